This is an optimization exercise on Yosys and OpenROAD, whose aim is small area and a short achievable clock period, not a production implementation. Function was checked by simulation only, so behaviour that the tests miss may differ from the original. Order is by start time. A run may have started before the one above it ended, and the first run may already hold edits. Not every run is shown, and edits may drop behaviour that the tests do not exercise. No activity file was given, so power comes from the tool's default toggle rates.

==> flow/design.v <==
module fu_mul_lat3_32b (
  input  logic        clk,
  input  logic        reset,
  input  logic        io_glock,
  input  logic [31:0] io_o1data,
  input  logic        io_o1load,
  input  logic [31:0] io_t1data,
  input  logic        io_t1load,
  input  logic [1:0]  io_t1opcode,
  output logic [31:0] io_r1data,
  output logic        io_r1valid
);
  typedef enum logic [1:0] {
    OP_MUL    = 2'd0,
    OP_MULHU  = 2'd1,
    OP_MULHS  = 2'd2,
    OP_MULHSU = 2'd3
  } opcode_e;
  logic [31:0] o1_q;
  logic [31:0] s1A_q, s1B_q;
  opcode_e     s1Op_q;
  logic        s1Valid_q;
  logic [63:0] s2Prod_q;
  opcode_e     s2Op_q;
  logic        s2Valid_q;
  logic [31:0] r1Data_q;
  logic        r1Valid_q;
  logic               trigger;
  logic [31:0]        s1B_d;
  logic signed [32:0] aExt, bExt;
  logic signed [65:0] prodFull;
  logic [63:0]        s2Prod_d;
  logic [31:0]        r1Data_d;
  assign trigger = io_t1load & ~io_glock;
  assign s1B_d   = io_o1load ? io_o1data : o1_q;
  always_comb begin
    aExt     = $signed({(s1Op_q == OP_MULHS || s1Op_q == OP_MULHSU) & s1A_q[31], s1A_q});
    bExt     = $signed({(s1Op_q == OP_MULHS) & s1B_q[31], s1B_q});
    prodFull = aExt * bExt;
    s2Prod_d = prodFull[63:0];
  end
  always_comb begin
    r1Data_d = (s2Op_q == OP_MUL) ? s2Prod_q[31:0] : s2Prod_q[63:32];
  end
  always_ff @(posedge clk or negedge reset) begin
    if (!reset) begin
      o1_q      <= '0;
      s1A_q     <= '0;
      s1B_q     <= '0;
      s1Op_q    <= OP_MUL;
      s1Valid_q <= 1'b0;
      s2Prod_q  <= '0;
      s2Op_q    <= OP_MUL;
      s2Valid_q <= 1'b0;
      r1Data_q  <= '0;
      r1Valid_q <= 1'b0;
    end else if (!io_glock) begin
      if (io_o1load) begin
        o1_q <= io_o1data;
      end
      s1Valid_q <= trigger;
      if (trigger) begin
        s1A_q  <= io_t1data;
        s1B_q  <= s1B_d;
        s1Op_q <= opcode_e'(io_t1opcode);
      end
      s2Prod_q  <= s2Prod_d;
      s2Op_q    <= s1Op_q;
      s2Valid_q <= s1Valid_q;
      r1Valid_q <= s2Valid_q;
      if (s2Valid_q) begin
        r1Data_q <= r1Data_d;
      end
    end
  end
  assign io_r1data  = r1Data_q;
  assign io_r1valid = r1Valid_q;
endmodule
==> flow/run.sh <==
#!/bin/bash
# synth_recipe.tcl (not shown) runs the flow's synth.tcl, then flattens the netlist and writes it again
# the make line also repeats each setting of config.mk as NAME=value (left out here)
make -C /OpenROAD-flow-scripts/flow DESIGN_CONFIG=/design/flow/config.mk WORK_HOME=/design/flow/orfs CLKGATE_MAP_FILE= SYNTH_SCRIPT=/design/flow/synth_recipe.tcl finish
==> flow/config.mk <==
export PLATFORM = sky130hd
export DESIGN_NAME = fu_mul_lat3_32b
export DESIGN_NICKNAME = fu_mul_lat3_32b
export VERILOG_FILES = /design/flow/design.v
export SDC_FILE = /design/flow/constraint.sdc
export NUM_CORES = 4
export LEC_CHECK = 0
export CAP_MARGIN = 20
export CORE_MARGIN = 2
export CORE_UTILIZATION = 55
export CTS_CLUSTER_SIZE = 20
export SLEW_MARGIN = 20
==> flow/constraint.sdc <==
create_clock -name core_clock -period 8.5 [get_ports {clk}]
set_input_delay 1.7000 -clock core_clock [delete_from_list [all_inputs] [get_ports {clk}]]
set_output_delay 1.7000 -clock core_clock [all_outputs]
set_load 0.01 [all_outputs]
==> results of run 1 <==
[how the worst max path moves through the flow]
stage,endpoint,slack [ns],depth (start not counted)
detailed placement,s2Prod_q[52],0.32,23
floorplan,s2Prod_q[63],0.42,25
global route,s2Prod_q[61],0.008,26
global placement,s2Prod_q[52],0.32,23
finish,s2Prod_q[61],0.39,26
CTS,s2Prod_q[52],0.29,23
[logic make-up after synthesis]
logic type      after synthesis  synth area share
buf+inv                    1494             0.122
simple gates               1381             0.132
fa+ha+maj                  1337             0.547
compound gates              331            0.0450
flops                       199             0.108
mux                         144            0.0334
xor+xnor                     68            0.0129
[worst min-delay path: stages (launching register included)]
cell	delay, ns
sky130_fd_sc_hd__dfrtp_1	0.35
sky130_fd_sc_hd__nand2_1	0.05
sky130_fd_sc_hd__o21ai_0	0.06
[stage by stage]
stage / hold slack (ns) / util / cell area, um2 / std cells
6_report: 0.485 / 0.596 / 49600 / 6063
5_1_grt: 0.506 / 0.596 / 49600 / 6062
4_1_cts: 0.488 / 0.595 / 49600 / 6061
3_5_place_dp: 0.469 / 0.588 / 49000 / 6029
3_3_place_gp: 0.462 / 0.588 / 49000 / 6029
2_1_floorplan: 0.438 / - / 46100 / 4954
[cell usage in the layout (no fill, tap or decap), drive strengths merged, types with 3 or more instances in the layout]
| master | synthesis | routed |
|---|---|---|
| inv | 1203 | 1209 |
| fa | 1125 | 1125 |
| nand2 | 954 | 954 |
| and2 | 267 | 267 |
| ha | 212 | 212 |
| dfrtp | 199 | 199 |
| buf | 12 | 186 |
| o21ai | 152 | 152 |
| clkdlybuf4s50 | 0 | 100 |
| mux2 | 79 | 79 |
| nor2 | 69 | 69 |
| a21oi | 67 | 67 |
| mux2i | 65 | 65 |
| xnor2 | 45 | 45 |
| a21o | 29 | 29 |
| xor2 | 23 | 23 |
| clkbuf | 279 | 19 |
| nand4 | 17 | 17 |
| and3 | 15 | 15 |
| o21bai | 15 | 15 |
| nand3 | 12 | 12 |
| nor3 | 12 | 12 |
| or2 | 11 | 11 |
| a211oi | 10 | 10 |
| o21a | 9 | 9 |
| o211ai | 7 | 7 |
| nand2b | 6 | 6 |
| a31oi | 6 | 6 |
| o31ai | 5 | 5 |
| clkinv | 0 | 5 |
| nand3b | 3 | 3 |
| o221ai | 3 | 3 |
| nor2b | 3 | 3 |
| a221oi | 3 | 3 |
| and4 | 3 | 3 |
[layer usage]
layer,vias up,track usage,wire length [um]
met2,804,0.550,64800
met4,0,0.125,5780
met3,222,0.0290,4930
met1,17100,0.397,49900
li1,14300,-,-
met5,-,0,0
[cell type report]
class	count	area [um2]	area share
clock inverter	13	176	0.00356
antenna	2	5.00	0.000101
multi-input combinational	3261	35500	0.716
clock buffer	19	433	0.00873
timing repair buffer	286	2640	0.0532
tap	1080	1350	0.0272
inverter	1203	4520	0.0910
sequential	199	4990	0.101
[sequential cells by signal (all words and copies together) (netlist names)]
signal,count
r1Data_q,32
s1A_q,32
s2Prod_q,64
r1Valid_q,1
s2Valid_q,1
s1B_q,32
s1Op_q,2
s1Valid_q,1
s2Op_q,2
o1_q,32
==> results.sh, run 1 <==
export IMPL_initial_utilization=0.553
export IMPL_arrival_ns=8.53
export IMPL_min_from="s2Prod_q[50]"
export IMPL_final_antenna_violating_net_count=0
export IMPL_outcome="complete, no violations"
export IMPL_globalplace_congestion=0.921
export IMPL_max_stage_delay_ns=0.84
export IMPL_timing_hold_violations_final=0
export IMPL_fmax_mhz=123
export IMPL_dp_hpwl_um=106000
export IMPL_netlist_area_um2=46100
export IMPL_yosysTopAreaCell="sky130_fd_sc_hd__fa_1"
export IMPL_clockRootBuffer="sky130_fd_sc_hd__clkbuf_16"
export IMPL_synth_yosys_warnings=1
export IMPL_drive_gt1_frac=0.0677
export IMPL_synth_cell_type_count=73
export IMPL_setup_viol=0
export IMPL_placementRows=106
export IMPL_grt_first_pass_wirelength_um=203000
export IMPL_htree_levels=4
export IMPL_first_global_vias=35600
export IMPL_grt_remaining_overflow=0
export IMPL_route_detailed_wl_per_inst_um=20.7
export IMPL_worstSetupEndpointType="register"
export IMPL_cts_tree="done"
export IMPL_synth_enable_flop_cells=0
export IMPL_synth_yosys_seq_area_share=0.108
export IMPL_worstHoldEndpoint="s2Prod_q[50]"
export IMPL_top_level_ports=104
export IMPL_worst_clock_skew_ns=0.0271
export IMPL_crit_required_ns=8.92
export IMPL_num_nets_final=6376
export IMPL_tightestPinTransition_ns=1.02
export IMPL_syn_avg_cell_area_um2=9.30
export IMPL_r2r_end="s2Prod_q[61]"
export IMPL_fin_ws_ns=0.389
export IMPL_synthCells=4954
export IMPL_port_buffers=103
export IMPL_clock_sink_count=199
export IMPL_route_detailed_vias_per_inst=5.36
export IMPL_syn_to_final_growth_pct=7.70
export IMPL_pin_count_of_the_biggest_net_entering_global_routing=102
export IMPL_crit_family="adder cells"
export IMPL_ys_seq_elements=199
export IMPL_crit_path_start="s1A_q[23]"
export IMPL_core_area_um2=83300
export IMPL_timing_max_slew_rel_slack=0.316
export IMPL_dp_slack_ns=0.323
export IMPL_cts_resized=0
export IMPL_cap_viol_max_count=0
export IMPL_number_of_setup_buffers_added_after_cts=0
export IMPL_postSynth_topFlopCell="sky130_fd_sc_hd__dfrtp_1"
export IMPL_path_common_cell="sky130_fd_sc_hd__fa_1"
export IMPL_drt_pre_antenna_iters=5
export IMPL_detail_route_iter0_violations=1967
export IMPL_worst_r2r_path_depth=26
export IMPL_worst_path_max_fanout=16
export IMPL_post_synth_main_area_contributors="sky130_fd_sc_hd__fa_1 (49%), sky130_fd_sc_hd__dfrtp_1 (11%), sky130_fd_sc_hd__inv_1 (9.8%)"
export IMPL_grt_setup_unrepaired="false"
export IMPL_critical_path_startpoint_type="register"
export IMPL_holdCritPathClass="register to register"
export IMPL_post_route_drc_count=0
export IMPL_clock_insertion_delay_worst_skew_ns=0.50
export IMPL_synthArstFlopShare=1.00
export IMPL_period_share=0.954
export IMPL_totalNegativeSetupSlack_ns=0
export IMPL_cts_made_buffers=17
export IMPL_timing_reg2reg_setup_slack_ns=0.39
export IMPL_period_minus_slack_ns=8.11
export IMPL_route_vias_total=32500
export IMPL_grt_util_all_layers=0.312
export IMPL_regToRegStartpoint="s1A_q[23]"
export IMPL_cp_num_buf_inv=7
export IMPL_synthDominantCellAreaShare=0.489
export IMPL_yosys_cell_count_top_type="sky130_fd_sc_hd__inv_1"
export IMPL_syn_nets=6362
export IMPL_die_w_um=293
export IMPL_slowest_stage_cell_cp="sky130_fd_sc_hd__dfrtp_1"
export IMPL_cts_hold_fix_buffers=0
export IMPL_count_of_fill_cells_added_during_filler_insertion=7433
export IMPL_floorplan_die_area_um2=86100
export IMPL_antenna_found_initial=4
export IMPL_timing_final_max_slew_violations=0
export IMPL_totalWireLength_um=125000
export IMPL_cts_buffer_depth=2
export IMPL_clk_pin_slew_worst_paths_ns=0.10
export IMPL_hold_path_depth=2
export IMPL_netlist_top_cells_count="sky130_fd_sc_hd__inv_1 (1202), sky130_fd_sc_hd__fa_1 (1125), sky130_fd_sc_hd__nand2_1 (954)"
export IMPL_crit_type="register to register"
export IMPL_floorplan_die_height_um=293
Power of run 1 is not shown: default switching activity piles up to over one toggle a cycle in this logic, so the estimate is an artifact.
## Run 2: large edit since run 1, in outline
flow/design.v: 78 -> 1963 lines; modules unchanged: 0
  fu_mul_lat3_32b: edited, 78 -> 1963 lines, shown in part
==> module fu_mul_lat3_32b, changes in run 2, first 57 of 1996 lines <==
@@ -10,67 +10,1952 @@
   output logic [31:0] io_r1data,
   output logic        io_r1valid
 );
-  typedef enum logic [1:0] {
-    OP_MUL    = 2'd0,
-    OP_MULHU  = 2'd1,
-    OP_MULHS  = 2'd2,
-    OP_MULHSU = 2'd3
-  } opcode_e;
   logic [31:0] o1_q;
-  logic [31:0] s1A_q, s1B_q;
-  opcode_e     s1Op_q;
+  logic [32:0] s1A_q;      
+  logic [34:0] s1A3_q;     
+  logic        s1SB_q;     
+  logic        s1Hi_q;     
   logic        s1Valid_q;
-  logic [63:0] s2Prod_q;
-  opcode_e     s2Op_q;
+  logic [125:0] s2Cs_q;
+  logic        s2Hi_q;
   logic        s2Valid_q;
   logic [31:0] r1Data_q;
   logic        r1Valid_q;
-  logic               trigger;
-  logic [31:0]        s1B_d;
-  logic signed [32:0] aExt, bExt;
-  logic signed [65:0] prodFull;
-  logic [63:0]        s2Prod_d;
-  logic [31:0]        r1Data_d;
+  logic        trigger;
+  logic [32:0] aExt;
+  logic [34:0] a3;
   assign trigger = io_t1load & ~io_glock;
-  assign s1B_d   = io_o1load ? io_o1data : o1_q;
+  assign aExt = {io_t1opcode[1] & io_t1data[31], io_t1data};
+  assign a3 = {{2{aExt[32]}}, aExt} + {aExt[32], aExt, 1'b0};
+  logic [33:0] bx;   
+  assign bx = {s1SB_q & o1_q[31], o1_q, 1'b0};
+  logic [10:0] x1, x2, x3, x4, ng;
   always_comb begin
-    aExt     = $signed({(s1Op_q == OP_MULHS || s1Op_q == OP_MULHSU) & s1A_q[31], s1A_q});
-    bExt     = $signed({(s1Op_q == OP_MULHS) & s1B_q[31], s1B_q});
-    prodFull = aExt * bExt;
-    s2Prod_d = prodFull[63:0];
-  end
-  always_comb begin
-    r1Data_d = (s2Op_q == OP_MUL) ? s2Prod_q[31:0] : s2Prod_q[63:32];
+    for (int i = 0; i < 11; i++) begin
+      logic y2, y1, y0, ym;
+      ym = bx[3*i];
+      y0 = bx[3*i+1];
+      y1 = bx[3*i+2];
+      y2 = bx[3*i+3];
+      x1[i] = (y0 ^ ym) & ~(y1 ^ y2);
+      x3[i] = (y0 ^ ym) & (y1 ^ y2);
==> results.sh, run 2 <==
export IMPL_worstSetupEndpointType="register"
export IMPL_worstHoldEndpoint="s2Hi_q"
export IMPL_ys_seq_elements=262
export IMPL_top_level_ports=104
export IMPL_first_global_vias=29300
export IMPL_syn_nets=4113
export IMPL_clock_insertion_delay_worst_skew_ns=0.64
export IMPL_synthArstFlopShare=0.256
export IMPL_netlist_top_cells_count="sky130_fd_sc_hd__clkbuf_1 (384), sky130_fd_sc_hd__inv_1 (310), sky130_fd_sc_hd__a221oi_1 (291)"
export IMPL_totalWireLength_um=130000
export IMPL_setup_viol=0
export IMPL_arrival_ns=6.25
export IMPL_num_nets_final=3937
export IMPL_clk_pin_slew_worst_paths_ns=0.06
export IMPL_layout_cells_most_common_list="sky130_fd_sc_hd__inv_1 (309), sky130_fd_sc_hd__a221oi_1 (291), sky130_fd_sc_hd__a22o_1 (283)"
export IMPL_synth_yosys_seq_area_share=0.224
export IMPL_yosysTopAreaCell="sky130_fd_sc_hd__edfxtp_1"
export IMPL_cts_made_buffers=31
export IMPL_cts_hold_fix_buffers=0
export IMPL_timing_max_slew_rel_slack=0.186
export IMPL_floorplan_die_height_um=251
export IMPL_outcome="complete, no violations"
export IMPL_holdCritPathClass="register to register"
export IMPL_timing_hold_violations_final=0
export IMPL_worst_path_max_fanout=43
export IMPL_timing_reg2reg_setup_slack_ns=2.62
export IMPL_fmax_mhz=170
export IMPL_floorplan_die_area_um2=63200
export IMPL_final_common_cell="sky130_fd_sc_hd__inv_1"
export IMPL_hold_path_depth=0
export IMPL_route_vias_total=30200
export IMPL_grt_remaining_overflow=0
export IMPL_post_synth_main_area_contributors="sky130_fd_sc_hd__edfxtp_1 (17%), sky130_fd_sc_hd__fa_1 (16%), sky130_fd_sc_hd__a221oi_1 (7.6%)"
export IMPL_antenna_found_initial=5
export IMPL_synthCells=3610
export IMPL_cts_buffer_depth=3
export IMPL_grt_util_all_layers=0.404
export IMPL_min_from="s1Hi_q"
export IMPL_timing_final_max_slew_violations=0
export IMPL_largest_register_ff_count=126
export IMPL_regToRegStartpoint="o1_q[17]"
export IMPL_synth_yosys_warnings=1
export IMPL_yosys_cell_count_top_type="sky130_fd_sc_hd__clkbuf_1"
export IMPL_dp_hpwl_um=86300
export IMPL_clockRootBuffer="sky130_fd_sc_hd__clkbuf_16"
export IMPL_initial_utilization=0.557
export IMPL_synth_enable_flop_cells=195
export IMPL_totalNegativeSetupSlack_ns=0
export IMPL_clock_sink_count=262
export IMPL_globalplace_congestion=1.00
export IMPL_critical_path_startpoint_type="register"
export IMPL_syn_to_final_growth_pct=7.10
export IMPL_cts_tree="done"
export IMPL_core_area_um2=60400
export IMPL_largest_register="s2Cs_q"
export IMPL_period_minus_slack_ns=5.88
export IMPL_crit_type="register to register"
export IMPL_period_share=0.691
export IMPL_final_core_utilization=0.597
export IMPL_cap_viol_max_count=0
export IMPL_pin_count_of_the_biggest_net_entering_global_routing=77
export IMPL_crit_required_ns=8.87
export IMPL_netlist_area_um2=33600
export IMPL_r2r_end="s2Cs_q[67]"
export IMPL_port_buffers=103
export IMPL_syn_avg_cell_area_um2=9.32
export IMPL_number_of_setup_buffers_added_after_cts=0
export IMPL_postSynth_topFlopCell="sky130_fd_sc_hd__edfxtp_1"
export IMPL_drive_gt1_frac=0.0827
export IMPL_detail_route_iter0_violations=4936
export IMPL_synthDominantCellAreaShare=0.174
export IMPL_final_antenna_violating_net_count=0
export IMPL_synth_cell_type_count=80
export IMPL_worst_r2r_path_depth=16
export IMPL_worst_clock_skew_ns=0.0543
export IMPL_grt_setup_unrepaired="false"
export IMPL_grt_first_pass_wirelength_um=191000
export IMPL_route_detailed_vias_per_inst=7.11
export IMPL_post_route_drc_count=0
export IMPL_tightestPinTransition_ns=1.22
export IMPL_placementRows=90
export IMPL_route_detailed_wl_per_inst_um=30.5
export IMPL_cts_resized=0
export IMPL_drt_pre_antenna_iters=7
export IMPL_largest_registers="s2Cs_q: 126 flops, s1A3_q: 35 flops"
export IMPL_die_w_um=251
export IMPL_htree_levels=1
==> run 2: cell count changes after synthesis, sizes merged, moves of 237 or more <==
cell and delta:
inv -893, fa -854, nand2 -756, a221oi +288
a22o +283, and2 -250, xor2 +237
==> run 2: worst max path at each step <==
| stage | start | to | depth (start not counted) |
|---|---|---|---|
| floorplan | io_glock | r1Data_q[4] | 6 |
| global placement | o1_q[17] | s2Cs_q[67] | 16 |
| detailed placement | o1_q[17] | s2Cs_q[67] | 16 |
| CTS | o1_q[17] | s2Cs_q[67] | 16 |
| global route | o1_q[8] | s2Cs_q[67] | 16 |
| finish | o1_q[17] | s2Cs_q[67] | 16 |
==> run 2: kinds of logic after synthesis <==
kind of cell             share of synthesized area
AO/OA/AOI/OAI                                0.267
buffers and inverters                       0.0819
AND/OR/NAND/NOR                             0.0683
XOR/XNOR                                     0.118
adder cells (fa/ha/maj)                      0.221
flip-flops                                   0.224
multiplexers                                0.0203
==> run 2: area by class of cell <==
type | count | area, um2
Fill cell | 5180 | 24300
Multi-Input combinational cell | 2617 | 23500
Sequential cell | 262 | 7550
Timing Repair Buffer | 212 | 1850
Inverter | 310 | 1170
Tap cell | 782 | 978
Clock buffer | 42 | 867
Clock inverter | 16 | 134
Antenna cell | 1 | 2.50
==> run 2: layer usage <==
layer,vias to the layer above,track usage,share of wire
met3,606,0.175,0.16
met1,14500,0.525,0.38
met4,8,0.231,0.073
met2,2362,0.556,0.39
met5,-,0.0116,0.0011
li1,12700,-,-
==> run 2: stage by stage <==
stage / hold slack [ns] / cells / setup slack [ns] / cell area (um2)
floorplan: 0.400 / 3610 / 2.99 / 33600
global placement: 0.405 / 4183 / 2.78 / 35000
detailed placement: 0.415 / 4183 / 2.74 / 35000
CTS: 0.426 / 4241 / 2.73 / 36000
global route: 0.438 / 4241 / 2.47 / 36000
finish: 0.420 / 4242 / 2.62 / 36000
==> run 2: critical path, stage by stage, from the launching register on <==
cell and delay [ns]:
sky130_fd_sc_hd__dfrtp_2 0.44, sky130_fd_sc_hd__buf_4 0.68, sky130_fd_sc_hd__or4b_2 0.65, sky130_fd_sc_hd__o21ai_2 0.07, sky130_fd_sc_hd__buf_4 0.44, sky130_fd_sc_hd__a22o_1 0.20
sky130_fd_sc_hd__a221oi_1 0.05, sky130_fd_sc_hd__xor2_1 0.21, sky130_fd_sc_hd__fa_1 0.53, sky130_fd_sc_hd__inv_1 0.06, sky130_fd_sc_hd__fa_1 0.41, sky130_fd_sc_hd__fa_1 0.39
sky130_fd_sc_hd__inv_1 0.08, sky130_fd_sc_hd__fa_1 0.44, sky130_fd_sc_hd__fa_1 0.38, sky130_fd_sc_hd__inv_1 0.09, sky130_fd_sc_hd__fa_1 0.42
Power of run 2 is left out for the same reason.
==> inputs of run 3 (changes only) <==
--- a/flow/config.mk
+++ b/flow/config.mk
@@ -5,8 +5,10 @@
 export SDC_FILE = /design/flow/constraint.sdc
 export NUM_CORES = 4
 export LEC_CHECK = 0
+export ABC_CLOCK_PERIOD_IN_PS = 4000
 export CAP_MARGIN = 20
 export CORE_MARGIN = 2
 export CORE_UTILIZATION = 55
 export CTS_CLUSTER_SIZE = 20
+export SETUP_SLACK_MARGIN = 4.0
 export SLEW_MARGIN = 20
==> results.sh, run 3 <==
export IMPL_outcome="complete, no violations"
export IMPL_post_route_drc_count=0
export IMPL_route_detailed_vias_per_inst=7.26
export IMPL_syn_to_final_growth_pct=18.2
export IMPL_fmax_mhz=204
export IMPL_pin_count_of_the_biggest_net_entering_global_routing=81
export IMPL_count_of_fill_cells_added_during_filler_insertion=4882
export IMPL_worstSetupEndpointType="register"
export IMPL_core_area_um2=60400
export IMPL_ys_seq_elements=262
export IMPL_period_minus_slack_ns=4.91
export IMPL_largest_registers="s2Cs_q: 126 flops, s1A3_q: 35 flops"
export IMPL_detail_route_iter0_violations=5159
export IMPL_postSynth_topFlopCell="sky130_fd_sc_hd__edfxtp_1"
export IMPL_dp_hpwl_um=87300
export IMPL_initial_utilization=0.557
export IMPL_period_share=0.578
export IMPL_worst_r2r_path_depth=12
export IMPL_first_global_vias=30400
export IMPL_cts_buffer_depth=3
export IMPL_port_buffers=103
export IMPL_route_detailed_wl_per_inst_um=32.8
export IMPL_clk_pin_slew_worst_paths_ns=0.06
export IMPL_timing_max_slew_rel_slack=0.175
export IMPL_cts_tree="done"
export IMPL_timing_hold_violations_final=0
export IMPL_drt_pre_antenna_iters=11
export IMPL_htree_levels=1
export IMPL_worst_path_max_fanout=8
export IMPL_groute_layer_met2_usage=0.620
export IMPL_grt_util_all_layers=0.442
export IMPL_syn_avg_cell_area_um2=9.32
export IMPL_timing_final_max_slew_violations=0
export IMPL_tightestPinTransition_ns=1.24
export IMPL_grt_first_pass_wirelength_um=206000
export IMPL_layout_cells_most_common_list="sky130_fd_sc_hd__a22o_1 (282), sky130_fd_sc_hd__xor2_1 (253), sky130_fd_sc_hd__inv_1 (244)"
export IMPL_synth_yosys_warnings=1
export IMPL_final_common_cell="sky130_fd_sc_hd__a22o_1"
export IMPL_top_level_ports=104
export IMPL_syn_nets=4113
export IMPL_cts_made_buffers=31
export IMPL_post_synth_main_area_contributors="sky130_fd_sc_hd__edfxtp_1 (17%), sky130_fd_sc_hd__fa_1 (16%), sky130_fd_sc_hd__a221oi_1 (7.6%)"
export IMPL_totalNegativeSetupSlack_ns=0
export IMPL_largest_register_ff_count=126
export IMPL_netlist_area_um2=33600
export IMPL_crit_type="register to register"
export IMPL_grt_met3_usage=0.212
export IMPL_synthCells=3610
export IMPL_grt_busiest_layer="met2"
export IMPL_netlist_top_cells_count="sky130_fd_sc_hd__clkbuf_1 (384), sky130_fd_sc_hd__inv_1 (310), sky130_fd_sc_hd__a221oi_1 (291)"
export IMPL_yosys_cell_count_top_type="sky130_fd_sc_hd__clkbuf_1"
export IMPL_grtUsageMet1=0.553
export IMPL_clockRootBuffer="sky130_fd_sc_hd__clkbuf_16"
export IMPL_floorplan_die_area_um2=63200
export IMPL_grt_remaining_overflow=0
export IMPL_largest_register="s2Cs_q"
export IMPL_floorplan_die_height_um=251
export IMPL_worst_clock_skew_ns=0.0590
export IMPL_yosysTopAreaCell="sky130_fd_sc_hd__edfxtp_1"
export IMPL_synthDominantCellAreaShare=0.174
export IMPL_cap_viol_max_count=0
export IMPL_drive_gt1_frac=0.207
export IMPL_synth_yosys_seq_area_share=0.224
export IMPL_die_w_um=251
export IMPL_hold_path_depth=0
export IMPL_route_vias_total=31900
export IMPL_num_nets_final=4086
export IMPL_totalWireLength_um=144000
export IMPL_clock_insertion_delay_worst_skew_ns=0.65
export IMPL_synthArstFlopShare=0.256
export IMPL_antenna_found_initial=3
export IMPL_final_antenna_violating_net_count=0
export IMPL_synth_enable_flop_cells=195
export IMPL_synth_cell_type_count=80
export IMPL_critical_path_startpoint_type="register"
export IMPL_globalplace_congestion=0.984
export IMPL_holdCritPathClass="register to register"
export IMPL_clock_sink_count=262
export IMPL_crit_required_ns=8.85
export IMPL_placementRows=90
export IMPL_final_hold_worst_slack_ns=0.446
export IMPL_cts_hold_fix_buffers=0
export IMPL_setup_viol=0
export IMPL_grt_setup_unrepaired="true"
export IMPL_arrival_ns=5.26
-- run 3: logic make-up after synthesis --
| logic type | count (synthesis) | share of synthesized area |
|---|---|---|
| AND/OR/NAND/NOR | 486 | 0.0683 |
| multiplexers | 63 | 0.0203 |
| buffers and inverters | 731 | 0.0819 |
| AO/OA/AOI/OAI | 1184 | 0.267 |
| XOR/XNOR | 452 | 0.118 |
| adder cells (fa/ha/maj) | 432 | 0.221 |
| flip-flops | 262 | 0.224 |
-- run 3: stage by stage --
stage | cells | worst slack [ns] | area [um2] | utilization
2_1_floorplan | 3610 | 3.92 | 34100 | -
3_3_place_gp | 4175 | 2.81 | 35100 | 0.582
3_5_place_dp | 4175 | 2.74 | 35100 | 0.582
4_1_cts | 4345 | 3.71 | 38700 | 0.641
5_1_grt | 4389 | 3.58 | 39800 | 0.659
6_report | 4392 | 3.59 | 39800 | 0.659
-- run 3: path summary, 6_finish.rpt --
path,from,endpoint,slack [ns]
hold reg to reg,s1Hi_q,s2Hi_q,0.45
hold / removal,s1Hi_q,s2Hi_q,0.45
min in group asynchronous,reset,o1_q[11],1.23
setup / recovery,o1_q[17],s2Cs_q[73],3.59
max in group asynchronous,reset,o1_q[0],6.46
setup reg to reg,o1_q[17],s2Cs_q[73],3.59
-- run 3: final cells by class --
cell class                      instances  area [um2]  area share
Tap cell                              782         978      0.0246
Sequential cell                       262        7570       0.190
Antenna cell                            3        7.51    0.000189
Clock buffer                           35         791      0.0199
Clock inverter                         22         176     0.00444
Inverter                              310        1170      0.0295
Timing Repair inverter                  1        5.00    0.000126
Timing Repair Buffer                  353        4130       0.104
Multi-Input combinational cell       2624       24900       0.627
-- run 3: timing repair --
action,CTS,global route
pin swaps,94,137
endpoints found under the hold margin,0,0
setup buffers,87,38
resized for setup,292,175
gates cloned,26,6
endpoints found under the setup margin,100,79
-- run 3: worst max-delay path: stages (launching register included) --
cell and delay, ns:
sky130_fd_sc_hd__dfrtp_2 0.46, sky130_fd_sc_hd__or4b_4 0.57, sky130_fd_sc_hd__o21ai_4 0.15, sky130_fd_sc_hd__buf_12 0.19
sky130_fd_sc_hd__a22o_1 0.12, sky130_fd_sc_hd__a221oi_1 0.05, sky130_fd_sc_hd__xor2_1 0.44, sky130_fd_sc_hd__fa_1 0.57
sky130_fd_sc_hd__fa_2 0.57, sky130_fd_sc_hd__inv_2 0.04, sky130_fd_sc_hd__fa_1 0.47, sky130_fd_sc_hd__fa_1 0.54
sky130_fd_sc_hd__fa_2 0.43
-- run 3: routing by layer --
layer | up-vias | part of all wire
li1 | 13100 | -
met1 | 15300 | 0.36
met2 | 2677 | 0.39
met3 | 822 | 0.16
met4 | 8 | 0.083
met5 | - | 0.0022
Power of run 3 is left out for the same reason.
==> run 4: too many edits to list; what changed since run 3 <==
flow/design.v: 1963 -> 2070 lines; modules unchanged: 0
  fu_mul_lat3_32b: edited, 1963 -> 2070 lines, shown in part
==> module fu_mul_lat3_32b, changes in run 4, first 51 of 3158 lines <==
@@ -10,13 +10,14 @@
   output logic [31:0] io_r1data,
   output logic        io_r1valid
 );
-  logic [31:0] o1_q;
+  logic [9:0]  o1X1_q, o1X2_q, o1X3_q, o1X4_q, o1Ng_q;
+  logic [2:0]  o1Top_q;    
   logic [32:0] s1A_q;      
   logic [34:0] s1A3_q;     
   logic        s1SB_q;     
   logic        s1Hi_q;     
   logic        s1Valid_q;
-  logic [125:0] s2Cs_q;
+  logic [142:0] s2Cs_q;   
   logic        s2Hi_q;
   logic        s2Valid_q;
   logic [31:0] r1Data_q;
@@ -27,23 +28,36 @@
   assign trigger = io_t1load & ~io_glock;
   assign aExt = {io_t1opcode[1] & io_t1data[31], io_t1data};
   assign a3 = {{2{aExt[32]}}, aExt} + {aExt[32], aExt, 1'b0};
-  logic [33:0] bx;   
-  assign bx = {s1SB_q & o1_q[31], o1_q, 1'b0};
   logic [10:0] x1, x2, x3, x4, ng;
+  logic [30:0] wbx;   
+  logic [9:0]  wX1, wX2, wX3, wX4, wNg;
+  assign wbx = {io_o1data[29:0], 1'b0};
   always_comb begin
-    for (int i = 0; i < 11; i++) begin
-      logic y2, y1, y0, ym;
-      ym = bx[3*i];
-      y0 = bx[3*i+1];
-      y1 = bx[3*i+2];
-      y2 = bx[3*i+3];
-      x1[i] = (y0 ^ ym) & ~(y1 ^ y2);
-      x3[i] = (y0 ^ ym) & (y1 ^ y2);
-      x2[i] = ~(y0 ^ ym) & (y1 ^ y0);
-      x4[i] = ~(y0 ^ ym) & ~(y1 ^ y0) & (y1 ^ y2);
-      ng[i] = y2;
+    for (int i = 0; i < 10; i++) begin
+      wX1[i] = (wbx[3*i+1] ^ wbx[3*i]) & ~(wbx[3*i+2] ^ wbx[3*i+3]);
+      wX3[i] = (wbx[3*i+1] ^ wbx[3*i]) & (wbx[3*i+2] ^ wbx[3*i+3]);
+      wX2[i] = ~(wbx[3*i+1] ^ wbx[3*i]) & (wbx[3*i+2] ^ wbx[3*i+1]);
+      wX4[i] = ~(wbx[3*i+1] ^ wbx[3*i]) & ~(wbx[3*i+2] ^ wbx[3*i+1]) & (wbx[3*i+2] ^ wbx[3*i+3]);
+      wNg[i] = wbx[3*i+3];
     end
   end
+  logic [3:0] tbx;   
+  logic [0:0] tX1, tX2, tX3, tX4, tNg;
+  assign tbx = {s1SB_q & o1Top_q[2], o1Top_q};
+  always_comb begin
==> results.sh, run 4 <==
export IMPL_worst_clock_skew_ns=0.0159
export IMPL_synthDominantCellAreaShare=0.185
export IMPL_layout_cells_most_common_list="sky130_fd_sc_hd__xnor2_1 (363), sky130_fd_sc_hd__a22o_1 (311), sky130_fd_sc_hd__a221oi_1 (311)"
export IMPL_dp_hpwl_um=82300
export IMPL_timing_max_slew_rel_slack=0.264
export IMPL_holdCritPathClass="register to register"
export IMPL_route_detailed_wl_per_inst_um=29.2
export IMPL_post_route_drc_count=0
export IMPL_synth_enable_flop_cells=212
export IMPL_synth_cell_type_count=95
export IMPL_route_vias_total=29700
export IMPL_grt_first_pass_wirelength_um=185000
export IMPL_arrival_ns=4.75
export IMPL_antenna_found_initial=1
export IMPL_crit_required_ns=8.80
export IMPL_ys_seq_elements=299
export IMPL_cts_made_buffers=35
export IMPL_clock_sink_count=299
export IMPL_grt_remaining_overflow=0
export IMPL_final_common_cell="sky130_fd_sc_hd__xnor2_1"
export IMPL_grt_setup_unrepaired="true"
export IMPL_die_w_um=254
export IMPL_totalNegativeSetupSlack_ns=0
export IMPL_initial_utilization=0.558
export IMPL_first_global_vias=29300
export IMPL_floorplan_die_area_um2=64700
export IMPL_regArea_um2=8550
export IMPL_critical_path_startpoint_type="input pin"
export IMPL_number_of_setup_buffers_added_after_cts=0
export IMPL_outcome="complete, no violations"
export IMPL_top_level_ports=104
export IMPL_cts_tree="done"
export IMPL_insertedDiodeCount=0
export IMPL_dp_slack_ns=3.33
export IMPL_cts_buffer_depth=3
export IMPL_tightestPinTransition_ns=1.10
export IMPL_port_buffers=103
export IMPL_yosysTopAreaCell="sky130_fd_sc_hd__edfxtp_1"
export IMPL_synth_yosys_seq_area_share=0.248
export IMPL_yosys_cell_count_top_type="sky130_fd_sc_hd__clkbuf_1"
export IMPL_floorplan_die_height_um=254
export IMPL_pin_count_of_the_biggest_net_entering_global_routing=78
export IMPL_core_area_um2=61800
export IMPL_netlist_top_cells_count="sky130_fd_sc_hd__clkbuf_1 (384), sky130_fd_sc_hd__xnor2_1 (363), sky130_fd_sc_hd__a221oi_1 (311), sky130_fd_sc_hd__a22o_1 (311), sky130_fd_sc_hd__inv_1 (275)"
export IMPL_fmax_mhz=225
export IMPL_timing_hold_violations_final=0
export IMPL_route_detailed_vias_per_inst=7.02
export IMPL_globalplace_congestion=0.948
export IMPL_postSynth_topFlopCell="sky130_fd_sc_hd__edfxtp_1"
export IMPL_syn_avg_cell_area_um2=9.66
export IMPL_worst_path_max_fanout=4
export IMPL_period_minus_slack_ns=4.45
export IMPL_largest_register="s2Cs_q"
export IMPL_final_antenna_violating_net_count=0
export IMPL_netlist_area_um2=34500
export IMPL_timing_reg2reg_setup_slack_ns=4.16
export IMPL_synthCells=3568
export IMPL_clockRootBuffer="sky130_fd_sc_hd__clkbuf_16"
export IMPL_drt_pre_antenna_iters=9
export IMPL_synthArstFlopShare=0.291
export IMPL_num_nets_final=3887
export IMPL_clk_pin_slew_worst_paths_ns=0.06
export IMPL_clock_insertion_delay_worst_skew_ns=0.56
export IMPL_grt_util_all_layers=0.380
export IMPL_worstSetupEndpointType="register"
export IMPL_fin_ws_ns=4.05
export IMPL_placementRows=91
export IMPL_synth_yosys_warnings=1
export IMPL_cap_viol_max_count=0
export IMPL_crit_type="input pin to register"
export IMPL_setup_viol=0
export IMPL_syn_nets=4086
export IMPL_drive_gt1_frac=0.0654
export IMPL_period_share=0.524
export IMPL_timing_final_max_slew_violations=0
export IMPL_syn_to_final_growth_pct=6.71
export IMPL_htree_levels=2
export IMPL_multiInputGateArea_um2=23200
export IMPL_largest_register_ff_count=143
export IMPL_detail_route_iter0_violations=3976
export IMPL_post_synth_main_area_contributors="sky130_fd_sc_hd__edfxtp_1 (18%), sky130_fd_sc_hd__fa_1 (16%), sky130_fd_sc_hd__xnor2_1 (9.2%)"
export IMPL_largest_registers="s2Cs_q: 143 flops, s1A3_q: 35 flops, r1Data_q: 32 flops"
export IMPL_totalWireLength_um=124000
export IMPL_count_of_fill_cells_added_during_filler_insertion=5367
-- run 4: cell count changes after synthesis, sizes merged, moves of 24 or more --
| cell | change |
|---|---|
| xor2 | -140 |
| xnor2 | +171 |
| a21oi | -46 |
| o21ai | -27 |
| mux2 | -36 |
| inv | -33 |
| a22oi | -24 |
| a22o | +28 |
-- run 4: metal layers --
layer,share of wire,track usage,up-vias
met5,0.000097,0,-
met4,0.060,0.179,2
met3,0.14,0.146,571
met2,0.41,0.544,2259
met1,0.39,0.505,14300
li1,-,-,12600
-- run 4: final cells by class --
| class | instances | area share |
|---|---|---|
| tap | 837 | 0.0285 |
| timing repair buffer | 199 | 0.0479 |
| sequential | 299 | 0.232 |
| inverter | 278 | 0.0285 |
| clock inverter | 22 | 0.00670 |
| clock buffer | 39 | 0.0248 |
| multi-input combinational | 2556 | 0.631 |
-- run 4: kinds of logic (layout without fill, tap and decap cells) --
family | after synthesis | count (layout) | share of synthesized area
compound gates | 1159 | 1159 | 0.263
buf+inv | 713 | 538 | 0.0800
xor+xnor | 483 | 483 | 0.123
simple gates | 460 | 460 | 0.0637
fa+ha+maj | 447 | 447 | 0.221
flops | 299 | 299 | 0.248
mux | 7 | 7 | 0.00218
-- run 4: timing repair --
action	CTS	global route
setup endpoints to repair	1	5
resized for setup	1	2
hold buffers	0	0
-- run 4: through the flow --
| step | cells | hold WS [ns] | utilization | instance area, um2 |
|---|---|---|---|---|
| floorplan | 3568 | 0.400 | - | 34500 |
| global placement | 4168 | 0.455 | 0.576 | 35600 |
| detailed placement | 4169 | 0.462 | 0.576 | 35600 |
| CTS | 4230 | 0.475 | 0.595 | 36800 |
| global route | 4230 | 0.502 | 0.595 | 36800 |
| finish | 4230 | 0.473 | 0.595 | 36800 |
-- run 4: worst max-delay path, stage by stage --
cell and delay [ns]:
sky130_fd_sc_hd__clkdlybuf4s50_1 0.47, sky130_fd_sc_hd__ha_1 0.23, sky130_fd_sc_hd__inv_1 0.07, sky130_fd_sc_hd__fa_1 0.20, sky130_fd_sc_hd__nor2b_1 0.05, sky130_fd_sc_hd__o21a_1 0.17
sky130_fd_sc_hd__o21ai_0 0.16, sky130_fd_sc_hd__nand2b_1 0.16, sky130_fd_sc_hd__a31oi_4 0.31, sky130_fd_sc_hd__o21ai_2 0.17, sky130_fd_sc_hd__a311o_1 0.34, sky130_fd_sc_hd__a211oi_2 0.31
sky130_fd_sc_hd__nor2b_1 0.09, sky130_fd_sc_hd__o41a_1 0.31
-- run 4: worst paths after layout --
check,cells after the start,endpoint,startpoint
max,14,s1A3_q[33],io_t1data[1]
min,2,r1Data_q[10],r1Data_q[10]
max reg2reg,8,s2Cs_q[105],o1Ng_q[7]
min reg2reg,2,r1Data_q[10],r1Data_q[10]
max in group asynchronous,2,o1Ng_q[8],reset
min in group asynchronous,1,r1Data_q[4],reset
Power of run 4 is not shown: the default activity estimate is doubtful for this run.
--- run 5: outline of the changes from run 4 ---
flow/design.v: 2070 -> 2083 lines; modules unchanged: 0
  fu_mul_lat3_32b: edited, 2070 -> 2083 lines, shown in part
==> module fu_mul_lat3_32b, changes in run 5, first 81 of 1485 lines <==
@@ -17,7 +17,7 @@
   logic        s1SB_q;     
   logic        s1Hi_q;     
   logic        s1Valid_q;
-  logic [142:0] s2Cs_q;   
+  logic [139:0] s2Cs_q;   
   logic        s2Hi_q;
   logic        s2Valid_q;
   logic [31:0] r1Data_q;
@@ -1066,28 +1066,28 @@
   logic tc610;
   logic ts611;
   logic tc612;
-  logic us613;
-  logic uc614;
-  logic us615;
-  logic uc616;
-  logic us617;
-  logic uc618;
-  logic us619;
-  logic uc620;
-  logic us621;
-  logic uc622;
-  logic us623;
-  logic uc624;
-  logic us625;
-  logic uc626;
-  logic us627;
-  logic uc628;
-  logic us629;
-  logic uc630;
-  logic us631;
-  logic uc632;
-  logic us633;
-  logic uc634;
+  logic ts613;
+  logic tc614;
+  logic ts615;
+  logic tc616;
+  logic ts617;
+  logic tc618;
+  logic ts619;
+  logic tc620;
+  logic ts621;
+  logic tc622;
+  logic ts623;
+  logic tc624;
+  logic ts625;
+  logic tc626;
+  logic ts627;
+  logic tc628;
+  logic ts629;
+  logic tc630;
+  logic ts631;
+  logic tc632;
+  logic ts633;
+  logic tc634;
   logic us635;
   logic uc636;
   logic us637;
@@ -1166,6 +1166,14 @@
   logic uc710;
   logic us711;
   logic uc712;
+  logic us713;
+  logic uc714;
+  logic us715;
+  logic uc716;
+  logic us717;
+  logic uc718;
+  logic us719;
+  logic uc720;
   assign ts1 = ng[1] ^ pp0[3];
   assign tc2 = ng[1] & pp0[3];
   assign ts3 = pp0[4] ^ pp1[1];
@@ -1290,495 +1298,517 @@
   assign tc122 = ~((~(ts115) & ~(ts117)) | (~(ts115) & ~(tc108)) | (~(ts117) & ~(tc108)));
   assign ts123 = ~(~(ts119) ^ tc110 ^ ts121);
   assign tc124 = ~((~(ts119) & ~(tc110)) | (~(ts119) & ~(ts121)) | (~(tc110) & ~(ts121)));
-  assign ts125 = ~(~(ng[7]) ^ pp0[21] ^ pp1[18]);
-  assign tc126 = ~((~(ng[7]) & ~(pp0[21])) | (~(ng[7]) & ~(pp1[18])) | (~(pp0[21]) & ~(pp1[18])));
--- a/flow/config.mk
+++ b/flow/config.mk
@@ -10,5 +10,5 @@
 export CORE_MARGIN = 2
 export CORE_UTILIZATION = 55
 export CTS_CLUSTER_SIZE = 20
-export SETUP_SLACK_MARGIN = 4.0
+export SETUP_SLACK_MARGIN = 4.3
 export SLEW_MARGIN = 20
==> results.sh, run 5 <==
export IMPL_outcome="complete, no violations"
export IMPL_combinational_family_with_the_most_area_after_synthesis="compound AO/OA/AOI/OAI gates"
export IMPL_route_detailed_wl_per_inst_um=29.4
export IMPL_yosys_cell_count_top_type="sky130_fd_sc_hd__clkbuf_1"
export IMPL_drive_gt1_frac=0.0740
export IMPL_holdCritPathClass="register to register"
export IMPL_clk_pin_slew_worst_paths_ns=0.06
export IMPL_detail_route_iter0_violations=4441
export IMPL_postSynth_topFlopCell="sky130_fd_sc_hd__edfxtp_1"
export IMPL_totalWireLength_um=125000
export IMPL_dp_hpwl_um=82000
export IMPL_initial_utilization=0.557
export IMPL_cts_buffer_depth=3
export IMPL_cts_made_buffers=36
export IMPL_clock_sink_count=296
export IMPL_crit_required_ns=8.82
export IMPL_post_synth_mux_area_share=0.00240
export IMPL_crit_family="compound AO/OA/AOI/OAI gates"
export IMPL_num_nets_final=3902
export IMPL_layout_cells_most_common_list="sky130_fd_sc_hd__xnor2_1 (375), sky130_fd_sc_hd__a221oi_1 (314), sky130_fd_sc_hd__a22o_1 (311)"
export IMPL_period_minus_slack_ns=4.22
export IMPL_setup_viol=0
export IMPL_first_global_vias=29100
export IMPL_critical_path_cell_chain="clkdlybuf4s50_1 > ha_4 > a21o_1 > or3_4 > o21ai_4 > o21ai_4 > a221oi_2 > buf_4 > o211ai_1 > a31o_2 > a21oi_1 > xnor2_1"
export IMPL_synth_cell_type_count=86
export IMPL_cap_viol_max_count=0
export IMPL_cts_hold_fix_buffers=0
export IMPL_grt_remaining_overflow=0
export IMPL_cp_num_buf_inv=2
export IMPL_totalNegativeSetupSlack_ns=0
export IMPL_simple_gate_share_of_the_synthesized_area=0.0652
export IMPL_finish_instance_area_um2=37100
export IMPL_period_share=0.496
export IMPL_fmax_mhz=237
export IMPL_core_area_um2=61700
export IMPL_largest_register="s2Cs_q"
export IMPL_grt_first_pass_wirelength_um=186000
export IMPL_syn_to_final_growth_pct=7.96
export IMPL_drt_pre_antenna_iters=10
export IMPL_final_core_utilization=0.601
export IMPL_top_level_ports=104
export IMPL_timing_final_max_slew_violations=0
export IMPL_placed_area_um2=35600
export IMPL_worst_path_max_fanout=5
export IMPL_netlist_top_cells_count="sky130_fd_sc_hd__clkbuf_1 (401), sky130_fd_sc_hd__xnor2_1 (376), sky130_fd_sc_hd__a221oi_1 (316)"
export IMPL_largest_registers="s2Cs_q: 140 flops, s1A3_q: 35 flops, r1Data_q: 32 flops"
export IMPL_route_vias_total=30000
export IMPL_pin_count_of_the_biggest_net_entering_global_routing=85
export IMPL_port_buffers=103
export IMPL_floorplan_die_height_um=254
export IMPL_instances_no_fill=4244
export IMPL_cts_tree="done"
export IMPL_multiInputGateArea_um2=23500
export IMPL_max_stage_delay_ns=0.61
export IMPL_synth_yosys_warnings=1
export IMPL_syn_avg_cell_area_um2=9.63
export IMPL_path_common_cell="sky130_fd_sc_hd__o21ai_4"
export IMPL_grtUsageMet1=0.502
export IMPL_critical_path_startpoint_type="input pin"
export IMPL_grt_util_all_layers=0.382
export IMPL_ys_seq_elements=296
export IMPL_synth_yosys_seq_area_share=0.246
export IMPL_route_detailed_vias_per_inst=7.07
export IMPL_globalplace_congestion=0.955
export IMPL_count_of_fill_cells_added_during_filler_insertion=5296
export IMPL_netlist_area_um2=34400
export IMPL_crit_type="input pin to register"
export IMPL_clockRootBuffer="sky130_fd_sc_hd__clkbuf_16"
export IMPL_regArea_um2=8480
export IMPL_grt_setup_unrepaired="true"
export IMPL_antenna_found_initial=1
export IMPL_post_route_drc_count=0
export IMPL_largest_register_ff_count=140
export IMPL_arrival_ns=4.53
export IMPL_grt_met3_usage=0.161
export IMPL_post_synth_main_area_contributors="sky130_fd_sc_hd__edfxtp_1 (18%), sky130_fd_sc_hd__fa_1 (16%), sky130_fd_sc_hd__xnor2_1 (9.6%)"
export IMPL_slowest_stage_cell_cp="sky130_fd_sc_hd__clkdlybuf4s50_1"
export IMPL_parity_gate_share_of_the_synthesized_area_counting_xor_and_xnor_cells=0.122
export IMPL_die_w_um=254
export IMPL_post_place_cells=4161
export IMPL_floorplan_die_area_um2=64500
export IMPL_placementRows=91
export IMPL_htree_levels=2
export IMPL_synth_fa_ha_area_frac=0.223
export IMPL_synth_enable_flop_cells=209
export IMPL_synthDominantCellAreaShare=0.183
export IMPL_clock_insertion_delay_worst_skew_ns=0.57
export IMPL_timing_hold_violations_final=0
export IMPL_groute_layer_met2_usage=0.536
export IMPL_final_antenna_violating_net_count=0
export IMPL_synthArstFlopShare=0.294
export IMPL_synthCells=3567
export IMPL_final_common_cell="sky130_fd_sc_hd__xnor2_1"
export IMPL_timing_max_slew_rel_slack=0.211
export IMPL_yosysTopAreaCell="sky130_fd_sc_hd__edfxtp_1"
export IMPL_worst_clock_skew_ns=0.0188
export IMPL_tightestPinTransition_ns=1.18
export IMPL_insertedDiodeCount=0
export IMPL_grt_busiest_layer="met2"
export IMPL_syn_nets=4089
export IMPL_synth_compound_area_frac=0.264
export IMPL_worstSetupEndpointType="register"
## run 5: per-stage QoR
stage                     hold slack (ns)  setup WS (ns)
final                               0.407           4.28
after floorplan                     0.400           3.82
after global routing                0.426           4.15
after detailed placement            0.405           3.18
after CTS                           0.411           4.32
after global placement              0.411           3.18
## run 5: per-layer routing
metal  share of wire  wire length (um)
met2            0.40             49700
met3            0.15             18400
met1            0.39             48500
met5         0.00054                67
met4           0.065              8100
## run 5: final timing paths
kind                              startpoint          end  slack, ns  depth (start not counted)
worst max-delay path            io_t1data[7]   s1A3_q[30]       4.28                         12
worst min-delay path                  s1Hi_q       s2Hi_q       0.41                          0
worst max register to register     o1X3_q[4]   s2Cs_q[51]       4.28                          9
worst min register to register        s1Hi_q       s2Hi_q       0.41                          0
max in group asynchronous              reset    o1X2_q[3]       6.15                          2
min in group asynchronous              reset  r1Data_q[6]       1.10                          1
## run 5: kinds of logic after synthesis
family / after synthesis
AOI/OAI and AO/OA: 1157
DFF: 296
muxes: 8
and+or+nand+nor: 469
buffers and inverters: 709
adders and majority gates: 451
xor gates and xnor gates: 477
## run 5: what timing repair did
item                       in CTS  in global routing
gates resized for setup        16                 32
pin swaps                       7                  9
cloned                          0                  0
setup endpoints to repair      19                 34
setup buffers                   6                 12
## run 5: cell type report
type | instances | share of cell area
Sequential cell | 296 | 0.228
Clock buffer | 42 | 0.0249
Multi-Input combinational cell | 2562 | 0.633
Clock inverter | 23 | 0.00590
Timing Repair Buffer | 218 | 0.0526
Inverter | 266 | 0.0272
Tap cell | 837 | 0.0282
Power of run 5 is not shown: the default activity estimate is doubtful for this run.
==> inputs of run 6 (changes only) <==
==> flow/design.v: back to that of run 4 <==
--- a/flow/config.mk
+++ b/flow/config.mk
@@ -10,5 +10,5 @@
 export CORE_MARGIN = 2
 export CORE_UTILIZATION = 55
 export CTS_CLUSTER_SIZE = 20
-export SETUP_SLACK_MARGIN = 4.3
+export SETUP_SLACK_MARGIN = 4.6
 export SLEW_MARGIN = 20
==> results.sh, run 6 <==
export IMPL_route_detailed_wl_per_inst_um=29.2
export IMPL_setup_viol=0
export IMPL_synth_cell_type_count=95
export IMPL_timing_max_slew_rel_slack=0.302
export IMPL_cts_hold_fix_buffers=0
export IMPL_synth_yosys_warnings=1
export IMPL_period_share=0.461
export IMPL_cts_buffer_depth=3
export IMPL_timing_final_max_slew_violations=0
export IMPL_cts_tree="done"
export IMPL_critical_path_startpoint_type="input pin"
export IMPL_synthDominantCellAreaShare=0.185
export IMPL_clock_sink_count=299
export IMPL_timing_reg2reg_setup_slack_ns=4.59
export IMPL_grt_setup_unrepaired="true"
export IMPL_htree_levels=2
export IMPL_largest_register="s2Cs_q"
export IMPL_fmax_mhz=255
export IMPL_ys_seq_elements=299
export IMPL_grt_remaining_overflow=0
export IMPL_arrival_ns=4.22
export IMPL_synthArstFlopShare=0.291
export IMPL_netlist_area_um2=34500
export IMPL_routedLengthMet1_um=48000
export IMPL_top_level_ports=104
export IMPL_synth_yosys_seq_area_share=0.248
export IMPL_synthCells=3568
export IMPL_clockRootBuffer="sky130_fd_sc_hd__clkbuf_16"
export IMPL_holdCritPathClass="register to register"
export IMPL_route_detailed_vias_per_inst=7.07
export IMPL_syn_to_final_growth_pct=10.1
export IMPL_postSynth_topFlopCell="sky130_fd_sc_hd__edfxtp_1"
export IMPL_cts_made_buffers=36
export IMPL_layout_cells_most_common_list="sky130_fd_sc_hd__xnor2_1 (361), sky130_fd_sc_hd__a22o_1 (311), sky130_fd_sc_hd__a221oi_1 (303)"
export IMPL_first_global_vias=29600
export IMPL_yosys_cell_count_top_type="sky130_fd_sc_hd__clkbuf_1"
export IMPL_initial_utilization=0.558
export IMPL_dp_hpwl_um=82400
export IMPL_yosysTopAreaCell="sky130_fd_sc_hd__edfxtp_1"
export IMPL_cap_viol_max_count=0
export IMPL_synth_enable_flop_cells=212
export IMPL_drt_pre_antenna_iters=9
export IMPL_syn_nets=4086
export IMPL_pin_count_of_the_biggest_net_entering_global_routing=82
export IMPL_floorplan_die_area_um2=64700
export IMPL_post_route_drc_count=0
export IMPL_largest_register_ff_count=143
export IMPL_antenna_found_initial=3
export IMPL_route_vias_total=30200
export IMPL_totalNegativeSetupSlack_ns=0
export IMPL_period_minus_slack_ns=3.91
export IMPL_final_antenna_violating_net_count=0
export IMPL_post_synth_main_area_contributors="sky130_fd_sc_hd__edfxtp_1 (18%), sky130_fd_sc_hd__fa_1 (16%), sky130_fd_sc_hd__xnor2_1 (9.2%)"
export IMPL_grt_util_all_layers=0.380
export IMPL_clock_insertion_delay_worst_skew_ns=0.57
export IMPL_timing_hold_violations_final=0
export IMPL_tightestPinTransition_ns=1.05
export IMPL_drive_gt1_frac=0.104
export IMPL_netlist_top_cells_count="sky130_fd_sc_hd__clkbuf_1 (384), sky130_fd_sc_hd__xnor2_1 (363), sky130_fd_sc_hd__a221oi_1 (311), sky130_fd_sc_hd__a22o_1 (311), sky130_fd_sc_hd__inv_1 (275)"
export IMPL_routed_wl_met3_um=17900
export IMPL_totalWireLength_um=125000
export IMPL_regArea_um2=8600
export IMPL_worst_clock_skew_ns=0.0274
export IMPL_detail_route_iter0_violations=4562
export IMPL_globalplace_congestion=1.01
export IMPL_die_w_um=254
export IMPL_final_common_cell="sky130_fd_sc_hd__xnor2_1"
export IMPL_num_nets_final=3925
export IMPL_placementRows=91
export IMPL_count_of_fill_cells_added_during_filler_insertion=5178
export IMPL_largest_registers="s2Cs_q: 143 flops, s1A3_q: 35 flops, r1Data_q: 32 flops"
export IMPL_port_buffers=103
export IMPL_multiInputGateArea_um2=23800
export IMPL_crit_required_ns=8.80
export IMPL_worst_path_max_fanout=4
export IMPL_floorplan_die_height_um=254
export IMPL_clk_pin_slew_worst_paths_ns=0.06
export IMPL_grt_first_pass_wirelength_um=185000
export IMPL_crit_type="input pin to register"
export IMPL_detailroute_wirelength_met2_um=50900
export IMPL_worstSetupEndpointType="register"
export IMPL_routed_top_layer="met5"
export IMPL_outcome="complete, no violations"
export IMPL_core_area_um2=61800
export IMPL_syn_avg_cell_area_um2=9.66
-- run 6: cell types whose count changed in the layout (fill, tap and decap cells not counted), moves of 14 or more --
cell	previous run	this run
sky130_fd_sc_hd__nor2_1	92	107
sky130_fd_sc_hd__nand2_1	192	178
sky130_fd_sc_hd__ha_4	4	21
sky130_fd_sc_hd__buf_4	109	95
sky130_fd_sc_hd__nand3_1	37	14
sky130_fd_sc_hd__clkdlybuf4s50_1	97	80
sky130_fd_sc_hd__xnor2_1	375	361
sky130_fd_sc_hd__ha_1	175	149
sky130_fd_sc_hd__xor2_1	101	119
sky130_fd_sc_hd__buf_6	4	28
-- run 6: path summary, 6_finish.rpt --
check	from	end	cells after the start
max in group asynchronous	reset	o1Ng_q[8]	2
min	o1Ng_q[3]	o1Ng_q[3]	2
max reg2reg	s1A3_q[10]	s2Cs_q[60]	7
min reg2reg	o1Ng_q[3]	o1Ng_q[3]	2
max	io_t1data[1]	s1A3_q[33]	14
min in group asynchronous	reset	s2Valid_q	1
-- run 6: what timing repair did --
item / in CTS / in global routing
hold endpoints to repair: 0 / 0
gates cloned: 0 / 1
endpoints found under the setup margin: 161 / 110
gates resized for setup: 82 / 132
setup buffers: 14 / 24
pin swaps: 8 / 26
-- run 6: routing by layer --
| metal | GRT usage | vias to the layer above |
|---|---|---|
| li1 | - | 12700 |
| met1 | 0.502 | 14600 |
| met2 | 0.543 | 2339 |
| met3 | 0.140 | 615 |
| met4 | 0.192 | 4 |
| met5 | 0.0173 | - |
-- run 6: layout make-up --
cell class,count,area share
Multi-Input combinational cell,2556,0.626
Clock buffer,44,0.0259
Clock inverter,19,0.00709
Tap cell,837,0.0276
Sequential cell,299,0.226
Inverter,278,0.0277
Antenna cell,1,0.0000659
Timing Repair Buffer,236,0.0594
-- run 6: logic make-up after synthesis --
logic type,after synthesis,share of synthesized area
buffers and inverters,713,0.0800
flip-flops,299,0.248
XOR/XNOR,483,0.123
adder cells (fa/ha/maj),447,0.221
AND/OR/NAND/NOR,460,0.0637
multiplexers,7,0.00218
AO/OA/AOI/OAI,1159,0.263
-- run 6: worst max-delay path: stages --
cell and delay (ns):
sky130_fd_sc_hd__buf_8 0.10, sky130_fd_sc_hd__ha_4 0.15, sky130_fd_sc_hd__inv_2 0.05, sky130_fd_sc_hd__fa_2 0.19, sky130_fd_sc_hd__nor2b_1 0.05, sky130_fd_sc_hd__o21a_1 0.18, sky130_fd_sc_hd__o21ai_1 0.13, sky130_fd_sc_hd__nand2b_1 0.16
sky130_fd_sc_hd__a31oi_4 0.27, sky130_fd_sc_hd__o21ai_4 0.12, sky130_fd_sc_hd__a311o_1 0.41, sky130_fd_sc_hd__a211oi_2 0.31, sky130_fd_sc_hd__nor2b_1 0.08, sky130_fd_sc_hd__o41a_1 0.31
-- run 6: stage by stage --
stage          hold slack (ns)  worst slack (ns)  area (um2)  instances   util
2_1_floorplan            0.400              3.74       34600       3568      -
3_3_place_gp             0.455              3.55       35700       4167  0.577
3_5_place_dp             0.467              3.53       35700       4167  0.577
4_1_cts                  0.479              4.49       37300       4244  0.603
5_1_grt                  0.501              4.50       38000       4269  0.614
6_report                 0.476              4.59       38000       4270  0.614
Power of run 6 is not shown: the default activity estimate is doubtful for this run.
==> inputs of run 7 (changes only) <==
==> flow/design.v: back to that of run 5 <==
--- a/flow/config.mk
+++ b/flow/config.mk
@@ -11,4 +11,4 @@
 export CORE_UTILIZATION = 55
 export CTS_CLUSTER_SIZE = 20
 export SETUP_SLACK_MARGIN = 4.6
-export SLEW_MARGIN = 20
+export SLEW_MARGIN = 60
==> results.sh, run 7 <==
export IMPL_outcome="complete, no violations"
export IMPL_timing_hold_violations_final=0
export IMPL_route_detailed_vias_per_inst=7.20
export IMPL_regToRegStartpoint="o1X2_q[0]"
export IMPL_tightestPinTransition_ns=0.688
export IMPL_synthCells=3567
export IMPL_clock_sink_count=296
export IMPL_num_nets_final=4019
export IMPL_yosysTopAreaCell="sky130_fd_sc_hd__edfxtp_1"
export IMPL_final_hold_worst_slack_ns=0.480
export IMPL_final_common_cell="sky130_fd_sc_hd__xnor2_1"
export IMPL_netlist_top_cells_count="sky130_fd_sc_hd__clkbuf_1 (401), sky130_fd_sc_hd__xnor2_1 (376), sky130_fd_sc_hd__a221oi_1 (316)"
export IMPL_placementRows=91
export IMPL_htree_levels=2
export IMPL_clockRootBuffer="sky130_fd_sc_hd__clkbuf_16"
export IMPL_synth_yosys_seq_area_share=0.246
export IMPL_period_share=0.463
export IMPL_setup_viol=0
export IMPL_fmax_mhz=254
export IMPL_worst_setup_path_endpoint="s2Cs_q[56]"
export IMPL_drive_gt1_frac=0.145
export IMPL_largest_register="s2Cs_q"
export IMPL_synth_cell_type_count=86
export IMPL_largest_registers="s2Cs_q: 140 flops, s1A3_q: 35 flops, r1Data_q: 32 flops"
export IMPL_path_common_cell="sky130_fd_sc_hd__fa_1"
export IMPL_top_level_ports=104
export IMPL_netlist_area_um2=34400
export IMPL_worst_clock_skew_ns=0.0353
export IMPL_antenna_found_initial=3
export IMPL_crit_path_start="o1X2_q[0]"
export IMPL_clock_insertion_delay_worst_skew_ns=0.58
export IMPL_critical_path_cell_count=10
export IMPL_cts_buffer_depth=3
export IMPL_worst_path_max_fanout=33
export IMPL_synth_enable_flop_cells=209
export IMPL_crit_required_ns=8.78
export IMPL_syn_avg_cell_area_um2=9.63
export IMPL_syn_nets=4089
export IMPL_grt_remaining_overflow=0
export IMPL_crit_family="adder cells"
export IMPL_clk_pin_slew_worst_paths_ns=0.06
export IMPL_synthArstFlopShare=0.294
export IMPL_slowest_stage_cell_cp="sky130_fd_sc_hd__fa_1"
export IMPL_route_vias_total=31400
export IMPL_floorplan_die_height_um=254
export IMPL_port_buffers=103
export IMPL_final_core_utilization=0.641
export IMPL_detail_route_iter0_violations=4934
export IMPL_timing_max_slew_rel_slack=0.541
export IMPL_floorplan_die_area_um2=64500
export IMPL_timing_final_max_slew_violations=0
export IMPL_dp_hpwl_um=85400
export IMPL_post_route_drc_count=0
export IMPL_cts_hold_fix_buffers=0
export IMPL_timing_reg2reg_setup_slack_ns=4.56
export IMPL_arrival_ns=4.21
export IMPL_critical_path_startpoint_type="register"
export IMPL_final_antenna_violating_net_count=0
export IMPL_cts_made_buffers=36
export IMPL_post_place_cells=4202
export IMPL_critical_path_cell_chain="buf_6 > a22o_1 > a221oi_2 > xor2_1 > fa_1 > inv_1 > fa_1 > fa_1 > fa_1 > fa_1"
export IMPL_post_synth_main_area_contributors="sky130_fd_sc_hd__edfxtp_1 (18%), sky130_fd_sc_hd__fa_1 (16%), sky130_fd_sc_hd__xnor2_1 (9.6%)"
export IMPL_period_minus_slack_ns=3.94
export IMPL_worstSetupEndpointType="register"
export IMPL_worst_r2r_path_depth=10
export IMPL_globalplace_congestion=0.949
export IMPL_grt_util_all_layers=0.400
export IMPL_holdCritPathClass="register to register"
export IMPL_initial_utilization=0.557
export IMPL_first_global_vias=30100
export IMPL_r2r_end="s2Cs_q[56]"
export IMPL_cts_tree="done"
export IMPL_largest_register_ff_count=140
export IMPL_synthDominantCellAreaShare=0.183
export IMPL_cap_viol_max_count=0
export IMPL_postSynth_topFlopCell="sky130_fd_sc_hd__edfxtp_1"
export IMPL_route_detailed_wl_per_inst_um=30.7
export IMPL_drt_pre_antenna_iters=11
export IMPL_yosys_cell_count_top_type="sky130_fd_sc_hd__clkbuf_1"
export IMPL_cp_num_buf_inv=2
export IMPL_die_w_um=254
export IMPL_grt_setup_unrepaired="true"
export IMPL_totalWireLength_um=134000
export IMPL_synth_yosys_warnings=1
export IMPL_pin_count_of_the_biggest_net_entering_global_routing=82
export IMPL_max_stage_delay_ns=0.55
export IMPL_ys_seq_elements=296
export IMPL_core_area_um2=61700
export IMPL_layout_cells_most_common_list="sky130_fd_sc_hd__xnor2_1 (369), sky130_fd_sc_hd__a22o_1 (311), sky130_fd_sc_hd__a221oi_1 (256)"
export IMPL_instances_no_fill=4365
export IMPL_grt_first_pass_wirelength_um=193000
export IMPL_crit_type="register to register"
export IMPL_syn_to_final_growth_pct=15.2
export IMPL_totalNegativeSetupSlack_ns=0
-- run 7: cell types whose count changed after synthesis, sizes merged, moves of 11 or more --
cell    change
nand2      +11
nand4      -11
inv        -12
nor2       -17
clkbuf     +13
nor3       +12
xor2       -19
nand3      +19
xnor2      +13
-- run 7: cell families (layout without fill, tap and decap cells) --
family,count (synthesis),count (layout),synth area share
compound gates,1157,1157,0.264
flops,296,296,0.246
mux,8,8,0.00240
other cells,0,3,0
simple gates,469,469,0.0652
buf+inv,709,667,0.0777
fa+ha+maj,451,451,0.223
xor+xnor,477,477,0.122
-- run 7: what timing repair did --
| action | 4_1_cts | 5_1_grt |
|---|---|---|
| endpoints found under the setup margin | 50 | 56 |
| pin swaps | 19 | 65 |
| setup buffers | 35 | 45 |
| gates cloned | 1 | 11 |
| resized for setup | 128 | 173 |
-- run 7: worst min path at each step --
stage,start,cells past startpoint,endpoint,slack [ns]
4_1_cts,o1X3_q[9],2,o1X3_q[9],0.48
6_report,r1Data_q[6],2,r1Data_q[6],0.48
2_1_floorplan,s1Hi_q,0,s2Hi_q,0.40
5_1_grt,s1Valid_q,1,s1Valid_q,0.50
3_5_place_dp,o1X3_q[9],2,o1X3_q[9],0.47
3_3_place_gp,o1Ng_q[3],2,o1Ng_q[3],0.46
-- run 7: through the flow --
stage	instance area (um2)	worst slack (ns)
floorplan	34500	3.85
global placement	35600	3.40
detailed placement	36100	3.34
CTS	38200	4.55
global route	39600	4.54
finish	39600	4.56
-- run 7: per-layer routing --
layer	track usage	share of wire	up-vias
li1	-	-	12900
met1	0.521	0.38	15200
met2	0.570	0.40	2526
met3	0.166	0.15	766
met4	0.202	0.072	6
met5	0	0.0011	-
-- run 7: cell type report --
| class | instances | area, um2 |
|---|---|---|
| diodes | 3 | 7.51 |
| clock buffers | 51 | 998 |
| clock inverters | 15 | 120 |
| fillers | 5080 | 22100 |
| inverters | 266 | 1010 |
| multi-input cells | 2562 | 24200 |
| flip-flops and latches | 296 | 8500 |
| well taps | 837 | 1050 |
| repair buffers | 335 | 3670 |
-- run 7: worst min-delay path: cells and delay by family (launching register included) --
family	cells	cell delay, ns
AOI/OAI and AO/OA	1	0.06
and+or+nand+nor	1	0.05
DFF	1	0.34
Power of run 7 is not shown: the default activity estimate is doubtful for this run.
## Run 8: large edit since run 7, in outline
flow/design.v: 2083 -> 1818 lines; modules unchanged: 0
  fu_mul_lat3_32b: edited, 2083 -> 1814 lines, shown in part
  fu_mul_fa: new, 4 lines
==> module fu_mul_lat3_32b, changes in run 8, first 37 of 971 lines <==
@@ -38,7 +38,7 @@
       wX3[i] = (wbx[3*i+1] ^ wbx[3*i]) & (wbx[3*i+2] ^ wbx[3*i+3]);
       wX2[i] = ~(wbx[3*i+1] ^ wbx[3*i]) & (wbx[3*i+2] ^ wbx[3*i+1]);
       wX4[i] = ~(wbx[3*i+1] ^ wbx[3*i]) & ~(wbx[3*i+2] ^ wbx[3*i+1]) & (wbx[3*i+2] ^ wbx[3*i+3]);
-      wNg[i] = wbx[3*i+3];
+      wNg[i] = wbx[3*i+3] & ~(wbx[3*i+2] & wbx[3*i+1] & wbx[3*i]);
     end
   end
   logic [3:0] tbx;   
@@ -50,7 +50,7 @@
       tX3[i] = (tbx[3*i+1] ^ tbx[3*i]) & (tbx[3*i+2] ^ tbx[3*i+3]);
       tX2[i] = ~(tbx[3*i+1] ^ tbx[3*i]) & (tbx[3*i+2] ^ tbx[3*i+1]);
       tX4[i] = ~(tbx[3*i+1] ^ tbx[3*i]) & ~(tbx[3*i+2] ^ tbx[3*i+1]) & (tbx[3*i+2] ^ tbx[3*i+3]);
-      tNg[i] = tbx[3*i+3];
+      tNg[i] = tbx[3*i+3] & ~(tbx[3*i+2] & tbx[3*i+1] & tbx[3*i]);
     end
   end
   assign x1 = {tX1, o1X1_q};
@@ -1180,620 +1180,365 @@
   assign tc4 = pp0[4] & pp1[1];
   assign ts5 = pp0[5] ^ pp1[2];
   assign tc6 = pp0[5] & pp1[2];
-  assign ts7 = ~(~(ng[2]) ^ pp0[6] ^ pp1[3]);
-  assign tc8 = ~((~(ng[2]) & ~(pp0[6])) | (~(ng[2]) & ~(pp1[3])) | (~(pp0[6]) & ~(pp1[3])));
+  fu_mul_fa u_ts7 (.a(ng[2]), .b(pp0[6]), .c(pp1[3]), .s(ts7), .co(tc8));
   assign ts9 = pp2[0] ^ tc6;
   assign tc10 = pp2[0] & tc6;
-  assign ts11 = ~(~(pp0[7]) ^ pp1[4] ^ pp2[1]);
-  assign tc12 = ~((~(pp0[7]) & ~(pp1[4])) | (~(pp0[7]) & ~(pp2[1])) | (~(pp1[4]) & ~(pp2[1])));
+  fu_mul_fa u_ts11 (.a(pp0[7]), .b(pp1[4]), .c(pp2[1]), .s(ts11), .co(tc12));
   assign ts13 = tc8 ^ tc10;
   assign tc14 = tc8 & tc10;
-  assign ts15 = ~(~(pp0[8]) ^ pp1[5] ^ pp2[2]);
-  assign tc16 = ~((~(pp0[8]) & ~(pp1[5])) | (~(pp0[8]) & ~(pp2[2])) | (~(pp1[5]) & ~(pp2[2])));
+  fu_mul_fa u_ts15 (.a(pp0[8]), .b(pp1[5]), .c(pp2[2]), .s(ts15), .co(tc16));
   assign ts17 = tc12 ^ ts15;
   assign tc18 = tc12 & ts15;
==> module fu_mul_fa as of run 8 <==
module fu_mul_fa (input logic a, b, c, output logic s, co);
  assign s  = a ^ b ^ c;
  assign co = (a & b) | (a & c) | (b & c);
endmodule
--- a/flow/config.mk
+++ b/flow/config.mk
@@ -11,4 +11,6 @@
 export CORE_UTILIZATION = 55
 export CTS_CLUSTER_SIZE = 20
 export SETUP_SLACK_MARGIN = 4.6
-export SLEW_MARGIN = 60
+export SLEW_MARGIN = 20
+export SYNTH_HIERARCHICAL = 1
+export SYNTH_MINIMUM_KEEP_SIZE = 0
==> results.sh, run 8 <==
export IMPL_worst_r2r_path_depth=7
export IMPL_count_of_fill_cells_added_during_filler_insertion=4800
export IMPL_die_w_um=250
export IMPL_num_nets_final=3771
export IMPL_clock_insertion_delay_worst_skew_ns=0.58
export IMPL_grt_first_pass_wirelength_um=187000
export IMPL_syn_to_final_growth_pct=16.6
export IMPL_grt_util_all_layers=0.395
export IMPL_floorplan_die_height_um=250
export IMPL_pin_count_of_the_biggest_net_entering_global_routing=65
export IMPL_crit_required_ns=8.82
export IMPL_globalplace_congestion=0.981
export IMPL_cts_hold_fix_buffers=0
export IMPL_synthDominantCellAreaShare=0.188
export IMPL_route_detailed_vias_per_inst=7.44
export IMPL_ys_seq_elements=297
export IMPL_synth_cell_type_count=70
export IMPL_worst_clock_skew_ns=0.0284
export IMPL_crit_type="register to register"
export IMPL_tightestPinTransition_ns=1.10
export IMPL_hold_path_depth=2
export IMPL_port_buffers=103
export IMPL_first_global_vias=29300
export IMPL_yosysTopAreaCell="sky130_fd_sc_hd__edfxtp_1"
export IMPL_cts_buffer_depth=3
export IMPL_cts_tree="done"
export IMPL_floorplan_die_area_um2=62500
export IMPL_largest_register="s2Cs_q"
export IMPL_drive_gt1_frac=0.169
export IMPL_drt_pre_antenna_iters=11
export IMPL_grt_setup_unrepaired="true"
export IMPL_syn_nets=3815
export IMPL_synthCells=3283
export IMPL_htree_levels=2
export IMPL_critical_path_startpoint_type="register"
export IMPL_timing_final_max_slew_violations=0
export IMPL_antenna_found_initial=0
export IMPL_worstSetupEndpointType="register"
export IMPL_syn_avg_cell_area_um2=10.1
export IMPL_synth_yosys_warnings=7
export IMPL_totalNegativeSetupSlack_ns=0
export IMPL_netlist_area_um2=33300
export IMPL_largest_registers="s2Cs_q: 140 flops, s1A3_q: 35 flops, r1Data_q: 32 flops"
export IMPL_timing_max_slew_rel_slack=0.267
export IMPL_final_common_cell="sky130_fd_sc_hd__xnor2_1"
export IMPL_route_vias_total=30200
export IMPL_totalWireLength_um=130000
export IMPL_netlist_top_cells_count="sky130_fd_sc_hd__xnor2_1 (413), sky130_fd_sc_hd__clkbuf_1 (386), sky130_fd_sc_hd__a221oi_1 (341), sky130_fd_sc_hd__a22o_1 (341), sky130_fd_sc_hd__fa_1 (270)"
export IMPL_postSynth_topFlopCell="sky130_fd_sc_hd__edfxtp_1"
export IMPL_final_antenna_violating_net_count=0
export IMPL_fmax_mhz=249
export IMPL_synth_yosys_seq_area_share=0.255
export IMPL_layout_cells_most_common_list="sky130_fd_sc_hd__xnor2_1 (407), sky130_fd_sc_hd__a22o_1 (341), sky130_fd_sc_hd__a221oi_1 (283)"
export IMPL_regToRegStartpoint="s1A3_q[29]"
export IMPL_timing_reg2reg_setup_slack_ns=4.49
export IMPL_clock_sink_count=297
export IMPL_synth_enable_flop_cells=209
export IMPL_max_stage_delay_ns=1.07
export IMPL_detail_route_iter0_violations=4470
export IMPL_initial_utilization=0.554
export IMPL_min_from="o1X3_q[2]"
export IMPL_worst_path_max_fanout=11
export IMPL_cts_made_buffers=37
export IMPL_top_level_ports=104
export IMPL_outcome="complete, no violations"
export IMPL_clk_pin_slew_worst_paths_ns=0.06
export IMPL_setup_viol=0
export IMPL_holdCritPathClass="register to register"
export IMPL_post_route_drc_count=0
export IMPL_core_area_um2=60100
export IMPL_critical_path_cell_count=7
export IMPL_crit_path_start="s1A3_q[29]"
export IMPL_yosys_cell_count_top_type="sky130_fd_sc_hd__xnor2_1"
export IMPL_slowest_stage_cell_cp="sky130_fd_sc_hd__edfxtp_1"
export IMPL_synthArstFlopShare=0.296
export IMPL_clockRootBuffer="sky130_fd_sc_hd__clkbuf_16"
export IMPL_period_share=0.472
export IMPL_dp_hpwl_um=79700
export IMPL_timing_hold_violations_final=0
export IMPL_path_common_cell="sky130_fd_sc_hd__fa_1"
export IMPL_arrival_ns=4.33
export IMPL_grt_remaining_overflow=0
export IMPL_cap_viol_max_count=0
export IMPL_cp_num_buf_inv=0
export IMPL_critical_path_cell_chain="a221oi_1 > xnor2_1 > fa_1 > fa_1 > fa_1 > fa_1 > ha_1"
export IMPL_route_detailed_wl_per_inst_um=32.0
export IMPL_post_synth_main_area_contributors="sky130_fd_sc_hd__edfxtp_1 (19%), sky130_fd_sc_hd__fa_1 (16%), sky130_fd_sc_hd__xnor2_1 (11%)"
export IMPL_period_minus_slack_ns=4.01
export IMPL_largest_register_ff_count=140
export IMPL_placementRows=90
export IMPL_crit_family="adder cells"
run 8: changes by cell type in the layout (fill, tap and decap cells not counted), sizes merged, moves of 22 or more:
cell,previous run,this run
o21ai,124,90
a221oi,319,341
xor2,101,75
xnor2,376,413
a22o,312,341
a22oi,76,16
inv,267,68
run 8: cell type report:
class	instances	area, um2	share of cell area
repair buffers	345	3720	0.0958
well taps	782	978	0.0252
inverters	64	248	0.00638
multi-input cells	2494	24100	0.620
flip-flops and latches	297	8550	0.220
clock buffers	42	986	0.0254
clock inverters	26	269	0.00693
diodes	2	5.00	0.000129
run 8: kinds of logic after synthesis:
family                     after synthesis  synth area share
AOI/OAI and AO/OA                     1107             0.266
buffers and inverters                  492            0.0556
xor gates and xnor gates               488             0.128
adders and majority gates              461             0.234
and+or+nand+nor                        432            0.0599
DFF                                    297             0.255
muxes                                    6           0.00188
run 8: layer usage:
metal  track usage  up-vias  part of all wire
met4         0.210        8             0.073
met2         0.575     2466              0.41
met3         0.155      710              0.15
met1         0.506    14700              0.37
met5        0.0208        -            0.0020
li1              -    12300                 -
run 8: modules after synthesis, one instance, submodules excluded:
module | times used | cells inside | flip-flops and latches | cell area [um2]
fu_mul_fa | 269 | 1 | 0 | 20.0
fu_mul_lat3_32b | 1 | 3014 | 297 | 27900
run 8: tightest hold or removal path, stage by stage, from the launching register on:
cell and delay (ns):
sky130_fd_sc_hd__dfrtp_1 0.34, sky130_fd_sc_hd__nand2_1 0.05, sky130_fd_sc_hd__nand2_1 0.05
run 8: final timing paths:
| kind | to |
|---|---|
| worst max-delay path | s2Cs_q[68] |
| worst min register to register | o1X3_q[2] |
| min in group asynchronous | s2Valid_q |
| max in group asynchronous | o1X3_q[8] |
| worst max register to register | s2Cs_q[68] |
| worst min-delay path | o1X3_q[2] |
run 8: per-stage QoR:
step                      std cells  cell area, um2  worst slack (ns)  hold WS [ns]   util
after floorplan                3283           33500              3.76         0.400      -
after CTS                      3942           36800              4.50         0.472  0.612
after detailed placement       3827           34500              3.35         0.459  0.574
final                          4052           38800              4.49         0.472  0.646
after global routing           4050           38800              4.48         0.505  0.646
after global placement         3827           34500              3.46         0.450  0.574
run 8: repair_timing:
action                     in CTS  in global routing
setup buffers                  46                101
resized for setup             148                218
pin swaps                      26                 78
gates cloned                    1                  7
setup endpoints to repair     158                147
Power of run 8 is not shown: the default activity estimate is doubtful for this run.
==> inputs of run 9 (changes only) <==
--- a/flow/design.v
+++ b/flow/design.v
@@ -17,7 +17,7 @@
   logic        s1SB_q;     
   logic        s1Hi_q;     
   logic        s1Valid_q;
-  logic [139:0] s2Cs_q;   
+  logic [142:0] s2Cs_q;   
   logic        s2Hi_q;
   logic        s2Valid_q;
   logic [31:0] r1Data_q;
@@ -1066,28 +1066,28 @@
   logic tc610;
   logic ts611;
   logic tc612;
-  logic ts613;
-  logic tc614;
-  logic ts615;
-  logic tc616;
-  logic ts617;
-  logic tc618;
-  logic ts619;
-  logic tc620;
-  logic ts621;
-  logic tc622;
-  logic ts623;
-  logic tc624;
-  logic ts625;
-  logic tc626;
-  logic ts627;
-  logic tc628;
-  logic ts629;
-  logic tc630;
-  logic ts631;
-  logic tc632;
-  logic ts633;
-  logic tc634;
+  logic us613;
+  logic uc614;
+  logic us615;
+  logic uc616;
+  logic us617;
+  logic uc618;
+  logic us619;
+  logic uc620;
+  logic us621;
+  logic uc622;
+  logic us623;
+  logic uc624;
+  logic us625;
+  logic uc626;
+  logic us627;
+  logic uc628;
+  logic us629;
+  logic uc630;
+  logic us631;
+  logic uc632;
+  logic us633;
+  logic uc634;
   logic us635;
   logic uc636;
   logic us637;
@@ -1166,14 +1166,6 @@
   logic uc710;
   logic us711;
   logic uc712;
-  logic us713;
-  logic uc714;
-  logic us715;
-  logic uc716;
-  logic us717;
-  logic uc718;
-  logic us719;
-  logic uc720;
   assign ts1 = ng[1] ^ pp0[3];
   assign tc2 = ng[1] & pp0[3];
   assign ts3 = pp0[4] ^ pp1[1];
@@ -1253,306 +1245,287 @@
   fu_mul_fa u_ts119 (.a(pp6[2]), .b(tc104), .c(tc106), .s(ts119), .co(tc120));
   fu_mul_fa u_ts121 (.a(ts115), .b(ts117), .c(tc108), .s(ts121), .co(tc122));
   fu_mul_fa u_ts123 (.a(ts119), .b(tc110), .c(ts121), .s(ts123), .co(tc124));
-  assign ts125 = tc112 ^ ts123;
-  assign tc126 = tc112 & ts123;
-  fu_mul_fa u_ts127 (.a(ng[7]), .b(pp0[21]), .c(pp1[18]), .s(ts127), .co(tc128));
-  fu_mul_fa u_ts129 (.a(pp2[15]), .b(pp3[12]), .c(pp4[9]), .s(ts129), .co(tc130));
-  fu_mul_fa u_ts131 (.a(pp5[6]), .b(pp6[3]), .c(pp7[0]), .s(ts131), .co(tc132));
-  fu_mul_fa u_ts133 (.a(tc116), .b(tc118), .c(ts127), .s(ts133), .co(tc134));
-  fu_mul_fa u_ts135 (.a(ts129), .b(ts131), .c(tc120), .s(ts135), .co(tc136));
-  fu_mul_fa u_ts137 (.a(ts133), .b(tc122), .c(ts135), .s(ts137), .co(tc138));
-  assign ts139 = tc124 ^ ts137;
-  assign tc140 = tc124 & ts137;
-  fu_mul_fa u_ts141 (.a(pp0[22]), .b(pp1[19]), .c(pp2[16]), .s(ts141), .co(tc142));
-  fu_mul_fa u_ts143 (.a(pp3[13]), .b(pp4[10]), .c(pp5[7]), .s(ts143), .co(tc144));
-  fu_mul_fa u_ts145 (.a(pp6[4]), .b(pp7[1]), .c(tc128), .s(ts145), .co(tc146));
-  fu_mul_fa u_ts147 (.a(tc130), .b(tc132), .c(ts141), .s(ts147), .co(tc148));
-  fu_mul_fa u_ts149 (.a(ts143), .b(tc134), .c(ts145), .s(ts149), .co(tc150));
-  fu_mul_fa u_ts151 (.a(ts147), .b(tc136), .c(ts149), .s(ts151), .co(tc152));
-  assign ts153 = tc138 ^ ts151;
-  assign tc154 = tc138 & ts151;
-  fu_mul_fa u_ts155 (.a(pp0[23]), .b(pp1[20]), .c(pp2[17]), .s(ts155), .co(tc156));
-  fu_mul_fa u_ts157 (.a(pp3[14]), .b(pp4[11]), .c(pp5[8]), .s(ts157), .co(tc158));
-  fu_mul_fa u_ts159 (.a(pp6[5]), .b(pp7[2]), .c(tc142), .s(ts159), .co(tc160));
-  fu_mul_fa u_ts161 (.a(tc144), .b(ts155), .c(ts157), .s(ts161), .co(tc162));
-  fu_mul_fa u_ts163 (.a(tc146), .b(tc148), .c(ts159), .s(ts163), .co(tc164));
-  fu_mul_fa u_ts165 (.a(ts161), .b(tc150), .c(ts163), .s(ts165), .co(tc166));
-  assign ts167 = tc152 ^ ts165;
-  assign tc168 = tc152 & ts165;
-  fu_mul_fa u_ts169 (.a(ng[8]), .b(pp0[24]), .c(pp1[21]), .s(ts169), .co(tc170));
-  fu_mul_fa u_ts171 (.a(pp2[18]), .b(pp3[15]), .c(pp4[12]), .s(ts171), .co(tc172));
-  fu_mul_fa u_ts173 (.a(pp5[9]), .b(pp6[6]), .c(pp7[3]), .s(ts173), .co(tc174));
-  fu_mul_fa u_ts175 (.a(pp8[0]), .b(tc156), .c(tc158), .s(ts175), .co(tc176));
-  fu_mul_fa u_ts177 (.a(ts169), .b(ts171), .c(ts173), .s(ts177), .co(tc178));
-  fu_mul_fa u_ts179 (.a(tc160), .b(tc162), .c(ts175), .s(ts179), .co(tc180));
-  fu_mul_fa u_ts181 (.a(ts177), .b(tc164), .c(ts179), .s(ts181), .co(tc182));
-  assign ts183 = tc166 ^ ts181;
-  assign tc184 = tc166 & ts181;
-  fu_mul_fa u_ts185 (.a(pp0[25]), .b(pp1[22]), .c(pp2[19]), .s(ts185), .co(tc186));
-  fu_mul_fa u_ts187 (.a(pp3[16]), .b(pp4[13]), .c(pp5[10]), .s(ts187), .co(tc188));
-  fu_mul_fa u_ts189 (.a(pp6[7]), .b(pp7[4]), .c(pp8[1]), .s(ts189), .co(tc190));
-  fu_mul_fa u_ts191 (.a(tc170), .b(tc172), .c(tc174), .s(ts191), .co(tc192));
-  fu_mul_fa u_ts193 (.a(ts185), .b(ts187), .c(ts189), .s(ts193), .co(tc194));
-  fu_mul_fa u_ts195 (.a(tc176), .b(tc178), .c(ts191), .s(ts195), .co(tc196));
-  fu_mul_fa u_ts197 (.a(ts193), .b(tc180), .c(ts195), .s(ts197), .co(tc198));
-  assign ts199 = tc182 ^ ts197;
-  assign tc200 = tc182 & ts197;
-  fu_mul_fa u_ts201 (.a(pp0[26]), .b(pp1[23]), .c(pp2[20]), .s(ts201), .co(tc202));
-  fu_mul_fa u_ts203 (.a(pp3[17]), .b(pp4[14]), .c(pp5[11]), .s(ts203), .co(tc204));
-  fu_mul_fa u_ts205 (.a(pp6[8]), .b(pp7[5]), .c(pp8[2]), .s(ts205), .co(tc206));
-  fu_mul_fa u_ts207 (.a(tc186), .b(tc188), .c(tc190), .s(ts207), .co(tc208));
-  fu_mul_fa u_ts209 (.a(ts201), .b(ts203), .c(ts205), .s(ts209), .co(tc210));
-  fu_mul_fa u_ts211 (.a(tc192), .b(tc194), .c(ts207), .s(ts211), .co(tc212));
-  fu_mul_fa u_ts213 (.a(ts209), .b(tc196), .c(ts211), .s(ts213), .co(tc214));
-  assign ts215 = tc198 ^ ts213;
-  assign tc216 = tc198 & ts213;
-  fu_mul_fa u_ts217 (.a(ng[9]), .b(pp0[27]), .c(pp1[24]), .s(ts217), .co(tc218));
-  fu_mul_fa u_ts219 (.a(pp2[21]), .b(pp3[18]), .c(pp4[15]), .s(ts219), .co(tc220));
-  fu_mul_fa u_ts221 (.a(pp5[12]), .b(pp6[9]), .c(pp7[6]), .s(ts221), .co(tc222));
-  fu_mul_fa u_ts223 (.a(pp8[3]), .b(pp9[0]), .c(tc202), .s(ts223), .co(tc224));
-  fu_mul_fa u_ts225 (.a(tc204), .b(tc206), .c(ts217), .s(ts225), .co(tc226));
-  fu_mul_fa u_ts227 (.a(ts219), .b(ts221), .c(tc208), .s(ts227), .co(tc228));
-  fu_mul_fa u_ts229 (.a(tc210), .b(ts223), .c(ts225), .s(ts229), .co(tc230));
-  fu_mul_fa u_ts231 (.a(tc212), .b(ts227), .c(ts229), .s(ts231), .co(tc232));
-  fu_mul_fa u_ts233 (.a(pp0[28]), .b(pp1[25]), .c(pp2[22]), .s(ts233), .co(tc234));
-  fu_mul_fa u_ts235 (.a(pp3[19]), .b(pp4[16]), .c(pp5[13]), .s(ts235), .co(tc236));
-  fu_mul_fa u_ts237 (.a(pp6[10]), .b(pp7[7]), .c(pp8[4]), .s(ts237), .co(tc238));
-  fu_mul_fa u_ts239 (.a(pp9[1]), .b(tc218), .c(tc220), .s(ts239), .co(tc240));
-  fu_mul_fa u_ts241 (.a(tc222), .b(ts233), .c(ts235), .s(ts241), .co(tc242));
-  fu_mul_fa u_ts243 (.a(ts237), .b(tc224), .c(tc226), .s(ts243), .co(tc244));
-  fu_mul_fa u_ts245 (.a(ts239), .b(ts241), .c(tc228), .s(ts245), .co(tc246));
-  fu_mul_fa u_ts247 (.a(tc230), .b(ts243), .c(ts245), .s(ts247), .co(tc248));
-  fu_mul_fa u_ts249 (.a(pp0[29]), .b(pp1[26]), .c(pp2[23]), .s(ts249), .co(tc250));
-  fu_mul_fa u_ts251 (.a(pp3[20]), .b(pp4[17]), .c(pp5[14]), .s(ts251), .co(tc252));
-  fu_mul_fa u_ts253 (.a(pp6[11]), .b(pp7[8]), .c(pp8[5]), .s(ts253), .co(tc254));
-  fu_mul_fa u_ts255 (.a(pp9[2]), .b(tc234), .c(tc236), .s(ts255), .co(tc256));
-  fu_mul_fa u_ts257 (.a(tc238), .b(ts249), .c(ts251), .s(ts257), .co(tc258));
-  fu_mul_fa u_ts259 (.a(ts253), .b(tc240), .c(tc242), .s(ts259), .co(tc260));
-  fu_mul_fa u_ts261 (.a(ts255), .b(ts257), .c(tc244), .s(ts261), .co(tc262));
-  fu_mul_fa u_ts263 (.a(ng[10]), .b(pp0[30]), .c(pp1[27]), .s(ts263), .co(tc264));
-  fu_mul_fa u_ts265 (.a(pp2[24]), .b(pp3[21]), .c(pp4[18]), .s(ts265), .co(tc266));
-  fu_mul_fa u_ts267 (.a(pp5[15]), .b(pp6[12]), .c(pp7[9]), .s(ts267), .co(tc268));
-  fu_mul_fa u_ts269 (.a(pp8[6]), .b(pp9[3]), .c(pp10[0]), .s(ts269), .co(tc270));
-  fu_mul_fa u_ts271 (.a(tc250), .b(tc252), .c(tc254), .s(ts271), .co(tc272));
-  fu_mul_fa u_ts273 (.a(ts263), .b(ts265), .c(ts267), .s(ts273), .co(tc274));
-  fu_mul_fa u_ts275 (.a(ts269), .b(tc256), .c(tc258), .s(ts275), .co(tc276));
-  fu_mul_fa u_ts277 (.a(ts271), .b(ts273), .c(tc260), .s(ts277), .co(tc278));
-  assign ts279 = ts275 ^ tc262;
-  assign tc280 = ts275 & tc262;
-  fu_mul_fa u_ts281 (.a(pp0[31]), .b(pp1[28]), .c(pp2[25]), .s(ts281), .co(tc282));
-  fu_mul_fa u_ts283 (.a(pp3[22]), .b(pp4[19]), .c(pp5[16]), .s(ts283), .co(tc284));
-  fu_mul_fa u_ts285 (.a(pp6[13]), .b(pp7[10]), .c(pp8[7]), .s(ts285), .co(tc286));
-  fu_mul_fa u_ts287 (.a(pp9[4]), .b(pp10[1]), .c(tc264), .s(ts287), .co(tc288));
-  fu_mul_fa u_ts289 (.a(tc266), .b(tc268), .c(tc270), .s(ts289), .co(tc290));
-  fu_mul_fa u_ts291 (.a(ts281), .b(ts283), .c(ts285), .s(ts291), .co(tc292));
-  fu_mul_fa u_ts293 (.a(tc272), .b(tc274), .c(ts287), .s(ts293), .co(tc294));
-  fu_mul_fa u_ts295 (.a(ts289), .b(ts291), .c(tc276), .s(ts295), .co(tc296));
-  fu_mul_fa u_ts297 (.a(pp0[32]), .b(pp1[29]), .c(pp2[26]), .s(ts297), .co(tc298));
-  fu_mul_fa u_ts299 (.a(pp3[23]), .b(pp4[20]), .c(pp5[17]), .s(ts299), .co(tc300));
-  fu_mul_fa u_ts301 (.a(pp6[14]), .b(pp7[11]), .c(pp8[8]), .s(ts301), .co(tc302));
-  fu_mul_fa u_ts303 (.a(pp9[5]), .b(pp10[2]), .c(tc282), .s(ts303), .co(tc304));
-  fu_mul_fa u_ts305 (.a(tc284), .b(tc286), .c(ts297), .s(ts305), .co(tc306));
-  fu_mul_fa u_ts307 (.a(ts299), .b(ts301), .c(tc288), .s(ts307), .co(tc308));
-  fu_mul_fa u_ts309 (.a(tc290), .b(tc292), .c(ts303), .s(ts309), .co(tc310));
-  fu_mul_fa u_ts311 (.a(ts305), .b(tc294), .c(ts307), .s(ts311), .co(tc312));
-  assign ts313 = ts309 ^ tc296;
-  assign tc314 = ts309 & tc296;
-  fu_mul_fa u_ts315 (.a(pp0[33]), .b(pp1[30]), .c(pp2[27]), .s(ts315), .co(tc316));
-  fu_mul_fa u_ts317 (.a(pp3[24]), .b(pp4[21]), .c(pp5[18]), .s(ts317), .co(tc318));
-  fu_mul_fa u_ts319 (.a(pp6[15]), .b(pp7[12]), .c(pp8[9]), .s(ts319), .co(tc320));
-  fu_mul_fa u_ts321 (.a(pp9[6]), .b(pp10[3]), .c(tc298), .s(ts321), .co(tc322));
-  fu_mul_fa u_ts323 (.a(tc300), .b(tc302), .c(ts315), .s(ts323), .co(tc324));
-  fu_mul_fa u_ts325 (.a(ts317), .b(ts319), .c(tc304), .s(ts325), .co(tc326));
-  fu_mul_fa u_ts327 (.a(tc306), .b(ts321), .c(ts323), .s(ts327), .co(tc328));
-  fu_mul_fa u_ts329 (.a(tc308), .b(tc310), .c(ts325), .s(ts329), .co(tc330));
-  assign ts331 = ~(~pp0[34] ^ pp1[31]);
-  assign tc332 = ~pp0[34] | pp1[31];
-  fu_mul_fa u_ts333 (.a(pp2[28]), .b(pp3[25]), .c(pp4[22]), .s(ts333), .co(tc334));
-  fu_mul_fa u_ts335 (.a(pp5[19]), .b(pp6[16]), .c(pp7[13]), .s(ts335), .co(tc336));
-  fu_mul_fa u_ts337 (.a(pp8[10]), .b(pp9[7]), .c(pp10[4]), .s(ts337), .co(tc338));
-  fu_mul_fa u_ts339 (.a(ts331), .b(tc316), .c(tc318), .s(ts339), .co(tc340));
-  fu_mul_fa u_ts341 (.a(tc320), .b(ts333), .c(ts335), .s(ts341), .co(tc342));
-  fu_mul_fa u_ts343 (.a(ts337), .b(tc322), .c(tc324), .s(ts343), .co(tc344));
-  fu_mul_fa u_ts345 (.a(ts339), .b(ts341), .c(tc326), .s(ts345), .co(tc346));
-  fu_mul_fa u_ts347 (.a(tc328), .b(ts343), .c(tc330), .s(ts347), .co(tc348));
-  assign ts349 = ~(pp1[32] ^ pp2[29]);
-  assign tc350 = pp1[32] | pp2[29];
-  fu_mul_fa u_ts351 (.a(pp3[26]), .b(pp4[23]), .c(pp5[20]), .s(ts351), .co(tc352));
-  fu_mul_fa u_ts353 (.a(pp6[17]), .b(pp7[14]), .c(pp8[11]), .s(ts353), .co(tc354));
-  fu_mul_fa u_ts355 (.a(pp9[8]), .b(pp10[5]), .c(tc332), .s(ts355), .co(tc356));
-  fu_mul_fa u_ts357 (.a(ts349), .b(tc334), .c(tc336), .s(ts357), .co(tc358));
-  fu_mul_fa u_ts359 (.a(tc338), .b(ts351), .c(ts353), .s(ts359), .co(tc360));
-  fu_mul_fa u_ts361 (.a(ts355), .b(tc340), .c(tc342), .s(ts361), .co(tc362));
-  fu_mul_fa u_ts363 (.a(ts357), .b(ts359), .c(tc344), .s(ts363), .co(tc364));
-  assign ts365 = ~(pp1[33] ^ pp2[30]);
-  assign tc366 = pp1[33] | pp2[30];
-  fu_mul_fa u_ts367 (.a(pp3[27]), .b(pp4[24]), .c(pp5[21]), .s(ts367), .co(tc368));
-  fu_mul_fa u_ts369 (.a(pp6[18]), .b(pp7[15]), .c(pp8[12]), .s(ts369), .co(tc370));
-  fu_mul_fa u_ts371 (.a(pp9[9]), .b(pp10[6]), .c(tc350), .s(ts371), .co(tc372));
-  fu_mul_fa u_ts373 (.a(ts365), .b(tc352), .c(tc354), .s(ts373), .co(tc374));
-  fu_mul_fa u_ts375 (.a(ts367), .b(ts369), .c(tc356), .s(ts375), .co(tc376));
+  fu_mul_fa u_ts125 (.a(ng[7]), .b(pp0[21]), .c(pp1[18]), .s(ts125), .co(tc126));
+  fu_mul_fa u_ts127 (.a(pp2[15]), .b(pp3[12]), .c(pp4[9]), .s(ts127), .co(tc128));
+  fu_mul_fa u_ts129 (.a(pp5[6]), .b(pp6[3]), .c(pp7[0]), .s(ts129), .co(tc130));
+  fu_mul_fa u_ts131 (.a(tc116), .b(tc118), .c(ts125), .s(ts131), .co(tc132));
+  fu_mul_fa u_ts133 (.a(ts127), .b(ts129), .c(tc120), .s(ts133), .co(tc134));
+  fu_mul_fa u_ts135 (.a(ts131), .b(tc122), .c(ts133), .s(ts135), .co(tc136));
+  fu_mul_fa u_ts137 (.a(pp0[22]), .b(pp1[19]), .c(pp2[16]), .s(ts137), .co(tc138));
+  fu_mul_fa u_ts139 (.a(pp3[13]), .b(pp4[10]), .c(pp5[7]), .s(ts139), .co(tc140));
+  fu_mul_fa u_ts141 (.a(pp6[4]), .b(pp7[1]), .c(tc126), .s(ts141), .co(tc142));
+  fu_mul_fa u_ts143 (.a(tc128), .b(tc130), .c(ts137), .s(ts143), .co(tc144));
+  fu_mul_fa u_ts145 (.a(ts139), .b(tc132), .c(ts141), .s(ts145), .co(tc146));
+  fu_mul_fa u_ts147 (.a(ts143), .b(tc134), .c(ts145), .s(ts147), .co(tc148));
+  fu_mul_fa u_ts149 (.a(pp0[23]), .b(pp1[20]), .c(pp2[17]), .s(ts149), .co(tc150));
+  fu_mul_fa u_ts151 (.a(pp3[14]), .b(pp4[11]), .c(pp5[8]), .s(ts151), .co(tc152));
+  fu_mul_fa u_ts153 (.a(pp6[5]), .b(pp7[2]), .c(tc138), .s(ts153), .co(tc154));
+  fu_mul_fa u_ts155 (.a(tc140), .b(ts149), .c(ts151), .s(ts155), .co(tc156));
+  fu_mul_fa u_ts157 (.a(tc142), .b(tc144), .c(ts153), .s(ts157), .co(tc158));
+  fu_mul_fa u_ts159 (.a(ts155), .b(tc146), .c(ts157), .s(ts159), .co(tc160));
+  fu_mul_fa u_ts161 (.a(ng[8]), .b(pp0[24]), .c(pp1[21]), .s(ts161), .co(tc162));
+  fu_mul_fa u_ts163 (.a(pp2[18]), .b(pp3[15]), .c(pp4[12]), .s(ts163), .co(tc164));
+  fu_mul_fa u_ts165 (.a(pp5[9]), .b(pp6[6]), .c(pp7[3]), .s(ts165), .co(tc166));
+  fu_mul_fa u_ts167 (.a(pp8[0]), .b(tc150), .c(tc152), .s(ts167), .co(tc168));
+  fu_mul_fa u_ts169 (.a(ts161), .b(ts163), .c(ts165), .s(ts169), .co(tc170));
+  fu_mul_fa u_ts171 (.a(tc154), .b(tc156), .c(ts167), .s(ts171), .co(tc172));
+  fu_mul_fa u_ts173 (.a(ts169), .b(tc158), .c(ts171), .s(ts173), .co(tc174));
+  fu_mul_fa u_ts175 (.a(pp0[25]), .b(pp1[22]), .c(pp2[19]), .s(ts175), .co(tc176));
+  fu_mul_fa u_ts177 (.a(pp3[16]), .b(pp4[13]), .c(pp5[10]), .s(ts177), .co(tc178));
+  fu_mul_fa u_ts179 (.a(pp6[7]), .b(pp7[4]), .c(pp8[1]), .s(ts179), .co(tc180));
+  fu_mul_fa u_ts181 (.a(tc162), .b(tc164), .c(tc166), .s(ts181), .co(tc182));
+  fu_mul_fa u_ts183 (.a(ts175), .b(ts177), .c(ts179), .s(ts183), .co(tc184));
+  fu_mul_fa u_ts185 (.a(tc168), .b(tc170), .c(ts181), .s(ts185), .co(tc186));
+  fu_mul_fa u_ts187 (.a(ts183), .b(tc172), .c(ts185), .s(ts187), .co(tc188));
+  fu_mul_fa u_ts189 (.a(pp0[26]), .b(pp1[23]), .c(pp2[20]), .s(ts189), .co(tc190));
+  fu_mul_fa u_ts191 (.a(pp3[17]), .b(pp4[14]), .c(pp5[11]), .s(ts191), .co(tc192));
+  fu_mul_fa u_ts193 (.a(pp6[8]), .b(pp7[5]), .c(pp8[2]), .s(ts193), .co(tc194));
+  fu_mul_fa u_ts195 (.a(tc176), .b(tc178), .c(tc180), .s(ts195), .co(tc196));
+  fu_mul_fa u_ts197 (.a(ts189), .b(ts191), .c(ts193), .s(ts197), .co(tc198));
+  fu_mul_fa u_ts199 (.a(tc182), .b(tc184), .c(ts195), .s(ts199), .co(tc200));
+  fu_mul_fa u_ts201 (.a(ts197), .b(tc186), .c(ts199), .s(ts201), .co(tc202));
+  fu_mul_fa u_ts203 (.a(ng[9]), .b(pp0[27]), .c(pp1[24]), .s(ts203), .co(tc204));
+  fu_mul_fa u_ts205 (.a(pp2[21]), .b(pp3[18]), .c(pp4[15]), .s(ts205), .co(tc206));
+  fu_mul_fa u_ts207 (.a(pp5[12]), .b(pp6[9]), .c(pp7[6]), .s(ts207), .co(tc208));
+  fu_mul_fa u_ts209 (.a(pp8[3]), .b(pp9[0]), .c(tc190), .s(ts209), .co(tc210));
+  fu_mul_fa u_ts211 (.a(tc192), .b(tc194), .c(ts203), .s(ts211), .co(tc212));
+  fu_mul_fa u_ts213 (.a(ts205), .b(ts207), .c(tc196), .s(ts213), .co(tc214));
+  fu_mul_fa u_ts215 (.a(tc198), .b(ts209), .c(ts211), .s(ts215), .co(tc216));
+  fu_mul_fa u_ts217 (.a(tc200), .b(ts213), .c(ts215), .s(ts217), .co(tc218));
+  fu_mul_fa u_ts219 (.a(pp0[28]), .b(pp1[25]), .c(pp2[22]), .s(ts219), .co(tc220));
+  fu_mul_fa u_ts221 (.a(pp3[19]), .b(pp4[16]), .c(pp5[13]), .s(ts221), .co(tc222));
+  fu_mul_fa u_ts223 (.a(pp6[10]), .b(pp7[7]), .c(pp8[4]), .s(ts223), .co(tc224));
+  fu_mul_fa u_ts225 (.a(pp9[1]), .b(tc204), .c(tc206), .s(ts225), .co(tc226));
+  fu_mul_fa u_ts227 (.a(tc208), .b(ts219), .c(ts221), .s(ts227), .co(tc228));
+  fu_mul_fa u_ts229 (.a(ts223), .b(tc210), .c(tc212), .s(ts229), .co(tc230));
+  fu_mul_fa u_ts231 (.a(ts225), .b(ts227), .c(tc214), .s(ts231), .co(tc232));
+  fu_mul_fa u_ts233 (.a(pp0[29]), .b(pp1[26]), .c(pp2[23]), .s(ts233), .co(tc234));
+  fu_mul_fa u_ts235 (.a(pp3[20]), .b(pp4[17]), .c(pp5[14]), .s(ts235), .co(tc236));
+  fu_mul_fa u_ts237 (.a(pp6[11]), .b(pp7[8]), .c(pp8[5]), .s(ts237), .co(tc238));
+  fu_mul_fa u_ts239 (.a(pp9[2]), .b(tc220), .c(tc222), .s(ts239), .co(tc240));
+  fu_mul_fa u_ts241 (.a(tc224), .b(ts233), .c(ts235), .s(ts241), .co(tc242));
+  fu_mul_fa u_ts243 (.a(ts237), .b(tc226), .c(tc228), .s(ts243), .co(tc244));
+  fu_mul_fa u_ts245 (.a(ts239), .b(ts241), .c(tc230), .s(ts245), .co(tc246));
+  assign ts247 = ts243 ^ tc232;
+  assign tc248 = ts243 & tc232;
+  fu_mul_fa u_ts249 (.a(ng[10]), .b(pp0[30]), .c(pp1[27]), .s(ts249), .co(tc250));
+  fu_mul_fa u_ts251 (.a(pp2[24]), .b(pp3[21]), .c(pp4[18]), .s(ts251), .co(tc252));
+  fu_mul_fa u_ts253 (.a(pp5[15]), .b(pp6[12]), .c(pp7[9]), .s(ts253), .co(tc254));
+  fu_mul_fa u_ts255 (.a(pp8[6]), .b(pp9[3]), .c(pp10[0]), .s(ts255), .co(tc256));
+  fu_mul_fa u_ts257 (.a(tc234), .b(tc236), .c(tc238), .s(ts257), .co(tc258));
+  fu_mul_fa u_ts259 (.a(ts249), .b(ts251), .c(ts253), .s(ts259), .co(tc260));
+  fu_mul_fa u_ts261 (.a(ts255), .b(tc240), .c(tc242), .s(ts261), .co(tc262));
+  fu_mul_fa u_ts263 (.a(ts257), .b(ts259), .c(tc244), .s(ts263), .co(tc264));
+  fu_mul_fa u_ts265 (.a(pp0[31]), .b(pp1[28]), .c(pp2[25]), .s(ts265), .co(tc266));
+  fu_mul_fa u_ts267 (.a(pp3[22]), .b(pp4[19]), .c(pp5[16]), .s(ts267), .co(tc268));
+  fu_mul_fa u_ts269 (.a(pp6[13]), .b(pp7[10]), .c(pp8[7]), .s(ts269), .co(tc270));
+  fu_mul_fa u_ts271 (.a(pp9[4]), .b(pp10[1]), .c(tc250), .s(ts271), .co(tc272));
+  fu_mul_fa u_ts273 (.a(tc252), .b(tc254), .c(tc256), .s(ts273), .co(tc274));
+  fu_mul_fa u_ts275 (.a(ts265), .b(ts267), .c(ts269), .s(ts275), .co(tc276));
+  fu_mul_fa u_ts277 (.a(tc258), .b(tc260), .c(ts271), .s(ts277), .co(tc278));
+  fu_mul_fa u_ts279 (.a(ts273), .b(ts275), .c(tc262), .s(ts279), .co(tc280));
+  assign ts281 = ts277 ^ tc264;
+  assign tc282 = ts277 & tc264;
+  fu_mul_fa u_ts283 (.a(pp0[32]), .b(pp1[29]), .c(pp2[26]), .s(ts283), .co(tc284));
+  fu_mul_fa u_ts285 (.a(pp3[23]), .b(pp4[20]), .c(pp5[17]), .s(ts285), .co(tc286));
+  fu_mul_fa u_ts287 (.a(pp6[14]), .b(pp7[11]), .c(pp8[8]), .s(ts287), .co(tc288));
+  fu_mul_fa u_ts289 (.a(pp9[5]), .b(pp10[2]), .c(tc266), .s(ts289), .co(tc290));
+  fu_mul_fa u_ts291 (.a(tc268), .b(tc270), .c(ts283), .s(ts291), .co(tc292));
+  fu_mul_fa u_ts293 (.a(ts285), .b(ts287), .c(tc272), .s(ts293), .co(tc294));
+  fu_mul_fa u_ts295 (.a(tc274), .b(tc276), .c(ts289), .s(ts295), .co(tc296));
+  fu_mul_fa u_ts297 (.a(ts291), .b(tc278), .c(ts293), .s(ts297), .co(tc298));
+  fu_mul_fa u_ts299 (.a(pp0[33]), .b(pp1[30]), .c(pp2[27]), .s(ts299), .co(tc300));
+  fu_mul_fa u_ts301 (.a(pp3[24]), .b(pp4[21]), .c(pp5[18]), .s(ts301), .co(tc302));
+  fu_mul_fa u_ts303 (.a(pp6[15]), .b(pp7[12]), .c(pp8[9]), .s(ts303), .co(tc304));
+  fu_mul_fa u_ts305 (.a(pp9[6]), .b(pp10[3]), .c(tc284), .s(ts305), .co(tc306));
+  fu_mul_fa u_ts307 (.a(tc286), .b(tc288), .c(ts299), .s(ts307), .co(tc308));
+  fu_mul_fa u_ts309 (.a(ts301), .b(ts303), .c(tc290), .s(ts309), .co(tc310));
+  fu_mul_fa u_ts311 (.a(tc292), .b(ts305), .c(ts307), .s(ts311), .co(tc312));
+  fu_mul_fa u_ts313 (.a(tc294), .b(tc296), .c(ts309), .s(ts313), .co(tc314));
+  assign ts315 = ts311 ^ tc298;
+  assign tc316 = ts311 & tc298;
+  assign ts317 = ~(~pp0[34] ^ pp1[31]);
+  assign tc318 = ~pp0[34] | pp1[31];
+  fu_mul_fa u_ts319 (.a(pp2[28]), .b(pp3[25]), .c(pp4[22]), .s(ts319), .co(tc320));
+  fu_mul_fa u_ts321 (.a(pp5[19]), .b(pp6[16]), .c(pp7[13]), .s(ts321), .co(tc322));
+  fu_mul_fa u_ts323 (.a(pp8[10]), .b(pp9[7]), .c(pp10[4]), .s(ts323), .co(tc324));
+  fu_mul_fa u_ts325 (.a(ts317), .b(tc300), .c(tc302), .s(ts325), .co(tc326));
+  fu_mul_fa u_ts327 (.a(tc304), .b(ts319), .c(ts321), .s(ts327), .co(tc328));
+  fu_mul_fa u_ts329 (.a(ts323), .b(tc306), .c(tc308), .s(ts329), .co(tc330));
+  fu_mul_fa u_ts331 (.a(ts325), .b(ts327), .c(tc310), .s(ts331), .co(tc332));
+  assign ts333 = ~(pp1[32] ^ pp2[29]);
+  assign tc334 = pp1[32] | pp2[29];
+  fu_mul_fa u_ts335 (.a(pp3[26]), .b(pp4[23]), .c(pp5[20]), .s(ts335), .co(tc336));
+  fu_mul_fa u_ts337 (.a(pp6[17]), .b(pp7[14]), .c(pp8[11]), .s(ts337), .co(tc338));
+  fu_mul_fa u_ts339 (.a(pp9[8]), .b(pp10[5]), .c(tc318), .s(ts339), .co(tc340));
+  fu_mul_fa u_ts341 (.a(ts333), .b(tc320), .c(tc322), .s(ts341), .co(tc342));
+  fu_mul_fa u_ts343 (.a(tc324), .b(ts335), .c(ts337), .s(ts343), .co(tc344));
+  fu_mul_fa u_ts345 (.a(ts339), .b(tc326), .c(tc328), .s(ts345), .co(tc346));
+  fu_mul_fa u_ts347 (.a(ts341), .b(ts343), .c(tc330), .s(ts347), .co(tc348));
+  assign ts349 = ts345 ^ tc332;
+  assign tc350 = ts345 & tc332;
+  assign ts351 = ~(pp1[33] ^ pp2[30]);
+  assign tc352 = pp1[33] | pp2[30];
+  fu_mul_fa u_ts353 (.a(pp3[27]), .b(pp4[24]), .c(pp5[21]), .s(ts353), .co(tc354));
+  fu_mul_fa u_ts355 (.a(pp6[18]), .b(pp7[15]), .c(pp8[12]), .s(ts355), .co(tc356));
+  fu_mul_fa u_ts357 (.a(pp9[9]), .b(pp10[6]), .c(tc334), .s(ts357), .co(tc358));
+  fu_mul_fa u_ts359 (.a(ts351), .b(tc336), .c(tc338), .s(ts359), .co(tc360));
+  fu_mul_fa u_ts361 (.a(ts353), .b(ts355), .c(tc340), .s(ts361), .co(tc362));
+  fu_mul_fa u_ts363 (.a(ts357), .b(tc342), .c(tc344), .s(ts363), .co(tc364));
+  fu_mul_fa u_ts365 (.a(ts359), .b(ts361), .c(tc346), .s(ts365), .co(tc366));
+  fu_mul_fa u_ts367 (.a(~pp1[34]), .b(pp2[31]), .c(pp3[28]), .s(ts367), .co(tc368));
+  fu_mul_fa u_ts369 (.a(pp4[25]), .b(pp5[22]), .c(pp6[19]), .s(ts369), .co(tc370));
+  fu_mul_fa u_ts371 (.a(pp7[16]), .b(pp8[13]), .c(pp9[10]), .s(ts371), .co(tc372));
+  fu_mul_fa u_ts373 (.a(pp10[7]), .b(tc352), .c(tc354), .s(ts373), .co(tc374));
+  fu_mul_fa u_ts375 (.a(tc356), .b(ts367), .c(ts369), .s(ts375), .co(tc376));
   fu_mul_fa u_ts377 (.a(ts371), .b(tc358), .c(tc360), .s(ts377), .co(tc378));
-  fu_mul_fa u_ts379 (.a(ts373), .b(ts375), .c(tc362), .s(ts379), .co(tc380));
-  assign ts381 = ts377 ^ tc364;
-  assign tc382 = ts377 & tc364;
-  fu_mul_fa u_ts383 (.a(~pp1[34]), .b(pp2[31]), .c(pp3[28]), .s(ts383), .co(tc384));
-  fu_mul_fa u_ts385 (.a(pp4[25]), .b(pp5[22]), .c(pp6[19]), .s(ts385), .co(tc386));
-  fu_mul_fa u_ts387 (.a(pp7[16]), .b(pp8[13]), .c(pp9[10]), .s(ts387), .co(tc388));
-  fu_mul_fa u_ts389 (.a(pp10[7]), .b(tc366), .c(tc368), .s(ts389), .co(tc390));
-  fu_mul_fa u_ts391 (.a(tc370), .b(ts383), .c(ts385), .s(ts391), .co(tc392));
-  fu_mul_fa u_ts393 (.a(ts387), .b(tc372), .c(tc374), .s(ts393), .co(tc394));
-  fu_mul_fa u_ts395 (.a(ts389), .b(tc376), .c(ts391), .s(ts395), .co(tc396));
-  fu_mul_fa u_ts397 (.a(tc378), .b(ts393), .c(ts395), .s(ts397), .co(tc398));
-  assign ts399 = tc380 ^ tc382;
-  assign tc400 = tc380 & tc382;
-  assign ts401 = ~(pp2[32] ^ pp3[29]);
-  assign tc402 = pp2[32] | pp3[29];
-  fu_mul_fa u_ts403 (.a(pp4[26]), .b(pp5[23]), .c(pp6[20]), .s(ts403), .co(tc404));
-  fu_mul_fa u_ts405 (.a(pp7[17]), .b(pp8[14]), .c(pp9[11]), .s(ts405), .co(tc406));
-  fu_mul_fa u_ts407 (.a(pp10[8]), .b(ts401), .c(tc384), .s(ts407), .co(tc408));
-  fu_mul_fa u_ts409 (.a(tc386), .b(tc388), .c(ts403), .s(ts409), .co(tc410));
-  fu_mul_fa u_ts411 (.a(ts405), .b(tc390), .c(tc392), .s(ts411), .co(tc412));
-  fu_mul_fa u_ts413 (.a(ts407), .b(ts409), .c(tc394), .s(ts413), .co(tc414));
-  fu_mul_fa u_ts415 (.a(tc396), .b(ts411), .c(ts413), .s(ts415), .co(tc416));
-  assign ts417 = ~(pp2[33] ^ pp3[30]);
-  assign tc418 = pp2[33] | pp3[30];
-  fu_mul_fa u_ts419 (.a(pp4[27]), .b(pp5[24]), .c(pp6[21]), .s(ts419), .co(tc420));
-  fu_mul_fa u_ts421 (.a(pp7[18]), .b(pp8[15]), .c(pp9[12]), .s(ts421), .co(tc422));
-  fu_mul_fa u_ts423 (.a(pp10[9]), .b(tc402), .c(ts417), .s(ts423), .co(tc424));
-  fu_mul_fa u_ts425 (.a(tc404), .b(tc406), .c(ts419), .s(ts425), .co(tc426));
-  fu_mul_fa u_ts427 (.a(ts421), .b(tc408), .c(ts423), .s(ts427), .co(tc428));
-  fu_mul_fa u_ts429 (.a(tc410), .b(ts425), .c(tc412), .s(ts429), .co(tc430));
-  fu_mul_fa u_ts431 (.a(~pp2[34]), .b(pp3[31]), .c(pp4[28]), .s(ts431), .co(tc432));
-  fu_mul_fa u_ts433 (.a(pp5[25]), .b(pp6[22]), .c(pp7[19]), .s(ts433), .co(tc434));
-  fu_mul_fa u_ts435 (.a(pp8[16]), .b(pp9[13]), .c(pp10[10]), .s(ts435), .co(tc436));
-  fu_mul_fa u_ts437 (.a(tc418), .b(tc420), .c(tc422), .s(ts437), .co(tc438));
-  fu_mul_fa u_ts439 (.a(ts431), .b(ts433), .c(ts435), .s(ts439), .co(tc440));
-  fu_mul_fa u_ts441 (.a(tc424), .b(tc426), .c(ts437), .s(ts441), .co(tc442));
-  fu_mul_fa u_ts443 (.a(ts439), .b(tc428), .c(ts441), .s(ts443), .co(tc444));
-  assign ts445 = ~(pp3[32] ^ pp4[29]);
-  assign tc446 = pp3[32] | pp4[29];
-  fu_mul_fa u_ts447 (.a(pp5[26]), .b(pp6[23]), .c(pp7[20]), .s(ts447), .co(tc448));
-  fu_mul_fa u_ts449 (.a(pp8[17]), .b(pp9[14]), .c(pp10[11]), .s(ts449), .co(tc450));
-  fu_mul_fa u_ts451 (.a(ts445), .b(tc432), .c(tc434), .s(ts451), .co(tc452));
-  fu_mul_fa u_ts453 (.a(tc436), .b(ts447), .c(ts449), .s(ts453), .co(tc454));
-  fu_mul_fa u_ts455 (.a(tc438), .b(tc440), .c(ts451), .s(ts455), .co(tc456));
-  fu_mul_fa u_ts457 (.a(ts453), .b(tc442), .c(ts455), .s(ts457), .co(tc458));
-  assign ts459 = ~(pp3[33] ^ pp4[30]);
-  assign tc460 = pp3[33] | pp4[30];
-  fu_mul_fa u_ts461 (.a(pp5[27]), .b(pp6[24]), .c(pp7[21]), .s(ts461), .co(tc462));
-  fu_mul_fa u_ts463 (.a(pp8[18]), .b(pp9[15]), .c(pp10[12]), .s(ts463), .co(tc464));
-  fu_mul_fa u_ts465 (.a(tc446), .b(ts459), .c(tc448), .s(ts465), .co(tc466));
-  fu_mul_fa u_ts467 (.a(tc450), .b(ts461), .c(ts463), .s(ts467), .co(tc468));
-  fu_mul_fa u_ts469 (.a(tc452), .b(tc454), .c(ts465), .s(ts469), .co(tc470));
-  fu_mul_fa u_ts471 (.a(ts467), .b(tc456), .c(ts469), .s(ts471), .co(tc472));
-  fu_mul_fa u_ts473 (.a(~pp3[34]), .b(pp4[31]), .c(pp5[28]), .s(ts473), .co(tc474));
-  fu_mul_fa u_ts475 (.a(pp6[25]), .b(pp7[22]), .c(pp8[19]), .s(ts475), .co(tc476));
-  fu_mul_fa u_ts477 (.a(pp9[16]), .b(pp10[13]), .c(tc460), .s(ts477), .co(tc478));
-  fu_mul_fa u_ts479 (.a(tc462), .b(tc464), .c(ts473), .s(ts479), .co(tc480));
-  fu_mul_fa u_ts481 (.a(ts475), .b(ts477), .c(tc466), .s(ts481), .co(tc482));
-  fu_mul_fa u_ts483 (.a(tc468), .b(ts479), .c(tc470), .s(ts483), .co(tc484));
-  assign ts485 = ts481 ^ tc472;
-  assign tc486 = ts481 & tc472;
-  assign ts487 = ~(pp4[32] ^ pp5[29]);
-  assign tc488 = pp4[32] | pp5[29];
-  fu_mul_fa u_ts489 (.a(pp6[26]), .b(pp7[23]), .c(pp8[20]), .s(ts489), .co(tc490));
-  fu_mul_fa u_ts491 (.a(pp9[17]), .b(pp10[14]), .c(ts487), .s(ts491), .co(tc492));
-  fu_mul_fa u_ts493 (.a(tc474), .b(tc476), .c(ts489), .s(ts493), .co(tc494));
-  fu_mul_fa u_ts495 (.a(tc478), .b(ts491), .c(tc480), .s(ts495), .co(tc496));
-  fu_mul_fa u_ts497 (.a(ts493), .b(tc482), .c(ts495), .s(ts497), .co(tc498));
-  assign ts499 = tc484 ^ ts497;
-  assign tc500 = tc484 & ts497;
-  assign ts501 = ~(pp4[33] ^ pp5[30]);
-  assign tc502 = pp4[33] | pp5[30];
-  fu_mul_fa u_ts503 (.a(pp6[27]), .b(pp7[24]), .c(pp8[21]), .s(ts503), .co(tc504));
-  fu_mul_fa u_ts505 (.a(pp9[18]), .b(pp10[15]), .c(tc488), .s(ts505), .co(tc506));
-  fu_mul_fa u_ts507 (.a(ts501), .b(tc490), .c(ts503), .s(ts507), .co(tc508));
-  fu_mul_fa u_ts509 (.a(tc492), .b(ts505), .c(tc494), .s(ts509), .co(tc510));
-  fu_mul_fa u_ts511 (.a(ts507), .b(tc496), .c(ts509), .s(ts511), .co(tc512));
-  assign ts513 = tc498 ^ ts511;
-  assign tc514 = tc498 & ts511;
-  fu_mul_fa u_ts515 (.a(~pp4[34]), .b(pp5[31]), .c(pp6[28]), .s(ts515), .co(tc516));
-  fu_mul_fa u_ts517 (.a(pp7[25]), .b(pp8[22]), .c(pp9[19]), .s(ts517), .co(tc518));
-  fu_mul_fa u_ts519 (.a(pp10[16]), .b(tc502), .c(tc504), .s(ts519), .co(tc520));
-  fu_mul_fa u_ts521 (.a(ts515), .b(ts517), .c(tc506), .s(ts521), .co(tc522));
-  fu_mul_fa u_ts523 (.a(tc508), .b(ts519), .c(ts521), .s(ts523), .co(tc524));
-  assign ts525 = ~(pp5[32] ^ pp6[29]);
-  assign tc526 = pp5[32] | pp6[29];
-  fu_mul_fa u_ts527 (.a(pp7[26]), .b(pp8[23]), .c(pp9[20]), .s(ts527), .co(tc528));
-  fu_mul_fa u_ts529 (.a(pp10[17]), .b(ts525), .c(tc516), .s(ts529), .co(tc530));
-  fu_mul_fa u_ts531 (.a(tc518), .b(ts527), .c(tc520), .s(ts531), .co(tc532));
-  fu_mul_fa u_ts533 (.a(ts529), .b(tc522), .c(ts531), .s(ts533), .co(tc534));
-  assign ts535 = ~(pp5[33] ^ pp6[30]);
-  assign tc536 = pp5[33] | pp6[30];
-  fu_mul_fa u_ts537 (.a(pp7[27]), .b(pp8[24]), .c(pp9[21]), .s(ts537), .co(tc538));
-  fu_mul_fa u_ts539 (.a(pp10[18]), .b(tc526), .c(ts535), .s(ts539), .co(tc540));
-  fu_mul_fa u_ts541 (.a(tc528), .b(ts537), .c(tc530), .s(ts541), .co(tc542));
-  fu_mul_fa u_ts543 (.a(ts539), .b(tc532), .c(ts541), .s(ts543), .co(tc544));
-  fu_mul_fa u_ts545 (.a(~pp5[34]), .b(pp6[31]), .c(pp7[28]), .s(ts545), .co(tc546));
-  fu_mul_fa u_ts547 (.a(pp8[25]), .b(pp9[22]), .c(pp10[19]), .s(ts547), .co(tc548));
-  fu_mul_fa u_ts549 (.a(tc536), .b(tc538), .c(ts545), .s(ts549), .co(tc550));
-  fu_mul_fa u_ts551 (.a(ts547), .b(tc540), .c(ts549), .s(ts551), .co(tc552));
-  assign ts553 = tc542 ^ ts551;
-  assign tc554 = tc542 & ts551;
-  assign ts555 = ~(pp6[32] ^ pp7[29]);
-  assign tc556 = pp6[32] | pp7[29];
-  fu_mul_fa u_ts557 (.a(pp8[26]), .b(pp9[23]), .c(pp10[20]), .s(ts557), .co(tc558));
-  fu_mul_fa u_ts559 (.a(ts555), .b(tc546), .c(tc548), .s(ts559), .co(tc560));
-  fu_mul_fa u_ts561 (.a(ts557), .b(tc550), .c(ts559), .s(ts561), .co(tc562));
-  assign ts563 = tc552 ^ ts561;
-  assign tc564 = tc552 & ts561;
-  assign ts565 = ~(pp6[33] ^ pp7[30]);
-  assign tc566 = pp6[33] | pp7[30];
-  fu_mul_fa u_ts567 (.a(pp8[27]), .b(pp9[24]), .c(pp10[21]), .s(ts567), .co(tc568));
-  fu_mul_fa u_ts569 (.a(tc556), .b(ts565), .c(tc558), .s(ts569), .co(tc570));
-  fu_mul_fa u_ts571 (.a(ts567), .b(tc560), .c(ts569), .s(ts571), .co(tc572));
-  assign ts573 = tc562 ^ ts571;
-  assign tc574 = tc562 & ts571;
-  fu_mul_fa u_ts575 (.a(~pp6[34]), .b(pp7[31]), .c(pp8[28]), .s(ts575), .co(tc576));
-  fu_mul_fa u_ts577 (.a(pp9[25]), .b(pp10[22]), .c(tc566), .s(ts577), .co(tc578));
-  fu_mul_fa u_ts579 (.a(tc568), .b(ts575), .c(ts577), .s(ts579), .co(tc580));
-  fu_mul_fa u_ts581 (.a(tc570), .b(ts579), .c(tc572), .s(ts581), .co(tc582));
-  assign ts583 = ~(pp7[32] ^ pp8[29]);
-  assign tc584 = pp7[32] | pp8[29];
-  fu_mul_fa u_ts585 (.a(pp9[26]), .b(pp10[23]), .c(ts583), .s(ts585), .co(tc586));
-  fu_mul_fa u_ts587 (.a(tc576), .b(tc578), .c(ts585), .s(ts587), .co(tc588));
-  assign ts589 = tc580 ^ ts587;
-  assign tc590 = tc580 & ts587;
-  assign ts591 = ~(pp7[33] ^ pp8[30]);
-  assign tc592 = pp7[33] | pp8[30];
-  fu_mul_fa u_ts593 (.a(pp9[27]), .b(pp10[24]), .c(tc584), .s(ts593), .co(tc594));
-  fu_mul_fa u_ts595 (.a(ts591), .b(tc586), .c(ts593), .s(ts595), .co(tc596));
-  assign ts597 = ts595 ^ tc588;
-  assign tc598 = ts595 & tc588;
-  fu_mul_fa u_ts599 (.a(~pp7[34]), .b(pp8[31]), .c(pp9[28]), .s(ts599), .co(tc600));
-  fu_mul_fa u_ts601 (.a(pp10[25]), .b(tc592), .c(ts599), .s(ts601), .co(tc602));
-  fu_mul_fa u_ts603 (.a(tc594), .b(ts601), .c(tc596), .s(ts603), .co(tc604));
-  assign ts605 = ~(pp8[32] ^ pp9[29]);
-  assign tc606 = pp8[32] | pp9[29];
-  fu_mul_fa u_ts607 (.a(pp10[26]), .b(ts605), .c(tc600), .s(ts607), .co(tc608));
-  assign ts609 = tc602 ^ ts607;
-  assign tc610 = tc602 & ts607;
-  assign ts611 = ~(pp8[33] ^ pp9[30]);
-  assign tc612 = pp8[33] | pp9[30];
-  fu_mul_fa u_ts613 (.a(pp10[27]), .b(tc606), .c(ts611), .s(ts613), .co(tc614));
-  assign ts615 = tc608 ^ ts613;
-  assign tc616 = tc608 & ts613;
-  fu_mul_fa u_ts617 (.a(~pp8[34]), .b(pp9[31]), .c(pp10[28]), .s(ts617), .co(tc618));
-  fu_mul_fa u_ts619 (.a(tc612), .b(ts617), .c(tc614), .s(ts619), .co(tc620));
-  assign ts621 = ~(pp9[32] ^ pp10[29]);
-  assign tc622 = pp9[32] | pp10[29];
-  assign ts623 = ts621 ^ tc618;
-  assign tc624 = ts621 & tc618;
-  assign ts625 = ~(pp9[33] ^ pp10[30]);
-  assign tc626 = pp9[33] | pp10[30];
-  assign ts627 = tc622 ^ ts625;
-  assign tc628 = tc622 & ts625;
-  fu_mul_fa u_ts629 (.a(~pp9[34]), .b(pp10[31]), .c(tc626), .s(ts629), .co(tc630));
-  assign ts631 = ~pp10[32];
-  assign tc632 = pp10[32];
-  assign ts633 = ~pp10[33];
-  assign tc634 = pp10[33];
-  logic [139:0] s2Cs_d;
+  fu_mul_fa u_ts379 (.a(ts373), .b(tc362), .c(ts375), .s(ts379), .co(tc380));
+  fu_mul_fa u_ts381 (.a(tc364), .b(ts377), .c(ts379), .s(ts381), .co(tc382));
+  assign ts383 = ~(pp2[32] ^ pp3[29]);
+  assign tc384 = pp2[32] | pp3[29];
+  fu_mul_fa u_ts385 (.a(pp4[26]), .b(pp5[23]), .c(pp6[20]), .s(ts385), .co(tc386));
+  fu_mul_fa u_ts387 (.a(pp7[17]), .b(pp8[14]), .c(pp9[11]), .s(ts387), .co(tc388));
+  fu_mul_fa u_ts389 (.a(pp10[8]), .b(ts383), .c(tc368), .s(ts389), .co(tc390));
+  fu_mul_fa u_ts391 (.a(tc370), .b(tc372), .c(ts385), .s(ts391), .co(tc392));
+  fu_mul_fa u_ts393 (.a(ts387), .b(tc374), .c(tc376), .s(ts393), .co(tc394));
+  fu_mul_fa u_ts395 (.a(ts389), .b(ts391), .c(tc378), .s(ts395), .co(tc396));
+  assign ts397 = ~(pp2[33] ^ pp3[30]);
+  assign tc398 = pp2[33] | pp3[30];
+  fu_mul_fa u_ts399 (.a(pp4[27]), .b(pp5[24]), .c(pp6[21]), .s(ts399), .co(tc400));
+  fu_mul_fa u_ts401 (.a(pp7[18]), .b(pp8[15]), .c(pp9[12]), .s(ts401), .co(tc402));
+  fu_mul_fa u_ts403 (.a(pp10[9]), .b(tc384), .c(ts397), .s(ts403), .co(tc404));
+  fu_mul_fa u_ts405 (.a(tc386), .b(tc388), .c(ts399), .s(ts405), .co(tc406));
+  fu_mul_fa u_ts407 (.a(ts401), .b(tc390), .c(ts403), .s(ts407), .co(tc408));
+  fu_mul_fa u_ts409 (.a(tc392), .b(ts405), .c(tc394), .s(ts409), .co(tc410));
+  assign ts411 = ts407 ^ tc396;
+  assign tc412 = ts407 & tc396;
+  fu_mul_fa u_ts413 (.a(~pp2[34]), .b(pp3[31]), .c(pp4[28]), .s(ts413), .co(tc414));
+  fu_mul_fa u_ts415 (.a(pp5[25]), .b(pp6[22]), .c(pp7[19]), .s(ts415), .co(tc416));
+  fu_mul_fa u_ts417 (.a(pp8[16]), .b(pp9[13]), .c(pp10[10]), .s(ts417), .co(tc418));
+  fu_mul_fa u_ts419 (.a(tc398), .b(tc400), .c(tc402), .s(ts419), .co(tc420));
+  fu_mul_fa u_ts421 (.a(ts413), .b(ts415), .c(ts417), .s(ts421), .co(tc422));
+  fu_mul_fa u_ts423 (.a(tc404), .b(tc406), .c(ts419), .s(ts423), .co(tc424));
+  fu_mul_fa u_ts425 (.a(ts421), .b(tc408), .c(ts423), .s(ts425), .co(tc426));
+  assign ts427 = ~(pp3[32] ^ pp4[29]);
+  assign tc428 = pp3[32] | pp4[29];
+  fu_mul_fa u_ts429 (.a(pp5[26]), .b(pp6[23]), .c(pp7[20]), .s(ts429), .co(tc430));
+  fu_mul_fa u_ts431 (.a(pp8[17]), .b(pp9[14]), .c(pp10[11]), .s(ts431), .co(tc432));
+  fu_mul_fa u_ts433 (.a(ts427), .b(tc414), .c(tc416), .s(ts433), .co(tc434));
+  fu_mul_fa u_ts435 (.a(tc418), .b(ts429), .c(ts431), .s(ts435), .co(tc436));
+  fu_mul_fa u_ts437 (.a(tc420), .b(tc422), .c(ts433), .s(ts437), .co(tc438));
+  fu_mul_fa u_ts439 (.a(ts435), .b(tc424), .c(ts437), .s(ts439), .co(tc440));
+  assign ts441 = ~(pp3[33] ^ pp4[30]);
+  assign tc442 = pp3[33] | pp4[30];
+  fu_mul_fa u_ts443 (.a(pp5[27]), .b(pp6[24]), .c(pp7[21]), .s(ts443), .co(tc444));
+  fu_mul_fa u_ts445 (.a(pp8[18]), .b(pp9[15]), .c(pp10[12]), .s(ts445), .co(tc446));
+  fu_mul_fa u_ts447 (.a(tc428), .b(ts441), .c(tc430), .s(ts447), .co(tc448));
+  fu_mul_fa u_ts449 (.a(tc432), .b(ts443), .c(ts445), .s(ts449), .co(tc450));
+  fu_mul_fa u_ts451 (.a(tc434), .b(tc436), .c(ts447), .s(ts451), .co(tc452));
+  fu_mul_fa u_ts453 (.a(ts449), .b(tc438), .c(ts451), .s(ts453), .co(tc454));
+  fu_mul_fa u_ts455 (.a(~pp3[34]), .b(pp4[31]), .c(pp5[28]), .s(ts455), .co(tc456));
+  fu_mul_fa u_ts457 (.a(pp6[25]), .b(pp7[22]), .c(pp8[19]), .s(ts457), .co(tc458));
+  fu_mul_fa u_ts459 (.a(pp9[16]), .b(pp10[13]), .c(tc442), .s(ts459), .co(tc460));
+  fu_mul_fa u_ts461 (.a(tc444), .b(tc446), .c(ts455), .s(ts461), .co(tc462));
+  fu_mul_fa u_ts463 (.a(ts457), .b(ts459), .c(tc448), .s(ts463), .co(tc464));
+  fu_mul_fa u_ts465 (.a(tc450), .b(ts461), .c(tc452), .s(ts465), .co(tc466));
+  assign ts467 = ~(pp4[32] ^ pp5[29]);
+  assign tc468 = pp4[32] | pp5[29];
+  fu_mul_fa u_ts469 (.a(pp6[26]), .b(pp7[23]), .c(pp8[20]), .s(ts469), .co(tc470));
+  fu_mul_fa u_ts471 (.a(pp9[17]), .b(pp10[14]), .c(ts467), .s(ts471), .co(tc472));
+  fu_mul_fa u_ts473 (.a(tc456), .b(tc458), .c(ts469), .s(ts473), .co(tc474));
+  fu_mul_fa u_ts475 (.a(tc460), .b(ts471), .c(tc462), .s(ts475), .co(tc476));
+  fu_mul_fa u_ts477 (.a(ts473), .b(tc464), .c(ts475), .s(ts477), .co(tc478));
+  assign ts479 = ~(pp4[33] ^ pp5[30]);
+  assign tc480 = pp4[33] | pp5[30];
+  fu_mul_fa u_ts481 (.a(pp6[27]), .b(pp7[24]), .c(pp8[21]), .s(ts481), .co(tc482));
+  fu_mul_fa u_ts483 (.a(pp9[18]), .b(pp10[15]), .c(tc468), .s(ts483), .co(tc484));
+  fu_mul_fa u_ts485 (.a(ts479), .b(tc470), .c(ts481), .s(ts485), .co(tc486));
+  fu_mul_fa u_ts487 (.a(tc472), .b(ts483), .c(tc474), .s(ts487), .co(tc488));
+  fu_mul_fa u_ts489 (.a(ts485), .b(tc476), .c(ts487), .s(ts489), .co(tc490));
+  fu_mul_fa u_ts491 (.a(~pp4[34]), .b(pp5[31]), .c(pp6[28]), .s(ts491), .co(tc492));
+  fu_mul_fa u_ts493 (.a(pp7[25]), .b(pp8[22]), .c(pp9[19]), .s(ts493), .co(tc494));
+  fu_mul_fa u_ts495 (.a(pp10[16]), .b(tc480), .c(tc482), .s(ts495), .co(tc496));
+  fu_mul_fa u_ts497 (.a(ts491), .b(ts493), .c(tc484), .s(ts497), .co(tc498));
+  fu_mul_fa u_ts499 (.a(tc486), .b(ts495), .c(ts497), .s(ts499), .co(tc500));
+  assign ts501 = tc488 ^ ts499;
+  assign tc502 = tc488 & ts499;
+  assign ts503 = ~(pp5[32] ^ pp6[29]);
+  assign tc504 = pp5[32] | pp6[29];
+  fu_mul_fa u_ts505 (.a(pp7[26]), .b(pp8[23]), .c(pp9[20]), .s(ts505), .co(tc506));
+  fu_mul_fa u_ts507 (.a(pp10[17]), .b(ts503), .c(tc492), .s(ts507), .co(tc508));
+  fu_mul_fa u_ts509 (.a(tc494), .b(ts505), .c(tc496), .s(ts509), .co(tc510));
+  fu_mul_fa u_ts511 (.a(ts507), .b(tc498), .c(ts509), .s(ts511), .co(tc512));
+  assign ts513 = ~(pp5[33] ^ pp6[30]);
+  assign tc514 = pp5[33] | pp6[30];
+  fu_mul_fa u_ts515 (.a(pp7[27]), .b(pp8[24]), .c(pp9[21]), .s(ts515), .co(tc516));
+  fu_mul_fa u_ts517 (.a(pp10[18]), .b(tc504), .c(ts513), .s(ts517), .co(tc518));
+  fu_mul_fa u_ts519 (.a(tc506), .b(ts515), .c(tc508), .s(ts519), .co(tc520));
+  fu_mul_fa u_ts521 (.a(ts517), .b(tc510), .c(ts519), .s(ts521), .co(tc522));
+  fu_mul_fa u_ts523 (.a(~pp5[34]), .b(pp6[31]), .c(pp7[28]), .s(ts523), .co(tc524));
+  fu_mul_fa u_ts525 (.a(pp8[25]), .b(pp9[22]), .c(pp10[19]), .s(ts525), .co(tc526));
+  fu_mul_fa u_ts527 (.a(tc514), .b(tc516), .c(ts523), .s(ts527), .co(tc528));
+  fu_mul_fa u_ts529 (.a(ts525), .b(tc518), .c(ts527), .s(ts529), .co(tc530));
+  assign ts531 = tc520 ^ ts529;
+  assign tc532 = tc520 & ts529;
+  assign ts533 = ~(pp6[32] ^ pp7[29]);
+  assign tc534 = pp6[32] | pp7[29];
+  fu_mul_fa u_ts535 (.a(pp8[26]), .b(pp9[23]), .c(pp10[20]), .s(ts535), .co(tc536));
+  fu_mul_fa u_ts537 (.a(ts533), .b(tc524), .c(tc526), .s(ts537), .co(tc538));
+  fu_mul_fa u_ts539 (.a(ts535), .b(tc528), .c(ts537), .s(ts539), .co(tc540));
+  assign ts541 = tc530 ^ ts539;
+  assign tc542 = tc530 & ts539;
+  assign ts543 = ~(pp6[33] ^ pp7[30]);
+  assign tc544 = pp6[33] | pp7[30];
+  fu_mul_fa u_ts545 (.a(pp8[27]), .b(pp9[24]), .c(pp10[21]), .s(ts545), .co(tc546));
+  fu_mul_fa u_ts547 (.a(tc534), .b(ts543), .c(tc536), .s(ts547), .co(tc548));
+  fu_mul_fa u_ts549 (.a(ts545), .b(tc538), .c(ts547), .s(ts549), .co(tc550));
+  assign ts551 = tc540 ^ ts549;
+  assign tc552 = tc540 & ts549;
+  fu_mul_fa u_ts553 (.a(~pp6[34]), .b(pp7[31]), .c(pp8[28]), .s(ts553), .co(tc554));
+  fu_mul_fa u_ts555 (.a(pp9[25]), .b(pp10[22]), .c(tc544), .s(ts555), .co(tc556));
+  fu_mul_fa u_ts557 (.a(tc546), .b(ts553), .c(ts555), .s(ts557), .co(tc558));
+  fu_mul_fa u_ts559 (.a(tc548), .b(ts557), .c(tc550), .s(ts559), .co(tc560));
+  assign ts561 = ~(pp7[32] ^ pp8[29]);
+  assign tc562 = pp7[32] | pp8[29];
+  fu_mul_fa u_ts563 (.a(pp9[26]), .b(pp10[23]), .c(ts561), .s(ts563), .co(tc564));
+  fu_mul_fa u_ts565 (.a(tc554), .b(tc556), .c(ts563), .s(ts565), .co(tc566));
+  assign ts567 = tc558 ^ ts565;
+  assign tc568 = tc558 & ts565;
+  assign ts569 = ~(pp7[33] ^ pp8[30]);
+  assign tc570 = pp7[33] | pp8[30];
+  fu_mul_fa u_ts571 (.a(pp9[27]), .b(pp10[24]), .c(tc562), .s(ts571), .co(tc572));
+  fu_mul_fa u_ts573 (.a(ts569), .b(tc564), .c(ts571), .s(ts573), .co(tc574));
+  assign ts575 = ts573 ^ tc566;
+  assign tc576 = ts573 & tc566;
+  fu_mul_fa u_ts577 (.a(~pp7[34]), .b(pp8[31]), .c(pp9[28]), .s(ts577), .co(tc578));
+  fu_mul_fa u_ts579 (.a(pp10[25]), .b(tc570), .c(ts577), .s(ts579), .co(tc580));
+  fu_mul_fa u_ts581 (.a(tc572), .b(ts579), .c(tc574), .s(ts581), .co(tc582));
+  assign ts583 = ~(pp8[32] ^ pp9[29]);
+  assign tc584 = pp8[32] | pp9[29];
+  fu_mul_fa u_ts585 (.a(pp10[26]), .b(ts583), .c(tc578), .s(ts585), .co(tc586));
+  assign ts587 = tc580 ^ ts585;
+  assign tc588 = tc580 & ts585;
+  assign ts589 = ~(pp8[33] ^ pp9[30]);
+  assign tc590 = pp8[33] | pp9[30];
+  fu_mul_fa u_ts591 (.a(pp10[27]), .b(tc584), .c(ts589), .s(ts591), .co(tc592));
+  assign ts593 = tc586 ^ ts591;
+  assign tc594 = tc586 & ts591;
+  fu_mul_fa u_ts595 (.a(~pp8[34]), .b(pp9[31]), .c(pp10[28]), .s(ts595), .co(tc596));
+  fu_mul_fa u_ts597 (.a(tc590), .b(ts595), .c(tc592), .s(ts597), .co(tc598));
+  assign ts599 = ~(pp9[32] ^ pp10[29]);
+  assign tc600 = pp9[32] | pp10[29];
+  assign ts601 = ts599 ^ tc596;
+  assign tc602 = ts599 & tc596;
+  assign ts603 = ~(pp9[33] ^ pp10[30]);
+  assign tc604 = pp9[33] | pp10[30];
+  assign ts605 = tc600 ^ ts603;
+  assign tc606 = tc600 & ts603;
+  fu_mul_fa u_ts607 (.a(~pp9[34]), .b(pp10[31]), .c(tc604), .s(ts607), .co(tc608));
+  assign ts609 = ~pp10[32];
+  assign tc610 = pp10[32];
+  assign ts611 = ~pp10[33];
+  assign tc612 = pp10[33];
+  logic [142:0] s2Cs_d;
   assign s2Cs_d[0] = pp0[0];   
   assign s2Cs_d[1] = ng[0];   
   assign s2Cs_d[2] = pp0[1];   
@@ -1591,184 +1564,198 @@
   assign s2Cs_d[35] = ts101;   
   assign s2Cs_d[36] = ts111;   
   assign s2Cs_d[37] = ts113;   
-  assign s2Cs_d[38] = tc114;   
-  assign s2Cs_d[39] = ts125;   
-  assign s2Cs_d[40] = tc126;   
-  assign s2Cs_d[41] = ts139;   
-  assign s2Cs_d[42] = tc140;   
-  assign s2Cs_d[43] = ts153;   
-  assign s2Cs_d[44] = tc154;   
-  assign s2Cs_d[45] = ts167;   
-  assign s2Cs_d[46] = tc168;   
-  assign s2Cs_d[47] = ts183;   
-  assign s2Cs_d[48] = tc184;   
-  assign s2Cs_d[49] = ts199;   
-  assign s2Cs_d[50] = tc200;   
-  assign s2Cs_d[51] = ts215;   
-  assign s2Cs_d[52] = tc214;   
-  assign s2Cs_d[53] = ts231;   
-  assign s2Cs_d[54] = tc216;   
-  assign s2Cs_d[55] = tc232;   
-  assign s2Cs_d[56] = ts247;   
-  assign s2Cs_d[57] = ts259;   
-  assign s2Cs_d[58] = tc246;   
-  assign s2Cs_d[59] = ts261;   
-  assign s2Cs_d[60] = tc248;   
-  assign s2Cs_d[61] = ts277;   
-  assign s2Cs_d[62] = ts279;   
-  assign s2Cs_d[63] = ts293;   
-  assign s2Cs_d[64] = tc278;   
-  assign s2Cs_d[65] = ts295;   
-  assign s2Cs_d[66] = tc280;   
-  assign s2Cs_d[67] = ts311;   
-  assign s2Cs_d[68] = ts313;   
-  assign s2Cs_d[69] = ts327;   
-  assign s2Cs_d[70] = tc312;   
-  assign s2Cs_d[71] = ts329;   
-  assign s2Cs_d[72] = tc314;   
-  assign s2Cs_d[73] = ts345;   
-  assign s2Cs_d[74] = ts347;   
-  assign s2Cs_d[75] = ts361;   
-  assign s2Cs_d[76] = tc346;   
-  assign s2Cs_d[77] = ts363;   
-  assign s2Cs_d[78] = tc348;   
-  assign s2Cs_d[79] = ts379;   
-  assign s2Cs_d[80] = ts381;   
-  assign s2Cs_d[81] = ts397;   
-  assign s2Cs_d[82] = ts399;   
-  assign s2Cs_d[83] = tc398;   
-  assign s2Cs_d[84] = tc400;   
-  assign s2Cs_d[85] = ts415;   
-  assign s2Cs_d[86] = ts427;   
-  assign s2Cs_d[87] = tc414;   
-  assign s2Cs_d[88] = ts429;   
-  assign s2Cs_d[89] = tc416;   
-  assign s2Cs_d[90] = tc430;   
-  assign s2Cs_d[91] = ts443;   
-  assign s2Cs_d[92] = tc444;   
-  assign s2Cs_d[93] = ts457;   
-  assign s2Cs_d[94] = tc458;   
-  assign s2Cs_d[95] = ts471;   
-  assign s2Cs_d[96] = ts483;   
-  assign s2Cs_d[97] = ts485;   
-  assign s2Cs_d[98] = tc486;   
-  assign s2Cs_d[99] = ts499;   
-  assign s2Cs_d[100] = tc500;   
-  assign s2Cs_d[101] = ts513;   
-  assign s2Cs_d[102] = tc510;   
-  assign s2Cs_d[103] = ts523;   
-  assign s2Cs_d[104] = tc512;   
-  assign s2Cs_d[105] = tc514;   
-  assign s2Cs_d[106] = tc524;   
-  assign s2Cs_d[107] = ts533;   
-  assign s2Cs_d[108] = tc534;   
-  assign s2Cs_d[109] = ts543;   
-  assign s2Cs_d[110] = tc544;   
-  assign s2Cs_d[111] = ts553;   
-  assign s2Cs_d[112] = tc554;   
-  assign s2Cs_d[113] = ts563;   
-  assign s2Cs_d[114] = tc564;   
-  assign s2Cs_d[115] = ts573;   
-  assign s2Cs_d[116] = tc574;   
-  assign s2Cs_d[117] = ts581;   
-  assign s2Cs_d[118] = tc582;   
-  assign s2Cs_d[119] = ts589;   
-  assign s2Cs_d[120] = tc590;   
-  assign s2Cs_d[121] = ts597;   
-  assign s2Cs_d[122] = tc598;   
-  assign s2Cs_d[123] = ts603;   
-  assign s2Cs_d[124] = tc604;   
-  assign s2Cs_d[125] = ts609;   
-  assign s2Cs_d[126] = tc610;   
-  assign s2Cs_d[127] = ts615;   
-  assign s2Cs_d[128] = tc616;   
-  assign s2Cs_d[129] = ts619;   
-  assign s2Cs_d[130] = tc620;   
-  assign s2Cs_d[131] = ts623;   
-  assign s2Cs_d[132] = tc624;   
-  assign s2Cs_d[133] = ts627;   
-  assign s2Cs_d[134] = tc628;   
-  assign s2Cs_d[135] = ts629;   
-  assign s2Cs_d[136] = tc630;   
-  assign s2Cs_d[137] = ts631;   
-  assign s2Cs_d[138] = tc632;   
-  assign s2Cs_d[139] = ts633;   
-  assign us635 = s2Cs_q[52] ^ s2Cs_q[53];
-  assign uc636 = s2Cs_q[52] & s2Cs_q[53];
-  assign us637 = s2Cs_q[55] ^ s2Cs_q[56];
-  assign uc638 = s2Cs_q[55] & s2Cs_q[56];
-  fu_mul_fa u_us639 (.a(s2Cs_q[57]), .b(s2Cs_q[58]), .c(s2Cs_q[59]), .s(us639), .co(uc640));
-  assign us641 = s2Cs_q[60] ^ uc638;
-  assign uc642 = s2Cs_q[60] & uc638;
-  fu_mul_fa u_us643 (.a(s2Cs_q[61]), .b(s2Cs_q[62]), .c(uc640), .s(us643), .co(uc644));
-  fu_mul_fa u_us645 (.a(s2Cs_q[63]), .b(s2Cs_q[64]), .c(s2Cs_q[65]), .s(us645), .co(uc646));
-  assign us647 = s2Cs_q[66] ^ us645;
-  assign uc648 = s2Cs_q[66] & us645;
-  fu_mul_fa u_us649 (.a(s2Cs_q[67]), .b(s2Cs_q[68]), .c(uc646), .s(us649), .co(uc650));
-  fu_mul_fa u_us651 (.a(s2Cs_q[69]), .b(s2Cs_q[70]), .c(s2Cs_q[71]), .s(us651), .co(uc652));
-  assign us653 = s2Cs_q[72] ^ us651;
-  assign uc654 = s2Cs_q[72] & us651;
-  fu_mul_fa u_us655 (.a(s2Cs_q[73]), .b(s2Cs_q[74]), .c(uc652), .s(us655), .co(uc656));
-  fu_mul_fa u_us657 (.a(s2Cs_q[75]), .b(s2Cs_q[76]), .c(s2Cs_q[77]), .s(us657), .co(uc658));
-  assign us659 = s2Cs_q[78] ^ us657;
-  assign uc660 = s2Cs_q[78] & us657;
-  fu_mul_fa u_us661 (.a(s2Cs_q[79]), .b(s2Cs_q[80]), .c(uc658), .s(us661), .co(uc662));
-  assign us663 = s2Cs_q[81] ^ s2Cs_q[82];
-  assign uc664 = s2Cs_q[81] & s2Cs_q[82];
-  fu_mul_fa u_us665 (.a(s2Cs_q[83]), .b(s2Cs_q[84]), .c(s2Cs_q[85]), .s(us665), .co(uc666));
-  fu_mul_fa u_us667 (.a(s2Cs_q[86]), .b(s2Cs_q[87]), .c(s2Cs_q[88]), .s(us667), .co(uc668));
-  assign us669 = s2Cs_q[89] ^ uc666;
-  assign uc670 = s2Cs_q[89] & uc666;
-  fu_mul_fa u_us671 (.a(s2Cs_q[90]), .b(s2Cs_q[91]), .c(uc668), .s(us671), .co(uc672));
-  assign us673 = s2Cs_q[92] ^ s2Cs_q[93];
-  assign uc674 = s2Cs_q[92] & s2Cs_q[93];
-  assign us675 = s2Cs_q[94] ^ s2Cs_q[95];
-  assign uc676 = s2Cs_q[94] & s2Cs_q[95];
-  assign us677 = s2Cs_q[96] ^ s2Cs_q[97];
-  assign uc678 = s2Cs_q[96] & s2Cs_q[97];
-  assign us679 = s2Cs_q[98] ^ s2Cs_q[99];
-  assign uc680 = s2Cs_q[98] & s2Cs_q[99];
-  assign us681 = s2Cs_q[100] ^ s2Cs_q[101];
-  assign uc682 = s2Cs_q[100] & s2Cs_q[101];
-  fu_mul_fa u_us683 (.a(s2Cs_q[102]), .b(s2Cs_q[103]), .c(s2Cs_q[104]), .s(us683), .co(uc684));
-  assign us685 = s2Cs_q[105] ^ uc682;
-  assign uc686 = s2Cs_q[105] & uc682;
-  fu_mul_fa u_us687 (.a(s2Cs_q[106]), .b(s2Cs_q[107]), .c(uc684), .s(us687), .co(uc688));
-  assign us689 = s2Cs_q[108] ^ s2Cs_q[109];
-  assign uc690 = s2Cs_q[108] & s2Cs_q[109];
-  assign us691 = s2Cs_q[110] ^ s2Cs_q[111];
-  assign uc692 = s2Cs_q[110] & s2Cs_q[111];
-  assign us693 = s2Cs_q[112] ^ s2Cs_q[113];
-  assign uc694 = s2Cs_q[112] & s2Cs_q[113];
-  assign us695 = s2Cs_q[114] ^ s2Cs_q[115];
-  assign uc696 = s2Cs_q[114] & s2Cs_q[115];
-  assign us697 = s2Cs_q[116] ^ s2Cs_q[117];
-  assign uc698 = s2Cs_q[116] & s2Cs_q[117];
-  assign us699 = s2Cs_q[118] ^ s2Cs_q[119];
-  assign uc700 = s2Cs_q[118] & s2Cs_q[119];
-  assign us701 = s2Cs_q[120] ^ s2Cs_q[121];
-  assign uc702 = s2Cs_q[120] & s2Cs_q[121];
-  assign us703 = s2Cs_q[122] ^ s2Cs_q[123];
-  assign uc704 = s2Cs_q[122] & s2Cs_q[123];
-  assign us705 = s2Cs_q[124] ^ s2Cs_q[125];
-  assign uc706 = s2Cs_q[124] & s2Cs_q[125];
-  assign us707 = s2Cs_q[126] ^ s2Cs_q[127];
-  assign uc708 = s2Cs_q[126] & s2Cs_q[127];
-  assign us709 = s2Cs_q[128] ^ s2Cs_q[129];
-  assign uc710 = s2Cs_q[128] & s2Cs_q[129];
-  assign us711 = s2Cs_q[130] ^ s2Cs_q[131];
-  assign uc712 = s2Cs_q[130] & s2Cs_q[131];
-  assign us713 = s2Cs_q[132] ^ s2Cs_q[133];
-  assign uc714 = s2Cs_q[132] & s2Cs_q[133];
-  assign us715 = s2Cs_q[134] ^ s2Cs_q[135];
-  assign uc716 = s2Cs_q[134] & s2Cs_q[135];
-  assign us717 = s2Cs_q[136] ^ s2Cs_q[137];
-  assign uc718 = s2Cs_q[136] & s2Cs_q[137];
-  assign us719 = s2Cs_q[138] ^ s2Cs_q[139];
-  assign uc720 = s2Cs_q[138] & s2Cs_q[139];
+  assign s2Cs_d[38] = tc112;   
+  assign s2Cs_d[39] = ts123;   
+  assign s2Cs_d[40] = tc114;   
+  assign s2Cs_d[41] = tc124;   
+  assign s2Cs_d[42] = ts135;   
+  assign s2Cs_d[43] = tc136;   
+  assign s2Cs_d[44] = ts147;   
+  assign s2Cs_d[45] = tc148;   
+  assign s2Cs_d[46] = ts159;   
+  assign s2Cs_d[47] = tc160;   
+  assign s2Cs_d[48] = ts173;   
+  assign s2Cs_d[49] = tc174;   
+  assign s2Cs_d[50] = ts187;   
+  assign s2Cs_d[51] = tc188;   
+  assign s2Cs_d[52] = ts201;   
+  assign s2Cs_d[53] = tc202;   
+  assign s2Cs_d[54] = ts217;   
+  assign s2Cs_d[55] = tc216;   
+  assign s2Cs_d[56] = ts229;   
+  assign s2Cs_d[57] = ts231;   
+  assign s2Cs_d[58] = tc218;   
+  assign s2Cs_d[59] = ts245;   
+  assign s2Cs_d[60] = ts247;   
+  assign s2Cs_d[61] = ts261;   
+  assign s2Cs_d[62] = tc246;   
+  assign s2Cs_d[63] = tc248;   
+  assign s2Cs_d[64] = ts263;   
+  assign s2Cs_d[65] = ts279;   
+  assign s2Cs_d[66] = ts281;   
+  assign s2Cs_d[67] = ts295;   
+  assign s2Cs_d[68] = tc280;   
+  assign s2Cs_d[69] = ts297;   
+  assign s2Cs_d[70] = tc282;   
+  assign s2Cs_d[71] = ts313;   
+  assign s2Cs_d[72] = ts315;   
+  assign s2Cs_d[73] = tc312;   
+  assign s2Cs_d[74] = ts329;   
+  assign s2Cs_d[75] = tc314;   
+  assign s2Cs_d[76] = ts331;   
+  assign s2Cs_d[77] = tc316;   
+  assign s2Cs_d[78] = ts347;   
+  assign s2Cs_d[79] = ts349;   
+  assign s2Cs_d[80] = ts363;   
+  assign s2Cs_d[81] = tc348;   
+  assign s2Cs_d[82] = tc350;   
+  assign s2Cs_d[83] = ts365;   
+  assign s2Cs_d[84] = tc366;   
+  assign s2Cs_d[85] = ts381;   
+  assign s2Cs_d[86] = tc380;   
+  assign s2Cs_d[87] = ts393;   
+  assign s2Cs_d[88] = ts395;   
+  assign s2Cs_d[89] = tc382;   
+  assign s2Cs_d[90] = ts409;   
+  assign s2Cs_d[91] = ts411;   
+  assign s2Cs_d[92] = tc410;   
+  assign s2Cs_d[93] = tc412;   
+  assign s2Cs_d[94] = ts425;   
+  assign s2Cs_d[95] = tc426;   
+  assign s2Cs_d[96] = ts439;   
+  assign s2Cs_d[97] = tc440;   
+  assign s2Cs_d[98] = ts453;   
+  assign s2Cs_d[99] = ts463;   
+  assign s2Cs_d[100] = tc454;   
+  assign s2Cs_d[101] = ts465;   
+  assign s2Cs_d[102] = tc466;   
+  assign s2Cs_d[103] = ts477;   
+  assign s2Cs_d[104] = tc478;   
+  assign s2Cs_d[105] = ts489;   
+  assign s2Cs_d[106] = tc490;   
+  assign s2Cs_d[107] = ts501;   
+  assign s2Cs_d[108] = tc500;   
+  assign s2Cs_d[109] = tc502;   
+  assign s2Cs_d[110] = ts511;   
+  assign s2Cs_d[111] = tc512;   
+  assign s2Cs_d[112] = ts521;   
+  assign s2Cs_d[113] = tc522;   
+  assign s2Cs_d[114] = ts531;   
+  assign s2Cs_d[115] = tc532;   
+  assign s2Cs_d[116] = ts541;   
+  assign s2Cs_d[117] = tc542;   
+  assign s2Cs_d[118] = ts551;   
+  assign s2Cs_d[119] = tc552;   
+  assign s2Cs_d[120] = ts559;   
+  assign s2Cs_d[121] = tc560;   
+  assign s2Cs_d[122] = ts567;   
+  assign s2Cs_d[123] = tc568;   
+  assign s2Cs_d[124] = ts575;   
+  assign s2Cs_d[125] = tc576;   
+  assign s2Cs_d[126] = ts581;   
+  assign s2Cs_d[127] = tc582;   
+  assign s2Cs_d[128] = ts587;   
+  assign s2Cs_d[129] = tc588;   
+  assign s2Cs_d[130] = ts593;   
+  assign s2Cs_d[131] = tc594;   
+  assign s2Cs_d[132] = ts597;   
+  assign s2Cs_d[133] = tc598;   
+  assign s2Cs_d[134] = ts601;   
+  assign s2Cs_d[135] = tc602;   
+  assign s2Cs_d[136] = ts605;   
+  assign s2Cs_d[137] = tc606;   
+  assign s2Cs_d[138] = ts607;   
+  assign s2Cs_d[139] = tc608;   
+  assign s2Cs_d[140] = ts609;   
+  assign s2Cs_d[141] = tc610;   
+  assign s2Cs_d[142] = ts611;   
+  assign us613 = s2Cs_q[38] ^ s2Cs_q[39];
+  assign uc614 = s2Cs_q[38] & s2Cs_q[39];
+  assign us615 = s2Cs_q[41] ^ s2Cs_q[42];
+  assign uc616 = s2Cs_q[41] & s2Cs_q[42];
+  assign us617 = s2Cs_q[43] ^ s2Cs_q[44];
+  assign uc618 = s2Cs_q[43] & s2Cs_q[44];
+  assign us619 = s2Cs_q[45] ^ s2Cs_q[46];
+  assign uc620 = s2Cs_q[45] & s2Cs_q[46];
+  assign us621 = s2Cs_q[47] ^ s2Cs_q[48];
+  assign uc622 = s2Cs_q[47] & s2Cs_q[48];
+  assign us623 = s2Cs_q[49] ^ s2Cs_q[50];
+  assign uc624 = s2Cs_q[49] & s2Cs_q[50];
+  assign us625 = s2Cs_q[51] ^ s2Cs_q[52];
+  assign uc626 = s2Cs_q[51] & s2Cs_q[52];
+  assign us627 = s2Cs_q[53] ^ s2Cs_q[54];
+  assign uc628 = s2Cs_q[53] & s2Cs_q[54];
+  fu_mul_fa u_us629 (.a(s2Cs_q[55]), .b(s2Cs_q[56]), .c(s2Cs_q[57]), .s(us629), .co(uc630));
+  assign us631 = s2Cs_q[58] ^ uc628;
+  assign uc632 = s2Cs_q[58] & uc628;
+  fu_mul_fa u_us633 (.a(s2Cs_q[59]), .b(s2Cs_q[60]), .c(uc630), .s(us633), .co(uc634));
+  fu_mul_fa u_us635 (.a(s2Cs_q[61]), .b(s2Cs_q[62]), .c(s2Cs_q[63]), .s(us635), .co(uc636));
+  assign us637 = s2Cs_q[64] ^ us635;
+  assign uc638 = s2Cs_q[64] & us635;
+  fu_mul_fa u_us639 (.a(s2Cs_q[65]), .b(s2Cs_q[66]), .c(uc636), .s(us639), .co(uc640));
+  fu_mul_fa u_us641 (.a(s2Cs_q[67]), .b(s2Cs_q[68]), .c(s2Cs_q[69]), .s(us641), .co(uc642));
+  assign us643 = s2Cs_q[70] ^ us641;
+  assign uc644 = s2Cs_q[70] & us641;
+  fu_mul_fa u_us645 (.a(s2Cs_q[71]), .b(s2Cs_q[72]), .c(uc642), .s(us645), .co(uc646));
+  fu_mul_fa u_us647 (.a(s2Cs_q[73]), .b(s2Cs_q[74]), .c(s2Cs_q[75]), .s(us647), .co(uc648));
+  fu_mul_fa u_us649 (.a(s2Cs_q[76]), .b(s2Cs_q[77]), .c(us647), .s(us649), .co(uc650));
+  fu_mul_fa u_us651 (.a(s2Cs_q[78]), .b(s2Cs_q[79]), .c(uc648), .s(us651), .co(uc652));
+  fu_mul_fa u_us653 (.a(s2Cs_q[80]), .b(s2Cs_q[81]), .c(s2Cs_q[82]), .s(us653), .co(uc654));
+  assign us655 = s2Cs_q[83] ^ us653;
+  assign uc656 = s2Cs_q[83] & us653;
+  fu_mul_fa u_us657 (.a(s2Cs_q[84]), .b(s2Cs_q[85]), .c(uc654), .s(us657), .co(uc658));
+  fu_mul_fa u_us659 (.a(s2Cs_q[86]), .b(s2Cs_q[87]), .c(s2Cs_q[88]), .s(us659), .co(uc660));
+  assign us661 = s2Cs_q[89] ^ us659;
+  assign uc662 = s2Cs_q[89] & us659;
+  fu_mul_fa u_us663 (.a(s2Cs_q[90]), .b(s2Cs_q[91]), .c(uc660), .s(us663), .co(uc664));
+  fu_mul_fa u_us665 (.a(s2Cs_q[92]), .b(s2Cs_q[93]), .c(s2Cs_q[94]), .s(us665), .co(uc666));
+  assign us667 = s2Cs_q[95] ^ s2Cs_q[96];
+  assign uc668 = s2Cs_q[95] & s2Cs_q[96];
+  assign us669 = s2Cs_q[97] ^ s2Cs_q[98];
+  assign uc670 = s2Cs_q[97] & s2Cs_q[98];
+  fu_mul_fa u_us671 (.a(s2Cs_q[99]), .b(s2Cs_q[100]), .c(s2Cs_q[101]), .s(us671), .co(uc672));
+  assign us673 = s2Cs_q[102] ^ s2Cs_q[103];
+  assign uc674 = s2Cs_q[102] & s2Cs_q[103];
+  assign us675 = s2Cs_q[104] ^ s2Cs_q[105];
+  assign uc676 = s2Cs_q[104] & s2Cs_q[105];
+  assign us677 = s2Cs_q[106] ^ s2Cs_q[107];
+  assign uc678 = s2Cs_q[106] & s2Cs_q[107];
+  fu_mul_fa u_us679 (.a(s2Cs_q[108]), .b(s2Cs_q[109]), .c(s2Cs_q[110]), .s(us679), .co(uc680));
+  assign us681 = s2Cs_q[111] ^ s2Cs_q[112];
+  assign uc682 = s2Cs_q[111] & s2Cs_q[112];
+  assign us683 = s2Cs_q[113] ^ s2Cs_q[114];
+  assign uc684 = s2Cs_q[113] & s2Cs_q[114];
+  assign us685 = s2Cs_q[115] ^ s2Cs_q[116];
+  assign uc686 = s2Cs_q[115] & s2Cs_q[116];
+  assign us687 = s2Cs_q[117] ^ s2Cs_q[118];
+  assign uc688 = s2Cs_q[117] & s2Cs_q[118];
+  assign us689 = s2Cs_q[119] ^ s2Cs_q[120];
+  assign uc690 = s2Cs_q[119] & s2Cs_q[120];
+  assign us691 = s2Cs_q[121] ^ s2Cs_q[122];
+  assign uc692 = s2Cs_q[121] & s2Cs_q[122];
+  assign us693 = s2Cs_q[123] ^ s2Cs_q[124];
+  assign uc694 = s2Cs_q[123] & s2Cs_q[124];
+  assign us695 = s2Cs_q[125] ^ s2Cs_q[126];
+  assign uc696 = s2Cs_q[125] & s2Cs_q[126];
+  assign us697 = s2Cs_q[127] ^ s2Cs_q[128];
+  assign uc698 = s2Cs_q[127] & s2Cs_q[128];
+  assign us699 = s2Cs_q[129] ^ s2Cs_q[130];
+  assign uc700 = s2Cs_q[129] & s2Cs_q[130];
+  assign us701 = s2Cs_q[131] ^ s2Cs_q[132];
+  assign uc702 = s2Cs_q[131] & s2Cs_q[132];
+  assign us703 = s2Cs_q[133] ^ s2Cs_q[134];
+  assign uc704 = s2Cs_q[133] & s2Cs_q[134];
+  assign us705 = s2Cs_q[135] ^ s2Cs_q[136];
+  assign uc706 = s2Cs_q[135] & s2Cs_q[136];
+  assign us707 = s2Cs_q[137] ^ s2Cs_q[138];
+  assign uc708 = s2Cs_q[137] & s2Cs_q[138];
+  assign us709 = s2Cs_q[139] ^ s2Cs_q[140];
+  assign uc710 = s2Cs_q[139] & s2Cs_q[140];
+  assign us711 = s2Cs_q[141] ^ s2Cs_q[142];
+  assign uc712 = s2Cs_q[141] & s2Cs_q[142];
   logic [63:0] rowA, rowB, prod;
-  assign rowA = {uc718, uc716, uc714, uc712, uc710, uc708, uc706, uc704, uc702, uc700, uc698, uc696, uc694, uc692, uc690, uc688, uc686, us683, uc680, uc678, uc676, uc674, uc672, uc670, us667, uc664, uc662, uc660, uc656, uc654, uc650, uc648, uc644, uc642, us639, uc636, s2Cs_q[54], s2Cs_q[50], s2Cs_q[48], s2Cs_q[46], s2Cs_q[44], s2Cs_q[42], s2Cs_q[40], s2Cs_q[38], s2Cs_q[36], s2Cs_q[34], s2Cs_q[32], s2Cs_q[30], s2Cs_q[28], s2Cs_q[26], s2Cs_q[24], s2Cs_q[22], s2Cs_q[20], s2Cs_q[18], s2Cs_q[16], s2Cs_q[14], s2Cs_q[12], s2Cs_q[10], s2Cs_q[8], s2Cs_q[6], s2Cs_q[4], s2Cs_q[3], s2Cs_q[2], s2Cs_q[0]};
-  assign rowB = {us719, us717, us715, us713, us711, us709, us707, us705, us703, us701, us699, us697, us695, us693, us691, us689, us687, us685, us681, us679, us677, us675, us673, us671, us669, us665, us663, us661, us659, us655, us653, us649, us647, us643, us641, us637, us635, s2Cs_q[51], s2Cs_q[49], s2Cs_q[47], s2Cs_q[45], s2Cs_q[43], s2Cs_q[41], s2Cs_q[39], s2Cs_q[37], s2Cs_q[35], s2Cs_q[33], s2Cs_q[31], s2Cs_q[29], s2Cs_q[27], s2Cs_q[25], s2Cs_q[23], s2Cs_q[21], s2Cs_q[19], s2Cs_q[17], s2Cs_q[15], s2Cs_q[13], s2Cs_q[11], s2Cs_q[9], s2Cs_q[7], s2Cs_q[5], 1'b0, 1'b0, s2Cs_q[1]};
+  assign rowA = {uc710, uc708, uc706, uc704, uc702, uc700, uc698, uc696, uc694, uc692, uc690, uc688, uc686, uc684, uc682, uc680, uc678, uc676, uc674, uc672, uc670, uc668, uc666, uc664, uc662, uc658, uc656, uc652, uc650, uc646, uc644, uc640, uc638, uc634, uc632, us629, uc626, uc624, uc622, uc620, uc618, uc616, uc614, s2Cs_q[40], s2Cs_q[36], s2Cs_q[34], s2Cs_q[32], s2Cs_q[30], s2Cs_q[28], s2Cs_q[26], s2Cs_q[24], s2Cs_q[22], s2Cs_q[20], s2Cs_q[18], s2Cs_q[16], s2Cs_q[14], s2Cs_q[12], s2Cs_q[10], s2Cs_q[8], s2Cs_q[6], s2Cs_q[4], s2Cs_q[3], s2Cs_q[2], s2Cs_q[0]};
+  assign rowB = {us711, us709, us707, us705, us703, us701, us699, us697, us695, us693, us691, us689, us687, us685, us683, us681, us679, us677, us675, us673, us671, us669, us667, us665, us663, us661, us657, us655, us651, us649, us645, us643, us639, us637, us633, us631, us627, us625, us623, us621, us619, us617, us615, us613, s2Cs_q[37], s2Cs_q[35], s2Cs_q[33], s2Cs_q[31], s2Cs_q[29], s2Cs_q[27], s2Cs_q[25], s2Cs_q[23], s2Cs_q[21], s2Cs_q[19], s2Cs_q[17], s2Cs_q[15], s2Cs_q[13], s2Cs_q[11], s2Cs_q[9], s2Cs_q[7], s2Cs_q[5], 1'b0, 1'b0, s2Cs_q[1]};
   assign prod = rowA + rowB;
   always_ff @(posedge clk or negedge reset) begin
     if (!reset) begin
==> results.sh, run 9 <==
export IMPL_period_minus_slack_ns=3.91
export IMPL_clock_insertion_delay_worst_skew_ns=0.59
export IMPL_min_from="o1X2_q[3]"
export IMPL_crit_type="register to register"
export IMPL_detailroute_wirelength_met2_um=51300
export IMPL_synthArstFlopShare=0.293
export IMPL_routed_wl_met3_um=18300
export IMPL_worst_path_max_fanout=33
export IMPL_synth_yosys_warnings=7
export IMPL_pin_count_of_the_biggest_net_entering_global_routing=75
export IMPL_floorplan_die_area_um2=62700
export IMPL_worstHoldEndpoint="o1X2_q[3]"
export IMPL_post_synth_main_area_contributors="sky130_fd_sc_hd__edfxtp_1 (19%), sky130_fd_sc_hd__fa_1 (16%), sky130_fd_sc_hd__xnor2_1 (11%)"
export IMPL_clockRootBuffer="sky130_fd_sc_hd__clkbuf_16"
export IMPL_num_nets_final=3660
export IMPL_drive_gt1_frac=0.104
export IMPL_cts_buffer_depth=3
export IMPL_top_level_ports=104
export IMPL_syn_to_final_growth_pct=10.2
export IMPL_syn_nets=3820
export IMPL_totalWireLength_um=128000
export IMPL_hold_path_depth=2
export IMPL_routed_top_layer="met5"
export IMPL_synth_enable_flop_cells=212
export IMPL_ys_seq_elements=300
export IMPL_grt_util_all_layers=0.398
export IMPL_totalNegativeSetupSlack_ns=0
export IMPL_setup_viol=0
export IMPL_die_w_um=250
export IMPL_grt_first_pass_wirelength_um=189000
export IMPL_clock_sink_count=300
export IMPL_timing_hold_violations_final=0
export IMPL_final_antenna_violating_net_count=0
export IMPL_globalplace_congestion=0.960
export IMPL_final_common_cell="sky130_fd_sc_hd__xnor2_1"
export IMPL_crit_required_ns=8.81
export IMPL_first_global_vias=29200
export IMPL_period_share=0.460
export IMPL_timing_max_slew_rel_slack=0.262
export IMPL_r2r_end="s2Cs_q[66]"
export IMPL_synth_cell_type_count=80
export IMPL_route_vias_total=29600
export IMPL_placementRows=90
export IMPL_cts_made_buffers=35
export IMPL_antenna_found_initial=6
export IMPL_fmax_mhz=256
export IMPL_syn_avg_cell_area_um2=10.1
export IMPL_postSynth_topFlopCell="sky130_fd_sc_hd__edfxtp_1"
export IMPL_arrival_ns=4.22
export IMPL_netlist_area_um2=33400
export IMPL_holdCritPathClass="register to register"
export IMPL_clk_pin_slew_worst_paths_ns=0.06
export IMPL_route_detailed_wl_per_inst_um=32.4
export IMPL_routedLengthMet1_um=49100
export IMPL_yosysTopAreaCell="sky130_fd_sc_hd__edfxtp_1"
export IMPL_core_area_um2=60100
export IMPL_cts_hold_fix_buffers=0
export IMPL_critical_path_startpoint_type="register"
export IMPL_regToRegStartpoint="s1A_q[27]"
export IMPL_post_route_drc_count=0
export IMPL_htree_levels=2
export IMPL_yosys_cell_count_top_type="sky130_fd_sc_hd__xnor2_1"
export IMPL_drt_pre_antenna_iters=10
export IMPL_synthDominantCellAreaShare=0.191
export IMPL_route_detailed_vias_per_inst=7.50
export IMPL_grt_setup_unrepaired="true"
export IMPL_timing_reg2reg_setup_slack_ns=4.59
export IMPL_cts_tree="done"
export IMPL_netlist_top_cells_count="sky130_fd_sc_hd__xnor2_1 (412), sky130_fd_sc_hd__clkbuf_1 (381), sky130_fd_sc_hd__a221oi_1 (345)"
export IMPL_cap_viol_max_count=0
export IMPL_floorplan_die_height_um=250
export IMPL_worstSetupEndpointType="register"
export IMPL_largest_registers="s2Cs_q: 143 flops, s1A3_q: 35 flops, r1Data_q: 32 flops"
export IMPL_outcome="complete, no violations"
export IMPL_initial_utilization=0.555
export IMPL_synth_yosys_seq_area_share=0.257
export IMPL_layout_cells_most_common_list="sky130_fd_sc_hd__xnor2_1 (406), sky130_fd_sc_hd__a22o_1 (341), sky130_fd_sc_hd__a221oi_1 (332)"
export IMPL_worst_r2r_path_depth=9
export IMPL_timing_final_max_slew_violations=0
export IMPL_grt_remaining_overflow=0
export IMPL_synthCells=3292
export IMPL_largest_register="s2Cs_q"
export IMPL_tightestPinTransition_ns=1.11
export IMPL_detail_route_iter0_violations=4306
export IMPL_dp_hpwl_um=79300
export IMPL_largest_register_ff_count=143
export IMPL_port_buffers=103
export IMPL_worst_clock_skew_ns=0.0390
run 9: cell types whose count changed after synthesis, sizes merged, moves of 6 or more:
cell	previous run	this run
o21ai	90	109
nor2	85	100
nand3	43	49
nand2	185	173
nand4	21	27
buf	42	54
and3	20	4
run 9: area by class of cell:
class,count,area [um2]
Timing Repair Buffer,238,2280
Antenna cell,6,15.0
Tap cell,782,978
Inverter,59,225
Clock inverter,19,211
Fill cell,5026,23300
Multi-Input combinational cell,2498,23600
Sequential cell,300,8620
Clock buffer,43,916
run 9: kinds of logic after synthesis:
group,share of synthesized area
AOI/OAI and AO/OA,0.264
xor gates and xnor gates,0.129
adders and majority gates,0.232
buffers and inverters,0.0561
DFF,0.257
muxes,0.00277
and+or+nand+nor,0.0597
run 9: critical path, cell delays in order, from the launching register on:
cell	delay (ns)
sky130_fd_sc_hd__edfxtp_1	0.35
sky130_fd_sc_hd__buf_4	0.30
sky130_fd_sc_hd__a22o_1	0.29
sky130_fd_sc_hd__a221oi_1	0.31
sky130_fd_sc_hd__xnor2_1	0.15
sky130_fd_sc_hd__fa_1	0.59
sky130_fd_sc_hd__fa_1	0.50
sky130_fd_sc_hd__fa_1	0.40
sky130_fd_sc_hd__fa_1	0.39
sky130_fd_sc_hd__ha_1	0.34
run 9: how the worst max path moves through the flow:
stage | startpoint | to | slack (ns) | cells past startpoint
floorplan | io_glock | r1Data_q[11] | 3.67 | 4
global placement | io_t1data[1] | s1A3_q[31] | 3.41 | 14
detailed placement | io_t1data[1] | s1A3_q[31] | 3.37 | 14
CTS | io_t1data[3] | s1A3_q[31] | 4.55 | 13
global route | s2Cs_q[73] | r1Data_q[15] | 4.56 | 13
finish | s1A_q[27] | s2Cs_q[66] | 4.59 | 9
run 9: layer usage:
metal  GRT usage  vias up
met5      0.0232        -
met4       0.217        6
met3       0.172      739
met2       0.554     2405
met1       0.518    14400
li1            -    12000
run 9: per-module statistics from Yosys (local to each module, per instance):
| module | cells | times used | flops+latches | cell area, um2 |
|---|---|---|---|---|
| fu_mul_lat3_32b | 3023 | 1 | 300 | 28000 |
| fu_mul_fa | 1 | 269 | 0 | 20.0 |
run 9: per-stage QoR:
| step | hold slack (ns) | area (um2) | worst slack (ns) | util | std cells |
|---|---|---|---|---|---|
| final | 0.471 | 36800 | 4.59 | 0.612 | 3945 |
| after global routing | 0.490 | 36800 | 4.56 | 0.612 | 3940 |
| after CTS | 0.470 | 36100 | 4.55 | 0.600 | 3911 |
| after detailed placement | 0.458 | 34500 | 3.37 | 0.574 | 3833 |
| after global placement | 0.455 | 34500 | 3.41 | 0.574 | 3833 |
| after floorplan | 0.400 | 33500 | 3.67 | - | 3292 |
run 9: what timing repair did:
item                       4_1_cts  5_1_grt
setup buffers                   16       28
pin swaps                       17       20
setup endpoints to repair      144      121
resized for setup               76      103
Power of run 9 is not shown: the default activity estimate is doubtful for this run.
==> inputs of run 10 (changes only) <==
--- a/flow/design.v
+++ b/flow/design.v
@@ -1784,10 +1784,14 @@
       if (s2Valid_q) r1Data_q <= s2Hi_q ? prod[63:32] : prod[31:0];
     end
   end
+  logic [67:0] s1AHold;
+  fu_mul_hold #(.W(68)) u_s1AHold (.en(trigger), .d({a3, aExt}), .q({s1A3_q, s1A_q}), .y(s1AHold));
+  always_ff @(posedge clk) begin
+    s1A_q  <= s1AHold[32:0];
+    s1A3_q <= s1AHold[67:33];
+  end
   always_ff @(posedge clk) begin
     if (trigger) begin
-      s1A_q  <= aExt;
-      s1A3_q <= a3;
       s1SB_q <= (io_t1opcode == 2'd2);
       s1Hi_q <= (io_t1opcode != 2'd0);
     end
@@ -1799,6 +1803,9 @@
   assign io_r1data  = r1Data_q;
   assign io_r1valid = r1Valid_q;
 endmodule
+module fu_mul_hold #(parameter int W = 1) (input logic en, input logic [W-1:0] d, q, output logic [W-1:0] y);
+  assign y = en ? d : q;
+endmodule
 module fu_mul_fa (input logic a, b, c, output logic s, co);
   assign s  = a ^ b ^ c;
   assign co = (a & b) | (a & c) | (b & c);
==> results.sh, run 10 <==
export IMPL_synth_yosys_seq_area_share=0.234
export IMPL_core_area_um2=61400
export IMPL_count_of_fill_cells_added_during_filler_insertion=5100
export IMPL_synthCells=3430
export IMPL_yosys_cell_count_top_type="sky130_fd_sc_hd__xnor2_1"
export IMPL_htree_levels=2
export IMPL_fmax_mhz=254
export IMPL_clockRootBuffer="sky130_fd_sc_hd__clkbuf_16"
export IMPL_synth_cell_type_count=89
export IMPL_initial_utilization=0.553
export IMPL_layout_cells_most_common_list="sky130_fd_sc_hd__xnor2_1 (394), sky130_fd_sc_hd__a22o_1 (311), sky130_fd_sc_hd__a221oi_1 (305)"
export IMPL_critical_path_startpoint_type="register"
export IMPL_finish_instance_area_um2=37400
export IMPL_totalNegativeSetupSlack_ns=0
export IMPL_floorplan_die_height_um=252
export IMPL_grt_setup_unrepaired="true"
export IMPL_ys_seq_elements=302
export IMPL_cap_viol_max_count=0
export IMPL_first_global_vias=29900
export IMPL_cts_made_buffers=36
export IMPL_setup_viol=0
export IMPL_cts_buffer_depth=3
export IMPL_grt_first_pass_wirelength_um=191000
export IMPL_cts_hold_fix_buffers=0
export IMPL_holdCritPathClass="register to register"
export IMPL_drt_pre_antenna_iters=10
export IMPL_largest_register_ff_count=143
export IMPL_clock_sink_count=302
export IMPL_period_minus_slack_ns=3.93
export IMPL_timing_max_slew_rel_slack=0.211
export IMPL_route_vias_total=30300
export IMPL_synthDominantCellAreaShare=0.159
export IMPL_timing_final_max_slew_violations=0
export IMPL_detail_route_iter0_violations=4666
export IMPL_totalWireLength_um=130000
export IMPL_crit_required_ns=8.83
export IMPL_worst_path_max_fanout=12
export IMPL_final_hold_worst_slack_ns=0.465
export IMPL_drive_gt1_frac=0.134
export IMPL_clk_pin_slew_worst_paths_ns=0.07
export IMPL_antenna_found_initial=5
export IMPL_syn_to_final_growth_pct=10.2
export IMPL_die_w_um=252
export IMPL_largest_registers="s2Cs_q: 143 flops, s1A3_q: 35 flops, s1A_q: 33 flops"
export IMPL_num_nets_final=3768
export IMPL_worst_clock_skew_ns=0.0326
export IMPL_postSynth_topFlopCell="sky130_fd_sc_hd__edfxtp_1"
export IMPL_final_antenna_violating_net_count=0
export IMPL_cts_tree="done"
export IMPL_synth_enable_flop_cells=146
export IMPL_period_share=0.463
export IMPL_top_level_ports=104
export IMPL_globalplace_congestion=0.958
export IMPL_route_detailed_wl_per_inst_um=32.1
export IMPL_final_common_cell="sky130_fd_sc_hd__xnor2_1"
export IMPL_grt_remaining_overflow=0
export IMPL_clock_insertion_delay_worst_skew_ns=0.59
export IMPL_timing_hold_violations_final=0
export IMPL_port_buffers=103
export IMPL_route_detailed_vias_per_inst=7.46
export IMPL_arrival_ns=4.26
export IMPL_floorplan_die_area_um2=63700
export IMPL_grt_util_all_layers=0.398
export IMPL_fin_ws_ns=4.57
export IMPL_syn_avg_cell_area_um2=9.90
export IMPL_dp_hpwl_um=80600
export IMPL_yosysTopAreaCell="sky130_fd_sc_hd__fa_1"
export IMPL_tightestPinTransition_ns=1.18
export IMPL_post_route_drc_count=0
export IMPL_post_synth_main_area_contributors="sky130_fd_sc_hd__fa_1 (16%), sky130_fd_sc_hd__edfxtp_1 (13%), sky130_fd_sc_hd__xnor2_1 (10%)"
export IMPL_worstSetupEndpointType="register"
export IMPL_synth_yosys_warnings=7
export IMPL_placementRows=91
export IMPL_synthArstFlopShare=0.291
export IMPL_largest_register="s2Cs_q"
export IMPL_netlist_top_cells_count="sky130_fd_sc_hd__xnor2_1 (404), sky130_fd_sc_hd__clkbuf_1 (361), sky130_fd_sc_hd__a221oi_1 (314)"
export IMPL_syn_nets=3958
export IMPL_pin_count_of_the_biggest_net_entering_global_routing=80
export IMPL_outcome="complete, no violations"
export IMPL_dp_slack_ns=3.47
export IMPL_crit_type="register to register"
export IMPL_netlist_area_um2=34000
export IMPL_placed_area_um2=35000
run 10: cell types whose count changed after synthesis, moves of 27 or more:
cell / before / now
sky130_fd_sc_hd__edfxtp_1: 212 / 146
sky130_fd_sc_hd__mux2i_1: 7 / 34
sky130_fd_sc_hd__a221oi_1: 345 / 314
sky130_fd_sc_hd__a22o_1: 341 / 311
sky130_fd_sc_hd__mux2_2: 2 / 49
sky130_fd_sc_hd__a21oi_1: 107 / 153
sky130_fd_sc_hd__nand3_1: 49 / 78
sky130_fd_sc_hd__dfxtp_1: 0 / 68
run 10: layer usage:
layer  wire length [um]  vias up  global-route usage
li1                   -    12400                   -
met1              49600    14700               0.521
met2              51600     2536               0.551
met3              19900      707               0.164
met4               9400        4               0.228
met5                 26        -                   0
run 10: timing repair:
action	CTS	global route
resized for setup	132	104
pin swaps	29	40
setup buffers	15	13
hold endpoints to repair	0	0
cloned	1	0
setup endpoints to repair	151	102
run 10: worst max-delay path: stages (launching register included):
cell	delay, ns
sky130_fd_sc_hd__dfxtp_1	1.03
sky130_fd_sc_hd__a221oi_1	0.23
sky130_fd_sc_hd__xnor2_1	0.27
sky130_fd_sc_hd__fa_1	0.50
sky130_fd_sc_hd__fa_1	0.45
sky130_fd_sc_hd__fa_1	0.46
sky130_fd_sc_hd__fa_1	0.43
sky130_fd_sc_hd__ha_1	0.32
run 10: kinds of logic (layout without fill, tap and decap cells):
group	count (synthesis)	count (layout)	share of synthesized area
multiplexers	104	104	0.0354
AND/OR/NAND/NOR	453	454	0.0620
XOR/XNOR	488	488	0.126
other	0	2	0
AO/OA/AOI/OAI	1116	1116	0.255
flip-flops	302	302	0.234
adder cells (fa/ha/maj)	457	457	0.228
buffers and inverters	510	346	0.0592
run 10: per-stage QoR:
| stage | cells | utilization |
|---|---|---|
| after floorplan | 3430 | - |
| after global placement | 3962 | 0.570 |
| after detailed placement | 3962 | 0.570 |
| after CTS | 4043 | 0.600 |
| after global routing | 4057 | 0.610 |
| final | 4059 | 0.610 |
run 10: final timing paths:
| check | slack (ns) | endpoint | depth (start not counted) | startpoint |
|---|---|---|---|---|
| worst max-delay path | 4.57 | s2Cs_q[72] | 7 | s1A3_q[18] |
| worst min-delay path | 0.47 | o1X2_q[2] | 2 | o1X2_q[2] |
| worst max register to register | 4.57 | s2Cs_q[72] | 7 | s1A3_q[18] |
| worst min register to register | 0.47 | o1X2_q[2] | 2 | o1X2_q[2] |
| max in group asynchronous | 6.24 | o1X2_q[8] | 2 | reset |
| min in group asynchronous | 1.09 | r1Data_q[7] | 1 | reset |
run 10: area by class of cell:
cell class	count	area, um2	share of cell area
well taps	790	988	0.0264
multi-input cells	2619	24900	0.666
repair buffers	215	1990	0.0532
diodes	2	5.00	0.000134
clock inverters	21	273	0.00729
flip-flops and latches	302	8030	0.215
inverters	66	251	0.00672
clock buffers	44	941	0.0251
run 10: Yosys stat by module, one instance, submodules excluded, a selection:
| module | cells inside | flops+latches | area, um2 |
|---|---|---|---|
| fu_mul_fa | 1 | 0 | 20.0 |
| fu_mul_lat3_32b | 3085 | 302 | 27700 |
Power of run 10 is not shown: the default activity estimate is doubtful for this run.
==> inputs of run 11 (changes only) <==
--- a/flow/config.mk
+++ b/flow/config.mk
@@ -10,7 +10,7 @@
 export CORE_MARGIN = 2
 export CORE_UTILIZATION = 55
 export CTS_CLUSTER_SIZE = 20
-export SETUP_SLACK_MARGIN = 4.6
+export SETUP_SLACK_MARGIN = 5.0
 export SLEW_MARGIN = 20
 export SYNTH_HIERARCHICAL = 1
 export SYNTH_MINIMUM_KEEP_SIZE = 0
==> results.sh, run 11 <==
export IMPL_synthDominantCellAreaShare=0.159
export IMPL_clk_pin_slew_worst_paths_ns=0.06
export IMPL_worst_r2r_path_depth=15
export IMPL_holdCritPathClass="register to register"
export IMPL_timing_hold_violations_final=0
export IMPL_core_area_um2=61400
export IMPL_clock_insertion_delay_worst_skew_ns=0.58
export IMPL_globalplace_congestion=0.938
export IMPL_initial_utilization=0.553
export IMPL_grt_util_all_layers=0.433
export IMPL_placed_area_um2=35300
export IMPL_post_synth_main_area_contributors="sky130_fd_sc_hd__fa_1 (16%), sky130_fd_sc_hd__edfxtp_1 (13%), sky130_fd_sc_hd__xnor2_1 (10%)"
export IMPL_syn_avg_cell_area_um2=9.90
export IMPL_placementRows=91
export IMPL_postSynth_topFlopCell="sky130_fd_sc_hd__edfxtp_1"
export IMPL_outcome="complete, no violations"
export IMPL_syn_nets=3958
export IMPL_final_common_cell="sky130_fd_sc_hd__xnor2_1"
export IMPL_detail_route_iter0_violations=5239
export IMPL_worst_path_max_fanout=7
export IMPL_netlist_top_cells_count="sky130_fd_sc_hd__xnor2_1 (404), sky130_fd_sc_hd__clkbuf_1 (361), sky130_fd_sc_hd__a221oi_1 (314)"
export IMPL_syn_to_final_growth_pct=23.7
export IMPL_largest_register_ff_count=143
export IMPL_layout_cells_most_common_list="sky130_fd_sc_hd__xnor2_1 (366), sky130_fd_sc_hd__a22o_1 (311), sky130_fd_sc_hd__a221oi_1 (198)"
export IMPL_worstHoldEndpoint="o1Ng_q[7]"
export IMPL_largest_register="s2Cs_q"
export IMPL_floorplan_die_height_um=252
export IMPL_critical_path_startpoint_type="register"
export IMPL_crit_type="register to register"
export IMPL_totalWireLength_um=144000
export IMPL_max_stage_delay_ns=0.57
export IMPL_floorplan_die_area_um2=63700
export IMPL_route_detailed_vias_per_inst=7.67
export IMPL_htree_levels=2
export IMPL_antenna_found_initial=6
export IMPL_arrival_ns=4.34
export IMPL_finish_instance_area_um2=42000
export IMPL_drt_pre_antenna_iters=14
export IMPL_route_detailed_wl_per_inst_um=34.1
export IMPL_grt_first_pass_wirelength_um=206000
export IMPL_num_nets_final=3918
export IMPL_ys_seq_elements=302
export IMPL_min_from="o1Ng_q[7]"
export IMPL_totalNegativeSetupSlack_ns=0
export IMPL_cts_tree="done"
export IMPL_cap_viol_max_count=0
export IMPL_synth_yosys_seq_area_share=0.234
export IMPL_hold_path_depth=2
export IMPL_period_minus_slack_ns=3.86
export IMPL_regToRegStartpoint="s2Cs_q[73]"
export IMPL_synthArstFlopShare=0.291
export IMPL_drive_gt1_frac=0.298
export IMPL_die_w_um=252
export IMPL_timing_final_max_slew_violations=0
export IMPL_post_route_drc_count=0
export IMPL_grt_setup_unrepaired="true"
export IMPL_yosys_cell_count_top_type="sky130_fd_sc_hd__xnor2_1"
export IMPL_pin_count_of_the_biggest_net_entering_global_routing=80
export IMPL_synth_cell_type_count=89
export IMPL_largest_registers="s2Cs_q: 143 flops, s1A3_q: 35 flops, s1A_q: 33 flops"
export IMPL_synth_yosys_warnings=7
export IMPL_period_share=0.455
export IMPL_setup_viol=0
export IMPL_cts_made_buffers=36
export IMPL_top_level_ports=104
export IMPL_critical_path_cell_chain="fa_1 > fa_2 > ha_4 > a21oi_4 > o21a_1 > o22ai_4 > o21a_1 > buf_4 > a22oi_2 > nand3_2 > a221oi_4 > buf_4 > xnor2_2 > nor2_2 > a311oi_2"
export IMPL_clockRootBuffer="sky130_fd_sc_hd__clkbuf_16"
export IMPL_cts_buffer_depth=3
export IMPL_route_vias_total=32300
export IMPL_r2r_end="r1Data_q[21]"
export IMPL_fmax_mhz=259
export IMPL_crit_required_ns=8.98
export IMPL_timing_max_slew_rel_slack=0.283
export IMPL_worstSetupEndpointType="register"
export IMPL_yosysTopAreaCell="sky130_fd_sc_hd__fa_1"
export IMPL_timing_reg2reg_setup_slack_ns=4.64
export IMPL_clock_sink_count=302
export IMPL_slowest_stage_cell_cp="sky130_fd_sc_hd__fa_2"
export IMPL_port_buffers=103
export IMPL_crit_path_start="s2Cs_q[73]"
export IMPL_synth_enable_flop_cells=146
export IMPL_synthCells=3430
export IMPL_first_global_vias=31500
export IMPL_tightestPinTransition_ns=1.07
export IMPL_netlist_area_um2=34000
export IMPL_final_antenna_violating_net_count=0
export IMPL_worst_clock_skew_ns=0.0226
export IMPL_dp_hpwl_um=81200
export IMPL_grt_remaining_overflow=0
[run 11: worst max path at each step]
stage	endpoint	slack (ns)	depth (start not counted)
floorplan	r1Data_q[22]	3.89	6
global placement	r1Data_q[5]	3.43	8
detailed placement	r1Data_q[29]	3.25	8
CTS	r1Data_q[24]	4.64	13
global route	r1Data_q[21]	4.50	15
finish	r1Data_q[21]	4.64	15
[run 11: cells by family after synthesis]
| kind of cell | Yosys count | synth area share |
|---|---|---|
| xor gates and xnor gates | 488 | 0.126 |
| buffers and inverters | 510 | 0.0592 |
| muxes | 104 | 0.0354 |
| and+or+nand+nor | 453 | 0.0620 |
| DFF | 302 | 0.234 |
| adders and majority gates | 457 | 0.228 |
| AOI/OAI and AO/OA | 1116 | 0.255 |
[run 11: per-layer routing]
layer | GRT usage | wire length (um) | up-vias
met4 | 0.257 | 11500 | 17
met1 | 0.534 | 51700 | 15700
li1 | - | - | 12800
met5 | 0.0324 | 556 | -
met2 | 0.604 | 57100 | 2930
met3 | 0.212 | 22900 | 965
[run 11: timing repair]
action | in CTS | in global routing
setup buffers | 116 | 46
pin swaps | 196 | 197
resized for setup | 582 | 261
setup endpoints to repair | 320 | 178
cloned | 16 | 5
hold buffers | 0 | 0
[run 11: worst max-delay path, delay by kind of cell, from the launching register on]
family | cells | cell delay, ns
AO/OA/AOI/OAI | 7 | 1.39
adder cells (fa/ha/maj) | 3 | 1.32
flip-flops | 1 | 0.39
buffers and inverters | 2 | 0.32
AND/OR/NAND/NOR | 2 | 0.22
XOR/XNOR | 1 | 0.11
[run 11: stage by stage]
step | cells | worst slack (ns) | hold slack (ns) | util
floorplan | 3430 | 3.89 | 0.400 | -
global placement | 3959 | 3.43 | 0.457 | 0.575
detailed placement | 3959 | 3.25 | 0.460 | 0.575
CTS | 4157 | 4.64 | 0.478 | 0.657
global route | 4211 | 4.50 | 0.498 | 0.684
finish | 4216 | 4.64 | 0.477 | 0.684
[run 11: final cells by class]
class	instances	area, um2
Tap cell	790	988
Clock buffer	42	923
Multi-Input combinational cell	2618	27100
Sequential cell	302	8090
Fill cell	4549	19400
Timing Repair Buffer	366	4400
Clock inverter	24	250
Antenna cell	8	20.0
Inverter	66	255
[run 11: modules after synthesis (local to each module, per instance), a selection]
module           cell area [um2]  times used
fu_mul_fa                   20.0         269
fu_mul_lat3_32b            27700           1
Power of run 11 is not shown: the default activity estimate is doubtful for this run.
==> inputs of run 12 (changes only) <==
--- a/flow/design.v
+++ b/flow/design.v
@@ -1784,14 +1784,10 @@
       if (s2Valid_q) r1Data_q <= s2Hi_q ? prod[63:32] : prod[31:0];
     end
   end
-  logic [67:0] s1AHold;
-  fu_mul_hold #(.W(68)) u_s1AHold (.en(trigger), .d({a3, aExt}), .q({s1A3_q, s1A_q}), .y(s1AHold));
-  always_ff @(posedge clk) begin
-    s1A_q  <= s1AHold[32:0];
-    s1A3_q <= s1AHold[67:33];
-  end
   always_ff @(posedge clk) begin
     if (trigger) begin
+      s1A_q  <= aExt;
+      s1A3_q <= a3;
       s1SB_q <= (io_t1opcode == 2'd2);
       s1Hi_q <= (io_t1opcode != 2'd0);
     end
@@ -1803,9 +1799,6 @@
   assign io_r1data  = r1Data_q;
   assign io_r1valid = r1Valid_q;
 endmodule
-module fu_mul_hold #(parameter int W = 1) (input logic en, input logic [W-1:0] d, q, output logic [W-1:0] y);
-  assign y = en ? d : q;
-endmodule
 module fu_mul_fa (input logic a, b, c, output logic s, co);
   assign s  = a ^ b ^ c;
   assign co = (a & b) | (a & c) | (b & c);
==> flow/config.mk (replaced) <==
export PLATFORM = sky130hd
export DESIGN_NAME = fu_mul_lat3_32b
export DESIGN_NICKNAME = fu_mul_lat3_32b
export VERILOG_FILES = /design/flow/design.v
export SDC_FILE = /design/flow/constraint.sdc
export NUM_CORES = 4
export LEC_CHECK = 0
export CAP_MARGIN = 20
export CORE_MARGIN = 2
export CORE_UTILIZATION = 70
export CTS_CLUSTER_SIZE = 20
export SETUP_SLACK_MARGIN = 4.6
export SLEW_MARGIN = 20
export SYNTH_HIERARCHICAL = 1
export SYNTH_MINIMUM_KEEP_SIZE = 0
==> results.sh, run 12 <==
export IMPL_cts_tree="done"
export IMPL_ys_seq_elements=300
export IMPL_synth_yosys_warnings=7
export IMPL_largest_registers="s2Cs_q: 143 flops, s1A3_q: 35 flops, r1Data_q: 32 flops"
export IMPL_route_detailed_wl_per_inst_um=32.9
export IMPL_pin_count_of_the_biggest_net_entering_global_routing=84
export IMPL_placementRows=80
export IMPL_route_vias_total=30700
export IMPL_top_level_ports=104
export IMPL_drt_pre_antenna_iters=17
export IMPL_clock_sink_count=300
export IMPL_yosys_cell_count_top_type="sky130_fd_sc_hd__xnor2_1"
export IMPL_synthDominantCellAreaShare=0.191
export IMPL_final_common_cell="sky130_fd_sc_hd__xnor2_1"
export IMPL_antenna_found_initial=2
export IMPL_setup_viol=0
export IMPL_largest_register="s2Cs_q"
export IMPL_netlist_top_cells_count="sky130_fd_sc_hd__xnor2_1 (412), sky130_fd_sc_hd__clkbuf_1 (381), sky130_fd_sc_hd__a221oi_1 (345)"
export IMPL_totalNegativeSetupSlack_ns=0
export IMPL_arrival_ns=4.37
export IMPL_cp_num_buf_inv=0
export IMPL_outcome="complete, no violations"
export IMPL_totalWireLength_um=123000
export IMPL_route_detailed_vias_per_inst=8.19
export IMPL_critical_path_cell_chain="a221oi_1 > xnor2_1 > fa_1 > fa_1 > fa_2 > fa_1"
export IMPL_fmax_mhz=247
export IMPL_r2r_end="s2Cs_q[52]"
export IMPL_crit_family="adder cells"
export IMPL_timing_hold_violations_final=0
export IMPL_regToRegStartpoint="s1A3_q[13]"
export IMPL_synthCells=3292
export IMPL_period_minus_slack_ns=4.05
export IMPL_num_nets_final=3635
export IMPL_die_w_um=222
export IMPL_tightestPinTransition_ns=1.21
export IMPL_syn_to_final_growth_pct=9.46
export IMPL_yosysTopAreaCell="sky130_fd_sc_hd__edfxtp_1"
export IMPL_grt_remaining_overflow=0
export IMPL_grt_setup_unrepaired="true"
export IMPL_finish_instance_area_um2=36600
export IMPL_clock_insertion_delay_worst_skew_ns=0.59
export IMPL_path_common_cell="sky130_fd_sc_hd__fa_1"
export IMPL_critical_path_cell_count=6
export IMPL_final_antenna_violating_net_count=0
export IMPL_timing_reg2reg_setup_slack_ns=4.45
export IMPL_drive_gt1_frac=0.102
export IMPL_worst_setup_path_endpoint="s2Cs_q[52]"
export IMPL_cts_buffer_depth=3
export IMPL_post_synth_main_area_contributors="sky130_fd_sc_hd__edfxtp_1 (19%), sky130_fd_sc_hd__fa_1 (16%), sky130_fd_sc_hd__xnor2_1 (11%)"
export IMPL_crit_path_start="s1A3_q[13]"
export IMPL_layout_cells_most_common_list="sky130_fd_sc_hd__xnor2_1 (403), sky130_fd_sc_hd__a22o_1 (341), sky130_fd_sc_hd__a221oi_1 (334)"
export IMPL_worst_r2r_path_depth=6
export IMPL_syn_avg_cell_area_um2=10.1
export IMPL_synth_enable_flop_cells=212
export IMPL_post_route_drc_count=0
export IMPL_initial_utilization=0.704
export IMPL_synthArstFlopShare=0.293
export IMPL_postSynth_topFlopCell="sky130_fd_sc_hd__edfxtp_1"
export IMPL_detail_route_iter0_violations=5955
export IMPL_cts_made_buffers=34
export IMPL_worst_path_max_fanout=11
export IMPL_floorplan_die_area_um2=49500
export IMPL_core_area_um2=47400
export IMPL_critical_path_startpoint_type="register"
export IMPL_synth_cell_type_count=80
export IMPL_dp_hpwl_um=75000
export IMPL_placed_area_um2=34300
export IMPL_count_of_fill_cells_added_during_filler_insertion=3139
export IMPL_crit_type="register to register"
export IMPL_cap_viol_max_count=0
export IMPL_largest_register_ff_count=143
export IMPL_clk_pin_slew_worst_paths_ns=0.06
export IMPL_worst_clock_skew_ns=0.0336
export IMPL_globalplace_congestion=1.01
export IMPL_syn_nets=3820
export IMPL_netlist_area_um2=33400
export IMPL_crit_required_ns=8.82
export IMPL_holdCritPathClass="register to register"
export IMPL_clockRootBuffer="sky130_fd_sc_hd__clkbuf_16"
export IMPL_grt_util_all_layers=0.484
export IMPL_worstSetupEndpointType="register"
export IMPL_timing_final_max_slew_violations=0
export IMPL_synth_yosys_seq_area_share=0.257
export IMPL_timing_max_slew_rel_slack=0.196
export IMPL_period_share=0.477
export IMPL_htree_levels=2
export IMPL_slowest_stage_cell_cp="sky130_fd_sc_hd__edfxtp_1"
export IMPL_floorplan_die_height_um=222
export IMPL_grt_first_pass_wirelength_um=182000
export IMPL_first_global_vias=30000
export IMPL_port_buffers=103
export IMPL_max_stage_delay_ns=1.15
[run 12: per-layer routing]
metal	vias up	global-route usage	part of all wire
li1	12000	-	-
met1	14600	0.583	0.34
met2	2989	0.684	0.40
met3	1117	0.252	0.16
met4	17	0.289	0.094
met5	-	0.0362	0.0034
[run 12: layout make-up]
cell class	count	area [um2]	share of cell area
Timing Repair Buffer	214	2070	0.0567
Clock inverter	22	304	0.00832
Sequential cell	300	8630	0.236
Multi-Input combinational cell	2498	23600	0.647
Clock buffer	39	890	0.0243
Inverter	59	225	0.00616
Antenna cell	6	15.0	0.000411
Tap cell	615	769	0.0211
[run 12: kinds of logic after synthesis]
family,synth area share
xor+xnor,0.129
buf+inv,0.0561
mux,0.00277
flops,0.257
fa+ha+maj,0.232
simple gates,0.0597
compound gates,0.264
[run 12: worst min-delay path by stage]
| stage | startpoint | endpoint | slack (ns) | cells past startpoint |
|---|---|---|---|---|
| global route | o1Ng_q[9] | o1Ng_q[9] | 0.50 | 2 |
| floorplan | s1Hi_q | s2Hi_q | 0.40 | 0 |
| detailed placement | o1X2_q[3] | o1X2_q[3] | 0.46 | 2 |
| finish | o1X3_q[3] | o1X3_q[3] | 0.48 | 2 |
| global placement | o1X2_q[1] | o1X2_q[1] | 0.45 | 2 |
| CTS | o1X2_q[3] | o1X2_q[3] | 0.47 | 2 |
[run 12: worst min-delay path: cells and delay by family, from the launching register on]
family,cells,cell delay [ns]
flops,1,0.34
simple gates,2,0.10
[run 12: repair_timing]
action / 4_1_cts / 5_1_grt
hold buffers: 0 / 0
setup buffers: 11 / 17
setup endpoints to repair: 87 / 131
pin swaps: 14 / 26
gates resized for setup: 81 / 103
[run 12: modules after synthesis (local to each module, per instance)]
module	flops+latches	cells	cell area (um2)	copies in the design
fu_mul_fa	0	1	20.0	269
fu_mul_lat3_32b	300	3023	28000	1
[run 12: stage by stage]
stage                     worst slack (ns)  utilization  std cells  hold WS (ns)
final                                 4.45        0.770       3753         0.478
after global routing                  4.45        0.770       3747         0.499
after CTS                             4.56        0.756       3730         0.470
after detailed placement              3.34        0.722       3658         0.457
after global placement                3.44        0.722       3658         0.454
after floorplan                       3.67            -       3292         0.400
Power of run 12 is not shown: the default activity estimate is doubtful for this run.
==> run 13: too many edits to list; what changed since run 12 <==
flow/design.v: 1805 -> 1806 lines; modules unchanged: 1
  fu_mul_lat3_32b: edited, 1801 -> 1802 lines, shown in part
==> module fu_mul_lat3_32b, changes in run 13, first 71 of 1219 lines <==
@@ -17,7 +17,7 @@
   logic        s1SB_q;     
   logic        s1Hi_q;     
   logic        s1Valid_q;
-  logic [142:0] s2Cs_q;   
+  logic [139:0] s2Cs_q;   
   logic        s2Hi_q;
   logic        s2Valid_q;
   logic [31:0] r1Data_q;
@@ -1050,22 +1050,22 @@
   logic tc594;
   logic ts595;
   logic tc596;
-  logic ts597;
-  logic tc598;
-  logic ts599;
-  logic tc600;
-  logic ts601;
-  logic tc602;
-  logic ts603;
-  logic tc604;
-  logic ts605;
-  logic tc606;
-  logic ts607;
-  logic tc608;
-  logic ts609;
-  logic tc610;
-  logic ts611;
-  logic tc612;
+  logic us597;
+  logic uc598;
+  logic us599;
+  logic uc600;
+  logic us601;
+  logic uc602;
+  logic us603;
+  logic uc604;
+  logic us605;
+  logic uc606;
+  logic us607;
+  logic uc608;
+  logic us609;
+  logic uc610;
+  logic us611;
+  logic uc612;
   logic us613;
   logic uc614;
   logic us615;
@@ -1166,156 +1166,156 @@
   logic uc710;
   logic us711;
   logic uc712;
-  assign ts1 = ng[1] ^ pp0[3];
-  assign tc2 = ng[1] & pp0[3];
-  assign ts3 = pp0[4] ^ pp1[1];
-  assign tc4 = pp0[4] & pp1[1];
-  assign ts5 = pp0[5] ^ pp1[2];
-  assign tc6 = pp0[5] & pp1[2];
-  fu_mul_fa u_ts7 (.a(ng[2]), .b(pp0[6]), .c(pp1[3]), .s(ts7), .co(tc8));
-  assign ts9 = pp2[0] ^ tc6;
-  assign tc10 = pp2[0] & tc6;
-  fu_mul_fa u_ts11 (.a(pp0[7]), .b(pp1[4]), .c(pp2[1]), .s(ts11), .co(tc12));
-  assign ts13 = tc8 ^ tc10;
-  assign tc14 = tc8 & tc10;
-  fu_mul_fa u_ts15 (.a(pp0[8]), .b(pp1[5]), .c(pp2[2]), .s(ts15), .co(tc16));
-  assign ts17 = tc12 ^ ts15;
-  assign tc18 = tc12 & ts15;
-  fu_mul_fa u_ts19 (.a(ng[3]), .b(pp0[9]), .c(pp1[6]), .s(ts19), .co(tc20));
-  fu_mul_fa u_ts21 (.a(pp2[3]), .b(pp3[0]), .c(tc16), .s(ts21), .co(tc22));
-  assign ts23 = ts19 ^ tc18;
-  assign tc24 = ts19 & tc18;
--- a/flow/config.mk
+++ b/flow/config.mk
@@ -7,7 +7,7 @@
 export LEC_CHECK = 0
 export CAP_MARGIN = 20
 export CORE_MARGIN = 2
-export CORE_UTILIZATION = 70
+export CORE_UTILIZATION = 55
 export CTS_CLUSTER_SIZE = 20
 export SETUP_SLACK_MARGIN = 4.6
 export SLEW_MARGIN = 20
==> results.sh, run 13 <==
export IMPL_outcome="complete, no violations"
export IMPL_timing_hold_violations_final=0
export IMPL_largest_registers="s2Cs_q: 140 flops, s1A3_q: 35 flops, r1Data_q: 32 flops"
export IMPL_yosys_cell_count_top_type="sky130_fd_sc_hd__xnor2_1"
export IMPL_post_synth_main_area_contributors="sky130_fd_sc_hd__edfxtp_1 (19%), sky130_fd_sc_hd__fa_1 (17%), sky130_fd_sc_hd__xnor2_1 (11%)"
export IMPL_netlist_top_cells_count="sky130_fd_sc_hd__xnor2_1 (408), sky130_fd_sc_hd__clkbuf_1 (374), sky130_fd_sc_hd__a221oi_1 (342), sky130_fd_sc_hd__a22o_1 (342), sky130_fd_sc_hd__fa_1 (275)"
export IMPL_initial_utilization=0.557
export IMPL_synth_cell_type_count=70
export IMPL_dp_hpwl_um=79500
export IMPL_cts_tree="done"
export IMPL_grt_remaining_overflow=0
export IMPL_drt_pre_antenna_iters=13
export IMPL_crit_family="adder cells"
export IMPL_synthArstFlopShare=0.296
export IMPL_floorplan_die_area_um2=61900
export IMPL_clock_insertion_delay_worst_skew_ns=0.57
export IMPL_final_core_utilization=0.611
export IMPL_largest_register="s2Cs_q"
export IMPL_worst_clock_skew_ns=0.0352
export IMPL_critical_path_cell_chain="a221oi_1 > xnor2_1 > fa_1 > fa_1 > fa_1 > fa_1"
export IMPL_cts_made_buffers=35
export IMPL_grt_first_pass_wirelength_um=187000
export IMPL_multiInputGateArea_um2=23100
export IMPL_synthCells=3231
export IMPL_period_share=0.465
export IMPL_die_w_um=249
export IMPL_timing_max_slew_rel_slack=0.214
export IMPL_netlist_area_um2=33000
export IMPL_crit_required_ns=8.78
export IMPL_route_vias_total=29400
export IMPL_route_detailed_vias_per_inst=7.60
export IMPL_count_of_fill_cells_added_during_filler_insertion=4830
export IMPL_synthDominantCellAreaShare=0.190
export IMPL_synth_yosys_warnings=7
export IMPL_period_minus_slack_ns=3.95
export IMPL_holdCritPathClass="register to register"
export IMPL_pin_count_of_the_biggest_net_entering_global_routing=87
export IMPL_setup_viol=0
export IMPL_post_place_cells=3769
export IMPL_grt_setup_unrepaired="true"
export IMPL_max_stage_delay_ns=0.95
export IMPL_num_nets_final=3595
export IMPL_totalWireLength_um=129000
export IMPL_port_buffers=103
export IMPL_grt_util_all_layers=0.400
export IMPL_detail_route_iter0_violations=4712
export IMPL_post_route_drc_count=0
export IMPL_timing_final_max_slew_violations=0
export IMPL_placementRows=89
export IMPL_ys_seq_elements=297
export IMPL_floorplan_die_height_um=249
export IMPL_postSynth_topFlopCell="sky130_fd_sc_hd__edfxtp_1"
export IMPL_largest_register_ff_count=140
export IMPL_instances_no_fill=3868
export IMPL_path_common_cell="sky130_fd_sc_hd__fa_1"
export IMPL_slowest_stage_cell_cp="sky130_fd_sc_hd__edfxtp_1"
export IMPL_yosysTopAreaCell="sky130_fd_sc_hd__edfxtp_1"
export IMPL_clockRootBuffer="sky130_fd_sc_hd__clkbuf_16"
export IMPL_layout_cells_most_common_list="sky130_fd_sc_hd__xnor2_1 (407), sky130_fd_sc_hd__a22o_1 (342), sky130_fd_sc_hd__a221oi_1 (340)"
export IMPL_route_detailed_wl_per_inst_um=33.3
export IMPL_fmax_mhz=253
export IMPL_syn_avg_cell_area_um2=10.2
export IMPL_cts_hold_fix_buffers=0
export IMPL_fin_ws_ns=4.55
export IMPL_cp_num_buf_inv=0
export IMPL_core_area_um2=59100
export IMPL_clock_sink_count=297
export IMPL_critical_path_startpoint_type="register"
export IMPL_htree_levels=2
export IMPL_syn_to_final_growth_pct=9.57
export IMPL_tightestPinTransition_ns=1.18
export IMPL_globalplace_congestion=0.958
export IMPL_synth_yosys_seq_area_share=0.257
export IMPL_first_global_vias=28800
export IMPL_final_antenna_violating_net_count=0
export IMPL_top_level_ports=104
export IMPL_drive_gt1_frac=0.0925
export IMPL_clk_pin_slew_worst_paths_ns=0.06
export IMPL_cap_viol_max_count=0
export IMPL_final_common_cell="sky130_fd_sc_hd__xnor2_1"
export IMPL_synth_enable_flop_cells=209
export IMPL_worstSetupEndpointType="register"
export IMPL_antenna_found_initial=3
export IMPL_syn_nets=3757
export IMPL_regArea_um2=8550
export IMPL_arrival_ns=4.23
export IMPL_worst_path_max_fanout=11
export IMPL_totalNegativeSetupSlack_ns=0
export IMPL_dp_slack_ns=3.36
export IMPL_crit_type="register to register"
export IMPL_cts_buffer_depth=3
-- run 13: final cells by class --
class,count,area share
clock inverter,12,0.00374
sequential,297,0.237
antenna,3,0.000208
multi-input combinational,2449,0.640
tap,773,0.0268
clock buffer,48,0.0274
timing repair buffer,219,0.0581
inverter,67,0.00717
-- run 13: path summary, 6_finish.rpt --
check                      depth (start not counted)       start         end  slack, ns
setup reg to reg                                   6  s1A3_q[26]  s2Cs_q[50]       4.55
min in group asynchronous                          1       reset   o1X4_q[8]       0.98
hold reg to reg                                    2   o1X2_q[7]   o1X2_q[7]       0.47
hold / removal                                     2   o1X2_q[7]   o1X2_q[7]       0.47
setup / recovery                                   6  s1A3_q[26]  s2Cs_q[50]       4.55
max in group asynchronous                          2       reset   o1X1_q[3]       6.50
-- run 13: repair_timing --
| action | 4_1_cts | 5_1_grt |
|---|---|---|
| setup buffers | 14 | 20 |
| gates resized for setup | 72 | 64 |
| endpoints found under the setup margin | 150 | 55 |
| pin swaps | 15 | 25 |
| gates cloned | 0 | 2 |
-- run 13: cells by family (layout without fill, tap and decap cells) --
group,Yosys count,in the layout,share of synthesized area
flip-flops,297,297,0.257
buffers and inverters,485,346,0.0558
adder cells (fa/ha/maj),455,455,0.235
AND/OR/NAND/NOR,414,414,0.0577
multiplexers,13,13,0.00399
other,0,3,0
XOR/XNOR,479,479,0.127
AO/OA/AOI/OAI,1088,1088,0.263
-- run 13: per-module statistics from Yosys (local to each module, per instance) --
module / flip-flops and latches / cells inside
fu_mul_fa: 0 / 1
fu_mul_lat3_32b: 297 / 2958
-- run 13: per-stage QoR --
stage | cell area (um2) | hold WS, ns
global route | 36100 | 0.494
floorplan | 33200 | 0.400
detailed placement | 34100 | 0.458
CTS | 35600 | 0.469
finish | 36100 | 0.466
global placement | 34100 | 0.451
-- run 13: layer usage --
layer	wire length, um	vias up	track usage	share of wire
met1	47700	14200	0.507	0.37
met4	9050	2	0.208	0.070
li1	-	11800	-	-
met3	19800	750	0.187	0.15
met5	17	-	0.00618	0.00013
met2	52300	2579	0.568	0.41
-- run 13: worst min-delay path, cell delays in order (launching register included) --
cell and delay [ns]:
sky130_fd_sc_hd__dfrtp_1 0.34, sky130_fd_sc_hd__nand2_1 0.05, sky130_fd_sc_hd__nand2_1 0.05
Power of run 13 is not shown: the default activity estimate is doubtful for this run.
==> inputs of run 14 (changes only) <==
==> flow/design.v: back to that of run 9 <==
--- a/flow/config.mk
+++ b/flow/config.mk
@@ -13,3 +13,4 @@
 export SLEW_MARGIN = 20
 export SYNTH_HIERARCHICAL = 1
 export SYNTH_MINIMUM_KEEP_SIZE = 0
+export TNS_END_PERCENT = 10
==> results.sh, run 14 <==
export IMPL_synth_yosys_warnings=7
export IMPL_grt_setup_unrepaired="true"
export IMPL_cts_tree="done"
export IMPL_largest_register_ff_count=143
export IMPL_synthArstFlopShare=0.293
export IMPL_worst_clock_skew_ns=0.0454
export IMPL_totalNegativeSetupSlack_ns=0
export IMPL_yosysTopAreaCell="sky130_fd_sc_hd__edfxtp_1"
export IMPL_route_detailed_vias_per_inst=7.48
export IMPL_syn_to_final_growth_pct=8.17
export IMPL_die_w_um=250
export IMPL_yosys_cell_count_top_type="sky130_fd_sc_hd__xnor2_1"
export IMPL_route_vias_total=29200
export IMPL_arrival_ns=4.46
export IMPL_worstSetupEndpointType="register"
export IMPL_cts_buffer_depth=3
export IMPL_post_route_drc_count=0
export IMPL_holdCritPathClass="register to register"
export IMPL_htree_levels=2
export IMPL_syn_avg_cell_area_um2=10.1
export IMPL_post_synth_main_area_contributors="sky130_fd_sc_hd__edfxtp_1 (19%), sky130_fd_sc_hd__fa_1 (16%), sky130_fd_sc_hd__xnor2_1 (11%)"
export IMPL_layout_cells_most_common_list="sky130_fd_sc_hd__xnor2_1 (407), sky130_fd_sc_hd__a221oi_1 (342), sky130_fd_sc_hd__a22o_1 (341)"
export IMPL_placementRows=90
export IMPL_final_common_cell="sky130_fd_sc_hd__xnor2_1"
export IMPL_largest_registers="s2Cs_q: 143 flops, s1A3_q: 35 flops, r1Data_q: 32 flops"
export IMPL_cts_hold_fix_buffers=0
export IMPL_clock_insertion_delay_worst_skew_ns=0.59
export IMPL_critical_path_cell_chain="a221oi_1 > xnor2_1 > fa_1 > fa_1 > fa_1 > fa_1 > ha_1"
export IMPL_pin_count_of_the_biggest_net_entering_global_routing=81
export IMPL_crit_type="register to register"
export IMPL_largest_register="s2Cs_q"
export IMPL_floorplan_die_area_um2=62700
export IMPL_detail_route_iter0_violations=4179
export IMPL_crit_required_ns=8.82
export IMPL_syn_nets=3820
export IMPL_cap_viol_max_count=0
export IMPL_synth_cell_type_count=80
export IMPL_timing_max_slew_rel_slack=0.270
export IMPL_max_stage_delay_ns=1.02
export IMPL_grt_remaining_overflow=0
export IMPL_setup_viol=0
export IMPL_clockRootBuffer="sky130_fd_sc_hd__clkbuf_16"
export IMPL_grt_util_all_layers=0.395
export IMPL_fmax_mhz=242
export IMPL_grt_first_pass_wirelength_um=187000
export IMPL_synth_yosys_seq_area_share=0.257
export IMPL_slowest_stage_cell_cp="sky130_fd_sc_hd__dfrtp_2"
export IMPL_outcome="complete, no violations"
export IMPL_first_global_vias=29100
export IMPL_postSynth_topFlopCell="sky130_fd_sc_hd__edfxtp_1"
export IMPL_drive_gt1_frac=0.0821
export IMPL_globalplace_congestion=0.930
export IMPL_totalWireLength_um=126000
export IMPL_route_detailed_wl_per_inst_um=32.3
export IMPL_num_nets_final=3622
export IMPL_final_antenna_violating_net_count=0
export IMPL_worst_r2r_path_depth=7
export IMPL_timing_hold_violations_final=0
export IMPL_drt_pre_antenna_iters=9
export IMPL_cts_made_buffers=35
export IMPL_clock_sink_count=300
export IMPL_synth_enable_flop_cells=212
export IMPL_synthDominantCellAreaShare=0.191
export IMPL_synthCells=3292
export IMPL_timing_final_max_slew_violations=0
export IMPL_ys_seq_elements=300
export IMPL_period_minus_slack_ns=4.13
export IMPL_core_area_um2=60100
export IMPL_clk_pin_slew_worst_paths_ns=0.06
export IMPL_antenna_found_initial=5
export IMPL_period_share=0.486
export IMPL_dp_hpwl_um=79200
export IMPL_hold_path_depth=2
export IMPL_worst_path_max_fanout=36
export IMPL_netlist_top_cells_count="sky130_fd_sc_hd__xnor2_1 (412), sky130_fd_sc_hd__clkbuf_1 (381), sky130_fd_sc_hd__a221oi_1 (345)"
export IMPL_netlist_area_um2=33400
export IMPL_floorplan_die_height_um=250
export IMPL_top_level_ports=104
export IMPL_initial_utilization=0.555
export IMPL_port_buffers=103
export IMPL_path_common_cell="sky130_fd_sc_hd__fa_1"
export IMPL_critical_path_startpoint_type="register"
export IMPL_tightestPinTransition_ns=1.09
[run 14: cell types whose count changed after synthesis, sizes merged, moves of 8 or more]
cell / delta
buf: +10
nand2: -10
nand3: +8
a21o: +11
nand4: +17
nor2: +13
and3: -8
o21ai: +12
inv: -8
[run 14: worst paths after layout]
| check | from | end | slack (ns) |
|---|---|---|---|
| min in group asynchronous | reset | s2Valid_q | 1.09 |
| worst max-delay path | o1X1_q[7] | s2Cs_q[72] | 4.37 |
| worst max register to register | o1X1_q[7] | s2Cs_q[72] | 4.37 |
| worst min register to register | o1X3_q[3] | o1X3_q[3] | 0.47 |
| max in group asynchronous | reset | o1X2_q[7] | 6.25 |
| worst min-delay path | o1X3_q[3] | o1X3_q[3] | 0.47 |
[run 14: timing repair]
item,4_1_cts,5_1_grt
cloned,2,0
pin swaps,17,0
endpoints found under the setup margin,164,153
gates resized for setup,81,3
setup buffers,11,0
[run 14: per-stage QoR]
step	setup WS [ns]	instances	instance area [um2]	hold slack (ns)	utilization
final	4.37	3903	36100	0.469	0.601
after global routing	4.36	3902	36100	0.494	0.601
after CTS	4.54	3902	36100	0.471	0.600
after detailed placement	3.12	3826	34400	0.457	0.573
after global placement	3.12	3826	34400	0.453	0.573
after floorplan	3.67	3292	33400	0.400	-
[run 14: layout make-up]
type                       count  area (um2)
multi-input combinational   2500       23300
fill                        5054       24000
clock inverter                25         304
clock buffer                  38         887
sequential                   300        8610
tap                          782         978
antenna                        1        2.50
inverter                      59         228
timing repair buffer         198        1770
[run 14: modules after synthesis, one instance, submodules excluded]
module	copies in the design	cells	flops+latches	area (um2)
fu_mul_fa	269	1	0	20.0
fu_mul_lat3_32b	1	3023	300	28000
[run 14: kinds of logic (layout without fill, tap and decap cells)]
kind of cell             count (synthesis)  in the layout  synth area share
XOR/XNOR                               490            490             0.129
AND/OR/NAND/NOR                        431            433            0.0597
other                                    0              1                 0
flip-flops                             300            300             0.257
AO/OA/AOI/OAI                         1111           1111             0.264
multiplexers                             9              9           0.00277
adder cells (fa/ha/maj)                457            457             0.232
buffers and inverters                  494            320            0.0561
[run 14: critical path, delay by kind of cell (launching register included)]
family | cells | cell delay [ns]
AO/OA/AOI/OAI | 1 | 0.28
flip-flops | 1 | 1.02
XOR/XNOR | 1 | 0.28
adder cells (fa/ha/maj) | 5 | 2.25
[run 14: per-layer routing]
metal / routed length (um) / vias up / share of wire / GRT usage
met5: 142 / - / 0.0011 / 0.00772
met1: 48000 / 14200 / 0.38 / 0.507
li1: - / 12000 / - / -
met3: 18800 / 664 / 0.15 / 0.176
met4: 8430 / 11 / 0.067 / 0.218
met2: 50700 / 2339 / 0.40 / 0.553
Power of run 14 is not shown: the default activity estimate is doubtful for this run.
==> inputs of run 15 (changes only) <==
==> flow/design.v: back to that of run 13 <==
--- a/flow/config.mk
+++ b/flow/config.mk
@@ -9,8 +9,7 @@
 export CORE_MARGIN = 2
 export CORE_UTILIZATION = 55
 export CTS_CLUSTER_SIZE = 20
-export SETUP_SLACK_MARGIN = 4.6
+export SETUP_SLACK_MARGIN = 4.45
 export SLEW_MARGIN = 20
 export SYNTH_HIERARCHICAL = 1
 export SYNTH_MINIMUM_KEEP_SIZE = 0
-export TNS_END_PERCENT = 10
==> results.sh, run 15 <==
export IMPL_outcome="complete, no violations"
export IMPL_period_share=0.479
export IMPL_floorplan_die_area_um2=61900
export IMPL_crit_path_start="o1X2_q[4]"
export IMPL_clk_pin_slew_worst_paths_ns=0.06
export IMPL_placementRows=89
export IMPL_route_vias_total=28900
export IMPL_clock_sink_count=297
export IMPL_cap_viol_max_count=0
export IMPL_syn_to_final_growth_pct=8.23
export IMPL_dp_hpwl_um=79100
export IMPL_core_area_um2=59100
export IMPL_detail_route_iter0_violations=3818
export IMPL_worstHoldEndpoint="o1X2_q[9]"
export IMPL_htree_levels=2
export IMPL_antenna_found_initial=6
export IMPL_grt_remaining_overflow=0
export IMPL_count_of_fill_cells_added_during_filler_insertion=4884
export IMPL_tightestPinTransition_ns=1.15
export IMPL_placed_area_um2=34000
export IMPL_port_buffers=103
export IMPL_final_antenna_violating_net_count=0
export IMPL_critical_path_startpoint_type="register"
export IMPL_final_common_cell="sky130_fd_sc_hd__xnor2_1"
export IMPL_cts_made_buffers=37
export IMPL_regToRegStartpoint="o1X2_q[4]"
export IMPL_worst_clock_skew_ns=0.0238
export IMPL_num_nets_final=3572
export IMPL_worstSetupEndpointType="register"
export IMPL_synthArstFlopShare=0.296
export IMPL_setup_viol=0
export IMPL_drt_pre_antenna_iters=8
export IMPL_holdCritPathClass="register to register"
export IMPL_post_synth_main_area_contributors="sky130_fd_sc_hd__edfxtp_1 (19%), sky130_fd_sc_hd__fa_1 (17%), sky130_fd_sc_hd__xnor2_1 (11%)"
export IMPL_drive_gt1_frac=0.0801
export IMPL_grt_first_pass_wirelength_um=187000
export IMPL_hold_path_depth=2
export IMPL_synthDominantCellAreaShare=0.190
export IMPL_post_route_drc_count=0
export IMPL_finish_instance_area_um2=35700
export IMPL_synth_cell_type_count=70
export IMPL_netlist_area_um2=33000
export IMPL_fmax_mhz=246
export IMPL_largest_register_ff_count=140
export IMPL_syn_avg_cell_area_um2=10.2
export IMPL_netlist_top_cells_count="sky130_fd_sc_hd__xnor2_1 (408), sky130_fd_sc_hd__clkbuf_1 (374), sky130_fd_sc_hd__a221oi_1 (342), sky130_fd_sc_hd__a22o_1 (342), sky130_fd_sc_hd__fa_1 (275)"
export IMPL_regArea_um2=8530
export IMPL_timing_hold_violations_final=0
export IMPL_largest_register="s2Cs_q"
export IMPL_grt_util_all_layers=0.399
export IMPL_crit_required_ns=8.79
export IMPL_timing_max_slew_rel_slack=0.230
export IMPL_syn_nets=3757
export IMPL_pin_count_of_the_biggest_net_entering_global_routing=92
export IMPL_period_minus_slack_ns=4.07
export IMPL_postSynth_topFlopCell="sky130_fd_sc_hd__edfxtp_1"
export IMPL_crit_type="register to register"
export IMPL_floorplan_die_height_um=249
export IMPL_route_detailed_wl_per_inst_um=32.9
export IMPL_initial_utilization=0.557
export IMPL_clockRootBuffer="sky130_fd_sc_hd__clkbuf_16"
export IMPL_worst_r2r_path_depth=7
export IMPL_timing_final_max_slew_violations=0
export IMPL_route_detailed_vias_per_inst=7.50
export IMPL_totalWireLength_um=127000
export IMPL_multiInputGateArea_um2=23000
export IMPL_cts_tree="done"
export IMPL_grt_setup_unrepaired="true"
export IMPL_min_from="o1X2_q[9]"
export IMPL_top_level_ports=104
export IMPL_synth_enable_flop_cells=209
export IMPL_first_global_vias=28700
export IMPL_timing_reg2reg_setup_slack_ns=4.43
export IMPL_r2r_end="s2Cs_q[48]"
export IMPL_synth_yosys_warnings=7
export IMPL_yosys_cell_count_top_type="sky130_fd_sc_hd__xnor2_1"
export IMPL_arrival_ns=4.36
export IMPL_cts_buffer_depth=3
export IMPL_ys_seq_elements=297
export IMPL_totalNegativeSetupSlack_ns=0
export IMPL_synth_yosys_seq_area_share=0.257
export IMPL_layout_cells_most_common_list="sky130_fd_sc_hd__xnor2_1 (408), sky130_fd_sc_hd__a22o_1 (342), sky130_fd_sc_hd__a221oi_1 (341)"
export IMPL_clock_insertion_delay_worst_skew_ns=0.58
export IMPL_yosysTopAreaCell="sky130_fd_sc_hd__edfxtp_1"
export IMPL_synthCells=3231
export IMPL_worst_path_max_fanout=35
export IMPL_die_w_um=249
export IMPL_globalplace_congestion=0.944
export IMPL_largest_registers="s2Cs_q: 140 flops, s1A3_q: 35 flops, r1Data_q: 32 flops"
## run 15: changes by cell type after synthesis, sizes merged, moves of 8 or more
cell and change:
a21o -11, and3 +8, inv +8, nand4 -17, nand2 +10, buf -10
nand3 -8, o21ai -12, nor2 -13
## run 15: critical path: stages (launching register included)
cell,delay (ns)
sky130_fd_sc_hd__dfrtp_2,1.05
sky130_fd_sc_hd__a22o_1,0.24
sky130_fd_sc_hd__a221oi_1,0.05
sky130_fd_sc_hd__xnor2_1,0.30
sky130_fd_sc_hd__fa_1,0.50
sky130_fd_sc_hd__fa_1,0.43
sky130_fd_sc_hd__fa_1,0.67
sky130_fd_sc_hd__fa_1,0.50
## run 15: worst max path at each step
stage,cells past startpoint,slack [ns],endpoint
floorplan,6,3.95,r1Data_q[5]
global placement,14,3.35,s1A3_q[31]
detailed placement,14,3.31,s1A3_q[31]
CTS,13,4.46,r1Data_q[28]
global route,13,4.42,r1Data_q[31]
finish,7,4.43,s2Cs_q[48]
## run 15: Yosys stat by module, one instance, submodules excluded
module           cells  flip-flops and latches  cell area [um2]  times used
fu_mul_lat3_32b   2958                     297            27500           1
fu_mul_fa            1                       0             20.0         273
## run 15: kinds of logic (layout without fill, tap and decap cells)
family          Yosys count  in the layout  share of synthesized area
fa+ha+maj               455            455                      0.235
flops                   297            297                      0.257
simple gates            414            414                     0.0577
compound gates         1088           1088                      0.263
mux                      13             13                    0.00399
buf+inv                 485            326                     0.0558
other cells               0              6                          0
xor+xnor                479            479                      0.127
## run 15: repair_timing
action | 4_1_cts | 5_1_grt
setup buffers | 9 | 2
hold buffers | 0 | 0
resized for setup | 31 | 48
pin swaps | 14 | 15
endpoints found under the setup margin | 24 | 35
## run 15: final cells by class
class,instances,area share
Multi-Input combinational cell,2449,0.644
Sequential cell,297,0.239
Timing Repair Buffer,194,0.0483
Clock buffer,45,0.0280
Tap cell,773,0.0271
Inverter,67,0.00726
Clock inverter,20,0.00617
Antenna cell,6,0.000421
## run 15: metrics by stage
stage	utilization	cells	hold WS, ns	setup slack (ns)
2_1_floorplan	-	3231	0.400	3.95
3_3_place_gp	0.576	3769	0.456	3.35
3_5_place_dp	0.576	3769	0.466	3.31
4_1_cts	0.599	3843	0.478	4.46
5_1_grt	0.603	3846	0.500	4.42
6_report	0.603	3851	0.469	4.43
## run 15: metal layers
| layer | share of wire | GRT usage |
|---|---|---|
| met1 | 0.38 | 0.510 |
| met5 | 0.0018 | 0.0255 |
| met2 | 0.40 | 0.556 |
| met3 | 0.15 | 0.175 |
| met4 | 0.073 | 0.235 |
Power of run 15 is not shown: the default activity estimate is doubtful for this run.
==> inputs of run 16 (changes only) <==
--- a/flow/design.v
+++ b/flow/design.v
@@ -12,12 +12,13 @@
 );
   logic [9:0]  o1X1_q, o1X2_q, o1X3_q, o1X4_q, o1Ng_q;
   logic [2:0]  o1Top_q;    
+  logic        o1Zero_q;   
   logic [32:0] s1A_q;      
   logic [34:0] s1A3_q;     
   logic        s1SB_q;     
   logic        s1Hi_q;     
   logic        s1Valid_q;
-  logic [139:0] s2Cs_q;   
+  logic [127:0] s2Cs_q;   
   logic        s2Hi_q;
   logic        s2Valid_q;
   logic [31:0] r1Data_q;
@@ -53,11 +54,11 @@
       tNg[i] = tbx[3*i+3] & ~(tbx[3*i+2] & tbx[3*i+1] & tbx[3*i]);
     end
   end
-  assign x1 = {tX1, o1X1_q};
-  assign x2 = {tX2, o1X2_q};
-  assign x3 = {tX3, o1X3_q};
-  assign x4 = {tX4, o1X4_q};
-  assign ng = {tNg, o1Ng_q};
+  assign x1 = {tX1, o1X1_q} & {11{~o1Zero_q}};
+  assign x2 = {tX2, o1X2_q} & {11{~o1Zero_q}};
+  assign x3 = {tX3, o1X3_q} & {11{~o1Zero_q}};
+  assign x4 = {tX4, o1X4_q} & {11{~o1Zero_q}};
+  assign ng = {tNg, o1Ng_q} & {11{~o1Zero_q}};
   logic [34:0] pp0;
   logic [34:0] pp1;
   logic [34:0] pp2;
@@ -1050,46 +1051,46 @@
   logic tc594;
   logic ts595;
   logic tc596;
-  logic us597;
-  logic uc598;
-  logic us599;
-  logic uc600;
-  logic us601;
-  logic uc602;
-  logic us603;
-  logic uc604;
-  logic us605;
-  logic uc606;
-  logic us607;
-  logic uc608;
-  logic us609;
-  logic uc610;
-  logic us611;
-  logic uc612;
-  logic us613;
-  logic uc614;
-  logic us615;
-  logic uc616;
-  logic us617;
-  logic uc618;
-  logic us619;
-  logic uc620;
-  logic us621;
-  logic uc622;
-  logic us623;
-  logic uc624;
-  logic us625;
-  logic uc626;
-  logic us627;
-  logic uc628;
-  logic us629;
-  logic uc630;
-  logic us631;
-  logic uc632;
-  logic us633;
-  logic uc634;
-  logic us635;
-  logic uc636;
+  logic ts597;
+  logic tc598;
+  logic ts599;
+  logic tc600;
+  logic ts601;
+  logic tc602;
+  logic ts603;
+  logic tc604;
+  logic ts605;
+  logic tc606;
+  logic ts607;
+  logic tc608;
+  logic ts609;
+  logic tc610;
+  logic ts611;
+  logic tc612;
+  logic ts613;
+  logic tc614;
+  logic ts615;
+  logic tc616;
+  logic ts617;
+  logic tc618;
+  logic ts619;
+  logic tc620;
+  logic ts621;
+  logic tc622;
+  logic ts623;
+  logic tc624;
+  logic ts625;
+  logic tc626;
+  logic ts627;
+  logic tc628;
+  logic ts629;
+  logic tc630;
+  logic ts631;
+  logic tc632;
+  logic ts633;
+  logic tc634;
+  logic ts635;
+  logic tc636;
   logic us637;
   logic uc638;
   logic us639;
@@ -1170,6 +1171,14 @@
   logic uc714;
   logic us715;
   logic uc716;
+  logic us717;
+  logic uc718;
+  logic us719;
+  logic uc720;
+  logic us721;
+  logic uc722;
+  logic us723;
+  logic uc724;
   assign ts1 = ng[0] ^ pp0[0];
   assign tc2 = ng[0] & pp0[0];
   assign ts3 = pp0[1] ^ tc2;
@@ -1224,293 +1233,321 @@
   fu_mul_fa u_ts75 (.a(pp2[9]), .b(pp3[6]), .c(pp4[3]), .s(ts75), .co(tc76));
   fu_mul_fa u_ts77 (.a(pp5[0]), .b(tc66), .c(ts73), .s(ts77), .co(tc78));
   fu_mul_fa u_ts79 (.a(ts75), .b(tc68), .c(ts77), .s(ts79), .co(tc80));
-  fu_mul_fa u_ts81 (.a(pp0[16]), .b(pp1[13]), .c(pp2[10]), .s(ts81), .co(tc82));
-  fu_mul_fa u_ts83 (.a(pp3[7]), .b(pp4[4]), .c(pp5[1]), .s(ts83), .co(tc84));
-  fu_mul_fa u_ts85 (.a(tc74), .b(tc76), .c(ts81), .s(ts85), .co(tc86));
-  fu_mul_fa u_ts87 (.a(ts83), .b(tc78), .c(ts85), .s(ts87), .co(tc88));
-  fu_mul_fa u_ts89 (.a(pp0[17]), .b(pp1[14]), .c(pp2[11]), .s(ts89), .co(tc90));
-  fu_mul_fa u_ts91 (.a(pp3[8]), .b(pp4[5]), .c(pp5[2]), .s(ts91), .co(tc92));
-  fu_mul_fa u_ts93 (.a(tc82), .b(tc84), .c(ts89), .s(ts93), .co(tc94));
-  fu_mul_fa u_ts95 (.a(ts91), .b(tc86), .c(ts93), .s(ts95), .co(tc96));
-  fu_mul_fa u_ts97 (.a(ng[6]), .b(pp0[18]), .c(pp1[15]), .s(ts97), .co(tc98));
-  fu_mul_fa u_ts99 (.a(pp2[12]), .b(pp3[9]), .c(pp4[6]), .s(ts99), .co(tc100));
-  fu_mul_fa u_ts101 (.a(pp5[3]), .b(pp6[0]), .c(tc90), .s(ts101), .co(tc102));
-  fu_mul_fa u_ts103 (.a(tc92), .b(ts97), .c(ts99), .s(ts103), .co(tc104));
-  fu_mul_fa u_ts105 (.a(tc94), .b(ts101), .c(ts103), .s(ts105), .co(tc106));
-  fu_mul_fa u_ts107 (.a(pp0[19]), .b(pp1[16]), .c(pp2[13]), .s(ts107), .co(tc108));
-  fu_mul_fa u_ts109 (.a(pp3[10]), .b(pp4[7]), .c(pp5[4]), .s(ts109), .co(tc110));
-  fu_mul_fa u_ts111 (.a(pp6[1]), .b(tc98), .c(tc100), .s(ts111), .co(tc112));
-  fu_mul_fa u_ts113 (.a(ts107), .b(ts109), .c(tc102), .s(ts113), .co(tc114));
-  fu_mul_fa u_ts115 (.a(tc104), .b(ts111), .c(ts113), .s(ts115), .co(tc116));
-  fu_mul_fa u_ts117 (.a(pp0[20]), .b(pp1[17]), .c(pp2[14]), .s(ts117), .co(tc118));
-  fu_mul_fa u_ts119 (.a(pp3[11]), .b(pp4[8]), .c(pp5[5]), .s(ts119), .co(tc120));
-  fu_mul_fa u_ts121 (.a(pp6[2]), .b(tc108), .c(tc110), .s(ts121), .co(tc122));
-  fu_mul_fa u_ts123 (.a(ts117), .b(ts119), .c(tc112), .s(ts123), .co(tc124));
-  fu_mul_fa u_ts125 (.a(ts121), .b(tc114), .c(ts123), .s(ts125), .co(tc126));
-  fu_mul_fa u_ts127 (.a(ng[7]), .b(pp0[21]), .c(pp1[18]), .s(ts127), .co(tc128));
-  fu_mul_fa u_ts129 (.a(pp2[15]), .b(pp3[12]), .c(pp4[9]), .s(ts129), .co(tc130));
-  fu_mul_fa u_ts131 (.a(pp5[6]), .b(pp6[3]), .c(pp7[0]), .s(ts131), .co(tc132));
-  fu_mul_fa u_ts133 (.a(tc118), .b(tc120), .c(ts127), .s(ts133), .co(tc134));
-  fu_mul_fa u_ts135 (.a(ts129), .b(ts131), .c(tc122), .s(ts135), .co(tc136));
-  fu_mul_fa u_ts137 (.a(ts133), .b(tc124), .c(ts135), .s(ts137), .co(tc138));
-  fu_mul_fa u_ts139 (.a(pp0[22]), .b(pp1[19]), .c(pp2[16]), .s(ts139), .co(tc140));
-  fu_mul_fa u_ts141 (.a(pp3[13]), .b(pp4[10]), .c(pp5[7]), .s(ts141), .co(tc142));
-  fu_mul_fa u_ts143 (.a(pp6[4]), .b(pp7[1]), .c(tc128), .s(ts143), .co(tc144));
-  fu_mul_fa u_ts145 (.a(tc130), .b(tc132), .c(ts139), .s(ts145), .co(tc146));
-  fu_mul_fa u_ts147 (.a(ts141), .b(tc134), .c(ts143), .s(ts147), .co(tc148));
-  fu_mul_fa u_ts149 (.a(ts145), .b(tc136), .c(ts147), .s(ts149), .co(tc150));
-  fu_mul_fa u_ts151 (.a(pp0[23]), .b(pp1[20]), .c(pp2[17]), .s(ts151), .co(tc152));
-  fu_mul_fa u_ts153 (.a(pp3[14]), .b(pp4[11]), .c(pp5[8]), .s(ts153), .co(tc154));
-  fu_mul_fa u_ts155 (.a(pp6[5]), .b(pp7[2]), .c(tc140), .s(ts155), .co(tc156));
-  fu_mul_fa u_ts157 (.a(tc142), .b(ts151), .c(ts153), .s(ts157), .co(tc158));
-  fu_mul_fa u_ts159 (.a(tc144), .b(tc146), .c(ts155), .s(ts159), .co(tc160));
-  fu_mul_fa u_ts161 (.a(ts157), .b(tc148), .c(ts159), .s(ts161), .co(tc162));
-  fu_mul_fa u_ts163 (.a(ng[8]), .b(pp0[24]), .c(pp1[21]), .s(ts163), .co(tc164));
-  fu_mul_fa u_ts165 (.a(pp2[18]), .b(pp3[15]), .c(pp4[12]), .s(ts165), .co(tc166));
-  fu_mul_fa u_ts167 (.a(pp5[9]), .b(pp6[6]), .c(pp7[3]), .s(ts167), .co(tc168));
-  fu_mul_fa u_ts169 (.a(pp8[0]), .b(tc152), .c(tc154), .s(ts169), .co(tc170));
-  fu_mul_fa u_ts171 (.a(ts163), .b(ts165), .c(ts167), .s(ts171), .co(tc172));
-  fu_mul_fa u_ts173 (.a(tc156), .b(tc158), .c(ts169), .s(ts173), .co(tc174));
-  fu_mul_fa u_ts175 (.a(ts171), .b(tc160), .c(ts173), .s(ts175), .co(tc176));
-  fu_mul_fa u_ts177 (.a(pp0[25]), .b(pp1[22]), .c(pp2[19]), .s(ts177), .co(tc178));
-  fu_mul_fa u_ts179 (.a(pp3[16]), .b(pp4[13]), .c(pp5[10]), .s(ts179), .co(tc180));
-  fu_mul_fa u_ts181 (.a(pp6[7]), .b(pp7[4]), .c(pp8[1]), .s(ts181), .co(tc182));
-  fu_mul_fa u_ts183 (.a(tc164), .b(tc166), .c(tc168), .s(ts183), .co(tc184));
-  fu_mul_fa u_ts185 (.a(ts177), .b(ts179), .c(ts181), .s(ts185), .co(tc186));
-  fu_mul_fa u_ts187 (.a(tc170), .b(tc172), .c(ts183), .s(ts187), .co(tc188));
-  fu_mul_fa u_ts189 (.a(ts185), .b(tc174), .c(ts187), .s(ts189), .co(tc190));
-  fu_mul_fa u_ts191 (.a(pp0[26]), .b(pp1[23]), .c(pp2[20]), .s(ts191), .co(tc192));
-  fu_mul_fa u_ts193 (.a(pp3[17]), .b(pp4[14]), .c(pp5[11]), .s(ts193), .co(tc194));
-  fu_mul_fa u_ts195 (.a(pp6[8]), .b(pp7[5]), .c(pp8[2]), .s(ts195), .co(tc196));
-  fu_mul_fa u_ts197 (.a(tc178), .b(tc180), .c(tc182), .s(ts197), .co(tc198));
-  fu_mul_fa u_ts199 (.a(ts191), .b(ts193), .c(ts195), .s(ts199), .co(tc200));
-  fu_mul_fa u_ts201 (.a(tc184), .b(tc186), .c(ts197), .s(ts201), .co(tc202));
-  fu_mul_fa u_ts203 (.a(ts199), .b(tc188), .c(ts201), .s(ts203), .co(tc204));
-  fu_mul_fa u_ts205 (.a(ng[9]), .b(pp0[27]), .c(pp1[24]), .s(ts205), .co(tc206));
-  fu_mul_fa u_ts207 (.a(pp2[21]), .b(pp3[18]), .c(pp4[15]), .s(ts207), .co(tc208));
-  fu_mul_fa u_ts209 (.a(pp5[12]), .b(pp6[9]), .c(pp7[6]), .s(ts209), .co(tc210));
-  fu_mul_fa u_ts211 (.a(pp8[3]), .b(pp9[0]), .c(tc192), .s(ts211), .co(tc212));
-  fu_mul_fa u_ts213 (.a(tc194), .b(tc196), .c(ts205), .s(ts213), .co(tc214));
-  fu_mul_fa u_ts215 (.a(ts207), .b(ts209), .c(tc198), .s(ts215), .co(tc216));
-  fu_mul_fa u_ts217 (.a(tc200), .b(ts211), .c(ts213), .s(ts217), .co(tc218));
-  fu_mul_fa u_ts219 (.a(tc202), .b(ts215), .c(ts217), .s(ts219), .co(tc220));
-  fu_mul_fa u_ts221 (.a(pp0[28]), .b(pp1[25]), .c(pp2[22]), .s(ts221), .co(tc222));
-  fu_mul_fa u_ts223 (.a(pp3[19]), .b(pp4[16]), .c(pp5[13]), .s(ts223), .co(tc224));
-  fu_mul_fa u_ts225 (.a(pp6[10]), .b(pp7[7]), .c(pp8[4]), .s(ts225), .co(tc226));
-  fu_mul_fa u_ts227 (.a(pp9[1]), .b(tc206), .c(tc208), .s(ts227), .co(tc228));
-  fu_mul_fa u_ts229 (.a(tc210), .b(ts221), .c(ts223), .s(ts229), .co(tc230));
-  fu_mul_fa u_ts231 (.a(ts225), .b(tc212), .c(tc214), .s(ts231), .co(tc232));
-  fu_mul_fa u_ts233 (.a(ts227), .b(ts229), .c(tc216), .s(ts233), .co(tc234));
-  fu_mul_fa u_ts235 (.a(pp0[29]), .b(pp1[26]), .c(pp2[23]), .s(ts235), .co(tc236));
-  fu_mul_fa u_ts237 (.a(pp3[20]), .b(pp4[17]), .c(pp5[14]), .s(ts237), .co(tc238));
-  fu_mul_fa u_ts239 (.a(pp6[11]), .b(pp7[8]), .c(pp8[5]), .s(ts239), .co(tc240));
-  fu_mul_fa u_ts241 (.a(pp9[2]), .b(tc222), .c(tc224), .s(ts241), .co(tc242));
-  fu_mul_fa u_ts243 (.a(tc226), .b(ts235), .c(ts237), .s(ts243), .co(tc244));
-  fu_mul_fa u_ts245 (.a(ts239), .b(tc228), .c(tc230), .s(ts245), .co(tc246));
-  fu_mul_fa u_ts247 (.a(ts241), .b(ts243), .c(tc232), .s(ts247), .co(tc248));
-  fu_mul_fa u_ts249 (.a(ng[10]), .b(pp0[30]), .c(pp1[27]), .s(ts249), .co(tc250));
-  fu_mul_fa u_ts251 (.a(pp2[24]), .b(pp3[21]), .c(pp4[18]), .s(ts251), .co(tc252));
-  fu_mul_fa u_ts253 (.a(pp5[15]), .b(pp6[12]), .c(pp7[9]), .s(ts253), .co(tc254));
-  fu_mul_fa u_ts255 (.a(pp8[6]), .b(pp9[3]), .c(pp10[0]), .s(ts255), .co(tc256));
-  fu_mul_fa u_ts257 (.a(tc236), .b(tc238), .c(tc240), .s(ts257), .co(tc258));
-  fu_mul_fa u_ts259 (.a(ts249), .b(ts251), .c(ts253), .s(ts259), .co(tc260));
-  fu_mul_fa u_ts261 (.a(ts255), .b(tc242), .c(tc244), .s(ts261), .co(tc262));
-  fu_mul_fa u_ts263 (.a(ts257), .b(ts259), .c(tc246), .s(ts263), .co(tc264));
-  fu_mul_fa u_ts265 (.a(pp0[31]), .b(pp1[28]), .c(pp2[25]), .s(ts265), .co(tc266));
-  fu_mul_fa u_ts267 (.a(pp3[22]), .b(pp4[19]), .c(pp5[16]), .s(ts267), .co(tc268));
-  fu_mul_fa u_ts269 (.a(pp6[13]), .b(pp7[10]), .c(pp8[7]), .s(ts269), .co(tc270));
-  fu_mul_fa u_ts271 (.a(pp9[4]), .b(pp10[1]), .c(tc250), .s(ts271), .co(tc272));
-  fu_mul_fa u_ts273 (.a(tc252), .b(tc254), .c(tc256), .s(ts273), .co(tc274));
-  fu_mul_fa u_ts275 (.a(ts265), .b(ts267), .c(ts269), .s(ts275), .co(tc276));
-  fu_mul_fa u_ts277 (.a(tc258), .b(tc260), .c(ts271), .s(ts277), .co(tc278));
-  fu_mul_fa u_ts279 (.a(ts273), .b(ts275), .c(tc262), .s(ts279), .co(tc280));
-  fu_mul_fa u_ts281 (.a(pp0[32]), .b(pp1[29]), .c(pp2[26]), .s(ts281), .co(tc282));
-  fu_mul_fa u_ts283 (.a(pp3[23]), .b(pp4[20]), .c(pp5[17]), .s(ts283), .co(tc284));
-  fu_mul_fa u_ts285 (.a(pp6[14]), .b(pp7[11]), .c(pp8[8]), .s(ts285), .co(tc286));
-  fu_mul_fa u_ts287 (.a(pp9[5]), .b(pp10[2]), .c(tc266), .s(ts287), .co(tc288));
-  fu_mul_fa u_ts289 (.a(tc268), .b(tc270), .c(ts281), .s(ts289), .co(tc290));
-  fu_mul_fa u_ts291 (.a(ts283), .b(ts285), .c(tc272), .s(ts291), .co(tc292));
-  fu_mul_fa u_ts293 (.a(tc274), .b(tc276), .c(ts287), .s(ts293), .co(tc294));
-  fu_mul_fa u_ts295 (.a(ts289), .b(tc278), .c(ts291), .s(ts295), .co(tc296));
-  fu_mul_fa u_ts297 (.a(pp0[33]), .b(pp1[30]), .c(pp2[27]), .s(ts297), .co(tc298));
-  fu_mul_fa u_ts299 (.a(pp3[24]), .b(pp4[21]), .c(pp5[18]), .s(ts299), .co(tc300));
-  fu_mul_fa u_ts301 (.a(pp6[15]), .b(pp7[12]), .c(pp8[9]), .s(ts301), .co(tc302));
-  fu_mul_fa u_ts303 (.a(pp9[6]), .b(pp10[3]), .c(tc282), .s(ts303), .co(tc304));
-  fu_mul_fa u_ts305 (.a(tc284), .b(tc286), .c(ts297), .s(ts305), .co(tc306));
-  fu_mul_fa u_ts307 (.a(ts299), .b(ts301), .c(tc288), .s(ts307), .co(tc308));
-  fu_mul_fa u_ts309 (.a(tc290), .b(ts303), .c(ts305), .s(ts309), .co(tc310));
-  fu_mul_fa u_ts311 (.a(tc292), .b(tc294), .c(ts307), .s(ts311), .co(tc312));
-  assign ts313 = ~(~pp0[34] ^ pp1[31]);
-  assign tc314 = ~pp0[34] | pp1[31];
-  fu_mul_fa u_ts315 (.a(pp2[28]), .b(pp3[25]), .c(pp4[22]), .s(ts315), .co(tc316));
-  fu_mul_fa u_ts317 (.a(pp5[19]), .b(pp6[16]), .c(pp7[13]), .s(ts317), .co(tc318));
-  fu_mul_fa u_ts319 (.a(pp8[10]), .b(pp9[7]), .c(pp10[4]), .s(ts319), .co(tc320));
-  fu_mul_fa u_ts321 (.a(ts313), .b(tc298), .c(tc300), .s(ts321), .co(tc322));
-  fu_mul_fa u_ts323 (.a(tc302), .b(ts315), .c(ts317), .s(ts323), .co(tc324));
-  fu_mul_fa u_ts325 (.a(ts319), .b(tc304), .c(tc306), .s(ts325), .co(tc326));
-  fu_mul_fa u_ts327 (.a(ts321), .b(ts323), .c(tc308), .s(ts327), .co(tc328));
-  assign ts329 = ~(pp1[32] ^ pp2[29]);
-  assign tc330 = pp1[32] | pp2[29];
-  fu_mul_fa u_ts331 (.a(pp3[26]), .b(pp4[23]), .c(pp5[20]), .s(ts331), .co(tc332));
-  fu_mul_fa u_ts333 (.a(pp6[17]), .b(pp7[14]), .c(pp8[11]), .s(ts333), .co(tc334));
-  fu_mul_fa u_ts335 (.a(pp9[8]), .b(pp10[5]), .c(tc314), .s(ts335), .co(tc336));
-  fu_mul_fa u_ts337 (.a(ts329), .b(tc316), .c(tc318), .s(ts337), .co(tc338));
-  fu_mul_fa u_ts339 (.a(tc320), .b(ts331), .c(ts333), .s(ts339), .co(tc340));
-  fu_mul_fa u_ts341 (.a(ts335), .b(tc322), .c(tc324), .s(ts341), .co(tc342));
-  fu_mul_fa u_ts343 (.a(ts337), .b(ts339), .c(tc326), .s(ts343), .co(tc344));
-  assign ts345 = ~(pp1[33] ^ pp2[30]);
-  assign tc346 = pp1[33] | pp2[30];
-  fu_mul_fa u_ts347 (.a(pp3[27]), .b(pp4[24]), .c(pp5[21]), .s(ts347), .co(tc348));
-  fu_mul_fa u_ts349 (.a(pp6[18]), .b(pp7[15]), .c(pp8[12]), .s(ts349), .co(tc350));
-  fu_mul_fa u_ts351 (.a(pp9[9]), .b(pp10[6]), .c(tc330), .s(ts351), .co(tc352));
-  fu_mul_fa u_ts353 (.a(ts345), .b(tc332), .c(tc334), .s(ts353), .co(tc354));
-  fu_mul_fa u_ts355 (.a(ts347), .b(ts349), .c(tc336), .s(ts355), .co(tc356));
-  fu_mul_fa u_ts357 (.a(ts351), .b(tc338), .c(tc340), .s(ts357), .co(tc358));
-  fu_mul_fa u_ts359 (.a(ts353), .b(ts355), .c(tc342), .s(ts359), .co(tc360));
-  fu_mul_fa u_ts361 (.a(~pp1[34]), .b(pp2[31]), .c(pp3[28]), .s(ts361), .co(tc362));
-  fu_mul_fa u_ts363 (.a(pp4[25]), .b(pp5[22]), .c(pp6[19]), .s(ts363), .co(tc364));
-  fu_mul_fa u_ts365 (.a(pp7[16]), .b(pp8[13]), .c(pp9[10]), .s(ts365), .co(tc366));
-  fu_mul_fa u_ts367 (.a(pp10[7]), .b(tc346), .c(tc348), .s(ts367), .co(tc368));
-  fu_mul_fa u_ts369 (.a(tc350), .b(ts361), .c(ts363), .s(ts369), .co(tc370));
-  fu_mul_fa u_ts371 (.a(ts365), .b(tc352), .c(tc354), .s(ts371), .co(tc372));
-  fu_mul_fa u_ts373 (.a(ts367), .b(tc356), .c(ts369), .s(ts373), .co(tc374));
-  fu_mul_fa u_ts375 (.a(tc358), .b(ts371), .c(ts373), .s(ts375), .co(tc376));
-  assign ts377 = ~(pp2[32] ^ pp3[29]);
-  assign tc378 = pp2[32] | pp3[29];
-  fu_mul_fa u_ts379 (.a(pp4[26]), .b(pp5[23]), .c(pp6[20]), .s(ts379), .co(tc380));
-  fu_mul_fa u_ts381 (.a(pp7[17]), .b(pp8[14]), .c(pp9[11]), .s(ts381), .co(tc382));
-  fu_mul_fa u_ts383 (.a(pp10[8]), .b(ts377), .c(tc362), .s(ts383), .co(tc384));
-  fu_mul_fa u_ts385 (.a(tc364), .b(tc366), .c(ts379), .s(ts385), .co(tc386));
-  fu_mul_fa u_ts387 (.a(ts381), .b(tc368), .c(tc370), .s(ts387), .co(tc388));
-  fu_mul_fa u_ts389 (.a(ts383), .b(ts385), .c(tc372), .s(ts389), .co(tc390));
-  assign ts391 = ~(pp2[33] ^ pp3[30]);
-  assign tc392 = pp2[33] | pp3[30];
-  fu_mul_fa u_ts393 (.a(pp4[27]), .b(pp5[24]), .c(pp6[21]), .s(ts393), .co(tc394));
-  fu_mul_fa u_ts395 (.a(pp7[18]), .b(pp8[15]), .c(pp9[12]), .s(ts395), .co(tc396));
-  fu_mul_fa u_ts397 (.a(pp10[9]), .b(tc378), .c(ts391), .s(ts397), .co(tc398));
-  fu_mul_fa u_ts399 (.a(tc380), .b(tc382), .c(ts393), .s(ts399), .co(tc400));
-  fu_mul_fa u_ts401 (.a(ts395), .b(tc384), .c(ts397), .s(ts401), .co(tc402));
-  fu_mul_fa u_ts403 (.a(tc386), .b(ts399), .c(tc388), .s(ts403), .co(tc404));
-  fu_mul_fa u_ts405 (.a(~pp2[34]), .b(pp3[31]), .c(pp4[28]), .s(ts405), .co(tc406));
-  fu_mul_fa u_ts407 (.a(pp5[25]), .b(pp6[22]), .c(pp7[19]), .s(ts407), .co(tc408));
-  fu_mul_fa u_ts409 (.a(pp8[16]), .b(pp9[13]), .c(pp10[10]), .s(ts409), .co(tc410));
-  fu_mul_fa u_ts411 (.a(tc392), .b(tc394), .c(tc396), .s(ts411), .co(tc412));
-  fu_mul_fa u_ts413 (.a(ts405), .b(ts407), .c(ts409), .s(ts413), .co(tc414));
-  fu_mul_fa u_ts415 (.a(tc398), .b(tc400), .c(ts411), .s(ts415), .co(tc416));
-  fu_mul_fa u_ts417 (.a(ts413), .b(tc402), .c(ts415), .s(ts417), .co(tc418));
-  assign ts419 = ~(pp3[32] ^ pp4[29]);
-  assign tc420 = pp3[32] | pp4[29];
-  fu_mul_fa u_ts421 (.a(pp5[26]), .b(pp6[23]), .c(pp7[20]), .s(ts421), .co(tc422));
-  fu_mul_fa u_ts423 (.a(pp8[17]), .b(pp9[14]), .c(pp10[11]), .s(ts423), .co(tc424));
-  fu_mul_fa u_ts425 (.a(ts419), .b(tc406), .c(tc408), .s(ts425), .co(tc426));
-  fu_mul_fa u_ts427 (.a(tc410), .b(ts421), .c(ts423), .s(ts427), .co(tc428));
-  fu_mul_fa u_ts429 (.a(tc412), .b(tc414), .c(ts425), .s(ts429), .co(tc430));
-  fu_mul_fa u_ts431 (.a(ts427), .b(tc416), .c(ts429), .s(ts431), .co(tc432));
-  assign ts433 = ~(pp3[33] ^ pp4[30]);
-  assign tc434 = pp3[33] | pp4[30];
-  fu_mul_fa u_ts435 (.a(pp5[27]), .b(pp6[24]), .c(pp7[21]), .s(ts435), .co(tc436));
-  fu_mul_fa u_ts437 (.a(pp8[18]), .b(pp9[15]), .c(pp10[12]), .s(ts437), .co(tc438));
-  fu_mul_fa u_ts439 (.a(tc420), .b(ts433), .c(tc422), .s(ts439), .co(tc440));
-  fu_mul_fa u_ts441 (.a(tc424), .b(ts435), .c(ts437), .s(ts441), .co(tc442));
-  fu_mul_fa u_ts443 (.a(tc426), .b(tc428), .c(ts439), .s(ts443), .co(tc444));
-  fu_mul_fa u_ts445 (.a(ts441), .b(tc430), .c(ts443), .s(ts445), .co(tc446));
-  fu_mul_fa u_ts447 (.a(~pp3[34]), .b(pp4[31]), .c(pp5[28]), .s(ts447), .co(tc448));
-  fu_mul_fa u_ts449 (.a(pp6[25]), .b(pp7[22]), .c(pp8[19]), .s(ts449), .co(tc450));
-  fu_mul_fa u_ts451 (.a(pp9[16]), .b(pp10[13]), .c(tc434), .s(ts451), .co(tc452));
-  fu_mul_fa u_ts453 (.a(tc436), .b(tc438), .c(ts447), .s(ts453), .co(tc454));
-  fu_mul_fa u_ts455 (.a(ts449), .b(ts451), .c(tc440), .s(ts455), .co(tc456));
-  fu_mul_fa u_ts457 (.a(tc442), .b(ts453), .c(tc444), .s(ts457), .co(tc458));
-  assign ts459 = ~(pp4[32] ^ pp5[29]);
-  assign tc460 = pp4[32] | pp5[29];
-  fu_mul_fa u_ts461 (.a(pp6[26]), .b(pp7[23]), .c(pp8[20]), .s(ts461), .co(tc462));
-  fu_mul_fa u_ts463 (.a(pp9[17]), .b(pp10[14]), .c(ts459), .s(ts463), .co(tc464));
-  fu_mul_fa u_ts465 (.a(tc448), .b(tc450), .c(ts461), .s(ts465), .co(tc466));
-  fu_mul_fa u_ts467 (.a(tc452), .b(ts463), .c(tc454), .s(ts467), .co(tc468));
-  fu_mul_fa u_ts469 (.a(ts465), .b(tc456), .c(ts467), .s(ts469), .co(tc470));
-  assign ts471 = ~(pp4[33] ^ pp5[30]);
-  assign tc472 = pp4[33] | pp5[30];
-  fu_mul_fa u_ts473 (.a(pp6[27]), .b(pp7[24]), .c(pp8[21]), .s(ts473), .co(tc474));
-  fu_mul_fa u_ts475 (.a(pp9[18]), .b(pp10[15]), .c(tc460), .s(ts475), .co(tc476));
-  fu_mul_fa u_ts477 (.a(ts471), .b(tc462), .c(ts473), .s(ts477), .co(tc478));
-  fu_mul_fa u_ts479 (.a(tc464), .b(ts475), .c(tc466), .s(ts479), .co(tc480));
-  fu_mul_fa u_ts481 (.a(ts477), .b(tc468), .c(ts479), .s(ts481), .co(tc482));
-  fu_mul_fa u_ts483 (.a(~pp4[34]), .b(pp5[31]), .c(pp6[28]), .s(ts483), .co(tc484));
-  fu_mul_fa u_ts485 (.a(pp7[25]), .b(pp8[22]), .c(pp9[19]), .s(ts485), .co(tc486));
-  fu_mul_fa u_ts487 (.a(pp10[16]), .b(tc472), .c(tc474), .s(ts487), .co(tc488));
-  fu_mul_fa u_ts489 (.a(ts483), .b(ts485), .c(tc476), .s(ts489), .co(tc490));
-  fu_mul_fa u_ts491 (.a(tc478), .b(ts487), .c(ts489), .s(ts491), .co(tc492));
-  assign ts493 = ~(pp5[32] ^ pp6[29]);
-  assign tc494 = pp5[32] | pp6[29];
-  fu_mul_fa u_ts495 (.a(pp7[26]), .b(pp8[23]), .c(pp9[20]), .s(ts495), .co(tc496));
-  fu_mul_fa u_ts497 (.a(pp10[17]), .b(ts493), .c(tc484), .s(ts497), .co(tc498));
-  fu_mul_fa u_ts499 (.a(tc486), .b(ts495), .c(tc488), .s(ts499), .co(tc500));
-  fu_mul_fa u_ts501 (.a(ts497), .b(tc490), .c(ts499), .s(ts501), .co(tc502));
-  assign ts503 = ~(pp5[33] ^ pp6[30]);
-  assign tc504 = pp5[33] | pp6[30];
-  fu_mul_fa u_ts505 (.a(pp7[27]), .b(pp8[24]), .c(pp9[21]), .s(ts505), .co(tc506));
-  fu_mul_fa u_ts507 (.a(pp10[18]), .b(tc494), .c(ts503), .s(ts507), .co(tc508));
-  fu_mul_fa u_ts509 (.a(tc496), .b(ts505), .c(tc498), .s(ts509), .co(tc510));
-  fu_mul_fa u_ts511 (.a(ts507), .b(tc500), .c(ts509), .s(ts511), .co(tc512));
-  fu_mul_fa u_ts513 (.a(~pp5[34]), .b(pp6[31]), .c(pp7[28]), .s(ts513), .co(tc514));
-  fu_mul_fa u_ts515 (.a(pp8[25]), .b(pp9[22]), .c(pp10[19]), .s(ts515), .co(tc516));
-  fu_mul_fa u_ts517 (.a(tc504), .b(tc506), .c(ts513), .s(ts517), .co(tc518));
-  fu_mul_fa u_ts519 (.a(ts515), .b(tc508), .c(ts517), .s(ts519), .co(tc520));
-  assign ts521 = ~(pp6[32] ^ pp7[29]);
-  assign tc522 = pp6[32] | pp7[29];
-  fu_mul_fa u_ts523 (.a(pp8[26]), .b(pp9[23]), .c(pp10[20]), .s(ts523), .co(tc524));
-  fu_mul_fa u_ts525 (.a(ts521), .b(tc514), .c(tc516), .s(ts525), .co(tc526));
-  fu_mul_fa u_ts527 (.a(ts523), .b(tc518), .c(ts525), .s(ts527), .co(tc528));
-  assign ts529 = ~(pp6[33] ^ pp7[30]);
-  assign tc530 = pp6[33] | pp7[30];
-  fu_mul_fa u_ts531 (.a(pp8[27]), .b(pp9[24]), .c(pp10[21]), .s(ts531), .co(tc532));
-  fu_mul_fa u_ts533 (.a(tc522), .b(ts529), .c(tc524), .s(ts533), .co(tc534));
-  fu_mul_fa u_ts535 (.a(ts531), .b(tc526), .c(ts533), .s(ts535), .co(tc536));
-  fu_mul_fa u_ts537 (.a(~pp6[34]), .b(pp7[31]), .c(pp8[28]), .s(ts537), .co(tc538));
-  fu_mul_fa u_ts539 (.a(pp9[25]), .b(pp10[22]), .c(tc530), .s(ts539), .co(tc540));
-  fu_mul_fa u_ts541 (.a(tc532), .b(ts537), .c(ts539), .s(ts541), .co(tc542));
-  assign ts543 = tc534 ^ ts541;
-  assign tc544 = tc534 & ts541;
-  assign ts545 = ~(pp7[32] ^ pp8[29]);
-  assign tc546 = pp7[32] | pp8[29];
-  fu_mul_fa u_ts547 (.a(pp9[26]), .b(pp10[23]), .c(ts545), .s(ts547), .co(tc548));
-  fu_mul_fa u_ts549 (.a(tc538), .b(tc540), .c(ts547), .s(ts549), .co(tc550));
-  assign ts551 = tc542 ^ ts549;
-  assign tc552 = tc542 & ts549;
-  assign ts553 = ~(pp7[33] ^ pp8[30]);
-  assign tc554 = pp7[33] | pp8[30];
-  fu_mul_fa u_ts555 (.a(pp9[27]), .b(pp10[24]), .c(tc546), .s(ts555), .co(tc556));
-  fu_mul_fa u_ts557 (.a(ts553), .b(tc548), .c(ts555), .s(ts557), .co(tc558));
-  assign ts559 = ts557 ^ tc550;
-  assign tc560 = ts557 & tc550;
-  fu_mul_fa u_ts561 (.a(~pp7[34]), .b(pp8[31]), .c(pp9[28]), .s(ts561), .co(tc562));
-  fu_mul_fa u_ts563 (.a(pp10[25]), .b(tc554), .c(ts561), .s(ts563), .co(tc564));
-  fu_mul_fa u_ts565 (.a(tc556), .b(ts563), .c(tc558), .s(ts565), .co(tc566));
-  assign ts567 = ~(pp8[32] ^ pp9[29]);
-  assign tc568 = pp8[32] | pp9[29];
-  fu_mul_fa u_ts569 (.a(pp10[26]), .b(ts567), .c(tc562), .s(ts569), .co(tc570));
-  assign ts571 = tc564 ^ ts569;
-  assign tc572 = tc564 & ts569;
-  assign ts573 = ~(pp8[33] ^ pp9[30]);
-  assign tc574 = pp8[33] | pp9[30];
-  fu_mul_fa u_ts575 (.a(pp10[27]), .b(tc568), .c(ts573), .s(ts575), .co(tc576));
-  assign ts577 = tc570 ^ ts575;
-  assign tc578 = tc570 & ts575;
-  fu_mul_fa u_ts579 (.a(~pp8[34]), .b(pp9[31]), .c(pp10[28]), .s(ts579), .co(tc580));
-  fu_mul_fa u_ts581 (.a(tc574), .b(ts579), .c(tc576), .s(ts581), .co(tc582));
-  assign ts583 = ~(pp9[32] ^ pp10[29]);
-  assign tc584 = pp9[32] | pp10[29];
-  assign ts585 = ts583 ^ tc580;
-  assign tc586 = ts583 & tc580;
-  assign ts587 = ~(pp9[33] ^ pp10[30]);
-  assign tc588 = pp9[33] | pp10[30];
-  assign ts589 = tc584 ^ ts587;
-  assign tc590 = tc584 & ts587;
-  fu_mul_fa u_ts591 (.a(~pp9[34]), .b(pp10[31]), .c(tc588), .s(ts591), .co(tc592));
-  assign ts593 = ~pp10[32];
-  assign tc594 = pp10[32];
-  assign ts595 = ~pp10[33];
-  assign tc596 = pp10[33];
-  logic [139:0] s2Cs_d;
+  assign ts81 = tc70 ^ ts79;
+  assign tc82 = tc70 & ts79;
+  fu_mul_fa u_ts83 (.a(pp0[16]), .b(pp1[13]), .c(pp2[10]), .s(ts83), .co(tc84));
+  fu_mul_fa u_ts85 (.a(pp3[7]), .b(pp4[4]), .c(pp5[1]), .s(ts85), .co(tc86));
+  fu_mul_fa u_ts87 (.a(tc74), .b(tc76), .c(ts83), .s(ts87), .co(tc88));
+  fu_mul_fa u_ts89 (.a(ts85), .b(tc78), .c(ts87), .s(ts89), .co(tc90));
+  assign ts91 = tc80 ^ ts89;
+  assign tc92 = tc80 & ts89;
+  fu_mul_fa u_ts93 (.a(pp0[17]), .b(pp1[14]), .c(pp2[11]), .s(ts93), .co(tc94));
+  fu_mul_fa u_ts95 (.a(pp3[8]), .b(pp4[5]), .c(pp5[2]), .s(ts95), .co(tc96));
+  fu_mul_fa u_ts97 (.a(tc84), .b(tc86), .c(ts93), .s(ts97), .co(tc98));
+  fu_mul_fa u_ts99 (.a(ts95), .b(tc88), .c(ts97), .s(ts99), .co(tc100));
+  assign ts101 = tc90 ^ ts99;
+  assign tc102 = tc90 & ts99;
+  fu_mul_fa u_ts103 (.a(ng[6]), .b(pp0[18]), .c(pp1[15]), .s(ts103), .co(tc104));
+  fu_mul_fa u_ts105 (.a(pp2[12]), .b(pp3[9]), .c(pp4[6]), .s(ts105), .co(tc106));
+  fu_mul_fa u_ts107 (.a(pp5[3]), .b(pp6[0]), .c(tc94), .s(ts107), .co(tc108));
+  fu_mul_fa u_ts109 (.a(tc96), .b(ts103), .c(ts105), .s(ts109), .co(tc110));
+  fu_mul_fa u_ts111 (.a(tc98), .b(ts107), .c(ts109), .s(ts111), .co(tc112));
+  assign ts113 = tc100 ^ ts111;
+  assign tc114 = tc100 & ts111;
+  fu_mul_fa u_ts115 (.a(pp0[19]), .b(pp1[16]), .c(pp2[13]), .s(ts115), .co(tc116));
+  fu_mul_fa u_ts117 (.a(pp3[10]), .b(pp4[7]), .c(pp5[4]), .s(ts117), .co(tc118));
+  fu_mul_fa u_ts119 (.a(pp6[1]), .b(tc104), .c(tc106), .s(ts119), .co(tc120));
+  fu_mul_fa u_ts121 (.a(ts115), .b(ts117), .c(tc108), .s(ts121), .co(tc122));
+  fu_mul_fa u_ts123 (.a(tc110), .b(ts119), .c(ts121), .s(ts123), .co(tc124));
+  assign ts125 = tc112 ^ tc114;
+  assign tc126 = tc112 & tc114;
+  fu_mul_fa u_ts127 (.a(pp0[20]), .b(pp1[17]), .c(pp2[14]), .s(ts127), .co(tc128));
+  fu_mul_fa u_ts129 (.a(pp3[11]), .b(pp4[8]), .c(pp5[5]), .s(ts129), .co(tc130));
+  fu_mul_fa u_ts131 (.a(pp6[2]), .b(tc116), .c(tc118), .s(ts131), .co(tc132));
+  fu_mul_fa u_ts133 (.a(ts127), .b(ts129), .c(tc120), .s(ts133), .co(tc134));
+  fu_mul_fa u_ts135 (.a(ts131), .b(tc122), .c(ts133), .s(ts135), .co(tc136));
+  fu_mul_fa u_ts137 (.a(ng[7]), .b(pp0[21]), .c(pp1[18]), .s(ts137), .co(tc138));
+  fu_mul_fa u_ts139 (.a(pp2[15]), .b(pp3[12]), .c(pp4[9]), .s(ts139), .co(tc140));
+  fu_mul_fa u_ts141 (.a(pp5[6]), .b(pp6[3]), .c(pp7[0]), .s(ts141), .co(tc142));
+  fu_mul_fa u_ts143 (.a(tc128), .b(tc130), .c(ts137), .s(ts143), .co(tc144));
+  fu_mul_fa u_ts145 (.a(ts139), .b(ts141), .c(tc132), .s(ts145), .co(tc146));
+  fu_mul_fa u_ts147 (.a(ts143), .b(tc134), .c(ts145), .s(ts147), .co(tc148));
+  fu_mul_fa u_ts149 (.a(pp0[22]), .b(pp1[19]), .c(pp2[16]), .s(ts149), .co(tc150));
+  fu_mul_fa u_ts151 (.a(pp3[13]), .b(pp4[10]), .c(pp5[7]), .s(ts151), .co(tc152));
+  fu_mul_fa u_ts153 (.a(pp6[4]), .b(pp7[1]), .c(tc138), .s(ts153), .co(tc154));
+  fu_mul_fa u_ts155 (.a(tc140), .b(tc142), .c(ts149), .s(ts155), .co(tc156));
+  fu_mul_fa u_ts157 (.a(ts151), .b(tc144), .c(ts153), .s(ts157), .co(tc158));
+  fu_mul_fa u_ts159 (.a(ts155), .b(tc146), .c(ts157), .s(ts159), .co(tc160));
+  fu_mul_fa u_ts161 (.a(pp0[23]), .b(pp1[20]), .c(pp2[17]), .s(ts161), .co(tc162));
+  fu_mul_fa u_ts163 (.a(pp3[14]), .b(pp4[11]), .c(pp5[8]), .s(ts163), .co(tc164));
+  fu_mul_fa u_ts165 (.a(pp6[5]), .b(pp7[2]), .c(tc150), .s(ts165), .co(tc166));
+  fu_mul_fa u_ts167 (.a(tc152), .b(ts161), .c(ts163), .s(ts167), .co(tc168));
+  fu_mul_fa u_ts169 (.a(tc154), .b(tc156), .c(ts165), .s(ts169), .co(tc170));
+  fu_mul_fa u_ts171 (.a(ts167), .b(tc158), .c(ts169), .s(ts171), .co(tc172));
+  fu_mul_fa u_ts173 (.a(ng[8]), .b(pp0[24]), .c(pp1[21]), .s(ts173), .co(tc174));
+  fu_mul_fa u_ts175 (.a(pp2[18]), .b(pp3[15]), .c(pp4[12]), .s(ts175), .co(tc176));
+  fu_mul_fa u_ts177 (.a(pp5[9]), .b(pp6[6]), .c(pp7[3]), .s(ts177), .co(tc178));
+  fu_mul_fa u_ts179 (.a(pp8[0]), .b(tc162), .c(tc164), .s(ts179), .co(tc180));
+  fu_mul_fa u_ts181 (.a(ts173), .b(ts175), .c(ts177), .s(ts181), .co(tc182));
+  fu_mul_fa u_ts183 (.a(tc166), .b(tc168), .c(ts179), .s(ts183), .co(tc184));
+  fu_mul_fa u_ts185 (.a(ts181), .b(tc170), .c(ts183), .s(ts185), .co(tc186));
+  fu_mul_fa u_ts187 (.a(pp0[25]), .b(pp1[22]), .c(pp2[19]), .s(ts187), .co(tc188));
+  fu_mul_fa u_ts189 (.a(pp3[16]), .b(pp4[13]), .c(pp5[10]), .s(ts189), .co(tc190));
+  fu_mul_fa u_ts191 (.a(pp6[7]), .b(pp7[4]), .c(pp8[1]), .s(ts191), .co(tc192));
+  fu_mul_fa u_ts193 (.a(tc174), .b(tc176), .c(tc178), .s(ts193), .co(tc194));
+  fu_mul_fa u_ts195 (.a(ts187), .b(ts189), .c(ts191), .s(ts195), .co(tc196));
+  fu_mul_fa u_ts197 (.a(tc180), .b(tc182), .c(ts193), .s(ts197), .co(tc198));
+  fu_mul_fa u_ts199 (.a(ts195), .b(tc184), .c(ts197), .s(ts199), .co(tc200));
+  fu_mul_fa u_ts201 (.a(pp0[26]), .b(pp1[23]), .c(pp2[20]), .s(ts201), .co(tc202));
+  fu_mul_fa u_ts203 (.a(pp3[17]), .b(pp4[14]), .c(pp5[11]), .s(ts203), .co(tc204));
+  fu_mul_fa u_ts205 (.a(pp6[8]), .b(pp7[5]), .c(pp8[2]), .s(ts205), .co(tc206));
+  fu_mul_fa u_ts207 (.a(tc188), .b(tc190), .c(tc192), .s(ts207), .co(tc208));
+  fu_mul_fa u_ts209 (.a(ts201), .b(ts203), .c(ts205), .s(ts209), .co(tc210));
+  fu_mul_fa u_ts211 (.a(tc194), .b(tc196), .c(ts207), .s(ts211), .co(tc212));
+  fu_mul_fa u_ts213 (.a(ts209), .b(tc198), .c(ts211), .s(ts213), .co(tc214));
+  fu_mul_fa u_ts215 (.a(ng[9]), .b(pp0[27]), .c(pp1[24]), .s(ts215), .co(tc216));
+  fu_mul_fa u_ts217 (.a(pp2[21]), .b(pp3[18]), .c(pp4[15]), .s(ts217), .co(tc218));
+  fu_mul_fa u_ts219 (.a(pp5[12]), .b(pp6[9]), .c(pp7[6]), .s(ts219), .co(tc220));
+  fu_mul_fa u_ts221 (.a(pp8[3]), .b(pp9[0]), .c(tc202), .s(ts221), .co(tc222));
+  fu_mul_fa u_ts223 (.a(tc204), .b(tc206), .c(ts215), .s(ts223), .co(tc224));
+  fu_mul_fa u_ts225 (.a(ts217), .b(ts219), .c(tc208), .s(ts225), .co(tc226));
+  fu_mul_fa u_ts227 (.a(tc210), .b(ts221), .c(ts223), .s(ts227), .co(tc228));
+  fu_mul_fa u_ts229 (.a(tc212), .b(ts225), .c(ts227), .s(ts229), .co(tc230));
+  fu_mul_fa u_ts231 (.a(pp0[28]), .b(pp1[25]), .c(pp2[22]), .s(ts231), .co(tc232));
+  fu_mul_fa u_ts233 (.a(pp3[19]), .b(pp4[16]), .c(pp5[13]), .s(ts233), .co(tc234));
+  fu_mul_fa u_ts235 (.a(pp6[10]), .b(pp7[7]), .c(pp8[4]), .s(ts235), .co(tc236));
+  fu_mul_fa u_ts237 (.a(pp9[1]), .b(tc216), .c(tc218), .s(ts237), .co(tc238));
+  fu_mul_fa u_ts239 (.a(tc220), .b(ts231), .c(ts233), .s(ts239), .co(tc240));
+  fu_mul_fa u_ts241 (.a(ts235), .b(tc222), .c(tc224), .s(ts241), .co(tc242));
+  fu_mul_fa u_ts243 (.a(ts237), .b(ts239), .c(tc226), .s(ts243), .co(tc244));
+  fu_mul_fa u_ts245 (.a(tc228), .b(ts241), .c(ts243), .s(ts245), .co(tc246));
+  fu_mul_fa u_ts247 (.a(pp0[29]), .b(pp1[26]), .c(pp2[23]), .s(ts247), .co(tc248));
+  fu_mul_fa u_ts249 (.a(pp3[20]), .b(pp4[17]), .c(pp5[14]), .s(ts249), .co(tc250));
+  fu_mul_fa u_ts251 (.a(pp6[11]), .b(pp7[8]), .c(pp8[5]), .s(ts251), .co(tc252));
+  fu_mul_fa u_ts253 (.a(pp9[2]), .b(tc232), .c(tc234), .s(ts253), .co(tc254));
+  fu_mul_fa u_ts255 (.a(tc236), .b(ts247), .c(ts249), .s(ts255), .co(tc256));
+  fu_mul_fa u_ts257 (.a(ts251), .b(tc238), .c(tc240), .s(ts257), .co(tc258));
+  fu_mul_fa u_ts259 (.a(ts253), .b(ts255), .c(tc242), .s(ts259), .co(tc260));
+  fu_mul_fa u_ts261 (.a(ts257), .b(tc244), .c(ts259), .s(ts261), .co(tc262));
+  fu_mul_fa u_ts263 (.a(ng[10]), .b(pp0[30]), .c(pp1[27]), .s(ts263), .co(tc264));
+  fu_mul_fa u_ts265 (.a(pp2[24]), .b(pp3[21]), .c(pp4[18]), .s(ts265), .co(tc266));
+  fu_mul_fa u_ts267 (.a(pp5[15]), .b(pp6[12]), .c(pp7[9]), .s(ts267), .co(tc268));
+  fu_mul_fa u_ts269 (.a(pp8[6]), .b(pp9[3]), .c(pp10[0]), .s(ts269), .co(tc270));
+  fu_mul_fa u_ts271 (.a(tc248), .b(tc250), .c(tc252), .s(ts271), .co(tc272));
+  fu_mul_fa u_ts273 (.a(ts263), .b(ts265), .c(ts267), .s(ts273), .co(tc274));
+  fu_mul_fa u_ts275 (.a(ts269), .b(tc254), .c(tc256), .s(ts275), .co(tc276));
+  fu_mul_fa u_ts277 (.a(ts271), .b(ts273), .c(tc258), .s(ts277), .co(tc278));
+  fu_mul_fa u_ts279 (.a(ts275), .b(tc260), .c(ts277), .s(ts279), .co(tc280));
+  fu_mul_fa u_ts281 (.a(pp0[31]), .b(pp1[28]), .c(pp2[25]), .s(ts281), .co(tc282));
+  fu_mul_fa u_ts283 (.a(pp3[22]), .b(pp4[19]), .c(pp5[16]), .s(ts283), .co(tc284));
+  fu_mul_fa u_ts285 (.a(pp6[13]), .b(pp7[10]), .c(pp8[7]), .s(ts285), .co(tc286));
+  fu_mul_fa u_ts287 (.a(pp9[4]), .b(pp10[1]), .c(tc264), .s(ts287), .co(tc288));
+  fu_mul_fa u_ts289 (.a(tc266), .b(tc268), .c(tc270), .s(ts289), .co(tc290));
+  fu_mul_fa u_ts291 (.a(ts281), .b(ts283), .c(ts285), .s(ts291), .co(tc292));
+  fu_mul_fa u_ts293 (.a(tc272), .b(tc274), .c(ts287), .s(ts293), .co(tc294));
+  fu_mul_fa u_ts295 (.a(ts289), .b(ts291), .c(tc276), .s(ts295), .co(tc296));
+  fu_mul_fa u_ts297 (.a(ts293), .b(tc278), .c(ts295), .s(ts297), .co(tc298));
+  fu_mul_fa u_ts299 (.a(pp0[32]), .b(pp1[29]), .c(pp2[26]), .s(ts299), .co(tc300));
+  fu_mul_fa u_ts301 (.a(pp3[23]), .b(pp4[20]), .c(pp5[17]), .s(ts301), .co(tc302));
+  fu_mul_fa u_ts303 (.a(pp6[14]), .b(pp7[11]), .c(pp8[8]), .s(ts303), .co(tc304));
+  fu_mul_fa u_ts305 (.a(pp9[5]), .b(pp10[2]), .c(tc282), .s(ts305), .co(tc306));
+  fu_mul_fa u_ts307 (.a(tc284), .b(tc286), .c(ts299), .s(ts307), .co(tc308));
+  fu_mul_fa u_ts309 (.a(ts301), .b(ts303), .c(tc288), .s(ts309), .co(tc310));
+  fu_mul_fa u_ts311 (.a(tc290), .b(tc292), .c(ts305), .s(ts311), .co(tc312));
+  fu_mul_fa u_ts313 (.a(ts307), .b(tc294), .c(ts309), .s(ts313), .co(tc314));
+  fu_mul_fa u_ts315 (.a(ts311), .b(tc296), .c(ts313), .s(ts315), .co(tc316));
+  fu_mul_fa u_ts317 (.a(pp0[33]), .b(pp1[30]), .c(pp2[27]), .s(ts317), .co(tc318));
+  fu_mul_fa u_ts319 (.a(pp3[24]), .b(pp4[21]), .c(pp5[18]), .s(ts319), .co(tc320));
+  fu_mul_fa u_ts321 (.a(pp6[15]), .b(pp7[12]), .c(pp8[9]), .s(ts321), .co(tc322));
+  fu_mul_fa u_ts323 (.a(pp9[6]), .b(pp10[3]), .c(tc300), .s(ts323), .co(tc324));
+  fu_mul_fa u_ts325 (.a(tc302), .b(tc304), .c(ts317), .s(ts325), .co(tc326));
+  fu_mul_fa u_ts327 (.a(ts319), .b(ts321), .c(tc306), .s(ts327), .co(tc328));
+  fu_mul_fa u_ts329 (.a(tc308), .b(ts323), .c(ts325), .s(ts329), .co(tc330));
+  fu_mul_fa u_ts331 (.a(tc310), .b(tc312), .c(ts327), .s(ts331), .co(tc332));
+  fu_mul_fa u_ts333 (.a(ts329), .b(tc314), .c(ts331), .s(ts333), .co(tc334));
+  assign ts335 = ~(~pp0[34] ^ pp1[31]);
+  assign tc336 = ~pp0[34] | pp1[31];
+  fu_mul_fa u_ts337 (.a(pp2[28]), .b(pp3[25]), .c(pp4[22]), .s(ts337), .co(tc338));
+  fu_mul_fa u_ts339 (.a(pp5[19]), .b(pp6[16]), .c(pp7[13]), .s(ts339), .co(tc340));
+  fu_mul_fa u_ts341 (.a(pp8[10]), .b(pp9[7]), .c(pp10[4]), .s(ts341), .co(tc342));
+  fu_mul_fa u_ts343 (.a(ts335), .b(tc318), .c(tc320), .s(ts343), .co(tc344));
+  fu_mul_fa u_ts345 (.a(tc322), .b(ts337), .c(ts339), .s(ts345), .co(tc346));
+  fu_mul_fa u_ts347 (.a(ts341), .b(tc324), .c(tc326), .s(ts347), .co(tc348));
+  fu_mul_fa u_ts349 (.a(ts343), .b(ts345), .c(tc328), .s(ts349), .co(tc350));
+  fu_mul_fa u_ts351 (.a(tc330), .b(ts347), .c(tc332), .s(ts351), .co(tc352));
+  assign ts353 = ~(pp1[32] ^ pp2[29]);
+  assign tc354 = pp1[32] | pp2[29];
+  fu_mul_fa u_ts355 (.a(pp3[26]), .b(pp4[23]), .c(pp5[20]), .s(ts355), .co(tc356));
+  fu_mul_fa u_ts357 (.a(pp6[17]), .b(pp7[14]), .c(pp8[11]), .s(ts357), .co(tc358));
+  fu_mul_fa u_ts359 (.a(pp9[8]), .b(pp10[5]), .c(tc336), .s(ts359), .co(tc360));
+  fu_mul_fa u_ts361 (.a(ts353), .b(tc338), .c(tc340), .s(ts361), .co(tc362));
+  fu_mul_fa u_ts363 (.a(tc342), .b(ts355), .c(ts357), .s(ts363), .co(tc364));
+  fu_mul_fa u_ts365 (.a(ts359), .b(tc344), .c(tc346), .s(ts365), .co(tc366));
+  fu_mul_fa u_ts367 (.a(ts361), .b(ts363), .c(tc348), .s(ts367), .co(tc368));
+  fu_mul_fa u_ts369 (.a(ts365), .b(tc350), .c(ts367), .s(ts369), .co(tc370));
+  assign ts371 = ~(pp1[33] ^ pp2[30]);
+  assign tc372 = pp1[33] | pp2[30];
+  fu_mul_fa u_ts373 (.a(pp3[27]), .b(pp4[24]), .c(pp5[21]), .s(ts373), .co(tc374));
+  fu_mul_fa u_ts375 (.a(pp6[18]), .b(pp7[15]), .c(pp8[12]), .s(ts375), .co(tc376));
+  fu_mul_fa u_ts377 (.a(pp9[9]), .b(pp10[6]), .c(tc354), .s(ts377), .co(tc378));
+  fu_mul_fa u_ts379 (.a(ts371), .b(tc356), .c(tc358), .s(ts379), .co(tc380));
+  fu_mul_fa u_ts381 (.a(ts373), .b(ts375), .c(tc360), .s(ts381), .co(tc382));
+  fu_mul_fa u_ts383 (.a(ts377), .b(tc362), .c(tc364), .s(ts383), .co(tc384));
+  fu_mul_fa u_ts385 (.a(ts379), .b(ts381), .c(tc366), .s(ts385), .co(tc386));
+  fu_mul_fa u_ts387 (.a(ts383), .b(tc368), .c(ts385), .s(ts387), .co(tc388));
+  fu_mul_fa u_ts389 (.a(~pp1[34]), .b(pp2[31]), .c(pp3[28]), .s(ts389), .co(tc390));
+  fu_mul_fa u_ts391 (.a(pp4[25]), .b(pp5[22]), .c(pp6[19]), .s(ts391), .co(tc392));
+  fu_mul_fa u_ts393 (.a(pp7[16]), .b(pp8[13]), .c(pp9[10]), .s(ts393), .co(tc394));
+  fu_mul_fa u_ts395 (.a(pp10[7]), .b(tc372), .c(tc374), .s(ts395), .co(tc396));
+  fu_mul_fa u_ts397 (.a(tc376), .b(ts389), .c(ts391), .s(ts397), .co(tc398));
+  fu_mul_fa u_ts399 (.a(ts393), .b(tc378), .c(tc380), .s(ts399), .co(tc400));
+  fu_mul_fa u_ts401 (.a(ts395), .b(tc382), .c(ts397), .s(ts401), .co(tc402));
+  fu_mul_fa u_ts403 (.a(tc384), .b(ts399), .c(ts401), .s(ts403), .co(tc404));
+  assign ts405 = ~(pp2[32] ^ pp3[29]);
+  assign tc406 = pp2[32] | pp3[29];
+  fu_mul_fa u_ts407 (.a(pp4[26]), .b(pp5[23]), .c(pp6[20]), .s(ts407), .co(tc408));
+  fu_mul_fa u_ts409 (.a(pp7[17]), .b(pp8[14]), .c(pp9[11]), .s(ts409), .co(tc410));
+  fu_mul_fa u_ts411 (.a(pp10[8]), .b(ts405), .c(tc390), .s(ts411), .co(tc412));
+  fu_mul_fa u_ts413 (.a(tc392), .b(tc394), .c(ts407), .s(ts413), .co(tc414));
+  fu_mul_fa u_ts415 (.a(ts409), .b(tc396), .c(tc398), .s(ts415), .co(tc416));
+  fu_mul_fa u_ts417 (.a(ts411), .b(ts413), .c(tc400), .s(ts417), .co(tc418));
+  fu_mul_fa u_ts419 (.a(tc402), .b(ts415), .c(ts417), .s(ts419), .co(tc420));
+  assign ts421 = ~(pp2[33] ^ pp3[30]);
+  assign tc422 = pp2[33] | pp3[30];
+  fu_mul_fa u_ts423 (.a(pp4[27]), .b(pp5[24]), .c(pp6[21]), .s(ts423), .co(tc424));
+  fu_mul_fa u_ts425 (.a(pp7[18]), .b(pp8[15]), .c(pp9[12]), .s(ts425), .co(tc426));
+  fu_mul_fa u_ts427 (.a(pp10[9]), .b(tc406), .c(ts421), .s(ts427), .co(tc428));
+  fu_mul_fa u_ts429 (.a(tc408), .b(tc410), .c(ts423), .s(ts429), .co(tc430));
+  fu_mul_fa u_ts431 (.a(ts425), .b(tc412), .c(ts427), .s(ts431), .co(tc432));
+  fu_mul_fa u_ts433 (.a(tc414), .b(ts429), .c(tc416), .s(ts433), .co(tc434));
+  fu_mul_fa u_ts435 (.a(ts431), .b(tc418), .c(ts433), .s(ts435), .co(tc436));
+  fu_mul_fa u_ts437 (.a(~pp2[34]), .b(pp3[31]), .c(pp4[28]), .s(ts437), .co(tc438));
+  fu_mul_fa u_ts439 (.a(pp5[25]), .b(pp6[22]), .c(pp7[19]), .s(ts439), .co(tc440));
+  fu_mul_fa u_ts441 (.a(pp8[16]), .b(pp9[13]), .c(pp10[10]), .s(ts441), .co(tc442));
+  fu_mul_fa u_ts443 (.a(tc422), .b(tc424), .c(tc426), .s(ts443), .co(tc444));
+  fu_mul_fa u_ts445 (.a(ts437), .b(ts439), .c(ts441), .s(ts445), .co(tc446));
+  fu_mul_fa u_ts447 (.a(tc428), .b(tc430), .c(ts443), .s(ts447), .co(tc448));
+  fu_mul_fa u_ts449 (.a(ts445), .b(tc432), .c(ts447), .s(ts449), .co(tc450));
+  assign ts451 = ~(pp3[32] ^ pp4[29]);
+  assign tc452 = pp3[32] | pp4[29];
+  fu_mul_fa u_ts453 (.a(pp5[26]), .b(pp6[23]), .c(pp7[20]), .s(ts453), .co(tc454));
+  fu_mul_fa u_ts455 (.a(pp8[17]), .b(pp9[14]), .c(pp10[11]), .s(ts455), .co(tc456));
+  fu_mul_fa u_ts457 (.a(ts451), .b(tc438), .c(tc440), .s(ts457), .co(tc458));
+  fu_mul_fa u_ts459 (.a(tc442), .b(ts453), .c(ts455), .s(ts459), .co(tc460));
+  fu_mul_fa u_ts461 (.a(tc444), .b(tc446), .c(ts457), .s(ts461), .co(tc462));
+  fu_mul_fa u_ts463 (.a(ts459), .b(tc448), .c(ts461), .s(ts463), .co(tc464));
+  assign ts465 = ~(pp3[33] ^ pp4[30]);
+  assign tc466 = pp3[33] | pp4[30];
+  fu_mul_fa u_ts467 (.a(pp5[27]), .b(pp6[24]), .c(pp7[21]), .s(ts467), .co(tc468));
+  fu_mul_fa u_ts469 (.a(pp8[18]), .b(pp9[15]), .c(pp10[12]), .s(ts469), .co(tc470));
+  fu_mul_fa u_ts471 (.a(tc452), .b(ts465), .c(tc454), .s(ts471), .co(tc472));
+  fu_mul_fa u_ts473 (.a(tc456), .b(ts467), .c(ts469), .s(ts473), .co(tc474));
+  fu_mul_fa u_ts475 (.a(tc458), .b(tc460), .c(ts471), .s(ts475), .co(tc476));
+  fu_mul_fa u_ts477 (.a(ts473), .b(tc462), .c(ts475), .s(ts477), .co(tc478));
+  fu_mul_fa u_ts479 (.a(~pp3[34]), .b(pp4[31]), .c(pp5[28]), .s(ts479), .co(tc480));
+  fu_mul_fa u_ts481 (.a(pp6[25]), .b(pp7[22]), .c(pp8[19]), .s(ts481), .co(tc482));
+  fu_mul_fa u_ts483 (.a(pp9[16]), .b(pp10[13]), .c(tc466), .s(ts483), .co(tc484));
+  fu_mul_fa u_ts485 (.a(tc468), .b(tc470), .c(ts479), .s(ts485), .co(tc486));
+  fu_mul_fa u_ts487 (.a(ts481), .b(ts483), .c(tc472), .s(ts487), .co(tc488));
+  fu_mul_fa u_ts489 (.a(tc474), .b(ts485), .c(tc476), .s(ts489), .co(tc490));
+  assign ts491 = ~(pp4[32] ^ pp5[29]);
+  assign tc492 = pp4[32] | pp5[29];
+  fu_mul_fa u_ts493 (.a(pp6[26]), .b(pp7[23]), .c(pp8[20]), .s(ts493), .co(tc494));
+  fu_mul_fa u_ts495 (.a(pp9[17]), .b(pp10[14]), .c(ts491), .s(ts495), .co(tc496));
+  fu_mul_fa u_ts497 (.a(tc480), .b(tc482), .c(ts493), .s(ts497), .co(tc498));
+  fu_mul_fa u_ts499 (.a(tc484), .b(ts495), .c(tc486), .s(ts499), .co(tc500));
+  fu_mul_fa u_ts501 (.a(ts497), .b(tc488), .c(ts499), .s(ts501), .co(tc502));
+  assign ts503 = ~(pp4[33] ^ pp5[30]);
+  assign tc504 = pp4[33] | pp5[30];
+  fu_mul_fa u_ts505 (.a(pp6[27]), .b(pp7[24]), .c(pp8[21]), .s(ts505), .co(tc506));
+  fu_mul_fa u_ts507 (.a(pp9[18]), .b(pp10[15]), .c(tc492), .s(ts507), .co(tc508));
+  fu_mul_fa u_ts509 (.a(ts503), .b(tc494), .c(ts505), .s(ts509), .co(tc510));
+  fu_mul_fa u_ts511 (.a(tc496), .b(ts507), .c(tc498), .s(ts511), .co(tc512));
+  fu_mul_fa u_ts513 (.a(ts509), .b(tc500), .c(ts511), .s(ts513), .co(tc514));
+  fu_mul_fa u_ts515 (.a(~pp4[34]), .b(pp5[31]), .c(pp6[28]), .s(ts515), .co(tc516));
+  fu_mul_fa u_ts517 (.a(pp7[25]), .b(pp8[22]), .c(pp9[19]), .s(ts517), .co(tc518));
+  fu_mul_fa u_ts519 (.a(pp10[16]), .b(tc504), .c(tc506), .s(ts519), .co(tc520));
+  fu_mul_fa u_ts521 (.a(ts515), .b(ts517), .c(tc508), .s(ts521), .co(tc522));
+  fu_mul_fa u_ts523 (.a(tc510), .b(ts519), .c(ts521), .s(ts523), .co(tc524));
+  assign ts525 = tc512 ^ ts523;
+  assign tc526 = tc512 & ts523;
+  assign ts527 = ~(pp5[32] ^ pp6[29]);
+  assign tc528 = pp5[32] | pp6[29];
+  fu_mul_fa u_ts529 (.a(pp7[26]), .b(pp8[23]), .c(pp9[20]), .s(ts529), .co(tc530));
+  fu_mul_fa u_ts531 (.a(pp10[17]), .b(ts527), .c(tc516), .s(ts531), .co(tc532));
+  fu_mul_fa u_ts533 (.a(tc518), .b(ts529), .c(tc520), .s(ts533), .co(tc534));
+  fu_mul_fa u_ts535 (.a(ts531), .b(tc522), .c(ts533), .s(ts535), .co(tc536));
+  assign ts537 = ~(pp5[33] ^ pp6[30]);
+  assign tc538 = pp5[33] | pp6[30];
+  fu_mul_fa u_ts539 (.a(pp7[27]), .b(pp8[24]), .c(pp9[21]), .s(ts539), .co(tc540));
+  fu_mul_fa u_ts541 (.a(pp10[18]), .b(tc528), .c(ts537), .s(ts541), .co(tc542));
+  fu_mul_fa u_ts543 (.a(tc530), .b(ts539), .c(tc532), .s(ts543), .co(tc544));
+  fu_mul_fa u_ts545 (.a(ts541), .b(tc534), .c(ts543), .s(ts545), .co(tc546));
+  fu_mul_fa u_ts547 (.a(~pp5[34]), .b(pp6[31]), .c(pp7[28]), .s(ts547), .co(tc548));
+  fu_mul_fa u_ts549 (.a(pp8[25]), .b(pp9[22]), .c(pp10[19]), .s(ts549), .co(tc550));
+  fu_mul_fa u_ts551 (.a(tc538), .b(tc540), .c(ts547), .s(ts551), .co(tc552));
+  fu_mul_fa u_ts553 (.a(ts549), .b(tc542), .c(ts551), .s(ts553), .co(tc554));
+  assign ts555 = tc544 ^ ts553;
+  assign tc556 = tc544 & ts553;
+  assign ts557 = ~(pp6[32] ^ pp7[29]);
+  assign tc558 = pp6[32] | pp7[29];
+  fu_mul_fa u_ts559 (.a(pp8[26]), .b(pp9[23]), .c(pp10[20]), .s(ts559), .co(tc560));
+  fu_mul_fa u_ts561 (.a(ts557), .b(tc548), .c(tc550), .s(ts561), .co(tc562));
+  fu_mul_fa u_ts563 (.a(ts559), .b(tc552), .c(ts561), .s(ts563), .co(tc564));
+  assign ts565 = tc554 ^ ts563;
+  assign tc566 = tc554 & ts563;
+  assign ts567 = ~(pp6[33] ^ pp7[30]);
+  assign tc568 = pp6[33] | pp7[30];
+  fu_mul_fa u_ts569 (.a(pp8[27]), .b(pp9[24]), .c(pp10[21]), .s(ts569), .co(tc570));
+  fu_mul_fa u_ts571 (.a(tc558), .b(ts567), .c(tc560), .s(ts571), .co(tc572));
+  fu_mul_fa u_ts573 (.a(ts569), .b(tc562), .c(ts571), .s(ts573), .co(tc574));
+  assign ts575 = tc564 ^ ts573;
+  assign tc576 = tc564 & ts573;
+  fu_mul_fa u_ts577 (.a(~pp6[34]), .b(pp7[31]), .c(pp8[28]), .s(ts577), .co(tc578));
+  fu_mul_fa u_ts579 (.a(pp9[25]), .b(pp10[22]), .c(tc568), .s(ts579), .co(tc580));
+  fu_mul_fa u_ts581 (.a(tc570), .b(ts577), .c(ts579), .s(ts581), .co(tc582));
+  fu_mul_fa u_ts583 (.a(tc572), .b(ts581), .c(tc574), .s(ts583), .co(tc584));
+  assign ts585 = ~(pp7[32] ^ pp8[29]);
+  assign tc586 = pp7[32] | pp8[29];
+  fu_mul_fa u_ts587 (.a(pp9[26]), .b(pp10[23]), .c(ts585), .s(ts587), .co(tc588));
+  fu_mul_fa u_ts589 (.a(tc578), .b(tc580), .c(ts587), .s(ts589), .co(tc590));
+  assign ts591 = tc582 ^ ts589;
+  assign tc592 = tc582 & ts589;
+  assign ts593 = ~(pp7[33] ^ pp8[30]);
+  assign tc594 = pp7[33] | pp8[30];
+  fu_mul_fa u_ts595 (.a(pp9[27]), .b(pp10[24]), .c(tc586), .s(ts595), .co(tc596));
+  fu_mul_fa u_ts597 (.a(ts593), .b(tc588), .c(ts595), .s(ts597), .co(tc598));
+  assign ts599 = ts597 ^ tc590;
+  assign tc600 = ts597 & tc590;
+  fu_mul_fa u_ts601 (.a(~pp7[34]), .b(pp8[31]), .c(pp9[28]), .s(ts601), .co(tc602));
+  fu_mul_fa u_ts603 (.a(pp10[25]), .b(tc594), .c(ts601), .s(ts603), .co(tc604));
+  fu_mul_fa u_ts605 (.a(tc596), .b(ts603), .c(tc598), .s(ts605), .co(tc606));
+  assign ts607 = ~(pp8[32] ^ pp9[29]);
+  assign tc608 = pp8[32] | pp9[29];
+  fu_mul_fa u_ts609 (.a(pp10[26]), .b(ts607), .c(tc602), .s(ts609), .co(tc610));
+  assign ts611 = tc604 ^ ts609;
+  assign tc612 = tc604 & ts609;
+  assign ts613 = ~(pp8[33] ^ pp9[30]);
+  assign tc614 = pp8[33] | pp9[30];
+  fu_mul_fa u_ts615 (.a(pp10[27]), .b(tc608), .c(ts613), .s(ts615), .co(tc616));
+  assign ts617 = tc610 ^ ts615;
+  assign tc618 = tc610 & ts615;
+  fu_mul_fa u_ts619 (.a(~pp8[34]), .b(pp9[31]), .c(pp10[28]), .s(ts619), .co(tc620));
+  fu_mul_fa u_ts621 (.a(tc614), .b(ts619), .c(tc616), .s(ts621), .co(tc622));
+  assign ts623 = ~(pp9[32] ^ pp10[29]);
+  assign tc624 = pp9[32] | pp10[29];
+  assign ts625 = ts623 ^ tc620;
+  assign tc626 = ts623 & tc620;
+  assign ts627 = ~(pp9[33] ^ pp10[30]);
+  assign tc628 = pp9[33] | pp10[30];
+  assign ts629 = tc624 ^ ts627;
+  assign tc630 = tc624 & ts627;
+  fu_mul_fa u_ts631 (.a(~pp9[34]), .b(pp10[31]), .c(tc628), .s(ts631), .co(tc632));
+  assign ts633 = ~pp10[32];
+  assign tc634 = pp10[32];
+  assign ts635 = ~pp10[33];
+  assign tc636 = pp10[33];
+  logic [127:0] s2Cs_d;
   assign s2Cs_d[0] = ts1;   
   assign s2Cs_d[1] = ts3;   
   assign s2Cs_d[2] = ts5;   
@@ -1535,250 +1572,206 @@
   assign s2Cs_d[21] = ts63;   
   assign s2Cs_d[22] = ts69;   
   assign s2Cs_d[23] = ts71;   
-  assign s2Cs_d[24] = tc70;   
-  assign s2Cs_d[25] = ts79;   
-  assign s2Cs_d[26] = tc72;   
-  assign s2Cs_d[27] = tc80;   
-  assign s2Cs_d[28] = ts87;   
-  assign s2Cs_d[29] = tc88;   
-  assign s2Cs_d[30] = ts95;   
-  assign s2Cs_d[31] = tc96;   
-  assign s2Cs_d[32] = ts105;   
-  assign s2Cs_d[33] = tc106;   
-  assign s2Cs_d[34] = ts115;   
-  assign s2Cs_d[35] = tc116;   
-  assign s2Cs_d[36] = ts125;   
-  assign s2Cs_d[37] = tc126;   
-  assign s2Cs_d[38] = ts137;   
-  assign s2Cs_d[39] = tc138;   
-  assign s2Cs_d[40] = ts149;   
-  assign s2Cs_d[41] = tc150;   
-  assign s2Cs_d[42] = ts161;   
-  assign s2Cs_d[43] = tc162;   
-  assign s2Cs_d[44] = ts175;   
-  assign s2Cs_d[45] = tc176;   
-  assign s2Cs_d[46] = ts189;   
-  assign s2Cs_d[47] = tc190;   
-  assign s2Cs_d[48] = ts203;   
-  assign s2Cs_d[49] = tc204;   
-  assign s2Cs_d[50] = ts219;   
-  assign s2Cs_d[51] = tc218;   
-  assign s2Cs_d[52] = ts231;   
-  assign s2Cs_d[53] = ts233;   
-  assign s2Cs_d[54] = tc220;   
-  assign s2Cs_d[55] = ts245;   
-  assign s2Cs_d[56] = tc234;   
-  assign s2Cs_d[57] = ts247;   
-  assign s2Cs_d[58] = ts261;   
-  assign s2Cs_d[59] = tc248;   
-  assign s2Cs_d[60] = ts263;   
-  assign s2Cs_d[61] = ts277;   
-  assign s2Cs_d[62] = tc264;   
-  assign s2Cs_d[63] = ts279;   
-  assign s2Cs_d[64] = ts293;   
-  assign s2Cs_d[65] = tc280;   
-  assign s2Cs_d[66] = ts295;   
-  assign s2Cs_d[67] = ts309;   
-  assign s2Cs_d[68] = tc296;   
-  assign s2Cs_d[69] = ts311;   
-  assign s2Cs_d[70] = tc310;   
-  assign s2Cs_d[71] = ts325;   
-  assign s2Cs_d[72] = tc312;   
-  assign s2Cs_d[73] = ts327;   
-  assign s2Cs_d[74] = ts341;   
-  assign s2Cs_d[75] = tc328;   
-  assign s2Cs_d[76] = ts343;   
-  assign s2Cs_d[77] = ts357;   
-  assign s2Cs_d[78] = tc344;   
-  assign s2Cs_d[79] = ts359;   
-  assign s2Cs_d[80] = tc360;   
-  assign s2Cs_d[81] = ts375;   
-  assign s2Cs_d[82] = tc374;   
-  assign s2Cs_d[83] = ts387;   
-  assign s2Cs_d[84] = ts389;   
-  assign s2Cs_d[85] = tc376;   
-  assign s2Cs_d[86] = ts401;   
-  assign s2Cs_d[87] = tc390;   
-  assign s2Cs_d[88] = ts403;   
-  assign s2Cs_d[89] = tc404;   
-  assign s2Cs_d[90] = ts417;   
-  assign s2Cs_d[91] = tc418;   
-  assign s2Cs_d[92] = ts431;   
-  assign s2Cs_d[93] = tc432;   
-  assign s2Cs_d[94] = ts445;   
-  assign s2Cs_d[95] = ts455;   
-  assign s2Cs_d[96] = tc446;   
-  assign s2Cs_d[97] = ts457;   
-  assign s2Cs_d[98] = tc458;   
-  assign s2Cs_d[99] = ts469;   
-  assign s2Cs_d[100] = tc470;   
-  assign s2Cs_d[101] = ts481;   
-  assign s2Cs_d[102] = tc480;   
-  assign s2Cs_d[103] = ts491;   
-  assign s2Cs_d[104] = tc482;   
-  assign s2Cs_d[105] = tc492;   
-  assign s2Cs_d[106] = ts501;   
-  assign s2Cs_d[107] = tc502;   
-  assign s2Cs_d[108] = ts511;   
-  assign s2Cs_d[109] = tc510;   
-  assign s2Cs_d[110] = ts519;   
-  assign s2Cs_d[111] = tc512;   
-  assign s2Cs_d[112] = tc520;   
-  assign s2Cs_d[113] = ts527;   
-  assign s2Cs_d[114] = tc528;   
-  assign s2Cs_d[115] = ts535;   
-  assign s2Cs_d[116] = tc536;   
-  assign s2Cs_d[117] = ts543;   
-  assign s2Cs_d[118] = tc544;   
-  assign s2Cs_d[119] = ts551;   
-  assign s2Cs_d[120] = tc552;   
-  assign s2Cs_d[121] = ts559;   
-  assign s2Cs_d[122] = tc560;   
-  assign s2Cs_d[123] = ts565;   
-  assign s2Cs_d[124] = tc566;   
-  assign s2Cs_d[125] = ts571;   
-  assign s2Cs_d[126] = tc572;   
-  assign s2Cs_d[127] = ts577;   
-  assign s2Cs_d[128] = tc578;   
-  assign s2Cs_d[129] = ts581;   
-  assign s2Cs_d[130] = tc582;   
-  assign s2Cs_d[131] = ts585;   
-  assign s2Cs_d[132] = tc586;   
-  assign s2Cs_d[133] = ts589;   
-  assign s2Cs_d[134] = tc590;   
-  assign s2Cs_d[135] = ts591;   
-  assign s2Cs_d[136] = tc592;   
-  assign s2Cs_d[137] = ts593;   
-  assign s2Cs_d[138] = tc594;   
-  assign s2Cs_d[139] = ts595;   
-  assign us597 = s2Cs_q[24] ^ s2Cs_q[25];
-  assign uc598 = s2Cs_q[24] & s2Cs_q[25];
-  assign us599 = s2Cs_q[27] ^ s2Cs_q[28];
-  assign uc600 = s2Cs_q[27] & s2Cs_q[28];
-  assign us601 = s2Cs_q[29] ^ s2Cs_q[30];
-  assign uc602 = s2Cs_q[29] & s2Cs_q[30];
-  assign us603 = s2Cs_q[31] ^ s2Cs_q[32];
-  assign uc604 = s2Cs_q[31] & s2Cs_q[32];
-  assign us605 = s2Cs_q[33] ^ s2Cs_q[34];
-  assign uc606 = s2Cs_q[33] & s2Cs_q[34];
-  assign us607 = s2Cs_q[35] ^ s2Cs_q[36];
-  assign uc608 = s2Cs_q[35] & s2Cs_q[36];
-  assign us609 = s2Cs_q[37] ^ s2Cs_q[38];
-  assign uc610 = s2Cs_q[37] & s2Cs_q[38];
-  assign us611 = s2Cs_q[39] ^ s2Cs_q[40];
-  assign uc612 = s2Cs_q[39] & s2Cs_q[40];
-  assign us613 = s2Cs_q[41] ^ s2Cs_q[42];
-  assign uc614 = s2Cs_q[41] & s2Cs_q[42];
-  assign us615 = s2Cs_q[43] ^ s2Cs_q[44];
-  assign uc616 = s2Cs_q[43] & s2Cs_q[44];
-  assign us617 = s2Cs_q[45] ^ s2Cs_q[46];
-  assign uc618 = s2Cs_q[45] & s2Cs_q[46];
-  assign us619 = s2Cs_q[47] ^ s2Cs_q[48];
-  assign uc620 = s2Cs_q[47] & s2Cs_q[48];
-  assign us621 = s2Cs_q[49] ^ s2Cs_q[50];
-  assign uc622 = s2Cs_q[49] & s2Cs_q[50];
-  fu_mul_fa u_us623 (.a(s2Cs_q[51]), .b(s2Cs_q[52]), .c(s2Cs_q[53]), .s(us623), .co(uc624));
-  assign us625 = s2Cs_q[54] ^ uc622;
-  assign uc626 = s2Cs_q[54] & uc622;
-  fu_mul_fa u_us627 (.a(s2Cs_q[55]), .b(s2Cs_q[56]), .c(s2Cs_q[57]), .s(us627), .co(uc628));
-  assign us629 = uc624 ^ uc626;
-  assign uc630 = uc624 & uc626;
-  fu_mul_fa u_us631 (.a(s2Cs_q[58]), .b(s2Cs_q[59]), .c(s2Cs_q[60]), .s(us631), .co(uc632));
-  assign us633 = uc628 ^ us631;
-  assign uc634 = uc628 & us631;
-  fu_mul_fa u_us635 (.a(s2Cs_q[61]), .b(s2Cs_q[62]), .c(s2Cs_q[63]), .s(us635), .co(uc636));
-  assign us637 = uc632 ^ us635;
-  assign uc638 = uc632 & us635;
-  fu_mul_fa u_us639 (.a(s2Cs_q[64]), .b(s2Cs_q[65]), .c(s2Cs_q[66]), .s(us639), .co(uc640));
-  assign us641 = uc636 ^ us639;
-  assign uc642 = uc636 & us639;
-  fu_mul_fa u_us643 (.a(s2Cs_q[67]), .b(s2Cs_q[68]), .c(s2Cs_q[69]), .s(us643), .co(uc644));
-  assign us645 = uc640 ^ us643;
-  assign uc646 = uc640 & us643;
-  fu_mul_fa u_us647 (.a(s2Cs_q[70]), .b(s2Cs_q[71]), .c(s2Cs_q[72]), .s(us647), .co(uc648));
-  fu_mul_fa u_us649 (.a(s2Cs_q[73]), .b(uc644), .c(us647), .s(us649), .co(uc650));
-  fu_mul_fa u_us651 (.a(s2Cs_q[74]), .b(s2Cs_q[75]), .c(s2Cs_q[76]), .s(us651), .co(uc652));
-  assign us653 = uc648 ^ us651;
-  assign uc654 = uc648 & us651;
-  fu_mul_fa u_us655 (.a(s2Cs_q[77]), .b(s2Cs_q[78]), .c(s2Cs_q[79]), .s(us655), .co(uc656));
-  assign us657 = uc652 ^ us655;
-  assign uc658 = uc652 & us655;
-  fu_mul_fa u_us659 (.a(s2Cs_q[80]), .b(s2Cs_q[81]), .c(uc656), .s(us659), .co(uc660));
-  fu_mul_fa u_us661 (.a(s2Cs_q[82]), .b(s2Cs_q[83]), .c(s2Cs_q[84]), .s(us661), .co(uc662));
-  assign us663 = s2Cs_q[85] ^ us661;
-  assign uc664 = s2Cs_q[85] & us661;
-  fu_mul_fa u_us665 (.a(s2Cs_q[86]), .b(s2Cs_q[87]), .c(s2Cs_q[88]), .s(us665), .co(uc666));
-  assign us667 = uc662 ^ us665;
-  assign uc668 = uc662 & us665;
-  fu_mul_fa u_us669 (.a(s2Cs_q[89]), .b(s2Cs_q[90]), .c(uc666), .s(us669), .co(uc670));
-  assign us671 = s2Cs_q[91] ^ s2Cs_q[92];
-  assign uc672 = s2Cs_q[91] & s2Cs_q[92];
-  assign us673 = s2Cs_q[93] ^ s2Cs_q[94];
-  assign uc674 = s2Cs_q[93] & s2Cs_q[94];
-  fu_mul_fa u_us675 (.a(s2Cs_q[95]), .b(s2Cs_q[96]), .c(s2Cs_q[97]), .s(us675), .co(uc676));
-  assign us677 = s2Cs_q[98] ^ s2Cs_q[99];
-  assign uc678 = s2Cs_q[98] & s2Cs_q[99];
-  assign us679 = s2Cs_q[100] ^ s2Cs_q[101];
-  assign uc680 = s2Cs_q[100] & s2Cs_q[101];
-  fu_mul_fa u_us681 (.a(s2Cs_q[102]), .b(s2Cs_q[103]), .c(s2Cs_q[104]), .s(us681), .co(uc682));
-  assign us683 = s2Cs_q[105] ^ s2Cs_q[106];
-  assign uc684 = s2Cs_q[105] & s2Cs_q[106];
-  assign us685 = s2Cs_q[107] ^ s2Cs_q[108];
-  assign uc686 = s2Cs_q[107] & s2Cs_q[108];
-  fu_mul_fa u_us687 (.a(s2Cs_q[109]), .b(s2Cs_q[110]), .c(s2Cs_q[111]), .s(us687), .co(uc688));
-  assign us689 = s2Cs_q[112] ^ s2Cs_q[113];
-  assign uc690 = s2Cs_q[112] & s2Cs_q[113];
-  assign us691 = s2Cs_q[114] ^ s2Cs_q[115];
-  assign uc692 = s2Cs_q[114] & s2Cs_q[115];
-  assign us693 = s2Cs_q[116] ^ s2Cs_q[117];
-  assign uc694 = s2Cs_q[116] & s2Cs_q[117];
-  assign us695 = s2Cs_q[118] ^ s2Cs_q[119];
-  assign uc696 = s2Cs_q[118] & s2Cs_q[119];
-  assign us697 = s2Cs_q[120] ^ s2Cs_q[121];
-  assign uc698 = s2Cs_q[120] & s2Cs_q[121];
-  assign us699 = s2Cs_q[122] ^ s2Cs_q[123];
-  assign uc700 = s2Cs_q[122] & s2Cs_q[123];
-  assign us701 = s2Cs_q[124] ^ s2Cs_q[125];
-  assign uc702 = s2Cs_q[124] & s2Cs_q[125];
-  assign us703 = s2Cs_q[126] ^ s2Cs_q[127];
-  assign uc704 = s2Cs_q[126] & s2Cs_q[127];
-  assign us705 = s2Cs_q[128] ^ s2Cs_q[129];
-  assign uc706 = s2Cs_q[128] & s2Cs_q[129];
-  assign us707 = s2Cs_q[130] ^ s2Cs_q[131];
-  assign uc708 = s2Cs_q[130] & s2Cs_q[131];
-  assign us709 = s2Cs_q[132] ^ s2Cs_q[133];
-  assign uc710 = s2Cs_q[132] & s2Cs_q[133];
-  assign us711 = s2Cs_q[134] ^ s2Cs_q[135];
-  assign uc712 = s2Cs_q[134] & s2Cs_q[135];
-  assign us713 = s2Cs_q[136] ^ s2Cs_q[137];
-  assign uc714 = s2Cs_q[136] & s2Cs_q[137];
-  assign us715 = s2Cs_q[138] ^ s2Cs_q[139];
-  assign uc716 = s2Cs_q[138] & s2Cs_q[139];
+  assign s2Cs_d[24] = tc72;   
+  assign s2Cs_d[25] = ts81;   
+  assign s2Cs_d[26] = tc82;   
+  assign s2Cs_d[27] = ts91;   
+  assign s2Cs_d[28] = tc92;   
+  assign s2Cs_d[29] = ts101;   
+  assign s2Cs_d[30] = tc102;   
+  assign s2Cs_d[31] = ts113;   
+  assign s2Cs_d[32] = ts123;   
+  assign s2Cs_d[33] = ts125;   
+  assign s2Cs_d[34] = tc124;   
+  assign s2Cs_d[35] = ts135;   
+  assign s2Cs_d[36] = tc126;   
+  assign s2Cs_d[37] = tc136;   
+  assign s2Cs_d[38] = ts147;   
+  assign s2Cs_d[39] = tc148;   
+  assign s2Cs_d[40] = ts159;   
+  assign s2Cs_d[41] = tc160;   
+  assign s2Cs_d[42] = ts171;   
+  assign s2Cs_d[43] = tc172;   
+  assign s2Cs_d[44] = ts185;   
+  assign s2Cs_d[45] = tc186;   
+  assign s2Cs_d[46] = ts199;   
+  assign s2Cs_d[47] = tc200;   
+  assign s2Cs_d[48] = ts213;   
+  assign s2Cs_d[49] = tc214;   
+  assign s2Cs_d[50] = ts229;   
+  assign s2Cs_d[51] = tc230;   
+  assign s2Cs_d[52] = ts245;   
+  assign s2Cs_d[53] = tc246;   
+  assign s2Cs_d[54] = ts261;   
+  assign s2Cs_d[55] = tc262;   
+  assign s2Cs_d[56] = ts279;   
+  assign s2Cs_d[57] = tc280;   
+  assign s2Cs_d[58] = ts297;   
+  assign s2Cs_d[59] = tc298;   
+  assign s2Cs_d[60] = ts315;   
+  assign s2Cs_d[61] = tc316;   
+  assign s2Cs_d[62] = ts333;   
+  assign s2Cs_d[63] = ts349;   
+  assign s2Cs_d[64] = tc334;   
+  assign s2Cs_d[65] = ts351;   
+  assign s2Cs_d[66] = tc352;   
+  assign s2Cs_d[67] = ts369;   
+  assign s2Cs_d[68] = tc370;   
+  assign s2Cs_d[69] = ts387;   
+  assign s2Cs_d[70] = tc386;   
+  assign s2Cs_d[71] = ts403;   
+  assign s2Cs_d[72] = tc388;   
+  assign s2Cs_d[73] = tc404;   
+  assign s2Cs_d[74] = ts419;   
+  assign s2Cs_d[75] = tc420;   
+  assign s2Cs_d[76] = ts435;   
+  assign s2Cs_d[77] = tc434;   
+  assign s2Cs_d[78] = ts449;   
+  assign s2Cs_d[79] = tc436;   
+  assign s2Cs_d[80] = tc450;   
+  assign s2Cs_d[81] = ts463;   
+  assign s2Cs_d[82] = tc464;   
+  assign s2Cs_d[83] = ts477;   
+  assign s2Cs_d[84] = ts487;   
+  assign s2Cs_d[85] = tc478;   
+  assign s2Cs_d[86] = ts489;   
+  assign s2Cs_d[87] = tc490;   
+  assign s2Cs_d[88] = ts501;   
+  assign s2Cs_d[89] = tc502;   
+  assign s2Cs_d[90] = ts513;   
+  assign s2Cs_d[91] = tc514;   
+  assign s2Cs_d[92] = ts525;   
+  assign s2Cs_d[93] = tc524;   
+  assign s2Cs_d[94] = tc526;   
+  assign s2Cs_d[95] = ts535;   
+  assign s2Cs_d[96] = tc536;   
+  assign s2Cs_d[97] = ts545;   
+  assign s2Cs_d[98] = tc546;   
+  assign s2Cs_d[99] = ts555;   
+  assign s2Cs_d[100] = tc556;   
+  assign s2Cs_d[101] = ts565;   
+  assign s2Cs_d[102] = tc566;   
+  assign s2Cs_d[103] = ts575;   
+  assign s2Cs_d[104] = tc576;   
+  assign s2Cs_d[105] = ts583;   
+  assign s2Cs_d[106] = tc584;   
+  assign s2Cs_d[107] = ts591;   
+  assign s2Cs_d[108] = tc592;   
+  assign s2Cs_d[109] = ts599;   
+  assign s2Cs_d[110] = tc600;   
+  assign s2Cs_d[111] = ts605;   
+  assign s2Cs_d[112] = tc606;   
+  assign s2Cs_d[113] = ts611;   
+  assign s2Cs_d[114] = tc612;   
+  assign s2Cs_d[115] = ts617;   
+  assign s2Cs_d[116] = tc618;   
+  assign s2Cs_d[117] = ts621;   
+  assign s2Cs_d[118] = tc622;   
+  assign s2Cs_d[119] = ts625;   
+  assign s2Cs_d[120] = tc626;   
+  assign s2Cs_d[121] = ts629;   
+  assign s2Cs_d[122] = tc630;   
+  assign s2Cs_d[123] = ts631;   
+  assign s2Cs_d[124] = tc632;   
+  assign s2Cs_d[125] = ts633;   
+  assign s2Cs_d[126] = tc634;   
+  assign s2Cs_d[127] = ts635;   
+  assign us637 = s2Cs_q[34] ^ s2Cs_q[35];
+  assign uc638 = s2Cs_q[34] & s2Cs_q[35];
+  assign us639 = s2Cs_q[37] ^ s2Cs_q[38];
+  assign uc640 = s2Cs_q[37] & s2Cs_q[38];
+  assign us641 = s2Cs_q[39] ^ s2Cs_q[40];
+  assign uc642 = s2Cs_q[39] & s2Cs_q[40];
+  assign us643 = s2Cs_q[41] ^ s2Cs_q[42];
+  assign uc644 = s2Cs_q[41] & s2Cs_q[42];
+  assign us645 = s2Cs_q[43] ^ s2Cs_q[44];
+  assign uc646 = s2Cs_q[43] & s2Cs_q[44];
+  assign us647 = s2Cs_q[45] ^ s2Cs_q[46];
+  assign uc648 = s2Cs_q[45] & s2Cs_q[46];
+  assign us649 = s2Cs_q[47] ^ s2Cs_q[48];
+  assign uc650 = s2Cs_q[47] & s2Cs_q[48];
+  assign us651 = s2Cs_q[49] ^ s2Cs_q[50];
+  assign uc652 = s2Cs_q[49] & s2Cs_q[50];
+  assign us653 = s2Cs_q[51] ^ s2Cs_q[52];
+  assign uc654 = s2Cs_q[51] & s2Cs_q[52];
+  assign us655 = s2Cs_q[53] ^ s2Cs_q[54];
+  assign uc656 = s2Cs_q[53] & s2Cs_q[54];
+  assign us657 = s2Cs_q[55] ^ s2Cs_q[56];
+  assign uc658 = s2Cs_q[55] & s2Cs_q[56];
+  assign us659 = s2Cs_q[57] ^ s2Cs_q[58];
+  assign uc660 = s2Cs_q[57] & s2Cs_q[58];
+  assign us661 = s2Cs_q[59] ^ s2Cs_q[60];
+  assign uc662 = s2Cs_q[59] & s2Cs_q[60];
+  assign us663 = s2Cs_q[61] ^ s2Cs_q[62];
+  assign uc664 = s2Cs_q[61] & s2Cs_q[62];
+  fu_mul_fa u_us665 (.a(s2Cs_q[63]), .b(s2Cs_q[64]), .c(s2Cs_q[65]), .s(us665), .co(uc666));
+  assign us667 = s2Cs_q[66] ^ s2Cs_q[67];
+  assign uc668 = s2Cs_q[66] & s2Cs_q[67];
+  assign us669 = s2Cs_q[68] ^ s2Cs_q[69];
+  assign uc670 = s2Cs_q[68] & s2Cs_q[69];
+  fu_mul_fa u_us671 (.a(s2Cs_q[70]), .b(s2Cs_q[71]), .c(s2Cs_q[72]), .s(us671), .co(uc672));
+  assign us673 = s2Cs_q[73] ^ s2Cs_q[74];
+  assign uc674 = s2Cs_q[73] & s2Cs_q[74];
+  assign us675 = s2Cs_q[75] ^ s2Cs_q[76];
+  assign uc676 = s2Cs_q[75] & s2Cs_q[76];
+  fu_mul_fa u_us677 (.a(s2Cs_q[77]), .b(s2Cs_q[78]), .c(s2Cs_q[79]), .s(us677), .co(uc678));
+  assign us679 = s2Cs_q[80] ^ s2Cs_q[81];
+  assign uc680 = s2Cs_q[80] & s2Cs_q[81];
+  assign us681 = s2Cs_q[82] ^ s2Cs_q[83];
+  assign uc682 = s2Cs_q[82] & s2Cs_q[83];
+  fu_mul_fa u_us683 (.a(s2Cs_q[84]), .b(s2Cs_q[85]), .c(s2Cs_q[86]), .s(us683), .co(uc684));
+  assign us685 = s2Cs_q[87] ^ s2Cs_q[88];
+  assign uc686 = s2Cs_q[87] & s2Cs_q[88];
+  assign us687 = s2Cs_q[89] ^ s2Cs_q[90];
+  assign uc688 = s2Cs_q[89] & s2Cs_q[90];
+  assign us689 = s2Cs_q[91] ^ s2Cs_q[92];
+  assign uc690 = s2Cs_q[91] & s2Cs_q[92];
+  fu_mul_fa u_us691 (.a(s2Cs_q[93]), .b(s2Cs_q[94]), .c(s2Cs_q[95]), .s(us691), .co(uc692));
+  assign us693 = s2Cs_q[96] ^ s2Cs_q[97];
+  assign uc694 = s2Cs_q[96] & s2Cs_q[97];
+  assign us695 = s2Cs_q[98] ^ s2Cs_q[99];
+  assign uc696 = s2Cs_q[98] & s2Cs_q[99];
+  assign us697 = s2Cs_q[100] ^ s2Cs_q[101];
+  assign uc698 = s2Cs_q[100] & s2Cs_q[101];
+  assign us699 = s2Cs_q[102] ^ s2Cs_q[103];
+  assign uc700 = s2Cs_q[102] & s2Cs_q[103];
+  assign us701 = s2Cs_q[104] ^ s2Cs_q[105];
+  assign uc702 = s2Cs_q[104] & s2Cs_q[105];
+  assign us703 = s2Cs_q[106] ^ s2Cs_q[107];
+  assign uc704 = s2Cs_q[106] & s2Cs_q[107];
+  assign us705 = s2Cs_q[108] ^ s2Cs_q[109];
+  assign uc706 = s2Cs_q[108] & s2Cs_q[109];
+  assign us707 = s2Cs_q[110] ^ s2Cs_q[111];
+  assign uc708 = s2Cs_q[110] & s2Cs_q[111];
+  assign us709 = s2Cs_q[112] ^ s2Cs_q[113];
+  assign uc710 = s2Cs_q[112] & s2Cs_q[113];
+  assign us711 = s2Cs_q[114] ^ s2Cs_q[115];
+  assign uc712 = s2Cs_q[114] & s2Cs_q[115];
+  assign us713 = s2Cs_q[116] ^ s2Cs_q[117];
+  assign uc714 = s2Cs_q[116] & s2Cs_q[117];
+  assign us715 = s2Cs_q[118] ^ s2Cs_q[119];
+  assign uc716 = s2Cs_q[118] & s2Cs_q[119];
+  assign us717 = s2Cs_q[120] ^ s2Cs_q[121];
+  assign uc718 = s2Cs_q[120] & s2Cs_q[121];
+  assign us719 = s2Cs_q[122] ^ s2Cs_q[123];
+  assign uc720 = s2Cs_q[122] & s2Cs_q[123];
+  assign us721 = s2Cs_q[124] ^ s2Cs_q[125];
+  assign uc722 = s2Cs_q[124] & s2Cs_q[125];
+  assign us723 = s2Cs_q[126] ^ s2Cs_q[127];
+  assign uc724 = s2Cs_q[126] & s2Cs_q[127];
   logic [63:0] rowA, rowB, prod;
-  assign rowA = {uc714, uc712, uc710, uc708, uc706, uc704, uc702, uc700, uc698, uc696, uc694, uc692, uc690, uc688, uc686, uc684, uc682, uc680, uc678, uc676, uc674, uc672, uc670, uc668, uc664, uc660, uc658, uc654, uc650, uc646, uc642, uc638, uc634, uc630, us627, us623, uc620, uc618, uc616, uc614, uc612, uc610, uc608, uc606, uc604, uc602, uc600, uc598, s2Cs_q[26], s2Cs_q[22], s2Cs_q[20], s2Cs_q[18], s2Cs_q[16], s2Cs_q[14], s2Cs_q[12], s2Cs_q[10], s2Cs_q[8], s2Cs_q[6], s2Cs_q[5], s2Cs_q[4], s2Cs_q[3], s2Cs_q[2], s2Cs_q[1], s2Cs_q[0]};
-  assign rowB = {us715, us713, us711, us709, us707, us705, us703, us701, us699, us697, us695, us693, us691, us689, us687, us685, us683, us681, us679, us677, us675, us673, us671, us669, us667, us663, us659, us657, us653, us649, us645, us641, us637, us633, us629, us625, us621, us619, us617, us615, us613, us611, us609, us607, us605, us603, us601, us599, us597, s2Cs_q[23], s2Cs_q[21], s2Cs_q[19], s2Cs_q[17], s2Cs_q[15], s2Cs_q[13], s2Cs_q[11], s2Cs_q[9], s2Cs_q[7], 1'b0, 1'b0, 1'b0, 1'b0, 1'b0, 1'b0};
+  assign rowA = {uc722, uc720, uc718, uc716, uc714, uc712, uc710, uc708, uc706, uc704, uc702, uc700, uc698, uc696, uc694, uc692, uc690, uc688, uc686, uc684, uc682, uc680, uc678, uc676, uc674, uc672, uc670, uc668, uc666, uc664, uc662, uc660, uc658, uc656, uc654, uc652, uc650, uc648, uc646, uc644, uc642, uc640, uc638, s2Cs_q[36], s2Cs_q[32], s2Cs_q[30], s2Cs_q[28], s2Cs_q[26], s2Cs_q[24], s2Cs_q[22], s2Cs_q[20], s2Cs_q[18], s2Cs_q[16], s2Cs_q[14], s2Cs_q[12], s2Cs_q[10], s2Cs_q[8], s2Cs_q[6], s2Cs_q[5], s2Cs_q[4], s2Cs_q[3], s2Cs_q[2], s2Cs_q[1], s2Cs_q[0]};
+  assign rowB = {us723, us721, us719, us717, us715, us713, us711, us709, us707, us705, us703, us701, us699, us697, us695, us693, us691, us689, us687, us685, us683, us681, us679, us677, us675, us673, us671, us669, us667, us665, us663, us661, us659, us657, us655, us653, us651, us649, us647, us645, us643, us641, us639, us637, s2Cs_q[33], s2Cs_q[31], s2Cs_q[29], s2Cs_q[27], s2Cs_q[25], s2Cs_q[23], s2Cs_q[21], s2Cs_q[19], s2Cs_q[17], s2Cs_q[15], s2Cs_q[13], s2Cs_q[11], s2Cs_q[9], s2Cs_q[7], 1'b0, 1'b0, 1'b0, 1'b0, 1'b0, 1'b0};
   assign prod = rowA + rowB;
   always_ff @(posedge clk or negedge reset) begin
     if (!reset) begin
-      o1X1_q    <= '0;
-      o1X2_q    <= '0;
-      o1X3_q    <= '0;
-      o1X4_q    <= '0;
-      o1Ng_q    <= '0;
-      o1Top_q   <= '0;
+      o1Zero_q  <= 1'b1;
       s1Valid_q <= 1'b0;
       s2Valid_q <= 1'b0;
       r1Data_q  <= '0;
       r1Valid_q <= 1'b0;
     end else if (!io_glock) begin
-      if (io_o1load) begin
-        o1X1_q  <= wX1;
-        o1X2_q  <= wX2;
-        o1X3_q  <= wX3;
-        o1X4_q  <= wX4;
-        o1Ng_q  <= wNg;
-        o1Top_q <= io_o1data[31:29];
-      end
+      if (io_o1load) o1Zero_q <= 1'b0;
       s1Valid_q <= io_t1load;
       s2Valid_q <= s1Valid_q;
       r1Valid_q <= s2Valid_q;
@@ -1786,6 +1779,14 @@
     end
   end
   always_ff @(posedge clk) begin
+    if (io_o1load & ~io_glock) begin
+      o1X1_q  <= wX1;
+      o1X2_q  <= wX2;
+      o1X3_q  <= wX3;
+      o1X4_q  <= wX4;
+      o1Ng_q  <= wNg;
+      o1Top_q <= io_o1data[31:29];
+    end
     if (trigger) begin
       s1A_q  <= aExt;
       s1A3_q <= a3;
--- a/flow/config.mk
+++ b/flow/config.mk
@@ -9,7 +9,7 @@
 export CORE_MARGIN = 2
 export CORE_UTILIZATION = 55
 export CTS_CLUSTER_SIZE = 20
-export SETUP_SLACK_MARGIN = 4.45
+export SETUP_SLACK_MARGIN = 4.6
 export SLEW_MARGIN = 20
 export SYNTH_HIERARCHICAL = 1
 export SYNTH_MINIMUM_KEEP_SIZE = 0
==> results.sh, run 16 <==
export IMPL_route_detailed_wl_per_inst_um=35.8
export IMPL_placementRows=89
export IMPL_post_synth_main_area_contributors="sky130_fd_sc_hd__edfxtp_1 (23%), sky130_fd_sc_hd__fa_1 (17%), sky130_fd_sc_hd__xnor2_1 (11%)"
export IMPL_final_common_cell="sky130_fd_sc_hd__xnor2_1"
export IMPL_crit_type="register to register"
export IMPL_cts_tree="done"
export IMPL_grt_util_all_layers=0.456
export IMPL_period_minus_slack_ns=4.42
export IMPL_post_route_drc_count=0
export IMPL_totalNegativeSetupSlack_ns=0
export IMPL_floorplan_die_height_um=248
export IMPL_max_stage_delay_ns=0.57
export IMPL_yosys_cell_count_top_type="sky130_fd_sc_hd__xnor2_1"
export IMPL_syn_avg_cell_area_um2=10.2
export IMPL_fin_ws_ns=4.08
export IMPL_slowest_stage_cell_cp="sky130_fd_sc_hd__dfstp_2"
export IMPL_hold_path_depth=2
export IMPL_synthArstFlopShare=0.126
export IMPL_synthDominantCellAreaShare=0.229
export IMPL_htree_levels=2
export IMPL_regToRegStartpoint="o1Zero_q"
export IMPL_clock_insertion_delay_worst_skew_ns=0.60
export IMPL_first_global_vias=29500
export IMPL_dp_hpwl_um=85300
export IMPL_final_antenna_violating_net_count=0
export IMPL_path_common_cell="sky130_fd_sc_hd__fa_2"
export IMPL_port_buffers=103
export IMPL_initial_utilization=0.556
export IMPL_yosysTopAreaCell="sky130_fd_sc_hd__edfxtp_1"
export IMPL_grt_first_pass_wirelength_um=204000
export IMPL_clk_pin_slew_worst_paths_ns=0.07
export IMPL_die_w_um=248
export IMPL_vdd_ir_drop_max_mv=0.320
export IMPL_antenna_found_initial=7
export IMPL_power_density_cell_area_nw_per_um2=362
export IMPL_fmax_mhz=226
export IMPL_final_core_utilization=0.692
export IMPL_grt_remaining_overflow=0
export IMPL_outcome="complete, no violations"
export IMPL_route_vias_total=30500
export IMPL_netlist_area_um2=32800
export IMPL_ys_seq_elements=286
export IMPL_setup_viol=0
export IMPL_critical_path_startpoint_type="register"
export IMPL_critical_path_cell_chain="buf_12 > buf_8 > buf_16 > nor2b_4 > a22o_1 > a221oi_4 > xnor2_2 > fa_1 > fa_2 > fa_2 > fa_2 > fa_2"
export IMPL_synthCells=3216
export IMPL_cap_viol_max_count=0
export IMPL_arrival_ns=4.71
export IMPL_period_share=0.520
export IMPL_detail_route_iter0_violations=5105
export IMPL_worst_clock_skew_ns=0.0531
export IMPL_drive_gt1_frac=0.276
export IMPL_core_area_um2=59000
export IMPL_cts_made_buffers=34
export IMPL_synth_enable_flop_cells=250
export IMPL_synth_cell_type_count=75
export IMPL_worst_path_max_fanout=8
export IMPL_syn_to_final_growth_pct=24.5
export IMPL_route_detailed_vias_per_inst=7.63
export IMPL_tightestPinTransition_ns=1.43
export IMPL_clockRootBuffer="sky130_fd_sc_hd__clkbuf_16"
export IMPL_clock_sink_count=286
export IMPL_layout_cells_most_common_list="sky130_fd_sc_hd__xnor2_1 (374), sky130_fd_sc_hd__a22o_1 (320), sky130_fd_sc_hd__edfxtp_1 (250)"
export IMPL_syn_nets=3746
export IMPL_largest_register="s2Cs_q"
export IMPL_timing_final_max_slew_violations=0
export IMPL_num_nets_final=3730
export IMPL_drt_pre_antenna_iters=15
export IMPL_totalWireLength_um=143000
export IMPL_synth_yosys_warnings=7
export IMPL_count_of_fill_cells_added_during_filler_insertion=4274
export IMPL_largest_register_ff_count=128
export IMPL_min_from="r1Valid_q"
export IMPL_pin_count_of_the_biggest_net_entering_global_routing=84
export IMPL_worstSetupEndpointType="register"
export IMPL_timing_hold_violations_final=0
export IMPL_grt_setup_unrepaired="true"
export IMPL_timing_max_slew_rel_slack=0.0459
export IMPL_globalplace_congestion=0.991
export IMPL_netlist_top_cells_count="sky130_fd_sc_hd__xnor2_1 (417), sky130_fd_sc_hd__clkbuf_1 (368), sky130_fd_sc_hd__a22o_1 (320)"
export IMPL_crit_required_ns=8.79
export IMPL_crit_path_start="o1Zero_q"
export IMPL_largest_registers="s2Cs_q: 128 flops, s1A3_q: 35 flops, r1Data_q: 32 flops"
export IMPL_floorplan_die_area_um2=61600
export IMPL_cts_buffer_depth=3
export IMPL_holdCritPathClass="register to register"
export IMPL_worst_r2r_path_depth=12
export IMPL_postSynth_topFlopCell="sky130_fd_sc_hd__edfxtp_1"
export IMPL_top_level_ports=104
export IMPL_synth_yosys_seq_area_share=0.256
export IMPL_final_hold_worst_slack_ns=0.482
export IMPL_dp_slack_ns=3.56
export IMPL_standby_leakage_power_uw=0.0150
-- run 16: cell count changes after synthesis, moves of 24 or more --
cell / delta
sky130_fd_sc_hd__o21ai_0: -27
sky130_fd_sc_hd__o21ai_1: +27
sky130_fd_sc_hd__nand3_1: -24
sky130_fd_sc_hd__nor2b_1: +45
sky130_fd_sc_hd__edfxtp_1: +41
sky130_fd_sc_hd__dfrtp_1: -53
sky130_fd_sc_hd__a221oi_1: -29
-- run 16: final cells by class --
class                   instances  area [um2]  share of cell area
clock inverters                19         214             0.00524
well taps                     773         967              0.0237
repair buffers                352        4120               0.101
flip-flops and latches        286        8410               0.206
clock buffers                  41         887              0.0217
multi-input cells            2457       25900               0.635
inverters                      69         290             0.00711
diodes                          2        5.00            0.000123
-- run 16: logic make-up (layout without fill, tap and decap cells) --
group,count (synthesis),count (layout),synth area share
compound gates,1040,1040,0.251
xor+xnor,484,484,0.129
fa+ha+maj,459,459,0.238
buf+inv,488,481,0.0561
flops,286,286,0.256
mux,14,14,0.00439
other cells,0,2,0
simple gates,445,460,0.0652
-- run 16: where the power goes --
group | switching, uW | leakage [uW] | internal (uW)
Clock | 635 | 0.000541 | 850
Sequential | 370 | 0.00281 | 2400
Combinational | 6170 | 0.0117 | 4360
Total | 7170 | 0.0150 | 7610
-- run 16: worst max-delay path, delay by kind of cell (launching register included) --
family,cells,cell delay (ns)
adders and majority gates,5,2.30
AOI/OAI and AO/OA,2,0.64
DFF,1,0.57
buffers and inverters,3,0.40
xor gates and xnor gates,1,0.14
and+or+nand+nor,1,0.09
-- run 16: metrics by stage --
| stage | std cells | area, um2 | total power [uW] |
|---|---|---|---|
| after floorplan | 3216 | 34000 | 8680 |
| after global placement | 3761 | 34800 | 11900 |
| after detailed placement | 3761 | 34800 | 12000 |
| after CTS | 3950 | 39500 | 14000 |
| after global routing | 3997 | 40800 | 15600 |
| final | 3999 | 40800 | 14800 |
-- run 16: layer usage --
layer | routed length [um] | vias to the layer above | global-route usage | part of all wire
met2 | 56200 | 2846 | 0.631 | 0.39
met5 | 398 | - | 0.0294 | 0.0028
met1 | 50400 | 14700 | 0.565 | 0.35
li1 | - | 12100 | - | -
met3 | 24200 | 876 | 0.234 | 0.17
met4 | 11900 | 20 | 0.267 | 0.083
-- run 16: modules after synthesis, one instance, submodules excluded --
module	cells inside	flops+latches	cell area [um2]	copies in the design
fu_mul_fa	1	0	20.0	273
fu_mul_lat3_32b	2943	286	27300	1
-- run 16: timing repair --
action / CTS / global route
endpoints found under the setup margin: 113 / 99
setup buffers: 94 / 43
gates cloned: 35 / 4
hold buffers: 0 / 0
pin swaps: 106 / 132
gates resized for setup: 427 / 191
-- run 16: final timing paths --
kind                               endpoint  slack [ns]
worst max-delay path             s2Cs_q[60]        4.08
worst min-delay path              r1Valid_q        0.48
worst max register to register   s2Cs_q[60]        4.08
worst min register to register    r1Valid_q        0.48
max in group asynchronous       r1Data_q[0]        6.61
min in group asynchronous       r1Data_q[9]        1.29
==> inputs of run 17 (changes only) <==
==> flow/design.v: back to that of run 13 <==
==> flow/flow/run.sh (new file) <==
#!/bin/bash
# Layout flow: the standard layout (standard.sh, unchanged synthesis and
# steps), except that the port buffers inserted before global placement are
# sky130_fd_sc_hd__buf_2 cells instead of the delay cell buffer_ports picks by
# default. Every input and output port still gets its own buffer.
# The make output goes to standard.log in this folder; the tools' own logs are
# under orfs/logs/ as standard.sh writes them.
export BUFFER_PORTS_ARGS="-buffer_cell sky130_fd_sc_hd__buf_2"
bash standard.sh > standard.log 2>&1
status=$?
tail -n 30 standard.log
exit $status
==> flow/standard.sh (new file) <==
#!/bin/bash
# synth_recipe.tcl (not shown) runs the flow's synth.tcl, then flattens the netlist and writes it again
# the make line also repeats each setting of config.mk as NAME=value (left out here)
make -C /OpenROAD-flow-scripts/flow DESIGN_CONFIG=/design/flow/config.mk WORK_HOME=/design/flow/orfs CLKGATE_MAP_FILE= SYNTH_SCRIPT=/design/flow/synth_recipe.tcl "${@:-finish}"
removed: flow/run.sh
==> results.sh, run 17 <==
export IMPL_outcome="complete, no violations"
export IMPL_critical_path_startpoint_type="register"
export IMPL_drt_pre_antenna_iters=11
export IMPL_synth_yosys_seq_area_share=0.257
export IMPL_drive_gt1_frac=0.109
export IMPL_cts_buffer_depth=3
export IMPL_largest_register_ff_count=140
export IMPL_postSynth_topFlopCell="sky130_fd_sc_hd__edfxtp_1"
export IMPL_yosysTopAreaCell="sky130_fd_sc_hd__edfxtp_1"
export IMPL_grt_util_all_layers=0.405
export IMPL_hold_path_depth=2
export IMPL_totalNegativeSetupSlack_ns=0
export IMPL_yosys_cell_count_top_type="sky130_fd_sc_hd__xnor2_1"
export IMPL_first_global_vias=29000
export IMPL_crit_required_ns=8.75
export IMPL_clock_sink_count=297
export IMPL_floorplan_die_height_um=249
export IMPL_cts_tree="done"
export IMPL_worst_path_max_fanout=11
export IMPL_syn_avg_cell_area_um2=10.2
export IMPL_die_w_um=249
export IMPL_netlist_area_um2=33000
export IMPL_final_common_cell="sky130_fd_sc_hd__xnor2_1"
export IMPL_num_nets_final=3571
export IMPL_synth_yosys_warnings=7
export IMPL_totalWireLength_um=129000
export IMPL_synth_cell_type_count=70
export IMPL_timing_reg2reg_setup_slack_ns=4.50
export IMPL_largest_registers="s2Cs_q: 140 flops, s1A3_q: 35 flops, r1Data_q: 32 flops"
export IMPL_clockRootBuffer="sky130_fd_sc_hd__clkbuf_16"
export IMPL_route_detailed_vias_per_inst=7.58
export IMPL_final_antenna_violating_net_count=0
export IMPL_detail_route_iter0_violations=4159
export IMPL_timing_final_max_slew_violations=0
export IMPL_floorplan_die_area_um2=61900
export IMPL_clock_insertion_delay_worst_skew_ns=0.58
export IMPL_worst_r2r_path_depth=6
export IMPL_setup_viol=0
export IMPL_htree_levels=2
export IMPL_placementRows=89
export IMPL_syn_nets=3757
export IMPL_dp_slack_ns=3.78
export IMPL_worstSetupEndpointType="register"
export IMPL_antenna_found_initial=3
export IMPL_top_level_ports=104
export IMPL_largest_register="s2Cs_q"
export IMPL_route_detailed_wl_per_inst_um=33.5
export IMPL_period_minus_slack_ns=4.00
export IMPL_synthArstFlopShare=0.296
export IMPL_cap_viol_max_count=0
export IMPL_route_vias_total=29100
export IMPL_holdCritPathClass="register to register"
export IMPL_fmax_mhz=250
export IMPL_cts_hold_fix_buffers=0
export IMPL_core_area_um2=59100
export IMPL_synthDominantCellAreaShare=0.190
export IMPL_timing_max_slew_rel_slack=0.173
export IMPL_tightestPinTransition_ns=1.24
export IMPL_grt_first_pass_wirelength_um=189000
export IMPL_arrival_ns=4.25
export IMPL_post_synth_main_area_contributors="sky130_fd_sc_hd__edfxtp_1 (19%), sky130_fd_sc_hd__fa_1 (17%), sky130_fd_sc_hd__xnor2_1 (11%)"
export IMPL_dp_hpwl_um=79600
export IMPL_netlist_top_cells_count="sky130_fd_sc_hd__xnor2_1 (408), sky130_fd_sc_hd__clkbuf_1 (374), sky130_fd_sc_hd__a221oi_1 (342), sky130_fd_sc_hd__a22o_1 (342), sky130_fd_sc_hd__fa_1 (275)"
export IMPL_timing_hold_violations_final=0
export IMPL_worst_clock_skew_ns=0.0281
export IMPL_globalplace_congestion=0.961
export IMPL_synthCells=3231
export IMPL_grt_setup_unrepaired="true"
export IMPL_layout_cells_most_common_list="sky130_fd_sc_hd__xnor2_1 (407), sky130_fd_sc_hd__a22o_1 (342), sky130_fd_sc_hd__a221oi_1 (338)"
export IMPL_syn_to_final_growth_pct=6.31
export IMPL_grt_remaining_overflow=0
export IMPL_post_route_drc_count=0
export IMPL_synth_enable_flop_cells=209
export IMPL_crit_type="register to register"
export IMPL_count_of_fill_cells_added_during_filler_insertion=5004
export IMPL_fin_ws_ns=4.50
export IMPL_cts_made_buffers=36
export IMPL_initial_utilization=0.557
export IMPL_clk_pin_slew_worst_paths_ns=0.06
export IMPL_period_share=0.470
export IMPL_port_buffers=103
export IMPL_ys_seq_elements=297
export IMPL_pin_count_of_the_biggest_net_entering_global_routing=75
run 17: through the flow:
stage / std cells / utilization / cell area (um2) / hold slack [ns]
floorplan: 3231 / - / 33200 / 0.400
global placement: 3773 / 0.569 / 33600 / 0.458
detailed placement: 3773 / 0.569 / 33600 / 0.458
CTS: 3839 / 0.589 / 34800 / 0.472
global route: 3845 / 0.593 / 35000 / 0.485
finish: 3846 / 0.593 / 35000 / 0.470
run 17: cells by family after synthesis:
family                   after synthesis  synth area share
multiplexers                          13           0.00399
adder cells (fa/ha/maj)              455             0.235
flip-flops                           297             0.257
buffers and inverters                485            0.0558
XOR/XNOR                             479             0.127
AO/OA/AOI/OAI                       1088             0.263
AND/OR/NAND/NOR                      414            0.0577
run 17: per-layer routing:
metal  vias to the layer above  wire, um  global-route usage
met2                      2427     52600               0.579
li1                      11800         -                   -
met5                         -       117              0.0124
met4                        10      9030               0.221
met1                     14200     47800               0.511
met3                       736     19300               0.183
run 17: Yosys stat by module, one instance, submodules excluded:
module | cells | copies in the design | cell area (um2) | flip-flops and latches
fu_mul_lat3_32b | 2958 | 1 | 27500 | 297
fu_mul_fa | 1 | 273 | 20.0 | 0
run 17: cell type report:
cell class | instances | area, um2 | share of cell area
inverters | 67 | 255 | 0.00728
clock inverters | 26 | 214 | 0.00611
flip-flops and latches | 297 | 8530 | 0.243
multi-input cells | 2449 | 22900 | 0.654
diodes | 1 | 2.50 | 0.0000714
repair buffers | 194 | 1240 | 0.0353
clock buffers | 39 | 912 | 0.0260
well taps | 773 | 967 | 0.0276
run 17: critical path, cell delays in order (launching register included):
cell and delay (ns):
sky130_fd_sc_hd__edfxtp_1 1.18, sky130_fd_sc_hd__a221oi_1 0.23, sky130_fd_sc_hd__xnor2_1 0.27, sky130_fd_sc_hd__fa_1 0.47
sky130_fd_sc_hd__fa_1 0.40, sky130_fd_sc_hd__fa_1 0.56, sky130_fd_sc_hd__fa_1 0.55
run 17: worst paths after layout:
| check | to | start |
|---|---|---|
| max reg2reg | s2Cs_q[44] | s1A3_q[11] |
| min in group asynchronous | o1Ng_q[7] | reset |
| max | s2Cs_q[44] | s1A3_q[11] |
| min | o1X3_q[8] | o1X3_q[8] |
| min reg2reg | o1X3_q[8] | o1X3_q[8] |
| max in group asynchronous | r1Data_q[2] | reset |
run 17: what timing repair did:
item / CTS / global route
setup buffers: 1 / 6
resized for setup: 14 / 36
cloned: 0 / 0
setup endpoints to repair: 22 / 45
pin swaps: 2 / 21
Power of run 17 is not shown: the default activity estimate is doubtful for this run.
==> inputs of run 18 (changes only) <==
--- a/flow/config.mk
+++ b/flow/config.mk
@@ -8,6 +8,7 @@
 export CAP_MARGIN = 20
 export CORE_MARGIN = 2
 export CORE_UTILIZATION = 55
+export CTS_BUF_LIST = sky130_fd_sc_hd__clkbuf_4 sky130_fd_sc_hd__clkbuf_8
 export CTS_CLUSTER_SIZE = 20
 export SETUP_SLACK_MARGIN = 4.6
 export SLEW_MARGIN = 20
==> results.sh, run 18 <==
export IMPL_critical_path_cell_chain="a221oi_1 > xnor2_1 > fa_1 > fa_1 > fa_1 > fa_1"
export IMPL_outcome="complete, no violations"
export IMPL_groute_layer_met2_usage=0.580
export IMPL_timing_final_max_slew_violations=0
export IMPL_regToRegStartpoint="s1A3_q[11]"
export IMPL_grt_first_pass_wirelength_um=189000
export IMPL_cts_buffer_depth=3
export IMPL_final_hold_worst_slack_ns=0.471
export IMPL_path_common_cell="sky130_fd_sc_hd__fa_1"
export IMPL_crit_type="register to register"
export IMPL_layout_cells_most_common_list="sky130_fd_sc_hd__xnor2_1 (407), sky130_fd_sc_hd__a22o_1 (342), sky130_fd_sc_hd__a221oi_1 (337)"
export IMPL_antenna_found_initial=2
export IMPL_max_stage_delay_ns=1.19
export IMPL_timing_max_slew_rel_slack=0.163
export IMPL_final_antenna_violating_net_count=0
export IMPL_synth_cell_type_count=70
export IMPL_grt_remaining_overflow=0
export IMPL_initial_utilization=0.557
export IMPL_placed_area_um2=33600
export IMPL_cts_made_buffers=54
export IMPL_r2r_end="s2Cs_q[90]"
export IMPL_drt_pre_antenna_iters=11
export IMPL_arrival_ns=4.38
export IMPL_holdCritPathClass="register to register"
export IMPL_worst_clock_skew_ns=0.0194
export IMPL_period_share=0.466
export IMPL_timing_hold_violations_final=0
export IMPL_crit_required_ns=8.92
export IMPL_yosysTopAreaCell="sky130_fd_sc_hd__edfxtp_1"
export IMPL_netlist_top_cells_count="sky130_fd_sc_hd__xnor2_1 (408), sky130_fd_sc_hd__clkbuf_1 (374), sky130_fd_sc_hd__a221oi_1 (342), sky130_fd_sc_hd__a22o_1 (342), sky130_fd_sc_hd__fa_1 (275)"
export IMPL_synthDominantCellAreaShare=0.190
export IMPL_ys_seq_elements=297
export IMPL_final_common_cell="sky130_fd_sc_hd__xnor2_1"
export IMPL_synthCells=3231
export IMPL_cts_tree="done"
export IMPL_cp_num_buf_inv=0
export IMPL_grt_busiest_layer="met2"
export IMPL_crit_family="adder cells"
export IMPL_period_minus_slack_ns=3.96
export IMPL_floorplan_die_height_um=249
export IMPL_detail_route_iter0_violations=4609
export IMPL_worstSetupEndpointType="register"
export IMPL_setup_viol=0
export IMPL_port_buffers=103
export IMPL_core_area_um2=59100
export IMPL_largest_register_ff_count=140
export IMPL_post_place_cells=3773
export IMPL_worst_r2r_path_depth=6
export IMPL_post_synth_main_area_contributors="sky130_fd_sc_hd__edfxtp_1 (19%), sky130_fd_sc_hd__fa_1 (17%), sky130_fd_sc_hd__xnor2_1 (11%)"
export IMPL_clock_insertion_delay_worst_skew_ns=0.68
export IMPL_route_detailed_vias_per_inst=7.53
export IMPL_synth_enable_flop_cells=209
export IMPL_synth_yosys_seq_area_share=0.257
export IMPL_dp_hpwl_um=79600
export IMPL_worst_path_max_fanout=11
export IMPL_largest_registers="s2Cs_q: 140 flops, s1A3_q: 35 flops, r1Data_q: 32 flops"
export IMPL_hold_path_depth=2
export IMPL_finish_instance_area_um2=35100
export IMPL_totalNegativeSetupSlack_ns=0
export IMPL_timing_reg2reg_setup_slack_ns=4.54
export IMPL_yosys_cell_count_top_type="sky130_fd_sc_hd__xnor2_1"
export IMPL_clock_sink_count=297
export IMPL_cap_viol_max_count=0
export IMPL_syn_to_final_growth_pct=6.62
export IMPL_min_from="o1X3_q[8]"
export IMPL_grtUsageMet1=0.512
export IMPL_die_w_um=249
export IMPL_synthArstFlopShare=0.296
export IMPL_clockRootBuffer="sky130_fd_sc_hd__clkbuf_8"
export IMPL_route_detailed_wl_per_inst_um=33.2
export IMPL_post_route_drc_count=0
export IMPL_globalplace_congestion=0.961
export IMPL_postSynth_topFlopCell="sky130_fd_sc_hd__edfxtp_1"
export IMPL_netlist_area_um2=33000
export IMPL_clk_pin_slew_worst_paths_ns=0.06
export IMPL_placementRows=89
export IMPL_floorplan_die_area_um2=61900
export IMPL_top_level_ports=104
export IMPL_fmax_mhz=252
export IMPL_syn_avg_cell_area_um2=10.2
export IMPL_largest_register="s2Cs_q"
export IMPL_grt_setup_unrepaired="true"
export IMPL_num_nets_final=3589
export IMPL_grt_util_all_layers=0.406
export IMPL_drive_gt1_frac=0.123
export IMPL_synth_yosys_warnings=7
export IMPL_syn_nets=3757
export IMPL_htree_levels=2
export IMPL_totalWireLength_um=129000
export IMPL_grt_met3_usage=0.179
export IMPL_route_vias_total=29200
export IMPL_first_global_vias=29100
export IMPL_slowest_stage_cell_cp="sky130_fd_sc_hd__edfxtp_1"
export IMPL_tightestPinTransition_ns=1.26
export IMPL_instances_no_fill=3881
export IMPL_pin_count_of_the_biggest_net_entering_global_routing=75
export IMPL_worstHoldEndpoint="o1X3_q[8]"
export IMPL_critical_path_startpoint_type="register"
-- run 18: worst min-delay path: stages, from the launching register on --
cell	delay [ns]
sky130_fd_sc_hd__dfrtp_1	0.34
sky130_fd_sc_hd__nand2_1	0.05
sky130_fd_sc_hd__nand2_1	0.05
-- run 18: how the worst max path moves through the flow --
| stage | from | to | slack, ns | cells past startpoint |
|---|---|---|---|---|
| 6_report | s1A3_q[11] | s2Cs_q[90] | 4.54 | 6 |
| 5_1_grt | s2Cs_q[72] | r1Data_q[31] | 4.57 | 13 |
| 4_1_cts | o1Top_q[1] | s2Cs_q[92] | 4.61 | 10 |
| 3_5_place_dp | io_t1data[1] | s1A3_q[31] | 3.78 | 14 |
| 3_3_place_gp | io_t1data[1] | s1A3_q[31] | 3.83 | 14 |
| 2_1_floorplan | io_glock | r1Data_q[5] | 3.92 | 6 |
-- run 18: area by class of cell --
cell class | count | area [um2]
antenna | 1 | 2.50
sequential | 297 | 8530
timing repair buffer | 194 | 1270
tap | 773 | 967
multi-input combinational | 2449 | 22900
fill | 4996 | 24000
clock buffer | 75 | 901
clock inverter | 25 | 270
inverter | 67 | 255
-- run 18: timing repair --
item                                    CTS  global route
endpoints found under the setup margin   22            45
gates resized for setup                  15            43
cloned                                    0             0
hold buffers                              0             0
pin swaps                                 1            21
setup buffers                             0             7
-- run 18: cell families after synthesis --
kind of cell | count (synthesis) | synth area share
compound gates | 1088 | 0.263
buf+inv | 485 | 0.0558
xor+xnor | 479 | 0.127
fa+ha+maj | 455 | 0.235
simple gates | 414 | 0.0577
flops | 297 | 0.257
mux | 13 | 0.00399
-- run 18: modules after synthesis, one instance, submodules excluded --
module / flip-flops and latches / cells inside / copies in the design / area [um2]
fu_mul_lat3_32b: 297 / 2958 / 1 / 27500
fu_mul_fa: 0 / 1 / 273 / 20.0
-- run 18: through the flow --
| stage | utilization | setup slack (ns) |
|---|---|---|
| CTS | 0.590 | 4.61 |
| global placement | 0.569 | 3.83 |
| detailed placement | 0.569 | 3.78 |
| global route | 0.594 | 4.57 |
| finish | 0.594 | 4.54 |
| floorplan | - | 3.92 |
-- run 18: layer usage --
metal / routed length [um] / part of all wire
met5: 166 / 0.0013
met1: 47700 / 0.37
met2: 52600 / 0.41
met4: 8970 / 0.070
met3: 19500 / 0.15
Power of run 18 is not shown: the default activity estimate is doubtful for this run.
==> inputs of run 19 (changes only) <==
--- a/flow/config.mk
+++ b/flow/config.mk
@@ -5,10 +5,9 @@
 export SDC_FILE = /design/flow/constraint.sdc
 export NUM_CORES = 4
 export LEC_CHECK = 0
-export CAP_MARGIN = 20
+export CAP_MARGIN = 50
 export CORE_MARGIN = 2
 export CORE_UTILIZATION = 55
-export CTS_BUF_LIST = sky130_fd_sc_hd__clkbuf_4 sky130_fd_sc_hd__clkbuf_8
 export CTS_CLUSTER_SIZE = 20
 export SETUP_SLACK_MARGIN = 4.6
 export SLEW_MARGIN = 20
==> results.sh, run 19 <==
export IMPL_regArea_um2=8520
export IMPL_final_hold_worst_slack_ns=0.471
export IMPL_synthCells=3231
export IMPL_floorplan_die_height_um=249
export IMPL_worst_r2r_path_depth=8
export IMPL_num_nets_final=3628
export IMPL_tightestPinTransition_ns=0.913
export IMPL_holdCritPathClass="register to register"
export IMPL_worst_path_max_fanout=33
export IMPL_fmax_mhz=258
export IMPL_r2r_end="s2Cs_q[66]"
export IMPL_synth_cell_type_count=70
export IMPL_worstSetupEndpointType="register"
export IMPL_largest_register_ff_count=140
export IMPL_totalWireLength_um=129000
export IMPL_path_common_cell="sky130_fd_sc_hd__fa_1"
export IMPL_netlist_top_cells_count="sky130_fd_sc_hd__xnor2_1 (408), sky130_fd_sc_hd__clkbuf_1 (374), sky130_fd_sc_hd__a221oi_1 (342), sky130_fd_sc_hd__a22o_1 (342), sky130_fd_sc_hd__fa_1 (275)"
export IMPL_timing_hold_violations_final=0
export IMPL_grt_remaining_overflow=0
export IMPL_synth_enable_flop_cells=209
export IMPL_port_buffers=103
export IMPL_timing_reg2reg_setup_slack_ns=4.63
export IMPL_drive_gt1_frac=0.130
export IMPL_slowest_stage_cell_cp="sky130_fd_sc_hd__fa_1"
export IMPL_min_from="r1Data_q[13]"
export IMPL_cts_buffer_depth=3
export IMPL_clock_sink_count=297
export IMPL_regToRegStartpoint="s1A_q[28]"
export IMPL_dp_hpwl_um=83700
export IMPL_cts_tree="done"
export IMPL_syn_to_final_growth_pct=10.2
export IMPL_largest_register="s2Cs_q"
export IMPL_route_vias_total=29400
export IMPL_final_common_cell="sky130_fd_sc_hd__xnor2_1"
export IMPL_syn_nets=3757
export IMPL_critical_path_cell_chain="buf_4 > a22o_1 > a221oi_1 > xnor2_1 > fa_1 > fa_1 > fa_1 > fa_1"
export IMPL_yosysTopAreaCell="sky130_fd_sc_hd__edfxtp_1"
export IMPL_globalplace_congestion=0.961
export IMPL_synthArstFlopShare=0.296
export IMPL_period_share=0.455
export IMPL_max_stage_delay_ns=0.57
export IMPL_placementRows=89
export IMPL_pin_count_of_the_biggest_net_entering_global_routing=75
export IMPL_synthDominantCellAreaShare=0.190
export IMPL_ys_seq_elements=297
export IMPL_core_area_um2=59100
export IMPL_multiInputGateArea_um2=22900
export IMPL_route_detailed_wl_per_inst_um=33.1
export IMPL_timing_final_max_slew_violations=0
export IMPL_antenna_found_initial=2
export IMPL_crit_path_start="s1A_q[28]"
export IMPL_post_route_drc_count=0
export IMPL_grt_setup_unrepaired="true"
export IMPL_initial_utilization=0.557
export IMPL_outcome="complete, no violations"
export IMPL_netlist_area_um2=33000
export IMPL_syn_avg_cell_area_um2=10.2
export IMPL_critical_path_startpoint_type="register"
export IMPL_cap_viol_max_count=0
export IMPL_htree_levels=2
export IMPL_totalNegativeSetupSlack_ns=0
export IMPL_die_w_um=249
export IMPL_synth_yosys_seq_area_share=0.257
export IMPL_worst_clock_skew_ns=0.0244
export IMPL_timing_max_slew_rel_slack=0.391
export IMPL_clock_insertion_delay_worst_skew_ns=0.59
export IMPL_cp_num_buf_inv=1
export IMPL_first_global_vias=28800
export IMPL_crit_family="adder cells"
export IMPL_crit_type="register to register"
export IMPL_synth_yosys_warnings=7
export IMPL_final_core_utilization=0.614
export IMPL_cts_hold_fix_buffers=0
export IMPL_count_of_fill_cells_added_during_filler_insertion=4882
export IMPL_largest_registers="s2Cs_q: 140 flops, s1A3_q: 35 flops, r1Data_q: 32 flops"
export IMPL_period_minus_slack_ns=3.87
export IMPL_top_level_ports=104
export IMPL_drt_pre_antenna_iters=13
export IMPL_hold_path_depth=2
export IMPL_grt_util_all_layers=0.409
export IMPL_worstHoldEndpoint="r1Data_q[13]"
export IMPL_final_antenna_violating_net_count=0
export IMPL_postSynth_topFlopCell="sky130_fd_sc_hd__edfxtp_1"
export IMPL_arrival_ns=4.19
export IMPL_route_detailed_vias_per_inst=7.52
export IMPL_cts_made_buffers=38
export IMPL_floorplan_die_area_um2=61900
export IMPL_crit_required_ns=8.82
export IMPL_layout_cells_most_common_list="sky130_fd_sc_hd__xnor2_1 (407), sky130_fd_sc_hd__a22o_1 (342), sky130_fd_sc_hd__a221oi_1 (336)"
export IMPL_clockRootBuffer="sky130_fd_sc_hd__clkbuf_16"
export IMPL_setup_viol=0
export IMPL_instances_no_fill=3909
export IMPL_grt_first_pass_wirelength_um=190000
export IMPL_clk_pin_slew_worst_paths_ns=0.06
export IMPL_yosys_cell_count_top_type="sky130_fd_sc_hd__xnor2_1"
export IMPL_detail_route_iter0_violations=4539
export IMPL_post_place_cells=3823
export IMPL_post_synth_main_area_contributors="sky130_fd_sc_hd__edfxtp_1 (19%), sky130_fd_sc_hd__fa_1 (17%), sky130_fd_sc_hd__xnor2_1 (11%)"
## run 19: cell count changes in the layout (fill, tap and decap cells not counted), sizes merged
cell,previous run,this run
clkinv,16,8
bufinv,5,4
clkbuf,75,52
clkinvlp,2,1
buf,194,249
diode,1,4
inv,69,72
## run 19: layout make-up
type	count	area share
antenna	4	0.000276
clock buffer	52	0.0302
clock inverter	18	0.00613
inverter	67	0.00703
multi-input combinational	2449	0.632
sequential	297	0.235
tap	773	0.0266
timing repair buffer	249	0.0630
## run 19: kinds of logic (layout without fill, tap and decap cells)
family                     count (synthesis)  count (layout)  synth area share
AOI/OAI and AO/OA                       1088            1088             0.263
buffers and inverters                    485             386            0.0558
xor gates and xnor gates                 479             479             0.127
adders and majority gates                455             455             0.235
and+or+nand+nor                          414             414            0.0577
DFF                                      297             297             0.257
muxes                                     13              13           0.00399
other                                      0               4                 0
## run 19: worst reg2reg max path: stages (launching register included)
cell and delay, ns:
sky130_fd_sc_hd__edfxtp_1 0.38, sky130_fd_sc_hd__buf_4 0.28, sky130_fd_sc_hd__a22o_1 0.34, sky130_fd_sc_hd__a221oi_1 0.39, sky130_fd_sc_hd__xnor2_1 0.17, sky130_fd_sc_hd__fa_1 0.57
sky130_fd_sc_hd__fa_1 0.50, sky130_fd_sc_hd__fa_1 0.49, sky130_fd_sc_hd__fa_1 0.49
## run 19: what timing repair did
action                                  in CTS  in global routing
setup buffers                                1                  5
endpoints found under the setup margin      22                 34
pin swaps                                    3                 15
resized for setup                           15                 39
gates cloned                                 0                  0
## run 19: routing by layer
metal	vias to the layer above	routed length, um	GRT usage
li1	11900	-	-
met1	14300	48200	0.522
met2	2478	53500	0.591
met3	716	19300	0.180
met4	8	8320	0.199
met5	-	137	0.00927
## run 19: how the worst max path moves through the flow
stage / end / slack, ns / depth (start not counted)
floorplan: r1Data_q[5] / 3.92 / 6
global placement: s1A3_q[31] / 3.83 / 14
detailed placement: s1A3_q[31] / 3.76 / 14
CTS: s2Cs_q[94] / 4.59 / 10
global route: r1Data_q[28] / 4.51 / 13
finish: s2Cs_q[66] / 4.63 / 8
## run 19: Yosys stat by module (local to each module, per instance)
| module | flops+latches | cells inside | times used | cell area [um2] |
|---|---|---|---|---|
| fu_mul_lat3_32b | 297 | 2958 | 1 | 27500 |
| fu_mul_fa | 0 | 1 | 273 | 20.0 |
## run 19: metrics by stage
step           instance area, um2  worst slack (ns)
2_1_floorplan               33200              3.92
3_3_place_gp                33600              3.83
3_5_place_dp                34600              3.76
4_1_cts                     36000              4.59
5_1_grt                     36300              4.51
6_report                    36300              4.63
Power of run 19 is not shown: the default activity estimate is doubtful for this run.
==> inputs of run 20 (changes only) <==
--- a/flow/design.v
+++ b/flow/design.v
@@ -1785,10 +1785,14 @@
       if (s2Valid_q) r1Data_q <= s2Hi_q ? prod[63:32] : prod[31:0];
     end
   end
+  logic [67:0] s1AHold;
+  fu_mul_hold #(.W(68)) u_s1AHold (.en(trigger), .d({a3, aExt}), .q({s1A3_q, s1A_q}), .y(s1AHold));
+  always_ff @(posedge clk) begin
+    s1A_q  <= s1AHold[32:0];
+    s1A3_q <= s1AHold[67:33];
+  end
   always_ff @(posedge clk) begin
     if (trigger) begin
-      s1A_q  <= aExt;
-      s1A3_q <= a3;
       s1SB_q <= (io_t1opcode == 2'd2);
       s1Hi_q <= (io_t1opcode != 2'd0);
     end
@@ -1800,6 +1804,9 @@
   assign io_r1data  = r1Data_q;
   assign io_r1valid = r1Valid_q;
 endmodule
+module fu_mul_hold #(parameter int W = 1) (input logic en, input logic [W-1:0] d, q, output logic [W-1:0] y);
+  assign y = en ? d : q;
+endmodule
 module fu_mul_fa (input logic a, b, c, output logic s, co);
   assign s  = a ^ b ^ c;
   assign co = (a & b) | (a & c) | (b & c);
--- a/flow/config.mk
+++ b/flow/config.mk
@@ -5,7 +5,7 @@
 export SDC_FILE = /design/flow/constraint.sdc
 export NUM_CORES = 4
 export LEC_CHECK = 0
-export CAP_MARGIN = 50
+export CAP_MARGIN = 20
 export CORE_MARGIN = 2
 export CORE_UTILIZATION = 55
 export CTS_CLUSTER_SIZE = 20
==> results.sh, run 20 <==
export IMPL_holdCritPathClass="register to register"
export IMPL_crit_type="register to register"
export IMPL_syn_avg_cell_area_um2=9.89
export IMPL_crit_family="adder cells"
export IMPL_route_detailed_vias_per_inst=7.37
export IMPL_netlist_top_cells_count="sky130_fd_sc_hd__xnor2_1 (392), sky130_fd_sc_hd__clkbuf_1 (369), sky130_fd_sc_hd__a221oi_1 (315)"
export IMPL_synthArstFlopShare=0.294
export IMPL_floorplan_die_height_um=251
export IMPL_critical_path_cell_chain="mux2i_1 > o21ai_0 > a21oi_1 > xnor2_1 > fa_1 > fa_1 > fa_1 > fa_1"
export IMPL_route_vias_total=29400
export IMPL_setup_viol=0
export IMPL_core_area_um2=60400
export IMPL_top_level_ports=104
export IMPL_port_buffers=103
export IMPL_grt_first_pass_wirelength_um=190000
export IMPL_synth_yosys_warnings=7
export IMPL_cts_buffer_depth=3
export IMPL_crit_path_start="s1A_q[5]"
export IMPL_worst_path_max_fanout=34
export IMPL_cp_num_buf_inv=0
export IMPL_cts_made_buffers=37
export IMPL_synth_enable_flop_cells=143
export IMPL_timing_hold_violations_final=0
export IMPL_netlist_area_um2=33600
export IMPL_num_nets_final=3707
export IMPL_largest_registers="s2Cs_q: 140 flops, s1A3_q: 35 flops, s1A_q: 33 flops"
export IMPL_drt_pre_antenna_iters=10
export IMPL_postSynth_topFlopCell="sky130_fd_sc_hd__edfxtp_1"
export IMPL_synthDominantCellAreaShare=0.164
export IMPL_syn_nets=3921
export IMPL_drive_gt1_frac=0.141
export IMPL_synthCells=3395
export IMPL_grt_setup_unrepaired="true"
export IMPL_fmax_mhz=256
export IMPL_largest_register="s2Cs_q"
export IMPL_tightestPinTransition_ns=1.09
export IMPL_period_share=0.459
export IMPL_post_route_drc_count=0
export IMPL_clockRootBuffer="sky130_fd_sc_hd__clkbuf_16"
export IMPL_synth_cell_type_count=77
export IMPL_die_w_um=251
export IMPL_timing_final_max_slew_violations=0
export IMPL_grt_remaining_overflow=0
export IMPL_timing_max_slew_rel_slack=0.275
export IMPL_post_synth_main_area_contributors="sky130_fd_sc_hd__fa_1 (16%), sky130_fd_sc_hd__edfxtp_1 (13%), sky130_fd_sc_hd__xnor2_1 (10%)"
export IMPL_count_of_fill_cells_added_during_filler_insertion=5105
export IMPL_arrival_ns=4.23
export IMPL_first_global_vias=28500
export IMPL_path_common_cell="sky130_fd_sc_hd__fa_1"
export IMPL_yosysTopAreaCell="sky130_fd_sc_hd__fa_1"
export IMPL_pin_count_of_the_biggest_net_entering_global_routing=84
export IMPL_worstSetupEndpointType="register"
export IMPL_final_antenna_violating_net_count=0
export IMPL_totalNegativeSetupSlack_ns=0
export IMPL_dp_hpwl_um=85500
export IMPL_initial_utilization=0.556
export IMPL_route_detailed_wl_per_inst_um=32.4
export IMPL_globalplace_congestion=0.981
export IMPL_syn_to_final_growth_pct=6.44
export IMPL_cts_tree="done"
export IMPL_clock_insertion_delay_worst_skew_ns=0.58
export IMPL_outcome="complete, no violations"
export IMPL_synth_yosys_seq_area_share=0.234
export IMPL_crit_required_ns=8.82
export IMPL_slowest_stage_cell_cp="sky130_fd_sc_hd__dfxtp_2"
export IMPL_htree_levels=2
export IMPL_largest_register_ff_count=140
export IMPL_min_from="o1X3_q[9]"
export IMPL_max_stage_delay_ns=0.96
export IMPL_floorplan_die_area_um2=63000
export IMPL_antenna_found_initial=7
export IMPL_regToRegStartpoint="s1A_q[5]"
export IMPL_worst_clock_skew_ns=0.0310
export IMPL_cap_viol_max_count=0
export IMPL_clock_sink_count=299
export IMPL_detail_route_iter0_violations=4687
export IMPL_yosys_cell_count_top_type="sky130_fd_sc_hd__xnor2_1"
export IMPL_clk_pin_slew_worst_paths_ns=0.06
export IMPL_totalWireLength_um=129000
export IMPL_period_minus_slack_ns=3.90
export IMPL_placementRows=90
export IMPL_ys_seq_elements=299
export IMPL_layout_cells_most_common_list="sky130_fd_sc_hd__xnor2_1 (390), sky130_fd_sc_hd__a22o_1 (311), sky130_fd_sc_hd__a221oi_1 (309)"
export IMPL_grt_util_all_layers=0.402
export IMPL_final_common_cell="sky130_fd_sc_hd__xnor2_1"
export IMPL_critical_path_startpoint_type="register"
[run 20: cell types whose count changed after synthesis, moves of 16 or more]
cell / previous run / this run
sky130_fd_sc_hd__xnor2_1: 408 / 392
sky130_fd_sc_hd__a221oi_1: 342 / 315
sky130_fd_sc_hd__dfxtp_1: 0 / 68
sky130_fd_sc_hd__a21oi_1: 104 / 149
sky130_fd_sc_hd__mux2i_1: 12 / 37
sky130_fd_sc_hd__a22o_1: 342 / 311
sky130_fd_sc_hd__mux2_2: 1 / 49
sky130_fd_sc_hd__buf_1: 40 / 56
sky130_fd_sc_hd__o21ai_0: 91 / 109
sky130_fd_sc_hd__mux2_4: 0 / 20
sky130_fd_sc_hd__nand3_1: 41 / 69
sky130_fd_sc_hd__edfxtp_1: 209 / 143
[run 20: final timing paths]
check | cells after the start | slack [ns] | endpoint
setup / recovery | 8 | 4.60 | s2Cs_q[81]
max in group asynchronous | 2 | 6.25 | o1Top_q[2]
hold / removal | 2 | 0.47 | o1X3_q[9]
min in group asynchronous | 1 | 1.06 | r1Data_q[28]
hold reg to reg | 2 | 0.47 | o1X3_q[9]
setup reg to reg | 8 | 4.60 | s2Cs_q[81]
[run 20: modules after synthesis (local to each module, per instance), a selection]
| module | times used | flip-flops and latches |
|---|---|---|
| fu_mul_lat3_32b | 1 | 299 |
| fu_mul_fa | 273 | 0 |
[run 20: area by class of cell]
cell class / count / area [um2] / area share
Antenna cell: 1 / 2.50 / 0.0000700
Inverter: 63 / 244 / 0.00683
Clock inverter: 17 / 131 / 0.00368
Multi-Input combinational cell: 2597 / 24100 / 0.675
Tap cell: 782 / 978 / 0.0274
Timing Repair Buffer: 183 / 1190 / 0.0334
Clock buffer: 50 / 1060 / 0.0296
Sequential cell: 299 / 8000 / 0.224
[run 20: routing by layer]
| layer | up-vias | share of wire | GRT usage |
|---|---|---|---|
| li1 | 12200 | - | - |
| met5 | - | 0.00087 | 0.00927 |
| met2 | 2207 | 0.42 | 0.588 |
| met4 | 6 | 0.058 | 0.174 |
| met1 | 14400 | 0.38 | 0.526 |
| met3 | 542 | 0.14 | 0.161 |
[run 20: metrics by stage]
stage | util | setup WS (ns) | instance area, um2 | hold WS [ns] | std cells
6_report | 0.592 | 4.60 | 35700 | 0.468 | 3992
5_1_grt | 0.592 | 4.54 | 35700 | 0.505 | 3991
2_1_floorplan | - | 3.83 | 33800 | 0.400 | 3395
3_3_place_gp | 0.565 | 4.02 | 34100 | 0.454 | 3915
3_5_place_dp | 0.565 | 3.94 | 34100 | 0.460 | 3915
4_1_cts | 0.587 | 4.60 | 35400 | 0.473 | 3985
[run 20: kinds of logic after synthesis]
group,Yosys count,synth area share
muxes,106,0.0364
DFF,299,0.234
buffers and inverters,499,0.0572
adders and majority gates,455,0.231
and+or+nand+nor,456,0.0631
AOI/OAI and AO/OA,1105,0.254
xor gates and xnor gates,475,0.124
[run 20: tightest hold or removal path, stage by stage (launching register included)]
cell,delay [ns]
sky130_fd_sc_hd__dfrtp_1,0.34
sky130_fd_sc_hd__nand2_1,0.05
sky130_fd_sc_hd__nand2_1,0.05
[run 20: what timing repair did]
item / CTS / global route
resized for setup: 18 / 80
setup endpoints to repair: 43 / 41
gates cloned: 0 / 1
setup buffers: 3 / 5
hold buffers: 0 / 0
pin swaps: 2 / 10
Power of run 20 is not shown: the default activity estimate is doubtful for this run.
==> inputs of run 21 (changes only) <==
--- a/flow/design.v
+++ b/flow/design.v
@@ -1785,14 +1785,10 @@
       if (s2Valid_q) r1Data_q <= s2Hi_q ? prod[63:32] : prod[31:0];
     end
   end
-  logic [67:0] s1AHold;
-  fu_mul_hold #(.W(68)) u_s1AHold (.en(trigger), .d({a3, aExt}), .q({s1A3_q, s1A_q}), .y(s1AHold));
-  always_ff @(posedge clk) begin
-    s1A_q  <= s1AHold[32:0];
-    s1A3_q <= s1AHold[67:33];
-  end
   always_ff @(posedge clk) begin
     if (trigger) begin
+      s1A_q  <= aExt;
+      s1A3_q <= a3;
       s1SB_q <= (io_t1opcode == 2'd2);
       s1Hi_q <= (io_t1opcode != 2'd0);
     end
@@ -1804,9 +1800,6 @@
   assign io_r1data  = r1Data_q;
   assign io_r1valid = r1Valid_q;
 endmodule
-module fu_mul_hold #(parameter int W = 1) (input logic en, input logic [W-1:0] d, q, output logic [W-1:0] y);
-  assign y = en ? d : q;
-endmodule
 module fu_mul_fa (input logic a, b, c, output logic s, co);
   assign s  = a ^ b ^ c;
   assign co = (a & b) | (a & c) | (b & c);
--- a/flow/config.mk
+++ b/flow/config.mk
@@ -5,11 +5,11 @@
 export SDC_FILE = /design/flow/constraint.sdc
 export NUM_CORES = 4
 export LEC_CHECK = 0
-export CAP_MARGIN = 20
+export CAP_MARGIN = 35
 export CORE_MARGIN = 2
 export CORE_UTILIZATION = 55
 export CTS_CLUSTER_SIZE = 20
-export SETUP_SLACK_MARGIN = 4.6
+export SETUP_SLACK_MARGIN = 4.7
 export SLEW_MARGIN = 20
 export SYNTH_HIERARCHICAL = 1
 export SYNTH_MINIMUM_KEEP_SIZE = 0
==> results.sh, run 21 <==
export IMPL_outcome="complete, no violations"
export IMPL_critical_path_startpoint_type="register"
export IMPL_totalNegativeSetupSlack_ns=0
export IMPL_cts_hold_fix_buffers=0
export IMPL_globalplace_congestion=0.941
export IMPL_floorplan_die_area_um2=61900
export IMPL_timing_hold_violations_final=0
export IMPL_largest_register="s2Cs_q"
export IMPL_fmax_mhz=259
export IMPL_top_level_ports=104
export IMPL_num_nets_final=3606
export IMPL_final_antenna_violating_net_count=0
export IMPL_worstSetupEndpointType="register"
export IMPL_tightestPinTransition_ns=1.19
export IMPL_route_detailed_vias_per_inst=7.59
export IMPL_grt_first_pass_wirelength_um=192000
export IMPL_syn_nets=3757
export IMPL_cts_buffer_depth=3
export IMPL_pin_count_of_the_biggest_net_entering_global_routing=75
export IMPL_timing_reg2reg_setup_slack_ns=4.64
export IMPL_clk_pin_slew_worst_paths_ns=0.06
export IMPL_worst_path_max_fanout=11
export IMPL_period_minus_slack_ns=3.86
export IMPL_grt_util_all_layers=0.415
export IMPL_timing_max_slew_rel_slack=0.208
export IMPL_clock_insertion_delay_worst_skew_ns=0.57
export IMPL_max_stage_delay_ns=1.05
export IMPL_dp_slack_ns=3.82
export IMPL_post_synth_main_area_contributors="sky130_fd_sc_hd__edfxtp_1 (19%), sky130_fd_sc_hd__fa_1 (17%), sky130_fd_sc_hd__xnor2_1 (11%)"
export IMPL_syn_to_final_growth_pct=9.14
export IMPL_route_detailed_wl_per_inst_um=34.3
export IMPL_postSynth_topFlopCell="sky130_fd_sc_hd__edfxtp_1"
export IMPL_yosys_cell_count_top_type="sky130_fd_sc_hd__xnor2_1"
export IMPL_largest_register_ff_count=140
export IMPL_cts_tree="done"
export IMPL_yosysTopAreaCell="sky130_fd_sc_hd__edfxtp_1"
export IMPL_crit_family="adder cells"
export IMPL_netlist_top_cells_count="sky130_fd_sc_hd__xnor2_1 (408), sky130_fd_sc_hd__clkbuf_1 (374), sky130_fd_sc_hd__a221oi_1 (342), sky130_fd_sc_hd__a22o_1 (342), sky130_fd_sc_hd__fa_1 (275)"
export IMPL_synth_cell_type_count=70
export IMPL_synth_enable_flop_cells=209
export IMPL_fin_ws_ns=4.64
export IMPL_port_buffers=103
export IMPL_dp_hpwl_um=79800
export IMPL_totalWireLength_um=133000
export IMPL_detail_route_iter0_violations=4601
export IMPL_crit_required_ns=8.76
export IMPL_crit_type="register to register"
export IMPL_critical_path_cell_chain="a221oi_1 > xnor2_1 > fa_1 > fa_1 > fa_1 > fa_1"
export IMPL_initial_utilization=0.557
export IMPL_largest_registers="s2Cs_q: 140 flops, s1A3_q: 35 flops, r1Data_q: 32 flops"
export IMPL_placementRows=89
export IMPL_count_of_fill_cells_added_during_filler_insertion=4994
export IMPL_placed_area_um2=33700
export IMPL_finish_instance_area_um2=36000
export IMPL_cp_num_buf_inv=0
export IMPL_synth_yosys_warnings=7
export IMPL_timing_final_max_slew_violations=0
export IMPL_worst_clock_skew_ns=0.0183
export IMPL_route_vias_total=29400
export IMPL_arrival_ns=4.12
export IMPL_period_share=0.454
export IMPL_core_area_um2=59100
export IMPL_post_route_drc_count=0
export IMPL_first_global_vias=29000
export IMPL_ys_seq_elements=297
export IMPL_antenna_found_initial=6
export IMPL_synthDominantCellAreaShare=0.190
export IMPL_drive_gt1_frac=0.131
export IMPL_cts_made_buffers=35
export IMPL_synthCells=3231
export IMPL_synth_yosys_seq_area_share=0.257
export IMPL_netlist_area_um2=33000
export IMPL_htree_levels=2
export IMPL_slowest_stage_cell_cp="sky130_fd_sc_hd__edfxtp_1"
export IMPL_final_common_cell="sky130_fd_sc_hd__xnor2_1"
export IMPL_clockRootBuffer="sky130_fd_sc_hd__clkbuf_16"
export IMPL_cap_viol_max_count=0
export IMPL_path_common_cell="sky130_fd_sc_hd__fa_1"
export IMPL_grt_remaining_overflow=0
export IMPL_clock_sink_count=297
export IMPL_drt_pre_antenna_iters=17
export IMPL_syn_avg_cell_area_um2=10.2
export IMPL_die_w_um=249
export IMPL_grt_setup_unrepaired="true"
export IMPL_setup_viol=0
export IMPL_holdCritPathClass="register to register"
export IMPL_floorplan_die_height_um=249
export IMPL_synthArstFlopShare=0.296
export IMPL_layout_cells_most_common_list="sky130_fd_sc_hd__xnor2_1 (405), sky130_fd_sc_hd__a22o_1 (342), sky130_fd_sc_hd__a221oi_1 (332)"
run 21: metal layers:
metal	vias to the layer above	part of all wire	GRT usage
li1	11800	-	-
met1	14300	0.37	0.526
met2	2512	0.40	0.592
met3	776	0.15	0.178
met4	12	0.078	0.231
met5	-	0.0022	0.0154
run 21: per-module statistics from Yosys, one instance, submodules excluded:
module           flops+latches  cell area (um2)  cells inside
fu_mul_lat3_32b            297            27500          2958
fu_mul_fa                    0             20.0             1
run 21: logic make-up after synthesis:
group           count (synthesis)  synth area share
compound gates               1088             0.263
buf+inv                       485            0.0558
xor+xnor                      479             0.127
fa+ha+maj                     455             0.235
simple gates                  414            0.0577
flops                         297             0.257
mux                            13           0.00399
run 21: worst min-delay path, cell delays in order, from the launching register on:
cell                      delay (ns)
sky130_fd_sc_hd__dfrtp_1        0.34
sky130_fd_sc_hd__nand2_1        0.04
sky130_fd_sc_hd__o21ai_0        0.06
run 21: cell type report:
| cell class | count | area [um2] | area share |
|---|---|---|---|
| Tap cell | 773 | 967 | 0.0269 |
| Multi-Input combinational cell | 2449 | 23100 | 0.642 |
| Clock buffer | 48 | 967 | 0.0269 |
| Antenna cell | 1 | 2.50 | 0.0000696 |
| Timing Repair Buffer | 230 | 1950 | 0.0542 |
| Inverter | 67 | 255 | 0.00710 |
| Clock inverter | 16 | 185 | 0.00515 |
| Sequential cell | 297 | 8550 | 0.238 |
run 21: path summary, 6_finish.rpt:
| path | startpoint | end | cells after the start |
|---|---|---|---|
| max reg2reg | s1A3_q[17] | s2Cs_q[44] | 6 |
| min reg2reg | r1Data_q[13] | r1Data_q[13] | 2 |
| min in group asynchronous | reset | o1X3_q[7] | 1 |
| max in group asynchronous | reset | r1Data_q[6] | 3 |
| max | s1A3_q[17] | s2Cs_q[44] | 6 |
| min | r1Data_q[13] | r1Data_q[13] | 2 |
run 21: what timing repair did:
item,CTS,global route
cloned,0,1
pin swaps,7,24
setup endpoints to repair,34,49
setup buffers,7,23
resized for setup,35,89
run 21: per-stage QoR:
step	util	cells	hold WS [ns]
3_5_place_dp	0.569	3772	0.464
3_3_place_gp	0.568	3770	0.456
5_1_grt	0.608	3881	0.497
2_1_floorplan	-	3231	0.400
6_report	0.608	3881	0.474
4_1_cts	0.593	3843	0.477
Power of run 21 is not shown: the default activity estimate is doubtful for this run.
==> inputs of run 22 (changes only) <==
==> flow/config.mk (replaced) <==
export PLATFORM = sky130hd
export DESIGN_NAME = fu_mul_lat3_32b
export DESIGN_NICKNAME = fu_mul_lat3_32b
export VERILOG_FILES = /design/flow/design.v
export SDC_FILE = /design/flow/constraint.sdc
export NUM_CORES = 4
export LEC_CHECK = 0
export CAP_MARGIN = 20
export CORE_MARGIN = 2
export CORE_UTILIZATION = 55
export CTS_CLUSTER_SIZE = 32
export SETUP_SLACK_MARGIN = 4.6
export SLEW_MARGIN = 20
export SYNTH_HIERARCHICAL = 1
export SYNTH_MINIMUM_KEEP_SIZE = 0
==> results.sh, run 22 <==
export IMPL_dp_hpwl_um=79600
export IMPL_clock_sink_count=297
export IMPL_top_level_ports=104
export IMPL_worst_clock_skew_ns=0.0291
export IMPL_post_place_cells=3773
export IMPL_final_core_utilization=0.592
export IMPL_outcome="complete, no violations"
export IMPL_antenna_found_initial=4
export IMPL_timing_final_max_slew_violations=0
export IMPL_synth_cell_type_count=70
export IMPL_grt_remaining_overflow=0
export IMPL_pin_count_of_the_biggest_net_entering_global_routing=75
export IMPL_num_nets_final=3571
export IMPL_fmax_mhz=251
export IMPL_drt_pre_antenna_iters=14
export IMPL_totalNegativeSetupSlack_ns=0
export IMPL_clockRootBuffer="sky130_fd_sc_hd__clkbuf_16"
export IMPL_syn_to_final_growth_pct=6.26
export IMPL_placementRows=89
export IMPL_syn_nets=3757
export IMPL_ys_seq_elements=297
export IMPL_insertedDiodeCount=0
export IMPL_regArea_um2=8530
export IMPL_layout_cells_most_common_list="sky130_fd_sc_hd__xnor2_1 (407), sky130_fd_sc_hd__a22o_1 (342), sky130_fd_sc_hd__a221oi_1 (338)"
export IMPL_worstSetupEndpointType="register"
export IMPL_tightestPinTransition_ns=1.25
export IMPL_yosysTopAreaCell="sky130_fd_sc_hd__edfxtp_1"
export IMPL_cap_viol_max_count=0
export IMPL_worst_path_max_fanout=11
export IMPL_count_of_fill_cells_added_during_filler_insertion=5005
export IMPL_core_area_um2=59100
export IMPL_timing_reg2reg_setup_slack_ns=4.52
export IMPL_cts_made_buffers=36
export IMPL_route_detailed_wl_per_inst_um=33.5
export IMPL_synthCells=3231
export IMPL_yosys_cell_count_top_type="sky130_fd_sc_hd__xnor2_1"
export IMPL_period_minus_slack_ns=3.98
export IMPL_r2r_end="s2Cs_q[44]"
export IMPL_first_global_vias=29000
export IMPL_cts_tree="done"
export IMPL_instances_no_fill=3845
export IMPL_initial_utilization=0.557
export IMPL_htree_levels=2
export IMPL_cts_buffer_depth=3
export IMPL_clk_pin_slew_worst_paths_ns=0.06
export IMPL_largest_registers="s2Cs_q: 140 flops, s1A3_q: 35 flops, r1Data_q: 32 flops"
export IMPL_clock_insertion_delay_worst_skew_ns=0.59
export IMPL_crit_path_start="s1A3_q[11]"
export IMPL_dp_slack_ns=3.78
export IMPL_holdCritPathClass="register to register"
export IMPL_min_from="r1Data_q[13]"
export IMPL_final_common_cell="sky130_fd_sc_hd__xnor2_1"
export IMPL_largest_register_ff_count=140
export IMPL_drive_gt1_frac=0.110
export IMPL_floorplan_die_height_um=249
export IMPL_globalplace_congestion=0.961
export IMPL_crit_type="register to register"
export IMPL_hold_path_depth=2
export IMPL_grt_setup_unrepaired="true"
export IMPL_netlist_top_cells_count="sky130_fd_sc_hd__xnor2_1 (408), sky130_fd_sc_hd__clkbuf_1 (374), sky130_fd_sc_hd__a221oi_1 (342), sky130_fd_sc_hd__a22o_1 (342), sky130_fd_sc_hd__fa_1 (275)"
export IMPL_critical_path_startpoint_type="register"
export IMPL_timing_hold_violations_final=0
export IMPL_floorplan_die_area_um2=61900
export IMPL_postSynth_topFlopCell="sky130_fd_sc_hd__edfxtp_1"
export IMPL_post_synth_main_area_contributors="sky130_fd_sc_hd__edfxtp_1 (19%), sky130_fd_sc_hd__fa_1 (17%), sky130_fd_sc_hd__xnor2_1 (11%)"
export IMPL_route_detailed_vias_per_inst=7.55
export IMPL_regToRegStartpoint="s1A3_q[11]"
export IMPL_timing_max_slew_rel_slack=0.170
export IMPL_synthArstFlopShare=0.296
export IMPL_arrival_ns=4.24
export IMPL_post_route_drc_count=0
export IMPL_worstHoldEndpoint="r1Data_q[13]"
export IMPL_synthDominantCellAreaShare=0.190
export IMPL_netlist_area_um2=33000
export IMPL_worst_r2r_path_depth=6
export IMPL_route_vias_total=29000
export IMPL_synth_yosys_warnings=7
export IMPL_period_share=0.469
export IMPL_die_w_um=249
export IMPL_grt_first_pass_wirelength_um=188000
export IMPL_crit_required_ns=8.75
export IMPL_largest_register="s2Cs_q"
export IMPL_synth_yosys_seq_area_share=0.257
export IMPL_synth_enable_flop_cells=209
export IMPL_detail_route_iter0_violations=4271
export IMPL_multiInputGateArea_um2=22900
export IMPL_grt_util_all_layers=0.405
export IMPL_syn_avg_cell_area_um2=10.2
export IMPL_port_buffers=103
export IMPL_final_antenna_violating_net_count=0
export IMPL_fin_ws_ns=4.52
export IMPL_cts_hold_fix_buffers=0
export IMPL_totalWireLength_um=129000
export IMPL_setup_viol=0
[run 22: cell counts after synthesis]
Identical to the previous run, type by type.
[run 22: cells by family after synthesis]
logic type | count (synthesis) | synth area share
AOI/OAI and AO/OA | 1088 | 0.263
buffers and inverters | 485 | 0.0558
xor gates and xnor gates | 479 | 0.127
adders and majority gates | 455 | 0.235
and+or+nand+nor | 414 | 0.0577
DFF | 297 | 0.257
muxes | 13 | 0.00399
[run 22: per-module statistics from Yosys, one instance, submodules excluded]
| module | times used | flops+latches | cell area [um2] |
|---|---|---|---|
| fu_mul_fa | 273 | 0 | 20.0 |
| fu_mul_lat3_32b | 1 | 297 | 27500 |
[run 22: worst max path at each step]
stage          slack [ns]  cells after the start            to
2_1_floorplan        3.92                      6   r1Data_q[5]
3_3_place_gp         3.83                     14    s1A3_q[31]
3_5_place_dp         3.78                     14    s1A3_q[31]
4_1_cts              4.60                     10    s2Cs_q[92]
5_1_grt              4.53                     13  r1Data_q[27]
6_report             4.52                      6    s2Cs_q[44]
[run 22: layout make-up]
class / instances / area share
clock buffers: 37 / 0.0258
clock inverters: 28 / 0.00589
inverters: 67 / 0.00729
multi-input cells: 2449 / 0.655
flip-flops and latches: 297 / 0.244
well taps: 773 / 0.0276
repair buffers: 194 / 0.0353
[run 22: metrics by stage]
stage	hold slack (ns)	area [um2]
2_1_floorplan	0.400	33200
3_3_place_gp	0.458	33600
3_5_place_dp	0.458	33600
4_1_cts	0.472	34800
5_1_grt	0.486	35000
6_report	0.473	35000
[run 22: metal layers]
layer | up-vias | wire (um) | track usage
met4 | 16 | 8750 | 0.221
met2 | 2443 | 52700 | 0.579
met5 | - | 204 | 0.0124
li1 | 11700 | - | -
met1 | 14200 | 47800 | 0.511
met3 | 685 | 19500 | 0.181
[run 22: worst max-delay path, stage by stage, from the launching register on]
cell	delay (ns)
sky130_fd_sc_hd__edfxtp_1	1.18
sky130_fd_sc_hd__a221oi_1	0.22
sky130_fd_sc_hd__xnor2_1	0.27
sky130_fd_sc_hd__fa_1	0.47
sky130_fd_sc_hd__fa_1	0.40
sky130_fd_sc_hd__fa_1	0.56
sky130_fd_sc_hd__fa_1	0.55
[run 22: repair_timing]
item,in CTS,in global routing
setup endpoints to repair,22,45
setup buffers,1,6
pin swaps,2,21
resized for setup,16,34
Power of run 22 is not shown: the default activity estimate is doubtful for this run.
==> inputs of run 23 (changes only) <==
==> flow/config.mk (replaced) <==
export PLATFORM = sky130hd
export DESIGN_NAME = fu_mul_lat3_32b
export DESIGN_NICKNAME = fu_mul_lat3_32b
export VERILOG_FILES = /design/flow/design.v
export SDC_FILE = /design/flow/constraint.sdc
export NUM_CORES = 4
export LEC_CHECK = 0
export CAP_MARGIN = 35
export CORE_MARGIN = 2
export CORE_UTILIZATION = 55
export CTS_CLUSTER_SIZE = 20
export SETUP_SLACK_MARGIN = 4.8
export SLEW_MARGIN = 20
export SYNTH_HIERARCHICAL = 1
export SYNTH_MINIMUM_KEEP_SIZE = 0
==> results.sh, run 23 <==
export IMPL_synth_enable_flop_cells=209
export IMPL_fmax_mhz=263
export IMPL_globalplace_congestion=0.970
export IMPL_synth_cell_type_count=70
export IMPL_parity_gate_share_of_the_synthesized_area_counting_xor_and_xnor_cells=0.127
export IMPL_slowest_stage_cell_cp="sky130_fd_sc_hd__edfxtp_1"
export IMPL_layout_cells_most_common_list="sky130_fd_sc_hd__xnor2_1 (407), sky130_fd_sc_hd__a22o_1 (342), sky130_fd_sc_hd__a221oi_1 (306)"
export IMPL_crit_path_start="s1A3_q[16]"
export IMPL_regToRegStartpoint="s1A3_q[16]"
export IMPL_grt_setup_unrepaired="true"
export IMPL_netlist_top_cells_count="sky130_fd_sc_hd__xnor2_1 (408), sky130_fd_sc_hd__clkbuf_1 (374), sky130_fd_sc_hd__a221oi_1 (342), sky130_fd_sc_hd__a22o_1 (342), sky130_fd_sc_hd__fa_1 (275)"
export IMPL_totalWireLength_um=136000
export IMPL_arrival_ns=4.12
export IMPL_period_minus_slack_ns=3.81
export IMPL_cap_viol_max_count=0
export IMPL_drt_pre_antenna_iters=17
export IMPL_clock_sink_count=297
export IMPL_detail_route_iter0_violations=4951
export IMPL_worstSetupEndpointType="register"
export IMPL_dp_hpwl_um=80700
export IMPL_outcome="complete, no violations"
export IMPL_synth_fa_ha_area_frac=0.235
export IMPL_r2r_end="s2Cs_q[48]"
export IMPL_yosys_cell_count_top_type="sky130_fd_sc_hd__xnor2_1"
export IMPL_timing_max_slew_rel_slack=0.288
export IMPL_largest_registers="s2Cs_q: 140 flops, s1A3_q: 35 flops, r1Data_q: 32 flops"
export IMPL_setup_viol=0
export IMPL_synth_compound_area_frac=0.263
export IMPL_syn_to_final_growth_pct=13.0
export IMPL_critical_path_startpoint_type="register"
export IMPL_cts_made_buffers=37
export IMPL_route_vias_total=30100
export IMPL_timing_hold_violations_final=0
export IMPL_yosysTopAreaCell="sky130_fd_sc_hd__edfxtp_1"
export IMPL_synthArstFlopShare=0.296
export IMPL_simple_gate_share_of_the_synthesized_area=0.0577
export IMPL_grt_remaining_overflow=0
export IMPL_largest_register="s2Cs_q"
export IMPL_syn_nets=3757
export IMPL_totalNegativeSetupSlack_ns=0
export IMPL_ys_seq_elements=297
export IMPL_critical_path_cell_chain="a221oi_1 > xnor2_1 > fa_1 > fa_1 > fa_2 > fa_1"
export IMPL_period_share=0.448
export IMPL_post_synth_main_area_contributors="sky130_fd_sc_hd__edfxtp_1 (19%), sky130_fd_sc_hd__fa_1 (17%), sky130_fd_sc_hd__xnor2_1 (11%)"
export IMPL_cts_hold_fix_buffers=0
export IMPL_synth_yosys_seq_area_share=0.257
export IMPL_pin_count_of_the_biggest_net_entering_global_routing=75
export IMPL_worst_r2r_path_depth=6
export IMPL_crit_required_ns=8.81
export IMPL_cts_tree="done"
export IMPL_drive_gt1_frac=0.167
export IMPL_core_area_um2=59100
export IMPL_worst_path_max_fanout=11
export IMPL_synthCells=3231
export IMPL_post_synth_mux_area_share=0.00399
export IMPL_finish_instance_area_um2=37300
export IMPL_die_w_um=249
export IMPL_floorplan_die_height_um=249
export IMPL_path_common_cell="sky130_fd_sc_hd__fa_1"
export IMPL_clockRootBuffer="sky130_fd_sc_hd__clkbuf_16"
export IMPL_first_global_vias=28800
export IMPL_combinational_family_with_the_most_area_after_synthesis="compound AO/OA/AOI/OAI gates"
export IMPL_antenna_found_initial=6
export IMPL_final_common_cell="sky130_fd_sc_hd__xnor2_1"
export IMPL_largest_register_ff_count=140
export IMPL_max_stage_delay_ns=1.01
export IMPL_placementRows=89
export IMPL_grt_util_all_layers=0.414
export IMPL_route_detailed_vias_per_inst=7.62
export IMPL_timing_final_max_slew_violations=0
export IMPL_worst_setup_path_endpoint="s2Cs_q[48]"
export IMPL_timing_reg2reg_setup_slack_ns=4.69
export IMPL_floorplan_die_area_um2=61900
export IMPL_worst_clock_skew_ns=0.0229
export IMPL_crit_type="register to register"
export IMPL_top_level_ports=104
export IMPL_holdCritPathClass="register to register"
export IMPL_port_buffers=103
export IMPL_synth_yosys_warnings=7
export IMPL_cts_buffer_depth=3
export IMPL_final_antenna_violating_net_count=0
export IMPL_tightestPinTransition_ns=1.07
export IMPL_num_nets_final=3673
export IMPL_netlist_area_um2=33000
export IMPL_grt_first_pass_wirelength_um=192000
export IMPL_syn_avg_cell_area_um2=10.2
export IMPL_clock_insertion_delay_worst_skew_ns=0.60
export IMPL_route_detailed_wl_per_inst_um=34.4
export IMPL_htree_levels=2
export IMPL_postSynth_topFlopCell="sky130_fd_sc_hd__edfxtp_1"
export IMPL_synthDominantCellAreaShare=0.190
export IMPL_initial_utilization=0.557
export IMPL_clk_pin_slew_worst_paths_ns=0.06
export IMPL_placed_area_um2=33700
export IMPL_post_route_drc_count=0
run 23: cell types whose count changed in the layout (fill, tap and decap cells not counted), sizes merged:
| cell | previous run | this run |
|---|---|---|
| bufinv | 1 | 5 |
| diode | 0 | 2 |
| clkinv | 22 | 10 |
| clkinvlp | 4 | 7 |
| buf | 194 | 292 |
| clkbuf | 37 | 48 |
run 23: cell type report:
class | instances | area (um2)
Fill cell | 4823 | 21900
Clock buffer | 45 | 966
Antenna cell | 2 | 5.00
Inverter | 67 | 259
Sequential cell | 297 | 8550
Multi-Input combinational cell | 2449 | 23400
Clock inverter | 23 | 305
Tap cell | 773 | 967
Timing Repair Buffer | 295 | 2830
run 23: Yosys stat by module (local to each module, per instance):
| module | cell area, um2 | flops+latches | cells |
|---|---|---|---|
| fu_mul_fa | 20.0 | 0 | 1 |
| fu_mul_lat3_32b | 27500 | 297 | 2958 |
run 23: worst max-delay path: cells and delay by family, from the launching register on:
family / cells / cell delay, ns
fa+ha+maj: 4 / 2.09
compound gates: 1 / 0.22
flops: 1 / 1.01
xor+xnor: 1 / 0.22
run 23: layer usage:
metal	GRT usage	vias up	routed length, um
met2	0.582	2650	55000
met4	0.231	12	10800
met1	0.524	14600	49500
li1	-	12000	-
met5	0.00618	-	168
met3	0.194	835	20700
run 23: cells by family after synthesis:
group	Yosys count
flops	297
compound gates	1088
buf+inv	485
simple gates	414
xor+xnor	479
mux	13
fa+ha+maj	455
run 23: what timing repair did:
| action | CTS | global route |
|---|---|---|
| pin swaps | 22 | 48 |
| resized for setup | 53 | 160 |
| setup endpoints to repair | 59 | 62 |
| gates cloned | 0 | 3 |
| setup buffers | 16 | 76 |
run 23: per-stage QoR:
| stage | hold WS, ns | setup WS (ns) | cells | utilization |
|---|---|---|---|---|
| 6_report | 0.467 | 4.69 | 3951 | 0.630 |
| 5_1_grt | 0.501 | 4.58 | 3949 | 0.630 |
| 4_1_cts | 0.470 | 4.70 | 3860 | 0.599 |
| 3_5_place_dp | 0.458 | 3.76 | 3776 | 0.571 |
| 3_3_place_gp | 0.452 | 3.79 | 3772 | 0.570 |
| 2_1_floorplan | 0.400 | 3.92 | 3231 | - |
run 23: worst min-delay path by stage:
stage                startpoint           to  slack [ns]  cells after the start
CTS                   o1X3_q[7]    o1X3_q[7]        0.47                      2
global route        r1Data_q[7]  r1Data_q[7]        0.50                      2
detailed placement    o1X3_q[7]    o1X3_q[7]        0.46                      2
floorplan                s1Hi_q       s2Hi_q        0.40                      0
global placement      o1X2_q[9]    o1X2_q[9]        0.45                      2
finish                o1X3_q[7]    o1X3_q[7]        0.47                      2
Power of run 23 is not shown: the default activity estimate is doubtful for this run.

-- what the ideal ports hide --
Ports are ideal in the flow. The routed layouts listed here were re-timed in OpenROAD.
Step 1: set_driving_cell puts a clkbuf_16 on clk and a buf_2 on each other input, an assumption about the parent block.
Step 2, shift: input delay + t, output delay - t, t = (earliest + latest rising clock arrival at the registers) / 2. This alone moves slack from input paths to output paths.
Three values: ideal, step 1, step 2; two values: the first two.
run	shift t [ns]	slack for setup (ns)	latest minus earliest clock arrival (ns)
run 1	0.551	0.389 / 0.389 / 0.389	0.032 / 0.031
run 2	0.683	2.623 / 2.623 / 2.623	0.054 / 0.054
run 3	0.694	3.590 / 3.590 / 3.550	0.060 / 0.060
run 4	0.620	4.048 / 4.092 / 3.472	0.016 / 0.016
run 5	0.625	4.280 / 4.285 / 3.699	0.021 / 0.020
run 6	0.627	4.585 / 4.587 / 3.987	0.028 / 0.027
run 7	0.629	4.563 / 4.563 / 4.094	0.035 / 0.036
run 8	0.639	4.488 / 4.488 / 4.088	0.030 / 0.029
run 9	0.629	4.589 / 4.589 / 4.096	0.039 / 0.039
run 10	0.637	4.569 / 4.569 / 3.979	0.033 / 0.033
run 11	0.635	4.636 / 4.636 / 4.109	0.023 / 0.023
run 12	0.639	4.448 / 4.448 / 3.968	0.034 / 0.034
run 13	0.617	4.546 / 4.546 / 4.055	0.036 / 0.035
run 14	0.639	4.365 / 4.365 / 3.890	0.046 / 0.046
run 15	0.635	4.431 / 4.431 / 3.954	0.023 / 0.024
run 16	0.639	4.079 / 4.079 / 4.079	0.053 / 0.053
run 17	0.637	4.502 / 4.502 / 4.124	0.029 / 0.029
run 18	0.732	4.537 / 4.537 / 4.072	0.022 / 0.022
run 19	0.639	4.629 / 4.629 / 4.106	0.024 / 0.024
run 20	0.635	4.598 / 4.598 / 4.115	0.031 / 0.031
run 21	0.631	4.640 / 4.640 / 4.068	0.020 / 0.020
run 22	0.640	4.517 / 4.517 / 4.135	0.030 / 0.030
run 23	0.657	4.695 / 4.695 / 4.160	0.022 / 0.023
After both steps setup and hold are still met in every run listed. The setup slack of run 6, which loses most, moves by +0.002 ns with the drivers and by -0.598 ns with both steps.
